Context: an optimization exercise on an open-source flow, tuned for small area, a short achievable clock period and few clock cycles per item. The choices shown serve that exercise and are no tape-out recipe. Where RTL was checked, it was by simulation tests only, not by an equivalence proof against the original. The runs stand in the order in which they began. Some may have run side by side, so a run need not build on the results above it, and the first need not be the original design. Some runs may be left out. An edit can pass the tests and still lose a function that they never use. The RTL of runs 2, 4, 5, 8 to 10 and 12 to 14 was laid out without a check of its function.

===== flow/run.sh =====
#!/bin/bash
# synth_recipe.tcl (not shown) runs the flow's synth.tcl, then flattens the netlist and writes it again
# the make line also repeats each setting of config.mk as NAME=value (left out here)
make -C /OpenROAD-flow-scripts/flow DESIGN_CONFIG=/design/flow/config.mk WORK_HOME=/design/flow/orfs CLKGATE_MAP_FILE= SYNTH_SCRIPT=/design/flow/synth_recipe.tcl finish

===== flow/config.mk =====
export PLATFORM = sky130hd
export DESIGN_NAME = stick_deadzone_conditioner_top
export DESIGN_NICKNAME = stick_deadzone_conditioner_top
export VERILOG_FILES = /design/flow/design.v
export SDC_FILE = /design/flow/constraint.sdc
export NUM_CORES = 4
export LEC_CHECK = 0
export CAP_MARGIN = 20
export CORE_MARGIN = 2
export CORE_UTILIZATION = 45
export PLACE_DENSITY = 0.6
export SLEW_MARGIN = 20

===== flow/constraint.sdc =====
create_clock -name core_clock -period 10.0 [get_ports {clk_i}]
set_input_delay 2.0000 -clock core_clock [delete_from_list [all_inputs] [get_ports {clk_i}]]
set_output_delay 2.0000 -clock core_clock [all_outputs]
set_load 0.01 [all_outputs]

===== flow/design.v =====
module sdc_sqrt #(
  parameter int RW = 16,
  parameter int SW = 1
) (
  input  logic            clk_i,
  input  logic            rst_ni,
  input  logic            in_valid_i,
  input  logic [2*RW-1:0] in_rad_i,
  input  logic [SW-1:0]   in_side_i,
  output logic            out_valid_o,
  output logic [RW-1:0]   out_root_o,
  output logic [SW-1:0]   out_side_o
);
  localparam int TW = 2*RW + 1;
  logic            v_q    [RW+1];
  logic [2*RW-1:0] rem_q  [RW+1];
  logic [RW-1:0]   root_q [RW+1];
  logic [SW-1:0]   side_q [RW+1];
  always_ff @(posedge clk_i or negedge rst_ni) begin
    if (!rst_ni) begin
      v_q[0] <= 1'b0;
    end else begin
      v_q[0] <= in_valid_i;
    end
  end
  always_ff @(posedge clk_i) begin
    rem_q[0]  <= in_rad_i;
    root_q[0] <= '0;
    side_q[0] <= in_side_i;
  end
  for (genvar s = 0; s < RW; s++) begin : g_stage
    localparam int B = RW - 1 - s;
    logic [TW-1:0] trial;
    logic [TW-1:0] rem_ext;
    logic          take;
    assign trial   = (TW'(root_q[s]) << (B + 1)) | (TW'(1) << (2 * B));
    assign rem_ext = TW'(rem_q[s]);
    assign take    = rem_ext >= trial;
    always_ff @(posedge clk_i or negedge rst_ni) begin
      if (!rst_ni) begin
        v_q[s+1] <= 1'b0;
      end else begin
        v_q[s+1] <= v_q[s];
      end
    end
    always_ff @(posedge clk_i) begin
      rem_q[s+1]  <= take ? (2*RW)'(rem_ext - trial) : rem_q[s];
      root_q[s+1] <= take ? (root_q[s] | (RW'(1) << B)) : root_q[s];
      side_q[s+1] <= side_q[s];
    end
  end
  assign out_valid_o = v_q[RW];
  assign out_root_o  = root_q[RW];
  assign out_side_o  = side_q[RW];
endmodule
module sdc_div #(
  parameter int QW = 15,
  parameter int SW = 1
) (
  input  logic                        clk_i,
  input  logic                        rst_ni,
  input  logic                        in_valid_i,
  input  logic [1:0][16+QW-1:0]    in_num_i,
  input  logic [1:0][16-1:0]       in_den_i,
  input  logic [SW-1:0]               in_side_i,
  output logic                        out_valid_o,
  output logic [1:0][QW-1:0]          out_quo_o,
  output logic [SW-1:0]               out_side_o
);
  localparam int DIV_W = 16;
  logic                   v_q    [QW+1];
  logic [1:0][DIV_W-1:0]  rem_q  [QW+1];
  logic [1:0][QW-1:0]     low_q  [QW+1];
  logic [1:0][DIV_W-1:0]  den_q  [QW+1];
  logic [SW-1:0]          side_q [QW+1];
  always_ff @(posedge clk_i or negedge rst_ni) begin
    if (!rst_ni) begin
      v_q[0] <= 1'b0;
    end else begin
      v_q[0] <= in_valid_i;
    end
  end
  always_ff @(posedge clk_i) begin
    for (int l = 0; l < 2; l++) begin
      rem_q[0][l] <= in_num_i[l][QW +: DIV_W];
      low_q[0][l] <= in_num_i[l][QW-1:0];
      den_q[0][l] <= in_den_i[l];
    end
    side_q[0] <= in_side_i;
  end
  for (genvar s = 0; s < QW; s++) begin : g_stage
    always_ff @(posedge clk_i or negedge rst_ni) begin
      if (!rst_ni) begin
        v_q[s+1] <= 1'b0;
      end else begin
        v_q[s+1] <= v_q[s];
      end
    end
    always_ff @(posedge clk_i) begin
      side_q[s+1] <= side_q[s];
    end
    for (genvar l = 0; l < 2; l++) begin : g_lane
      logic [DIV_W:0] r2;
      logic [DIV_W:0] dx;
      logic           take;
      assign r2   = {rem_q[s][l], low_q[s][l][QW-1]};
      assign dx   = {1'b0, den_q[s][l]};
      assign take = r2 >= dx;
      always_ff @(posedge clk_i) begin
        rem_q[s+1][l] <= take ? DIV_W'(r2 - dx) : r2[DIV_W-1:0];
        low_q[s+1][l] <= {low_q[s][l][QW-2:0], take};
        den_q[s+1][l] <= den_q[s][l];
      end
    end
  end
  assign out_valid_o = v_q[QW];
  assign out_quo_o   = low_q[QW];
  assign out_side_o  = side_q[QW];
endmodule
module stick_deadzone_conditioner_top #(
  parameter int SAMPLE_BITS   = 16,
  parameter int OUT_FRAC_BITS = 14
) (
  input  logic                 clk_i,
  input  logic                 rst_ni,
  input  logic                 start_i,
  output logic                 busy_o,
  input  logic [16-1:0]      raw_x_i,
  input  logic [16-1:0]      raw_y_i,
  output logic                 done_o,
  output logic [16-1:0]     out_x_o,
  output logic [16-1:0]     out_y_o,
  input  logic                 cfg_we_i,
  input  logic [2-1:0] cfg_idx_i,
  input  logic [15-1:0]     cfg_wdata_i
);
  localparam int IN_W      = 16;
  localparam int OUT_W     = 16;
  localparam int REG_W     = 15;
  localparam int MODE_W    = 2;
  localparam int CFG_IDX_W = 2;
  localparam int DIV_W     = 16;
  localparam logic [REG_W-1:0] SCALE_RST = 15'd32767;
  localparam logic [CFG_IDX_W-1:0] CFG_MODE  = 2'd0;
  localparam logic [CFG_IDX_W-1:0] CFG_SCALE = 2'd1;
  localparam logic [CFG_IDX_W-1:0] CFG_ZONE  = 2'd2;
  localparam logic [MODE_W-1:0] MODE_NONE = 2'd0;
  localparam logic [MODE_W-1:0] MODE_AXIS = 2'd1;
  localparam logic [MODE_W-1:0] MODE_CIRC = 2'd2;
  localparam int SB    = SAMPLE_BITS;
  localparam int FB    = OUT_FRAC_BITS;
  localparam int QW    = FB + 1;
  localparam int NW    = DIV_W + QW;
  localparam int PW    = SB + QW;
  localparam int SQ_SW = 2 + 2*SB;
  localparam int A_SW  = 2 + 3*SB + 4;
  localparam int B_SW  = 3 + 2*OUT_W;
  localparam int LAT   = SB + 2*FB + 7;
  localparam int ONE_S = 1 << FB;
  localparam logic [QW-1:0] ONE_Q = {1'b1, {FB{1'b0}}};
  function automatic logic [OUT_W-1:0] apply_sign(input logic neg, input logic [QW-1:0] mag);
    logic signed [QW:0] sv;
    logic signed [OUT_W-1:0] ov;
    sv = $signed({1'b0, mag});
    if (neg) begin
      sv = -sv;
    end
    ov = sv;
    apply_sign = ov;
  endfunction
  logic [MODE_W-1:0] mode_q;
  logic [REG_W-1:0] scale_q;
  logic [REG_W-1:0] zone_q;
  always_ff @(posedge clk_i or negedge rst_ni) begin
    if (!rst_ni) begin
      mode_q  <= MODE_NONE;
      scale_q <= SCALE_RST;
      zone_q  <= '0;
    end else if (cfg_we_i) begin
      unique case (cfg_idx_i)
        CFG_MODE:  mode_q  <= (cfg_wdata_i[MODE_W-1:0]);
        CFG_SCALE: scale_q <= cfg_wdata_i;
        CFG_ZONE:  zone_q  <= cfg_wdata_i;
        default: ;
      endcase
    end
  end
  assign busy_o = 1'b0;
  logic                 v0_q;
  logic signed [SB-1:0] x0_q, y0_q;
  always_ff @(posedge clk_i or negedge rst_ni) begin
    if (!rst_ni) begin
      v0_q <= 1'b0;
    end else begin
      v0_q <= start_i && !busy_o;
    end
  end
  always_ff @(posedge clk_i) begin
    x0_q <= $signed(raw_x_i[SB-1:0]);
    y0_q <= $signed(raw_y_i[SB-1:0]);
  end
  logic                   v1_q, sx1_q, sy1_q;
  logic [SB-1:0]          ax1_q, ay1_q;
  logic [2*SB-1:0]        qx1_q, qy1_q;
  logic signed [2*SB-1:0] sqx, sqy;
  assign sqx = x0_q * x0_q;
  assign sqy = y0_q * y0_q;
  always_ff @(posedge clk_i or negedge rst_ni) begin
    if (!rst_ni) begin
      v1_q <= 1'b0;
    end else begin
      v1_q <= v0_q;
    end
  end
  always_ff @(posedge clk_i) begin
    sx1_q <= x0_q[SB-1];
    sy1_q <= y0_q[SB-1];
    ax1_q <= x0_q[SB-1] ? (~x0_q + SB'(1)) : x0_q;
    ay1_q <= y0_q[SB-1] ? (~y0_q + SB'(1)) : y0_q;
    qx1_q <= sqx;
    qy1_q <= sqy;
  end
  logic             sq_v;
  logic [SB-1:0]    radius;
  logic [SQ_SW-1:0] sq_side;
  sdc_sqrt #(.RW(SB), .SW(SQ_SW)) u_sqrt (
    .clk_i       (clk_i),
    .rst_ni      (rst_ni),
    .in_valid_i  (v1_q),
    .in_rad_i    (qx1_q + qy1_q),
    .in_side_i   ({sx1_q, sy1_q, ax1_q, ay1_q}),
    .out_valid_o (sq_v),
    .out_root_o  (radius),
    .out_side_o  (sq_side)
  );
  logic               s_sx, s_sy;
  logic [SB-1:0]      s_ax, s_ay;
  logic               is_circ, use_zone;
  logic [DIV_W-1:0]   zone_eff, va, vb, ma, mb;
  logic signed [DIV_W-1:0] den;
  logic               den_bad, in_a, in_b, sat_a, sat_b;
  assign {s_sx, s_sy, s_ax, s_ay} = sq_side;
  assign is_circ  = (mode_q == MODE_CIRC);
  assign use_zone = is_circ || (mode_q == MODE_AXIS);
  assign zone_eff = use_zone ? DIV_W'(zone_q) : '0;
  assign va       = is_circ ? DIV_W'(radius) : DIV_W'(s_ax);
  assign vb       = DIV_W'(s_ay);
  assign den      = $signed(DIV_W'(scale_q)) - $signed(zone_eff);
  assign den_bad  = den[DIV_W-1] || (den == '0);
  assign in_a     = va <= zone_eff;
  assign in_b     = vb <= zone_eff;
  assign ma       = va - zone_eff;
  assign mb       = vb - zone_eff;
  assign sat_a    = den_bad || (ma >= DIV_W'(den));
  assign sat_b    = den_bad || (mb >= DIV_W'(den));
  logic                a_v;
  logic [1:0][QW-1:0]  a_quo;
  logic [A_SW-1:0]     a_side;
  sdc_div #(.QW(QW), .SW(A_SW)) u_div_zone (
    .clk_i       (clk_i),
    .rst_ni      (rst_ni),
    .in_valid_i  (sq_v),
    .in_num_i    ({NW'(mb) << FB, NW'(ma) << FB}),
    .in_den_i    ({DIV_W'(den), DIV_W'(den)}),
    .in_side_i   ({s_sx, s_sy, s_ax, s_ay, radius, in_a, in_b, sat_a, sat_b}),
    .out_valid_o (a_v),
    .out_quo_o   (a_quo),
    .out_side_o  (a_side)
  );
  logic              z_sx, z_sy, z_in_a, z_in_b, z_sat_a, z_sat_b;
  logic [SB-1:0]     z_ax, z_ay, z_dist;
  logic [QW-1:0]     qa, qb;
  logic [OUT_W-1:0]  rx, ry;
  logic              rad_ok;
  logic [PW-1:0]     px, py;
  assign {z_sx, z_sy, z_ax, z_ay, z_dist, z_in_a, z_in_b, z_sat_a, z_sat_b} = a_side;
  assign qa     = z_in_a ? '0 : (z_sat_a ? ONE_Q : a_quo[0]);
  assign qb     = z_in_b ? '0 : (z_sat_b ? ONE_Q : a_quo[1]);
  assign rx     = apply_sign(z_sx, qa);
  assign ry     = apply_sign(z_sy, qb);
  assign rad_ok = (qa != '0) && (z_dist != '0);
  assign px     = z_ax * qa;
  assign py     = z_ay * qa;
  logic                b_v;
  logic [1:0][QW-1:0]  b_quo;
  logic [B_SW-1:0]     b_side;
  sdc_div #(.QW(QW), .SW(B_SW)) u_div_radial (
    .clk_i       (clk_i),
    .rst_ni      (rst_ni),
    .in_valid_i  (a_v),
    .in_num_i    ({NW'(py), NW'(px)}),
    .in_den_i    ({DIV_W'(z_dist), DIV_W'(z_dist)}),
    .in_side_i   ({z_sx, z_sy, rad_ok, rx, ry}),
    .out_valid_o (b_v),
    .out_quo_o   (b_quo),
    .out_side_o  (b_side)
  );
  logic             f_sx, f_sy, f_ok;
  logic [OUT_W-1:0] f_rx, f_ry;
  logic             done_q;
  logic [OUT_W-1:0] out_x_q, out_y_q;
  assign {f_sx, f_sy, f_ok, f_rx, f_ry} = b_side;
  always_ff @(posedge clk_i or negedge rst_ni) begin
    if (!rst_ni) begin
      done_q <= 1'b0;
    end else begin
      done_q <= b_v;
    end
  end
  always_ff @(posedge clk_i) begin
    if (is_circ) begin
      out_x_q <= f_ok ? apply_sign(f_sx, b_quo[0]) : '0;
      out_y_q <= f_ok ? apply_sign(f_sy, b_quo[1]) : '0;
    end else begin
      out_x_q <= f_rx;
      out_y_q <= f_ry;
    end
  end
  assign done_o  = done_q;
  assign out_x_o = out_x_q;
  assign out_y_o = out_y_q;
endmodule

==> flow_summary.toml, run 1 <==
[run_status]
outcome = "no timing/DRC/antenna violations"

[logic_synthesis]
netlist_instances = 18900
synth_seq_cells = 5052
yosys.area.top_type = "dfxtp_1"
synth_top_area_share = 0.492
synth.cell_area_mm2 = 0.202
ys_types = 94
syn_area_per_cell_um2 = 10.7
synth_edf_count = 0
yosys_warnings = 18
synth_seq_area_share = 0.503
synth-main-ff-cell = "dfxtp_1"
ys_top_cells_by_area = "dfxtp_1, ha_1, fa_1"
async_reset_ff_frac = 0.0166

[drt]
num_vias = 126000
drc = 0
viasPerCell = 4.94
routed_wl_um = 440000
drtPass1Iterations = 9
drt-initial-drc-count = 6842
detail_route.wl_per_cell_um = 17.2
drtAntennaViolNets = 0

[grt]
grt_util_all_layers = 0.191
grt.overflow.total = 0
grt_max_degree = 99
antenna_found_initial = 19
grt_pass1_vias = 126000
grt_pass1_wl_um = 689000

[final_layout]
final_cell_area_mm2 = 0.227
syn2layout_area_growth_pct = 12.2
fillers = 40300
drive_above_1_share = 0.0642
layout.nets = 21700
final_core_utilization = 0.506

[clock_network]
cts.path.max_buffers = 4
clk_pin_slew_worst_paths_ns = 0.06
cts_tree = "built"
cts.sinks = 5052
cts_htree_levels = 5
insertion_delay_ns = 1.01
ctsResizeCount = 0
numCtsBuffers = 483
postCtsSetupBuffers = 0
cts-root-buf = "clkbuf_16"
cts_hold_buf = 0

[worst_hold_path]
hold_path_class = "reg2reg"
hold_start = "u_div_zone.side_q[13][44]"

[worst_setup_path]
critPathLaunchType = "flip-flop"
path_class = "reg2reg"
arrival_ns = 8.65
crit_start = "u_div_zone.side_q[15][1]"
reg2reg_from = "u_div_zone.side_q[15][1]"
endpoint_kind = "flip-flop"
cp_data_required_time_ns = 10.85
cp_max_fo = 88

[die]
die_area_mm2 = 0.454
boundaryPins = 87
core_area_mm2 = 0.448
rows = 246
initial_utilization = 0.451
die-height_um = 674
die_w_um = 674

[timing]
rsz0062_at_grt = "no"
period_needed_ns = 7.79
fmax_ghz = 0.128
timing.hold.ws_ns = 0.250
setup-tns-final_ns = 0
skew_ns = 0.0815
setup_viol = 0
relSlewSlack = 0.274
slew_violations = 0
tightest_slew_ns = 1.09
period_share = 0.779
hold_viol = 0

[placement]
placed_cell_area_mm2 = 0.209
place_congestion = 0.882
place_hpwl_um = 344000
port_buffers = 85

[job]
drv_cap = 0
-- sequential cells by signal (all words and copies together) (netlist names), 16 cells and up --
name,flops
u_div_radial.rem_q,480
x0_q,16
u_sqrt.v_q,17
y0_q,16
u_div_zone.den_q,240
u_div_zone.low_q,242
u_sqrt.root_q,136
u_div_zone.rem_q,478
out_y_q,16
u_sqrt.side_q,578
qx1_q,31
qy1_q,31
u_div_radial.side_q,560
u_sqrt.rem_q,512
u_div_radial.den_q,240
u_div_zone.v_q,16
u_div_zone.side_q,864
out_x_q,16
u_div_radial.v_q,16
u_div_radial.low_q,480
-- synth_stat cells (52+ instances only) --
cell type and instances:
nand3_1 222, ha_1 1595, dfrtp_1 69, a31oi_1 58
o22ai_1 52, mux2_2 197, fa_1 887, buf_2 60
and2_1 108, and3_1 309, xnor2_1 670, nand4_1 222
a211oi_1 83, xor2_1 356, nor4_1 114, nor3_1 299
o21bai_1 84, or3_1 138, a21boi_0 125, nor2b_1 224
o31ai_1 183, o21a_1 167, inv_1 2299, a21o_1 386
nor2_1 998, clkbuf_1 296, nand2b_1 155, nand2_1 1201
mux2i_1 71, a21oi_1 1008, dfxtp_1 4968, o21ai_0 788
-- logic make-up (layout without fill, tap and decap cells) --
| family | Yosys count | in the layout | synth area share |
|---|---|---|---|
| DFF | 5052 | 5052 | 0.503 |
| and+or+nand+nor | 4164 | 4164 | 0.100 |
| AOI/OAI and AO/OA | 3262 | 3262 | 0.101 |
| buffers and inverters | 2689 | 3366 | 0.0506 |
| adders and majority gates | 2482 | 2482 | 0.187 |
| xor gates and xnor gates | 1026 | 1026 | 0.0445 |
| muxes | 268 | 268 | 0.0145 |
| other | 1 | 33 | 0.0000186 |
-- metal layers --
metal	vias up	routed length, um	GRT usage
met5	-	13	0
met4	2	16600	0.0686
met3	749	16000	0.0203
met2	2247	219000	0.343
met1	59800	188000	0.236
li1	63600	-	-
-- per-stage QoR --
step | worst slack, ns | instances
after global routing | 1.71 | 25600
after CTS | 2.23 | 25600
after global placement | 2.32 | 24700
after floorplan | 2.99 | 18900
final | 2.21 | 25600
after detailed placement | 2.29 | 24700
-- cells in the final DEF, fill, tap and decap left out, drive strengths merged, types with 224 or more instances in the layout --
cell type,count
dfxtp,4968
and3,309
nor3,302
a21oi,1011
o21ai,805
clkbuf,646
ha,1595
nand2,1201
fa,887
a21o,386
nor2b,224
nor2,998
inv,2338
xnor2,670
xor2,356
-- worst max-delay path, stage by stage (launching register included) --
cell and delay (ns):
dfxtp_1 0.33, nor2_4 0.24, buf_4 0.57, and2_1 0.21
buf_4 0.38, nand2_1 0.12, fa_1 0.50, fa_1 0.52
inv_1 0.04, ha_1 0.32, fa_1 0.53, fa_1 0.55
inv_1 0.06, fa_1 0.52, inv_1 0.04, ha_1 0.35
a21o_1 0.20, a21oi_1 0.16, nor2b_1 0.08, a31oi_1 0.22
o21ai_0 0.33, nand4_1 0.25, a21oi_1 0.09, a2111oi_0 0.63
a21oi_1 0.17, xor2_1 0.18
-- layout make-up --
class                      instances  area, um2  share of cell area
antenna                           32       80.1            0.000353
clock buffer                     646      13800              0.0608
clock inverter                   254       3240              0.0143
inverter                        2307       8660              0.0382
multi-input combinational      11200      90400               0.399
sequential                      5052     102000               0.448
tap                             5952       7450              0.0329
timing repair buffer             159       1420             0.00625
-- final timing paths --
check	to	cells past startpoint	slack [ns]
worst min register to register	u_div_zone.side_q[14][44]	0	0.25
worst max-delay path	u_div_radial.rem_q[0][14]	25	2.21
max in group asynchronous	zone_q[2]	1	8.44
min in group asynchronous	u_div_radial.v_q[1]	1	1.05
worst min-delay path	u_div_zone.side_q[14][44]	0	0.25
worst max register to register	u_div_radial.rem_q[0][14]	25	2.21
Testbench counts, summed over its fixed seeds: cycles 18,120, items 16,384.
Power of run 1 is not shown: the default activity estimate is doubtful for this run.
==> run 2: changes to the inputs <==
==> flow/design.v (replaced) <==
module sdc_sqrt (
  input  logic        clk_i,
  input  logic        rst_ni,
  input  logic        in_valid_i,
  input  logic [31:0] rad_i,
  input  logic [15:0] ax_i,
  input  logic [15:0] ay_i,
  input  logic        sx_i,
  input  logic        sy_i,
  input  logic [14:0] zeff_i,
  input  logic [14:0] scale_i,
  input  logic [15:0] dd_i,
  input  logic [15:0] zs_i,
  output logic        out_valid_o,
  output logic [29:0] nx_o,
  output logic [29:0] ny_o,
  output logic [15:0] dv_o,
  output logic        sx_o,
  output logic        sy_o
);
  logic [15:0] zs;
  logic [15:0] dd;
  assign zs = zs_i;
  assign dd = dd_i;
  logic [1:0] f_R_1;
  logic [0:0] f_root_2;
  logic [29:0] f_rest_3;
  logic [1:0] f_root_4;
  logic [2:0] f_R_5;
  logic [27:0] f_rest_6;
  logic f_v_s1;
  logic [2:0] f_R_s1;
  logic [15:0] f_ax_s1;
  logic [15:0] f_ay_s1;
  logic [27:0] f_rest_s1;
  logic [1:0] f_root_s1;
  logic [0:0] f_sx_s1;
  logic [0:0] f_sy_s1;
  logic [2:0] f_root_7;
  logic [3:0] f_R_8;
  logic [25:0] f_rest_9;
  logic f_v_s2;
  logic [3:0] f_R_s2;
  logic [15:0] f_ax_s2;
  logic [15:0] f_ay_s2;
  logic [25:0] f_rest_s2;
  logic [2:0] f_root_s2;
  logic [0:0] f_sx_s2;
  logic [0:0] f_sy_s2;
  logic [3:0] f_root_10;
  logic [4:0] f_R_11;
  logic [23:0] f_rest_12;
  logic f_v_s3;
  logic [4:0] f_R_s3;
  logic [15:0] f_ax_s3;
  logic [15:0] f_ay_s3;
  logic [23:0] f_rest_s3;
  logic [3:0] f_root_s3;
  logic [0:0] f_sx_s3;
  logic [0:0] f_sy_s3;
  logic [4:0] f_root_13;
  logic [5:0] f_R_14;
  logic [21:0] f_rest_15;
  logic f_v_s4;
  logic [5:0] f_R_s4;
  logic [15:0] f_ax_s4;
  logic [15:0] f_ay_s4;
  logic [21:0] f_rest_s4;
  logic [4:0] f_root_s4;
  logic [0:0] f_sx_s4;
  logic [0:0] f_sy_s4;
  logic [5:0] f_root_16;
  logic [6:0] f_R_17;
  logic [19:0] f_rest_18;
  logic f_v_s5;
  logic [6:0] f_R_s5;
  logic [15:0] f_ax_s5;
  logic [15:0] f_ay_s5;
  logic [19:0] f_rest_s5;
  logic [5:0] f_root_s5;
  logic [0:0] f_sx_s5;
  logic [0:0] f_sy_s5;
  logic [6:0] f_root_19;
  logic [7:0] f_R_20;
  logic [17:0] f_rest_21;
  logic f_v_s6;
  logic [7:0] f_R_s6;
  logic [15:0] f_ax_s6;
  logic [15:0] f_ay_s6;
  logic [17:0] f_rest_s6;
  logic [6:0] f_root_s6;
  logic [0:0] f_sx_s6;
  logic [0:0] f_sy_s6;
  logic [7:0] f_root_22;
  logic [8:0] f_R_23;
  logic [15:0] f_rest_24;
  logic f_v_s7;
  logic [8:0] f_R_s7;
  logic [15:0] f_ax_s7;
  logic [15:0] f_ay_s7;
  logic [15:0] f_rest_s7;
  logic [7:0] f_root_s7;
  logic [0:0] f_sx_s7;
  logic [0:0] f_sy_s7;
  logic [8:0] f_root_25;
  logic [9:0] f_R_26;
  logic [13:0] f_rest_27;
  logic f_v_s8;
  logic [9:0] f_R_s8;
  logic [15:0] f_ax_s8;
  logic [15:0] f_ay_s8;
  logic [13:0] f_rest_s8;
  logic [8:0] f_root_s8;
  logic [0:0] f_sx_s8;
  logic [0:0] f_sy_s8;
  logic [9:0] f_root_28;
  logic [10:0] f_R_29;
  logic [11:0] f_rest_30;
  logic f_v_s9;
  logic [10:0] f_R_s9;
  logic [15:0] f_ax_s9;
  logic [15:0] f_ay_s9;
  logic [11:0] f_rest_s9;
  logic [9:0] f_root_s9;
  logic [0:0] f_sx_s9;
  logic [0:0] f_sy_s9;
  logic [10:0] f_root_31;
  logic [11:0] f_R_32;
  logic [9:0] f_rest_33;
  logic f_v_s10;
  logic [11:0] f_R_s10;
  logic [15:0] f_ax_s10;
  logic [15:0] f_ay_s10;
  logic [9:0] f_rest_s10;
  logic [10:0] f_root_s10;
  logic [0:0] f_sx_s10;
  logic [0:0] f_sy_s10;
  logic [11:0] f_root_34;
  logic [12:0] f_R_35;
  logic [7:0] f_rest_36;
  logic f_v_s11;
  logic [12:0] f_R_s11;
  logic [15:0] f_ax_s11;
  logic [15:0] f_ay_s11;
  logic [7:0] f_rest_s11;
  logic [11:0] f_root_s11;
  logic [0:0] f_sx_s11;
  logic [0:0] f_sy_s11;
  logic [12:0] f_root_37;
  logic [13:0] f_R_38;
  logic [5:0] f_rest_39;
  logic f_v_s12;
  logic [13:0] f_R_s12;
  logic [15:0] f_ax_s12;
  logic [15:0] f_ay_s12;
  logic [5:0] f_rest_s12;
  logic [12:0] f_root_s12;
  logic [0:0] f_sx_s12;
  logic [0:0] f_sy_s12;
  logic [13:0] f_root_40;
  logic [14:0] f_R_41;
  logic [3:0] f_rest_42;
  logic f_v_s13;
  logic [14:0] f_R_s13;
  logic [15:0] f_ax_s13;
  logic [15:0] f_ay_s13;
  logic [3:0] f_rest_s13;
  logic [13:0] f_root_s13;
  logic [0:0] f_sx_s13;
  logic [0:0] f_sy_s13;
  logic [14:0] f_root_43;
  logic [15:0] f_R_44;
  logic [1:0] f_rest_45;
  logic f_v_s14;
  logic [15:0] f_R_s14;
  logic [15:0] f_ax_s14;
  logic [15:0] f_ay_s14;
  logic [1:0] f_rest_s14;
  logic [14:0] f_root_s14;
  logic [0:0] f_sx_s14;
  logic [0:0] f_sy_s14;
  logic [15:0] f_root_46;
  logic f_v_s15;
  logic [15:0] f_ax_s15;
  logic [15:0] f_ay_s15;
  logic [15:0] f_root_s15;
  logic [0:0] f_sx_s15;
  logic [0:0] f_sy_s15;
  logic [0:0] f_inw_47;
  logic [0:0] f_satw_48;
  logic [14:0] f_W_49;
  logic [0:0] f_wq_50;
  logic [15:0] f_dv_51;
  logic f_v_s16;
  logic [14:0] f_W_s16;
  logic [15:0] f_ax_s16;
  logic [15:0] f_ay_s16;
  logic [15:0] f_dv_s16;
  logic [0:0] f_inw_s16;
  logic [0:0] f_satw_s16;
  logic [0:0] f_sx_s16;
  logic [0:0] f_sy_s16;
  logic [0:0] f_wq_s16;
  logic [1:0] f_wq_52;
  logic [14:0] f_W_53;
  logic f_v_s17;
  logic [14:0] f_W_s17;
  logic [15:0] f_ax_s17;
  logic [15:0] f_ay_s17;
  logic [15:0] f_dv_s17;
  logic [0:0] f_inw_s17;
  logic [0:0] f_satw_s17;
  logic [0:0] f_sx_s17;
  logic [0:0] f_sy_s17;
  logic [1:0] f_wq_s17;
  logic [2:0] f_wq_54;
  logic [14:0] f_W_55;
  logic f_v_s18;
  logic [14:0] f_W_s18;
  logic [15:0] f_ax_s18;
  logic [15:0] f_ay_s18;
  logic [15:0] f_dv_s18;
  logic [0:0] f_inw_s18;
  logic [0:0] f_satw_s18;
  logic [0:0] f_sx_s18;
  logic [0:0] f_sy_s18;
  logic [2:0] f_wq_s18;
  logic [3:0] f_wq_56;
  logic [14:0] f_W_57;
  logic f_v_s19;
  logic [14:0] f_W_s19;
  logic [15:0] f_ax_s19;
  logic [15:0] f_ay_s19;
  logic [15:0] f_dv_s19;
  logic [0:0] f_inw_s19;
  logic [0:0] f_satw_s19;
  logic [0:0] f_sx_s19;
  logic [0:0] f_sy_s19;
  logic [3:0] f_wq_s19;
  logic [4:0] f_wq_58;
  logic [14:0] f_W_59;
  logic f_v_s20;
  logic [14:0] f_W_s20;
  logic [15:0] f_ax_s20;
  logic [15:0] f_ay_s20;
  logic [15:0] f_dv_s20;
  logic [0:0] f_inw_s20;
  logic [0:0] f_satw_s20;
  logic [0:0] f_sx_s20;
  logic [0:0] f_sy_s20;
  logic [4:0] f_wq_s20;
  logic [5:0] f_wq_60;
  logic [14:0] f_W_61;
  logic f_v_s21;
  logic [14:0] f_W_s21;
  logic [15:0] f_ax_s21;
  logic [15:0] f_ay_s21;
  logic [15:0] f_dv_s21;
  logic [0:0] f_inw_s21;
  logic [0:0] f_satw_s21;
  logic [0:0] f_sx_s21;
  logic [0:0] f_sy_s21;
  logic [5:0] f_wq_s21;
  logic [6:0] f_wq_62;
  logic [14:0] f_W_63;
  logic f_v_s22;
  logic [14:0] f_W_s22;
  logic [15:0] f_ax_s22;
  logic [15:0] f_ay_s22;
  logic [15:0] f_dv_s22;
  logic [0:0] f_inw_s22;
  logic [0:0] f_satw_s22;
  logic [0:0] f_sx_s22;
  logic [0:0] f_sy_s22;
  logic [6:0] f_wq_s22;
  logic [7:0] f_wq_64;
  logic [14:0] f_W_65;
  logic f_v_s23;
  logic [14:0] f_W_s23;
  logic [15:0] f_ax_s23;
  logic [15:0] f_ay_s23;
  logic [15:0] f_dv_s23;
  logic [0:0] f_inw_s23;
  logic [0:0] f_satw_s23;
  logic [0:0] f_sx_s23;
  logic [0:0] f_sy_s23;
  logic [7:0] f_wq_s23;
  logic [8:0] f_wq_66;
  logic [14:0] f_W_67;
  logic f_v_s24;
  logic [14:0] f_W_s24;
  logic [15:0] f_ax_s24;
  logic [15:0] f_ay_s24;
  logic [15:0] f_dv_s24;
  logic [0:0] f_inw_s24;
  logic [0:0] f_satw_s24;
  logic [0:0] f_sx_s24;
  logic [0:0] f_sy_s24;
  logic [8:0] f_wq_s24;
  logic [9:0] f_wq_68;
  logic [14:0] f_W_69;
  logic f_v_s25;
  logic [14:0] f_W_s25;
  logic [15:0] f_ax_s25;
  logic [15:0] f_ay_s25;
  logic [15:0] f_dv_s25;
  logic [0:0] f_inw_s25;
  logic [0:0] f_satw_s25;
  logic [0:0] f_sx_s25;
  logic [0:0] f_sy_s25;
  logic [9:0] f_wq_s25;
  logic [10:0] f_wq_70;
  logic [14:0] f_W_71;
  logic f_v_s26;
  logic [14:0] f_W_s26;
  logic [15:0] f_ax_s26;
  logic [15:0] f_ay_s26;
  logic [15:0] f_dv_s26;
  logic [0:0] f_inw_s26;
  logic [0:0] f_satw_s26;
  logic [0:0] f_sx_s26;
  logic [0:0] f_sy_s26;
  logic [10:0] f_wq_s26;
  logic [11:0] f_wq_72;
  logic [14:0] f_W_73;
  logic f_v_s27;
  logic [14:0] f_W_s27;
  logic [15:0] f_ax_s27;
  logic [15:0] f_ay_s27;
  logic [15:0] f_dv_s27;
  logic [0:0] f_inw_s27;
  logic [0:0] f_satw_s27;
  logic [0:0] f_sx_s27;
  logic [0:0] f_sy_s27;
  logic [11:0] f_wq_s27;
  logic [12:0] f_wq_74;
  logic [14:0] f_W_75;
  logic f_v_s28;
  logic [14:0] f_W_s28;
  logic [15:0] f_ax_s28;
  logic [15:0] f_ay_s28;
  logic [15:0] f_dv_s28;
  logic [0:0] f_inw_s28;
  logic [0:0] f_satw_s28;
  logic [0:0] f_sx_s28;
  logic [0:0] f_sy_s28;
  logic [12:0] f_wq_s28;
  logic [13:0] f_wq_76;
  logic f_v_s29;
  logic [15:0] f_ax_s29;
  logic [15:0] f_ay_s29;
  logic [15:0] f_dv_s29;
  logic [0:0] f_inw_s29;
  logic [0:0] f_satw_s29;
  logic [0:0] f_sx_s29;
  logic [0:0] f_sy_s29;
  logic [13:0] f_wq_s29;
  logic [23:0] f_phx_77;
  logic [22:0] f_plx_78;
  logic [23:0] f_phy_79;
  logic [22:0] f_ply_80;
  logic f_v_s30;
  logic [15:0] f_dv_s30;
  logic [23:0] f_phx_s30;
  logic [23:0] f_phy_s30;
  logic [22:0] f_plx_s30;
  logic [22:0] f_ply_s30;
  logic [0:0] f_sx_s30;
  logic [0:0] f_sy_s30;
  logic [29:0] f_nx_81;
  logic [29:0] f_ny_82;
  logic f_v_s31;
  logic [15:0] f_dv_s31;
  logic [29:0] f_nx_s31;
  logic [29:0] f_ny_s31;
  logic [0:0] f_sx_s31;
  logic [0:0] f_sy_s31;
  assign f_root_2 = |rad_i[31:30];
  assign f_R_1 = rad_i[31:30] - {1'b0, f_root_2};
  assign f_rest_3 = rad_i[29:0];
  logic [4:0] sqd_1;
  assign sqd_1 = {1'b0, f_R_1, f_rest_3[29:28]} - {2'b00, f_root_2, 2'b01};
  assign f_root_4 = {f_root_2, ~sqd_1[4]};
  assign f_R_5 = sqd_1[4] ? {f_R_1, f_rest_3[29:28]} : sqd_1[2:0];
  assign f_rest_6 = f_rest_3[27:0];
  logic [5:0] sqd_2;
  assign sqd_2 = {1'b0, f_R_s1, f_rest_s1[27:26]} - {2'b00, f_root_s1, 2'b01};
  assign f_root_7 = {f_root_s1, ~sqd_2[5]};
  assign f_R_8 = sqd_2[5] ? {f_R_s1, f_rest_s1[27:26]} : sqd_2[3:0];
  assign f_rest_9 = f_rest_s1[25:0];
  logic [6:0] sqd_3;
  assign sqd_3 = {1'b0, f_R_s2, f_rest_s2[25:24]} - {2'b00, f_root_s2, 2'b01};
  assign f_root_10 = {f_root_s2, ~sqd_3[6]};
  assign f_R_11 = sqd_3[6] ? {f_R_s2, f_rest_s2[25:24]} : sqd_3[4:0];
  assign f_rest_12 = f_rest_s2[23:0];
  logic [7:0] sqd_4;
  assign sqd_4 = {1'b0, f_R_s3, f_rest_s3[23:22]} - {2'b00, f_root_s3, 2'b01};
  assign f_root_13 = {f_root_s3, ~sqd_4[7]};
  assign f_R_14 = sqd_4[7] ? {f_R_s3, f_rest_s3[23:22]} : sqd_4[5:0];
  assign f_rest_15 = f_rest_s3[21:0];
  logic [8:0] sqd_5;
  assign sqd_5 = {1'b0, f_R_s4, f_rest_s4[21:20]} - {2'b00, f_root_s4, 2'b01};
  assign f_root_16 = {f_root_s4, ~sqd_5[8]};
  assign f_R_17 = sqd_5[8] ? {f_R_s4, f_rest_s4[21:20]} : sqd_5[6:0];
  assign f_rest_18 = f_rest_s4[19:0];
  logic [9:0] sqd_6;
  assign sqd_6 = {1'b0, f_R_s5, f_rest_s5[19:18]} - {2'b00, f_root_s5, 2'b01};
  assign f_root_19 = {f_root_s5, ~sqd_6[9]};
  assign f_R_20 = sqd_6[9] ? {f_R_s5, f_rest_s5[19:18]} : sqd_6[7:0];
  assign f_rest_21 = f_rest_s5[17:0];
  logic [10:0] sqd_7;
  assign sqd_7 = {1'b0, f_R_s6, f_rest_s6[17:16]} - {2'b00, f_root_s6, 2'b01};
  assign f_root_22 = {f_root_s6, ~sqd_7[10]};
  assign f_R_23 = sqd_7[10] ? {f_R_s6, f_rest_s6[17:16]} : sqd_7[8:0];
  assign f_rest_24 = f_rest_s6[15:0];
  logic [11:0] sqd_8;
  assign sqd_8 = {1'b0, f_R_s7, f_rest_s7[15:14]} - {2'b00, f_root_s7, 2'b01};
  assign f_root_25 = {f_root_s7, ~sqd_8[11]};
  assign f_R_26 = sqd_8[11] ? {f_R_s7, f_rest_s7[15:14]} : sqd_8[9:0];
  assign f_rest_27 = f_rest_s7[13:0];
  logic [12:0] sqd_9;
  assign sqd_9 = {1'b0, f_R_s8, f_rest_s8[13:12]} - {2'b00, f_root_s8, 2'b01};
  assign f_root_28 = {f_root_s8, ~sqd_9[12]};
  assign f_R_29 = sqd_9[12] ? {f_R_s8, f_rest_s8[13:12]} : sqd_9[10:0];
  assign f_rest_30 = f_rest_s8[11:0];
  logic [13:0] sqd_10;
  assign sqd_10 = {1'b0, f_R_s9, f_rest_s9[11:10]} - {2'b00, f_root_s9, 2'b01};
  assign f_root_31 = {f_root_s9, ~sqd_10[13]};
  assign f_R_32 = sqd_10[13] ? {f_R_s9, f_rest_s9[11:10]} : sqd_10[11:0];
  assign f_rest_33 = f_rest_s9[9:0];
  logic [14:0] sqd_11;
  assign sqd_11 = {1'b0, f_R_s10, f_rest_s10[9:8]} - {2'b00, f_root_s10, 2'b01};
  assign f_root_34 = {f_root_s10, ~sqd_11[14]};
  assign f_R_35 = sqd_11[14] ? {f_R_s10, f_rest_s10[9:8]} : sqd_11[12:0];
  assign f_rest_36 = f_rest_s10[7:0];
  logic [15:0] sqd_12;
  assign sqd_12 = {1'b0, f_R_s11, f_rest_s11[7:6]} - {2'b00, f_root_s11, 2'b01};
  assign f_root_37 = {f_root_s11, ~sqd_12[15]};
  assign f_R_38 = sqd_12[15] ? {f_R_s11, f_rest_s11[7:6]} : sqd_12[13:0];
  assign f_rest_39 = f_rest_s11[5:0];
  logic [16:0] sqd_13;
  assign sqd_13 = {1'b0, f_R_s12, f_rest_s12[5:4]} - {2'b00, f_root_s12, 2'b01};
  assign f_root_40 = {f_root_s12, ~sqd_13[16]};
  assign f_R_41 = sqd_13[16] ? {f_R_s12, f_rest_s12[5:4]} : sqd_13[14:0];
  assign f_rest_42 = f_rest_s12[3:0];
  logic [17:0] sqd_14;
  assign sqd_14 = {1'b0, f_R_s13, f_rest_s13[3:2]} - {2'b00, f_root_s13, 2'b01};
  assign f_root_43 = {f_root_s13, ~sqd_14[17]};
  assign f_R_44 = sqd_14[17] ? {f_R_s13, f_rest_s13[3:2]} : sqd_14[15:0];
  assign f_rest_45 = f_rest_s13[1:0];
  logic [18:0] sqd_15;
  assign sqd_15 = {1'b0, f_R_s14, f_rest_s14[1:0]} - {2'b00, f_root_s14, 2'b01};
  assign f_root_46 = {f_root_s14, ~sqd_15[18]};
  logic [17:0] wd0;
  logic [16:0] wm0;
  assign f_inw_47 = f_root_s15 <= {1'b0, zeff_i};
  assign f_satw_48 = f_root_s15 >= {1'b0, scale_i};
  assign wd0 = {1'b0, f_root_s15, 1'b0} - {2'b00, zs};
  assign wm0 = {f_root_s15, 1'b0} - {1'b0, zeff_i, 1'b0};
  assign f_wq_50 = ~wd0[17];
  assign f_W_49 = wd0[17] ? wm0[14:0] : wd0[14:0];
  assign f_dv_51 = {f_root_s15[15:1], f_root_s15[0] | f_inw_47};
  logic [16:0] wd1;
  assign wd1 = {1'b0, f_W_s16, 1'b0} - {2'b00, dd[14:0]};
  assign f_wq_52 = {f_wq_s16, ~wd1[16]};
  assign f_W_53 = wd1[16] ? {f_W_s16[13:0], 1'b0} : wd1[14:0];
  logic [16:0] wd2;
  assign wd2 = {1'b0, f_W_s17, 1'b0} - {2'b00, dd[14:0]};
  assign f_wq_54 = {f_wq_s17, ~wd2[16]};
  assign f_W_55 = wd2[16] ? {f_W_s17[13:0], 1'b0} : wd2[14:0];
  logic [16:0] wd3;
  assign wd3 = {1'b0, f_W_s18, 1'b0} - {2'b00, dd[14:0]};
  assign f_wq_56 = {f_wq_s18, ~wd3[16]};
  assign f_W_57 = wd3[16] ? {f_W_s18[13:0], 1'b0} : wd3[14:0];
  logic [16:0] wd4;
  assign wd4 = {1'b0, f_W_s19, 1'b0} - {2'b00, dd[14:0]};
  assign f_wq_58 = {f_wq_s19, ~wd4[16]};
  assign f_W_59 = wd4[16] ? {f_W_s19[13:0], 1'b0} : wd4[14:0];
  logic [16:0] wd5;
  assign wd5 = {1'b0, f_W_s20, 1'b0} - {2'b00, dd[14:0]};
  assign f_wq_60 = {f_wq_s20, ~wd5[16]};
  assign f_W_61 = wd5[16] ? {f_W_s20[13:0], 1'b0} : wd5[14:0];
  logic [16:0] wd6;
  assign wd6 = {1'b0, f_W_s21, 1'b0} - {2'b00, dd[14:0]};
  assign f_wq_62 = {f_wq_s21, ~wd6[16]};
  assign f_W_63 = wd6[16] ? {f_W_s21[13:0], 1'b0} : wd6[14:0];
  logic [16:0] wd7;
  assign wd7 = {1'b0, f_W_s22, 1'b0} - {2'b00, dd[14:0]};
  assign f_wq_64 = {f_wq_s22, ~wd7[16]};
  assign f_W_65 = wd7[16] ? {f_W_s22[13:0], 1'b0} : wd7[14:0];
  logic [16:0] wd8;
  assign wd8 = {1'b0, f_W_s23, 1'b0} - {2'b00, dd[14:0]};
  assign f_wq_66 = {f_wq_s23, ~wd8[16]};
  assign f_W_67 = wd8[16] ? {f_W_s23[13:0], 1'b0} : wd8[14:0];
  logic [16:0] wd9;
  assign wd9 = {1'b0, f_W_s24, 1'b0} - {2'b00, dd[14:0]};
  assign f_wq_68 = {f_wq_s24, ~wd9[16]};
  assign f_W_69 = wd9[16] ? {f_W_s24[13:0], 1'b0} : wd9[14:0];
  logic [16:0] wd10;
  assign wd10 = {1'b0, f_W_s25, 1'b0} - {2'b00, dd[14:0]};
  assign f_wq_70 = {f_wq_s25, ~wd10[16]};
  assign f_W_71 = wd10[16] ? {f_W_s25[13:0], 1'b0} : wd10[14:0];
  logic [16:0] wd11;
  assign wd11 = {1'b0, f_W_s26, 1'b0} - {2'b00, dd[14:0]};
  assign f_wq_72 = {f_wq_s26, ~wd11[16]};
  assign f_W_73 = wd11[16] ? {f_W_s26[13:0], 1'b0} : wd11[14:0];
  logic [16:0] wd12;
  assign wd12 = {1'b0, f_W_s27, 1'b0} - {2'b00, dd[14:0]};
  assign f_wq_74 = {f_wq_s27, ~wd12[16]};
  assign f_W_75 = wd12[16] ? {f_W_s27[13:0], 1'b0} : wd12[14:0];
  logic [16:0] wd13;
  assign wd13 = {1'b0, f_W_s28, 1'b0} - {2'b00, dd[14:0]};
  assign f_wq_76 = {f_wq_s28, ~wd13[16]};
  logic [14:0] wv;
  assign wv = f_inw_s29 ? 15'd0 : (f_satw_s29 ? 15'h4000 : {1'b0, f_wq_s29});
  assign f_phx_77 = f_ax_s29 * wv[14:7];
  assign f_plx_78 = f_ax_s29 * wv[6:0];
  assign f_phy_79 = f_ay_s29 * wv[14:7];
  assign f_ply_80 = f_ay_s29 * wv[6:0];
  assign f_nx_81 = {f_phx_s30, 7'd0} + {7'd0, f_plx_s30};
  assign f_ny_82 = {f_phy_s30, 7'd0} + {7'd0, f_ply_s30};
  assign out_valid_o = f_v_s31;
  assign nx_o = f_nx_s31;
  assign ny_o = f_ny_s31;
  assign dv_o = f_dv_s31;
  assign sx_o = f_sx_s31;
  assign sy_o = f_sy_s31;
  always_ff @(posedge clk_i or negedge rst_ni) begin
    if (!rst_ni) f_v_s1 <= 1'b0;
    else f_v_s1 <= in_valid_i;
  end
  always_ff @(posedge clk_i) begin
    f_R_s1 <= f_R_5;
    f_ax_s1 <= ax_i;
    f_ay_s1 <= ay_i;
    f_rest_s1 <= f_rest_6;
    f_root_s1 <= f_root_4;
    f_sx_s1 <= sx_i;
    f_sy_s1 <= sy_i;
  end
  always_ff @(posedge clk_i or negedge rst_ni) begin
    if (!rst_ni) f_v_s2 <= 1'b0;
    else f_v_s2 <= f_v_s1;
  end
  always_ff @(posedge clk_i) begin
    f_R_s2 <= f_R_8;
    f_ax_s2 <= f_ax_s1;
    f_ay_s2 <= f_ay_s1;
    f_rest_s2 <= f_rest_9;
    f_root_s2 <= f_root_7;
    f_sx_s2 <= f_sx_s1;
    f_sy_s2 <= f_sy_s1;
  end
  always_ff @(posedge clk_i or negedge rst_ni) begin
    if (!rst_ni) f_v_s3 <= 1'b0;
    else f_v_s3 <= f_v_s2;
  end
  always_ff @(posedge clk_i) begin
    f_R_s3 <= f_R_11;
    f_ax_s3 <= f_ax_s2;
    f_ay_s3 <= f_ay_s2;
    f_rest_s3 <= f_rest_12;
    f_root_s3 <= f_root_10;
    f_sx_s3 <= f_sx_s2;
    f_sy_s3 <= f_sy_s2;
  end
  always_ff @(posedge clk_i or negedge rst_ni) begin
    if (!rst_ni) f_v_s4 <= 1'b0;
    else f_v_s4 <= f_v_s3;
  end
  always_ff @(posedge clk_i) begin
    f_R_s4 <= f_R_14;
    f_ax_s4 <= f_ax_s3;
    f_ay_s4 <= f_ay_s3;
    f_rest_s4 <= f_rest_15;
    f_root_s4 <= f_root_13;
    f_sx_s4 <= f_sx_s3;
    f_sy_s4 <= f_sy_s3;
  end
  always_ff @(posedge clk_i or negedge rst_ni) begin
    if (!rst_ni) f_v_s5 <= 1'b0;
    else f_v_s5 <= f_v_s4;
  end
  always_ff @(posedge clk_i) begin
    f_R_s5 <= f_R_17;
    f_ax_s5 <= f_ax_s4;
    f_ay_s5 <= f_ay_s4;
    f_rest_s5 <= f_rest_18;
    f_root_s5 <= f_root_16;
    f_sx_s5 <= f_sx_s4;
    f_sy_s5 <= f_sy_s4;
  end
  always_ff @(posedge clk_i or negedge rst_ni) begin
    if (!rst_ni) f_v_s6 <= 1'b0;
    else f_v_s6 <= f_v_s5;
  end
  always_ff @(posedge clk_i) begin
    f_R_s6 <= f_R_20;
    f_ax_s6 <= f_ax_s5;
    f_ay_s6 <= f_ay_s5;
    f_rest_s6 <= f_rest_21;
    f_root_s6 <= f_root_19;
    f_sx_s6 <= f_sx_s5;
    f_sy_s6 <= f_sy_s5;
  end
  always_ff @(posedge clk_i or negedge rst_ni) begin
    if (!rst_ni) f_v_s7 <= 1'b0;
    else f_v_s7 <= f_v_s6;
  end
  always_ff @(posedge clk_i) begin
    f_R_s7 <= f_R_23;
    f_ax_s7 <= f_ax_s6;
    f_ay_s7 <= f_ay_s6;
    f_rest_s7 <= f_rest_24;
    f_root_s7 <= f_root_22;
    f_sx_s7 <= f_sx_s6;
    f_sy_s7 <= f_sy_s6;
  end
  always_ff @(posedge clk_i or negedge rst_ni) begin
    if (!rst_ni) f_v_s8 <= 1'b0;
    else f_v_s8 <= f_v_s7;
  end
  always_ff @(posedge clk_i) begin
    f_R_s8 <= f_R_26;
    f_ax_s8 <= f_ax_s7;
    f_ay_s8 <= f_ay_s7;
    f_rest_s8 <= f_rest_27;
    f_root_s8 <= f_root_25;
    f_sx_s8 <= f_sx_s7;
    f_sy_s8 <= f_sy_s7;
  end
  always_ff @(posedge clk_i or negedge rst_ni) begin
    if (!rst_ni) f_v_s9 <= 1'b0;
    else f_v_s9 <= f_v_s8;
  end
  always_ff @(posedge clk_i) begin
    f_R_s9 <= f_R_29;
    f_ax_s9 <= f_ax_s8;
    f_ay_s9 <= f_ay_s8;
    f_rest_s9 <= f_rest_30;
    f_root_s9 <= f_root_28;
    f_sx_s9 <= f_sx_s8;
    f_sy_s9 <= f_sy_s8;
  end
  always_ff @(posedge clk_i or negedge rst_ni) begin
    if (!rst_ni) f_v_s10 <= 1'b0;
    else f_v_s10 <= f_v_s9;
  end
  always_ff @(posedge clk_i) begin
    f_R_s10 <= f_R_32;
    f_ax_s10 <= f_ax_s9;
    f_ay_s10 <= f_ay_s9;
    f_rest_s10 <= f_rest_33;
    f_root_s10 <= f_root_31;
    f_sx_s10 <= f_sx_s9;
    f_sy_s10 <= f_sy_s9;
  end
  always_ff @(posedge clk_i or negedge rst_ni) begin
    if (!rst_ni) f_v_s11 <= 1'b0;
    else f_v_s11 <= f_v_s10;
  end
  always_ff @(posedge clk_i) begin
    f_R_s11 <= f_R_35;
    f_ax_s11 <= f_ax_s10;
    f_ay_s11 <= f_ay_s10;
    f_rest_s11 <= f_rest_36;
    f_root_s11 <= f_root_34;
    f_sx_s11 <= f_sx_s10;
    f_sy_s11 <= f_sy_s10;
  end
  always_ff @(posedge clk_i or negedge rst_ni) begin
    if (!rst_ni) f_v_s12 <= 1'b0;
    else f_v_s12 <= f_v_s11;
  end
  always_ff @(posedge clk_i) begin
    f_R_s12 <= f_R_38;
    f_ax_s12 <= f_ax_s11;
    f_ay_s12 <= f_ay_s11;
    f_rest_s12 <= f_rest_39;
    f_root_s12 <= f_root_37;
    f_sx_s12 <= f_sx_s11;
    f_sy_s12 <= f_sy_s11;
  end
  always_ff @(posedge clk_i or negedge rst_ni) begin
    if (!rst_ni) f_v_s13 <= 1'b0;
    else f_v_s13 <= f_v_s12;
  end
  always_ff @(posedge clk_i) begin
    f_R_s13 <= f_R_41;
    f_ax_s13 <= f_ax_s12;
    f_ay_s13 <= f_ay_s12;
    f_rest_s13 <= f_rest_42;
    f_root_s13 <= f_root_40;
    f_sx_s13 <= f_sx_s12;
    f_sy_s13 <= f_sy_s12;
  end
  always_ff @(posedge clk_i or negedge rst_ni) begin
    if (!rst_ni) f_v_s14 <= 1'b0;
    else f_v_s14 <= f_v_s13;
  end
  always_ff @(posedge clk_i) begin
    f_R_s14 <= f_R_44;
    f_ax_s14 <= f_ax_s13;
    f_ay_s14 <= f_ay_s13;
    f_rest_s14 <= f_rest_45;
    f_root_s14 <= f_root_43;
    f_sx_s14 <= f_sx_s13;
    f_sy_s14 <= f_sy_s13;
  end
  always_ff @(posedge clk_i or negedge rst_ni) begin
    if (!rst_ni) f_v_s15 <= 1'b0;
    else f_v_s15 <= f_v_s14;
  end
  always_ff @(posedge clk_i) begin
    f_ax_s15 <= f_ax_s14;
    f_ay_s15 <= f_ay_s14;
    f_root_s15 <= f_root_46;
    f_sx_s15 <= f_sx_s14;
    f_sy_s15 <= f_sy_s14;
  end
  always_ff @(posedge clk_i or negedge rst_ni) begin
    if (!rst_ni) f_v_s16 <= 1'b0;
    else f_v_s16 <= f_v_s15;
  end
  always_ff @(posedge clk_i) begin
    f_W_s16 <= f_W_49;
    f_ax_s16 <= f_ax_s15;
    f_ay_s16 <= f_ay_s15;
    f_dv_s16 <= f_dv_51;
    f_inw_s16 <= f_inw_47;
    f_satw_s16 <= f_satw_48;
    f_sx_s16 <= f_sx_s15;
    f_sy_s16 <= f_sy_s15;
    f_wq_s16 <= f_wq_50;
  end
  always_ff @(posedge clk_i or negedge rst_ni) begin
    if (!rst_ni) f_v_s17 <= 1'b0;
    else f_v_s17 <= f_v_s16;
  end
  always_ff @(posedge clk_i) begin
    f_W_s17 <= f_W_53;
    f_ax_s17 <= f_ax_s16;
    f_ay_s17 <= f_ay_s16;
    f_dv_s17 <= f_dv_s16;
    f_inw_s17 <= f_inw_s16;
    f_satw_s17 <= f_satw_s16;
    f_sx_s17 <= f_sx_s16;
    f_sy_s17 <= f_sy_s16;
    f_wq_s17 <= f_wq_52;
  end
  always_ff @(posedge clk_i or negedge rst_ni) begin
    if (!rst_ni) f_v_s18 <= 1'b0;
    else f_v_s18 <= f_v_s17;
  end
  always_ff @(posedge clk_i) begin
    f_W_s18 <= f_W_55;
    f_ax_s18 <= f_ax_s17;
    f_ay_s18 <= f_ay_s17;
    f_dv_s18 <= f_dv_s17;
    f_inw_s18 <= f_inw_s17;
    f_satw_s18 <= f_satw_s17;
    f_sx_s18 <= f_sx_s17;
    f_sy_s18 <= f_sy_s17;
    f_wq_s18 <= f_wq_54;
  end
  always_ff @(posedge clk_i or negedge rst_ni) begin
    if (!rst_ni) f_v_s19 <= 1'b0;
    else f_v_s19 <= f_v_s18;
  end
  always_ff @(posedge clk_i) begin
    f_W_s19 <= f_W_57;
    f_ax_s19 <= f_ax_s18;
    f_ay_s19 <= f_ay_s18;
    f_dv_s19 <= f_dv_s18;
    f_inw_s19 <= f_inw_s18;
    f_satw_s19 <= f_satw_s18;
    f_sx_s19 <= f_sx_s18;
    f_sy_s19 <= f_sy_s18;
    f_wq_s19 <= f_wq_56;
  end
  always_ff @(posedge clk_i or negedge rst_ni) begin
    if (!rst_ni) f_v_s20 <= 1'b0;
    else f_v_s20 <= f_v_s19;
  end
  always_ff @(posedge clk_i) begin
    f_W_s20 <= f_W_59;
    f_ax_s20 <= f_ax_s19;
    f_ay_s20 <= f_ay_s19;
    f_dv_s20 <= f_dv_s19;
    f_inw_s20 <= f_inw_s19;
    f_satw_s20 <= f_satw_s19;
    f_sx_s20 <= f_sx_s19;
    f_sy_s20 <= f_sy_s19;
    f_wq_s20 <= f_wq_58;
  end
  always_ff @(posedge clk_i or negedge rst_ni) begin
    if (!rst_ni) f_v_s21 <= 1'b0;
    else f_v_s21 <= f_v_s20;
  end
  always_ff @(posedge clk_i) begin
    f_W_s21 <= f_W_61;
    f_ax_s21 <= f_ax_s20;
    f_ay_s21 <= f_ay_s20;
    f_dv_s21 <= f_dv_s20;
    f_inw_s21 <= f_inw_s20;
    f_satw_s21 <= f_satw_s20;
    f_sx_s21 <= f_sx_s20;
    f_sy_s21 <= f_sy_s20;
    f_wq_s21 <= f_wq_60;
  end
  always_ff @(posedge clk_i or negedge rst_ni) begin
    if (!rst_ni) f_v_s22 <= 1'b0;
    else f_v_s22 <= f_v_s21;
  end
  always_ff @(posedge clk_i) begin
    f_W_s22 <= f_W_63;
    f_ax_s22 <= f_ax_s21;
    f_ay_s22 <= f_ay_s21;
    f_dv_s22 <= f_dv_s21;
    f_inw_s22 <= f_inw_s21;
    f_satw_s22 <= f_satw_s21;
    f_sx_s22 <= f_sx_s21;
    f_sy_s22 <= f_sy_s21;
    f_wq_s22 <= f_wq_62;
  end
  always_ff @(posedge clk_i or negedge rst_ni) begin
    if (!rst_ni) f_v_s23 <= 1'b0;
    else f_v_s23 <= f_v_s22;
  end
  always_ff @(posedge clk_i) begin
    f_W_s23 <= f_W_65;
    f_ax_s23 <= f_ax_s22;
    f_ay_s23 <= f_ay_s22;
    f_dv_s23 <= f_dv_s22;
    f_inw_s23 <= f_inw_s22;
    f_satw_s23 <= f_satw_s22;
    f_sx_s23 <= f_sx_s22;
    f_sy_s23 <= f_sy_s22;
    f_wq_s23 <= f_wq_64;
  end
  always_ff @(posedge clk_i or negedge rst_ni) begin
    if (!rst_ni) f_v_s24 <= 1'b0;
    else f_v_s24 <= f_v_s23;
  end
  always_ff @(posedge clk_i) begin
    f_W_s24 <= f_W_67;
    f_ax_s24 <= f_ax_s23;
    f_ay_s24 <= f_ay_s23;
    f_dv_s24 <= f_dv_s23;
    f_inw_s24 <= f_inw_s23;
    f_satw_s24 <= f_satw_s23;
    f_sx_s24 <= f_sx_s23;
    f_sy_s24 <= f_sy_s23;
    f_wq_s24 <= f_wq_66;
  end
  always_ff @(posedge clk_i or negedge rst_ni) begin
    if (!rst_ni) f_v_s25 <= 1'b0;
    else f_v_s25 <= f_v_s24;
  end
  always_ff @(posedge clk_i) begin
    f_W_s25 <= f_W_69;
    f_ax_s25 <= f_ax_s24;
    f_ay_s25 <= f_ay_s24;
    f_dv_s25 <= f_dv_s24;
    f_inw_s25 <= f_inw_s24;
    f_satw_s25 <= f_satw_s24;
    f_sx_s25 <= f_sx_s24;
    f_sy_s25 <= f_sy_s24;
    f_wq_s25 <= f_wq_68;
  end
  always_ff @(posedge clk_i or negedge rst_ni) begin
    if (!rst_ni) f_v_s26 <= 1'b0;
    else f_v_s26 <= f_v_s25;
  end
  always_ff @(posedge clk_i) begin
    f_W_s26 <= f_W_71;
    f_ax_s26 <= f_ax_s25;
    f_ay_s26 <= f_ay_s25;
    f_dv_s26 <= f_dv_s25;
    f_inw_s26 <= f_inw_s25;
    f_satw_s26 <= f_satw_s25;
    f_sx_s26 <= f_sx_s25;
    f_sy_s26 <= f_sy_s25;
    f_wq_s26 <= f_wq_70;
  end
  always_ff @(posedge clk_i or negedge rst_ni) begin
    if (!rst_ni) f_v_s27 <= 1'b0;
    else f_v_s27 <= f_v_s26;
  end
  always_ff @(posedge clk_i) begin
    f_W_s27 <= f_W_73;
    f_ax_s27 <= f_ax_s26;
    f_ay_s27 <= f_ay_s26;
    f_dv_s27 <= f_dv_s26;
    f_inw_s27 <= f_inw_s26;
    f_satw_s27 <= f_satw_s26;
    f_sx_s27 <= f_sx_s26;
    f_sy_s27 <= f_sy_s26;
    f_wq_s27 <= f_wq_72;
  end
  always_ff @(posedge clk_i or negedge rst_ni) begin
    if (!rst_ni) f_v_s28 <= 1'b0;
    else f_v_s28 <= f_v_s27;
  end
  always_ff @(posedge clk_i) begin
    f_W_s28 <= f_W_75;
    f_ax_s28 <= f_ax_s27;
    f_ay_s28 <= f_ay_s27;
    f_dv_s28 <= f_dv_s27;
    f_inw_s28 <= f_inw_s27;
    f_satw_s28 <= f_satw_s27;
    f_sx_s28 <= f_sx_s27;
    f_sy_s28 <= f_sy_s27;
    f_wq_s28 <= f_wq_74;
  end
  always_ff @(posedge clk_i or negedge rst_ni) begin
    if (!rst_ni) f_v_s29 <= 1'b0;
    else f_v_s29 <= f_v_s28;
  end
  always_ff @(posedge clk_i) begin
    f_ax_s29 <= f_ax_s28;
    f_ay_s29 <= f_ay_s28;
    f_dv_s29 <= f_dv_s28;
    f_inw_s29 <= f_inw_s28;
    f_satw_s29 <= f_satw_s28;
    f_sx_s29 <= f_sx_s28;
    f_sy_s29 <= f_sy_s28;
    f_wq_s29 <= f_wq_76;
  end
  always_ff @(posedge clk_i or negedge rst_ni) begin
    if (!rst_ni) f_v_s30 <= 1'b0;
    else f_v_s30 <= f_v_s29;
  end
  always_ff @(posedge clk_i) begin
    f_dv_s30 <= f_dv_s29;
    f_phx_s30 <= f_phx_77;
    f_phy_s30 <= f_phy_79;
    f_plx_s30 <= f_plx_78;
    f_ply_s30 <= f_ply_80;
    f_sx_s30 <= f_sx_s29;
    f_sy_s30 <= f_sy_s29;
  end
  always_ff @(posedge clk_i or negedge rst_ni) begin
    if (!rst_ni) f_v_s31 <= 1'b0;
    else f_v_s31 <= f_v_s30;
  end
  always_ff @(posedge clk_i) begin
    f_dv_s31 <= f_dv_s30;
    f_nx_s31 <= f_nx_81;
    f_ny_s31 <= f_ny_82;
    f_sx_s31 <= f_sx_s30;
    f_sy_s31 <= f_sy_s30;
  end
endmodule
module sdc_div (
  input  logic        clk_i,
  input  logic        rst_ni,
  input  logic        in_valid_i,
  input  logic [29:0] nx_i,
  input  logic [29:0] ny_i,
  input  logic [15:0] dv_i,
  input  logic        sx_i,
  input  logic        sy_i,
  output logic        out_valid_o,
  output logic [15:0] ox_o,
  output logic [15:0] oy_o
);
  logic [0:0] b_qx_1;
  logic [15:0] b_Rx_2;
  logic [13:0] b_lox_3;
  logic [0:0] b_qy_4;
  logic [15:0] b_Ry_5;
  logic [13:0] b_loy_6;
  logic b_v_s1;
  logic [15:0] b_Rx_s1;
  logic [15:0] b_Ry_s1;
  logic [15:0] b_dv_s1;
  logic [13:0] b_lox_s1;
  logic [13:0] b_loy_s1;
  logic [0:0] b_qx_s1;
  logic [0:0] b_qy_s1;
  logic [0:0] b_sx_s1;
  logic [0:0] b_sy_s1;
  logic [1:0] b_qx_7;
  logic [15:0] b_Rx_8;
  logic [12:0] b_lox_9;
  logic [1:0] b_qy_10;
  logic [15:0] b_Ry_11;
  logic [12:0] b_loy_12;
  logic b_v_s2;
  logic [15:0] b_Rx_s2;
  logic [15:0] b_Ry_s2;
  logic [15:0] b_dv_s2;
  logic [12:0] b_lox_s2;
  logic [12:0] b_loy_s2;
  logic [1:0] b_qx_s2;
  logic [1:0] b_qy_s2;
  logic [0:0] b_sx_s2;
  logic [0:0] b_sy_s2;
  logic [2:0] b_qx_13;
  logic [15:0] b_Rx_14;
  logic [11:0] b_lox_15;
  logic [2:0] b_qy_16;
  logic [15:0] b_Ry_17;
  logic [11:0] b_loy_18;
  logic b_v_s3;
  logic [15:0] b_Rx_s3;
  logic [15:0] b_Ry_s3;
  logic [15:0] b_dv_s3;
  logic [11:0] b_lox_s3;
  logic [11:0] b_loy_s3;
  logic [2:0] b_qx_s3;
  logic [2:0] b_qy_s3;
  logic [0:0] b_sx_s3;
  logic [0:0] b_sy_s3;
  logic [3:0] b_qx_19;
  logic [15:0] b_Rx_20;
  logic [10:0] b_lox_21;
  logic [3:0] b_qy_22;
  logic [15:0] b_Ry_23;
  logic [10:0] b_loy_24;
  logic b_v_s4;
  logic [15:0] b_Rx_s4;
  logic [15:0] b_Ry_s4;
  logic [15:0] b_dv_s4;
  logic [10:0] b_lox_s4;
  logic [10:0] b_loy_s4;
  logic [3:0] b_qx_s4;
  logic [3:0] b_qy_s4;
  logic [0:0] b_sx_s4;
  logic [0:0] b_sy_s4;
  logic [4:0] b_qx_25;
  logic [15:0] b_Rx_26;
  logic [9:0] b_lox_27;
  logic [4:0] b_qy_28;
  logic [15:0] b_Ry_29;
  logic [9:0] b_loy_30;
  logic b_v_s5;
  logic [15:0] b_Rx_s5;
  logic [15:0] b_Ry_s5;
  logic [15:0] b_dv_s5;
  logic [9:0] b_lox_s5;
  logic [9:0] b_loy_s5;
  logic [4:0] b_qx_s5;
  logic [4:0] b_qy_s5;
  logic [0:0] b_sx_s5;
  logic [0:0] b_sy_s5;
  logic [5:0] b_qx_31;
  logic [15:0] b_Rx_32;
  logic [8:0] b_lox_33;
  logic [5:0] b_qy_34;
  logic [15:0] b_Ry_35;
  logic [8:0] b_loy_36;
  logic b_v_s6;
  logic [15:0] b_Rx_s6;
  logic [15:0] b_Ry_s6;
  logic [15:0] b_dv_s6;
  logic [8:0] b_lox_s6;
  logic [8:0] b_loy_s6;
  logic [5:0] b_qx_s6;
  logic [5:0] b_qy_s6;
  logic [0:0] b_sx_s6;
  logic [0:0] b_sy_s6;
  logic [6:0] b_qx_37;
  logic [15:0] b_Rx_38;
  logic [7:0] b_lox_39;
  logic [6:0] b_qy_40;
  logic [15:0] b_Ry_41;
  logic [7:0] b_loy_42;
  logic b_v_s7;
  logic [15:0] b_Rx_s7;
  logic [15:0] b_Ry_s7;
  logic [15:0] b_dv_s7;
  logic [7:0] b_lox_s7;
  logic [7:0] b_loy_s7;
  logic [6:0] b_qx_s7;
  logic [6:0] b_qy_s7;
  logic [0:0] b_sx_s7;
  logic [0:0] b_sy_s7;
  logic [7:0] b_qx_43;
  logic [15:0] b_Rx_44;
  logic [6:0] b_lox_45;
  logic [7:0] b_qy_46;
  logic [15:0] b_Ry_47;
  logic [6:0] b_loy_48;
  logic b_v_s8;
  logic [15:0] b_Rx_s8;
  logic [15:0] b_Ry_s8;
  logic [15:0] b_dv_s8;
  logic [6:0] b_lox_s8;
  logic [6:0] b_loy_s8;
  logic [7:0] b_qx_s8;
  logic [7:0] b_qy_s8;
  logic [0:0] b_sx_s8;
  logic [0:0] b_sy_s8;
  logic [8:0] b_qx_49;
  logic [15:0] b_Rx_50;
  logic [5:0] b_lox_51;
  logic [8:0] b_qy_52;
  logic [15:0] b_Ry_53;
  logic [5:0] b_loy_54;
  logic b_v_s9;
  logic [15:0] b_Rx_s9;
  logic [15:0] b_Ry_s9;
  logic [15:0] b_dv_s9;
  logic [5:0] b_lox_s9;
  logic [5:0] b_loy_s9;
  logic [8:0] b_qx_s9;
  logic [8:0] b_qy_s9;
  logic [0:0] b_sx_s9;
  logic [0:0] b_sy_s9;
  logic [9:0] b_qx_55;
  logic [15:0] b_Rx_56;
  logic [4:0] b_lox_57;
  logic [9:0] b_qy_58;
  logic [15:0] b_Ry_59;
  logic [4:0] b_loy_60;
  logic b_v_s10;
  logic [15:0] b_Rx_s10;
  logic [15:0] b_Ry_s10;
  logic [15:0] b_dv_s10;
  logic [4:0] b_lox_s10;
  logic [4:0] b_loy_s10;
  logic [9:0] b_qx_s10;
  logic [9:0] b_qy_s10;
  logic [0:0] b_sx_s10;
  logic [0:0] b_sy_s10;
  logic [10:0] b_qx_61;
  logic [15:0] b_Rx_62;
  logic [3:0] b_lox_63;
  logic [10:0] b_qy_64;
  logic [15:0] b_Ry_65;
  logic [3:0] b_loy_66;
  logic b_v_s11;
  logic [15:0] b_Rx_s11;
  logic [15:0] b_Ry_s11;
  logic [15:0] b_dv_s11;
  logic [3:0] b_lox_s11;
  logic [3:0] b_loy_s11;
  logic [10:0] b_qx_s11;
  logic [10:0] b_qy_s11;
  logic [0:0] b_sx_s11;
  logic [0:0] b_sy_s11;
  logic [11:0] b_qx_67;
  logic [15:0] b_Rx_68;
  logic [2:0] b_lox_69;
  logic [11:0] b_qy_70;
  logic [15:0] b_Ry_71;
  logic [2:0] b_loy_72;
  logic b_v_s12;
  logic [15:0] b_Rx_s12;
  logic [15:0] b_Ry_s12;
  logic [15:0] b_dv_s12;
  logic [2:0] b_lox_s12;
  logic [2:0] b_loy_s12;
  logic [11:0] b_qx_s12;
  logic [11:0] b_qy_s12;
  logic [0:0] b_sx_s12;
  logic [0:0] b_sy_s12;
  logic [12:0] b_qx_73;
  logic [15:0] b_Rx_74;
  logic [1:0] b_lox_75;
  logic [12:0] b_qy_76;
  logic [15:0] b_Ry_77;
  logic [1:0] b_loy_78;
  logic b_v_s13;
  logic [15:0] b_Rx_s13;
  logic [15:0] b_Ry_s13;
  logic [15:0] b_dv_s13;
  logic [1:0] b_lox_s13;
  logic [1:0] b_loy_s13;
  logic [12:0] b_qx_s13;
  logic [12:0] b_qy_s13;
  logic [0:0] b_sx_s13;
  logic [0:0] b_sy_s13;
  logic [13:0] b_qx_79;
  logic [15:0] b_Rx_80;
  logic [0:0] b_lox_81;
  logic [13:0] b_qy_82;
  logic [15:0] b_Ry_83;
  logic [0:0] b_loy_84;
  logic b_v_s14;
  logic [15:0] b_Rx_s14;
  logic [15:0] b_Ry_s14;
  logic [15:0] b_dv_s14;
  logic [0:0] b_lox_s14;
  logic [0:0] b_loy_s14;
  logic [13:0] b_qx_s14;
  logic [13:0] b_qy_s14;
  logic [0:0] b_sx_s14;
  logic [0:0] b_sy_s14;
  logic [14:0] b_qx_85;
  logic [14:0] b_qy_86;
  logic b_v_s15;
  logic [14:0] b_qx_s15;
  logic [14:0] b_qy_s15;
  logic [0:0] b_sx_s15;
  logic [0:0] b_sy_s15;
  logic [15:0] b_ox_87;
  logic [15:0] b_oy_88;
  logic b_v_s16;
  logic [15:0] b_ox_s16;
  logic [15:0] b_oy_s16;
  logic [16:0] bdx0;
  logic [15:0] brx0;
  assign brx0 = {nx_i[29:15], nx_i[14]};
  assign bdx0 = {1'b0, brx0} - {1'd0, dv_i};
  assign b_qx_1 = ~bdx0[16];
  assign b_Rx_2 = bdx0[16] ? brx0[15:0] : bdx0[15:0];
  assign b_lox_3 = nx_i[13:0];
  logic [16:0] bdy0;
  logic [15:0] bry0;
  assign bry0 = {ny_i[29:15], ny_i[14]};
  assign bdy0 = {1'b0, bry0} - {1'd0, dv_i};
  assign b_qy_4 = ~bdy0[16];
  assign b_Ry_5 = bdy0[16] ? bry0[15:0] : bdy0[15:0];
  assign b_loy_6 = ny_i[13:0];
  logic [17:0] bdx1;
  logic [16:0] brx1;
  assign brx1 = {b_Rx_s1, b_lox_s1[13]};
  assign bdx1 = {1'b0, brx1} - {2'd0, b_dv_s1};
  assign b_qx_7 = {b_qx_s1, ~bdx1[17]};
  assign b_Rx_8 = bdx1[17] ? brx1[15:0] : bdx1[15:0];
  assign b_lox_9 = b_lox_s1[12:0];
  logic [17:0] bdy1;
  logic [16:0] bry1;
  assign bry1 = {b_Ry_s1, b_loy_s1[13]};
  assign bdy1 = {1'b0, bry1} - {2'd0, b_dv_s1};
  assign b_qy_10 = {b_qy_s1, ~bdy1[17]};
  assign b_Ry_11 = bdy1[17] ? bry1[15:0] : bdy1[15:0];
  assign b_loy_12 = b_loy_s1[12:0];
  logic [17:0] bdx2;
  logic [16:0] brx2;
  assign brx2 = {b_Rx_s2, b_lox_s2[12]};
  assign bdx2 = {1'b0, brx2} - {2'd0, b_dv_s2};
  assign b_qx_13 = {b_qx_s2, ~bdx2[17]};
  assign b_Rx_14 = bdx2[17] ? brx2[15:0] : bdx2[15:0];
  assign b_lox_15 = b_lox_s2[11:0];
  logic [17:0] bdy2;
  logic [16:0] bry2;
  assign bry2 = {b_Ry_s2, b_loy_s2[12]};
  assign bdy2 = {1'b0, bry2} - {2'd0, b_dv_s2};
  assign b_qy_16 = {b_qy_s2, ~bdy2[17]};
  assign b_Ry_17 = bdy2[17] ? bry2[15:0] : bdy2[15:0];
  assign b_loy_18 = b_loy_s2[11:0];
  logic [17:0] bdx3;
  logic [16:0] brx3;
  assign brx3 = {b_Rx_s3, b_lox_s3[11]};
  assign bdx3 = {1'b0, brx3} - {2'd0, b_dv_s3};
  assign b_qx_19 = {b_qx_s3, ~bdx3[17]};
  assign b_Rx_20 = bdx3[17] ? brx3[15:0] : bdx3[15:0];
  assign b_lox_21 = b_lox_s3[10:0];
  logic [17:0] bdy3;
  logic [16:0] bry3;
  assign bry3 = {b_Ry_s3, b_loy_s3[11]};
  assign bdy3 = {1'b0, bry3} - {2'd0, b_dv_s3};
  assign b_qy_22 = {b_qy_s3, ~bdy3[17]};
  assign b_Ry_23 = bdy3[17] ? bry3[15:0] : bdy3[15:0];
  assign b_loy_24 = b_loy_s3[10:0];
  logic [17:0] bdx4;
  logic [16:0] brx4;
  assign brx4 = {b_Rx_s4, b_lox_s4[10]};
  assign bdx4 = {1'b0, brx4} - {2'd0, b_dv_s4};
  assign b_qx_25 = {b_qx_s4, ~bdx4[17]};
  assign b_Rx_26 = bdx4[17] ? brx4[15:0] : bdx4[15:0];
  assign b_lox_27 = b_lox_s4[9:0];
  logic [17:0] bdy4;
  logic [16:0] bry4;
  assign bry4 = {b_Ry_s4, b_loy_s4[10]};
  assign bdy4 = {1'b0, bry4} - {2'd0, b_dv_s4};
  assign b_qy_28 = {b_qy_s4, ~bdy4[17]};
  assign b_Ry_29 = bdy4[17] ? bry4[15:0] : bdy4[15:0];
  assign b_loy_30 = b_loy_s4[9:0];
  logic [17:0] bdx5;
  logic [16:0] brx5;
  assign brx5 = {b_Rx_s5, b_lox_s5[9]};
  assign bdx5 = {1'b0, brx5} - {2'd0, b_dv_s5};
  assign b_qx_31 = {b_qx_s5, ~bdx5[17]};
  assign b_Rx_32 = bdx5[17] ? brx5[15:0] : bdx5[15:0];
  assign b_lox_33 = b_lox_s5[8:0];
  logic [17:0] bdy5;
  logic [16:0] bry5;
  assign bry5 = {b_Ry_s5, b_loy_s5[9]};
  assign bdy5 = {1'b0, bry5} - {2'd0, b_dv_s5};
  assign b_qy_34 = {b_qy_s5, ~bdy5[17]};
  assign b_Ry_35 = bdy5[17] ? bry5[15:0] : bdy5[15:0];
  assign b_loy_36 = b_loy_s5[8:0];
  logic [17:0] bdx6;
  logic [16:0] brx6;
  assign brx6 = {b_Rx_s6, b_lox_s6[8]};
  assign bdx6 = {1'b0, brx6} - {2'd0, b_dv_s6};
  assign b_qx_37 = {b_qx_s6, ~bdx6[17]};
  assign b_Rx_38 = bdx6[17] ? brx6[15:0] : bdx6[15:0];
  assign b_lox_39 = b_lox_s6[7:0];
  logic [17:0] bdy6;
  logic [16:0] bry6;
  assign bry6 = {b_Ry_s6, b_loy_s6[8]};
  assign bdy6 = {1'b0, bry6} - {2'd0, b_dv_s6};
  assign b_qy_40 = {b_qy_s6, ~bdy6[17]};
  assign b_Ry_41 = bdy6[17] ? bry6[15:0] : bdy6[15:0];
  assign b_loy_42 = b_loy_s6[7:0];
  logic [17:0] bdx7;
  logic [16:0] brx7;
  assign brx7 = {b_Rx_s7, b_lox_s7[7]};
  assign bdx7 = {1'b0, brx7} - {2'd0, b_dv_s7};
  assign b_qx_43 = {b_qx_s7, ~bdx7[17]};
  assign b_Rx_44 = bdx7[17] ? brx7[15:0] : bdx7[15:0];
  assign b_lox_45 = b_lox_s7[6:0];
  logic [17:0] bdy7;
  logic [16:0] bry7;
  assign bry7 = {b_Ry_s7, b_loy_s7[7]};
  assign bdy7 = {1'b0, bry7} - {2'd0, b_dv_s7};
  assign b_qy_46 = {b_qy_s7, ~bdy7[17]};
  assign b_Ry_47 = bdy7[17] ? bry7[15:0] : bdy7[15:0];
  assign b_loy_48 = b_loy_s7[6:0];
  logic [17:0] bdx8;
  logic [16:0] brx8;
  assign brx8 = {b_Rx_s8, b_lox_s8[6]};
  assign bdx8 = {1'b0, brx8} - {2'd0, b_dv_s8};
  assign b_qx_49 = {b_qx_s8, ~bdx8[17]};
  assign b_Rx_50 = bdx8[17] ? brx8[15:0] : bdx8[15:0];
  assign b_lox_51 = b_lox_s8[5:0];
  logic [17:0] bdy8;
  logic [16:0] bry8;
  assign bry8 = {b_Ry_s8, b_loy_s8[6]};
  assign bdy8 = {1'b0, bry8} - {2'd0, b_dv_s8};
  assign b_qy_52 = {b_qy_s8, ~bdy8[17]};
  assign b_Ry_53 = bdy8[17] ? bry8[15:0] : bdy8[15:0];
  assign b_loy_54 = b_loy_s8[5:0];
  logic [17:0] bdx9;
  logic [16:0] brx9;
  assign brx9 = {b_Rx_s9, b_lox_s9[5]};
  assign bdx9 = {1'b0, brx9} - {2'd0, b_dv_s9};
  assign b_qx_55 = {b_qx_s9, ~bdx9[17]};
  assign b_Rx_56 = bdx9[17] ? brx9[15:0] : bdx9[15:0];
  assign b_lox_57 = b_lox_s9[4:0];
  logic [17:0] bdy9;
  logic [16:0] bry9;
  assign bry9 = {b_Ry_s9, b_loy_s9[5]};
  assign bdy9 = {1'b0, bry9} - {2'd0, b_dv_s9};
  assign b_qy_58 = {b_qy_s9, ~bdy9[17]};
  assign b_Ry_59 = bdy9[17] ? bry9[15:0] : bdy9[15:0];
  assign b_loy_60 = b_loy_s9[4:0];
  logic [17:0] bdx10;
  logic [16:0] brx10;
  assign brx10 = {b_Rx_s10, b_lox_s10[4]};
  assign bdx10 = {1'b0, brx10} - {2'd0, b_dv_s10};
  assign b_qx_61 = {b_qx_s10, ~bdx10[17]};
  assign b_Rx_62 = bdx10[17] ? brx10[15:0] : bdx10[15:0];
  assign b_lox_63 = b_lox_s10[3:0];
  logic [17:0] bdy10;
  logic [16:0] bry10;
  assign bry10 = {b_Ry_s10, b_loy_s10[4]};
  assign bdy10 = {1'b0, bry10} - {2'd0, b_dv_s10};
  assign b_qy_64 = {b_qy_s10, ~bdy10[17]};
  assign b_Ry_65 = bdy10[17] ? bry10[15:0] : bdy10[15:0];
  assign b_loy_66 = b_loy_s10[3:0];
  logic [17:0] bdx11;
  logic [16:0] brx11;
  assign brx11 = {b_Rx_s11, b_lox_s11[3]};
  assign bdx11 = {1'b0, brx11} - {2'd0, b_dv_s11};
  assign b_qx_67 = {b_qx_s11, ~bdx11[17]};
  assign b_Rx_68 = bdx11[17] ? brx11[15:0] : bdx11[15:0];
  assign b_lox_69 = b_lox_s11[2:0];
  logic [17:0] bdy11;
  logic [16:0] bry11;
  assign bry11 = {b_Ry_s11, b_loy_s11[3]};
  assign bdy11 = {1'b0, bry11} - {2'd0, b_dv_s11};
  assign b_qy_70 = {b_qy_s11, ~bdy11[17]};
  assign b_Ry_71 = bdy11[17] ? bry11[15:0] : bdy11[15:0];
  assign b_loy_72 = b_loy_s11[2:0];
  logic [17:0] bdx12;
  logic [16:0] brx12;
  assign brx12 = {b_Rx_s12, b_lox_s12[2]};
  assign bdx12 = {1'b0, brx12} - {2'd0, b_dv_s12};
  assign b_qx_73 = {b_qx_s12, ~bdx12[17]};
  assign b_Rx_74 = bdx12[17] ? brx12[15:0] : bdx12[15:0];
  assign b_lox_75 = b_lox_s12[1:0];
  logic [17:0] bdy12;
  logic [16:0] bry12;
  assign bry12 = {b_Ry_s12, b_loy_s12[2]};
  assign bdy12 = {1'b0, bry12} - {2'd0, b_dv_s12};
  assign b_qy_76 = {b_qy_s12, ~bdy12[17]};
  assign b_Ry_77 = bdy12[17] ? bry12[15:0] : bdy12[15:0];
  assign b_loy_78 = b_loy_s12[1:0];
  logic [17:0] bdx13;
  logic [16:0] brx13;
  assign brx13 = {b_Rx_s13, b_lox_s13[1]};
  assign bdx13 = {1'b0, brx13} - {2'd0, b_dv_s13};
  assign b_qx_79 = {b_qx_s13, ~bdx13[17]};
  assign b_Rx_80 = bdx13[17] ? brx13[15:0] : bdx13[15:0];
  assign b_lox_81 = b_lox_s13[0:0];
  logic [17:0] bdy13;
  logic [16:0] bry13;
  assign bry13 = {b_Ry_s13, b_loy_s13[1]};
  assign bdy13 = {1'b0, bry13} - {2'd0, b_dv_s13};
  assign b_qy_82 = {b_qy_s13, ~bdy13[17]};
  assign b_Ry_83 = bdy13[17] ? bry13[15:0] : bdy13[15:0];
  assign b_loy_84 = b_loy_s13[0:0];
  logic [17:0] bdx14;
  logic [16:0] brx14;
  assign brx14 = {b_Rx_s14, b_lox_s14[0]};
  assign bdx14 = {1'b0, brx14} - {2'd0, b_dv_s14};
  assign b_qx_85 = {b_qx_s14, ~bdx14[17]};
  logic [17:0] bdy14;
  logic [16:0] bry14;
  assign bry14 = {b_Ry_s14, b_loy_s14[0]};
  assign bdy14 = {1'b0, bry14} - {2'd0, b_dv_s14};
  assign b_qy_86 = {b_qy_s14, ~bdy14[17]};
  assign b_ox_87 = b_sx_s15 ? -{1'b0, b_qx_s15} : {1'b0, b_qx_s15};
  assign b_oy_88 = b_sy_s15 ? -{1'b0, b_qy_s15} : {1'b0, b_qy_s15};
  assign out_valid_o = b_v_s16;
  assign ox_o = b_ox_s16;
  assign oy_o = b_oy_s16;
  always_ff @(posedge clk_i or negedge rst_ni) begin
    if (!rst_ni) b_v_s1 <= 1'b0;
    else b_v_s1 <= in_valid_i;
  end
  always_ff @(posedge clk_i) begin
    b_Rx_s1 <= b_Rx_2;
    b_Ry_s1 <= b_Ry_5;
    b_dv_s1 <= dv_i;
    b_lox_s1 <= b_lox_3;
    b_loy_s1 <= b_loy_6;
    b_qx_s1 <= b_qx_1;
    b_qy_s1 <= b_qy_4;
    b_sx_s1 <= sx_i;
    b_sy_s1 <= sy_i;
  end
  always_ff @(posedge clk_i or negedge rst_ni) begin
    if (!rst_ni) b_v_s2 <= 1'b0;
    else b_v_s2 <= b_v_s1;
  end
  always_ff @(posedge clk_i) begin
    b_Rx_s2 <= b_Rx_8;
    b_Ry_s2 <= b_Ry_11;
    b_dv_s2 <= b_dv_s1;
    b_lox_s2 <= b_lox_9;
    b_loy_s2 <= b_loy_12;
    b_qx_s2 <= b_qx_7;
    b_qy_s2 <= b_qy_10;
    b_sx_s2 <= b_sx_s1;
    b_sy_s2 <= b_sy_s1;
  end
  always_ff @(posedge clk_i or negedge rst_ni) begin
    if (!rst_ni) b_v_s3 <= 1'b0;
    else b_v_s3 <= b_v_s2;
  end
  always_ff @(posedge clk_i) begin
    b_Rx_s3 <= b_Rx_14;
    b_Ry_s3 <= b_Ry_17;
    b_dv_s3 <= b_dv_s2;
    b_lox_s3 <= b_lox_15;
    b_loy_s3 <= b_loy_18;
    b_qx_s3 <= b_qx_13;
    b_qy_s3 <= b_qy_16;
    b_sx_s3 <= b_sx_s2;
    b_sy_s3 <= b_sy_s2;
  end
  always_ff @(posedge clk_i or negedge rst_ni) begin
    if (!rst_ni) b_v_s4 <= 1'b0;
    else b_v_s4 <= b_v_s3;
  end
  always_ff @(posedge clk_i) begin
    b_Rx_s4 <= b_Rx_20;
    b_Ry_s4 <= b_Ry_23;
    b_dv_s4 <= b_dv_s3;
    b_lox_s4 <= b_lox_21;
    b_loy_s4 <= b_loy_24;
    b_qx_s4 <= b_qx_19;
    b_qy_s4 <= b_qy_22;
    b_sx_s4 <= b_sx_s3;
    b_sy_s4 <= b_sy_s3;
  end
  always_ff @(posedge clk_i or negedge rst_ni) begin
    if (!rst_ni) b_v_s5 <= 1'b0;
    else b_v_s5 <= b_v_s4;
  end
  always_ff @(posedge clk_i) begin
    b_Rx_s5 <= b_Rx_26;
    b_Ry_s5 <= b_Ry_29;
    b_dv_s5 <= b_dv_s4;
    b_lox_s5 <= b_lox_27;
    b_loy_s5 <= b_loy_30;
    b_qx_s5 <= b_qx_25;
    b_qy_s5 <= b_qy_28;
    b_sx_s5 <= b_sx_s4;
    b_sy_s5 <= b_sy_s4;
  end
  always_ff @(posedge clk_i or negedge rst_ni) begin
    if (!rst_ni) b_v_s6 <= 1'b0;
    else b_v_s6 <= b_v_s5;
  end
  always_ff @(posedge clk_i) begin
    b_Rx_s6 <= b_Rx_32;
    b_Ry_s6 <= b_Ry_35;
    b_dv_s6 <= b_dv_s5;
    b_lox_s6 <= b_lox_33;
    b_loy_s6 <= b_loy_36;
    b_qx_s6 <= b_qx_31;
    b_qy_s6 <= b_qy_34;
    b_sx_s6 <= b_sx_s5;
    b_sy_s6 <= b_sy_s5;
  end
  always_ff @(posedge clk_i or negedge rst_ni) begin
    if (!rst_ni) b_v_s7 <= 1'b0;
    else b_v_s7 <= b_v_s6;
  end
  always_ff @(posedge clk_i) begin
    b_Rx_s7 <= b_Rx_38;
    b_Ry_s7 <= b_Ry_41;
    b_dv_s7 <= b_dv_s6;
    b_lox_s7 <= b_lox_39;
    b_loy_s7 <= b_loy_42;
    b_qx_s7 <= b_qx_37;
    b_qy_s7 <= b_qy_40;
    b_sx_s7 <= b_sx_s6;
    b_sy_s7 <= b_sy_s6;
  end
  always_ff @(posedge clk_i or negedge rst_ni) begin
    if (!rst_ni) b_v_s8 <= 1'b0;
    else b_v_s8 <= b_v_s7;
  end
  always_ff @(posedge clk_i) begin
    b_Rx_s8 <= b_Rx_44;
    b_Ry_s8 <= b_Ry_47;
    b_dv_s8 <= b_dv_s7;
    b_lox_s8 <= b_lox_45;
    b_loy_s8 <= b_loy_48;
    b_qx_s8 <= b_qx_43;
    b_qy_s8 <= b_qy_46;
    b_sx_s8 <= b_sx_s7;
    b_sy_s8 <= b_sy_s7;
  end
  always_ff @(posedge clk_i or negedge rst_ni) begin
    if (!rst_ni) b_v_s9 <= 1'b0;
    else b_v_s9 <= b_v_s8;
  end
  always_ff @(posedge clk_i) begin
    b_Rx_s9 <= b_Rx_50;
    b_Ry_s9 <= b_Ry_53;
    b_dv_s9 <= b_dv_s8;
    b_lox_s9 <= b_lox_51;
    b_loy_s9 <= b_loy_54;
    b_qx_s9 <= b_qx_49;
    b_qy_s9 <= b_qy_52;
    b_sx_s9 <= b_sx_s8;
    b_sy_s9 <= b_sy_s8;
  end
  always_ff @(posedge clk_i or negedge rst_ni) begin
    if (!rst_ni) b_v_s10 <= 1'b0;
    else b_v_s10 <= b_v_s9;
  end
  always_ff @(posedge clk_i) begin
    b_Rx_s10 <= b_Rx_56;
    b_Ry_s10 <= b_Ry_59;
    b_dv_s10 <= b_dv_s9;
    b_lox_s10 <= b_lox_57;
    b_loy_s10 <= b_loy_60;
    b_qx_s10 <= b_qx_55;
    b_qy_s10 <= b_qy_58;
    b_sx_s10 <= b_sx_s9;
    b_sy_s10 <= b_sy_s9;
  end
  always_ff @(posedge clk_i or negedge rst_ni) begin
    if (!rst_ni) b_v_s11 <= 1'b0;
    else b_v_s11 <= b_v_s10;
  end
  always_ff @(posedge clk_i) begin
    b_Rx_s11 <= b_Rx_62;
    b_Ry_s11 <= b_Ry_65;
    b_dv_s11 <= b_dv_s10;
    b_lox_s11 <= b_lox_63;
    b_loy_s11 <= b_loy_66;
    b_qx_s11 <= b_qx_61;
    b_qy_s11 <= b_qy_64;
    b_sx_s11 <= b_sx_s10;
    b_sy_s11 <= b_sy_s10;
  end
  always_ff @(posedge clk_i or negedge rst_ni) begin
    if (!rst_ni) b_v_s12 <= 1'b0;
    else b_v_s12 <= b_v_s11;
  end
  always_ff @(posedge clk_i) begin
    b_Rx_s12 <= b_Rx_68;
    b_Ry_s12 <= b_Ry_71;
    b_dv_s12 <= b_dv_s11;
    b_lox_s12 <= b_lox_69;
    b_loy_s12 <= b_loy_72;
    b_qx_s12 <= b_qx_67;
    b_qy_s12 <= b_qy_70;
    b_sx_s12 <= b_sx_s11;
    b_sy_s12 <= b_sy_s11;
  end
  always_ff @(posedge clk_i or negedge rst_ni) begin
    if (!rst_ni) b_v_s13 <= 1'b0;
    else b_v_s13 <= b_v_s12;
  end
  always_ff @(posedge clk_i) begin
    b_Rx_s13 <= b_Rx_74;
    b_Ry_s13 <= b_Ry_77;
    b_dv_s13 <= b_dv_s12;
    b_lox_s13 <= b_lox_75;
    b_loy_s13 <= b_loy_78;
    b_qx_s13 <= b_qx_73;
    b_qy_s13 <= b_qy_76;
    b_sx_s13 <= b_sx_s12;
    b_sy_s13 <= b_sy_s12;
  end
  always_ff @(posedge clk_i or negedge rst_ni) begin
    if (!rst_ni) b_v_s14 <= 1'b0;
    else b_v_s14 <= b_v_s13;
  end
  always_ff @(posedge clk_i) begin
    b_Rx_s14 <= b_Rx_80;
    b_Ry_s14 <= b_Ry_83;
    b_dv_s14 <= b_dv_s13;
    b_lox_s14 <= b_lox_81;
    b_loy_s14 <= b_loy_84;
    b_qx_s14 <= b_qx_79;
    b_qy_s14 <= b_qy_82;
    b_sx_s14 <= b_sx_s13;
    b_sy_s14 <= b_sy_s13;
  end
  always_ff @(posedge clk_i or negedge rst_ni) begin
    if (!rst_ni) b_v_s15 <= 1'b0;
    else b_v_s15 <= b_v_s14;
  end
  always_ff @(posedge clk_i) begin
    b_qx_s15 <= b_qx_85;
    b_qy_s15 <= b_qy_86;
    b_sx_s15 <= b_sx_s14;
    b_sy_s15 <= b_sy_s14;
  end
  always_ff @(posedge clk_i or negedge rst_ni) begin
    if (!rst_ni) b_v_s16 <= 1'b0;
    else b_v_s16 <= b_v_s15;
  end
  always_ff @(posedge clk_i) begin
    b_ox_s16 <= b_ox_87;
    b_oy_s16 <= b_oy_88;
  end
endmodule
module stick_deadzone_conditioner_top (
  input  logic        clk_i,
  input  logic        rst_ni,
  input  logic        start_i,
  output logic        busy_o,
  input  logic [15:0] raw_x_i,
  input  logic [15:0] raw_y_i,
  output logic        done_o,
  output logic [15:0] out_x_o,
  output logic [15:0] out_y_o,
  input  logic        cfg_we_i,
  input  logic [1:0]  cfg_idx_i,
  input  logic [14:0] cfg_wdata_i
);
  logic [1:0]  mode_q;
  logic [14:0] scale_q;
  logic [14:0] zone_q;
  always_ff @(posedge clk_i or negedge rst_ni) begin
    if (!rst_ni) begin
      mode_q  <= 2'd0;
      scale_q <= 15'd32767;
      zone_q  <= 15'd0;
    end else if (cfg_we_i) begin
      case (cfg_idx_i)
        2'd0: mode_q  <= cfg_wdata_i[1:0];
        2'd1: scale_q <= cfg_wdata_i;
        2'd2: zone_q  <= cfg_wdata_i;
        default: ;
      endcase
    end
  end
  assign busy_o = 1'b0;
  logic        is2;
  logic [14:0] zeff;
  logic [15:0] dd;
  logic        den_bad;
  logic [15:0] dd_q, zs_q;
  logic [14:0] deff_q;
  assign is2     = (mode_q == 2'd2);
  assign zeff    = (is2 || (mode_q == 2'd1)) ? zone_q : 15'd0;
  assign dd      = {1'b0, scale_q} - {1'b0, zeff};
  assign den_bad = dd[15] || (dd == 16'd0);
  always_ff @(posedge clk_i) begin
    dd_q   <= dd;
    zs_q   <= {1'b0, scale_q} + {1'b0, zeff};
    deff_q <= den_bad ? 15'd1 : dd[14:0];
  end
  logic        v0_q;
  logic [15:0] x0_q, y0_q;
  always_ff @(posedge clk_i or negedge rst_ni) begin
    if (!rst_ni) v0_q <= 1'b0;
    else         v0_q <= start_i;
  end
  always_ff @(posedge clk_i) begin
    x0_q <= raw_x_i;
    y0_q <= raw_y_i;
  end
  logic        v1_q, sx1_q, sy1_q;
  logic [15:0] ax1_q, ay1_q;
  logic [30:0] sqx1_q, sqy1_q;
  always_ff @(posedge clk_i or negedge rst_ni) begin
    if (!rst_ni) v1_q <= 1'b0;
    else         v1_q <= v0_q;
  end
  always_ff @(posedge clk_i) begin
    sx1_q  <= x0_q[15];
    sy1_q  <= y0_q[15];
    ax1_q  <= x0_q[15] ? -x0_q : x0_q;
    ay1_q  <= y0_q[15] ? -y0_q : y0_q;
    sqx1_q <= 31'($signed(x0_q) * $signed(x0_q));
    sqy1_q <= 31'($signed(y0_q) * $signed(y0_q));
  end
  logic        inx, iny, satx, saty;
  logic [15:0] mx, my;
  logic [14:0] mpx, mpy;
  assign inx  = ax1_q <= {1'b0, zeff};
  assign iny  = ay1_q <= {1'b0, zeff};
  assign satx = ax1_q >= {1'b0, scale_q};
  assign saty = ay1_q >= {1'b0, scale_q};
  assign mx   = ax1_q - {1'b0, zeff};
  assign my   = ay1_q - {1'b0, zeff};
  assign mpx  = inx ? 15'd0 : (satx ? deff_q : mx[14:0]);
  assign mpy  = iny ? 15'd0 : (saty ? deff_q : my[14:0]);
  logic        v2_q, sx2_q, sy2_q;
  logic [15:0] ax2_q, ay2_q;
  logic [31:0] rad2_q;
  always_ff @(posedge clk_i or negedge rst_ni) begin
    if (!rst_ni) v2_q <= 1'b0;
    else         v2_q <= v1_q;
  end
  always_ff @(posedge clk_i) begin
    sx2_q  <= sx1_q;
    sy2_q  <= sy1_q;
    ax2_q  <= is2 ? ax1_q : {1'b0, mpx};
    ay2_q  <= is2 ? ay1_q : {1'b0, mpy};
    rad2_q <= {1'b0, sqx1_q} + {1'b0, sqy1_q};
  end
  logic        f_v, f_sx, f_sy;
  logic [29:0] f_nx, f_ny;
  logic [15:0] f_dv;
  sdc_sqrt u_front (
    .clk_i       (clk_i),
    .rst_ni      (rst_ni),
    .in_valid_i  (v2_q && is2),
    .rad_i       (rad2_q),
    .ax_i        (ax2_q),
    .ay_i        (ay2_q),
    .sx_i        (sx2_q),
    .sy_i        (sy2_q),
    .zeff_i      (zeff),
    .scale_i     (scale_q),
    .dd_i        (dd_q),
    .zs_i        (zs_q),
    .out_valid_o (f_v),
    .nx_o        (f_nx),
    .ny_o        (f_ny),
    .dv_o        (f_dv),
    .sx_o        (f_sx),
    .sy_o        (f_sy)
  );
  sdc_div u_div (
    .clk_i       (clk_i),
    .rst_ni      (rst_ni),
    .in_valid_i  (is2 ? f_v : v2_q),
    .nx_i        (is2 ? f_nx : {1'b0, ax2_q[14:0], 14'd0}),
    .ny_i        (is2 ? f_ny : {1'b0, ay2_q[14:0], 14'd0}),
    .dv_i        (is2 ? f_dv : {1'b0, deff_q}),
    .sx_i        (is2 ? f_sx : sx2_q),
    .sy_i        (is2 ? f_sy : sy2_q),
    .out_valid_o (done_o),
    .ox_o        (out_x_o),
    .oy_o        (out_y_o)
  );
endmodule
==> flow_summary.toml, run 2 <==
[run_status]
outcome = "no timing/DRC/antenna violations"

[worst_setup_path]
crit_start = "y0_q[15]"
reg2reg_from = "y0_q[15]"
path_class = "reg2reg"
worstPathCellList = "buf_4, inv_1, nor2_1, fa_1, inv_1, fa_1, inv_1, fa_1, fa_1, fa_1, inv_1, fa_1, inv_1, ha_1, a21oi_1, o21bai_1, a21o_1, a21oi_1, nor2b_1, a31oi_1, inv_1, a211oi_1, a21oi_1, xor2_1"
cp_max_fo = 25
endpoint_kind = "flip-flop"
cpPeakStageDelay_ns = 0.79
cp_data_required_time_ns = 10.78
reg2reg_depth = 24
crit_path_top_delay_cell = "fa_1"
arrival_ns = 8.09
critPathLaunchType = "flip-flop"

[placement]
place_congestion = 0.875
place_hpwl_um = 243000
placed_cell_area_mm2 = 0.162
post-place-ws_ns = 2.70
dp.cells = 18800
port_buffers = 85

[final_layout]
layout_common_cells = "dfxtp_1, inv_1, ha_1"
drive_above_1_share = 0.0792
largest_reg_flops = 32
stdcell_count = 19500
layout.nets = 16800
largest-register = "rad2_q"
final_common_cell = "dfxtp_1"
final_cell_area_mm2 = 0.175
syn2layout_area_growth_pct = 12.1

[clock_network]
cts-root-buf = "clkbuf_16"
insertion_delay_ns = 0.93
cts.sinks = 3705
cts_htree_levels = 5
cts_tree = "built"
cts_hold_buf = 0
numCtsBuffers = 367
clk_pin_slew_worst_paths_ns = 0.07
ctsResizeCount = 0
cts.path.max_buffers = 4
postCtsSetupBuffers = 0

[die]
die-height_um = 593
rows = 216
core_area_mm2 = 0.346
die_area_mm2 = 0.352
initial_utilization = 0.452
die_w_um = 593
boundaryPins = 87

[job]
drv_cap = 0

[worst_hold_path]
min_path_cells = 0
hold_path_class = "reg2reg"
hold_start = "u_div.b_loy_s9[4]"

[logic_synthesis]
yosys_warnings = 3
synth-main-ff-cell = "dfxtp_1"
synthTopCellsByCount = "dfxtp_1, inv_1, ha_1"
ys_types = 102
synth_top_area_share = 0.464
netlist_instances = 14400
async_reset_ff_frac = 0.0221
syn_area_per_cell_um2 = 10.9
synth_seq_area_share = 0.477
ys_top_cells_by_area = "dfxtp_1, ha_1, fa_1"
yosys.area.top_type = "dfxtp_1"
synth.cell_area_mm2 = 0.156
synth_edf_count = 0
yosysMostFrequentCell = "dfxtp_1"
synth_seq_cells = 3705

[drt]
drc = 0
detail_route.wl_per_cell_um = 16.3
viasPerCell = 4.86
num_vias = 94900
drtPass1Iterations = 5
drtAntennaViolNets = 0
routed_wl_um = 318000
drt-initial-drc-count = 4462

[timing]
fmax_ghz = 0.137
slew_violations = 0
skew_ns = 0.0788
period_share = 0.731
setup_ws_ns = 2.69
hold_viol = 0
tightest_slew_ns = 1.12
setup-tns-final_ns = 0
rsz0062_at_grt = "no"
setup_viol = 0
period_needed_ns = 7.31
relSlewSlack = 0.246

[grt]
grt_max_degree = 90
grt_pass1_vias = 97200
grt_pass1_wl_um = 515000
grt.overflow.total = 0
antenna_found_initial = 17
grt_util_all_layers = 0.181
==> run 2: stage by stage <==
step / hold slack (ns) / util
after global routing: 0.292 / 0.506
after CTS: 0.268 / 0.506
after floorplan: 0.310 / -
after detailed placement: 0.312 / 0.469
after global placement: 0.310 / 0.469
final: 0.278 / 0.506
==> run 2: area by class of cell <==
class / instances / area [um2]
multi-input cells: 8742 / 74300
flip-flops and latches: 3705 / 74600
diodes: 25 / 62.6
well taps: 4578 / 5730
clock inverters: 176 / 2510
clock buffers: 492 / 10400
fillers: 31000 / 171000
repair buffers: 155 / 1380
inverters: 1649 / 6190
==> run 2: cell families after synthesis <==
family	share of synthesized area
xor+xnor	0.0489
other cells	0.0000240
mux	0.0353
simple gates	0.0891
buf+inv	0.0482
compound gates	0.0909
flops	0.477
fa+ha+maj	0.210
==> run 2: critical path: cells and delay by family (launching register included) <==
kind | cells | cell delay, ns
AOI/OAI and AO/OA | 7 | 1.38
xor gates and xnor gates | 1 | 0.15
adders and majority gates | 7 | 3.67
buffers and inverters | 7 | 1.33
DFF | 1 | 0.30
and+or+nand+nor | 2 | 0.30
==> run 2: final timing paths <==
check / end / slack, ns
max reg2reg: sqy1_q[29] / 2.69
min: u_div.b_loy_s10[4] / 0.28
max in group asynchronous: zone_q[7] / 7.83
min in group asynchronous: v2_q / 1.13
min reg2reg: u_div.b_loy_s10[4] / 0.28
max: sqy1_q[29] / 2.69
==> run 2: routing by layer <==
metal / share of wire / up-vias / global-route usage
met5: 0 / - / 0
met4: 0.039 / 0 / 0.0720
met3: 0.029 / 601 / 0.0188
met2: 0.49 / 1405 / 0.323
met1: 0.44 / 45100 / 0.224
li1: - / 47900 / -
Power of run 2 is not shown: default switching activity piles up to over one toggle a cycle in this logic, so the estimate is an artifact.
--- run 3: outline of the changes from run 2 ---
flow/design.v: 1777 -> 3811 lines; modules unchanged: 0
  sdc_sqrt: edited, 954 -> 1809 lines, shown in part
  sdc_div: edited, 689 -> 1101 lines, not shown
  stick_deadzone_conditioner_top: edited, 134 -> 901 lines, not shown
==> module sdc_sqrt, changes in run 3, first 69 of 1094 lines <==
@@ -12,16 +12,18 @@
   input  logic [15:0] dd_i,
   input  logic [15:0] zs_i,
   output logic        out_valid_o,
-  output logic [29:0] nx_o,
-  output logic [29:0] ny_o,
+  output logic [29:0] px0_o,
+  output logic [29:0] px1_o,
+  output logic [29:0] px2_o,
+  output logic [29:0] px3_o,
+  output logic [29:0] py0_o,
+  output logic [29:0] py1_o,
+  output logic [29:0] py2_o,
+  output logic [29:0] py3_o,
   output logic [15:0] dv_o,
   output logic        sx_o,
   output logic        sy_o
 );
-  logic [15:0] zs;
-  logic [15:0] dd;
-  assign zs = zs_i;
-  assign dd = dd_i;
   logic [1:0] f_R_1;
   logic [0:0] f_root_2;
   logic [29:0] f_rest_3;
@@ -345,36 +347,34 @@
   logic [0:0] f_sx_s28;
   logic [0:0] f_sy_s28;
   logic [12:0] f_wq_s28;
-  logic [13:0] f_wq_76;
+  logic [14:0] f_wv_76;
   logic f_v_s29;
   logic [15:0] f_ax_s29;
   logic [15:0] f_ay_s29;
   logic [15:0] f_dv_s29;
-  logic [0:0] f_inw_s29;
-  logic [0:0] f_satw_s29;
   logic [0:0] f_sx_s29;
   logic [0:0] f_sy_s29;
-  logic [13:0] f_wq_s29;
-  logic [23:0] f_phx_77;
-  logic [22:0] f_plx_78;
-  logic [23:0] f_phy_79;
-  logic [22:0] f_ply_80;
+  logic [14:0] f_wv_s29;
+  logic [29:0] f_px0_77;
+  logic [29:0] f_px1_78;
+  logic [29:0] f_px2_79;
+  logic [29:0] f_px3_80;
+  logic [29:0] f_py0_81;
+  logic [29:0] f_py1_82;
+  logic [29:0] f_py2_83;
+  logic [29:0] f_py3_84;
   logic f_v_s30;
   logic [15:0] f_dv_s30;
-  logic [23:0] f_phx_s30;
-  logic [23:0] f_phy_s30;
-  logic [22:0] f_plx_s30;
-  logic [22:0] f_ply_s30;
+  logic [29:0] f_px0_s30;
+  logic [29:0] f_px1_s30;
+  logic [29:0] f_px2_s30;
+  logic [29:0] f_px3_s30;
+  logic [29:0] f_py0_s30;
+  logic [29:0] f_py1_s30;
+  logic [29:0] f_py2_s30;
+  logic [29:0] f_py3_s30;
   logic [0:0] f_sx_s30;
   logic [0:0] f_sy_s30;
==> flow_summary.toml, run 3 <==
[run_status]
outcome = "no timing/DRC/antenna violations"

[timing]
period_needed_ns = 4.23
timing.hold.ws_ns = 0.249
slew_violations = 0
setup_viol = 0
setup-tns-final_ns = 0
period_share = 0.423
relSlewSlack = 0.279
hold_viol = 0
fmax_ghz = 0.237
setup_ws_ns = 5.77
skew_ns = 0.0872
tightest_slew_ns = 1.08
rsz0062_at_grt = "no"

[die]
rows = 212
die_area_mm2 = 0.339
die-height_um = 582
core_area_mm2 = 0.333
boundaryPins = 87
initial_utilization = 0.451
die_w_um = 582

[clock_network]
cts_htree_levels = 5
cts.sinks = 3889
cts_tree = "built"
postCtsSetupBuffers = 0
ctsResizeCount = 0
cts.path.max_buffers = 4
cts-root-buf = "clkbuf_16"
clk_pin_slew_worst_paths_ns = 0.07
insertion_delay_ns = 0.94
cts_hold_buf = 0
numCtsBuffers = 384

[drt]
drtAntennaViolNets = 0
drc = 0
drt-initial-drc-count = 4000
num_vias = 91400
detail_route.wl_per_cell_um = 16.8
drtPass1Iterations = 6
routed_wl_um = 308000
viasPerCell = 4.97

[final_layout]
multiInputGateArea_mm2 = 0.0673
final_common_cell = "dfxtp_1"
layout.nets = 15400
fillers = 29500
largest-register = "rad2_q"
final_core_utilization = 0.509
layout_common_cells = "dfxtp_1, ha_1, inv_1"
regArea_mm2 = 0.0783
syn2layout_area_growth_pct = 12.7
largest_reg_flops = 32
drive_above_1_share = 0.0910

[placement]
place_hpwl_um = 228000
place_congestion = 0.861
port_buffers = 85
post-place-ws_ns = 5.79

[worst_setup_path]
reg2reg_from = "x0_q[15]"
cp_max_fo = 32
endpoint_kind = "flip-flop"
regToRegSetupSlack_ns = 5.77
crit_start = "x0_q[15]"
reg2reg_depth = 7
critPathLaunchType = "flip-flop"
arrival_ns = 5.02
cp_data_required_time_ns = 10.79
path_class = "reg2reg"
rr_endpoint = "sq31_q[12]"
crit_path_end = "sq31_q[12]"

[logic_synthesis]
yosysMostFrequentCell = "dfxtp_1"
synth_edf_count = 0
synthAdderAreaFrac = 0.174
async_reset_ff_frac = 0.0211
synth_mux_area_frac = 0.0344
ys_types = 97
synth-main-ff-cell = "dfxtp_1"
synth_seq_area_share = 0.521
synthTopCellsByCount = "dfxtp_1, ha_1, inv_1"
synth.cell_area_mm2 = 0.150
yosys_warnings = 3
synthXorXnorAreaFrac = 0.0380
yosys.area.top_type = "dfxtp_1"
ys_top_cells_by_area = "dfxtp_1, ha_1, fa_1"
yosys.area_share.simple = 0.0953
syn_area_per_cell_um2 = 11.2
synth-compound-area-share = 0.106
synth_seq_cells = 3889
netlist_instances = 13400
synth_top_area_share = 0.507
synth_comb_area_leader = "adder cells"

[grt]
grt_util_all_layers = 0.181
grt_max_degree = 57
grt.overflow.total = 0
grt_pass1_vias = 92500
antenna_found_initial = 12
grt_pass1_wl_um = 495000

[worst_hold_path]
hold_path_class = "reg2reg"

[job]
drv_cap = 0
run 3: cell count changes after synthesis, moves of 97 or more:
cell and delta:
and2_1 +253, nand2_1 -308, a21oi_1 -113, dfxtp_1 +184
and3_1 -149, o21a_1 +97, inv_1 -630, fa_1 -201
ha_1 -220, xnor2_1 -170
run 3: final cells by class:
class / instances / area share
Sequential cell: 3889 / 0.462
Multi-Input combinational cell: 8254 / 0.397
Clock buffer: 519 / 0.0645
Tap cell: 4387 / 0.0324
Inverter: 1008 / 0.0223
Clock inverter: 187 / 0.0141
Timing Repair Buffer: 138 / 0.00735
Antenna cell: 5 / 0.0000738
run 3: per-layer routing:
layer,track usage,share of wire,vias up
met5,0,0.000042,-
met4,0.0627,0.034,2
met3,0.0235,0.037,566
met2,0.318,0.48,1519
met1,0.229,0.45,43300
li1,-,-,45900
run 3: critical path: stages, from the launching register on:
cell,delay (ns)
dfxtp_1,1.01
ha_1,0.62
or2_2,0.41
fa_1,0.46
fa_1,0.55
inv_1,0.05
fa_1,0.53
fa_1,0.43
run 3: per-stage QoR:
step,std cells,area (um2)
6_report,18400,169000
3_5_place_dp,17700,156000
4_1_cts,18400,169000
5_1_grt,18400,169000
2_1_floorplan,13400,150000
3_3_place_gp,17700,156000
run 3: worst min-delay path by stage:
stage | end | from | slack (ns) | depth (start not counted)
floorplan | u_div.b_lox_s10[0] | u_div.b_lox_s9[0] | 0.31 | 0
global placement | u_front.f_sy_s12 | u_front.f_sy_s11 | 0.31 | 0
detailed placement | u_div.b_lox_s2[3] | u_div.b_nx_s1[3] | 0.31 | 0
CTS | u_front.f_sx_s29 | u_front.f_sx_s28 | 0.25 | 0
global route | u_front.f_sx_s19 | u_front.f_sx_s18 | 0.25 | 0
finish | u_front.f_sx_s29 | u_front.f_sx_s28 | 0.25 | 0
run 3: kinds of logic after synthesis:
kind of cell	after synthesis
AO/OA/AOI/OAI	2436
adder cells (fa/ha/maj)	1721
AND/OR/NAND/NOR	2977
other	1
XOR/XNOR	653
flip-flops	3889
buffers and inverters	1259
multiplexers	466
Testbench counts for the RTL of run 3, summed over its fixed seeds: cycles 17,576, items 16,384.
Power of run 3 is left out for the same reason.
--- run 4: outline of the changes from run 3 ---
flow/design.v: 3811 -> 12346 lines; modules unchanged: 0
  sdc_sqrt: edited, 1809 -> 5730 lines, shown in part
  sdc_div: edited, 1101 -> 5706 lines, not shown
  stick_deadzone_conditioner_top: edited, 901 -> 910 lines, not shown
==> module sdc_sqrt, changes in run 4, first 65 of 5856 lines <==
@@ -2,24 +2,27 @@
   input  logic        clk_i,
   input  logic        rst_ni,
   input  logic        in_valid_i,
-  input  logic [31:0] rad_i,
+  input  logic [31:0] rada_i,
+  input  logic [31:0] radb_i,
   input  logic [15:0] ax_i,
   input  logic [15:0] ay_i,
   input  logic        sx_i,
   input  logic        sy_i,
   input  logic [14:0] zeff_i,
   input  logic [14:0] scale_i,
-  input  logic [15:0] dd_i,
   input  logic [15:0] zs_i,
+  input  logic [14:0] ndd0_i,
+  input  logic [14:0] ndd1_i,
+  input  logic [14:0] ndd2_i,
+  input  logic [14:0] ndd3_i,
+  input  logic [14:0] ndd4_i,
+  input  logic [14:0] ndd5_i,
+  input  logic [14:0] ndd6_i,
   output logic        out_valid_o,
-  output logic [29:0] px0_o,
-  output logic [29:0] px1_o,
-  output logic [29:0] px2_o,
-  output logic [29:0] px3_o,
-  output logic [29:0] py0_o,
-  output logic [29:0] py1_o,
-  output logic [29:0] py2_o,
-  output logic [29:0] py3_o,
+  output logic [29:0] pxa_o,
+  output logic [29:0] pxb_o,
+  output logic [29:0] pya_o,
+  output logic [29:0] pyb_o,
   output logic [15:0] dv_o,
   output logic        sx_o,
   output logic        sy_o
@@ -27,17 +30,17 @@
   logic [1:0] f_R_1;
   logic [0:0] f_root_2;
   logic [29:0] f_rest_3;
-  logic [1:0] f_root_4;
-  logic [2:0] f_R_5;
-  logic [27:0] f_rest_6;
   logic f_v_s1;
-  logic [2:0] f_R_s1;
+  logic [1:0] f_R_s1;
   logic [15:0] f_ax_s1;
   logic [15:0] f_ay_s1;
-  logic [27:0] f_rest_s1;
-  logic [1:0] f_root_s1;
+  logic [29:0] f_rest_s1;
+  logic [0:0] f_root_s1;
   logic [0:0] f_sx_s1;
   logic [0:0] f_sy_s1;
+  logic [1:0] f_root_4;
+  logic [2:0] f_R_5;
+  logic [27:0] f_rest_6;
   logic [2:0] f_root_7;
   logic [3:0] f_R_8;
   logic [25:0] f_rest_9;
@@ -347,1045 +350,4962 @@
   logic [0:0] f_sx_s28;
   logic [0:0] f_sy_s28;
==> flow_summary.toml, run 4 <==
[run_status]
outcome = "no timing/DRC/antenna violations"

[timing]
slew_violations = 0
fmax_ghz = 0.218
rsz0062_at_grt = "no"
setup_viol = 0
setup_ws_ns = 5.42
relSlewSlack = 0.244
timing.hold.ws_ns = 0.263
tightest_slew_ns = 1.13
hold_viol = 0
period_needed_ns = 4.58
period_share = 0.458
skew_ns = 0.0900
setup-tns-final_ns = 0

[drt]
routed_wl_um = 289000
drtPass1Iterations = 5
drc = 0
drt-initial-drc-count = 3816
viasPerCell = 4.88
num_vias = 82100
drtAntennaViolNets = 0
detail_route.wl_per_cell_um = 17.1

[die]
boundaryPins = 87
core_area_mm2 = 0.315
initial_utilization = 0.452
rows = 206
die_area_mm2 = 0.321
die-height_um = 567
die_w_um = 567

[logic_synthesis]
synthTopCellsByCount = "dfxtp_1, inv_1, ha_1"
synth_edf_count = 0
syn_area_per_cell_um2 = 11.8
yosys_warnings = 3
yosys.area.top_type = "dfxtp_1"
synth_top_area_share = 0.530
yosysMostFrequentCell = "dfxtp_1"
netlist_instances = 12100
synth.cell_area_mm2 = 0.143
async_reset_ff_frac = 0.0213
synth_seq_cells = 3855
synth_seq_area_share = 0.544
ys_top_cells_by_area = "dfxtp_1, ha_1, fa_1"
ys_types = 99
synth-main-ff-cell = "dfxtp_1"

[worst_hold_path]
hold_path_class = "reg2reg"
hold_path_end = "u_front.f_dv_s17[12]"
hold_start = "u_front.f_dv_s16[12]"
min_path_cells = 0

[job]
drv_cap = 0

[final_layout]
final_core_utilization = 0.512
final_common_cell = "dfxtp_1"
fillers = 27200
layout.nets = 14100
syn2layout_area_growth_pct = 13.3
largest-register = "rada2_q"
layout_common_cells = "dfxtp_1, inv_1, ha_1"
largest_reg_flops = 31
drive_above_1_share = 0.0879

[worst_setup_path]
cp_data_required_time_ns = 10.79
cp_max_fo = 15
path_class = "reg2reg"
arrival_ns = 5.37
rr_endpoint = "u_front.f_W_s25[2]"
critPathLaunchType = "flip-flop"
reg2reg_from = "ndd6_q[0]"
regToRegSetupSlack_ns = 5.42
endpoint_kind = "flip-flop"
reg2reg_depth = 12

[placement]
place_congestion = 0.874
place_hpwl_um = 209000
port_buffers = 85
post-place-ws_ns = 5.24

[clock_network]
cts.path.max_buffers = 4
ctsResizeCount = 0
insertion_delay_ns = 0.93
numCtsBuffers = 382
cts_htree_levels = 5
cts_tree = "built"
postCtsSetupBuffers = 0
cts-root-buf = "clkbuf_16"
cts.sinks = 3855
cts_hold_buf = 0
clk_pin_slew_worst_paths_ns = 0.06

[grt]
grt_util_all_layers = 0.179
grt_max_degree = 61
grt.overflow.total = 0
grt_pass1_vias = 87000
grt_pass1_wl_um = 464000
antenna_found_initial = 10
## run 4: cell families after synthesis
logic type	Yosys count	synth area share
compound gates	1888	0.0873
xor+xnor	867	0.0532
fa+ha+maj	1666	0.177
buf+inv	1481	0.0395
flops	3855	0.544
mux	469	0.0351
other cells	1	0.0000263
simple gates	1889	0.0641
## run 4: worst max-delay path, cell delays in order (launching register included)
cell and delay, ns:
dfxtp_1 0.80, inv_1 0.63, fa_1 0.60, nor2b_1 0.13
o21ai_1 0.09, a21boi_0 0.27, o211a_1 0.20, o21ai_1 0.11
a21o_1 0.20, a31oi_1 0.28, o21a_1 0.17, nand2b_1 0.54
mux2_2 0.41
## run 4: worst max-delay path by stage
stage | start | endpoint | slack (ns) | cells after the start
floorplan | u_front.f_bnegx_s29[4] | u_front.f_pxb_s30[20] | 6.28 | 9
global placement | ndd6_q[0] | u_front.f_W_s27[12] | 5.31 | 11
detailed placement | ndd6_q[0] | u_front.f_W_s27[2] | 5.24 | 11
CTS | ndd6_q[0] | u_front.f_W_s27[2] | 5.17 | 11
global route | ndd6_q[0] | u_front.f_W_s28[13] | 5.00 | 12
finish | ndd6_q[0] | u_front.f_W_s25[2] | 5.42 | 12
## run 4: metrics by stage
| step | std cells | cell area (um2) |
|---|---|---|
| finish | 16800 | 162000 |
| global route | 16800 | 162000 |
| CTS | 16800 | 161000 |
| detailed placement | 16100 | 148000 |
| global placement | 16100 | 148000 |
| floorplan | 12100 | 143000 |
## run 4: metal layers
| layer | wire [um] | vias to the layer above | share of wire | track usage |
|---|---|---|---|---|
| li1 | - | 40600 | - | - |
| met1 | 125000 | 39500 | 0.43 | 0.221 |
| met2 | 142000 | 1440 | 0.49 | 0.318 |
| met3 | 11100 | 574 | 0.039 | 0.0227 |
| met4 | 9960 | 4 | 0.035 | 0.0660 |
| met5 | 30 | - | 0.00010 | 0 |
## run 4: cell type report
class                   count  area (um2)  share of cell area
inverters                1160        4350              0.0270
flip-flops and latches   3855       77600               0.480
repair buffers            166        1450             0.00898
clock inverters           173        2420              0.0150
multi-input cells        6781       59600               0.369
well taps                4160        5200              0.0322
diodes                     19        47.5            0.000294
clock buffers             529       10900              0.0674
Power of run 4 is left out for the same reason.
## Run 5: large edit since run 4, in outline
flow/design.v: 12346 -> 3260 lines; modules unchanged: 1
  sdc_sqrt: edited, 5730 -> 1674 lines, shown in part
  sdc_div: edited, 5706 -> 676 lines, not shown
==> module sdc_sqrt as of run 5, first 71 of 1674 lines <==
module sdc_sqrt (
  input  logic        clk_i,
  input  logic        rst_ni,
  input  logic        in_valid_i,
  input  logic [31:0] rada_i,
  input  logic [31:0] radb_i,
  input  logic [15:0] ax_i,
  input  logic [15:0] ay_i,
  input  logic        sx_i,
  input  logic        sy_i,
  input  logic [14:0] zeff_i,
  input  logic [14:0] scale_i,
  input  logic [15:0] zs_i,
  input  logic [14:0] ndd0_i,
  input  logic [14:0] ndd1_i,
  input  logic [14:0] ndd2_i,
  input  logic [14:0] ndd3_i,
  input  logic [14:0] ndd4_i,
  input  logic [14:0] ndd5_i,
  input  logic [14:0] ndd6_i,
  output logic        out_valid_o,
  output logic [29:0] pxa_o,
  output logic [29:0] pxb_o,
  output logic [29:0] pya_o,
  output logic [29:0] pyb_o,
  output logic [15:0] dv_o,
  output logic        sx_o,
  output logic        sy_o
);
  logic [1:0] f_R_1;
  logic [0:0] f_root_2;
  logic [29:0] f_rest_3;
  logic f_v_s1;
  logic [1:0] f_R_s1;
  logic [15:0] f_ax_s1;
  logic [15:0] f_ay_s1;
  logic [29:0] f_rest_s1;
  logic [0:0] f_root_s1;
  logic [0:0] f_sx_s1;
  logic [0:0] f_sy_s1;
  logic [1:0] f_root_4;
  logic [2:0] f_R_5;
  logic [27:0] f_rest_6;
  logic [2:0] f_root_7;
  logic [3:0] f_R_8;
  logic [25:0] f_rest_9;
  logic f_v_s2;
  logic [3:0] f_R_s2;
  logic [15:0] f_ax_s2;
  logic [15:0] f_ay_s2;
  logic [25:0] f_rest_s2;
  logic [2:0] f_root_s2;
  logic [0:0] f_sx_s2;
  logic [0:0] f_sy_s2;
  logic [3:0] f_root_10;
  logic [4:0] f_R_11;
  logic [23:0] f_rest_12;
  logic f_v_s3;
  logic [4:0] f_R_s3;
  logic [15:0] f_ax_s3;
  logic [15:0] f_ay_s3;
  logic [23:0] f_rest_s3;
  logic [3:0] f_root_s3;
  logic [0:0] f_sx_s3;
  logic [0:0] f_sy_s3;
  logic [4:0] f_root_13;
  logic [5:0] f_R_14;
  logic [21:0] f_rest_15;
  logic f_v_s4;
  logic [5:0] f_R_s4;
  logic [15:0] f_ax_s4;
==> flow_summary.toml, run 5 <==
[clock_network]
cts-root-buf = "clkbuf_16"
cts.path.max_buffers = 4
cts_htree_levels = 5
insertion_delay_ns = 0.98
postCtsSetupBuffers = 0
clk_pin_slew_worst_paths_ns = 0.06
numCtsBuffers = 383
cts.sinks = 3855
cts_tree = "built"
ctsResizeCount = 0
cts_hold_buf = 0

[grt]
grt_max_degree = 83
grt_util_all_layers = 0.178
grt_pass1_vias = 91500
antenna_found_initial = 5
grt_pass1_wl_um = 487000
grt.overflow.total = 0

[logic_synthesis]
yosys.area.top_type = "dfxtp_1"
yosysMostFrequentCell = "dfxtp_1"
synthTopCellsByCount = "dfxtp_1, ha_1, inv_1"
netlist_instances = 13100
yosys_warnings = 3
synth_seq_area_share = 0.517
ys_types = 96
ys_top_cells_by_area = "dfxtp_1, ha_1, fa_1"
synth-main-ff-cell = "dfxtp_1"
async_reset_ff_frac = 0.0213
syn_area_per_cell_um2 = 11.4
synth.cell_area_mm2 = 0.150
synth_seq_cells = 3855
synth_edf_count = 0
synth_top_area_share = 0.503

[worst_hold_path]
hold_start = "u_front.f_wq_s21[5]"
hold_path_end = "u_front.f_wq_s22[6]"
min_path_cells = 0
hold_path_class = "reg2reg"

[final_layout]
layout.nets = 15000
stdcell_count = 18100
syn2layout_area_growth_pct = 12.9
final_common_cell = "dfxtp_1"
layout_common_cells = "dfxtp_1, ha_1, inv_1"
largest-register = "rada2_q"
drive_above_1_share = 0.107
largest_reg_flops = 31

[timing]
relSlewSlack = 0.267
tightest_slew_ns = 1.10
timing.hold.ws_ns = 0.250
skew_ns = 0.0955
period_share = 0.464
fmax_ghz = 0.216
slew_violations = 0
period_needed_ns = 4.64
setup-tns-final_ns = 0
hold_viol = 0
rsz0062_at_grt = "no"
setup_viol = 0

[worst_setup_path]
arrival_ns = 5.41
rr_endpoint = "u_front.f_W_s20[13]"
critPathLaunchType = "flip-flop"
regToRegSetupSlack_ns = 5.36
cp_data_required_time_ns = 10.78
reg2reg_from = "ndd6_q[0]"
cp_max_fo = 25
endpoint_kind = "flip-flop"
reg2reg_depth = 10
path_class = "reg2reg"

[die]
die-height_um = 582
die_area_mm2 = 0.338
initial_utilization = 0.451
boundaryPins = 87
rows = 212
core_area_mm2 = 0.333
die_w_um = 582

[drt]
detail_route.wl_per_cell_um = 16.8
drtAntennaViolNets = 0
drc = 0
drtPass1Iterations = 6
viasPerCell = 4.99
num_vias = 90200
drt-initial-drc-count = 4254
routed_wl_um = 304000

[placement]
dp.cells = 17400
place_hpwl_um = 221000
place_congestion = 0.847
port_buffers = 85

[run_status]
outcome = "no timing/DRC/antenna violations"

[job]
drv_cap = 0
## run 5: cell count changes in the layout (fill, tap and decap cells not counted), sizes merged, moves of 93 or more
cell / change
fa: -167
xnor2: +210
o21a: +98
nor2: +203
nor3: +165
mux2i: -93
xor2: -103
mux2: +337
## run 5: cell type report
| type | instances | area [um2] |
|---|---|---|
| Clock inverter | 171 | 2690 |
| Fill cell | 29300 | 163000 |
| Sequential cell | 3855 | 77600 |
| Inverter | 1066 | 4000 |
| Antenna cell | 4 | 10.0 |
| Timing Repair Buffer | 168 | 1480 |
| Clock buffer | 536 | 11100 |
| Multi-Input combinational cell | 7895 | 67200 |
| Tap cell | 4387 | 5490 |
## run 5: worst max-delay path by stage
stage / slack [ns] / to / startpoint
4_1_cts: 5.24 / u_front.f_W_s26[6] / ndd6_q[0]
2_1_floorplan: 6.17 / u_front.f_W_s17[10] / ndd6_q[0]
3_3_place_gp: 5.25 / u_front.f_W_s27[2] / ndd6_q[0]
3_5_place_dp: 5.26 / u_front.f_W_s26[6] / ndd6_q[0]
6_report: 5.36 / u_front.f_W_s20[13] / ndd6_q[0]
5_1_grt: 4.80 / u_front.f_W_s20[13] / ndd6_q[0]
## run 5: routing by layer
layer | track usage | routed length, um | up-vias | share of wire
li1 | - | - | 45300 | -
met1 | 0.217 | 131000 | 42900 | 0.43
met2 | 0.324 | 153000 | 1545 | 0.50
met3 | 0.0266 | 12700 | 483 | 0.042
met4 | 0.0467 | 7490 | 4 | 0.025
met5 | 0 | 27 | - | 0.000089
## run 5: cell families after synthesis
logic type / synth area share
buffers and inverters: 0.0361
other: 0.0000250
adders and majority gates: 0.149
AOI/OAI and AO/OA: 0.106
muxes: 0.0561
DFF: 0.517
and+or+nand+nor: 0.0800
xor gates and xnor gates: 0.0568
## run 5: per-stage QoR
| stage | util | area, um2 | setup slack [ns] |
|---|---|---|---|
| 2_1_floorplan | - | 150000 | 6.17 |
| 3_5_place_dp | 0.468 | 156000 | 5.26 |
| 6_report | 0.510 | 170000 | 5.36 |
| 3_3_place_gp | 0.468 | 156000 | 5.25 |
| 4_1_cts | 0.510 | 170000 | 5.24 |
| 5_1_grt | 0.510 | 170000 | 4.80 |
## run 5: worst max-delay path, cell delays in order (launching register included)
cell	delay [ns]
dfxtp_1	0.89
inv_1	0.69
fa_1	0.63
nor2b_1	0.12
o21ai_0	0.11
a21oi_1	0.30
o211ai_1	0.20
a31oi_1	0.19
o21ai_0	0.14
a21oi_2	0.82
mux2_2	0.41
Power of run 5 is left out for the same reason.
==> run 6: too many edits to list; what changed since run 5 <==
flow/design.v: 3260 -> 12372 lines; modules unchanged: 0
  sdc_sqrt: edited, 1674 -> 5572 lines, shown in part
  sdc_div: edited, 676 -> 5888 lines, not shown
  stick_deadzone_conditioner_top: edited, 910 -> 912 lines
==> module sdc_sqrt, changes in run 6, first 35 of 4586 lines <==
@@ -21,8 +21,10 @@
   output logic        out_valid_o,
   output logic [29:0] pxa_o,
   output logic [29:0] pxb_o,
+  output logic [29:0] pxc_o,
   output logic [29:0] pya_o,
   output logic [29:0] pyb_o,
+  output logic [29:0] pyc_o,
   output logic [15:0] dv_o,
   output logic        sx_o,
   output logic        sy_o
@@ -370,168 +372,4226 @@
   logic [0:0] f_sy_s29;
   logic [29:0] f_pxa_82;
   logic [29:0] f_pxb_83;
-  logic [29:0] f_pya_84;
-  logic [29:0] f_pyb_85;
+  logic [29:0] f_pxc_84;
+  logic [29:0] f_pya_85;
+  logic [29:0] f_pyb_86;
+  logic [29:0] f_pyc_87;
   logic f_v_s30;
   logic [15:0] f_dv_s30;
   logic [29:0] f_pxa_s30;
   logic [29:0] f_pxb_s30;
+  logic [29:0] f_pxc_s30;
   logic [29:0] f_pya_s30;
   logic [29:0] f_pyb_s30;
+  logic [29:0] f_pyc_s30;
   logic [0:0] f_sx_s30;
   logic [0:0] f_sy_s30;
-  logic [31:0] rad_s;
-  assign rad_s = {rada_i[31], rada_i[30], rada_i[29], rada_i[28], rada_i[27], rada_i[26], rada_i[25], rada_i[24], rada_i[23], rada_i[22], rada_i[21], rada_i[20], rada_i[19], rada_i[18], rada_i[17], rada_i[16], rada_i[15], rada_i[14], rada_i[13], rada_i[12], rada_i[11], rada_i[10], rada_i[9], rada_i[8], rada_i[7], rada_i[6], rada_i[5], rada_i[4], rada_i[3], rada_i[2], rada_i[1], rada_i[0]} + {radb_i[31], radb_i[30], radb_i[29], radb_i[28], radb_i[27], radb_i[26], radb_i[25], radb_i[24], radb_i[23], radb_i[22], radb_i[21], radb_i[20], radb_i[19], radb_i[18], radb_i[17], radb_i[16], radb_i[15], radb_i[14], radb_i[13], radb_i[12], radb_i[11], radb_i[10], radb_i[9], radb_i[8], radb_i[7], radb_i[6], radb_i[5], radb_i[4], radb_i[3], radb_i[2], radb_i[1], radb_i[0]};
-  assign f_root_2 = rad_s[31] | rad_s[30];
-  assign f_R_1 = {rad_s[31] & rad_s[30], rad_s[31] & ~rad_s[30]};
==> module stick_deadzone_conditioner_top, changes in run 6 <==
@@ -32,24 +32,22 @@
   assign busy_o = 1'b0;
   logic        is2;
   logic [14:0] zeff;
-  logic [15:0] dd;
   logic [15:0] dd_q, zs_q;
   logic [14:0] ndd0_q, ndd1_q, ndd2_q, ndd3_q, ndd4_q, ndd5_q, ndd6_q;
   logic [14:0] zeff_q, deff_q;
   assign is2     = (mode_q == 2'd2);
   assign zeff    = (is2 || (mode_q == 2'd1)) ? zone_q : 15'd0;
-  assign dd      = {1'b0, scale_q} - {1'b0, zeff};
   always_ff @(posedge clk_i) begin
     zeff_q <= zeff;
-    dd_q   <= dd;
-    ndd0_q <= ~dd[14:0];
-    ndd1_q <= ~dd[14:0];
-    ndd2_q <= ~dd[14:0];
-    ndd3_q <= ~dd[14:0];
-    ndd4_q <= ~dd[14:0];
-    ndd5_q <= ~dd[14:0];
-    ndd6_q <= ~dd[14:0];
-    zs_q   <= {1'b0, scale_q} + {1'b0, zeff};
+    dd_q   <= {1'b0, scale_q} - {1'b0, zeff_q};
+    ndd0_q <= ~dd_q[14:0];
+    ndd1_q <= ndd0_q;
+    ndd2_q <= ndd1_q;
+    ndd3_q <= ndd2_q;
+    ndd4_q <= ndd3_q;
+    ndd5_q <= ndd4_q;
+    ndd6_q <= ndd5_q;
+    zs_q   <= {1'b0, scale_q} + {1'b0, zeff_q};
     deff_q <= (dd_q[15] || (dd_q == 16'd0)) ? 15'd1 : dd_q[14:0];
   end
   logic        v0_q, xs0_q, ys0_q;
@@ -851,7 +849,7 @@
     radb2_q <= radb;
   end
   logic        f_v, f_sx, f_sy;
-  logic [29:0] f_pxa, f_pxb, f_pya, f_pyb;
+  logic [29:0] f_pxa, f_pxb, f_pxc, f_pya, f_pyb, f_pyc;
   logic [15:0] f_dv;
   sdc_sqrt u_front (
     .clk_i       (clk_i),
@@ -878,6 +876,8 @@
     .pxb_o       (f_pxb),
     .pya_o       (f_pya),
     .pyb_o       (f_pyb),
+    .pxc_o       (f_pxc),
+    .pyc_o       (f_pyc),
     .dv_o        (f_dv),
     .sx_o        (f_sx),
     .sy_o        (f_sy)
@@ -892,6 +892,8 @@
     .pxb_i       (f_pxb),
     .pya_i       (f_pya),
     .pyb_i       (f_pyb),
+    .pxc_i       (f_pxc),
+    .pyc_i       (f_pyc),
     .fdv_i       (f_dv),
     .fsx_i       (f_sx),
     .fsy_i       (f_sy),
--- a/flow/config.mk
+++ b/flow/config.mk
@@ -8,5 +8,6 @@
 export CAP_MARGIN = 20
 export CORE_MARGIN = 2
 export CORE_UTILIZATION = 45
+export CTS_BUF_LIST = sky130_fd_sc_hd__clkbuf_8
 export PLACE_DENSITY = 0.6
 export SLEW_MARGIN = 20
==> flow_summary.toml, run 6 <==
[worst_setup_path]
cp_max_fo = 1
reg2reg_depth = 11
reg2reg_from = "u_div.b_dv_s11[2]"
cp.depth = 1
crit_path_end = "out_y_o[13]"
endpoint_kind = "output port"
critPathLaunchType = "flip-flop"
worstPathCellList = "clkdlybuf4s50_1"
cp_data_required_time_ns = 8.00
crit_path_top_delay_cell = "clkdlybuf4s50_1"
arrival_ns = 1.99
crit_start = "u_div.b_oy_s17[13]"
regToRegSetupSlack_ns = 6.17
path_buf_inv = 1
rr_endpoint = "u_div.b_Rx_s12[5]"
cpPeakStageDelay_ns = 0.53
cpLargestDelayFamily = "buffers and inverters"
path_class = "reg2out"

[logic_synthesis]
syn_area_per_cell_um2 = 12.1
ys_types = 98
synth_seq_area_share = 0.549
synth_edf_count = 0
yosys.area.top_type = "dfxtp_1"
yosysMostFrequentCell = "dfxtp_1"
synth_seq_cells = 3999
async_reset_ff_frac = 0.0205
synthTopCellsByCount = "dfxtp_1, inv_1, ha_1"
synth_top_area_share = 0.535
netlist_instances = 12100
yosys_warnings = 3
synth.cell_area_mm2 = 0.147
ys_top_cells_by_area = "dfxtp_1, ha_1, fa_1"
synth-main-ff-cell = "dfxtp_1"

[final_layout]
drive_above_1_share = 0.117
largest_reg_flops = 31
largest-register = "rada2_q"
final_common_cell = "dfxtp_1"
final_core_utilization = 0.508
fillers = 28500
final_cell_area_mm2 = 0.165
layout_common_cells = "dfxtp_1, inv_1, ha_1"
syn2layout_area_growth_pct = 12.5
layout.nets = 14300

[timing]
fmax_ghz = 0.251
slew_violations = 0
timing.hold.ws_ns = 0.261
setup_viol = 0
period_share = 0.399
period_needed_ns = 3.99
tightest_slew_ns = 1.12
setup-tns-final_ns = 0
hold_viol = 0
rsz0062_at_grt = "no"
relSlewSlack = 0.250
skew_ns = 0.0961

[clock_network]
insertion_delay_ns = 1.16
cts.sinks = 3999
cts_hold_buf = 0
cts_tree = "built"
clk_pin_slew_worst_paths_ns = 0.06
ctsResizeCount = 0
cts_htree_levels = 6
postCtsSetupBuffers = 0
cts.path.max_buffers = 4
cts-root-buf = "clkbuf_8"
numCtsBuffers = 634

[grt]
grt_pass1_wl_um = 478000
antenna_found_initial = 9
use_met2 = 0.324
grt_util_all_layers = 0.180
grt_max_degree = 54
grt.overflow.total = 0
met1_usage = 0.210
grt-busiest-layer = "met2"
grt_pass1_vias = 91600
met3_usage = 0.0291

[drt]
detail_route.wl_per_cell_um = 17.1
routed_wl_um = 298000
drtAntennaViolNets = 0
drtPass1Iterations = 6
num_vias = 84900
viasPerCell = 4.88
drc = 0
drt-initial-drc-count = 3853

[die]
core_area_mm2 = 0.324
die_w_um = 575
die-height_um = 575
boundaryPins = 87
rows = 209
initial_utilization = 0.452
die_area_mm2 = 0.330

[run_status]
outcome = "no timing/DRC/antenna violations"

[placement]
placed_cell_area_mm2 = 0.152
place_congestion = 0.851
place_hpwl_um = 218000
port_buffers = 85

[job]
drv_cap = 0

[worst_hold_path]
hold_path_class = "reg2reg"
-- run 6: cell types whose count changed after synthesis, moves of 75 or more --
cell     change
dfxtp_1    +144
nor3_1     -110
inv_1       +76
nor2_1     -181
xnor2_1    -171
o21ai_0     -83
fa_1       +169
mux2i_1     +75
nand2_1     -98
mux2_4     -123
a21oi_1    -111
-- run 6: cell families (layout without fill, tap and decap cells) --
kind of cell    after synthesis  after routing  synth area share
other cells                   1              7         0.0000256
compound gates             1739           1739            0.0831
buf+inv                    1447           2389            0.0382
fa+ha+maj                  1682           1682             0.173
mux                         599            599            0.0449
simple gates               1812           1812            0.0608
xor+xnor                    848            848            0.0507
flops                      3999           3999             0.549
-- run 6: through the flow --
| stage | worst slack, ns | instances |
|---|---|---|
| finish | 6.01 | 17400 |
| global route | 5.86 | 17400 |
| CTS | 5.83 | 17400 |
| detailed placement | 6.16 | 16300 |
| global placement | 6.29 | 16300 |
| floorplan | 6.87 | 12100 |
-- run 6: cell type report --
cell class	instances	area (um2)	area share
inverter	1151	4320	0.0262
clock buffer	773	10600	0.0645
timing repair buffer	128	1170	0.00710
antenna	5	12.5	0.0000759
multi-input combinational	6682	60500	0.367
clock inverter	337	2260	0.0137
tap	4325	5410	0.0328
sequential	3999	80500	0.488
-- run 6: worst min-delay path by stage --
stage / startpoint / to / slack, ns / cells after the start
detailed placement: u_div.b_nx_s1[0] / u_div.b_lox_s2[0] / 0.31 / 0
CTS: u_div.b_loy_s10[4] / u_div.b_loy_s11[4] / 0.27 / 0
floorplan: radb[0] / radb2_q[0] / 0.31 / 0
global route: u_div.b_lox_s3[6] / u_div.b_lox_s4[6] / 0.27 / 0
finish: u_div.b_loy_s10[4] / u_div.b_loy_s11[4] / 0.26 / 0
global placement: u_front.f_dv_s17[14] / u_front.f_dv_s18[14] / 0.31 / 0
-- run 6: worst reg2reg max path: cells and delay by family (launching register included) --
kind,cells,cell delay (ns)
compound gates,6,1.92
fa+ha+maj,1,0.29
buf+inv,1,0.11
flops,1,0.47
mux,1,0.43
simple gates,2,0.40
-- run 6: per-layer routing --
layer / wire length (um) / part of all wire
met1: 124000 / 0.42
met2: 149000 / 0.50
met3: 12900 / 0.043
met4: 11900 / 0.040
met5: 0 / 0
Testbench counts for the RTL of run 6, summed over its fixed seeds: cycles 17,576, items 16,384.
Power of run 6 is left out for the same reason.
==> run 7: changes to the inputs <==
--- a/flow/config.mk
+++ b/flow/config.mk
@@ -8,6 +8,5 @@
 export CAP_MARGIN = 20
 export CORE_MARGIN = 2
 export CORE_UTILIZATION = 45
-export CTS_BUF_LIST = sky130_fd_sc_hd__clkbuf_8
 export PLACE_DENSITY = 0.6
 export SLEW_MARGIN = 20
==> flow_summary.toml, run 7 <==
[grt]
grt_pass1_vias = 89000
grt_pass1_wl_um = 474000
grt.overflow.total = 0
antenna_found_initial = 8
grt_util_all_layers = 0.179
grt_max_degree = 54

[clock_network]
numCtsBuffers = 389
cts.sinks = 3999
clk_pin_slew_worst_paths_ns = 0.06
ctsResizeCount = 0
cts_hold_buf = 0
insertion_delay_ns = 0.96
cts-root-buf = "clkbuf_16"
postCtsSetupBuffers = 0
cts_htree_levels = 5
cts_tree = "built"
cts.path.max_buffers = 4

[worst_hold_path]
min_path_cells = 0
hold_path_class = "reg2reg"

[final_layout]
layout.nets = 14100
layout_common_cells = "dfxtp_1, inv_1, ha_1"
final_cell_area_mm2 = 0.166
final_common_cell = "dfxtp_1"
largest-register = "rada2_q"
syn2layout_area_growth_pct = 13.0
largest_reg_flops = 31
drive_above_1_share = 0.0987

[timing]
tightest_slew_ns = 1.15
skew_ns = 0.105
period_needed_ns = 3.81
setup-tns-final_ns = 0
rsz0062_at_grt = "no"
relSlewSlack = 0.234
fmax_ghz = 0.262
hold_viol = 0
setup_viol = 0
slew_violations = 0
period_share = 0.381

[die]
boundaryPins = 87
die-height_um = 575
core_area_mm2 = 0.324
initial_utilization = 0.452
rows = 209
die_w_um = 575
die_area_mm2 = 0.330

[drt]
drtAntennaViolNets = 0
num_vias = 83400
detail_route.wl_per_cell_um = 17.4
routed_wl_um = 296000
drt-initial-drc-count = 4033
drtPass1Iterations = 6
viasPerCell = 4.91
drc = 0

[logic_synthesis]
synth-main-ff-cell = "dfxtp_1"
async_reset_ff_frac = 0.0205
synth_top_area_share = 0.535
synth_seq_cells = 3999
yosys.area.top_type = "dfxtp_1"
yosys_warnings = 3
ys_types = 98
ys_top_cells_by_area = "dfxtp_1, ha_1, fa_1"
synth.cell_area_mm2 = 0.147
synthTopCellsByCount = "dfxtp_1, inv_1, ha_1"
synth_seq_area_share = 0.549
syn_area_per_cell_um2 = 12.1
yosysMostFrequentCell = "dfxtp_1"
netlist_instances = 12100
synth_edf_count = 0

[run_status]
outcome = "no timing/DRC/antenna violations"

[worst_setup_path]
path_class = "reg2out"
cpLargestDelayFamily = "buffers and inverters"
cp.depth = 1
cp_data_required_time_ns = 8.00
worstPathCellList = "clkdlybuf4s50_1"
arrival_ns = 1.81
critPathLaunchType = "flip-flop"
cpPeakStageDelay_ns = 0.53
path_buf_inv = 1
cp_max_fo = 1
crit_path_top_delay_cell = "clkdlybuf4s50_1"
endpoint_kind = "output port"
reg2reg_depth = 11

[placement]
place_congestion = 0.851
placed_cell_area_mm2 = 0.152
port_buffers = 85
place_hpwl_um = 218000

[job]
drv_cap = 0
run 7: worst paths after layout:
path | start | end | slack [ns]
worst max register to register | u_div.b_dv_s8[2] | u_div.b_Rx_s9[11] | 6.20
worst min-delay path | u_div.b_nx_s1[6] | u_div.b_lox_s2[6] | 0.28
min in group asynchronous | rst_ni | zone_q[10] | 1.06
worst min register to register | u_div.b_nx_s1[6] | u_div.b_lox_s2[6] | 0.28
max in group asynchronous | rst_ni | u_div.b_v_s4 | 7.97
worst max-delay path | u_div.b_v_s17 | done_o | 6.19
run 7: through the flow:
stage / utilization / instances / setup slack (ns) / hold slack, ns
floorplan: - / 12100 / 6.87 / 0.310
global placement: 0.469 / 16300 / 6.29 / 0.310
detailed placement: 0.469 / 16300 / 6.16 / 0.312
CTS: 0.511 / 17000 / 6.07 / 0.275
global route: 0.511 / 17000 / 5.91 / 0.288
finish: 0.511 / 17000 / 6.19 / 0.279
run 7: kinds of logic (layout without fill, tap and decap cells):
kind of cell               count (synthesis)  after routing  share of synthesized area
AOI/OAI and AO/OA                       1739           1739                     0.0831
xor gates and xnor gates                 848            848                     0.0507
adders and majority gates               1682           1682                      0.173
buffers and inverters                   1447           1995                     0.0382
DFF                                     3999           3999                      0.549
muxes                                    599            599                     0.0449
other                                      1             10                  0.0000256
and+or+nand+nor                         1812           1812                     0.0608
run 7: final cells by class:
| cell class | count | area (um2) |
|---|---|---|
| inverter | 1151 | 4320 |
| sequential | 3999 | 80500 |
| tap | 4325 | 5410 |
| clock inverter | 174 | 2420 |
| multi-input combinational | 6682 | 60500 |
| antenna | 8 | 20.0 |
| fill | 28100 | 159000 |
| clock buffer | 542 | 11200 |
| timing repair buffer | 128 | 1170 |
run 7: metal layers:
layer	vias to the layer above	GRT usage	wire length, um
li1	40900	-	-
met2	1596	0.323	148000
met1	40300	0.212	124000
met3	656	0.0235	11400
met5	-	0	0
met4	0	0.0747	12000
Power of run 7 is left out for the same reason.
--- run 8: outline of the changes from run 7 ---
flow/design.v: 12372 -> 11529 lines; modules unchanged: 0
  sdc_sqrt: edited, 5572 -> 4363 lines, shown in part
  sdc_div: edited, 5888 -> 5606 lines, not shown
  sdc_recip: new, 552 lines, not shown
  stick_deadzone_conditioner_top: edited, 912 -> 1008 lines
==> module sdc_sqrt, changes in run 8, first 65 of 6563 lines <==
@@ -2,22 +2,20 @@
   input  logic        clk_i,
   input  logic        rst_ni,
   input  logic        in_valid_i,
-  input  logic [31:0] rada_i,
-  input  logic [31:0] radb_i,
+  input  logic [23:0] rada_i,
+  input  logic [23:0] radb_i,
+  input  logic [7:0] rlo_i,
+  input  logic        rc_i,
   input  logic [15:0] ax_i,
   input  logic [15:0] ay_i,
   input  logic        sx_i,
   input  logic        sy_i,
   input  logic [14:0] zeff_i,
   input  logic [14:0] scale_i,
-  input  logic [15:0] zs_i,
-  input  logic [14:0] ndd0_i,
-  input  logic [14:0] ndd1_i,
-  input  logic [14:0] ndd2_i,
-  input  logic [14:0] ndd3_i,
-  input  logic [14:0] ndd4_i,
-  input  logic [14:0] ndd5_i,
-  input  logic [14:0] ndd6_i,
+  input  logic [3:0]  sh_i,
+  input  logic [14:0] ohs_i,
+  input  logic [14:0] zsh_i,
+  input  logic [30:0] rq_i,
   output logic        out_valid_o,
   output logic [29:0] pxa_o,
   output logic [29:0] pxb_o,
@@ -27,7 +25,9 @@
   output logic [29:0] pyc_o,
   output logic [15:0] dv_o,
   output logic        sx_o,
-  output logic        sy_o
+  output logic        sy_o,
+  output logic        q14x_o,
+  output logic        q14y_o
 );
   logic [1:0] f_R_1;
   logic [0:0] f_root_2;
@@ -57,337 +57,205 @@
   logic [3:0] f_root_10;
   logic [4:0] f_R_11;
   logic [23:0] f_rest_12;
+  logic [4:0] f_root_13;
+  logic [5:0] f_R_14;
+  logic [21:0] f_rest_15;
   logic f_v_s3;
-  logic [4:0] f_R_s3;
+  logic [5:0] f_R_s3;
   logic [15:0] f_ax_s3;
   logic [15:0] f_ay_s3;
-  logic [23:0] f_rest_s3;
-  logic [3:0] f_root_s3;
+  logic [21:0] f_rest_s3;
+  logic [4:0] f_root_s3;
   logic [0:0] f_sx_s3;
   logic [0:0] f_sy_s3;
-  logic [4:0] f_root_13;
-  logic [5:0] f_R_14;
-  logic [21:0] f_rest_15;
+  logic [5:0] f_root_16;
+  logic [6:0] f_R_17;
==> module stick_deadzone_conditioner_top, changes in run 8 <==
@@ -32,24 +32,44 @@
   assign busy_o = 1'b0;
   logic        is2;
   logic [14:0] zeff;
-  logic [15:0] dd_q, zs_q;
-  logic [14:0] ndd0_q, ndd1_q, ndd2_q, ndd3_q, ndd4_q, ndd5_q, ndd6_q;
+  logic [15:0] dd_q;
   logic [14:0] zeff_q, deff_q;
   assign is2     = (mode_q == 2'd2);
   assign zeff    = (is2 || (mode_q == 2'd1)) ? zone_q : 15'd0;
   always_ff @(posedge clk_i) begin
     zeff_q <= zeff;
     dd_q   <= {1'b0, scale_q} - {1'b0, zeff_q};
-    ndd0_q <= ~dd_q[14:0];
-    ndd1_q <= ndd0_q;
-    ndd2_q <= ndd1_q;
-    ndd3_q <= ndd2_q;
-    ndd4_q <= ndd3_q;
-    ndd5_q <= ndd4_q;
-    ndd6_q <= ndd5_q;
-    zs_q   <= {1'b0, scale_q} + {1'b0, zeff_q};
     deff_q <= (dd_q[15] || (dd_q == 16'd0)) ? 15'd1 : dd_q[14:0];
   end
+  logic        we1_q, we2_q, we3_q;
+  logic [3:0]  r_sh;
+  logic [30:0] r_q;
+  always_ff @(posedge clk_i or negedge rst_ni) begin
+    if (!rst_ni) begin
+      we1_q <= 1'b0;
+      we2_q <= 1'b0;
+      we3_q <= 1'b0;
+    end else begin
+      we1_q <= cfg_we_i;
+      we2_q <= we1_q;
+      we3_q <= we2_q;
+    end
+  end
+  logic [14:0] ohs_q, zsh_q;
+  logic [29:0] zshw;
+  assign zshw = {15'd0, zeff_q} << r_sh;
+  always_ff @(posedge clk_i) begin
+    ohs_q <= 15'd1 << r_sh;
+    zsh_q <= zshw[14:0];
+  end
+  sdc_recip u_recip (
+    .clk_i   (clk_i),
+    .rst_ni  (rst_ni),
+    .start_i (we3_q),
+    .dd_i    (dd_q),
+    .sh_o    (r_sh),
+    .q_o     (r_q)
+  );
   logic        v0_q, xs0_q, ys0_q;
   logic [14:0] u0x_q, u0y_q;
   always_ff @(posedge clk_i or negedge rst_ni) begin
@@ -634,8 +654,12 @@
   end
   logic        v2_q, sx2_q, sy2_q, inx2_q, iny2_q, satx2_q, saty2_q;
   logic [15:0] ax2_q, ay2_q, mx, my;
-  logic [31:0] rada2_q, radb2_q;
-  logic [31:0] rada, radb;
+  logic [23:0] rada2_q, radb2_q;
+  logic [7:0] radlo2_q;
+  logic        radc2_q;
+  logic [23:0] rada, radb;
+  logic [7:0] radlo;
+  logic        radc;
   logic sqd_1, sqd_2;
   assign sqd_1 = sq01_q[0] ^ sq11_q[0];
   assign sqd_2 = sq01_q[0] & sq11_q[0];
@@ -828,8 +852,76 @@
   logic sqd_127, sqd_128;
   assign sqd_127 = sqd_62 ^ sqd_63 ^ sq31_q[31];
   assign sqd_128 = (sqd_62 & sqd_63) | (sqd_62 & sq31_q[31]) | (sqd_63 & sq31_q[31]);
-  assign rada = {sqd_126, sqd_124, sqd_122, sqd_120, sqd_118, sqd_116, sqd_114, sqd_112, sqd_110, sqd_108, sqd_106, sqd_104, sqd_102, sqd_100, sqd_98, sqd_96, sqd_94, sqd_92, sqd_90, sqd_88, sqd_86, sqd_84, sqd_82, sqd_80, sqd_78, sqd_76, sqd_74, sqd_72, sqd_70, sqd_68, sqd_66, sqd_65};
-  assign radb = {sqd_127, sqd_125, sqd_123, sqd_121, sqd_119, sqd_117, sqd_115, sqd_113, sqd_111, sqd_109, sqd_107, sqd_105, sqd_103, sqd_101, sqd_99, sqd_97, sqd_95, sqd_93, sqd_91, sqd_89, sqd_87, sqd_85, sqd_83, sqd_81, sqd_79, sqd_77, sqd_75, sqd_73, sqd_71, sqd_69, sqd_67, sq31_q[0]};
+  logic rl_g0, rl_p0;
+  assign rl_g0 = sqd_65 & sq31_q[0];
+  assign rl_p0 = sqd_65 ^ sq31_q[0];
+  logic rl_g1, rl_p1;
+  assign rl_g1 = sqd_66 & sqd_67;
+  assign rl_p1 = sqd_66 ^ sqd_67;
+  logic rl_g2, rl_p2;
+  assign rl_g2 = sqd_68 & sqd_69;
+  assign rl_p2 = sqd_68 ^ sqd_69;
+  logic rl_g3, rl_p3;
+  assign rl_g3 = sqd_70 & sqd_71;
+  assign rl_p3 = sqd_70 ^ sqd_71;
+  logic rl_g4, rl_p4;
+  assign rl_g4 = sqd_72 & sqd_73;
+  assign rl_p4 = sqd_72 ^ sqd_73;
+  logic rl_g5, rl_p5;
+  assign rl_g5 = sqd_74 & sqd_75;
+  assign rl_p5 = sqd_74 ^ sqd_75;
+  logic rl_g6, rl_p6;
+  assign rl_g6 = sqd_76 & sqd_77;
+  assign rl_p6 = sqd_76 ^ sqd_77;
+  logic rl_g7, rl_p7;
+  assign rl_g7 = sqd_78 & sqd_79;
+  assign rl_p7 = sqd_78 ^ sqd_79;
+  logic rl_g8, rl_p8;
+  assign rl_g8 = 1'b0 & 1'b0;
+  assign rl_p8 = 1'b0 ^ 1'b0;
+  logic rl_G1, rl_P1;
+  assign rl_G1 = rl_g1 | (rl_p1 & rl_g0);
+  assign rl_P1 = rl_p1 & rl_p0;
+  logic rl_G2, rl_P2;
+  assign rl_G2 = rl_g3 | (rl_p3 & rl_g2);
+  assign rl_P2 = rl_p3 & rl_p2;
+  logic rl_G3, rl_P3;
+  assign rl_G3 = rl_g5 | (rl_p5 & rl_g4);
+  assign rl_P3 = rl_p5 & rl_p4;
+  logic rl_G4, rl_P4;
+  assign rl_G4 = rl_g7 | (rl_p7 & rl_g6);
+  assign rl_P4 = rl_p7 & rl_p6;
+  logic rl_G5, rl_P5;
+  assign rl_G5 = rl_g2 | (rl_p2 & rl_G1);
+  assign rl_P5 = rl_p2 & rl_P1;
+  logic rl_G6, rl_P6;
+  assign rl_G6 = rl_G2 | (rl_P2 & rl_G1);
+  assign rl_P6 = rl_P2 & rl_P1;
+  logic rl_G7, rl_P7;
+  assign rl_G7 = rl_g6 | (rl_p6 & rl_G3);
+  assign rl_P7 = rl_p6 & rl_P3;
+  logic rl_G8, rl_P8;
+  assign rl_G8 = rl_G4 | (rl_P4 & rl_G3);
+  assign rl_P8 = rl_P4 & rl_P3;
+  logic rl_G9, rl_P9;
+  assign rl_G9 = rl_g4 | (rl_p4 & rl_G6);
+  assign rl_P9 = rl_p4 & rl_P6;
+  logic rl_G10, rl_P10;
+  assign rl_G10 = rl_G3 | (rl_P3 & rl_G6);
+  assign rl_P10 = rl_P3 & rl_P6;
+  logic rl_G11, rl_P11;
+  assign rl_G11 = rl_G7 | (rl_P7 & rl_G6);
+  assign rl_P11 = rl_P7 & rl_P6;
+  logic rl_G12, rl_P12;
+  assign rl_G12 = rl_G8 | (rl_P8 & rl_G6);
+  assign rl_P12 = rl_P8 & rl_P6;
+  logic rl_G13, rl_P13;
+  assign rl_G13 = rl_g8 | (rl_p8 & rl_G12);
+  assign rl_P13 = rl_p8 & rl_P12;
+  assign rada = {sqd_126, sqd_124, sqd_122, sqd_120, sqd_118, sqd_116, sqd_114, sqd_112, sqd_110, sqd_108, sqd_106, sqd_104, sqd_102, sqd_100, sqd_98, sqd_96, sqd_94, sqd_92, sqd_90, sqd_88, sqd_86, sqd_84, sqd_82, sqd_80};
+  assign radb = {sqd_127, sqd_125, sqd_123, sqd_121, sqd_119, sqd_117, sqd_115, sqd_113, sqd_111, sqd_109, sqd_107, sqd_105, sqd_103, sqd_101, sqd_99, sqd_97, sqd_95, sqd_93, sqd_91, sqd_89, sqd_87, sqd_85, sqd_83, sqd_81};
+  assign radlo = {(rl_p7 ^ rl_G11), (rl_p6 ^ rl_G10), (rl_p5 ^ rl_G9), (rl_p4 ^ rl_G6), (rl_p3 ^ rl_G5), (rl_p2 ^ rl_G1), (rl_p1 ^ rl_g0), rl_p0};
+  assign radc = (rl_p8 ^ rl_G12);
   assign mx = ax1_q - {1'b0, zeff_q};
   assign my = ay1_q - {1'b0, zeff_q};
   always_ff @(posedge clk_i or negedge rst_ni) begin
@@ -845,10 +937,12 @@
     iny2_q  <= ay1_q <= {1'b0, zeff_q};
     satx2_q <= ax1_q >= {1'b0, scale_q};
     saty2_q <= ay1_q >= {1'b0, scale_q};
-    rada2_q <= rada;
-    radb2_q <= radb;
+    rada2_q  <= rada;
+    radb2_q  <= radb;
+    radlo2_q <= radlo;
+    radc2_q  <= radc;
   end
-  logic        f_v, f_sx, f_sy;
+  logic        f_v, f_sx, f_sy, f_q14x, f_q14y;
   logic [29:0] f_pxa, f_pxb, f_pxc, f_pya, f_pyb, f_pyc;
   logic [15:0] f_dv;
   sdc_sqrt u_front (
@@ -857,20 +951,18 @@
     .in_valid_i  (v2_q && is2),
     .rada_i      (rada2_q),
     .radb_i      (radb2_q),
+    .rlo_i       (radlo2_q),
+    .rc_i        (radc2_q),
     .ax_i        (ax2_q),
     .ay_i        (ay2_q),
     .sx_i        (sx2_q),
     .sy_i        (sy2_q),
     .zeff_i      (zeff_q),
     .scale_i     (scale_q),
-    .ndd0_i      (ndd0_q),
-    .ndd1_i      (ndd1_q),
-    .ndd2_i      (ndd2_q),
-    .ndd3_i      (ndd3_q),
-    .ndd4_i      (ndd4_q),
-    .ndd5_i      (ndd5_q),
-    .ndd6_i      (ndd6_q),
-    .zs_i        (zs_q),
+    .sh_i        (r_sh),
+    .ohs_i       (ohs_q),
+    .zsh_i       (zsh_q),
+    .rq_i        (r_q),
     .out_valid_o (f_v),
     .pxa_o       (f_pxa),
     .pxb_o       (f_pxb),
@@ -880,7 +972,9 @@
     .pyc_o       (f_pyc),
     .dv_o        (f_dv),
     .sx_o        (f_sx),
-    .sy_o        (f_sy)
+    .sy_o        (f_sy),
+    .q14x_o      (f_q14x),
+    .q14y_o      (f_q14y)
   );
   sdc_div u_div (
     .clk_i       (clk_i),
@@ -897,6 +991,8 @@
     .fdv_i       (f_dv),
     .fsx_i       (f_sx),
     .fsy_i       (f_sy),
+    .fq14x_i     (f_q14x),
+    .fq14y_i     (f_q14y),
     .mx_i        (ax2_q[14:0]),
     .my_i        (ay2_q[14:0]),
     .inx_i       (inx2_q),
==> flow_summary.toml, run 8 <==
[worst_setup_path]
cp_data_required_time_ns = 10.75
cp_max_fo = 3
path_class = "reg2reg"
crit_start = "u_front.f_wpc_s16[25]"
critPathLaunchType = "flip-flop"
reg2reg_from = "u_front.f_wpc_s16[25]"
endpoint_kind = "flip-flop"
reg2reg_depth = 12
arrival_ns = 5.07

[worst_hold_path]
hold_path_class = "reg2reg"
hold_start = "u_div.b_lox_s3[10]"
min_path_cells = 0

[grt]
antenna_found_initial = 11
grt_pass1_vias = 89000
grt_pass1_wl_um = 487000
grt_max_degree = 86
grt.overflow.total = 0
grt_util_all_layers = 0.202

[final_layout]
largest-register = "u_front.f_wpa_s16"
reg.largest.list = "u_front.f_wpa_s16: 44 flops, u_front.f_wpb_s16: 43 flops, u_front.f_wpc_s16: 39 flops"
layout_common_cells = "dfxtp_1, inv_1, ha_1"
stdcell_count = 16400
largest_reg_flops = 44
layout.nets = 14000
syn2layout_area_growth_pct = 11.7
final_common_cell = "dfxtp_1"
final_cell_area_mm2 = 0.150
drive_above_1_share = 0.0668
fillers = 26300

[drt]
viasPerCell = 5.18
met1Wirelength_um = 128000
wl_met3_um = 14400
dr_wl_met2_um = 148000
drtPass1Iterations = 7
drt-initial-drc-count = 5317
highest_layer = "met5"
detail_route.wl_per_cell_um = 18.6
drtAntennaViolNets = 0
num_vias = 85100
routed_wl_um = 306000
drc = 0

[timing]
hold_viol = 0
fmax_ghz = 0.231
skew_ns = 0.0566
period_needed_ns = 4.33
setup_viol = 0
setup-tns-final_ns = 0
slew_violations = 0
relSlewSlack = 0.261
period_share = 0.433
rsz0062_at_grt = "no"
tightest_slew_ns = 1.11

[clock_network]
cts_hold_buf = 0
ctsResizeCount = 0
numCtsBuffers = 324
cts.sinks = 3121
postCtsSetupBuffers = 0
cts_htree_levels = 5
cts-root-buf = "clkbuf_16"
cts.path.max_buffers = 4
insertion_delay_ns = 0.91
cts_tree = "built"
clk_pin_slew_worst_paths_ns = 0.06

[placement]
port_buffers = 85
dp.cells = 15800
place_congestion = 0.895
placed_cell_area_mm2 = 0.139
place_hpwl_um = 225000

[logic_synthesis]
synth.cell_area_mm2 = 0.134
synth_mux_area_frac = 0.0249
async_reset_ff_frac = 0.0244
synth_comb_area_leader = "adder cells"
synth_seq_cells = 3121
synthXorXnorAreaFrac = 0.0661
yosysMostFrequentCell = "dfxtp_1"
synthAdderAreaFrac = 0.202
yosys.area_share.simple = 0.0776
yosys_warnings = 4
synth-main-ff-cell = "dfxtp_1"
synth_edf_count = 51
ys_top_cells_by_area = "dfxtp_1, fa_1, ha_1"
syn_area_per_cell_um2 = 11.0
yosys.area.top_type = "dfxtp_1"
ys_types = 106
synthTopCellsByCount = "dfxtp_1, inv_1, ha_1"
synth-compound-area-share = 0.111
synth_seq_area_share = 0.472
netlist_instances = 12200
synth_top_area_share = 0.446

[die]
die_area_mm2 = 0.303
rows = 200
boundaryPins = 87
initial_utilization = 0.453
die_w_um = 550
core_area_mm2 = 0.297
die-height_um = 550

[job]
drv_cap = 0

[run_status]
outcome = "no timing/DRC/antenna violations"
==> run 8: cell types whose count changed after synthesis, moves of 68 or more <==
cell and change:
nor2_1 +164, o21ai_1 +68, fa_1 +133, clkbuf_1 +162, ha_1 -73, mux2_1 +81, a22oi_1 +191, a21oi_1 +257
mux2i_1 -81, xor2_1 +182, dfxtp_1 -923, mux2_2 -283, nand2_1 +143
==> run 8: kinds of logic after synthesis <==
logic type	count (synthesis)
compound gates	2240
xor+xnor	1014
fa+ha+maj	1744
buf+inv	1623
flops	3121
mux	301
other cells	1
simple gates	2178
==> run 8: area by class of cell <==
type / instances / area [um2] / share of cell area
clock buffer: 430 / 9060 / 0.0604
multi-input combinational: 7479 / 64900 / 0.433
timing repair buffer: 164 / 1450 / 0.00964
sequential: 3121 / 63400 / 0.423
clock inverter: 154 / 1990 / 0.0133
tap: 3939 / 4930 / 0.0329
antenna: 7 / 17.5 / 0.000117
inverter: 1131 / 4250 / 0.0283
==> run 8: path summary, 6_finish.rpt <==
check	endpoint	slack (ns)
min in group asynchronous	u_div.b_v_s2	1.13
hold reg to reg	u_div.b_lox_s4[10]	0.29
setup reg to reg	u_front.f_wvx_s17[3]	5.67
max in group asynchronous	we3_q	8.30
hold / removal	u_div.b_lox_s4[10]	0.29
setup / recovery	u_front.f_wvx_s17[3]	5.67
==> run 8: worst max-delay path, cell delays in order, from the launching register on <==
cell,delay (ns)
dfxtp_1,0.32
fa_1,0.48
ha_1,0.31
nand4_1,0.16
nor4_1,0.65
o21ai_0,0.23
a221oi_1,0.75
buf_4,0.26
o21ai_0,0.15
and2_1,0.23
fa_1,0.38
xor2_1,0.21
nor2_1,0.07
==> run 8: layer usage <==
layer  vias to the layer above  track usage
li1                      41000            -
met3                       752       0.0261
met5                         -            0
met1                     41100        0.247
met2                      2207        0.349
met4                         4        0.101
==> run 8: through the flow <==
step           hold WS, ns  utilization  setup WS (ns)
4_1_cts              0.281        0.505           5.56
2_1_floorplan        0.310            -           6.74
3_5_place_dp         0.312        0.468           5.58
3_3_place_gp         0.310        0.468           5.54
6_report             0.291        0.505           5.67
5_1_grt              0.288        0.505           5.45
Power of run 8 is not shown: the default activity estimate is doubtful for this run.
==> run 9: changes to the inputs <==
--- a/flow/config.mk
+++ b/flow/config.mk
@@ -7,6 +7,6 @@
 export LEC_CHECK = 0
 export CAP_MARGIN = 20
 export CORE_MARGIN = 2
-export CORE_UTILIZATION = 45
-export PLACE_DENSITY = 0.6
+export CORE_UTILIZATION = 60
+export PLACE_DENSITY = 0.75
 export SLEW_MARGIN = 20
==> flow_summary.toml, run 9 <==
[run_status]
outcome = "no timing/DRC/antenna violations"

[final_layout]
drive_above_1_share = 0.0655
layout_common_cells = "dfxtp_1, inv_1, ha_1"
final_cell_area_mm2 = 0.148
largest-register = "u_front.f_wpa_s16"
final_common_cell = "dfxtp_1"
reg.largest.list = "u_front.f_wpa_s16: 44 flops, u_front.f_wpb_s16: 43 flops, u_front.f_wpc_s16: 39 flops"
final_core_utilization = 0.668
multiInputGateArea_mm2 = 0.0649
stdcell_count = 15400
fillers = 16500
syn2layout_area_growth_pct = 10.5
layout.nets = 14000
regArea_mm2 = 0.0634
largest_reg_flops = 44

[worst_setup_path]
critPathLaunchType = "flip-flop"
cp_data_required_time_ns = 10.77
arrival_ns = 5.50
cp_max_fo = 3
path_class = "reg2reg"
regToRegSetupSlack_ns = 5.27
endpoint_kind = "flip-flop"

[drt]
drc = 0
routed_wl_um = 306000
drtPass1Iterations = 7
viasPerCell = 5.59
drtAntennaViolNets = 0
drt-initial-drc-count = 5738
num_vias = 86300
detail_route.wl_per_cell_um = 19.8

[timing]
slew_violations = 0
setup-tns-final_ns = 0
fmax_ghz = 0.211
skew_ns = 0.0744
period_share = 0.473
tightest_slew_ns = 1.18
setup_viol = 0
hold_viol = 0
relSlewSlack = 0.214
period_needed_ns = 4.73
rsz0062_at_grt = "no"

[grt]
grt_max_degree = 90
grt_pass1_wl_um = 486000
grt_pass1_vias = 91200
grt_util_all_layers = 0.267
grt.overflow.total = 0
antenna_found_initial = 14

[logic_synthesis]
yosys.area.top_type = "dfxtp_1"
yosysMostFrequentCell = "dfxtp_1"
synth-main-ff-cell = "dfxtp_1"
async_reset_ff_frac = 0.0244
ys_top_cells_by_area = "dfxtp_1, fa_1, ha_1"
netlist_instances = 12200
synth_seq_cells = 3121
synth_seq_area_share = 0.472
synth_top_area_share = 0.446
synth.cell_area_mm2 = 0.134
yosys_warnings = 4
synth_edf_count = 51
syn_area_per_cell_um2 = 11.0
ys_types = 106
synthTopCellsByCount = "dfxtp_1, inv_1, ha_1"

[placement]
port_buffers = 85
placed_cell_area_mm2 = 0.138
place_hpwl_um = 224000
dp.cells = 14900
place_congestion = 0.932

[die]
die_w_um = 477
boundaryPins = 87
die_area_mm2 = 0.228
core_area_mm2 = 0.222
die-height_um = 477
rows = 173
initial_utilization = 0.604

[clock_network]
cts-root-buf = "clkbuf_16"
clk_pin_slew_worst_paths_ns = 0.06
cts.path.max_buffers = 4
cts_htree_levels = 5
numCtsBuffers = 319
ctsResizeCount = 0
cts.sinks = 3121
postCtsSetupBuffers = 0
cts_hold_buf = 0
insertion_delay_ns = 0.98
cts_tree = "built"

[worst_hold_path]
hold_path_class = "reg2reg"

[job]
drv_cap = 0
[run 9: cell counts after synthesis]
Identical to the previous run, type by type.
[run 9: cell families after synthesis]
group,count (synthesis),share of synthesized area
buffers and inverters,1623,0.0457
multiplexers,301,0.0249
XOR/XNOR,1014,0.0661
adder cells (fa/ha/maj),1744,0.202
AO/OA/AOI/OAI,2240,0.111
AND/OR/NAND/NOR,2178,0.0776
other,1,0.0000279
flip-flops,3121,0.472
[run 9: cell type report]
class | count | area share
Inverter | 1131 | 0.0286
Multi-Input combinational cell | 7479 | 0.437
Timing Repair Buffer | 172 | 0.0101
Clock inverter | 122 | 0.0106
Antenna cell | 10 | 0.000169
Sequential cell | 3121 | 0.427
Tap cell | 2975 | 0.0251
Clock buffer | 428 | 0.0616
[run 9: metrics by stage]
stage / setup slack [ns] / hold WS, ns
6_report: 5.27 / 0.282
3_3_place_gp: 5.47 / 0.310
2_1_floorplan: 6.74 / 0.310
3_5_place_dp: 5.43 / 0.312
4_1_cts: 5.35 / 0.275
5_1_grt: 5.08 / 0.278
[run 9: worst paths after layout]
path,to,from,cells after the start
hold / removal,u_front.f_ax_s7[12],u_front.f_ax_s6[12],0
setup reg to reg,u_front.f_wvy_s17[3],u_front.f_wpc_s16[25],11
max in group asynchronous,we3_q,rst_ni,2
setup / recovery,u_front.f_wvy_s17[3],u_front.f_wpc_s16[25],11
min in group asynchronous,u_div.b_v_s12,rst_ni,1
hold reg to reg,u_front.f_ax_s7[12],u_front.f_ax_s6[12],0
[run 9: per-layer routing]
layer | GRT usage | part of all wire | wire [um] | up-vias
met5 | 0 | 0.00030 | 92 | -
met4 | 0.141 | 0.056 | 17200 | 14
met3 | 0.0420 | 0.055 | 16700 | 887
met2 | 0.475 | 0.50 | 153000 | 2691
met1 | 0.310 | 0.39 | 119000 | 41800
li1 | - | - | - | 41000
[run 9: critical path: stages (launching register included)]
cell and delay (ns):
dfxtp_1 0.31, fa_1 0.49, ha_1 0.32, nand4_1 0.15
nor4_1 0.79, o21ai_0 0.25, a221oi_1 0.89, o21ai_0 0.32
and2_1 0.27, fa_1 0.38, xor2_1 0.25, nor2_1 0.10
Power of run 9 is left out: the tool's default activity adds up to more than one toggle a clock period on the data nets, which glitch-free logic cannot reach.
## Run 10: large edit since run 9, in outline
flow/design.v: 11529 -> 11493 lines; modules unchanged: 0
  sdc_sqrt: edited, 4363 -> 4332 lines, shown in part
  sdc_div: edited, 5606 -> 5606 lines, not shown
  sdc_recip: edited, 552 -> 549 lines
  stick_deadzone_conditioner_top: edited, 1008 -> 1006 lines
==> module sdc_sqrt, changes in run 10, first 69 of 1802 lines <==
@@ -224,36 +224,60 @@
   logic [45:0] f_wpa_s16;
   logic [45:0] f_wpb_s16;
   logic [45:0] f_wpc_s16;
-  logic [14:0] f_wvx_59;
-  logic [14:0] f_wvy_60;
+  logic [0:0] f_wc_59;
+  logic [13:0] f_wha_60;
+  logic [13:0] f_whb_61;
   logic f_v_s17;
   logic [15:0] f_ax_s17;
   logic [15:0] f_ay_s17;
   logic [15:0] f_dv_s17;
+  logic [0:0] f_inw_s17;
   logic [0:0] f_q14x_s17;
   logic [0:0] f_q14y_s17;
+  logic [0:0] f_satw_s17;
   logic [0:0] f_sx_s17;
   logic [0:0] f_sy_s17;
-  logic [14:0] f_wvx_s17;
-  logic [14:0] f_wvy_s17;
-  logic [29:0] f_pxa_61;
-  logic [29:0] f_pxb_62;
-  logic [29:0] f_pxc_63;
-  logic [29:0] f_pya_64;
-  logic [29:0] f_pyb_65;
-  logic [29:0] f_pyc_66;
+  logic [0:0] f_wc_s17;
+  logic [13:0] f_wha_s17;
+  logic [13:0] f_whb_s17;
+  logic [7:0] f_bnx_62;
+  logic [7:0] f_box_63;
+  logic [7:0] f_btx_64;
+  logic [7:0] f_bny_65;
+  logic [7:0] f_boy_66;
+  logic [7:0] f_bty_67;
   logic f_v_s18;
+  logic [15:0] f_ax_s18;
+  logic [15:0] f_ay_s18;
+  logic [7:0] f_bnx_s18;
+  logic [7:0] f_bny_s18;
+  logic [7:0] f_box_s18;
+  logic [7:0] f_boy_s18;
+  logic [7:0] f_btx_s18;
+  logic [7:0] f_bty_s18;
   logic [15:0] f_dv_s18;
-  logic [29:0] f_pxa_s18;
-  logic [29:0] f_pxb_s18;
-  logic [29:0] f_pxc_s18;
-  logic [29:0] f_pya_s18;
-  logic [29:0] f_pyb_s18;
-  logic [29:0] f_pyc_s18;
   logic [0:0] f_q14x_s18;
   logic [0:0] f_q14y_s18;
   logic [0:0] f_sx_s18;
   logic [0:0] f_sy_s18;
+  logic [29:0] f_pxa_68;
+  logic [29:0] f_pxb_69;
+  logic [29:0] f_pxc_70;
+  logic [29:0] f_pya_71;
+  logic [29:0] f_pyb_72;
+  logic [29:0] f_pyc_73;
+  logic f_v_s19;
+  logic [15:0] f_dv_s19;
+  logic [29:0] f_pxa_s19;
+  logic [29:0] f_pxb_s19;
+  logic [29:0] f_pxc_s19;
+  logic [29:0] f_pya_s19;
+  logic [29:0] f_pyb_s19;
==> module sdc_recip, changes in run 10 <==
@@ -516,30 +516,27 @@
   assign e3 = {(e3_p14 ^ e3_G31), (e3_p13 ^ e3_G30), (e3_p12 ^ e3_G29), (e3_p11 ^ e3_G28), (e3_p10 ^ e3_G27), (e3_p9 ^ e3_G26), (e3_p8 ^ e3_G21), (e3_p7 ^ e3_G20), (e3_p6 ^ e3_G19), (e3_p5 ^ e3_G18), (e3_p4 ^ e3_G11), (e3_p3 ^ e3_G10), (e3_p2 ^ e3_G1), (e3_p1 ^ e3_g0), ~e3_p0};
   assign dig    = t3 ? 2'd3 : (t2 ? 2'd2 : (t1 ? 2'd1 : 2'd0));
   assign r_next = t3 ? e3 : (t2 ? e2 : (t1 ? e1 : r4[14:0]));
-  logic [16:0] d3;
-  logic [31:0] d3w;
   logic [14:0] dm1;
-  logic        pow2;
-  assign d3   = {2'b00, d} + {1'b0, d, 1'b0};
-  assign d3w  = {15'd0, d3} << lz;
-  assign dm1  = d - 15'd1;
-  assign pow2 = (d & dm1) == 15'd0;
+  logic        pow2_q;
+  assign dm1 = d - 15'd1;
   always_ff @(posedge clk_i or negedge rst_ni) begin
     if (!rst_ni) begin
       cnt_q <= 5'd0;
     end else if (start_i) begin
-      cnt_q <= 5'd15;
+      cnt_q <= 5'd16;
     end else if (cnt_q != 5'd0) begin
       cnt_q <= cnt_q - 5'd1;
     end
   end
   always_ff @(posedge clk_i) begin
     if (start_i) begin
-      dn_q <= d << lz;
-      sh_q <= lz;
-      d3_q <= d3w[16:0];
-      r_q  <= pow2 ? 15'd0 : 15'h4000;
-      q_q  <= {30'd0, pow2};
+      dn_q   <= d << lz;
+      sh_q   <= lz;
+      pow2_q <= (d & dm1) == 15'd0;
+    end else if (cnt_q == 5'd16) begin
+      d3_q <= {2'b00, dn_q} + {1'b0, dn_q, 1'b0};
+      r_q  <= pow2_q ? 15'd0 : 15'h4000;
+      q_q  <= {30'd0, pow2_q};
       nb_q <= 2'b00;
     end else if (cnt_q != 5'd0) begin
       r_q  <= r_next;
==> module stick_deadzone_conditioner_top, changes in run 10 <==
@@ -38,34 +38,32 @@
   assign zeff    = (is2 || (mode_q == 2'd1)) ? zone_q : 15'd0;
   always_ff @(posedge clk_i) begin
     zeff_q <= zeff;
-    dd_q   <= {1'b0, scale_q} - {1'b0, zeff_q};
+    dd_q   <= {1'b0, scale_q} - {1'b0, zeff};
     deff_q <= (dd_q[15] || (dd_q == 16'd0)) ? 15'd1 : dd_q[14:0];
   end
-  logic        we1_q, we2_q, we3_q;
+  logic        we1_q, we2_q;
   logic [3:0]  r_sh;
   logic [30:0] r_q;
   always_ff @(posedge clk_i or negedge rst_ni) begin
     if (!rst_ni) begin
       we1_q <= 1'b0;
       we2_q <= 1'b0;
-      we3_q <= 1'b0;
     end else begin
       we1_q <= cfg_we_i;
       we2_q <= we1_q;
-      we3_q <= we2_q;
     end
   end
   logic [14:0] ohs_q, zsh_q;
   logic [29:0] zshw;
   assign zshw = {15'd0, zeff_q} << r_sh;
+  assign ohs_q = 15'd1 << r_sh;
   always_ff @(posedge clk_i) begin
-    ohs_q <= 15'd1 << r_sh;
     zsh_q <= zshw[14:0];
   end
   sdc_recip u_recip (
     .clk_i   (clk_i),
     .rst_ni  (rst_ni),
-    .start_i (we3_q),
+    .start_i (we2_q),
     .dd_i    (dd_q),
     .sh_o    (r_sh),
     .q_o     (r_q)
--- a/flow/config.mk
+++ b/flow/config.mk
@@ -7,6 +7,6 @@
 export LEC_CHECK = 0
 export CAP_MARGIN = 20
 export CORE_MARGIN = 2
-export CORE_UTILIZATION = 60
-export PLACE_DENSITY = 0.75
+export CORE_UTILIZATION = 45
+export PLACE_DENSITY = 0.6
 export SLEW_MARGIN = 20
==> flow_summary.toml, run 10 <==
[logic_synthesis]
async_reset_ff_frac = 0.0237
synthTopCellsByCount = "dfxtp_1, ha_1, inv_1"
synth_edf_count = 85
synth.cell_area_mm2 = 0.135
ys_types = 95
netlist_instances = 11600
yosys_warnings = 4
synth_seq_cells = 3207
ys_top_cells_by_area = "dfxtp_1, fa_1, ha_1"
yosys.area_share.simple = 0.0691
syn_area_per_cell_um2 = 11.6
yosys.area.top_type = "dfxtp_1"
synth_seq_area_share = 0.485
synth_mux_area_frac = 0.0355
synth-main-ff-cell = "dfxtp_1"
synth_comb_area_leader = "adder cells"
synth-compound-area-share = 0.106
synthXorXnorAreaFrac = 0.0668
synth_top_area_share = 0.452
yosysMostFrequentCell = "dfxtp_1"
synthAdderAreaFrac = 0.200

[final_layout]
drive_above_1_share = 0.0894
largest_reg_flops = 44
final_common_cell = "dfxtp_1"
largest-register = "u_front.f_wpa_s16"
layout.nets = 13400
syn2layout_area_growth_pct = 11.6
reg.largest.list = "u_front.f_wpa_s16: 44 flops, u_front.f_wpb_s16: 43 flops, u_front.f_wpc_s16: 39 flops"
layout_common_cells = "dfxtp_1, ha_1, inv_1"

[worst_setup_path]
path_buf_inv = 1
cpPeakStageDelay_ns = 0.64
critPathLaunchType = "flip-flop"
worstPathCellList = "clkdlybuf4s50_1"
endpoint_kind = "output port"
crit_path_top_delay_cell = "dfrtp_1"
cp_data_required_time_ns = 8.00
cpLargestDelayFamily = "flip-flops"
path_class = "reg2out"
cp_max_fo = 1
arrival_ns = 2.17

[placement]
port_buffers = 85
place_congestion = 0.870
place_hpwl_um = 221000

[timing]
relSlewSlack = 0.247
slew_violations = 0
skew_ns = 0.0956
period_share = 0.417
hold_viol = 0
setup_viol = 0
rsz0062_at_grt = "no"
period_needed_ns = 4.17
fmax_ghz = 0.240
setup-tns-final_ns = 0
tightest_slew_ns = 1.13

[clock_network]
cts.path.max_buffers = 4
postCtsSetupBuffers = 0
cts.sinks = 3207
cts_hold_buf = 0
cts_htree_levels = 5
cts-root-buf = "clkbuf_16"
insertion_delay_ns = 0.93
cts_tree = "built"
clk_pin_slew_worst_paths_ns = 0.06
numCtsBuffers = 330
ctsResizeCount = 0

[drt]
num_vias = 81400
drt-initial-drc-count = 4929
detail_route.wl_per_cell_um = 19.0
drtPass1Iterations = 6
viasPerCell = 5.13
drc = 0
routed_wl_um = 301000
drtAntennaViolNets = 0

[grt]
grt_max_degree = 77
grt_util_all_layers = 0.198
grt.overflow.total = 0
antenna_found_initial = 13
grt_pass1_vias = 85400
grt_pass1_wl_um = 475000

[die]
die_w_um = 552
rows = 201
core_area_mm2 = 0.299
die_area_mm2 = 0.304
boundaryPins = 87
die-height_um = 552
initial_utilization = 0.451

[worst_hold_path]
hold_path_class = "reg2reg"

[job]
drv_cap = 0

[run_status]
outcome = "no timing/DRC/antenna violations"
-- run 10: cells by family (layout without fill, tap and decap cells) --
kind of cell	count (synthesis)	in the layout
flip-flops	3207	3207
AO/OA/AOI/OAI	2012	2012
AND/OR/NAND/NOR	1968	1968
adder cells (fa/ha/maj)	1729	1729
buffers and inverters	1294	1567
XOR/XNOR	1030	1030
multiplexers	389	389
other	1	11
-- run 10: area by class of cell --
class,count,area (um2)
fillers,26000,148000
flip-flops and latches,3207,65500
multi-input cells,7130,64500
clock buffers,460,9530
well taps,3958,4950
inverters,826,3100
clock inverters,143,1850
repair buffers,138,1250
diodes,9,22.5
-- run 10: metal layers --
metal / wire length (um) / vias up / GRT usage
met5: 24 / - / 0
li1: - / 39300 / -
met1: 126000 / 39400 / 0.243
met2: 149000 / 2114 / 0.347
met3: 15400 / 669 / 0.0303
met4: 11600 / 4 / 0.0769
-- run 10: per-stage QoR --
stage	instance area (um2)	utilization	setup slack (ns)	cells	hold slack, ns
2_1_floorplan	135000	-	6.60	11600	0.310
3_3_place_gp	139000	0.466	6.11	15300	0.310
3_5_place_dp	139000	0.466	6.12	15300	0.312
4_1_cts	151000	0.504	5.69	15900	0.280
5_1_grt	151000	0.504	5.76	15900	0.272
6_report	151000	0.504	5.83	15900	0.283
-- run 10: final timing paths --
| check | slack (ns) | startpoint | to | depth (start not counted) |
|---|---|---|---|---|
| worst max register to register | 6.19 | u_front.f_wpc_s16[23] | u_front.f_wc_s17 | 9 |
| max in group asynchronous | 8.11 | rst_ni | u_recip.cnt_q[3] | 1 |
| min in group asynchronous | 1.21 | rst_ni | zone_q[4] | 1 |
| worst min-delay path | 0.28 | u_front.f_dv_s17[12] | u_front.f_dv_s18[12] | 0 |
| worst min register to register | 0.28 | u_front.f_dv_s17[12] | u_front.f_dv_s18[12] | 0 |
| worst max-delay path | 5.83 | u_div.b_v_s15 | done_o | 1 |
Power of run 10 is left out for the same reason.
## Run 11: large edit since run 10, in outline
flow/design.v: 11493 -> 11797 lines; modules unchanged: 0
  sdc_sqrt: edited, 4332 -> 4360 lines, shown in part
  sdc_div: edited, 5606 -> 5888 lines, not shown
  sdc_recip: edited, 549 -> 545 lines
  stick_deadzone_conditioner_top: edited, 1006 -> 1004 lines
==> module sdc_sqrt, changes in run 11, first 73 of 4209 lines <==
@@ -25,9 +25,7 @@
   output logic [29:0] pyc_o,
   output logic [15:0] dv_o,
   output logic        sx_o,
-  output logic        sy_o,
-  output logic        q14x_o,
-  output logic        q14y_o
+  output logic        sy_o
 );
   logic [1:0] f_R_1;
   logic [0:0] f_root_2;
@@ -57,215 +55,191 @@
   logic [3:0] f_root_10;
   logic [4:0] f_R_11;
   logic [23:0] f_rest_12;
-  logic [4:0] f_root_13;
-  logic [5:0] f_R_14;
-  logic [21:0] f_rest_15;
   logic f_v_s3;
-  logic [5:0] f_R_s3;
+  logic [4:0] f_R_s3;
   logic [15:0] f_ax_s3;
   logic [15:0] f_ay_s3;
-  logic [21:0] f_rest_s3;
-  logic [4:0] f_root_s3;
+  logic [23:0] f_rest_s3;
+  logic [3:0] f_root_s3;
   logic [0:0] f_sx_s3;
   logic [0:0] f_sy_s3;
-  logic [5:0] f_root_16;
-  logic [6:0] f_R_17;
-  logic [19:0] f_rest_18;
+  logic [4:0] f_root_13;
+  logic [5:0] f_R_14;
+  logic [21:0] f_rest_15;
   logic f_v_s4;
-  logic [6:0] f_R_s4;
+  logic [5:0] f_R_s4;
   logic [15:0] f_ax_s4;
   logic [15:0] f_ay_s4;
-  logic [19:0] f_rest_s4;
-  logic [5:0] f_root_s4;
+  logic [21:0] f_rest_s4;
+  logic [4:0] f_root_s4;
   logic [0:0] f_sx_s4;
   logic [0:0] f_sy_s4;
-  logic [6:0] f_root_19;
-  logic [7:0] f_R_20;
-  logic [17:0] f_rest_21;
+  logic [5:0] f_root_16;
+  logic [6:0] f_R_17;
+  logic [19:0] f_rest_18;
   logic f_v_s5;
-  logic [7:0] f_R_s5;
+  logic [6:0] f_R_s5;
   logic [15:0] f_ax_s5;
   logic [15:0] f_ay_s5;
-  logic [17:0] f_rest_s5;
-  logic [6:0] f_root_s5;
+  logic [19:0] f_rest_s5;
+  logic [5:0] f_root_s5;
   logic [0:0] f_sx_s5;
   logic [0:0] f_sy_s5;
-  logic [7:0] f_root_22;
-  logic [8:0] f_R_23;
-  logic [15:0] f_rest_24;
+  logic [6:0] f_root_19;
+  logic [7:0] f_R_20;
+  logic [17:0] f_rest_21;
   logic f_v_s6;
-  logic [8:0] f_R_s6;
+  logic [7:0] f_R_s6;
   logic [15:0] f_ax_s6;
==> module sdc_recip, changes in run 11 <==
@@ -516,9 +516,6 @@
   assign e3 = {(e3_p14 ^ e3_G31), (e3_p13 ^ e3_G30), (e3_p12 ^ e3_G29), (e3_p11 ^ e3_G28), (e3_p10 ^ e3_G27), (e3_p9 ^ e3_G26), (e3_p8 ^ e3_G21), (e3_p7 ^ e3_G20), (e3_p6 ^ e3_G19), (e3_p5 ^ e3_G18), (e3_p4 ^ e3_G11), (e3_p3 ^ e3_G10), (e3_p2 ^ e3_G1), (e3_p1 ^ e3_g0), ~e3_p0};
   assign dig    = t3 ? 2'd3 : (t2 ? 2'd2 : (t1 ? 2'd1 : 2'd0));
   assign r_next = t3 ? e3 : (t2 ? e2 : (t1 ? e1 : r4[14:0]));
-  logic [14:0] dm1;
-  logic        pow2_q;
-  assign dm1 = d - 15'd1;
   always_ff @(posedge clk_i or negedge rst_ni) begin
     if (!rst_ni) begin
       cnt_q <= 5'd0;
@@ -530,13 +527,12 @@
   end
   always_ff @(posedge clk_i) begin
     if (start_i) begin
-      dn_q   <= d << lz;
-      sh_q   <= lz;
-      pow2_q <= (d & dm1) == 15'd0;
+      dn_q <= d << lz;
+      sh_q <= lz;
     end else if (cnt_q == 5'd16) begin
       d3_q <= {2'b00, dn_q} + {1'b0, dn_q, 1'b0};
-      r_q  <= pow2_q ? 15'd0 : 15'h4000;
-      q_q  <= {30'd0, pow2_q};
+      r_q  <= (dn_q == 15'h4000) ? 15'd0 : 15'h4000;
+      q_q  <= {30'd0, dn_q == 15'h4000};
       nb_q <= 2'b00;
     end else if (cnt_q != 5'd0) begin
       r_q  <= r_next;
==> module stick_deadzone_conditioner_top, changes in run 11 <==
@@ -38,32 +38,34 @@
   assign zeff    = (is2 || (mode_q == 2'd1)) ? zone_q : 15'd0;
   always_ff @(posedge clk_i) begin
     zeff_q <= zeff;
-    dd_q   <= {1'b0, scale_q} - {1'b0, zeff};
+    dd_q   <= {1'b0, scale_q} - {1'b0, zeff_q};
     deff_q <= (dd_q[15] || (dd_q == 16'd0)) ? 15'd1 : dd_q[14:0];
   end
-  logic        we1_q, we2_q;
+  logic        we1_q, we2_q, we3_q;
   logic [3:0]  r_sh;
   logic [30:0] r_q;
   always_ff @(posedge clk_i or negedge rst_ni) begin
     if (!rst_ni) begin
       we1_q <= 1'b0;
       we2_q <= 1'b0;
+      we3_q <= 1'b0;
     end else begin
       we1_q <= cfg_we_i;
       we2_q <= we1_q;
+      we3_q <= we2_q;
     end
   end
   logic [14:0] ohs_q, zsh_q;
   logic [29:0] zshw;
   assign zshw = {15'd0, zeff_q} << r_sh;
-  assign ohs_q = 15'd1 << r_sh;
   always_ff @(posedge clk_i) begin
+    ohs_q <= 15'd1 << r_sh;
     zsh_q <= zshw[14:0];
   end
   sdc_recip u_recip (
     .clk_i   (clk_i),
     .rst_ni  (rst_ni),
-    .start_i (we2_q),
+    .start_i (we3_q),
     .dd_i    (dd_q),
     .sh_o    (r_sh),
     .q_o     (r_q)
@@ -940,7 +942,7 @@
     radlo2_q <= radlo;
     radc2_q  <= radc;
   end
-  logic        f_v, f_sx, f_sy, f_q14x, f_q14y;
+  logic        f_v, f_sx, f_sy;
   logic [29:0] f_pxa, f_pxb, f_pxc, f_pya, f_pyb, f_pyc;
   logic [15:0] f_dv;
   sdc_sqrt u_front (
@@ -970,9 +972,7 @@
     .pyc_o       (f_pyc),
     .dv_o        (f_dv),
     .sx_o        (f_sx),
-    .sy_o        (f_sy),
-    .q14x_o      (f_q14x),
-    .q14y_o      (f_q14y)
+    .sy_o        (f_sy)
   );
   sdc_div u_div (
     .clk_i       (clk_i),
@@ -989,8 +989,6 @@
     .fdv_i       (f_dv),
     .fsx_i       (f_sx),
     .fsy_i       (f_sy),
-    .fq14x_i     (f_q14x),
-    .fq14y_i     (f_q14y),
     .mx_i        (ax2_q[14:0]),
     .my_i        (ay2_q[14:0]),
     .inx_i       (inx2_q),
==> flow_summary.toml, run 11 <==
[clock_network]
postCtsSetupBuffers = 0
insertion_delay_ns = 0.90
cts.sinks = 3294
cts-root-buf = "clkbuf_16"
clk_pin_slew_worst_paths_ns = 0.06
cts_htree_levels = 5
numCtsBuffers = 335
ctsResizeCount = 0
cts_tree = "built"
cts.path.max_buffers = 4
cts_hold_buf = 0

[grt]
grt_pass1_wl_um = 488000
grt_pass1_vias = 89700
antenna_found_initial = 13
grt_util_all_layers = 0.194
grt.overflow.total = 0
grt_max_degree = 80

[logic_synthesis]
syn_area_per_cell_um2 = 11.4
synth_top_area_share = 0.451
yosys.area.top_type = "dfxtp_1"
ys_types = 96
ys_top_cells_by_area = "dfxtp_1, fa_1, ha_1"
synth.cell_area_mm2 = 0.139
synthTopCellsByCount = "dfxtp_1, inv_1, ha_1"
yosysMostFrequentCell = "dfxtp_1"
synth_edf_count = 84
synth_seq_area_share = 0.484
synth_seq_cells = 3294
yosys_warnings = 4
netlist_instances = 12100
async_reset_ff_frac = 0.0240
synth-main-ff-cell = "dfxtp_1"

[timing]
skew_ns = 0.0374
rsz0062_at_grt = "no"
hold_viol = 0
period_share = 0.398
tightest_slew_ns = 1.07
fmax_ghz = 0.251
setup-tns-final_ns = 0
setup_viol = 0
slew_violations = 0
relSlewSlack = 0.286
period_needed_ns = 3.98

[worst_setup_path]
reg2reg_from = "u_div.b_loy_s9[6]"
cp_max_fo = 15
endpoint_kind = "flip-flop"
critPathLaunchType = "flip-flop"
arrival_ns = 4.76
cp_data_required_time_ns = 10.78
path_class = "reg2reg"
crit_start = "u_div.b_loy_s9[6]"

[final_layout]
reg.largest.list = "u_front.f_wpa_s17: 44 flops, u_front.f_wpb_s17: 43 flops, u_front.f_wpc_s17: 39 flops"
drive_above_1_share = 0.0727
final_common_cell = "dfxtp_1"
syn2layout_area_growth_pct = 11.8
largest_reg_flops = 44
stdcell_count = 16600
layout.nets = 14000
layout_common_cells = "dfxtp_1, inv_1, ha_1"
largest-register = "u_front.f_wpa_s17"
final_cell_area_mm2 = 0.155

[drt]
drtPass1Iterations = 5
detail_route.wl_per_cell_um = 18.4
num_vias = 84400
drtAntennaViolNets = 0
drc = 0
routed_wl_um = 305000
viasPerCell = 5.10
drt-initial-drc-count = 4720

[worst_hold_path]
hold_start = "u_front.f_rest_s2[15]"
hold_path_class = "reg2reg"

[run_status]
outcome = "no timing/DRC/antenna violations"

[placement]
place_hpwl_um = 227000
dp.cells = 15900
port_buffers = 85
place_congestion = 0.860
placed_cell_area_mm2 = 0.144

[die]
die-height_um = 559
initial_utilization = 0.453
boundaryPins = 87
die_area_mm2 = 0.313
rows = 203
die_w_um = 559
core_area_mm2 = 0.306

[job]
drv_cap = 0
## run 11: kinds of logic (layout without fill, tap and decap cells)
| kind of cell | Yosys count | in the layout | share of synthesized area |
|---|---|---|---|
| flops | 3294 | 3294 | 0.484 |
| compound gates | 2031 | 2031 | 0.0998 |
| simple gates | 1816 | 1816 | 0.0656 |
| fa+ha+maj | 1773 | 1773 | 0.199 |
| buf+inv | 1703 | 2011 | 0.0473 |
| xor+xnor | 1024 | 1024 | 0.0646 |
| mux | 503 | 503 | 0.0400 |
| other cells | 1 | 9 | 0.0000270 |
## run 11: critical path, stage by stage (launching register included)
cell and delay, ns:
dfxtp_1 0.31, inv_1 0.05, ha_1 0.22, fa_1 0.48, nor2b_1 0.14, o21ai_1 0.10
a21boi_1 0.35, o2111a_1 0.30, o41a_1 0.23, a31oi_1 0.16, nand2b_1 0.19, a21oi_1 0.15
nand2b_1 0.77, mux2_2 0.42
## run 11: layout make-up
type	count	area (um2)
Fill cell	26900	151000
Sequential cell	3294	67200
Multi-Input combinational cell	7149	65200
Clock buffer	459	9690
Tap cell	4100	5130
Inverter	1238	4650
Clock inverter	150	1950
Timing Repair Buffer	164	1450
Antenna cell	7	17.5
## run 11: per-stage QoR
step / setup WS, ns / utilization / hold slack, ns
final: 6.02 / 0.507 / 0.309
after global routing: 5.69 / 0.507 / 0.309
after CTS: 5.89 / 0.507 / 0.306
after detailed placement: 5.91 / 0.469 / 0.312
after global placement: 5.77 / 0.469 / 0.310
after floorplan: 6.34 / - / 0.310
## run 11: layer usage
metal / vias to the layer above / track usage / share of wire / wire length, um
met4: 4 / 0.0749 / 0.038 / 11700
met1: 41200 / 0.232 / 0.41 / 126000
met3: 647 / 0.0280 / 0.046 / 14000
met5: - / 0 / 0.000072 / 22
li1: 40700 / - / - / -
met2: 1926 / 0.349 / 0.50 / 154000
## run 11: final timing paths
check,end,slack (ns),cells after the start
max,u_div.b_Ry_s10[3],6.02,13
min,u_front.f_rest_s3[15],0.31,0
max reg2reg,u_div.b_Ry_s10[3],6.02,13
min reg2reg,u_front.f_rest_s3[15],0.31,0
max in group asynchronous,u_recip.cnt_q[0],8.12,1
min in group asynchronous,u_div.b_v_s17,1.25,1
Testbench counts for the RTL of run 11, summed over its fixed seeds: cycles 17,400, items 16,384.
Power of run 11 is left out for the same reason.
==> run 12: changes to the inputs <==
==> flow/design.v: back to that of run 10 <==
--- a/flow/config.mk
+++ b/flow/config.mk
@@ -8,5 +8,7 @@
 export CAP_MARGIN = 20
 export CORE_MARGIN = 2
 export CORE_UTILIZATION = 45
+export CTS_CLUSTER_DIAMETER = 120
+export CTS_CLUSTER_SIZE = 30
 export PLACE_DENSITY = 0.6
 export SLEW_MARGIN = 20
==> flow_summary.toml, run 12 <==
[run_status]
outcome = "no timing/DRC/antenna violations"

[worst_hold_path]
hold_path_end = "u_div.b_loy_s8[6]"
hold_path_class = "reg2reg"
min_path_cells = 0
hold_start = "u_div.b_loy_s7[6]"

[clock_network]
cts.sinks = 3207
cts.path.max_buffers = 4
cts_tree = "built"
cts_htree_levels = 4
clk_pin_slew_worst_paths_ns = 0.12
cts_hold_buf = 0
numCtsBuffers = 135
ctsResizeCount = 0
insertion_delay_ns = 0.89
postCtsSetupBuffers = 0
cts-root-buf = "clkbuf_16"

[job]
drv_cap = 0

[placement]
place_congestion = 0.870
port_buffers = 85
place_hpwl_um = 221000

[final_layout]
largest_reg_flops = 44
layout.nets = 13200
layout_common_cells = "dfxtp_1, ha_1, inv_1"
final_common_cell = "dfxtp_1"
fillers = 26700
drive_above_1_share = 0.0602
syn2layout_area_growth_pct = 6.06
reg.largest.list = "u_front.f_wpa_s16: 44 flops, u_front.f_wpb_s16: 43 flops, u_front.f_wpc_s16: 39 flops"
largest-register = "u_front.f_wpa_s16"

[worst_setup_path]
crit_path_top_delay_cell = "dfrtp_1"
rr_endpoint = "u_front.f_wc_s17"
cpPeakStageDelay_ns = 0.67
cpLargestDelayFamily = "flip-flops"
path_buf_inv = 1
reg2reg_from = "u_front.f_wpc_s16[18]"
cp_data_required_time_ns = 8.00
regToRegSetupSlack_ns = 6.21
arrival_ns = 2.21
path_class = "reg2out"
reg2reg_depth = 9
endpoint_kind = "output port"
worstPathCellList = "clkdlybuf4s50_1"
crit_start = "u_div.b_v_s15"
cp_max_fo = 1
critPathLaunchType = "flip-flop"

[die]
die_area_mm2 = 0.304
initial_utilization = 0.451
core_area_mm2 = 0.299
boundaryPins = 87
rows = 201
die_w_um = 552
die-height_um = 552

[logic_synthesis]
ys_top_cells_by_area = "dfxtp_1, fa_1, ha_1"
yosys.area.top_type = "dfxtp_1"
yosysMostFrequentCell = "dfxtp_1"
netlist_instances = 11600
synthTopCellsByCount = "dfxtp_1, ha_1, inv_1"
synth-main-ff-cell = "dfxtp_1"
yosys_warnings = 4
synth_top_area_share = 0.452
synth_seq_area_share = 0.485
async_reset_ff_frac = 0.0237
ys_types = 95
syn_area_per_cell_um2 = 11.6
synth_edf_count = 85
synth_seq_cells = 3207
synth.cell_area_mm2 = 0.135

[timing]
rsz0062_at_grt = "no"
setup_viol = 0
relSlewSlack = 0.230
period_needed_ns = 4.21
hold_viol = 0
tightest_slew_ns = 1.15
skew_ns = 0.0961
fmax_ghz = 0.238
period_share = 0.421
slew_violations = 0
setup-tns-final_ns = 0

[drt]
detail_route.wl_per_cell_um = 19.1
drt-initial-drc-count = 4862
drc = 0
drtPass1Iterations = 6
num_vias = 79700
viasPerCell = 5.16
drtAntennaViolNets = 0
routed_wl_um = 296000

[grt]
grt_pass1_wl_um = 466000
grt_pass1_vias = 82900
grt_max_degree = 77
grt_util_all_layers = 0.194
grt.overflow.total = 0
antenna_found_initial = 12
==> run 12: changes by cell type after synthesis, sizes merged, moves of 38 or more <==
| cell | change |
|---|---|
| a21oi | +69 |
| ha | -41 |
| nand2b | -78 |
| inv | -410 |
| o21ai | -111 |
| mux2i | -129 |
| o21bai | +42 |
| nor2b | -38 |
| xor2 | -65 |
| nor2 | +300 |
| dfxtp | -85 |
| xnor2 | +71 |
==> run 12: worst reg2reg max path, stage by stage (launching register included) <==
cell       delay, ns
dfxtp_1         0.34
fa_1            0.53
ha_1            0.33
nand4_1         0.14
nor3_1          0.31
nand3_1         0.22
nor4_1          0.82
a2111oi_0       0.34
buf_4           0.24
o31ai_1         0.38
==> run 12: layout make-up <==
cell class,count,area (um2),area share
Multi-Input combinational cell,7130,64500,0.450
Sequential cell,3207,65500,0.457
Clock inverter,28,450,0.00315
Clock buffer,146,3470,0.0243
Antenna cell,7,17.5,0.000122
Timing Repair Buffer,138,1250,0.00873
Inverter,826,3100,0.0217
Tap cell,3958,4950,0.0346
==> run 12: stage by stage <==
stage,setup slack [ns],util,instance area [um2],hold WS (ns),cells
after detailed placement,6.12,0.466,139000,0.312,15300
after floorplan,6.60,-,135000,0.310,11600
after global placement,6.11,0.466,139000,0.310,15300
final,5.79,0.479,143000,0.298,15400
after CTS,5.67,0.479,143000,0.304,15400
after global routing,5.74,0.479,143000,0.309,15400
==> run 12: cells by family after synthesis <==
| family | after synthesis | share of synthesized area |
|---|---|---|
| fa+ha+maj | 1729 | 0.200 |
| simple gates | 1968 | 0.0691 |
| other cells | 1 | 0.0000278 |
| compound gates | 2012 | 0.106 |
| xor+xnor | 1030 | 0.0668 |
| mux | 389 | 0.0355 |
| buf+inv | 1294 | 0.0378 |
| flops | 3207 | 0.485 |
==> run 12: metal layers <==
layer | part of all wire | vias up | global-route usage
met5 | 0.000037 | - | 0
met4 | 0.034 | 2 | 0.0654
met3 | 0.044 | 533 | 0.0231
met2 | 0.50 | 1821 | 0.345
met1 | 0.43 | 38800 | 0.243
li1 | - | 38600 | -
==> run 12: worst max-delay path by stage <==
stage / to / depth (start not counted)
after floorplan: u_recip.nb_q[0] / 5
after CTS: done_o / 1
after global routing: done_o / 1
final: done_o / 1
after detailed placement: u_front.f_wc_s17 / 9
after global placement: u_front.f_wc_s17 / 9
Power of run 12 is left out for the same reason.
==> run 13: changes to the inputs <==
--- a/flow/config.mk
+++ b/flow/config.mk
@@ -8,7 +8,7 @@
 export CAP_MARGIN = 20
 export CORE_MARGIN = 2
 export CORE_UTILIZATION = 45
-export CTS_CLUSTER_DIAMETER = 120
-export CTS_CLUSTER_SIZE = 30
+export CTS_CLUSTER_DIAMETER = 100
+export CTS_CLUSTER_SIZE = 24
 export PLACE_DENSITY = 0.6
 export SLEW_MARGIN = 20
==> flow_summary.toml, run 13 <==
[run_status]
outcome = "no timing/DRC/antenna violations"

[final_layout]
drive_above_1_share = 0.0624
final_common_cell = "dfxtp_1"
largest_reg_flops = 44
syn2layout_area_growth_pct = 6.56
reg.largest.list = "u_front.f_wpa_s16: 44 flops, u_front.f_wpb_s16: 43 flops, u_front.f_wpc_s16: 39 flops"
stdcell_count = 15500
layout_common_cells = "dfxtp_1, ha_1, inv_1"
layout.nets = 13200
fillers = 26600
largest-register = "u_front.f_wpa_s16"

[worst_setup_path]
endpoint_kind = "output port"
path_buf_inv = 1
worstPathCellList = "clkdlybuf4s50_1"
cpPeakStageDelay_ns = 0.63
cp_data_required_time_ns = 8.00
crit_path_top_delay_cell = "dfrtp_1"
cpLargestDelayFamily = "flip-flops"
critPathLaunchType = "flip-flop"
arrival_ns = 2.15
path_class = "reg2out"
cp_max_fo = 1

[grt]
grt_pass1_wl_um = 467000
grt_pass1_vias = 83400
grt_max_degree = 77
grt_util_all_layers = 0.195
grt.overflow.total = 0
antenna_found_initial = 10

[die]
die_area_mm2 = 0.304
core_area_mm2 = 0.299
die-height_um = 552
die_w_um = 552
boundaryPins = 87
initial_utilization = 0.451
rows = 201

[logic_synthesis]
async_reset_ff_frac = 0.0237
netlist_instances = 11600
synth_seq_cells = 3207
synth-main-ff-cell = "dfxtp_1"
yosysMostFrequentCell = "dfxtp_1"
syn_area_per_cell_um2 = 11.6
synth_top_area_share = 0.452
yosys_warnings = 4
yosys.area.top_type = "dfxtp_1"
ys_types = 95
synth.cell_area_mm2 = 0.135
ys_top_cells_by_area = "dfxtp_1, fa_1, ha_1"
synthTopCellsByCount = "dfxtp_1, ha_1, inv_1"
synth_seq_area_share = 0.485
synth_edf_count = 85

[drt]
num_vias = 80000
detail_route.wl_per_cell_um = 19.2
routed_wl_um = 296000
drtAntennaViolNets = 0
drt-initial-drc-count = 5093
drc = 0
viasPerCell = 5.17
drtPass1Iterations = 6

[placement]
port_buffers = 85
dp.cells = 15300
place_hpwl_um = 221000
place_congestion = 0.870

[timing]
period_share = 0.415
hold_viol = 0
rsz0062_at_grt = "no"
setup-tns-final_ns = 0
tightest_slew_ns = 1.14
slew_violations = 0
fmax_ghz = 0.241
period_needed_ns = 4.15
setup_viol = 0
relSlewSlack = 0.238
skew_ns = 0.106

[job]
drv_cap = 0

[clock_network]
cts_hold_buf = 0
cts.sinks = 3207
cts_htree_levels = 4
numCtsBuffers = 161
ctsResizeCount = 0
cts.path.max_buffers = 4
clk_pin_slew_worst_paths_ns = 0.09
cts-root-buf = "clkbuf_16"
cts_tree = "built"
insertion_delay_ns = 0.93
postCtsSetupBuffers = 0

[worst_hold_path]
hold_path_class = "reg2reg"
[run 13: cell counts after synthesis]
Identical to the previous run, type by type.
[run 13: final timing paths]
check	startpoint	end	cells past startpoint	slack [ns]
min	u_front.f_ay_s11[6]	u_front.f_ay_s12[6]	0	0.27
max reg2reg	u_front.f_wpc_s16[23]	u_front.f_wc_s17	9	6.17
max in group asynchronous	rst_ni	u_front.f_v_s12	1	8.17
min in group asynchronous	rst_ni	zone_q[4]	1	1.26
min reg2reg	u_front.f_ay_s11[6]	u_front.f_ay_s12[6]	0	0.27
max	u_div.b_v_s15	done_o	1	5.85
[run 13: cell type report]
class,instances,area (um2),area share
clock buffer,182,4240,0.0295
sequential,3207,65500,0.455
timing repair buffer,138,1250,0.00869
antenna,3,7.51,0.0000522
tap,3958,4950,0.0344
inverter,826,3100,0.0216
multi-input combinational,7130,64500,0.448
clock inverter,24,353,0.00245
[run 13: logic make-up (layout without fill, tap and decap cells)]
logic type | after synthesis | count (layout) | share of synthesized area
compound gates | 2012 | 2012 | 0.106
xor+xnor | 1030 | 1030 | 0.0668
fa+ha+maj | 1729 | 1729 | 0.200
mux | 389 | 389 | 0.0355
simple gates | 1968 | 1968 | 0.0691
other cells | 1 | 5 | 0.0000278
buf+inv | 1294 | 1170 | 0.0378
flops | 3207 | 3207 | 0.485
[run 13: through the flow]
step	setup slack, ns	util	area [um2]	hold slack, ns
2_1_floorplan	6.60	-	135000	0.310
3_3_place_gp	6.11	0.466	139000	0.310
3_5_place_dp	6.12	0.466	139000	0.312
4_1_cts	5.69	0.481	144000	0.272
5_1_grt	5.75	0.481	144000	0.272
6_report	5.85	0.481	144000	0.266
[run 13: layer usage]
metal / wire (um) / up-vias / track usage
li1: - / 38700 / -
met1: 126000 / 38900 / 0.244
met2: 146000 / 1881 / 0.344
met3: 12900 / 562 / 0.0228
met4: 11400 / 2 / 0.0719
met5: 11 / - / 0
Power of run 13 is left out for the same reason.
==> run 14: changes to the inputs <==
--- a/flow/config.mk
+++ b/flow/config.mk
@@ -8,7 +8,7 @@
 export CAP_MARGIN = 20
 export CORE_MARGIN = 2
 export CORE_UTILIZATION = 45
-export CTS_CLUSTER_DIAMETER = 100
-export CTS_CLUSTER_SIZE = 24
+export CTS_CLUSTER_DIAMETER = 80
+export CTS_CLUSTER_SIZE = 30
 export PLACE_DENSITY = 0.6
 export SLEW_MARGIN = 20
==> flow_summary.toml, run 14 <==
[logic_synthesis]
synth_seq_area_share = 0.485
synth.cell_area_mm2 = 0.135
synth_top_area_share = 0.452
netlist_instances = 11600
ys_types = 95
synth_comb_area_leader = "adder cells"
synth_edf_count = 85
async_reset_ff_frac = 0.0237
synth_seq_cells = 3207
yosysMostFrequentCell = "dfxtp_1"
yosys_warnings = 4
synth-compound-area-share = 0.106
synthXorXnorAreaFrac = 0.0668
ys_top_cells_by_area = "dfxtp_1, fa_1, ha_1"
synth-main-ff-cell = "dfxtp_1"
synthAdderAreaFrac = 0.200
synthTopCellsByCount = "dfxtp_1, ha_1, inv_1"
yosys.area.top_type = "dfxtp_1"
syn_area_per_cell_um2 = 11.6
synth_mux_area_frac = 0.0355
yosys.area_share.simple = 0.0691

[final_layout]
stdcell_count = 15500
syn2layout_area_growth_pct = 7.05
largest-register = "u_front.f_wpa_s16"
layout_common_cells = "dfxtp_1, ha_1, inv_1"
layout.nets = 13200
final_core_utilization = 0.483
reg.largest.list = "u_front.f_wpa_s16: 44 flops, u_front.f_wpb_s16: 43 flops, u_front.f_wpc_s16: 39 flops"
final_common_cell = "dfxtp_1"
largest_reg_flops = 44
drive_above_1_share = 0.0668

[worst_setup_path]
cpPeakStageDelay_ns = 0.66
cpLargestDelayFamily = "flip-flops"
rr_endpoint = "u_front.f_wc_s17"
crit_path_top_delay_cell = "dfrtp_1"
crit_path_end = "done_o"
cp_data_required_time_ns = 8.00
worstPathCellList = "clkdlybuf4s50_1"
reg2reg_from = "u_front.f_wpc_s16[23]"
path_buf_inv = 1
arrival_ns = 2.20
reg2reg_depth = 9
cp_max_fo = 1
crit_start = "u_div.b_v_s15"
cp.depth = 1
critPathLaunchType = "flip-flop"
regToRegSetupSlack_ns = 6.20
path_class = "reg2out"
endpoint_kind = "output port"

[timing]
setup-tns-final_ns = 0
rsz0062_at_grt = "no"
fmax_ghz = 0.238
period_share = 0.420
tightest_slew_ns = 1.16
relSlewSlack = 0.228
period_needed_ns = 4.20
hold_viol = 0
slew_violations = 0
skew_ns = 0.0876
setup_viol = 0

[drt]
dr_wl_met2_um = 147000
drtPass1Iterations = 6
num_vias = 80000
viasPerCell = 5.15
drt-initial-drc-count = 5101
routed_wl_um = 296000
drc = 0
highest_layer = "met5"
wl_met3_um = 13400
drtAntennaViolNets = 0
detail_route.wl_per_cell_um = 19.1
met1Wirelength_um = 126000

[placement]
dp.cells = 15300
place_congestion = 0.870
place_hpwl_um = 221000
port_buffers = 85

[grt]
grt.overflow.total = 0
grt_pass1_vias = 83300
grt_util_all_layers = 0.194
grt_max_degree = 77
grt_pass1_wl_um = 466000
antenna_found_initial = 11

[clock_network]
cts_hold_buf = 0
postCtsSetupBuffers = 0
cts-root-buf = "clkbuf_16"
clk_pin_slew_worst_paths_ns = 0.11
cts.path.max_buffers = 4
insertion_delay_ns = 0.90
cts_htree_levels = 4
cts_tree = "built"
cts.sinks = 3207
ctsResizeCount = 0
numCtsBuffers = 157

[die]
die_w_um = 552
core_area_mm2 = 0.299
rows = 201
boundaryPins = 87
die-height_um = 552
initial_utilization = 0.451
die_area_mm2 = 0.304

[worst_hold_path]
hold_path_class = "reg2reg"

[run_status]
outcome = "no timing/DRC/antenna violations"

[job]
drv_cap = 0
==> run 14: kinds of logic after synthesis <==
family	count (synthesis)
buffers and inverters	1294
AOI/OAI and AO/OA	2012
adders and majority gates	1729
muxes	389
DFF	3207
xor gates and xnor gates	1030
and+or+nand+nor	1968
other	1
==> run 14: worst min path at each step <==
stage                                     start                    end  slack [ns]  depth (start not counted)
after floorplan               u_div.b_lox_s9[0]     u_div.b_lox_s10[0]        0.31                          0
after global placement       u_front.f_ax_s1[0]     u_front.f_ax_s2[0]        0.31                          0
after detailed placement      u_div.b_lox_s5[6]      u_div.b_lox_s6[6]        0.31                          0
after CTS                 u_front.f_rest_s1[12]  u_front.f_rest_s2[12]        0.30                          0
after global routing              u_div.b_sy_s6          u_div.b_sy_s7        0.31                          0
final                     u_front.f_rest_s1[12]  u_front.f_rest_s2[12]        0.31                          0
==> run 14: cell type report <==
| type | instances | area, um2 |
|---|---|---|
| fillers | 26600 | 155000 |
| repair buffers | 138 | 1250 |
| clock inverters | 88 | 1280 |
| flip-flops and latches | 3207 | 65500 |
| diodes | 7 | 17.5 |
| well taps | 3958 | 4950 |
| inverters | 826 | 3100 |
| clock buffers | 161 | 3980 |
| multi-input cells | 7130 | 64500 |
==> run 14: layer usage <==
layer  up-vias  GRT usage
met3       528     0.0241
li1      38700          -
met2      1804      0.345
met1     38900      0.242
met4         2     0.0671
met5         -          0
==> run 14: metrics by stage <==
| step | hold WS, ns | setup slack (ns) | instance area [um2] |
|---|---|---|---|
| final | 0.309 | 5.80 | 145000 |
| after global routing | 0.311 | 5.76 | 144000 |
| after CTS | 0.304 | 5.68 | 144000 |
| after detailed placement | 0.312 | 6.12 | 139000 |
| after global placement | 0.310 | 6.11 | 139000 |
| after floorplan | 0.310 | 6.60 | 135000 |
Power of run 14 is left out for the same reason.
==> run 15: changes to the inputs <==
--- a/flow/design.v
+++ b/flow/design.v
@@ -4058,9 +4058,8 @@
   assign sy_o = f_sy_s19;
   assign q14x_o = f_q14x_s19;
   assign q14y_o = f_q14y_s19;
-  always_ff @(posedge clk_i or negedge rst_ni) begin
-    if (!rst_ni) f_v_s1 <= 1'b0;
-    else f_v_s1 <= in_valid_i;
+  always_ff @(posedge clk_i) begin
+    f_v_s1 <= in_valid_i & rst_ni;
   end
   always_ff @(posedge clk_i) begin
     f_R_s1 <= f_R_1;
@@ -4071,9 +4070,8 @@
     f_sx_s1 <= sx_i;
     f_sy_s1 <= sy_i;
   end
-  always_ff @(posedge clk_i or negedge rst_ni) begin
-    if (!rst_ni) f_v_s2 <= 1'b0;
-    else f_v_s2 <= f_v_s1;
+  always_ff @(posedge clk_i) begin
+    f_v_s2 <= f_v_s1 & rst_ni;
   end
   always_ff @(posedge clk_i) begin
     f_R_s2 <= f_R_8;
@@ -4084,9 +4082,8 @@
     f_sx_s2 <= f_sx_s1;
     f_sy_s2 <= f_sy_s1;
   end
-  always_ff @(posedge clk_i or negedge rst_ni) begin
-    if (!rst_ni) f_v_s3 <= 1'b0;
-    else f_v_s3 <= f_v_s2;
+  always_ff @(posedge clk_i) begin
+    f_v_s3 <= f_v_s2 & rst_ni;
   end
   always_ff @(posedge clk_i) begin
     f_R_s3 <= f_R_14;
@@ -4097,9 +4094,8 @@
     f_sx_s3 <= f_sx_s2;
     f_sy_s3 <= f_sy_s2;
   end
-  always_ff @(posedge clk_i or negedge rst_ni) begin
-    if (!rst_ni) f_v_s4 <= 1'b0;
-    else f_v_s4 <= f_v_s3;
+  always_ff @(posedge clk_i) begin
+    f_v_s4 <= f_v_s3 & rst_ni;
   end
   always_ff @(posedge clk_i) begin
     f_R_s4 <= f_R_17;
@@ -4110,9 +4106,8 @@
     f_sx_s4 <= f_sx_s3;
     f_sy_s4 <= f_sy_s3;
   end
-  always_ff @(posedge clk_i or negedge rst_ni) begin
-    if (!rst_ni) f_v_s5 <= 1'b0;
-    else f_v_s5 <= f_v_s4;
+  always_ff @(posedge clk_i) begin
+    f_v_s5 <= f_v_s4 & rst_ni;
   end
   always_ff @(posedge clk_i) begin
     f_R_s5 <= f_R_20;
@@ -4123,9 +4118,8 @@
     f_sx_s5 <= f_sx_s4;
     f_sy_s5 <= f_sy_s4;
   end
-  always_ff @(posedge clk_i or negedge rst_ni) begin
-    if (!rst_ni) f_v_s6 <= 1'b0;
-    else f_v_s6 <= f_v_s5;
+  always_ff @(posedge clk_i) begin
+    f_v_s6 <= f_v_s5 & rst_ni;
   end
   always_ff @(posedge clk_i) begin
     f_R_s6 <= f_R_23;
@@ -4136,9 +4130,8 @@
     f_sx_s6 <= f_sx_s5;
     f_sy_s6 <= f_sy_s5;
   end
-  always_ff @(posedge clk_i or negedge rst_ni) begin
-    if (!rst_ni) f_v_s7 <= 1'b0;
-    else f_v_s7 <= f_v_s6;
+  always_ff @(posedge clk_i) begin
+    f_v_s7 <= f_v_s6 & rst_ni;
   end
   always_ff @(posedge clk_i) begin
     f_R_s7 <= f_R_26;
@@ -4149,9 +4142,8 @@
     f_sx_s7 <= f_sx_s6;
     f_sy_s7 <= f_sy_s6;
   end
-  always_ff @(posedge clk_i or negedge rst_ni) begin
-    if (!rst_ni) f_v_s8 <= 1'b0;
-    else f_v_s8 <= f_v_s7;
+  always_ff @(posedge clk_i) begin
+    f_v_s8 <= f_v_s7 & rst_ni;
   end
   always_ff @(posedge clk_i) begin
     f_R_s8 <= f_R_29;
@@ -4162,9 +4154,8 @@
     f_sx_s8 <= f_sx_s7;
     f_sy_s8 <= f_sy_s7;
   end
-  always_ff @(posedge clk_i or negedge rst_ni) begin
-    if (!rst_ni) f_v_s9 <= 1'b0;
-    else f_v_s9 <= f_v_s8;
+  always_ff @(posedge clk_i) begin
+    f_v_s9 <= f_v_s8 & rst_ni;
   end
   always_ff @(posedge clk_i) begin
     f_R_s9 <= f_R_32;
@@ -4175,9 +4166,8 @@
     f_sx_s9 <= f_sx_s8;
     f_sy_s9 <= f_sy_s8;
   end
-  always_ff @(posedge clk_i or negedge rst_ni) begin
-    if (!rst_ni) f_v_s10 <= 1'b0;
-    else f_v_s10 <= f_v_s9;
+  always_ff @(posedge clk_i) begin
+    f_v_s10 <= f_v_s9 & rst_ni;
   end
   always_ff @(posedge clk_i) begin
     f_R_s10 <= f_R_35;
@@ -4188,9 +4178,8 @@
     f_sx_s10 <= f_sx_s9;
     f_sy_s10 <= f_sy_s9;
   end
-  always_ff @(posedge clk_i or negedge rst_ni) begin
-    if (!rst_ni) f_v_s11 <= 1'b0;
-    else f_v_s11 <= f_v_s10;
+  always_ff @(posedge clk_i) begin
+    f_v_s11 <= f_v_s10 & rst_ni;
   end
   always_ff @(posedge clk_i) begin
     f_R_s11 <= f_R_38;
@@ -4201,9 +4190,8 @@
     f_sx_s11 <= f_sx_s10;
     f_sy_s11 <= f_sy_s10;
   end
-  always_ff @(posedge clk_i or negedge rst_ni) begin
-    if (!rst_ni) f_v_s12 <= 1'b0;
-    else f_v_s12 <= f_v_s11;
+  always_ff @(posedge clk_i) begin
+    f_v_s12 <= f_v_s11 & rst_ni;
   end
   always_ff @(posedge clk_i) begin
     f_R_s12 <= f_R_41;
@@ -4214,9 +4202,8 @@
     f_sx_s12 <= f_sx_s11;
     f_sy_s12 <= f_sy_s11;
   end
-  always_ff @(posedge clk_i or negedge rst_ni) begin
-    if (!rst_ni) f_v_s13 <= 1'b0;
-    else f_v_s13 <= f_v_s12;
+  always_ff @(posedge clk_i) begin
+    f_v_s13 <= f_v_s12 & rst_ni;
   end
   always_ff @(posedge clk_i) begin
     f_R_s13 <= f_R_44;
@@ -4227,9 +4214,8 @@
     f_sx_s13 <= f_sx_s12;
     f_sy_s13 <= f_sy_s12;
   end
-  always_ff @(posedge clk_i or negedge rst_ni) begin
-    if (!rst_ni) f_v_s14 <= 1'b0;
-    else f_v_s14 <= f_v_s13;
+  always_ff @(posedge clk_i) begin
+    f_v_s14 <= f_v_s13 & rst_ni;
   end
   always_ff @(posedge clk_i) begin
     f_ax_s14 <= f_ax_s13;
@@ -4239,9 +4225,8 @@
     f_sx_s14 <= f_sx_s13;
     f_sy_s14 <= f_sy_s13;
   end
-  always_ff @(posedge clk_i or negedge rst_ni) begin
-    if (!rst_ni) f_v_s15 <= 1'b0;
-    else f_v_s15 <= f_v_s14;
+  always_ff @(posedge clk_i) begin
+    f_v_s15 <= f_v_s14 & rst_ni;
   end
   always_ff @(posedge clk_i) begin
     f_ax_s15 <= f_ax_s14;
@@ -4257,9 +4242,8 @@
     f_sx_s15 <= f_sx_s14;
     f_sy_s15 <= f_sy_s14;
   end
-  always_ff @(posedge clk_i or negedge rst_ni) begin
-    if (!rst_ni) f_v_s16 <= 1'b0;
-    else f_v_s16 <= f_v_s15;
+  always_ff @(posedge clk_i) begin
+    f_v_s16 <= f_v_s15 & rst_ni;
   end
   always_ff @(posedge clk_i) begin
     f_ax_s16 <= f_ax_s15;
@@ -4275,9 +4259,8 @@
     f_wpb_s16 <= f_wpb_57;
     f_wpc_s16 <= f_wpc_58;
   end
-  always_ff @(posedge clk_i or negedge rst_ni) begin
-    if (!rst_ni) f_v_s17 <= 1'b0;
-    else f_v_s17 <= f_v_s16;
+  always_ff @(posedge clk_i) begin
+    f_v_s17 <= f_v_s16 & rst_ni;
   end
   always_ff @(posedge clk_i) begin
     f_ax_s17 <= f_ax_s16;
@@ -4293,9 +4276,8 @@
     f_wha_s17 <= f_wha_60;
     f_whb_s17 <= f_whb_61;
   end
-  always_ff @(posedge clk_i or negedge rst_ni) begin
-    if (!rst_ni) f_v_s18 <= 1'b0;
-    else f_v_s18 <= f_v_s17;
+  always_ff @(posedge clk_i) begin
+    f_v_s18 <= f_v_s17 & rst_ni;
   end
   always_ff @(posedge clk_i) begin
     f_ax_s18 <= f_ax_s17;
@@ -4312,9 +4294,8 @@
     f_sx_s18 <= f_sx_s17;
     f_sy_s18 <= f_sy_s17;
   end
-  always_ff @(posedge clk_i or negedge rst_ni) begin
-    if (!rst_ni) f_v_s19 <= 1'b0;
-    else f_v_s19 <= f_v_s18;
+  always_ff @(posedge clk_i) begin
+    f_v_s19 <= f_v_s18 & rst_ni;
   end
   always_ff @(posedge clk_i) begin
     f_dv_s19 <= f_dv_s18;
@@ -9693,9 +9674,8 @@
   assign out_valid_o = b_v_s15;
   assign ox_o = b_ox_s15;
   assign oy_o = b_oy_s15;
-  always_ff @(posedge clk_i or negedge rst_ni) begin
-    if (!rst_ni) b_v_s1 <= 1'b0;
-    else b_v_s1 <= in_valid_i;
+  always_ff @(posedge clk_i) begin
+    b_v_s1 <= in_valid_i & rst_ni;
   end
   always_ff @(posedge clk_i) begin
     b_dv_s1 <= b_dv_3;
@@ -9706,9 +9686,8 @@
     b_sx_s1 <= b_sx_4;
     b_sy_s1 <= b_sy_5;
   end
-  always_ff @(posedge clk_i or negedge rst_ni) begin
-    if (!rst_ni) b_v_s2 <= 1'b0;
-    else b_v_s2 <= b_v_s1;
+  always_ff @(posedge clk_i) begin
+    b_v_s2 <= b_v_s1 & rst_ni;
   end
   always_ff @(posedge clk_i) begin
     b_Rx_s2 <= b_Rx_8;
@@ -9723,9 +9702,8 @@
     b_sx_s2 <= b_sx_s1;
     b_sy_s2 <= b_sy_s1;
   end
-  always_ff @(posedge clk_i or negedge rst_ni) begin
-    if (!rst_ni) b_v_s3 <= 1'b0;
-    else b_v_s3 <= b_v_s2;
+  always_ff @(posedge clk_i) begin
+    b_v_s3 <= b_v_s2 & rst_ni;
   end
   always_ff @(posedge clk_i) begin
     b_Rx_s3 <= b_Rx_14;
@@ -9740,9 +9718,8 @@
     b_sx_s3 <= b_sx_s2;
     b_sy_s3 <= b_sy_s2;
   end
-  always_ff @(posedge clk_i or negedge rst_ni) begin
-    if (!rst_ni) b_v_s4 <= 1'b0;
-    else b_v_s4 <= b_v_s3;
+  always_ff @(posedge clk_i) begin
+    b_v_s4 <= b_v_s3 & rst_ni;
   end
   always_ff @(posedge clk_i) begin
     b_Rx_s4 <= b_Rx_20;
@@ -9757,9 +9734,8 @@
     b_sx_s4 <= b_sx_s3;
     b_sy_s4 <= b_sy_s3;
   end
-  always_ff @(posedge clk_i or negedge rst_ni) begin
-    if (!rst_ni) b_v_s5 <= 1'b0;
-    else b_v_s5 <= b_v_s4;
+  always_ff @(posedge clk_i) begin
+    b_v_s5 <= b_v_s4 & rst_ni;
   end
   always_ff @(posedge clk_i) begin
     b_Rx_s5 <= b_Rx_26;
@@ -9774,9 +9750,8 @@
     b_sx_s5 <= b_sx_s4;
     b_sy_s5 <= b_sy_s4;
   end
-  always_ff @(posedge clk_i or negedge rst_ni) begin
-    if (!rst_ni) b_v_s6 <= 1'b0;
-    else b_v_s6 <= b_v_s5;
+  always_ff @(posedge clk_i) begin
+    b_v_s6 <= b_v_s5 & rst_ni;
   end
   always_ff @(posedge clk_i) begin
     b_Rx_s6 <= b_Rx_32;
@@ -9791,9 +9766,8 @@
     b_sx_s6 <= b_sx_s5;
     b_sy_s6 <= b_sy_s5;
   end
-  always_ff @(posedge clk_i or negedge rst_ni) begin
-    if (!rst_ni) b_v_s7 <= 1'b0;
-    else b_v_s7 <= b_v_s6;
+  always_ff @(posedge clk_i) begin
+    b_v_s7 <= b_v_s6 & rst_ni;
   end
   always_ff @(posedge clk_i) begin
     b_Rx_s7 <= b_Rx_38;
@@ -9808,9 +9782,8 @@
     b_sx_s7 <= b_sx_s6;
     b_sy_s7 <= b_sy_s6;
   end
-  always_ff @(posedge clk_i or negedge rst_ni) begin
-    if (!rst_ni) b_v_s8 <= 1'b0;
-    else b_v_s8 <= b_v_s7;
+  always_ff @(posedge clk_i) begin
+    b_v_s8 <= b_v_s7 & rst_ni;
   end
   always_ff @(posedge clk_i) begin
     b_Rx_s8 <= b_Rx_44;
@@ -9825,9 +9798,8 @@
     b_sx_s8 <= b_sx_s7;
     b_sy_s8 <= b_sy_s7;
   end
-  always_ff @(posedge clk_i or negedge rst_ni) begin
-    if (!rst_ni) b_v_s9 <= 1'b0;
-    else b_v_s9 <= b_v_s8;
+  always_ff @(posedge clk_i) begin
+    b_v_s9 <= b_v_s8 & rst_ni;
   end
   always_ff @(posedge clk_i) begin
     b_Rx_s9 <= b_Rx_50;
@@ -9842,9 +9814,8 @@
     b_sx_s9 <= b_sx_s8;
     b_sy_s9 <= b_sy_s8;
   end
-  always_ff @(posedge clk_i or negedge rst_ni) begin
-    if (!rst_ni) b_v_s10 <= 1'b0;
-    else b_v_s10 <= b_v_s9;
+  always_ff @(posedge clk_i) begin
+    b_v_s10 <= b_v_s9 & rst_ni;
   end
   always_ff @(posedge clk_i) begin
     b_Rx_s10 <= b_Rx_56;
@@ -9859,9 +9830,8 @@
     b_sx_s10 <= b_sx_s9;
     b_sy_s10 <= b_sy_s9;
   end
-  always_ff @(posedge clk_i or negedge rst_ni) begin
-    if (!rst_ni) b_v_s11 <= 1'b0;
-    else b_v_s11 <= b_v_s10;
+  always_ff @(posedge clk_i) begin
+    b_v_s11 <= b_v_s10 & rst_ni;
   end
   always_ff @(posedge clk_i) begin
     b_Rx_s11 <= b_Rx_62;
@@ -9876,9 +9846,8 @@
     b_sx_s11 <= b_sx_s10;
     b_sy_s11 <= b_sy_s10;
   end
-  always_ff @(posedge clk_i or negedge rst_ni) begin
-    if (!rst_ni) b_v_s12 <= 1'b0;
-    else b_v_s12 <= b_v_s11;
+  always_ff @(posedge clk_i) begin
+    b_v_s12 <= b_v_s11 & rst_ni;
   end
   always_ff @(posedge clk_i) begin
     b_Rx_s12 <= b_Rx_68;
@@ -9893,9 +9862,8 @@
     b_sx_s12 <= b_sx_s11;
     b_sy_s12 <= b_sy_s11;
   end
-  always_ff @(posedge clk_i or negedge rst_ni) begin
-    if (!rst_ni) b_v_s13 <= 1'b0;
-    else b_v_s13 <= b_v_s12;
+  always_ff @(posedge clk_i) begin
+    b_v_s13 <= b_v_s12 & rst_ni;
   end
   always_ff @(posedge clk_i) begin
     b_Rx_s13 <= b_Rx_74;
@@ -9910,9 +9878,8 @@
     b_sx_s13 <= b_sx_s12;
     b_sy_s13 <= b_sy_s12;
   end
-  always_ff @(posedge clk_i or negedge rst_ni) begin
-    if (!rst_ni) b_v_s14 <= 1'b0;
-    else b_v_s14 <= b_v_s13;
+  always_ff @(posedge clk_i) begin
+    b_v_s14 <= b_v_s13 & rst_ni;
   end
   always_ff @(posedge clk_i) begin
     b_Rx_s14 <= b_Rx_80;
@@ -10557,9 +10524,8 @@
   );
   logic        v0_q, xs0_q, ys0_q;
   logic [14:0] u0x_q, u0y_q;
-  always_ff @(posedge clk_i or negedge rst_ni) begin
-    if (!rst_ni) v0_q <= 1'b0;
-    else         v0_q <= start_i;
+  always_ff @(posedge clk_i) begin
+    v0_q <= start_i & rst_ni;
   end
   always_ff @(posedge clk_i) begin
     u0x_q <= raw_x_i[14:0] ^ {15{raw_x_i[15]}};
@@ -11123,9 +11089,8 @@
   assign sq1 = {1'b0, 1'b0, 1'b0, sqc_365, sqc_362, sqc_358, sqc_354, sqc_350, sqc_346, sqc_342, sqc_338, sqc_334, sqc_330, sqc_326, sqc_322, sqc_318, sqc_314, sqc_310, sqc_306, sqc_302, sqc_298, sqc_294, sqc_290, sqc_286, sqc_282, sqc_278, sqc_274, sqc_271, sqc_269, (u0y_q[0] & u0y_q[1]), (ys0_q & u0y_q[0]), u0x_q[0]};
   assign sq2 = {1'b0, 1'b0, 1'b0, (u0y_q[13] & u0y_q[14]), sqc_363, sqc_359, sqc_355, sqc_351, sqc_347, sqc_343, sqc_339, sqc_335, sqc_331, sqc_327, sqc_323, sqc_319, sqc_315, sqc_311, sqc_307, sqc_303, sqc_299, sqc_295, sqc_291, sqc_287, sqc_283, sqc_279, sqc_275, sqc_273, (u0y_q[0] & u0y_q[2]), u0y_q[1], 1'b0, ys0_q};
   assign sq3 = {1'b0, 1'b0, 1'b0, u0y_q[14], (u0y_q[12] & u0y_q[14]), sqc_361, sqc_357, sqc_353, sqc_349, sqc_345, sqc_341, sqc_337, sqc_333, sqc_329, sqc_325, sqc_321, sqc_317, sqc_313, sqc_309, sqc_305, sqc_301, sqc_297, sqc_293, sqc_289, sqc_285, sqc_281, sqc_277, (ys0_q & u0y_q[3]), (ys0_q & u0y_q[2]), (ys0_q & u0y_q[1]), 1'b0, u0y_q[0]};
-  always_ff @(posedge clk_i or negedge rst_ni) begin
-    if (!rst_ni) v1_q <= 1'b0;
-    else         v1_q <= v0_q;
+  always_ff @(posedge clk_i) begin
+    v1_q <= v0_q & rst_ni;
   end
   always_ff @(posedge clk_i) begin
     sx1_q  <= xs0_q;
@@ -11409,9 +11374,8 @@
   assign radc = (rl_p8 ^ rl_G12);
   assign mx = ax1_q - {1'b0, zeff_q};
   assign my = ay1_q - {1'b0, zeff_q};
-  always_ff @(posedge clk_i or negedge rst_ni) begin
-    if (!rst_ni) v2_q <= 1'b0;
-    else         v2_q <= v1_q;
+  always_ff @(posedge clk_i) begin
+    v2_q <= v1_q & rst_ni;
   end
   always_ff @(posedge clk_i) begin
     sx2_q   <= sx1_q;
--- a/flow/config.mk
+++ b/flow/config.mk
@@ -8,7 +8,7 @@
 export CAP_MARGIN = 20
 export CORE_MARGIN = 2
 export CORE_UTILIZATION = 45
-export CTS_CLUSTER_DIAMETER = 80
+export CTS_CLUSTER_DIAMETER = 120
 export CTS_CLUSTER_SIZE = 30
 export PLACE_DENSITY = 0.6
 export SLEW_MARGIN = 20
==> flow_summary.toml, run 15 <==
[final_layout]
layout.nets = 13200
layout_common_cells = "dfxtp_1, ha_1, inv_1"
stdcell_count = 15400
largest_reg_flops = 44
drive_above_1_share = 0.0596
final_common_cell = "dfxtp_1"
syn2layout_area_growth_pct = 5.89
largest-register = "u_front.f_wpa_s16"
reg.largest.list = "u_front.f_wpa_s16: 44 flops, u_front.f_wpb_s16: 43 flops, u_front.f_wpc_s16: 39 flops"

[clock_network]
cts_htree_levels = 3
cts.path.max_buffers = 3
cts_hold_buf = 0
cts_tree = "built"
insertion_delay_ns = 0.85
postCtsSetupBuffers = 0
numCtsBuffers = 120
ctsResizeCount = 0
clk_pin_slew_worst_paths_ns = 0.11
cts.sinks = 3207
cts-root-buf = "clkbuf_16"

[worst_setup_path]
arrival_ns = 4.75
endpoint_kind = "flip-flop"
cp_max_fo = 27
path_class = "reg2reg"
crit_start = "u_div.b_dv_s1[0]"
critPathLaunchType = "flip-flop"
reg2reg_depth = 12
reg2reg_from = "u_div.b_dv_s1[0]"
cp_data_required_time_ns = 10.72

[placement]
dp.cells = 15200
place_congestion = 0.858
port_buffers = 85
post-place-ws_ns = 5.92
place_hpwl_um = 218000

[timing]
setup_ws_ns = 5.97
period_share = 0.403
timing.hold.ws_ns = 0.276
rsz0062_at_grt = "no"
fmax_ghz = 0.248
hold_viol = 0
slew_violations = 0
relSlewSlack = 0.179
skew_ns = 0.0866
period_needed_ns = 4.03
setup-tns-final_ns = 0
setup_viol = 0
tightest_slew_ns = 1.23

[logic_synthesis]
synth_mux_area_frac = 0.0371
synth-compound-area-share = 0.101
synth_top_area_share = 0.459
synth.cell_area_mm2 = 0.134
syn_area_per_cell_um2 = 11.6
netlist_instances = 11600
synth_edf_count = 85
yosys_warnings = 4
yosys.area.top_type = "dfxtp_1"
synthAdderAreaFrac = 0.201
yosysMostFrequentCell = "dfxtp_1"
async_reset_ff_frac = 0.0125
yosys.area_share.simple = 0.0685
ys_top_cells_by_area = "dfxtp_1, fa_1, ha_1"
synthTopCellsByCount = "dfxtp_1, ha_1, inv_1"
synth_seq_area_share = 0.486
ys_types = 98
synth_comb_area_leader = "adder cells"
synth-main-ff-cell = "dfxtp_1"
synth_seq_cells = 3207
synthXorXnorAreaFrac = 0.0684

[drt]
num_vias = 80000
drc = 0
viasPerCell = 5.21
routed_wl_um = 290000
detail_route.wl_per_cell_um = 18.9
drt-initial-drc-count = 4852
drtPass1Iterations = 6
drtAntennaViolNets = 0

[worst_hold_path]
min_path_cells = 0
hold_start = "u_div.b_loy_s4[7]"
hold_path_class = "reg2reg"

[die]
rows = 200
boundaryPins = 87
core_area_mm2 = 0.297
die-height_um = 550
die_w_um = 550
die_area_mm2 = 0.303
initial_utilization = 0.452

[grt]
grt.overflow.total = 0
grt_pass1_vias = 84500
grt_max_degree = 77
antenna_found_initial = 10
grt_util_all_layers = 0.192
grt_pass1_wl_um = 463000

[run_status]
outcome = "no timing/DRC/antenna violations"

[job]
drv_cap = 0
run 15: worst max-delay path, stage by stage (launching register included):
cell	delay (ns)
dfxtp_1	0.33
inv_1	0.08
ha_1	0.14
inv_1	0.05
fa_1	0.47
a21o_1	0.22
a41o_1	0.26
nor4_1	0.30
o311ai_1	0.25
o311a_1	0.39
nor3_1	0.23
o21a_1	0.78
mux2_2	0.42
run 15: path summary, 6_finish.rpt:
check | to | slack (ns)
worst max register to register | u_div.b_Ry_s2[4] | 5.97
min in group asynchronous | u_div.b_v_s15 | 1.25
worst max-delay path | u_div.b_Ry_s2[4] | 5.97
worst min register to register | u_div.b_loy_s5[7] | 0.28
max in group asynchronous | zone_q[6] | 8.14
worst min-delay path | u_div.b_loy_s5[7] | 0.28
run 15: layer usage:
metal	part of all wire	global-route usage
met2	0.50	0.346
met5	0.00012	0
met1	0.42	0.236
met3	0.036	0.0204
met4	0.040	0.0724
run 15: area by class of cell:
type	count	area (um2)
Fill cell	26500	155000
Sequential cell	3207	65300
Multi-Input combinational cell	7042	64000
Tap cell	3939	4930
Inverter	865	3250
Clock buffer	132	3070
Timing Repair Buffer	153	1360
Clock inverter	16	325
Antenna cell	2	5.00
run 15: cells by family after synthesis:
family / count (synthesis)
other: 1
adders and majority gates: 1727
AOI/OAI and AO/OA: 1960
DFF: 3207
and+or+nand+nor: 1858
buffers and inverters: 1333
xor gates and xnor gates: 1049
muxes: 446
run 15: through the flow:
step	util	area [um2]
after floorplan	-	134000
after global placement	0.467	139000
after detailed placement	0.467	139000
after CTS	0.479	142000
after global routing	0.479	142000
final	0.479	142000
Testbench counts for the RTL of run 15, summed over its fixed seeds: cycles 17,336, items 16,384.
Power of run 15 is left out for the same reason.
==> run 16: changes to the inputs <==
--- a/flow/config.mk
+++ b/flow/config.mk
@@ -8,7 +8,7 @@
 export CAP_MARGIN = 20
 export CORE_MARGIN = 2
 export CORE_UTILIZATION = 45
-export CTS_CLUSTER_DIAMETER = 120
-export CTS_CLUSTER_SIZE = 30
+export CTS_CLUSTER_DIAMETER = 100
+export CTS_CLUSTER_SIZE = 24
 export PLACE_DENSITY = 0.6
 export SLEW_MARGIN = 20
==> flow_summary.toml, run 16 <==
[run_status]
outcome = "no timing/DRC/antenna violations"

[logic_synthesis]
synth_edf_count = 85
ys_top_cells_by_area = "dfxtp_1, fa_1, ha_1"
synth_seq_area_share = 0.486
syn_area_per_cell_um2 = 11.6
yosys.area.top_type = "dfxtp_1"
synth-main-ff-cell = "dfxtp_1"
synth_top_area_share = 0.459
yosys_warnings = 4
async_reset_ff_frac = 0.0125
netlist_instances = 11600
ys_types = 98
synthTopCellsByCount = "dfxtp_1, ha_1, inv_1"
synth.cell_area_mm2 = 0.134
yosysMostFrequentCell = "dfxtp_1"
synth_seq_cells = 3207

[final_layout]
final_cell_area_mm2 = 0.144
layout_common_cells = "dfxtp_1, ha_1, inv_1"
syn2layout_area_growth_pct = 6.84
reg.largest.list = "u_front.f_wpa_s16: 44 flops, u_front.f_wpb_s16: 43 flops, u_front.f_wpc_s16: 39 flops"
drive_above_1_share = 0.0645
largest-register = "u_front.f_wpa_s16"
stdcell_count = 15400
fillers = 26400
final_common_cell = "dfxtp_1"
layout.nets = 13200
largest_reg_flops = 44

[die]
die_area_mm2 = 0.303
die-height_um = 550
initial_utilization = 0.452
rows = 200
boundaryPins = 87
core_area_mm2 = 0.297
die_w_um = 550

[timing]
setup-tns-final_ns = 0
slew_violations = 0
tightest_slew_ns = 1.22
relSlewSlack = 0.186
skew_ns = 0.0931
setup_viol = 0
timing.hold.ws_ns = 0.288
hold_viol = 0
period_needed_ns = 4.06
period_share = 0.406
fmax_ghz = 0.246
rsz0062_at_grt = "no"

[clock_network]
cts_tree = "built"
postCtsSetupBuffers = 0
cts_htree_levels = 4
ctsResizeCount = 0
insertion_delay_ns = 0.90
cts.sinks = 3207
numCtsBuffers = 167
clk_pin_slew_worst_paths_ns = 0.09
cts.path.max_buffers = 4
cts-root-buf = "clkbuf_16"
cts_hold_buf = 0

[grt]
grt_util_all_layers = 0.193
antenna_found_initial = 10
grt_pass1_vias = 85000
grt_max_degree = 77
grt.overflow.total = 0
grt_pass1_wl_um = 466000

[placement]
dp.cells = 15200
place_hpwl_um = 218000
port_buffers = 85
placed_cell_area_mm2 = 0.139
place_congestion = 0.858

[worst_setup_path]
path_class = "reg2reg"
cp_max_fo = 27
arrival_ns = 4.79
cp_data_required_time_ns = 10.73
critPathLaunchType = "flip-flop"
endpoint_kind = "flip-flop"

[drt]
drt-initial-drc-count = 4719
viasPerCell = 5.21
routed_wl_um = 292000
drtAntennaViolNets = 0
drtPass1Iterations = 6
num_vias = 80300
detail_route.wl_per_cell_um = 18.9
drc = 0

[job]
drv_cap = 0

[worst_hold_path]
hold_path_class = "reg2reg"
[run 16: worst max-delay path, cell delays in order (launching register included)]
cell and delay, ns:
dfxtp_1 0.32, inv_1 0.08, ha_1 0.14, inv_1 0.05, fa_1 0.47, a21o_1 0.22
a41o_1 0.26, nor4_1 0.31, o311ai_1 0.25, o311a_1 0.39, nor3_1 0.25, o21a_1 0.79
mux2_2 0.41
[run 16: cell families (layout without fill, tap and decap cells)]
family	count (synthesis)	in the layout	share of synthesized area
and+or+nand+nor	1858	1858	0.0685
xor gates and xnor gates	1049	1049	0.0684
other	1	7	0.0000279
adders and majority gates	1727	1727	0.201
buffers and inverters	1333	1225	0.0379
AOI/OAI and AO/OA	1960	1960	0.101
DFF	3207	3207	0.486
muxes	446	446	0.0371
[run 16: metrics by stage]
stage,util,worst slack (ns)
floorplan,-,6.60
global placement,0.467,5.97
finish,0.483,5.94
CTS,0.483,5.88
global route,0.483,5.61
detailed placement,0.467,5.92
[run 16: routing by layer]
metal  wire length [um]  GRT usage  vias to the layer above
li1                   -          -                    38600
met1             124000      0.236                    39600
met2             145000      0.346                     1604
met3              10900     0.0226                      524
met4              12200     0.0767                        4
met5                 34          0                        -
[run 16: layout make-up]
class,count,area (um2),share of cell area
clock inverter,26,365,0.00255
inverter,865,3250,0.0226
clock buffer,181,4290,0.0299
sequential,3207,65300,0.455
timing repair buffer,153,1360,0.00945
tap,3939,4930,0.0343
multi-input combinational,7042,64000,0.446
antenna,5,12.5,0.0000872
[run 16: worst paths after layout]
path	from	endpoint	slack, ns	cells after the start
worst min register to register	u_front.f_rest_s10[0]	u_front.f_rest_s11[0]	0.29	0
min in group asynchronous	rst_ni	u_div.b_v_s15	1.26	2
worst max register to register	u_div.b_dv_s1[0]	u_div.b_Ry_s2[4]	5.94	12
worst min-delay path	u_front.f_rest_s10[0]	u_front.f_rest_s11[0]	0.29	0
worst max-delay path	u_div.b_dv_s1[0]	u_div.b_Ry_s2[4]	5.94	12
max in group asynchronous	rst_ni	zone_q[6]	8.14	2
Power of run 16 is left out for the same reason.
==> run 17: changes to the inputs <==
--- a/flow/config.mk
+++ b/flow/config.mk
@@ -10,5 +10,5 @@
 export CORE_UTILIZATION = 45
 export CTS_CLUSTER_DIAMETER = 100
 export CTS_CLUSTER_SIZE = 24
-export PLACE_DENSITY = 0.6
+export PLACE_DENSITY = 0.5
 export SLEW_MARGIN = 20
==> flow_summary.toml, run 17 <==
[run_status]
outcome = "no timing/DRC/antenna violations"

[clock_network]
numCtsBuffers = 160
insertion_delay_ns = 0.92
cts.path.max_buffers = 4
postCtsSetupBuffers = 0
cts.sinks = 3207
cts_htree_levels = 4
clk_pin_slew_worst_paths_ns = 0.09
ctsResizeCount = 0
cts_tree = "built"
cts_hold_buf = 0
cts-root-buf = "clkbuf_16"

[die]
initial_utilization = 0.452
core_area_mm2 = 0.297
boundaryPins = 87
die_area_mm2 = 0.303
rows = 200
die_w_um = 550
die-height_um = 550

[worst_setup_path]
path_buf_inv = 1
cpPeakStageDelay_ns = 0.42
arrival_ns = 4.79
cp_data_required_time_ns = 10.70
cp_max_fo = 5
cpLargestDelayFamily = "compound AO/OA/AOI/OAI gates"
worstPathCellList = "fa_1, ha_1, a31oi_1, o21bai_1, a31oi_1, o21ai_0, buf_4, a31oi_1, o21ai_0, a311oi_1, xor2_1, o21ai_0"
critPathLaunchType = "flip-flop"
path_class = "reg2reg"
endpoint_kind = "flip-flop"
crit_path_top_delay_cell = "a31oi_1"

[grt]
grt.overflow.total = 0
grt_pass1_vias = 83400
grt_pass1_wl_um = 486000
antenna_found_initial = 8
grt_util_all_layers = 0.205
grt_max_degree = 77

[timing]
fmax_ghz = 0.244
period_needed_ns = 4.09
slew_violations = 0
setup_ws_ns = 5.91
tightest_slew_ns = 1.16
skew_ns = 0.0780
rsz0062_at_grt = "no"
setup-tns-final_ns = 0
period_share = 0.409
setup_viol = 0
relSlewSlack = 0.224
hold_viol = 0

[logic_synthesis]
yosys.area.top_type = "dfxtp_1"
netlist_instances = 11600
ys_types = 98
ys_top_cells_by_area = "dfxtp_1, fa_1, ha_1"
syn_area_per_cell_um2 = 11.6
synth-main-ff-cell = "dfxtp_1"
synth.cell_area_mm2 = 0.134
yosysMostFrequentCell = "dfxtp_1"
yosys_warnings = 4
synth_edf_count = 85
async_reset_ff_frac = 0.0125
synthTopCellsByCount = "dfxtp_1, ha_1, inv_1"
synth_seq_cells = 3207
synth_seq_area_share = 0.486
synth_top_area_share = 0.459

[drt]
viasPerCell = 5.14
num_vias = 79400
routed_wl_um = 310000
drtAntennaViolNets = 0
detail_route.wl_per_cell_um = 20.1
drt-initial-drc-count = 4283
drtPass1Iterations = 6
drc = 0

[worst_hold_path]
hold_path_class = "reg2reg"

[final_layout]
fillers = 26700
layout.nets = 13200
largest_reg_flops = 44
reg.largest.list = "u_front.f_wpa_s16: 44 flops, u_front.f_wpb_s16: 43 flops, u_front.f_wpc_s16: 39 flops"
syn2layout_area_growth_pct = 6.82
stdcell_count = 15400
drive_above_1_share = 0.0656
largest-register = "u_front.f_wpa_s16"
layout_common_cells = "dfxtp_1, ha_1, inv_1"
final_common_cell = "dfxtp_1"

[job]
drv_cap = 0

[placement]
port_buffers = 85
post-place-ws_ns = 5.90
dp.cells = 15200
place_hpwl_um = 235000
place_congestion = 0.844
==> run 17: worst paths after layout <==
check	cells after the start	slack [ns]	endpoint	from
max	12	5.91	u_div.b_ny_s1[22]	u_front.f_pya_s19[2]
min	0	0.29	u_front.f_ay_s14[0]	u_front.f_ay_s13[0]
min reg2reg	0	0.29	u_front.f_ay_s14[0]	u_front.f_ay_s13[0]
max reg2reg	12	5.91	u_div.b_ny_s1[22]	u_front.f_pya_s19[2]
min in group asynchronous	1	1.24	u_div.b_v_s15	rst_ni
max in group asynchronous	1	8.05	we2_q	rst_ni
==> run 17: through the flow <==
step / instance area [um2] / utilization / hold slack (ns)
after floorplan: 134000 / - / 0.310
after global placement: 139000 / 0.468 / 0.310
after detailed placement: 139000 / 0.468 / 0.312
after CTS: 143000 / 0.483 / 0.282
after global routing: 143000 / 0.483 / 0.282
final: 144000 / 0.483 / 0.293
==> run 17: cell families (layout without fill, tap and decap cells) <==
group,Yosys count,after routing,share of synthesized area
AOI/OAI and AO/OA,1960,1960,0.101
xor gates and xnor gates,1049,1049,0.0684
adders and majority gates,1727,1727,0.201
buffers and inverters,1333,1238,0.0379
DFF,3207,3207,0.486
muxes,446,446,0.0371
other,1,4,0.0000279
and+or+nand+nor,1858,1858,0.0685
==> run 17: cell type report <==
cell class	instances	area (um2)	share of cell area
diodes	2	5.00	0.0000349
clock buffers	183	4180	0.0291
inverters	865	3250	0.0226
repair buffers	164	1440	0.0100
clock inverters	26	372	0.00259
multi-input cells	7042	64000	0.446
flip-flops and latches	3207	65300	0.455
well taps	3939	4930	0.0343
==> run 17: routing by layer <==
| layer | wire, um | part of all wire | track usage |
|---|---|---|---|
| met4 | 9680 | 0.031 | 0.0600 |
| met2 | 154000 | 0.50 | 0.365 |
| met1 | 136000 | 0.44 | 0.263 |
| met3 | 9960 | 0.032 | 0.0209 |
| met5 | 0 | 0 | 0 |
Power of run 17 is left out for the same reason.
==> run 18: changes to the inputs <==
--- a/flow/config.mk
+++ b/flow/config.mk
@@ -7,8 +7,8 @@
 export LEC_CHECK = 0
 export CAP_MARGIN = 20
 export CORE_MARGIN = 2
-export CORE_UTILIZATION = 45
+export CORE_UTILIZATION = 50
 export CTS_CLUSTER_DIAMETER = 100
 export CTS_CLUSTER_SIZE = 24
-export PLACE_DENSITY = 0.5
+export PLACE_DENSITY = 0.65
 export SLEW_MARGIN = 20
==> flow_summary.toml, run 18 <==
[run_status]
outcome = "no timing/DRC/antenna violations"

[timing]
slew_violations = 0
setup_viol = 0
hold_viol = 0
skew_ns = 0.0394
period_share = 0.405
rsz0062_at_grt = "no"
period_needed_ns = 4.05
tightest_slew_ns = 1.07
fmax_ghz = 0.247
setup-tns-final_ns = 0
relSlewSlack = 0.288

[logic_synthesis]
syn_area_per_cell_um2 = 11.6
synth_seq_area_share = 0.486
ys_top_cells_by_area = "dfxtp_1, fa_1, ha_1"
synthTopCellsByCount = "dfxtp_1, ha_1, inv_1"
synth_edf_count = 85
synth_top_area_share = 0.459
netlist_instances = 11600
synth.cell_area_mm2 = 0.134
ys_types = 98
yosys.area.top_type = "dfxtp_1"
synth_seq_cells = 3207
yosysMostFrequentCell = "dfxtp_1"
synth-main-ff-cell = "dfxtp_1"
yosys_warnings = 4
async_reset_ff_frac = 0.0125

[worst_setup_path]
crit_start = "u_div.b_dv_s3[0]"
cp_common_cell = "inv_1"
crit_path_top_delay_cell = "a31oi_2"
cp_data_required_time_ns = 10.73
endpoint_kind = "flip-flop"
cpLargestDelayFamily = "compound AO/OA/AOI/OAI gates"
worstPathCellList = "inv_1, ha_1, inv_1, fa_1, a21o_1, a21o_1, a2111oi_2, o21ai_0, a21oi_1, a21oi_1, a31oi_2, inv_1, mux2_2"
cp_max_fo = 22
arrival_ns = 4.78
path_class = "reg2reg"
path_buf_inv = 3
critPathLaunchType = "flip-flop"
reg2reg_from = "u_div.b_dv_s3[0]"
cpPeakStageDelay_ns = 0.82

[clock_network]
cts_tree = "built"
cts.sinks = 3207
cts.path.max_buffers = 3
cts_htree_levels = 4
postCtsSetupBuffers = 0
numCtsBuffers = 157
cts_hold_buf = 0
clk_pin_slew_worst_paths_ns = 0.09
cts-root-buf = "clkbuf_16"
ctsResizeCount = 0
insertion_delay_ns = 0.86

[final_layout]
layout.nets = 13200
largest_reg_flops = 44
fillers = 22900
final_common_cell = "dfxtp_1"
layout_common_cells = "dfxtp_1, ha_1, inv_1"
syn2layout_area_growth_pct = 6.42
reg.largest.list = "u_front.f_wpa_s16: 44 flops, u_front.f_wpb_s16: 43 flops, u_front.f_wpc_s16: 39 flops"
largest-register = "u_front.f_wpa_s16"
drive_above_1_share = 0.0630

[worst_hold_path]
hold_start = "u_div.b_lox_s5[4]"
hold_path_class = "reg2reg"

[drt]
wl_met3_um = 13400
routed_wl_um = 295000
viasPerCell = 5.34
num_vias = 80200
drtAntennaViolNets = 0
drc = 0
drt-initial-drc-count = 4860
met1Wirelength_um = 118000
highest_layer = "met5"
drtPass1Iterations = 6
dr_wl_met2_um = 148000
detail_route.wl_per_cell_um = 19.6

[die]
die_w_um = 522
core_area_mm2 = 0.268
die_area_mm2 = 0.273
initial_utilization = 0.502
rows = 190
die-height_um = 522
boundaryPins = 87

[placement]
place_congestion = 0.909
port_buffers = 85
place_hpwl_um = 224000

[job]
drv_cap = 0

[grt]
grt_pass1_wl_um = 466000
antenna_found_initial = 16
grt.overflow.total = 0
grt_pass1_vias = 84100
grt_util_all_layers = 0.217
grt_max_degree = 77
-- run 18: logic make-up after synthesis --
logic type | Yosys count | synth area share
AOI/OAI and AO/OA | 1960 | 0.101
DFF | 3207 | 0.486
muxes | 446 | 0.0371
xor gates and xnor gates | 1049 | 0.0684
adders and majority gates | 1727 | 0.201
and+or+nand+nor | 1858 | 0.0685
other | 1 | 0.0000279
buffers and inverters | 1333 | 0.0379
-- run 18: stage by stage --
stage	util	setup WS [ns]	std cells	cell area (um2)	hold WS, ns
floorplan	-	6.60	11600	134000	0.310
global placement	0.517	6.13	14800	138000	0.310
detailed placement	0.517	5.97	14800	138000	0.312
CTS	0.534	5.94	15000	143000	0.299
global route	0.534	5.65	15000	143000	0.306
finish	0.534	5.95	15000	143000	0.299
-- run 18: metal layers --
metal	track usage	vias up
met4	0.103	12
met5	0	-
met2	0.387	1870
met1	0.256	39200
met3	0.0306	596
li1	-	38500
-- run 18: worst register-to-register path, cell delays in order, from the launching register on --
cell       delay [ns]
dfxtp_1          0.32
inv_1            0.08
ha_1             0.14
inv_1            0.05
fa_1             0.47
a21o_1           0.20
a21o_1           0.22
a2111oi_2        0.47
o21ai_0          0.22
a21oi_1          0.29
a21oi_1          0.20
a31oi_2          0.82
inv_1            0.16
mux2_2           0.31
-- run 18: path summary, 6_finish.rpt --
check	slack [ns]	depth (start not counted)	end
setup / recovery	5.95	13	u_div.b_Rx_s4[11]
hold / removal	0.30	0	u_div.b_lox_s6[4]
setup reg to reg	5.95	13	u_div.b_Rx_s4[11]
hold reg to reg	0.30	0	u_div.b_lox_s6[4]
max in group asynchronous	8.15	2	zone_q[1]
min in group asynchronous	1.29	2	u_div.b_v_s15
-- run 18: layout make-up --
cell class,instances,area (um2),share of cell area
multi-input combinational,7042,64000,0.448
clock inverter,31,633,0.00443
timing repair buffer,142,1270,0.00891
inverter,865,3250,0.0227
sequential,3207,65300,0.457
clock buffer,171,4020,0.0281
antenna,6,15.0,0.000105
tap,3552,4440,0.0311
Power of run 18 is left out for the same reason.
==> run 19: changes to the inputs <==
--- a/flow/design.v
+++ b/flow/design.v
@@ -10490,10 +10490,10 @@
   logic [14:0] zeff_q, deff_q;
   assign is2     = (mode_q == 2'd2);
   assign zeff    = (is2 || (mode_q == 2'd1)) ? zone_q : 15'd0;
+  assign deff_q = (dd_q[15] || (dd_q == 16'd0)) ? 15'd1 : dd_q[14:0];
   always_ff @(posedge clk_i) begin
     zeff_q <= zeff;
     dd_q   <= {1'b0, scale_q} - {1'b0, zeff};
-    deff_q <= (dd_q[15] || (dd_q == 16'd0)) ? 15'd1 : dd_q[14:0];
   end
   logic        we1_q, we2_q;
   logic [3:0]  r_sh;
--- a/flow/config.mk
+++ b/flow/config.mk
@@ -7,8 +7,8 @@
 export LEC_CHECK = 0
 export CAP_MARGIN = 20
 export CORE_MARGIN = 2
-export CORE_UTILIZATION = 50
+export CORE_UTILIZATION = 45
 export CTS_CLUSTER_DIAMETER = 100
 export CTS_CLUSTER_SIZE = 24
-export PLACE_DENSITY = 0.65
+export PLACE_DENSITY = 0.6
 export SLEW_MARGIN = 20
==> flow_summary.toml, run 19 <==
[die]
core_area_mm2 = 0.297
die-height_um = 550
die_w_um = 550
rows = 200
initial_utilization = 0.452
die_area_mm2 = 0.302
boundaryPins = 87

[worst_setup_path]
crit_path_top_delay_cell = "a31oi_2"
cp_max_fo = 24
cpPeakStageDelay_ns = 0.84
regToRegSetupSlack_ns = 5.98
arrival_ns = 4.75
critPathLaunchType = "flip-flop"
reg2reg_from = "u_div.b_dv_s7[0]"
worstPathCellList = "inv_1, ha_1, inv_1, fa_1, a21o_1, a21o_1, a2111oi_2, o21ai_1, a2111oi_2, nor2_1, a31oi_2, mux2_2"
endpoint_kind = "flip-flop"
path_class = "reg2reg"
rr_endpoint = "u_div.b_Ry_s8[1]"
reg2reg_depth = 12
cp_data_required_time_ns = 10.73

[final_layout]
layout.nets = 13200
drive_above_1_share = 0.0644
layout_common_cells = "dfxtp_1, ha_1, inv_1"
largest_reg_flops = 44
final_cell_area_mm2 = 0.143
final_common_cell = "dfxtp_1"
fillers = 26400
reg.largest.list = "u_front.f_wpa_s16: 44 flops, u_front.f_wpb_s16: 43 flops, u_front.f_wpc_s16: 39 flops"
syn2layout_area_growth_pct = 6.90
largest-register = "u_front.f_wpa_s16"

[clock_network]
clk_pin_slew_worst_paths_ns = 0.09
cts-root-buf = "clkbuf_16"
ctsResizeCount = 0
postCtsSetupBuffers = 0
cts_htree_levels = 4
numCtsBuffers = 164
cts_tree = "built"
cts.sinks = 3192
cts_hold_buf = 0
insertion_delay_ns = 0.90
cts.path.max_buffers = 4

[drt]
drtPass1Iterations = 6
num_vias = 80500
viasPerCell = 5.23
detail_route.wl_per_cell_um = 19.5
drt-initial-drc-count = 4922
drc = 0
routed_wl_um = 300000
drtAntennaViolNets = 1

[timing]
slew_violations = 0
period_needed_ns = 4.02
timing.hold.ws_ns = 0.270
tightest_slew_ns = 1.15
period_share = 0.402
setup-tns-final_ns = 0
fmax_ghz = 0.249
setup_viol = 0
skew_ns = 0.0769
hold_viol = 0
relSlewSlack = 0.233
setup_ws_ns = 5.98
rsz0062_at_grt = "no"

[worst_hold_path]
hold_start = "u_front.f_ax_s11[6]"
hold_path_end = "u_front.f_ax_s12[6]"
hold_path_class = "reg2reg"
min_path_cells = 0

[logic_synthesis]
async_reset_ff_frac = 0.0125
synth_seq_cells = 3192
yosys_warnings = 4
synth.cell_area_mm2 = 0.134
synth_seq_area_share = 0.485
syn_area_per_cell_um2 = 11.6
netlist_instances = 11600
synth_edf_count = 85
ys_top_cells_by_area = "dfxtp_1, fa_1, ha_1"
yosys.area.top_type = "dfxtp_1"
ys_types = 109
synthTopCellsByCount = "dfxtp_1, ha_1, inv_1"
yosysMostFrequentCell = "dfxtp_1"
synth-main-ff-cell = "dfxtp_1"
synth_top_area_share = 0.458

[run_status]
so.violations = "antenna violations"
outcome = "complete, but fails checks"

[grt]
grt_max_degree = 77
grt.overflow.total = 0
antenna_found_initial = 20
grt_util_all_layers = 0.198
grt_pass1_vias = 84400
grt_pass1_wl_um = 473000

[placement]
place_congestion = 0.856
post-place-ws_ns = 5.98
placed_cell_area_mm2 = 0.139
port_buffers = 85
place_hpwl_um = 223000

[job]
drv_cap = 0
run 19: cell types whose count changed in the layout (fill, tap and decap cells not counted), sizes merged, moves of 8 or more:
| cell | previous run | this run |
|---|---|---|
| a22oi | 439 | 450 |
| and2 | 292 | 277 |
| clkbuf | 171 | 187 |
| dfxtp | 3082 | 3067 |
| mux2i | 117 | 98 |
| nand2 | 419 | 394 |
| nand2b | 108 | 98 |
| nand3 | 108 | 122 |
| nor2 | 487 | 515 |
| o21ai | 317 | 304 |
| xor2 | 296 | 304 |
run 19: worst max-delay path by stage:
stage | from | endpoint
floorplan | u_recip.cnt_q[0] | u_recip.nb_q[0]
global placement | u_div.b_dv_s7[0] | u_div.b_Ry_s8[2]
detailed placement | u_div.b_dv_s7[0] | u_div.b_Ry_s8[1]
CTS | u_div.b_dv_s7[0] | u_div.b_Ry_s8[1]
global route | u_div.b_dv_s7[0] | u_div.b_Ry_s8[1]
finish | u_div.b_dv_s7[0] | u_div.b_Ry_s8[1]
run 19: final cells by class:
type	count	area [um2]	share of cell area
sequential	3192	65000	0.453
multi-input combinational	7033	64100	0.447
tap	3939	4930	0.0344
clock buffer	187	4260	0.0297
inverter	866	3250	0.0227
timing repair buffer	146	1300	0.00910
clock inverter	31	478	0.00333
antenna	10	25.0	0.000175
run 19: logic make-up (layout without fill, tap and decap cells):
family,after synthesis,count (layout),share of synthesized area
AND/OR/NAND/NOR,1830,1830,0.0671
XOR/XNOR,1053,1053,0.0688
flip-flops,3192,3192,0.485
multiplexers,431,431,0.0365
buffers and inverters,1327,1230,0.0379
AO/OA/AOI/OAI,1989,1989,0.104
adder cells (fa/ha/maj),1728,1728,0.201
other,1,12,0.0000280
run 19: through the flow:
| step | std cells | utilization |
|---|---|---|
| after floorplan | 11600 | - |
| after global placement | 15200 | 0.467 |
| after detailed placement | 15200 | 0.467 |
| after CTS | 15400 | 0.483 |
| after global routing | 15400 | 0.483 |
| final | 15400 | 0.483 |
run 19: layer usage:
layer	wire length, um	track usage	share of wire
met3	13500	0.0246	0.045
met4	10700	0.0714	0.036
met2	150000	0.356	0.50
met5	25	0	0.000083
met1	125000	0.241	0.42
run 19: critical path: cells and delay by family (launching register included):
family | cells | cell delay, ns
multiplexers | 1 | 0.41
AO/OA/AOI/OAI | 6 | 2.28
adder cells (fa/ha/maj) | 2 | 0.62
flip-flops | 1 | 0.32
buffers and inverters | 2 | 0.12
AND/OR/NAND/NOR | 1 | 0.15
Testbench counts for the RTL of run 19, summed over its fixed seeds: cycles 17,336, items 16,384.
Power of run 19 is left out for the same reason.
==> run 20: changes to the inputs <==
--- a/flow/config.mk
+++ b/flow/config.mk
@@ -11,4 +11,4 @@
 export CTS_CLUSTER_DIAMETER = 100
 export CTS_CLUSTER_SIZE = 24
 export PLACE_DENSITY = 0.6
-export SLEW_MARGIN = 20
+export SLEW_MARGIN = 50
==> flow_summary.toml, run 20 <==
[grt]
grt.overflow.total = 0
grt_util_all_layers = 0.198
grt_pass1_vias = 84900
grt_max_degree = 77
grt_pass1_wl_um = 473000
antenna_found_initial = 13

[logic_synthesis]
synth_top_area_share = 0.458
ys_types = 109
synth_seq_cells = 3192
yosys_warnings = 4
yosys.area.top_type = "dfxtp_1"
netlist_instances = 11600
ys_top_cells_by_area = "dfxtp_1, fa_1, ha_1"
synth-main-ff-cell = "dfxtp_1"
synth_edf_count = 85
syn_area_per_cell_um2 = 11.6
synthTopCellsByCount = "dfxtp_1, ha_1, inv_1"
yosysMostFrequentCell = "dfxtp_1"
async_reset_ff_frac = 0.0125
synth_seq_area_share = 0.485
synth.cell_area_mm2 = 0.134

[final_layout]
syn2layout_area_growth_pct = 7.34
final_common_cell = "dfxtp_1"
reg.largest.list = "u_front.f_wpa_s16: 44 flops, u_front.f_wpb_s16: 43 flops, u_front.f_wpc_s16: 39 flops"
layout_common_cells = "dfxtp_1, ha_1, inv_1"
layout.nets = 13200
drive_above_1_share = 0.0757
fillers = 26300
largest-register = "u_front.f_wpa_s16"
largest_reg_flops = 44

[drt]
num_vias = 80600
drt-initial-drc-count = 5069
drtAntennaViolNets = 0
drtPass1Iterations = 8
viasPerCell = 5.22
drc = 0
detail_route.wl_per_cell_um = 19.4
routed_wl_um = 300000

[worst_setup_path]
critPathLaunchType = "flip-flop"
cp_data_required_time_ns = 10.77
path_class = "reg2reg"
cp_max_fo = 4
arrival_ns = 4.64
endpoint_kind = "flip-flop"

[timing]
period_share = 0.387
slew_violations = 0
tightest_slew_ns = 0.775
hold_viol = 0
relSlewSlack = 0.484
rsz0062_at_grt = "no"
setup_viol = 0
period_needed_ns = 3.87
skew_ns = 0.0629
setup-tns-final_ns = 0
fmax_ghz = 0.259

[worst_hold_path]
hold_path_class = "reg2reg"

[placement]
port_buffers = 85
place_congestion = 0.856
place_hpwl_um = 224000

[die]
initial_utilization = 0.452
die_area_mm2 = 0.302
boundaryPins = 87
rows = 200
die_w_um = 550
die-height_um = 550
core_area_mm2 = 0.297

[clock_network]
insertion_delay_ns = 0.89
cts_htree_levels = 4
cts_hold_buf = 0
clk_pin_slew_worst_paths_ns = 0.09
ctsResizeCount = 0
postCtsSetupBuffers = 0
numCtsBuffers = 165
cts-root-buf = "clkbuf_16"
cts.sinks = 3192
cts_tree = "built"
cts.path.max_buffers = 4

[run_status]
outcome = "no timing/DRC/antenna violations"

[job]
drv_cap = 0
run 20: cell types whose count changed in the layout (fill, tap and decap cells not counted), moves of 3 or more:
cell	previous run	this run
diode_2	10	5
buf_6	0	21
inv_4	0	3
dfxtp_1	3060	2982
nand2_2	2	10
a21boi_4	0	9
buf_4	61	69
dfxtp_2	7	83
clkbuf_8	1	4
nand2_1	392	384
a21boi_2	9	1
inv_2	11	8
run 20: final timing paths:
check,end,from,cells past startpoint,slack [ns]
worst max-delay path,u_div.b_ny_s1[26],u_front.f_pya_s19[9],11,6.13
max in group asynchronous,zone_q[4],rst_ni,2,8.37
worst max register to register,u_div.b_ny_s1[26],u_front.f_pya_s19[9],11,6.13
min in group asynchronous,u_div.b_v_s15,rst_ni,2,1.15
worst min register to register,u_div.b_lox_s11[0],u_div.b_lox_s10[0],0,0.31
worst min-delay path,u_div.b_lox_s11[0],u_div.b_lox_s10[0],0,0.31
run 20: logic make-up after synthesis:
family          share of synthesized area
flops                               0.485
xor+xnor                           0.0688
fa+ha+maj                           0.201
compound gates                      0.104
mux                                0.0365
buf+inv                            0.0379
other cells                     0.0000280
simple gates                       0.0671
run 20: routing by layer:
| layer | vias up | GRT usage | routed length [um] |
|---|---|---|---|
| li1 | 38600 | - | - |
| met1 | 39400 | 0.241 | 125000 |
| met2 | 1989 | 0.355 | 150000 |
| met3 | 563 | 0.0240 | 13900 |
| met4 | 4 | 0.0745 | 11200 |
| met5 | - | 0 | 34 |
run 20: worst max-delay path: stages, from the launching register on:
cell,delay (ns)
dfxtp_1,0.33
fa_1,0.47
ha_1,0.37
o21ai_0,0.14
a2111oi_0,0.47
o21ai_0,0.29
a31oi_1,0.54
o21ai_0,0.31
a21boi_0,0.42
nor2_1,0.10
xor2_1,0.15
o21ai_0,0.18
run 20: final cells by class:
cell class / instances / area (um2) / share of cell area
clock inverters: 33 / 500 / 0.00348
well taps: 3939 / 4930 / 0.0342
clock buffers: 188 / 4280 / 0.0297
flip-flops and latches: 3192 / 65100 / 0.452
inverters: 866 / 3260 / 0.0226
multi-input cells: 7033 / 64300 / 0.447
diodes: 5 / 12.5 / 0.0000869
repair buffers: 176 / 1600 / 0.0111
run 20: stage by stage:
stage	area (um2)	hold slack, ns	std cells	setup slack (ns)	utilization
2_1_floorplan	134000	0.310	11600	6.60	-
3_3_place_gp	139000	0.310	15200	5.98	0.467
3_5_place_dp	139000	0.312	15200	6.07	0.468
4_1_cts	144000	0.309	15400	5.99	0.485
5_1_grt	144000	0.318	15400	5.83	0.485
6_report	144000	0.307	15400	6.13	0.485
Power of run 20 is left out for the same reason.
==> run 21: changes to the inputs <==
--- a/flow/config.mk
+++ b/flow/config.mk
@@ -11,4 +11,4 @@
 export CTS_CLUSTER_DIAMETER = 100
 export CTS_CLUSTER_SIZE = 24
 export PLACE_DENSITY = 0.6
-export SLEW_MARGIN = 50
+export SLEW_MARGIN = 70
==> flow_summary.toml, run 21 <==
[logic_synthesis]
async_reset_ff_frac = 0.0125
netlist_instances = 11600
ys_top_cells_by_area = "dfxtp_1, fa_1, ha_1"
synth_seq_area_share = 0.485
syn_area_per_cell_um2 = 11.6
synth_edf_count = 85
synth_top_area_share = 0.458
yosys.area.top_type = "dfxtp_1"
yosys_warnings = 4
synth_seq_cells = 3192
ys_types = 109
synth.cell_area_mm2 = 0.134
synthTopCellsByCount = "dfxtp_1, ha_1, inv_1"
yosysMostFrequentCell = "dfxtp_1"
synth-main-ff-cell = "dfxtp_1"

[drt]
detail_route.wl_per_cell_um = 19.4
drt-initial-drc-count = 4861
drc = 0
viasPerCell = 5.21
routed_wl_um = 300000
drtAntennaViolNets = 0
drtPass1Iterations = 6
num_vias = 80800

[grt]
grt_pass1_wl_um = 475000
grt.overflow.total = 0
antenna_found_initial = 19
grt_util_all_layers = 0.198
grt_max_degree = 56
grt_pass1_vias = 85000

[worst_setup_path]
arrival_ns = 1.91
critPathLaunchType = "flip-flop"
cp_data_required_time_ns = 8.00
path_class = "reg2out"
cpPeakStageDelay_ns = 0.59
cpLargestDelayFamily = "buffers and inverters"
cp_max_fo = 2
worstPathCellList = "clkdlybuf4s50_1"
endpoint_kind = "output port"
path_buf_inv = 1
crit_path_top_delay_cell = "clkdlybuf4s50_1"

[final_layout]
final_common_cell = "dfxtp_1"
largest-register = "u_front.f_wpa_s16"
syn2layout_area_growth_pct = 8.51
largest_reg_flops = 44
layout_common_cells = "dfxtp_1, ha_1, inv_1"
drive_above_1_share = 0.0928
layout.nets = 13300
reg.largest.list = "u_front.f_wpa_s16: 44 flops, u_front.f_wpb_s16: 43 flops, u_front.f_wpc_s16: 39 flops"

[clock_network]
cts_htree_levels = 4
postCtsSetupBuffers = 0
ctsResizeCount = 0
cts.sinks = 3192
clk_pin_slew_worst_paths_ns = 0.09
cts.path.max_buffers = 4
insertion_delay_ns = 0.90
numCtsBuffers = 165
cts_hold_buf = 0
cts-root-buf = "clkbuf_16"
cts_tree = "built"

[die]
rows = 200
core_area_mm2 = 0.297
die_w_um = 550
die_area_mm2 = 0.302
die-height_um = 550
initial_utilization = 0.452
boundaryPins = 87

[timing]
fmax_ghz = 0.256
period_share = 0.391
hold_viol = 0
setup_viol = 0
slew_violations = 0
setup-tns-final_ns = 0
rsz0062_at_grt = "no"
skew_ns = 0.0910
period_needed_ns = 3.91

[placement]
place_hpwl_um = 227000
place_congestion = 0.856
port_buffers = 85

[job]
drv_cap = 0

[worst_hold_path]
hold_path_class = "reg2reg"

[run_status]
outcome = "no timing/DRC/antenna violations"
==> run 21: changes by cell type in the layout (fill, tap and decap cells not counted), sizes merged <==
cell           change
buf               +67
clkbuf             +6
inv                -4
clkdlybuf4s15      +3
clkinv             +2
diode              +1
==> run 21: metal layers <==
| layer | vias to the layer above | GRT usage | part of all wire |
|---|---|---|---|
| met2 | 1887 | 0.357 | 0.50 |
| met4 | 2 | 0.0732 | 0.037 |
| li1 | 38700 | - | - |
| met5 | - | 0 | 0.000037 |
| met3 | 569 | 0.0239 | 0.045 |
| met1 | 39600 | 0.242 | 0.41 |
==> run 21: stage by stage <==
step                utilization  setup WS, ns  std cells  hold WS, ns  cell area (um2)
finish                    0.491          6.09      15500        0.287           145000
global route              0.491          6.00      15500        0.288           145000
CTS                       0.489          6.00      15500        0.282           145000
detailed placement        0.473          6.19      15300        0.312           140000
global placement          0.467          5.98      15200        0.310           139000
floorplan                     -          6.60      11600        0.310           134000
==> run 21: logic make-up (layout without fill, tap and decap cells) <==
logic type,count (synthesis),count (layout),synth area share
xor+xnor,1053,1053,0.0688
buf+inv,1327,1337,0.0379
flops,3192,3192,0.485
compound gates,1989,1989,0.104
simple gates,1830,1830,0.0671
mux,431,431,0.0365
fa+ha+maj,1728,1728,0.201
other cells,1,8,0.0000280
==> run 21: final timing paths <==
check                               startpoint                   to  slack (ns)  depth (start not counted)
min in group asynchronous               rst_ni        u_div.b_v_s15        1.08                          2
setup reg to reg              u_div.b_dv_s1[0]     u_div.b_Rx_s2[2]        6.23                         13
hold reg to reg            u_front.f_ax_s7[11]  u_front.f_ax_s8[11]        0.29                          0
hold / removal             u_front.f_ax_s7[11]  u_front.f_ax_s8[11]        0.29                          0
setup / recovery                 u_div.b_v_s15               done_o        6.09                          1
max in group asynchronous               rst_ni           scale_q[2]        8.39                          3
==> run 21: cell type report <==
type	instances	area, um2
well taps	3939	4930
fillers	26300	151000
flip-flops and latches	3192	65300
repair buffers	248	2210
clock buffers	192	4330
multi-input cells	7033	65000
inverters	866	3270
diodes	6	15.0
clock inverters	31	454
Power of run 21 is left out for the same reason.
==> run 22: changes to the inputs <==
--- a/flow/config.mk
+++ b/flow/config.mk
@@ -5,10 +5,10 @@
 export SDC_FILE = /design/flow/constraint.sdc
 export NUM_CORES = 4
 export LEC_CHECK = 0
-export CAP_MARGIN = 20
+export CAP_MARGIN = 50
 export CORE_MARGIN = 2
 export CORE_UTILIZATION = 45
 export CTS_CLUSTER_DIAMETER = 100
 export CTS_CLUSTER_SIZE = 24
 export PLACE_DENSITY = 0.6
-export SLEW_MARGIN = 70
+export SLEW_MARGIN = 85
==> flow_summary.toml, run 22 <==
[run_status]
outcome = "no timing/DRC/antenna violations"

[final_layout]
drive_above_1_share = 0.230
layout.nets = 14300
syn2layout_area_growth_pct = 22.4
largest-register = "u_front.f_wpa_s16"
layout_common_cells = "dfxtp_1, ha_1, inv_1"
largest_reg_flops = 44
final_common_cell = "dfxtp_1"
reg.largest.list = "u_front.f_wpa_s16: 44 flops, u_front.f_wpb_s16: 43 flops, u_front.f_wpc_s16: 39 flops"

[drt]
drtAntennaViolNets = 0
drc = 0
viasPerCell = 5.18
routed_wl_um = 322000
num_vias = 85800
detail_route.wl_per_cell_um = 19.4
drtPass1Iterations = 6
drt-initial-drc-count = 4741

[worst_setup_path]
arrival_ns = 10.32
path_class = "reg2reg"
endpoint_kind = "flip-flop"
cp_data_required_time_ns = 10.75
cp_max_fo = 3
critPathLaunchType = "flip-flop"

[worst_hold_path]
hold_path_class = "reg2reg"

[die]
core_area_mm2 = 0.297
rows = 200
die_w_um = 550
die_area_mm2 = 0.302
boundaryPins = 87
die-height_um = 550
initial_utilization = 0.452

[timing]
slew_violations = 0
skew_ns = 0.0797
hold_viol = 0
period_share = 0.956
period_needed_ns = 9.56
rsz0062_at_grt = "yes"
setup_viol = 0
fmax_ghz = 0.105
setup_ws_ns = 0.436
timing.hold.ws_ns = 0.285

[clock_network]
clk_pin_slew_worst_paths_ns = 0.10
numCtsBuffers = 165
cts_tree = "built"
cts.path.max_buffers = 4
cts_htree_levels = 4
insertion_delay_ns = 0.89
cts_hold_buf = 0
cts-root-buf = "clkbuf_16"
cts.sinks = 3192

[logic_synthesis]
yosys_warnings = 4
synth_seq_cells = 3192
synth.cell_area_mm2 = 0.134
async_reset_ff_frac = 0.0125
synth-main-ff-cell = "dfxtp_1"
synthTopCellsByCount = "dfxtp_1, ha_1, inv_1"
yosysMostFrequentCell = "dfxtp_1"
ys_top_cells_by_area = "dfxtp_1, fa_1, ha_1"
ys_types = 109
syn_area_per_cell_um2 = 11.6
yosys.area.top_type = "dfxtp_1"
synth_seq_area_share = 0.485
netlist_instances = 11600
synth_edf_count = 85
synth_top_area_share = 0.458

[grt]
grt.overflow.total = 0
grt_pass1_vias = 91000
grt_max_degree = 31
grt_pass1_wl_um = 499000
grt_util_all_layers = 0.208
antenna_found_initial = 11

[placement]
port_buffers = 85
post-place-ws_ns = -10.44
place_congestion = 0.856
place_hpwl_um = 247000

[job]
drv_cap = 0
[run 22: cell count changes in the layout (fill, tap and decap cells not counted), moves of 107 or more]
cell,delta
xnor2_2,+197
a22oi_1,-139
buf_1,+221
xnor2_1,-205
clkdlybuf4s50_1,+401
dfxtp_1,-192
o21ai_0,-121
ha_1,-107
a22oi_2,+139
[run 22: what timing repair did]
item | in CTS | in global routing
setup endpoints to repair | 185 | 201
setup buffers | 18 | 8
pin swaps | 20 | 16
gates resized for setup | 38 | 20
[run 22: per-layer routing]
layer	part of all wire	GRT usage	vias up
met3	0.043	0.0231	694
met1	0.40	0.250	42300
li1	-	-	40800
met5	0.000084	0	-
met2	0.51	0.376	1988
met4	0.042	0.0816	4
[run 22: kinds of logic (layout without fill, tap and decap cells)]
group | after synthesis | count (layout) | share of synthesized area
flops | 3192 | 3192 | 0.485
compound gates | 1989 | 1989 | 0.104
simple gates | 1830 | 1830 | 0.0671
fa+ha+maj | 1728 | 1728 | 0.201
buf+inv | 1327 | 2417 | 0.0379
xor+xnor | 1053 | 1053 | 0.0688
mux | 431 | 431 | 0.0365
other cells | 1 | 5 | 0.0000280
[run 22: worst max-delay path: stages (launching register included)]
cell,delay (ns)
dfxtp_1,0.33
inv_1,0.09
ha_1,0.15
inv_1,0.06
fa_2,0.41
a21o_1,0.20
a21o_1,0.21
a2111oi_4,0.34
clkdlybuf4s50_1,0.53
clkdlybuf4s50_1,0.49
clkdlybuf4s50_1,0.59
o31ai_4,0.10
buf_1,0.12
buf_1,0.12
o41ai_4,0.20
clkdlybuf4s50_1,0.55
clkdlybuf4s50_1,0.52
clkdlybuf4s50_1,0.52
clkdlybuf4s50_1,0.51
clkdlybuf4s50_1,0.53
nor2_4,0.07
a2111oi_4,0.35
clkdlybuf4s50_1,0.54
clkdlybuf4s50_1,0.47
clkdlybuf4s50_1,0.47
clkdlybuf4s50_1,0.48
clkdlybuf4s50_1,0.48
nor2_1,0.05
[run 22: layout make-up]
| cell class | instances | area (um2) |
|---|---|---|
| Clock inverter | 30 | 379 |
| Timing Repair Buffer | 1301 | 11200 |
| Clock buffer | 220 | 4410 |
| Multi-Input combinational cell | 7033 | 74100 |
| Tap cell | 3939 | 4930 |
| Sequential cell | 3192 | 65800 |
| Antenna cell | 3 | 7.51 |
| Fill cell | 24200 | 132000 |
| Inverter | 866 | 3310 |
[run 22: path summary, 6_finish.rpt]
| kind | start | to | slack [ns] | depth (start not counted) |
|---|---|---|---|---|
| setup / recovery | u_div.b_dv_s11[0] | u_div.b_Ry_s12[15] | 0.44 | 27 |
| hold / removal | u_front.f_ax_s11[5] | u_front.f_ax_s12[5] | 0.28 | 0 |
| setup reg to reg | u_div.b_dv_s11[0] | u_div.b_Ry_s12[15] | 0.44 | 27 |
| hold reg to reg | u_front.f_ax_s11[5] | u_front.f_ax_s12[5] | 0.28 | 0 |
| max in group asynchronous | rst_ni | scale_q[9] | 8.34 | 4 |
| min in group asynchronous | rst_ni | u_div.b_v_s15 | 1.03 | 2 |
[run 22: stage by stage]
| stage | cell area [um2] | std cells | util | TNS (ns) |
|---|---|---|---|---|
| floorplan | 134000 | 11600 | - | 0 |
| global placement | 139000 | 15200 | 0.467 | 0 |
| detailed placement | 154000 | 16300 | 0.521 | -585.18 |
| CTS | 158000 | 16400 | 0.534 | 0 |
| global route | 164000 | 16600 | 0.553 | -0.00332 |
| finish | 164000 | 16600 | 0.554 | 0 |
Power of run 22 is left out for the same reason.
==> run 23: changes to the inputs <==
--- a/flow/config.mk
+++ b/flow/config.mk
@@ -5,10 +5,10 @@
 export SDC_FILE = /design/flow/constraint.sdc
 export NUM_CORES = 4
 export LEC_CHECK = 0
-export CAP_MARGIN = 50
+export CAP_MARGIN = 20
 export CORE_MARGIN = 2
 export CORE_UTILIZATION = 45
 export CTS_CLUSTER_DIAMETER = 100
 export CTS_CLUSTER_SIZE = 24
 export PLACE_DENSITY = 0.6
-export SLEW_MARGIN = 85
+export SLEW_MARGIN = 78
==> flow_summary.toml, run 23 <==
[run_status]
outcome = "no timing/DRC/antenna violations"

[logic_synthesis]
synth_edf_count = 85
syn_area_per_cell_um2 = 11.6
yosys.area.top_type = "dfxtp_1"
synth_top_area_share = 0.458
yosys_warnings = 4
synth_seq_area_share = 0.485
async_reset_ff_frac = 0.0125
yosysMostFrequentCell = "dfxtp_1"
synthTopCellsByCount = "dfxtp_1, ha_1, inv_1"
netlist_instances = 11600
synth_seq_cells = 3192
synth-main-ff-cell = "dfxtp_1"
synth.cell_area_mm2 = 0.134
ys_top_cells_by_area = "dfxtp_1, fa_1, ha_1"
ys_types = 109

[worst_setup_path]
critPathLaunchType = "flip-flop"
cp_max_fo = 2
cp_data_required_time_ns = 8.00
cp.depth = 1
regToRegSetupSlack_ns = 6.14
worstPathCellList = "clkdlybuf4s50_1"
rr_endpoint = "u_div.b_Ry_s8[1]"
cpPeakStageDelay_ns = 0.58
cpLargestDelayFamily = "buffers and inverters"
reg2reg_from = "u_div.b_dv_s7[0]"
reg2reg_depth = 15
arrival_ns = 1.89
path_class = "reg2out"
crit_path_top_delay_cell = "clkdlybuf4s50_1"
path_buf_inv = 1
endpoint_kind = "output port"

[grt]
grt-busiest-layer = "met2"
grt_pass1_wl_um = 478000
met1_usage = 0.242
grt_max_degree = 42
grt.overflow.total = 0
use_met2 = 0.360
grt_pass1_vias = 85900
met3_usage = 0.0242
grt_util_all_layers = 0.199
antenna_found_initial = 12

[die]
boundaryPins = 87
initial_utilization = 0.452
core_area_mm2 = 0.297
rows = 200
die_area_mm2 = 0.302
die_w_um = 550
die-height_um = 550

[drt]
num_vias = 81500
drtPass1Iterations = 6
drtAntennaViolNets = 0
drc = 0
viasPerCell = 5.21
drt-initial-drc-count = 4811
detail_route.wl_per_cell_um = 19.4
routed_wl_um = 303000

[job]
drv_cap = 0

[final_layout]
layout.nets = 13400
stdcell_count = 15600
largest-register = "u_front.f_wpa_s16"
layout_common_cells = "dfxtp_1, ha_1, inv_1"
syn2layout_area_growth_pct = 10.4
final_cell_area_mm2 = 0.148
reg.largest.list = "u_front.f_wpa_s16: 44 flops, u_front.f_wpb_s16: 43 flops, u_front.f_wpc_s16: 39 flops"
drive_above_1_share = 0.118
final_common_cell = "dfxtp_1"
largest_reg_flops = 44

[clock_network]
numCtsBuffers = 164
cts.path.max_buffers = 4
cts_hold_buf = 0
cts.sinks = 3192
cts-root-buf = "clkbuf_16"
ctsResizeCount = 0
cts_htree_levels = 4
postCtsSetupBuffers = 0
cts_tree = "built"
insertion_delay_ns = 0.89
clk_pin_slew_worst_paths_ns = 0.10

[timing]
period_share = 0.389
hold_viol = 0
skew_ns = 0.0879
fmax_ghz = 0.257
slew_violations = 0
setup_viol = 0
period_needed_ns = 3.89
rsz0062_at_grt = "no"
setup-tns-final_ns = 0

[placement]
place_hpwl_um = 230000
place_congestion = 0.856
dp.cells = 15400
port_buffers = 85
placed_cell_area_mm2 = 0.142

[worst_hold_path]
hold_path_class = "reg2reg"
hold_start = "u_front.f_ax_s12[6]"
min_path_cells = 0
hold_path_end = "u_front.f_ax_s13[6]"
-- run 23: how the worst max path moves through the flow --
stage | from | endpoint | slack [ns]
floorplan | u_recip.cnt_q[0] | u_recip.nb_q[0] | 6.60
global placement | u_div.b_dv_s7[0] | u_div.b_Ry_s8[2] | 5.98
detailed placement | u_div.b_dv_s7[0] | u_div.b_Ry_s8[1] | 6.18
CTS | u_div.b_v_s15 | done_o | 6.03
global route | u_div.b_dv_s7[0] | u_div.b_Ry_s8[1] | 5.91
finish | u_div.b_v_s15 | done_o | 6.11
-- run 23: kinds of logic after synthesis --
kind of cell	synth area share
simple gates	0.0671
buf+inv	0.0379
fa+ha+maj	0.201
other cells	0.0000280
compound gates	0.104
mux	0.0365
xor+xnor	0.0688
flops	0.485
-- run 23: per-stage QoR --
step	utilization	worst slack (ns)	hold WS [ns]
floorplan	-	6.60	0.310
global placement	0.467	5.98	0.310
detailed placement	0.480	6.18	0.312
CTS	0.496	6.03	0.265
global route	0.499	5.91	0.267
finish	0.499	6.11	0.260
-- run 23: routing by layer --
layer	wire, um	vias to the layer above
met3	12900	617
li1	-	39000
met1	126000	40000
met2	153000	1874
met5	25	-
met4	11900	4
-- run 23: cell type report --
type / count / area [um2]
diodes: 7 / 17.5
repair buffers: 372 / 3100
inverters: 866 / 3280
clock buffers: 206 / 4390
fillers: 26100 / 149000
clock inverters: 29 / 404
flip-flops and latches: 3192 / 65400
multi-input cells: 7033 / 66400
well taps: 3939 / 4930
Power of run 23 is left out for the same reason.

[port drivers added, routing unchanged]
Ports are ideal in the flow. The routed layouts listed here were re-timed in OpenROAD. Step 1 (the two cells are an assumption about what drives the block):
set clk [get_ports {clk_i}]
set_driving_cell -lib_cell sky130_fd_sc_hd__clkbuf_16 $clk
set_driving_cell -lib_cell sky130_fd_sc_hd__buf_2 [delete_from_list [all_inputs] $clk]
Step 2 times the ports against the registers' clock, not the clock port: input delays grow and output delays shrink by t, the midpoint of the rising clock arrivals with the driver on. Slacks: ideal / step 1 / step 2; pairs: ideal / step 1.
run | t (ns) | slack for setup (ns) | latest minus earliest clock arrival (ns)
run 1 | 1.096 | 2.207 / 2.207 / 2.207 | 0.103 / 0.102
run 2 | 0.999 | 2.694 / 2.694 / 2.694 | 0.090 / 0.090
run 3 | 1.010 | 5.773 / 5.773 / 5.773 | 0.097 / 0.097
run 4 | 0.993 | 5.420 / 5.420 / 5.420 | 0.099 / 0.098
run 5 | 1.024 | 5.364 / 5.364 / 5.364 | 0.109 / 0.109
run 6 | 1.203 | 6.011 / 5.911 / 6.172 | 0.112 / 0.111
run 7 | 1.003 | 6.185 / 6.084 / 6.196 | 0.108 / 0.108
run 8 | 0.986 | 5.673 / 5.673 / 5.673 | 0.060 / 0.060
run 9 | 1.012 | 5.268 / 5.268 / 5.268 | 0.099 / 0.099
run 10 | 0.980 | 5.831 / 5.733 / 6.192 | 0.102 / 0.101
run 11 | 0.980 | 6.019 / 6.019 / 6.019 | 0.042 / 0.042
run 12 | 0.946 | 5.793 / 5.696 / 6.207 | 0.117 / 0.117
run 13 | 0.951 | 5.847 / 5.752 / 6.168 | 0.140 / 0.140
run 14 | 0.954 | 5.803 / 5.707 / 6.204 | 0.090 / 0.091
run 15 | 0.906 | 5.968 / 5.968 / 5.968 | 0.101 / 0.101
run 16 | 0.950 | 5.941 / 5.941 / 5.941 | 0.097 / 0.096
run 17 | 0.979 | 5.907 / 5.907 / 5.907 | 0.083 / 0.082
run 18 | 0.937 | 5.945 / 5.945 / 5.945 | 0.044 / 0.044
run 19 | 0.956 | 5.981 / 5.974 / 5.981 | 0.081 / 0.081
run 20 | 0.952 | 6.133 / 6.044 / 6.133 | 0.072 / 0.072
run 21 | 0.957 | 6.095 / 5.990 / 6.229 | 0.096 / 0.096
run 22 | 0.950 | 0.436 / 0.436 / 0.436 | 0.081 / 0.082
run 23 | 0.951 | 6.113 / 6.010 / 6.140 | 0.097 / 0.096
